From an optimization exercise on the open Yosys and OpenROAD flow, aimed at small area, a short achievable clock period and few clock cycles per item; shortcuts taken in it are not production practice.
At most, simulation tests tie the RTL to the original design; equivalence was not proved.
Order is by start time. A run may have started before the one above it ended, and the first run may already hold edits.
The series may have gaps, and a smaller design here may also do less where the tests do not look.
For runs 3, 5, 7, 8, 15 and 16, only the layout was checked, not whether the RTL still works.

## design/flow/config.mk

```make
export PLATFORM = sky130hd
export DESIGN_NAME = velocity_reflector
export DESIGN_NICKNAME = velocity_reflector
export VERILOG_FILES = /design/flow/design.v
export SDC_FILE = /design/flow/constraint.sdc
export NUM_CORES = 4
export LEC_CHECK = 0
export CAP_MARGIN = 20
export CORE_MARGIN = 2
export CORE_UTILIZATION = 40
export PLACE_DENSITY = 0.6
export SLEW_MARGIN = 20
```

## design/flow/constraint.sdc

```tcl
create_clock -name core_clock -period 16.0 [get_ports {clk}]
set_input_delay 3.2000 -clock core_clock [delete_from_list [all_inputs] [get_ports {clk}]]
set_output_delay 3.2000 -clock core_clock [all_outputs]
set_load 0.01 [all_outputs]
```

## design/flow/design.v

```verilog
package billiard_fx_pkg;
  localparam int unsigned WIDTH      = 32;
  localparam int unsigned FRAC_WIDTH = 30;
  localparam logic [WIDTH-1:0] FX_ONE = {{(WIDTH-FRAC_WIDTH-1){1'b0}}, 1'b1, {FRAC_WIDTH{1'b0}}};
  localparam logic [WIDTH-1:0] FX_MAX = {1'b0, {(WIDTH-1){1'b1}}};
  localparam logic [WIDTH-1:0] FX_MIN = {1'b1, {(WIDTH-1){1'b0}}};
  typedef enum logic [2:0] {
    IDLE,
    MUL_X,
    MUL_Y,
    UPD_X,
    UPD_Y,
    DONE
  } state_t;
endpackage
module fx_mul_sat #(
  parameter int unsigned WIDTH      = billiard_fx_pkg::WIDTH,
  parameter int unsigned FRAC_WIDTH = billiard_fx_pkg::FRAC_WIDTH
) (
  input  logic [WIDTH-1:0] a,
  input  logic [WIDTH-1:0] b,
  output logic [WIDTH-1:0] y,
  output logic             sat
);
  localparam int unsigned PW   = 2 * WIDTH;
  localparam int unsigned TOP  = FRAC_WIDTH + WIDTH - 1;
  localparam int unsigned HI_W = PW - TOP;
  localparam logic [WIDTH-1:0] POS_LIM = {1'b0, {(WIDTH-1){1'b1}}};
  localparam logic [WIDTH-1:0] NEG_LIM = {1'b1, {(WIDTH-1){1'b0}}};
  logic signed [PW-1:0] ea;
  logic signed [PW-1:0] eb;
  logic signed [PW-1:0] prod;
  logic [HI_W-1:0]      hi;
  logic                 unused_lsb;
  always_comb begin
    ea   = {{WIDTH{a[WIDTH-1]}}, a};
    eb   = {{WIDTH{b[WIDTH-1]}}, b};
    prod = ea * eb;
    hi   = prod[PW-1:TOP];
    sat  = ~((&hi) | ~(|hi));
    if (sat) begin
      y = prod[PW-1] ? NEG_LIM : POS_LIM;
    end else begin
      y = prod[TOP:FRAC_WIDTH];
    end
  end
  assign unused_lsb = ^prod[FRAC_WIDTH-1:0];
endmodule
module velocity_reflector #(
  parameter int unsigned WIDTH      = billiard_fx_pkg::WIDTH,
  parameter int unsigned FRAC_WIDTH = billiard_fx_pkg::FRAC_WIDTH
) (
  input  logic             clk,
  input  logic             rst_n,
  input  logic             in_valid,
  output logic             in_ready,
  input  logic [WIDTH-1:0] vx,
  input  logic [WIDTH-1:0] vy,
  input  logic [WIDTH-1:0] nx,
  input  logic [WIDTH-1:0] ny,
  output logic             out_valid,
  input  logic             out_ready,
  output logic [WIDTH-1:0] vx_out,
  output logic [WIDTH-1:0] vy_out,
  output logic             out_reflected,
  output logic             out_sat
);
  localparam logic [WIDTH-1:0] POS_LIM = {1'b0, {(WIDTH-1){1'b1}}};
  localparam logic [WIDTH-1:0] NEG_LIM = {1'b1, {(WIDTH-1){1'b0}}};
  localparam logic [2:0] IDLE  = 3'd0;
  localparam logic [2:0] MUL_X = 3'd1;
  localparam logic [2:0] MUL_Y = 3'd2;
  localparam logic [2:0] UPD_X = 3'd3;
  localparam logic [2:0] UPD_Y = 3'd4;
  localparam logic [2:0] DONE  = 3'd5;
  logic [2:0]       state, state_n;
  logic [WIDTH-1:0] vx_r, vy_r, nx_r, ny_r;
  logic [WIDTH-1:0] vx_n, vy_n, nx_n, ny_n;
  logic [WIDTH-1:0] acc, acc_n;
  logic [WIDTH-1:0] k, k_n;
  logic             sat, sat_n;
  logic [WIDTH-1:0] vx_out_n, vy_out_n;
  logic             refl_n, out_sat_n, out_valid_n, in_ready_n;
  logic [WIDTH-1:0] mul_a, mul_b, mul_y;
  logic             mul_sat;
  logic [WIDTH:0]   add_res;
  logic [WIDTH:0]   dbl_res;
  function automatic logic [WIDTH:0] add_sat(input logic [WIDTH-1:0] a,
                                             input logic [WIDTH-1:0] b,
                                             input logic             sub);
    logic [WIDTH:0] s;
    if (sub) s = {a[WIDTH-1], a} - {b[WIDTH-1], b};
    else     s = {a[WIDTH-1], a} + {b[WIDTH-1], b};
    if (s[WIDTH] != s[WIDTH-1]) add_sat = {1'b1, (s[WIDTH] ? NEG_LIM : POS_LIM)};
    else                        add_sat = {1'b0, s[WIDTH-1:0]};
  endfunction
  fx_mul_sat #(
    .WIDTH      (WIDTH),
    .FRAC_WIDTH (FRAC_WIDTH)
  ) u_mul (
    .a   (mul_a),
    .b   (mul_b),
    .y   (mul_y),
    .sat (mul_sat)
  );
  always_comb begin
    mul_a = '0;
    mul_b = '0;
    case (state)
      MUL_X: begin mul_a = vx_r; mul_b = nx_r; end
      MUL_Y: begin mul_a = vy_r; mul_b = ny_r; end
      UPD_X: begin mul_a = k;    mul_b = nx_r; end
      UPD_Y: begin mul_a = k;    mul_b = ny_r; end
      default: ;
    endcase
  end
  always_comb begin
    state_n  = state;
    vx_n     = vx_r;
    vy_n     = vy_r;
    nx_n     = nx_r;
    ny_n     = ny_r;
    acc_n    = acc;
    k_n      = k;
    sat_n    = sat;
    vx_out_n = vx_out;
    vy_out_n = vy_out;
    refl_n   = out_reflected;
    add_res  = '0;
    dbl_res  = '0;
    case (state)
      IDLE: begin
        if (in_valid && in_ready) begin
          vx_n    = vx;
          vy_n    = vy;
          nx_n    = nx;
          ny_n    = ny;
          acc_n   = '0;
          sat_n   = 1'b0;
          state_n = MUL_X;
        end
      end
      MUL_X: begin
        acc_n   = mul_y;
        sat_n   = sat | mul_sat;
        state_n = MUL_Y;
      end
      MUL_Y: begin
        add_res = add_sat(acc, mul_y, 1'b0);
        sat_n   = sat | mul_sat | add_res[WIDTH];
        if (!add_res[WIDTH-1]) begin
          vx_out_n = vx_r;
          vy_out_n = vy_r;
          refl_n   = 1'b0;
          state_n  = DONE;
        end else begin
          dbl_res = add_sat(add_res[WIDTH-1:0], add_res[WIDTH-1:0], 1'b0);
          k_n     = dbl_res[WIDTH-1:0];
          sat_n   = sat | mul_sat | add_res[WIDTH] | dbl_res[WIDTH];
          state_n = UPD_X;
        end
      end
      UPD_X: begin
        add_res  = add_sat(vx_r, mul_y, 1'b1);
        vx_out_n = add_res[WIDTH-1:0];
        sat_n    = sat | mul_sat | add_res[WIDTH];
        state_n  = UPD_Y;
      end
      UPD_Y: begin
        add_res  = add_sat(vy_r, mul_y, 1'b1);
        vy_out_n = add_res[WIDTH-1:0];
        sat_n    = sat | mul_sat | add_res[WIDTH];
        refl_n   = 1'b1;
        state_n  = DONE;
      end
      DONE: begin
        if (out_ready) state_n = IDLE;
      end
      default: state_n = IDLE;
    endcase
    out_valid_n = (state_n == DONE);
    in_ready_n  = (state_n == IDLE);
    out_sat_n   = (state_n == DONE) ? sat_n : out_sat;
  end
  always_ff @(posedge clk or negedge rst_n) begin
    if (!rst_n) begin
      state         <= IDLE;
      vx_r          <= '0;
      vy_r          <= '0;
      nx_r          <= '0;
      ny_r          <= '0;
      acc           <= '0;
      k             <= '0;
      sat           <= 1'b0;
      vx_out        <= '0;
      vy_out        <= '0;
      out_reflected <= 1'b0;
      out_sat       <= 1'b0;
      out_valid     <= 1'b0;
      in_ready      <= 1'b0;
    end else begin
      state         <= state_n;
      vx_r          <= vx_n;
      vy_r          <= vy_n;
      nx_r          <= nx_n;
      ny_r          <= ny_n;
      acc           <= acc_n;
      k             <= k_n;
      sat           <= sat_n;
      vx_out        <= vx_out_n;
      vy_out        <= vy_out_n;
      out_reflected <= refl_n;
      out_sat       <= out_sat_n;
      out_valid     <= out_valid_n;
      in_ready      <= in_ready_n;
    end
  end
endmodule
```

## design/flow/run.sh

```bash
#!/bin/bash
# synth_recipe.tcl (not shown) runs the flow's synth.tcl, then flattens the netlist and writes it again
# the make line also repeats each setting of config.mk as NAME=value (left out here)
make -C /OpenROAD-flow-scripts/flow DESIGN_CONFIG=/design/flow/config.mk WORK_HOME=/design/flow/orfs CLKGATE_MAP_FILE= SYNTH_SCRIPT=/design/flow/synth_recipe.tcl finish
```

==> run notes, run 1 <==
- The number of nets handed over by synthesis was 7,261.
- The clock passes through at most 3 buffers.
- The number of pins exceeding their max-slew limit in the final report is 0.
- The number of port buffers is 199.
- The clock transition at the registers of the reported paths is 0.07 ns.
- Summing all multi-input logic gate instances after layout gives 40,600 um2.
- The final standard cell count with taps included and fillers excluded is 7,661.
- Detailed routing inserted a total of 42,200 vias.
- The slowest stage of the critical path belongs to the cell sky130_fd_sc_hd__dfrtp_2.
- The critical register-to-register path endpoint is out_sat.
- The tree is rooted in a sky130_fd_sc_hd__clkbuf_16.
- The standard cell area after detailed placement is 56,700 um2.
- The clock buffer count from CTS is 28.
- The number of hold violations in the final report was 0.
- The data required time at the worst endpoint is 16.52 ns.
- For the finished layout, the period the worst path requires is 15.36 ns.
- Buffers inserted to repair hold after CTS numbered 0.
- The largest net degree at the start of global routing is 80.
- The half-perimeter wire length of the detailed placement result is 155 mm.
- The post-detailed-route via-to-cell ratio is 5.51.
- The die is 365 um wide.
- For this run the aggregate overflow at the end of global routing stands at 0.
- The first detailed-routing pass took 6 iterations.
- The worst setup path startpoint is state[0].
- Setup repair after global routing left no endpoint under its margin.
- During I/O placement, the number of pins put on the boundary was 200.
- Summing the areas of all compound-gate instances in the mapped netlist gives ~10% of the synthesized area.
- The final worst clock skew is 0.0644 ns.
- After routing the design area is ~58,000 um2.
- The primary flip-flop cell chosen by synthesis mapping is sky130_fd_sc_hd__dfrtp_1.
- The total clock sinks is 264.
- The maximum clock rate is between 60 and 70 MHz.
- Counting buffers and inverters, the worst setup path is 53 cells deep.
- Data on the critical path arrives at its endpoint at ~16 ns.
- The worst setup path is captured at a flip-flop.
- The termination of the worst setup path is out_sat.
- The first global-routing pass estimated 282 mm of wire.
- Of the total synthesized cell area, the portion taken by XOR and XNOR cells is 2.03%.
- The worst-skew pair later-pin latency is about 0.66 ns.
- The residual antenna-violating net count after detailed routing is 0.
- The number of design rule violations left after detail routing is 0.
- The initial detailed-routing violation count is 3,563.
- Once layout is complete, the utilization of the core stands at 44.8%.
- The synthesized netlist contains between 80 and 90 unique library cells.
- From bottom edge to top edge, the die measures around 360 um.
- The fraction of the cycle the final worst path needs is 96.0%.
- The worst reg-to-reg path cell count is 53.
- The post-synthesis share of cell area spent on full adders, half adders and majority gates is 48.3%.
- The run finished with no timing, DRC or antenna violations.
- Setup violations remaining at the end of the flow were counted as 0.
- The starting density of the core is 40.3%.
- The floorplan step defined a core boundary enclosing 129,000 um2.
- For this run, asynchronously set or reset flops after synthesis account for between 90% and 100%.
- Global routing consumed, over all layers together, 28.6% of the routing resources.
- TritonCTS built the clock tree.
- Across the run, the number of max-cap violations was 0.
- The final weighted congestion of routability-driven global placement is 0.989.
- The cell row count is 132.
- The detailed-route wire length is 187 mm.
- Grouping stages by cell kind, the critical path spends the most delay in adder cells.
- Synthesis inferred 264 register bits.
- The number of global-route vias before repair was 44,100.
- The number of inserted filler cells in the final layout is 12,600.
- The worst-case headroom to the max-slew limit is 18.6%.
- The combinational family with the most area after synthesis is adder cells.
- The synthesized design contains 0 enable-type register cells.
- After synthesis, the most frequently instantiated cells are sky130_fd_sc_hd__fa_1 (1,084), sky130_fd_sc_hd__inv_1 (1,043), sky130_fd_sc_hd__nand2_1 (812).
- The synthesized netlist occupies a cell area of between 50,000 and 60,000 um2.
- The Yosys step of the flow raised 2 warnings.
- The post-synthesis to final-layout area growth is 11.1%.
- The critical path is of the reg2reg type.
- The aggregate negative setup slack is 0 ns.
- After detailed placement, the design holds a cell count of 7,603.
- The synthesized-area fraction occupied by and/or/nand/nor cells is 13.6%.
- The sequential-to-total area share from yosys stat is 12.7%.
- Across the whole layout, storage elements account for around 6600 um2.
- The worst register-to-register path has a setup slack of 0.64 ns.
- In the synthesized netlist, mux cells make up 3.30% of the area.
- Dividing the detail-routed wire length by the instance count gives 24.4 um.
- The delay of the slowest cell on the worst path is 0.60 ns.
- The cell type with the largest total area after synthesis is sky130_fd_sc_hd__fa_1.
- In this run the biggest area consumer among cell types represents roughly two fifths of the synthesized area.
- In this design, the critical path's most frequently occurring cell is sky130_fd_sc_hd__fa_1.
- The deepest level of the CTS H-tree is 1.
- Cells with a size suffix above 1 make up 7.66% of the layout.
- The count of buffer and inverter cells on the critical path is 9.
- The most common cell in the netlist is sky130_fd_sc_hd__fa_1.
- The per-instance average area after synthesis is about 9 um2.
- The type of the most critical hold path is reg2reg.
- Along the worst path, the maximum fanout reaches 32.
- The transition at the pin with the smallest max-transition slack is 1.21 ns.
- The floorplan step defined a die boundary enclosing 133,000 um2.
- The initial antenna violation count is 11.
- The category of the worst setup path launch point is a flip-flop.
- The number of nets in the final layout is roughly 7,400.
- Yosys attributes the largest share of cell area to sky130_fd_sc_hd__fa_1 (42%), sky130_fd_sc_hd__dfrtp_1 (13%), sky130_fd_sc_hd__inv_1 (7.5%), sky130_fd_sc_hd__ha_1 (6.7%), sky130_fd_sc_hd__nand2_1 (5.8%).
- The launch point of the worst reg-to-reg path is state[0].
- The synthesized instance count is 5,766.
-- layout by cell type (no fill, tap or decap), types with 7 or more instances in the layout --
master | netlist | routed
sky130_fd_sc_hd__o21bai_1 | 18 | 18
sky130_fd_sc_hd__or2_1 | 26 | 26
sky130_fd_sc_hd__a21oi_1 | 252 | 247
sky130_fd_sc_hd__xnor2_1 | 78 | 77
sky130_fd_sc_hd__o21a_1 | 26 | 26
sky130_fd_sc_hd__and3_1 | 20 | 18
sky130_fd_sc_hd__dfrtp_1 | 264 | 263
sky130_fd_sc_hd__clkbuf_16 | 0 | 28
sky130_fd_sc_hd__and2_2 | 0 | 7
sky130_fd_sc_hd__a31oi_1 | 31 | 30
sky130_fd_sc_hd__mux2i_1 | 13 | 13
sky130_fd_sc_hd__a22o_1 | 64 | 63
sky130_fd_sc_hd__or2_2 | 10 | 10
sky130_fd_sc_hd__nand4_1 | 27 | 27
sky130_fd_sc_hd__buf_4 | 4 | 177
sky130_fd_sc_hd__nor2_1 | 590 | 587
sky130_fd_sc_hd__or3_1 | 8 | 8
sky130_fd_sc_hd__mux2_2 | 141 | 141
sky130_fd_sc_hd__clkdlybuf4s50_1 | 0 | 198
sky130_fd_sc_hd__nor3_1 | 28 | 27
sky130_fd_sc_hd__inv_1 | 1043 | 1043
sky130_fd_sc_hd__nand2_1 | 812 | 811
sky130_fd_sc_hd__a22oi_1 | 55 | 50
sky130_fd_sc_hd__xor2_1 | 43 | 43
sky130_fd_sc_hd__a211oi_1 | 9 | 9
sky130_fd_sc_hd__a21o_1 | 95 | 91
sky130_fd_sc_hd__nand2b_1 | 33 | 33
sky130_fd_sc_hd__o31ai_1 | 7 | 7
sky130_fd_sc_hd__fa_1 | 1084 | 1084
sky130_fd_sc_hd__nand3_1 | 32 | 32
sky130_fd_sc_hd__nor2b_1 | 40 | 36
sky130_fd_sc_hd__ha_1 | 279 | 279
sky130_fd_sc_hd__o211ai_1 | 18 | 18
sky130_fd_sc_hd__o21ai_1 | 37 | 37
sky130_fd_sc_hd__and2_1 | 28 | 21
sky130_fd_sc_hd__buf_12 | 0 | 7
sky130_fd_sc_hd__o21ai_0 | 155 | 152
-- through the flow --
| stage | hold WS (ns) | setup slack [ns] |
|---|---|---|
| after global placement | 0.472 | 0.408 |
| after detailed placement | 0.474 | 0.139 |
| final | 0.494 | 0.643 |
| after CTS | 0.498 | 0.101 |
| after global routing | 0.520 | 0.00827 |
| after floorplan | 0.442 | 2.06 |
-- sequential cells by signal, summed over array words and instances, names as in the netlist --
signal,count
vx_out,32
ny_r,32
nx_r,32
vx_r,32
out_valid,1
acc,32
out_reflected,1
sat,1
vy_r,32
state,3
out_sat,1
k,32
in_ready,1
vy_out,32
-- worst register-to-register path: cells and delay by family (launching register included) --
family	cells	cell delay [ns]
fa+ha+maj	12	5.37
buf+inv	9	1.54
compound gates	20	5.06
xor+xnor	1	0.18
flops	1	0.60
simple gates	11	2.53
-- how the worst min path moves through the flow --
stage | from | endpoint | slack (ns) | cells past startpoint
2_1_floorplan | k[0] | k[0] | 0.44 | 2
3_3_place_gp | vx_out[28] | vx_out[28] | 0.47 | 2
3_5_place_dp | vy_out[27] | vy_out[27] | 0.47 | 2
4_1_cts | acc[29] | acc[29] | 0.50 | 2
5_1_grt | k[31] | k[31] | 0.52 | 1
6_report | vx_out[27] | vx_out[27] | 0.49 | 2
-- area by class of cell --
| class | count | share of cell area, % |
|---|---|---|
| clock inverter | 15 | 0.417 |
| inverter | 1045 | 6.78 |
| antenna | 2 | 0.00865 |
| multi-input combinational | 4170 | 70.2 |
| tap | 1742 | 3.77 |
| timing repair buffer | 387 | 6.09 |
| sequential | 264 | 11.4 |
| clock buffer | 36 | 1.37 |
-- routing by layer --
metal	routed length, um	share of wire, %	track usage [%]
met5	41	0.022	0
met4	8050	4.3	10.2
met3	18200	9.8	6.47
met2	83300	45	44.7
met1	77000	41	39.0
-- cell families after synthesis --
group,count (synthesis)
AO/OA/AOI/OAI,842
XOR/XNOR,121
adder cells (fa/ha/maj),1363
buffers and inverters,1333
flip-flops,264
multiplexers,154
AND/OR/NAND/NOR,1689
-- repair_timing --
item                       4_1_cts  5_1_grt
setup buffers                    0        4
gates resized for setup          0       23
setup endpoints to repair        0       97
Testbench counts, summed over its fixed seeds: cycles 12,144, items 2,400.
Power of run 1 is left out: the tool's default activity adds up to more than one toggle a clock period on the data nets, which glitch-free logic cannot reach.
==> run 2: too many edits to list; what changed since run 1 <==
design/flow/design.v: 218 -> 2795 lines; modules unchanged: 0
  fx_mul_sat: edited, 33 -> 20 lines
  fx_mul_hi: new, 2648 lines, shown in part
  velocity_reflector: edited, 170 -> 112 lines
==> module fx_mul_sat as of run 2 <==
module fx_mul_sat #(
  parameter int unsigned WIDTH      = billiard_fx_pkg::WIDTH,
  parameter int unsigned FRAC_WIDTH = billiard_fx_pkg::FRAC_WIDTH
) (
  input  logic [WIDTH-1:0] a,
  input  logic [WIDTH-1:0] b,
  output logic [WIDTH-1:0] y,
  output logic             sat
);
  localparam int unsigned HI_W = 2 * WIDTH - FRAC_WIDTH;
  localparam logic [WIDTH-1:0] POS_LIM = {1'b0, {(WIDTH-1){1'b1}}};
  localparam logic [WIDTH-1:0] NEG_LIM = {1'b1, {(WIDTH-1){1'b0}}};
  logic [HI_W-1:0] p;
  fx_mul_hi u_core (.a(a), .b(b), .p(p));
  always_comb begin
    sat = ~((&p[HI_W-1:WIDTH-1]) | ~(|p[HI_W-1:WIDTH-1]));
    if (sat) y = p[HI_W-1] ? NEG_LIM : POS_LIM;
    else     y = p[WIDTH-1:0];
  end
endmodule
==> module fx_mul_hi as of run 2, first 114 of 2648 lines <==
module fx_mul_hi (
  input  logic [31:0] a,
  input  logic [31:0] b,
  output logic [33:0] p
);
  logic bneg0;
  logic bone0;
  logic btwo0;
  logic bneg1;
  logic bone1;
  logic btwo1;
  logic bneg2;
  logic bone2;
  logic btwo2;
  logic bneg3;
  logic bone3;
  logic btwo3;
  logic bneg4;
  logic bone4;
  logic btwo4;
  logic bneg5;
  logic bone5;
  logic btwo5;
  logic bneg6;
  logic bone6;
  logic btwo6;
  logic bneg7;
  logic bone7;
  logic btwo7;
  logic bneg8;
  logic bone8;
  logic btwo8;
  logic bneg9;
  logic bone9;
  logic btwo9;
  logic bneg10;
  logic bone10;
  logic btwo10;
  logic bneg11;
  logic bone11;
  logic btwo11;
  logic bneg12;
  logic bone12;
  logic btwo12;
  logic bneg13;
  logic bone13;
  logic btwo13;
  logic bneg14;
  logic bone14;
  logic btwo14;
  logic bneg15;
  logic bone15;
  logic btwo15;
  logic pp0_0;
  logic pp0_1;
  logic pp0_2;
  logic pp0_3;
  logic pp0_4;
  logic pp0_5;
  logic pp0_6;
  logic pp0_7;
  logic pp0_8;
  logic pp0_9;
  logic pp0_10;
  logic pp0_11;
  logic pp0_12;
  logic pp0_13;
  logic pp0_14;
  logic pp0_15;
  logic pp0_16;
  logic pp0_17;
  logic pp0_18;
  logic pp0_19;
  logic pp0_20;
  logic pp0_21;
  logic pp0_22;
  logic pp0_23;
  logic pp0_24;
  logic pp0_25;
  logic pp0_26;
  logic pp0_27;
  logic pp0_28;
  logic pp0_29;
  logic pp0_30;
  logic pp0_31;
  logic pp0_32;
  logic pp1_0;
  logic pp1_1;
  logic pp1_2;
  logic pp1_3;
  logic pp1_4;
  logic pp1_5;
  logic pp1_6;
  logic pp1_7;
  logic pp1_8;
  logic pp1_9;
  logic pp1_10;
  logic pp1_11;
  logic pp1_12;
  logic pp1_13;
  logic pp1_14;
  logic pp1_15;
  logic pp1_16;
  logic pp1_17;
  logic pp1_18;
  logic pp1_19;
  logic pp1_20;
  logic pp1_21;
  logic pp1_22;
  logic pp1_23;
  logic pp1_24;
  logic pp1_25;
  logic pp1_26;
  logic pp1_27;
==> module velocity_reflector as of run 2 <==
module velocity_reflector #(
  parameter int unsigned WIDTH      = billiard_fx_pkg::WIDTH,
  parameter int unsigned FRAC_WIDTH = billiard_fx_pkg::FRAC_WIDTH
) (
  input  logic             clk,
  input  logic             rst_n,
  input  logic             in_valid,
  output logic             in_ready,
  input  logic [WIDTH-1:0] vx,
  input  logic [WIDTH-1:0] vy,
  input  logic [WIDTH-1:0] nx,
  input  logic [WIDTH-1:0] ny,
  output logic             out_valid,
  input  logic             out_ready,
  output logic [WIDTH-1:0] vx_out,
  output logic [WIDTH-1:0] vy_out,
  output logic             out_reflected,
  output logic             out_sat
);
  localparam logic [WIDTH-1:0] POS_LIM = {1'b0, {(WIDTH-1){1'b1}}};
  localparam logic [WIDTH-1:0] NEG_LIM = {1'b1, {(WIDTH-1){1'b0}}};
  logic             in_v;
  logic [WIDTH-1:0] i_vx, i_vy, i_nx, i_ny;
  logic             s_v;
  logic [WIDTH-1:0] s_vx, s_vy, s_nx, s_ny, s_k;
  logic             s_sat;
  logic             out_free;
  logic             in_take;
  logic [WIDTH-1:0] m1_a, m1_b, m2_a, m2_b, m1_y, m2_y;
  logic             m1_sat, m2_sat;
  logic [WIDTH:0]   sum, dif_x, dif_y;
  logic [WIDTH-1:0] d, k, r_x, r_y;
  logic             neg, sum_sat, dbl_sat, dx_sat, dy_sat;
  logic             sat_1, sat_2;
  function automatic logic [WIDTH:0] add_sat(input logic [WIDTH-1:0] a,
                                             input logic [WIDTH-1:0] b,
                                             input logic             sub);
    logic [WIDTH:0] s;
    if (sub) s = {a[WIDTH-1], a} - {b[WIDTH-1], b};
    else     s = {a[WIDTH-1], a} + {b[WIDTH-1], b};
    if (s[WIDTH] != s[WIDTH-1]) add_sat = {1'b1, (s[WIDTH] ? NEG_LIM : POS_LIM)};
    else                        add_sat = {1'b0, s[WIDTH-1:0]};
  endfunction
  assign m1_a = s_v ? s_k  : i_vx;
  assign m1_b = s_v ? s_nx : i_nx;
  assign m2_a = s_v ? s_k  : i_vy;
  assign m2_b = s_v ? s_ny : i_ny;
  fx_mul_sat #(.WIDTH(WIDTH), .FRAC_WIDTH(FRAC_WIDTH)) u_mul1 (
    .a(m1_a), .b(m1_b), .y(m1_y), .sat(m1_sat)
  );
  fx_mul_sat #(.WIDTH(WIDTH), .FRAC_WIDTH(FRAC_WIDTH)) u_mul2 (
    .a(m2_a), .b(m2_b), .y(m2_y), .sat(m2_sat)
  );
  always_comb begin
    sum     = add_sat(m1_y, m2_y, 1'b0);
    sum_sat = sum[WIDTH];
    d       = sum[WIDTH-1:0];
    neg     = d[WIDTH-1];
    dbl_sat = d[WIDTH-1] != d[WIDTH-2];
    k       = dbl_sat ? (d[WIDTH-1] ? NEG_LIM : POS_LIM) : {d[WIDTH-2:0], 1'b0};
    sat_1   = m1_sat | m2_sat | sum_sat | (neg & dbl_sat);
  end
  always_comb begin
    dif_x  = add_sat(s_vx, m1_y, 1'b1);
    dif_y  = add_sat(s_vy, m2_y, 1'b1);
    dx_sat = dif_x[WIDTH];
    dy_sat = dif_y[WIDTH];
    r_x    = dif_x[WIDTH-1:0];
    r_y    = dif_y[WIDTH-1:0];
    sat_2  = s_sat | m1_sat | m2_sat | dx_sat | dy_sat;
  end
  assign out_free = !out_valid || out_ready;
  assign in_take  = in_v && !s_v && out_free;
  assign in_ready = !in_v || in_take;
  always_ff @(posedge clk or negedge rst_n) begin
    if (!rst_n) begin
      in_v      <= 1'b0;
      s_v       <= 1'b0;
      out_valid <= 1'b0;
    end else begin
      if (in_ready) in_v <= in_valid;
      if (s_v) begin
        if (out_free) s_v <= 1'b0;
      end else begin
        s_v <= in_take && neg;
      end
      if (out_free) out_valid <= s_v || (in_v && !neg);
    end
  end
  always_ff @(posedge clk) begin
    if (in_ready) begin
      i_vx <= vx;
      i_vy <= vy;
      i_nx <= nx;
      i_ny <= ny;
    end
    if (!s_v) begin
      s_vx  <= i_vx;
      s_vy  <= i_vy;
      s_nx  <= i_nx;
      s_ny  <= i_ny;
      s_k   <= k;
      s_sat <= sat_1;
    end
    if (out_free) begin
      vx_out        <= s_v ? r_x : i_vx;
      vy_out        <= s_v ? r_y : i_vy;
      out_reflected <= s_v;
      out_sat       <= s_v ? sat_2 : sat_1;
    end
  end
endmodule
--- a/design/flow/config.mk
+++ b/design/flow/config.mk
@@ -6,4 +6,5 @@
 export NUM_CORES = 4
 export LEC_CHECK = 0
+export ABC_AREA = 1
 export CAP_MARGIN = 20
 export CORE_MARGIN = 2
==> run 2 against run 1 <==
Against the previous run: clock-buffer cell count grew 19; first-iteration DRC count up 120%; die area increased by 26%; synthesized area increased by 27%; routed wire length rose by 56%; synthesized cell count rose by 37%; critical endpoint is now s_k[22]; still clean on timing, DRC and antenna; final area grew 24%.
==> run notes, run 2 <==
- The worst-case headroom to the max-slew limit is 23.1% (was 18.6%).
- The shortest clock period the worst path allows after layout is 14.36 ns (was 15.36 ns).
- The cell repeated most along the worst path was sky130_fd_sc_hd__nand2_1 (was sky130_fd_sc_hd__fa_1).
- The launch point of the worst reg-to-reg path is s_v (was state[0]).
- The vertical die dimension is 410 um (was 365 um).
- The netlist area before placement was 65,900 um2 (was 52,100 um2).
- The global-route usage over all layers is 33.8% (was 28.6%).
- The primary flip-flop cell chosen by synthesis mapping is sky130_fd_sc_hd__edfxtp_1 (was sky130_fd_sc_hd__dfrtp_1).
- The average routed wire per standard cell is 29.1 um (was 24.4 um).
- The commonest non-fill, non-tap cell in the layout is sky130_fd_sc_hd__xor2_1 (was sky130_fd_sc_hd__fa_1).
- The number of global-route vias before repair was 61,700 (was 44,100).
- The largest net degree at the start of global routing is 68 (was 80).
- The number of hold violations in the final report is 0 (unchanged).
- The top-level port count is 200 (unchanged).
- The aggregate negative setup slack is 0 ns (unchanged).
- The cell row count is 148 (was 132).
- The clock transition at the registers of the reported paths is 0.06 ns (was 0.07 ns).
- The count of instances resized after the clock tree is built is 0 (unchanged).
- The final worst clock skew came to 0.0290 ns (was 0.0644 ns).
- The endpoint of the worst hold-timing path is s_vx[6] (was vx_out[27]).
- The clock buffer count from CTS was 47 (was 28).
- The number of nets in the final layout is 9,082 (was 7,391).
- The layout cell share with drive strength beyond 1 is 6.17% (was 7.66%).
- The distinct cell type count of the synthesized netlist is 53 (was 86).
- The top fanout value on the critical path came to 64 (was 32).
- The worst-path cell with the longest stage delay was sky130_fd_sc_hd__dfrtp_4 (was sky130_fd_sc_hd__dfrtp_2).
- The maximum clock rate is 69.6 MHz (was 65.1 MHz).
- Top post-synthesis cells by count: sky130_fd_sc_hd__xor2_1 (1,084), sky130_fd_sc_hd__nand2_1 (1,066), sky130_fd_sc_hd__o22ai_1 (988) (was sky130_fd_sc_hd__fa_1 (1,084), sky130_fd_sc_hd__inv_1 (1,043), sky130_fd_sc_hd__nand2_1 (812)).
- The category of the worst setup path launch point is a flip-flop (unchanged).
- The number of warnings printed during yosys synthesis is 2 (unchanged).
- The final count of negative-setup-slack endpoints is 0 (unchanged).
- The number of hold buffers added after CTS is 0 (unchanged).
- The post-detailed-route via-to-cell ratio is 6.12 (was 5.51).
- The initial antenna violation count is 4 (was 11).
- The area of the die is 168,000 um2 (was 133,000 um2).
- The global route total overflow came to 0 (unchanged).
- The initial detailed-routing violation count is 7,906 (was 3,563).
- The standard cell area after detailed placement is 70,200 um2 (was 56,700 um2).
- The worst reg-to-reg setup slack is 1.64 ns (was 0.64 ns).
- The detailed-route via count was 61,200 (was 42,200).
- The starting density of the core is 40.4% (was 40.3%).
- The fraction of registers with async set or reset after synthesis is 0.838% (was 100%).
- The worst-skew pair later-pin latency came to 0.68 ns (was 0.66 ns).
- The half-perimeter wire length of the detailed placement result is 215 mm (was 155 mm).
- The total clock sinks is 358 (was 264).
- The post-route cell area is 71,900 um2 (was 57,900 um2).
- The wire length of the first global-routing pass was 422 mm (was 282 mm).
- The number of design rule violations left after detail routing is 0 (unchanged).
- The residual antenna-violating net count after detailed routing came to 0 (unchanged).
- The detailed-route wire length is 291 mm (was 187 mm).
- The width of the chip came to 410 um (was 365 um).
- The sequential-to-total area share from yosys stat is 15.3% (was 12.7%).
- Setup repair after global routing missed its margin: no (unchanged).
- The net count of the mapped netlist is 9,223 (was 7,261).
- The fraction of the cycle the final worst path needs was 89.8% (was 96.0%).
- Top library cells by usage in the layout, fill and taps aside: sky130_fd_sc_hd__xor2_1 (1,084), sky130_fd_sc_hd__nand2_1 (1,046), sky130_fd_sc_hd__o22ai_1 (988) (was sky130_fd_sc_hd__fa_1 (1,084), sky130_fd_sc_hd__inv_1 (1,043), sky130_fd_sc_hd__nand2_1 (811)).
- The data required time at the worst endpoint is 16.37 ns (was 16.52 ns).
- The root cell of the clock tree is sky130_fd_sc_hd__clkbuf_16 (unchanged).
- Status: timing/DRC/antenna clean (unchanged).
- The cell depth of the worst min-delay path is 0 (was 2).
- The deepest level of the CTS H-tree came to 2 (was 1).
- The worst reg-to-reg path cell count is 50 (was 53).
- The post-synthesis to final-layout area growth came to 9.01% (was 11.1%).
- The delay of the slowest cell on the worst path came to 0.69 ns (was 0.60 ns).
- The cell type with the largest total area after synthesis is sky130_fd_sc_hd__fa_1 (unchanged).
- The synthesized instance count is 7,919 (was 5,766).
- The critical register-to-register path endpoint is s_k[22] (was out_sat).
- The first-pass detailed-route iteration total was 6 (unchanged).
- The number of max-capacitance violations reported is 0 (unchanged).
- The critical setup path kind was reg2reg (unchanged).
- The worst path arrival time is 14.73 ns (was 15.88 ns).
- The number of port buffers came to 199 (unchanged).
- The most common cell in the netlist is sky130_fd_sc_hd__xor2_1 (was sky130_fd_sc_hd__fa_1).
- The type of the most critical hold path is reg2reg (unchanged).
- The per-instance average area after synthesis is 8.32 um2 (was 9.04 um2).
- Top cells by area in the synthesized netlist: sky130_fd_sc_hd__fa_1 (26%), sky130_fd_sc_hd__xor2_1 (14%), sky130_fd_sc_hd__edfxtp_1 (13%), sky130_fd_sc_hd__o22ai_1 (9.4%), sky130_fd_sc_hd__nand2_1 (6.1%) (was sky130_fd_sc_hd__fa_1 (42%), sky130_fd_sc_hd__dfrtp_1 (13%), sky130_fd_sc_hd__inv_1 (7.5%), sky130_fd_sc_hd__ha_1 (6.7%), sky130_fd_sc_hd__nand2_1 (5.8%)).
- The number of enable flip-flop cells after synthesis is 291 (was 0).
- The kind of capture point of the worst setup path is a flip-flop (unchanged).
- The post-synthesis register bit count was 358 (was 264).
- The fraction of post-synthesis cell area in the top cell type by area was 25.9% (was 41.6%).
- The beginning of the worst hold path is i_vx[6] (was vx_out[27]).
- The post-CTS setup-driven buffer insertion count came to 0 (unchanged).
- The maximum buffer depth of the clock tree is 3 (unchanged).
- The final weighted congestion of routability-driven global placement is 1.02 (was 0.989).
- The area of the core came to 163,000 um2 (was 129,000 um2).
- The transition at the pin with the smallest max-transition slack came to 1.15 ns (was 1.21 ns).
- The TritonCTS clock tree is done (unchanged).
- The number of pins exceeding their max-slew limit in the final report is 0 (unchanged).
[run 2: worst max path at each step]
| stage | from | to | cells after the start |
|---|---|---|---|
| after floorplan | out_ready | in_ready | 2 |
| after global placement | s_v | s_k[9] | 48 |
| after detailed placement | s_v | s_k[29] | 50 |
| after CTS | s_v | s_k[22] | 50 |
| after global routing | s_v | s_k[29] | 53 |
| final | s_v | s_k[22] | 50 |
[run 2: metrics by stage]
| stage | hold slack, ns | util [%] | instances | setup WS, ns |
|---|---|---|---|---|
| final | 0.459 | 44.0 | 9994 | 1.64 |
| after global routing | 0.475 | 44.0 | 9990 | 0.831 |
| after CTS | 0.461 | 44.0 | 9990 | 1.90 |
| after detailed placement | 0.443 | 43.1 | 9904 | 1.96 |
| after global placement | 0.439 | 43.0 | 9902 | 2.04 |
| after floorplan | 0.426 | - | 7919 | 0.352 |
[run 2: final cells by class]
type | count | area (um2)
Antenna cell | 4 | 10.0
Clock buffer | 55 | 1230
Clock inverter | 31 | 362
Fill cell | 16200 | 91300
Inverter | 1007 | 3790
Multi-Input combinational cell | 5993 | 50300
Sequential cell | 358 | 10100
Tap cell | 2175 | 2720
Timing Repair Buffer | 371 | 3320
[run 2: worst max-delay path, delay by kind of cell, from the launching register on]
kind	cells	cell delay (ns)
AO/OA/AOI/OAI	12	2.68
XOR/XNOR	2	0.44
adder cells (fa/ha/maj)	10	4.45
buffers and inverters	9	2.43
flip-flops	1	0.69
AND/OR/NAND/NOR	17	3.27
[run 2: routing by layer]
| layer | vias up | GRT usage (%) | share of wire, % |
|---|---|---|---|
| met4 | 2 | 13.2 | 4.6 |
| li1 | 26000 | - | - |
| met3 | 811 | 11.4 | 13 |
| met5 | - | 0 | 0.0045 |
| met1 | 30000 | 46.2 | 41 |
| met2 | 4363 | 48.9 | 41 |
[run 2: kinds of logic after synthesis]
logic type / synth area share (%)
simple gates: 11.1
flops: 15.3
compound gates: 17.2
buf+inv: 9.49
fa+ha+maj: 32.0
xor+xnor: 14.9
Testbench counts for the RTL of run 2, summed over its fixed seeds: cycles 3,684, items 2,400.
Power of run 2 is left out for the same reason.
==> run 3: changes to the inputs <==
--- a/design/flow/design.v
+++ b/design/flow/design.v
@@ -2152,32 +2152,24 @@
   assign pp15_31 = ((bone15 & a[31]) | (btwo15 & a[30])) ^ bneg15;
   assign pp15_32 = ((bone15 & a[31]) | (btwo15 & a[31])) ^ bneg15;
-  assign fs0 = bneg12 ^ pp0_24;
-  assign fc0 = bneg12 & pp0_24;
-  assign fs1 = pp0_25 ^ pp1_23;
-  assign fc1 = pp0_25 & pp1_23;
+  assign {fc0, fs0} = {1'b0, bneg12} + {1'b0, pp0_24};
+  assign {fc1, fs1} = {1'b0, pp0_25} + {1'b0, pp1_23};
   assign {fc2, fs2} = {1'b0, bneg13} + {1'b0, pp0_26} + {1'b0, pp1_24};
-  assign fs3 = pp2_22 ^ pp3_20;
-  assign fc3 = pp2_22 & pp3_20;
+  assign {fc3, fs3} = {1'b0, pp2_22} + {1'b0, pp3_20};
   assign {fc4, fs4} = {1'b0, pp0_27} + {1'b0, pp1_25} + {1'b0, pp2_23};
-  assign fs5 = pp3_21 ^ pp4_19;
-  assign fc5 = pp3_21 & pp4_19;
+  assign {fc5, fs5} = {1'b0, pp3_21} + {1'b0, pp4_19};
   assign {fc6, fs6} = {1'b0, bneg14} + {1'b0, pp0_28} + {1'b0, pp1_26};
   assign {fc7, fs7} = {1'b0, pp2_24} + {1'b0, pp3_22} + {1'b0, pp4_20};
-  assign fs8 = pp5_18 ^ pp6_16;
-  assign fc8 = pp5_18 & pp6_16;
+  assign {fc8, fs8} = {1'b0, pp5_18} + {1'b0, pp6_16};
   assign {fc9, fs9} = {1'b0, pp0_29} + {1'b0, pp1_27} + {1'b0, pp2_25};
   assign {fc10, fs10} = {1'b0, pp3_23} + {1'b0, pp4_21} + {1'b0, pp5_19};
-  assign fs11 = pp6_17 ^ pp7_15;
-  assign fc11 = pp6_17 & pp7_15;
+  assign {fc11, fs11} = {1'b0, pp6_17} + {1'b0, pp7_15};
   assign {fc12, fs12} = {1'b0, bneg15} + {1'b0, pp0_30} + {1'b0, pp1_28};
   assign {fc13, fs13} = {1'b0, pp2_26} + {1'b0, pp3_24} + {1'b0, pp4_22};
   assign {fc14, fs14} = {1'b0, pp5_20} + {1'b0, pp6_18} + {1'b0, pp7_16};
-  assign fs15 = pp8_14 ^ pp9_12;
-  assign fc15 = pp8_14 & pp9_12;
+  assign {fc15, fs15} = {1'b0, pp8_14} + {1'b0, pp9_12};
   assign {fc16, fs16} = {1'b0, pp0_31} + {1'b0, pp1_29} + {1'b0, pp2_27};
   assign {fc17, fs17} = {1'b0, pp3_25} + {1'b0, pp4_23} + {1'b0, pp5_21};
   assign {fc18, fs18} = {1'b0, pp6_19} + {1'b0, pp7_17} + {1'b0, pp8_15};
-  assign fs19 = pp9_13 ^ pp10_11;
-  assign fc19 = pp9_13 & pp10_11;
+  assign {fc19, fs19} = {1'b0, pp9_13} + {1'b0, pp10_11};
   assign {fc20, fs20} = {1'b0, 1'b1} + {1'b0, ~pp0_32} + {1'b0, pp1_30};
   assign {fc21, fs21} = {1'b0, pp2_28} + {1'b0, pp3_26} + {1'b0, pp4_24};
@@ -2187,6 +2179,5 @@
   assign {fc25, fs25} = {1'b0, pp3_27} + {1'b0, pp4_25} + {1'b0, pp5_23};
   assign {fc26, fs26} = {1'b0, pp6_21} + {1'b0, pp7_19} + {1'b0, pp8_17};
-  assign fs27 = pp9_15 ^ pp10_13;
-  assign fc27 = pp9_15 & pp10_13;
+  assign {fc27, fs27} = {1'b0, pp9_15} + {1'b0, pp10_13};
   assign {fc28, fs28} = {1'b0, ~pp1_32} + {1'b0, pp2_30} + {1'b0, pp3_28};
   assign {fc29, fs29} = {1'b0, pp4_26} + {1'b0, pp5_24} + {1'b0, pp6_22};
@@ -2194,42 +2185,31 @@
   assign {fc31, fs31} = {1'b0, 1'b1} + {1'b0, pp2_31} + {1'b0, pp3_29};
   assign {fc32, fs32} = {1'b0, pp4_27} + {1'b0, pp5_25} + {1'b0, pp6_23};
-  assign fs33 = pp7_21 ^ pp8_19;
-  assign fc33 = pp7_21 & pp8_19;
+  assign {fc33, fs33} = {1'b0, pp7_21} + {1'b0, pp8_19};
   assign {fc34, fs34} = {1'b0, ~pp2_32} + {1'b0, pp3_30} + {1'b0, pp4_28};
   assign {fc35, fs35} = {1'b0, pp5_26} + {1'b0, pp6_24} + {1'b0, pp7_22};
   assign {fc36, fs36} = {1'b0, 1'b1} + {1'b0, pp3_31} + {1'b0, pp4_29};
-  assign fs37 = pp5_27 ^ pp6_25;
-  assign fc37 = pp5_27 & pp6_25;
+  assign {fc37, fs37} = {1'b0, pp5_27} + {1'b0, pp6_25};
   assign {fc38, fs38} = {1'b0, ~pp3_32} + {1'b0, pp4_30} + {1'b0, pp5_28};
-  assign fs39 = 1'b1 ^ pp4_31;
-  assign fc39 = 1'b1 & pp4_31;
-  assign fs40 = bneg8 ^ pp0_16;
-  assign fc40 = bneg8 & pp0_16;
-  assign fs41 = pp0_17 ^ pp1_15;
-  assign fc41 = pp0_17 & pp1_15;
+  assign {fc39, fs39} = {1'b0, 1'b1} + {1'b0, pp4_31};
+  assign {fc40, fs40} = {1'b0, bneg8} + {1'b0, pp0_16};
+  assign {fc41, fs41} = {1'b0, pp0_17} + {1'b0, pp1_15};
   assign {fc42, fs42} = {1'b0, bneg9} + {1'b0, pp0_18} + {1'b0, pp1_16};
-  assign fs43 = pp2_14 ^ pp3_12;
-  assign fc43 = pp2_14 & pp3_12;
+  assign {fc43, fs43} = {1'b0, pp2_14} + {1'b0, pp3_12};
   assign {fc44, fs44} = {1'b0, pp0_19} + {1'b0, pp1_17} + {1'b0, pp2_15};
-  assign fs45 = pp3_13 ^ pp4_11;
-  assign fc45 = pp3_13 & pp4_11;
+  assign {fc45, fs45} = {1'b0, pp3_13} + {1'b0, pp4_11};
   assign {fc46, fs46} = {1'b0, bneg10} + {1'b0, pp0_20} + {1'b0, pp1_18};
   assign {fc47, fs47} = {1'b0, pp2_16} + {1'b0, pp3_14} + {1'b0, pp4_12};
-  assign fs48 = pp5_10 ^ pp6_8;
-  assign fc48 = pp5_10 & pp6_8;
+  assign {fc48, fs48} = {1'b0, pp5_10} + {1'b0, pp6_8};
   assign {fc49, fs49} = {1'b0, pp0_21} + {1'b0, pp1_19} + {1'b0, pp2_17};
   assign {fc50, fs50} = {1'b0, pp3_15} + {1'b0, pp4_13} + {1'b0, pp5_11};
-  assign fs51 = pp6_9 ^ pp7_7;
-  assign fc51 = pp6_9 & pp7_7;
+  assign {fc51, fs51} = {1'b0, pp6_9} + {1'b0, pp7_7};
   assign {fc52, fs52} = {1'b0, bneg11} + {1'b0, pp0_22} + {1'b0, pp1_20};
   assign {fc53, fs53} = {1'b0, pp2_18} + {1'b0, pp3_16} + {1'b0, pp4_14};
   assign {fc54, fs54} = {1'b0, pp5_12} + {1'b0, pp6_10} + {1'b0, pp7_8};
-  assign fs55 = pp8_6 ^ pp9_4;
-  assign fc55 = pp8_6 & pp9_4;
+  assign {fc55, fs55} = {1'b0, pp8_6} + {1'b0, pp9_4};
   assign {fc56, fs56} = {1'b0, pp0_23} + {1'b0, pp1_21} + {1'b0, pp2_19};
   assign {fc57, fs57} = {1'b0, pp3_17} + {1'b0, pp4_15} + {1'b0, pp5_13};
   assign {fc58, fs58} = {1'b0, pp6_11} + {1'b0, pp7_9} + {1'b0, pp8_7};
-  assign fs59 = pp9_5 ^ pp10_3;
-  assign fc59 = pp9_5 & pp10_3;
+  assign {fc59, fs59} = {1'b0, pp9_5} + {1'b0, pp10_3};
   assign {fc60, fs60} = {1'b0, pp1_22} + {1'b0, pp2_20} + {1'b0, pp3_18};
   assign {fc61, fs61} = {1'b0, pp4_16} + {1'b0, pp5_14} + {1'b0, pp6_12};
@@ -2303,6 +2283,5 @@
   assign {fc129, fs129} = {1'b0, pp7_27} + {1'b0, pp8_25} + {1'b0, pp9_23};
   assign {fc130, fs130} = {1'b0, pp10_21} + {1'b0, pp11_19} + {1'b0, pp12_17};
-  assign fs131 = pp13_15 ^ pp14_13;
-  assign fc131 = pp13_15 & pp14_13;
+  assign {fc131, fs131} = {1'b0, pp13_15} + {1'b0, pp14_13};
   assign {fc132, fs132} = {1'b0, ~pp5_32} + {1'b0, pp6_30} + {1'b0, pp7_28};
   assign {fc133, fs133} = {1'b0, pp8_26} + {1'b0, pp9_24} + {1'b0, pp10_22};
@@ -2310,32 +2289,23 @@
   assign {fc135, fs135} = {1'b0, 1'b1} + {1'b0, pp6_31} + {1'b0, pp7_29};
   assign {fc136, fs136} = {1'b0, pp8_27} + {1'b0, pp9_25} + {1'b0, pp10_23};
-  assign fs137 = pp11_21 ^ pp12_19;
-  assign fc137 = pp11_21 & pp12_19;
+  assign {fc137, fs137} = {1'b0, pp11_21} + {1'b0, pp12_19};
   assign {fc138, fs138} = {1'b0, ~pp6_32} + {1'b0, pp7_30} + {1'b0, pp8_28};
   assign {fc139, fs139} = {1'b0, pp9_26} + {1'b0, pp10_24} + {1'b0, pp11_22};
   assign {fc140, fs140} = {1'b0, 1'b1} + {1'b0, pp7_31} + {1'b0, pp8_29};
-  assign fs141 = pp9_27 ^ pp10_25;
-  assign fc141 = pp9_27 & pp10_25;
+  assign {fc141, fs141} = {1'b0, pp9_27} + {1'b0, pp10_25};
   assign {fc142, fs142} = {1'b0, ~pp7_32} + {1'b0, pp8_30} + {1'b0, pp9_28};
-  assign fs143 = 1'b1 ^ pp8_31;
-  assign fc143 = 1'b1 & pp8_31;
-  assign fs144 = bneg5 ^ pp0_10;
-  assign fc144 = bneg5 & pp0_10;
-  assign fs145 = pp0_11 ^ pp1_9;
-  assign fc145 = pp0_11 & pp1_9;
+  assign {fc143, fs143} = {1'b0, 1'b1} + {1'b0, pp8_31};
+  assign {fc144, fs144} = {1'b0, bneg5} + {1'b0, pp0_10};
+  assign {fc145, fs145} = {1'b0, pp0_11} + {1'b0, pp1_9};
   assign {fc146, fs146} = {1'b0, bneg6} + {1'b0, pp0_12} + {1'b0, pp1_10};
-  assign fs147 = pp2_8 ^ pp3_6;
-  assign fc147 = pp2_8 & pp3_6;
+  assign {fc147, fs147} = {1'b0, pp2_8} + {1'b0, pp3_6};
   assign {fc148, fs148} = {1'b0, pp0_13} + {1'b0, pp1_11} + {1'b0, pp2_9};
-  assign fs149 = pp3_7 ^ pp4_5;
-  assign fc149 = pp3_7 & pp4_5;
+  assign {fc149, fs149} = {1'b0, pp3_7} + {1'b0, pp4_5};
   assign {fc150, fs150} = {1'b0, bneg7} + {1'b0, pp0_14} + {1'b0, pp1_12};
   assign {fc151, fs151} = {1'b0, pp2_10} + {1'b0, pp3_8} + {1'b0, pp4_6};
-  assign fs152 = pp5_4 ^ pp6_2;
-  assign fc152 = pp5_4 & pp6_2;
+  assign {fc152, fs152} = {1'b0, pp5_4} + {1'b0, pp6_2};
   assign {fc153, fs153} = {1'b0, pp0_15} + {1'b0, pp1_13} + {1'b0, pp2_11};
   assign {fc154, fs154} = {1'b0, pp3_9} + {1'b0, pp4_7} + {1'b0, pp5_5};
-  assign fs155 = pp6_3 ^ pp7_1;
-  assign fc155 = pp6_3 & pp7_1;
+  assign {fc155, fs155} = {1'b0, pp6_3} + {1'b0, pp7_1};
   assign {fc156, fs156} = {1'b0, pp1_14} + {1'b0, pp2_12} + {1'b0, pp3_10};
   assign {fc157, fs157} = {1'b0, pp4_8} + {1'b0, pp5_6} + {1'b0, pp6_4};
@@ -2439,24 +2409,17 @@
   assign {fc255, fs255} = {1'b0, 1'b1} + {1'b0, pp9_31} + {1'b0, pp10_29};
   assign {fc256, fs256} = {1'b0, pp11_27} + {1'b0, pp12_25} + {1'b0, pp13_23};
-  assign fs257 = pp14_21 ^ pp15_19;
-  assign fc257 = pp14_21 & pp15_19;
+  assign {fc257, fs257} = {1'b0, pp14_21} + {1'b0, pp15_19};
   assign {fc258, fs258} = {1'b0, ~pp9_32} + {1'b0, pp10_30} + {1'b0, pp11_28};
   assign {fc259, fs259} = {1'b0, pp12_26} + {1'b0, pp13_24} + {1'b0, pp14_22};
   assign {fc260, fs260} = {1'b0, 1'b1} + {1'b0, pp10_31} + {1'b0, pp11_29};
-  assign fs261 = pp12_27 ^ pp13_25;
-  assign fc261 = pp12_27 & pp13_25;
+  assign {fc261, fs261} = {1'b0, pp12_27} + {1'b0, pp13_25};
   assign {fc262, fs262} = {1'b0, ~pp10_32} + {1'b0, pp11_30} + {1'b0, pp12_28};
-  assign fs263 = 1'b1 ^ pp11_31;
-  assign fc263 = 1'b1 & pp11_31;
-  assign fs264 = bneg3 ^ pp0_6;
-  assign fc264 = bneg3 & pp0_6;
-  assign fs265 = pp0_7 ^ pp1_5;
-  assign fc265 = pp0_7 & pp1_5;
+  assign {fc263, fs263} = {1'b0, 1'b1} + {1'b0, pp11_31};
+  assign {fc264, fs264} = {1'b0, bneg3} + {1'b0, pp0_6};
+  assign {fc265, fs265} = {1'b0, pp0_7} + {1'b0, pp1_5};
   assign {fc266, fs266} = {1'b0, bneg4} + {1'b0, pp0_8} + {1'b0, pp1_6};
-  assign fs267 = pp2_4 ^ pp3_2;
-  assign fc267 = pp2_4 & pp3_2;
+  assign {fc267, fs267} = {1'b0, pp2_4} + {1'b0, pp3_2};
   assign {fc268, fs268} = {1'b0, pp0_9} + {1'b0, pp1_7} + {1'b0, pp2_5};
-  assign fs269 = pp3_3 ^ pp4_1;
-  assign fc269 = pp3_3 & pp4_1;
+  assign {fc269, fs269} = {1'b0, pp3_3} + {1'b0, pp4_1};
   assign {fc270, fs270} = {1'b0, pp1_8} + {1'b0, pp2_6} + {1'b0, pp3_4};
   assign {fc271, fs271} = {1'b0, pp4_2} + {1'b0, pp5_0} + {1'b0, fs144};
@@ -2550,13 +2513,9 @@
   assign {fc359, fs359} = {1'b0, pp14_26} + {1'b0, pp15_24} + {1'b0, fc263};
   assign {fc360, fs360} = {1'b0, 1'b1} + {1'b0, pp12_31} + {1'b0, pp13_29};
-  assign fs361 = pp14_27 ^ pp15_25;
-  assign fc361 = pp14_27 & pp15_25;
+  assign {fc361, fs361} = {1'b0, pp14_27} + {1'b0, pp15_25};
   assign {fc362, fs362} = {1'b0, ~pp12_32} + {1'b0, pp13_30} + {1'b0, pp14_28};
-  assign fs363 = 1'b1 ^ pp13_31;
-  assign fc363 = 1'b1 & pp13_31;
-  assign fs364 = bneg2 ^ pp0_4;
-  assign fc364 = bneg2 & pp0_4;
-  assign fs365 = pp0_5 ^ pp1_3;
-  assign fc365 = pp0_5 & pp1_3;
+  assign {fc363, fs363} = {1'b0, 1'b1} + {1'b0, pp13_31};
+  assign {fc364, fs364} = {1'b0, bneg2} + {1'b0, pp0_4};
+  assign {fc365, fs365} = {1'b0, pp0_5} + {1'b0, pp1_3};
   assign {fc366, fs366} = {1'b0, pp1_4} + {1'b0, pp2_2} + {1'b0, pp3_0};
   assign {fc367, fs367} = {1'b0, pp2_3} + {1'b0, pp3_1} + {1'b0, fc264};
@@ -2612,10 +2571,7 @@
   assign {fc417, fs417} = {1'b0, pp14_29} + {1'b0, pp15_27} + {1'b0, fs363};
   assign {fc418, fs418} = {1'b0, ~pp13_32} + {1'b0, pp14_30} + {1'b0, pp15_28};
-  assign fs419 = 1'b1 ^ pp14_31;
-  assign fc419 = 1'b1 & pp14_31;
-  assign fs420 = bneg1 ^ pp0_2;
-  assign fc420 = bneg1 & pp0_2;
-  assign fs421 = pp0_3 ^ pp1_1;
-  assign fc421 = pp0_3 & pp1_1;
+  assign {fc419, fs419} = {1'b0, 1'b1} + {1'b0, pp14_31};
+  assign {fc420, fs420} = {1'b0, bneg1} + {1'b0, pp0_2};
+  assign {fc421, fs421} = {1'b0, pp0_3} + {1'b0, pp1_1};
   assign {fc422, fs422} = {1'b0, pp1_2} + {1'b0, pp2_0} + {1'b0, fs364};
   assign {fc423, fs423} = {1'b0, pp2_1} + {1'b0, fc364} + {1'b0, fs365};
@@ -2675,9 +2631,382 @@
   assign {fc477, fs477} = {1'b0, pp15_29} + {1'b0, fs419} + {1'b0, fc418};
   assign {fc478, fs478} = {1'b0, ~pp14_32} + {1'b0, pp15_30} + {1'b0, fc419};
-  assign fs479 = 1'b1 ^ pp15_31;
-  assign fc479 = 1'b1 & pp15_31;
+  assign {fc479, fs479} = {1'b0, 1'b1} + {1'b0, pp15_31};
   assign r0 = {1'b1, fc479, fc478, fc477, fc476, fc475, fc474, fc473, fc472, fc471, fc470, fc469, fc468, fc467, fc466, fc465, fc464, fc463, fc462, fc461, fc460, fc459, fc458, fc457, fc456, fc455, fc454, fc453, fc452, fc451, fc450, fc449, fc448, fc447, fc446, fc445, fc444, fc443, fc442, fc441, fc440, fc439, fc438, fc437, fc436, fc435, fc434, fc433, fc432, fc431, fc430, fc429, fc428, fc427, fc426, fc425, fc424, fc423, fc422, fc421, fc420, fs420, pp0_1, bneg0};
   assign r1 = {1'b0, ~pp15_32, fs479, fs478, fs477, fs476, fs475, fs474, fs473, fs472, fs471, fs470, fs469, fs468, fs467, fs466, fs465, fs464, fs463, fs462, fs461, fs460, fs459, fs458, fs457, fs456, fs455, fs454, fs453, fs452, fs451, fs450, fs449, fs448, fs447, fs446, fs445, fs444, fs443, fs442, fs441, fs440, fs439, fs438, fs437, fs436, fs435, fs434, fs433, fs432, fs431, fs430, fs429, fs428, fs427, fs426, fs425, fs424, fs423, fs422, fs421, pp1_0, 1'b0, pp0_0};
-  assign sum = r0 + r1;
+  logic [63:0] ag, ap;
+  assign ag = r0 & r1;
+  assign ap = r0 ^ r1;
+  logic xg0, xp0;
+  assign xg0 = ag[29] | (ap[29] & ag[28]);
+  assign xp0 = ap[29] & ap[28];
+  logic xg1, xp1;
+  assign xg1 = ag[27] | (ap[27] & ag[26]);
+  assign xp1 = ap[27] & ap[26];
+  logic xg2, xp2;
+  assign xg2 = xg0 | (xp0 & xg1);
+  assign xp2 = xp0 & xp1;
+  logic xg3, xp3;
+  assign xg3 = ag[25] | (ap[25] & ag[24]);
+  assign xp3 = ap[25] & ap[24];
+  logic xg4, xp4;
+  assign xg4 = ag[23] | (ap[23] & ag[22]);
+  assign xp4 = ap[23] & ap[22];
+  logic xg5, xp5;
+  assign xg5 = xg3 | (xp3 & xg4);
+  assign xp5 = xp3 & xp4;
+  logic xg6, xp6;
+  assign xg6 = xg2 | (xp2 & xg5);
+  assign xp6 = xp2 & xp5;
+  logic xg7, xp7;
+  assign xg7 = ag[21] | (ap[21] & ag[20]);
+  assign xp7 = ap[21] & ap[20];
+  logic xg8, xp8;
+  assign xg8 = ag[19] | (ap[19] & ag[18]);
+  assign xp8 = ap[19] & ap[18];
+  logic xg9, xp9;
+  assign xg9 = xg7 | (xp7 & xg8);
+  assign xp9 = xp7 & xp8;
+  logic xg10, xp10;
+  assign xg10 = ag[17] | (ap[17] & ag[16]);
+  assign xp10 = ap[17] & ap[16];
+  logic xg11, xp11;
+  assign xg11 = xg10 | (xp10 & ag[15]);
+  assign xp11 = xp10 & ap[15];
+  logic xg12, xp12;
+  assign xg12 = xg9 | (xp9 & xg11);
+  assign xp12 = xp9 & xp11;
+  logic xg13, xp13;
+  assign xg13 = xg6 | (xp6 & xg12);
+  assign xp13 = xp6 & xp12;
+  logic xg14, xp14;
+  assign xg14 = ag[14] | (ap[14] & ag[13]);
+  assign xp14 = ap[14] & ap[13];
+  logic xg15, xp15;
+  assign xg15 = ag[12] | (ap[12] & ag[11]);
+  assign xp15 = ap[12] & ap[11];
+  logic xg16, xp16;
+  assign xg16 = xg14 | (xp14 & xg15);
+  assign xp16 = xp14 & xp15;
+  logic xg17, xp17;
+  assign xg17 = ag[10] | (ap[10] & ag[9]);
+  assign xp17 = ap[10] & ap[9];
+  logic xg18, xp18;
+  assign xg18 = ag[8] | (ap[8] & ag[7]);
+  assign xp18 = ap[8] & ap[7];
+  logic xg19, xp19;
+  assign xg19 = xg17 | (xp17 & xg18);
+  assign xp19 = xp17 & xp18;
+  logic xg20, xp20;
+  assign xg20 = xg16 | (xp16 & xg19);
+  assign xp20 = xp16 & xp19;
+  logic xg21, xp21;
+  assign xg21 = ag[6] | (ap[6] & ag[5]);
+  assign xp21 = ap[6] & ap[5];
+  logic xg22, xp22;
+  assign xg22 = ag[4] | (ap[4] & ag[3]);
+  assign xp22 = ap[4] & ap[3];
+  logic xg23, xp23;
+  assign xg23 = xg21 | (xp21 & xg22);
+  assign xp23 = xp21 & xp22;
+  logic xg24, xp24;
+  assign xg24 = ag[2] | (ap[2] & ag[1]);
+  assign xp24 = ap[2] & ap[1];
+  logic xg25, xp25;
+  assign xg25 = xg24 | (xp24 & ag[0]);
+  assign xp25 = xp24 & ap[0];
+  logic xg26, xp26;
+  assign xg26 = xg23 | (xp23 & xg25);
+  assign xp26 = xp23 & xp25;
+  logic xg27, xp27;
+  assign xg27 = xg20 | (xp20 & xg26);
+  assign xp27 = xp20 & xp26;
+  logic xg28, xp28;
+  assign xg28 = xg13 | (xp13 & xg27);
+  logic xg29, xp29;
+  assign xg29 = ag[31] | (ap[31] & ag[30]);
+  assign xp29 = ap[31] & ap[30];
+  logic xg30, xp30;
+  assign xg30 = ag[33] | (ap[33] & ag[32]);
+  assign xp30 = ap[33] & ap[32];
+  logic xg31, xp31;
+  assign xg31 = ag[35] | (ap[35] & ag[34]);
+  assign xp31 = ap[35] & ap[34];
+  logic xg32, xp32;
+  assign xg32 = ag[37] | (ap[37] & ag[36]);
+  assign xp32 = ap[37] & ap[36];
+  logic xg33, xp33;
+  assign xg33 = ag[39] | (ap[39] & ag[38]);
+  assign xp33 = ap[39] & ap[38];
+  logic xg34, xp34;
+  assign xg34 = ag[41] | (ap[41] & ag[40]);
+  assign xp34 = ap[41] & ap[40];
+  logic xg35, xp35;
+  assign xg35 = ag[43] | (ap[43] & ag[42]);
+  assign xp35 = ap[43] & ap[42];
+  logic xg36, xp36;
+  assign xg36 = ag[45] | (ap[45] & ag[44]);
+  assign xp36 = ap[45] & ap[44];
+  logic xg37, xp37;
+  assign xg37 = ag[47] | (ap[47] & ag[46]);
+  assign xp37 = ap[47] & ap[46];
+  logic xg38, xp38;
+  assign xg38 = ag[49] | (ap[49] & ag[48]);
+  assign xp38 = ap[49] & ap[48];
+  logic xg39, xp39;
+  assign xg39 = ag[51] | (ap[51] & ag[50]);
+  assign xp39 = ap[51] & ap[50];
+  logic xg40, xp40;
+  assign xg40 = ag[53] | (ap[53] & ag[52]);
+  assign xp40 = ap[53] & ap[52];
+  logic xg41, xp41;
+  assign xg41 = ag[55] | (ap[55] & ag[54]);
+  assign xp41 = ap[55] & ap[54];
+  logic xg42, xp42;
+  assign xg42 = ag[57] | (ap[57] & ag[56]);
+  assign xp42 = ap[57] & ap[56];
+  logic xg43, xp43;
+  assign xg43 = ag[59] | (ap[59] & ag[58]);
+  assign xp43 = ap[59] & ap[58];
+  logic xg44, xp44;
+  assign xg44 = ag[61] | (ap[61] & ag[60]);
+  assign xp44 = ap[61] & ap[60];
+  logic xg45, xp45;
+  assign xg45 = ag[63] | (ap[63] & ag[62]);
+  assign xp45 = ap[63] & ap[62];
+  logic xg46, xp46;
+  assign xg46 = ag[32] | (ap[32] & xg29);
+  assign xp46 = ap[32] & xp29;
+  logic xg47, xp47;
+  assign xg47 = xg30 | (xp30 & xg29);
+  assign xp47 = xp30 & xp29;
+  logic xg48, xp48;
+  assign xg48 = ag[36] | (ap[36] & xg31);
+  assign xp48 = ap[36] & xp31;
+  logic xg49, xp49;
+  assign xg49 = xg32 | (xp32 & xg31);
+  assign xp49 = xp32 & xp31;
+  logic xg50, xp50;
+  assign xg50 = ag[40] | (ap[40] & xg33);
+  assign xp50 = ap[40] & xp33;
+  logic xg51, xp51;
+  assign xg51 = xg34 | (xp34 & xg33);
+  assign xp51 = xp34 & xp33;
+  logic xg52, xp52;
+  assign xg52 = ag[44] | (ap[44] & xg35);
+  assign xp52 = ap[44] & xp35;
+  logic xg53, xp53;
+  assign xg53 = xg36 | (xp36 & xg35);
+  assign xp53 = xp36 & xp35;
+  logic xg54, xp54;
+  assign xg54 = ag[48] | (ap[48] & xg37);
+  assign xp54 = ap[48] & xp37;
+  logic xg55, xp55;
+  assign xg55 = xg38 | (xp38 & xg37);
+  assign xp55 = xp38 & xp37;
+  logic xg56, xp56;
+  assign xg56 = ag[52] | (ap[52] & xg39);
+  assign xp56 = ap[52] & xp39;
+  logic xg57, xp57;
+  assign xg57 = xg40 | (xp40 & xg39);
+  assign xp57 = xp40 & xp39;
+  logic xg58, xp58;
+  assign xg58 = ag[56] | (ap[56] & xg41);
+  assign xp58 = ap[56] & xp41;
+  logic xg59, xp59;
+  assign xg59 = xg42 | (xp42 & xg41);
+  assign xp59 = xp42 & xp41;
+  logic xg60, xp60;
+  assign xg60 = ag[60] | (ap[60] & xg43);
+  assign xp60 = ap[60] & xp43;
+  logic xg61, xp61;
+  assign xg61 = xg44 | (xp44 & xg43);
+  assign xp61 = xp44 & xp43;
+  logic xg62, xp62;
+  assign xg62 = ag[34] | (ap[34] & xg47);
+  assign xp62 = ap[34] & xp47;
+  logic xg63, xp63;
+  assign xg63 = xg31 | (xp31 & xg47);
+  assign xp63 = xp31 & xp47;
+  logic xg64, xp64;
+  assign xg64 = xg48 | (xp48 & xg47);
+  assign xp64 = xp48 & xp47;
+  logic xg65, xp65;
+  assign xg65 = xg49 | (xp49 & xg47);
+  assign xp65 = xp49 & xp47;
+  logic xg66, xp66;
+  assign xg66 = ag[42] | (ap[42] & xg51);
+  assign xp66 = ap[42] & xp51;
+  logic xg67, xp67;
+  assign xg67 = xg35 | (xp35 & xg51);
+  assign xp67 = xp35 & xp51;
+  logic xg68, xp68;
+  assign xg68 = xg52 | (xp52 & xg51);
+  assign xp68 = xp52 & xp51;
+  logic xg69, xp69;
+  assign xg69 = xg53 | (xp53 & xg51);
+  assign xp69 = xp53 & xp51;
+  logic xg70, xp70;
+  assign xg70 = ag[50] | (ap[50] & xg55);
+  assign xp70 = ap[50] & xp55;
+  logic xg71, xp71;
+  assign xg71 = xg39 | (xp39 & xg55);
+  assign xp71 = xp39 & xp55;
+  logic xg72, xp72;
+  assign xg72 = xg56 | (xp56 & xg55);
+  assign xp72 = xp56 & xp55;
+  logic xg73, xp73;
+  assign xg73 = xg57 | (xp57 & xg55);
+  assign xp73 = xp57 & xp55;
+  logic xg74, xp74;
+  assign xg74 = ag[58] | (ap[58] & xg59);
+  assign xp74 = ap[58] & xp59;
+  logic xg75, xp75;
+  assign xg75 = xg43 | (xp43 & xg59);
+  assign xp75 = xp43 & xp59;
+  logic xg76, xp76;
+  assign xg76 = xg60 | (xp60 & xg59);
+  assign xp76 = xp60 & xp59;
+  logic xg77, xp77;
+  assign xg77 = xg61 | (xp61 & xg59);
+  assign xp77 = xp61 & xp59;
+  logic xg78, xp78;
+  assign xg78 = ag[38] | (ap[38] & xg65);
+  assign xp78 = ap[38] & xp65;
+  logic xg79, xp79;
+  assign xg79 = xg33 | (xp33 & xg65);
+  assign xp79 = xp33 & xp65;
+  logic xg80, xp80;
+  assign xg80 = xg50 | (xp50 & xg65);
+  assign xp80 = xp50 & xp65;
+  logic xg81, xp81;
+  assign xg81 = xg51 | (xp51 & xg65);
+  assign xp81 = xp51 & xp65;
+  logic xg82, xp82;
+  assign xg82 = xg66 | (xp66 & xg65);
+  assign xp82 = xp66 & xp65;
+  logic xg83, xp83;
+  assign xg83 = xg67 | (xp67 & xg65);
+  assign xp83 = xp67 & xp65;
+  logic xg84, xp84;
+  assign xg84 = xg68 | (xp68 & xg65);
+  assign xp84 = xp68 & xp65;
+  logic xg85, xp85;
+  assign xg85 = xg69 | (xp69 & xg65);
+  assign xp85 = xp69 & xp65;
+  logic xg86, xp86;
+  assign xg86 = ag[54] | (ap[54] & xg73);
+  assign xp86 = ap[54] & xp73;
+  logic xg87, xp87;
+  assign xg87 = xg41 | (xp41 & xg73);
+  assign xp87 = xp41 & xp73;
+  logic xg88, xp88;
+  assign xg88 = xg58 | (xp58 & xg73);
+  assign xp88 = xp58 & xp73;
+  logic xg89, xp89;
+  assign xg89 = xg59 | (xp59 & xg73);
+  assign xp89 = xp59 & xp73;
+  logic xg90, xp90;
+  assign xg90 = xg74 | (xp74 & xg73);
+  assign xp90 = xp74 & xp73;
+  logic xg91, xp91;
+  assign xg91 = xg75 | (xp75 & xg73);
+  assign xp91 = xp75 & xp73;
+  logic xg92, xp92;
+  assign xg92 = xg76 | (xp76 & xg73);
+  assign xp92 = xp76 & xp73;
+  logic xg93, xp93;
+  assign xg93 = xg77 | (xp77 & xg73);
+  assign xp93 = xp77 & xp73;
+  logic xg94, xp94;
+  assign xg94 = ag[46] | (ap[46] & xg85);
+  assign xp94 = ap[46] & xp85;
+  logic xg95, xp95;
+  assign xg95 = xg37 | (xp37 & xg85);
+  assign xp95 = xp37 & xp85;
+  logic xg96, xp96;
+  assign xg96 = xg54 | (xp54 & xg85);
+  assign xp96 = xp54 & xp85;
+  logic xg97, xp97;
+  assign xg97 = xg55 | (xp55 & xg85);
+  assign xp97 = xp55 & xp85;
+  logic xg98, xp98;
+  assign xg98 = xg70 | (xp70 & xg85);
+  assign xp98 = xp70 & xp85;
+  logic xg99, xp99;
+  assign xg99 = xg71 | (xp71 & xg85);
+  assign xp99 = xp71 & xp85;
+  logic xg100, xp100;
+  assign xg100 = xg72 | (xp72 & xg85);
+  assign xp100 = xp72 & xp85;
+  logic xg101, xp101;
+  assign xg101 = xg73 | (xp73 & xg85);
+  assign xp101 = xp73 & xp85;
+  logic xg102, xp102;
+  assign xg102 = xg86 | (xp86 & xg85);
+  assign xp102 = xp86 & xp85;
+  logic xg103, xp103;
+  assign xg103 = xg87 | (xp87 & xg85);
+  assign xp103 = xp87 & xp85;
+  logic xg104, xp104;
+  assign xg104 = xg88 | (xp88 & xg85);
+  assign xp104 = xp88 & xp85;
+  logic xg105, xp105;
+  assign xg105 = xg89 | (xp89 & xg85);
+  assign xp105 = xp89 & xp85;
+  logic xg106, xp106;
+  assign xg106 = xg90 | (xp90 & xg85);
+  assign xp106 = xp90 & xp85;
+  logic xg107, xp107;
+  assign xg107 = xg91 | (xp91 & xg85);
+  assign xp107 = xp91 & xp85;
+  logic xg108, xp108;
+  assign xg108 = xg92 | (xp92 & xg85);
+  assign xp108 = xp92 & xp85;
+  logic xg109, xp109;
+  assign xg109 = xg93 | (xp93 & xg85);
+  assign xp109 = xp93 & xp85;
+  logic xg110, xp110;
+  assign xg110 = ag[62] | (ap[62] & xg109);
+  assign xp110 = ap[62] & xp109;
+  logic xg111, xp111;
+  assign xg111 = xg45 | (xp45 & xg109);
+  assign xp111 = xp45 & xp109;
+  logic [33:0] hc;
+  assign hc[0] = xg28;
+  assign hc[1] = ag[30] | (ap[30] & xg28);
+  assign hc[2] = xg29 | (xp29 & xg28);
+  assign hc[3] = xg46 | (xp46 & xg28);
+  assign hc[4] = xg47 | (xp47 & xg28);
+  assign hc[5] = xg62 | (xp62 & xg28);
+  assign hc[6] = xg63 | (xp63 & xg28);
+  assign hc[7] = xg64 | (xp64 & xg28);
+  assign hc[8] = xg65 | (xp65 & xg28);
+  assign hc[9] = xg78 | (xp78 & xg28);
+  assign hc[10] = xg79 | (xp79 & xg28);
+  assign hc[11] = xg80 | (xp80 & xg28);
+  assign hc[12] = xg81 | (xp81 & xg28);
+  assign hc[13] = xg82 | (xp82 & xg28);
+  assign hc[14] = xg83 | (xp83 & xg28);
+  assign hc[15] = xg84 | (xp84 & xg28);
+  assign hc[16] = xg85 | (xp85 & xg28);
+  assign hc[17] = xg94 | (xp94 & xg28);
+  assign hc[18] = xg95 | (xp95 & xg28);
+  assign hc[19] = xg96 | (xp96 & xg28);
+  assign hc[20] = xg97 | (xp97 & xg28);
+  assign hc[21] = xg98 | (xp98 & xg28);
+  assign hc[22] = xg99 | (xp99 & xg28);
+  assign hc[23] = xg100 | (xp100 & xg28);
+  assign hc[24] = xg101 | (xp101 & xg28);
+  assign hc[25] = xg102 | (xp102 & xg28);
+  assign hc[26] = xg103 | (xp103 & xg28);
+  assign hc[27] = xg104 | (xp104 & xg28);
+  assign hc[28] = xg105 | (xp105 & xg28);
+  assign hc[29] = xg106 | (xp106 & xg28);
+  assign hc[30] = xg107 | (xp107 & xg28);
+  assign hc[31] = xg108 | (xp108 & xg28);
+  assign hc[32] = xg109 | (xp109 & xg28);
+  assign hc[33] = xg110 | (xp110 & xg28);
+  assign sum[63:30] = ap[63:30] ^ hc;
+  assign sum[29:0] = '0;
   assign p = sum[63:30];
 endmodule
--- a/design/flow/config.mk
+++ b/design/flow/config.mk
@@ -11,3 +11,4 @@
 export CORE_UTILIZATION = 40
 export PLACE_DENSITY = 0.6
+export SETUP_SLACK_MARGIN = 5
 export SLEW_MARGIN = 20
==> run 3 against run 2 <==
Against the previous run: die area fell by 4.3%; via count is 6.0% lower; utilization is 3.3 points higher; synthesized cell count down 9.4%; clock-buffer cell count grew 3; worst hold slack lost 0.0067 ns; critical path depth rose by 7; register-to-register slack better by 3.3 ns; clock skew is 0.062 ns higher; final cell count decreased by 5.6%; first-iteration DRC count is 0.90% lower.
==> run notes, run 3 <==
- The delay of the slowest cell on the worst path is 0.57 ns (was 0.69 ns).
- The wire length of the first global-routing pass came to 386 mm (was 422 mm).
- The area of the core is 156,000 um2 (was 163,000 um2).
- The utilization of the core after routing was 47.3% (was 44.0%).
- The most common cell in the netlist is sky130_fd_sc_hd__xor2_1 (unchanged).
- The root cell of the clock tree is sky130_fd_sc_hd__clkbuf_16 (unchanged).
- The worst-path cell with the longest stage delay is sky130_fd_sc_hd__fa_1 (was sky130_fd_sc_hd__dfrtp_4).
- The per-instance average area after synthesis is 8.79 um2 (was 8.32 um2).
- The shortest clock period the worst path allows after layout is 11.03 ns (was 14.36 ns).
- The first-pass detailed-route iteration total is 8 (was 6).
- The global route total overflow is 0 (unchanged).
- The width of the chip came to 401 um (was 410 um).
- The net count of the mapped netlist is 8,480 (was 9,223).
- Top post-synthesis cells by count: sky130_fd_sc_hd__xor2_1 (1,085), sky130_fd_sc_hd__o22ai_1 (988), sky130_fd_sc_hd__nand2_1 (870) (was sky130_fd_sc_hd__xor2_1 (1,084), sky130_fd_sc_hd__nand2_1 (1,066), sky130_fd_sc_hd__o22ai_1 (988)).
- The average routed wire per standard cell is 28.3 um (was 29.1 um).
- The fraction of registers with async set or reset after synthesis is 0.838% (unchanged).
- Top cells by area in the synthesized netlist: sky130_fd_sc_hd__fa_1 (27%), sky130_fd_sc_hd__xor2_1 (15%), sky130_fd_sc_hd__edfxtp_1 (14%), sky130_fd_sc_hd__o22ai_1 (9.8%), sky130_fd_sc_hd__ha_1 (6.3%) (was sky130_fd_sc_hd__fa_1 (26%), sky130_fd_sc_hd__xor2_1 (14%), sky130_fd_sc_hd__edfxtp_1 (13%), sky130_fd_sc_hd__o22ai_1 (9.4%), sky130_fd_sc_hd__nand2_1 (6.1%)).
- The post-synthesis to final-layout area growth was 17.3% (was 9.01%).
- The total clock sinks came to 358 (unchanged).
- The endpoint of the worst hold-timing path is s_vx[9] (was s_vx[6]).
- The detailed-route via count came to 57,500 (was 61,200).
- The final weighted congestion of routability-driven global placement is 0.998 (was 1.02).
- The data required time at the worst endpoint is 16.44 ns (was 16.37 ns).
- The deepest level of the CTS H-tree was 2 (unchanged).
- The number of global-route vias before repair is 57,200 (was 61,700).
- Status: timing/DRC/antenna clean (unchanged).
- The final worst clock skew was 0.0912 ns (was 0.0290 ns).
- The half-perimeter wire length of the detailed placement result is 185 mm (was 215 mm).
- The aggregate negative setup slack was 0 ns (unchanged).
- The storage element area came to 10,100 um2 (unchanged).
- The type of the most critical hold path is reg2reg (unchanged).
- The critical setup path kind is reg2reg (unchanged).
- The number of pins exceeding their max-slew limit in the final report came to 0 (unchanged).
- Top library cells by usage in the layout, fill and taps aside: sky130_fd_sc_hd__xor2_1 (1,080), sky130_fd_sc_hd__o22ai_1 (979), sky130_fd_sc_hd__fa_1 (827) (was sky130_fd_sc_hd__xor2_1 (1,084), sky130_fd_sc_hd__nand2_1 (1,046), sky130_fd_sc_hd__o22ai_1 (988)).
- The cell count after placement came to 9,062 (was 9,904).
- The beginning of the worst hold path is i_vx[9] (was i_vx[6]).
- The fraction of the cycle the final worst path needs is 68.9% (was 89.8%).
- The number of nets in the final layout is 8,640 (was 9,082).
- The top fanout value on the critical path came to 17 (was 64).
- The post-synthesis register bit count is 358 (unchanged).
- The highest signal layer in the routed design was met5 (unchanged).
- The post-synthesis share of cell area spent on full adders, half adders and majority gates was 33.5% (was 32.0%).
- The largest net degree at the start of global routing was 82 (was 68).
- The number of hold violations in the final report is 0 (unchanged).
- The vertical die dimension came to 401 um (was 410 um).
- The primary flip-flop cell chosen by synthesis mapping is sky130_fd_sc_hd__edfxtp_1 (unchanged).
- The initial detailed-routing violation count came to 7,835 (was 7,906).
- The cell repeated most along the worst path is sky130_fd_sc_hd__nand2_1 (unchanged).
- The number of inserted filler cells in the final layout was 14,800 (was 16,200).
- The clock transition at the registers of the reported paths is 0.06 ns (about the same).
- The launch point of the worst reg-to-reg path was s_v (unchanged).
- The area of the die is 161,000 um2 (was 168,000 um2).
- The worst reg-to-reg setup slack was 4.97 ns (was 1.64 ns).
- The residual antenna-violating net count after detailed routing came to 0 (unchanged).
- The number of enable flip-flop cells after synthesis is 291 (unchanged).
- The number of max-capacitance violations reported is 0 (unchanged).
- The post-route met1 wirelength is 105 mm (was 118 mm).
- The transition at the pin with the smallest max-transition slack came to 1.14 ns (was 1.15 ns).
- The category of the worst setup path launch point is a flip-flop (unchanged).
- The share of cell area taken by muxes after synthesis is 0% (unchanged).
- The maximum buffer depth of the clock tree came to 3 (unchanged).
- The number of warnings printed during yosys synthesis was 2 (unchanged).
- The maximum clock rate is 90.7 MHz (was 69.6 MHz).
- The multi-input logic area is 48,900 um2 (was 50,300 um2).
- The fraction of the mapped netlist area in compound gates is 15.4% (was 17.2%).
- The worst-case headroom to the max-slew limit is 23.3% (was 23.1%).
- The kind of capture point of the worst setup path is a flip-flop (unchanged).
- The worst-skew pair later-pin latency is 0.70 ns (was 0.68 ns).
- The TritonCTS clock tree is done (unchanged).
- The synthesized instance count is 7,174 (was 7,919).
- The combinational family with the most area after synthesis is adder cells (unchanged).
- The sequential-to-total area share from yosys stat is 16.0% (was 15.3%).
- The distinct cell type count of the synthesized netlist is 58 (was 53).
- The number of port buffers is 199 (unchanged).
- The critical register-to-register path endpoint is s_k[3] (was s_k[22]).
- The number of hold buffers added after CTS is 0 (unchanged).
- The fraction of post-synthesis cell area in the top cell type by area is 27.1% (was 25.9%).
- The cell row count was 145 (was 148).
- The worst reg-to-reg path cell count is 57 (was 50).
- The global-route usage over all layers is 32.1% (was 33.8%).
- The initial antenna violation count is 2 (was 4).
- The final count of negative-setup-slack endpoints is 0 (unchanged).
- The met2 layer wire length in the routed design was 115 mm (was 120 mm).
- The detailed-route wire length is 267 mm (was 291 mm).
- The post-detailed-route via-to-cell ratio was 6.09 (was 6.12).
- The synthesized-area fraction occupied by and/or/nand/nor cells came to 10.2% (was 11.1%).
- The synthesized-area fraction occupied by xor and xnor cells is 15.5% (was 14.9%).
- The met3 wirelength from detailed routing is 31.7 mm (was 39.2 mm).
- The number of design rule violations left after detail routing is 0 (unchanged).
- The layout cell share with drive strength beyond 1 is 15.1% (was 6.17%).
- Setup repair after global routing missed its margin: yes (was no).
- The cell depth of the worst min-delay path was 0 (unchanged).
- The cell type with the largest total area after synthesis is sky130_fd_sc_hd__fa_1 (unchanged).
- The netlist area before placement was 63,100 um2 (was 65,900 um2).
- The worst path arrival time is 11.47 ns (was 14.73 ns).
- The clock buffer count from CTS is 50 (was 47).
- The final standard cell count with taps included and fillers excluded is 9,438 (was 9,994).
- The starting density of the core is 40.3% (was 40.4%).
- The top-level port count is 200 (unchanged).
- The commonest non-fill, non-tap cell in the layout is sky130_fd_sc_hd__xor2_1 (unchanged).
==> run 3: changes by cell type after synthesis, moves of 19 or more <==
cell and delta:
sky130_fd_sc_hd__inv_1 -202, sky130_fd_sc_hd__nand2_1 -196, sky130_fd_sc_hd__nor2_1 -190, sky130_fd_sc_hd__o21ai_0 -133
sky130_fd_sc_hd__buf_2 +113, sky130_fd_sc_hd__clkbuf_1 -109, sky130_fd_sc_hd__a21oi_1 -98, sky130_fd_sc_hd__inv_2 +50
sky130_fd_sc_hd__nand2_2 +50, sky130_fd_sc_hd__nand3_1 +37, sky130_fd_sc_hd__a31oi_1 -28, sky130_fd_sc_hd__or2_1 +19
==> run 3: area by class of cell <==
| cell class | count | share of cell area [%] |
|---|---|---|
| clock buffer | 58 | 1.74 |
| inverter | 860 | 4.63 |
| sequential | 358 | 13.6 |
| tap | 2058 | 3.48 |
| timing repair buffer | 658 | 9.66 |
| multi-input combinational | 5400 | 66.1 |
| clock inverter | 36 | 0.605 |
| antenna | 4 | 0.0135 |
| timing repair inverter | 6 | 0.105 |
==> run 3: per-layer routing <==
layer | vias to the layer above | global-route usage, %
met2 | 3988 | 48.3
met5 | - | 0.565
met4 | 4 | 14.8
li1 | 24200 | -
met3 | 902 | 7.87
met1 | 28400 | 43.3
==> run 3: worst max-delay path by stage <==
stage	startpoint	endpoint	slack, ns	cells after the start
after floorplan	s_v	s_k[10]	5.15	59
after global placement	s_v	s_k[3]	1.90	52
after detailed placement	s_v	s_k[8]	1.85	54
after CTS	s_v	s_k[8]	5.01	54
after global routing	s_v	s_k[2]	4.56	59
final	s_v	s_k[3]	4.97	57
==> run 3: cells by family after synthesis <==
kind of cell | after synthesis
adder cells (fa/ha/maj) | 1174
AND/OR/NAND/NOR | 1484
AO/OA/AOI/OAI | 1618
XOR/XNOR | 1115
flip-flops | 358
buffers and inverters | 1425
==> run 3: per-stage QoR <==
stage / worst slack [ns] / hold WS, ns / instance area, um2
final: 4.97 / 0.452 / 74000
after global routing: 4.56 / 0.463 / 74000
after CTS: 5.01 / 0.452 / 72300
after detailed placement: 1.85 / 0.437 / 66800
after global placement: 1.90 / 0.439 / 66800
after floorplan: 5.15 / 0.426 / 63100
==> run 3: critical path, delay by kind of cell (launching register included) <==
family | cells | cell delay [ns]
DFF | 1 | 0.52
xor gates and xnor gates | 1 | 0.18
AOI/OAI and AO/OA | 10 | 1.53
adders and majority gates | 11 | 4.15
and+or+nand+nor | 21 | 2.50
buffers and inverters | 14 | 1.86
==> run 3: repair_timing <==
| action | CTS | global route |
|---|---|---|
| cloned | 29 | 15 |
| gates resized for setup | 426 | 181 |
| setup buffers | 141 | 93 |
| pin swaps | 56 | 50 |
| endpoints found under the setup margin | 100 | 96 |
Power of run 3 is left out for the same reason.
==> run 4: changes to the inputs <==
--- a/design/flow/design.v
+++ b/design/flow/design.v
@@ -3034,14 +3034,13 @@
   logic             in_v;
   logic [WIDTH-1:0] i_vx, i_vy, i_nx, i_ny;
-  logic             s_v;
-  logic [WIDTH-1:0] s_vx, s_vy, s_nx, s_ny, s_k;
-  logic             s_sat;
-  logic             out_free;
-  logic             in_take;
-  logic [WIDTH-1:0] m1_a, m1_b, m2_a, m2_b, m1_y, m2_y;
+  logic             w_v, w_s2, w_sat;
+  logic [WIDTH-1:0] w_a1, w_b1, w_a2, w_b2;
+  logic             out_free, w_adv, w_to2, w_free;
+  logic [WIDTH-1:0] n_a1, n_b1, n_a2, n_b2;
+  logic [WIDTH-1:0] m1_y, m2_y;
   logic             m1_sat, m2_sat;
   logic [WIDTH:0]   sum, dif_x, dif_y;
-  logic [WIDTH-1:0] d, k, r_x, r_y;
-  logic             neg, sum_sat, dbl_sat, dx_sat, dy_sat;
+  logic [WIDTH-1:0] d, k;
+  logic             neg, dbl_sat;
   logic             sat_1, sat_2;
   function automatic logic [WIDTH:0] add_sat(input logic [WIDTH-1:0] a,
@@ -3054,48 +3053,47 @@
     else                        add_sat = {1'b0, s[WIDTH-1:0]};
   endfunction
-  assign m1_a = s_v ? s_k  : i_vx;
-  assign m1_b = s_v ? s_nx : i_nx;
-  assign m2_a = s_v ? s_k  : i_vy;
-  assign m2_b = s_v ? s_ny : i_ny;
   fx_mul_sat #(.WIDTH(WIDTH), .FRAC_WIDTH(FRAC_WIDTH)) u_mul1 (
-    .a(m1_a), .b(m1_b), .y(m1_y), .sat(m1_sat)
+    .a(w_a1), .b(w_b1), .y(m1_y), .sat(m1_sat)
   );
   fx_mul_sat #(.WIDTH(WIDTH), .FRAC_WIDTH(FRAC_WIDTH)) u_mul2 (
-    .a(m2_a), .b(m2_b), .y(m2_y), .sat(m2_sat)
+    .a(w_a2), .b(w_b2), .y(m2_y), .sat(m2_sat)
   );
   always_comb begin
     sum     = add_sat(m1_y, m2_y, 1'b0);
-    sum_sat = sum[WIDTH];
     d       = sum[WIDTH-1:0];
     neg     = d[WIDTH-1];
     dbl_sat = d[WIDTH-1] != d[WIDTH-2];
     k       = dbl_sat ? (d[WIDTH-1] ? NEG_LIM : POS_LIM) : {d[WIDTH-2:0], 1'b0};
-    sat_1   = m1_sat | m2_sat | sum_sat | (neg & dbl_sat);
+    sat_1   = m1_sat | m2_sat | sum[WIDTH] | (neg & dbl_sat);
   end
   always_comb begin
-    dif_x  = add_sat(s_vx, m1_y, 1'b1);
-    dif_y  = add_sat(s_vy, m2_y, 1'b1);
-    dx_sat = dif_x[WIDTH];
-    dy_sat = dif_y[WIDTH];
-    r_x    = dif_x[WIDTH-1:0];
-    r_y    = dif_y[WIDTH-1:0];
-    sat_2  = s_sat | m1_sat | m2_sat | dx_sat | dy_sat;
+    dif_x = add_sat(vx_out, m1_y, 1'b1);
+    dif_y = add_sat(vy_out, m2_y, 1'b1);
+    sat_2 = w_sat | m1_sat | m2_sat | dif_x[WIDTH] | dif_y[WIDTH];
   end
   assign out_free = !out_valid || out_ready;
-  assign in_take  = in_v && !s_v && out_free;
-  assign in_ready = !in_v || in_take;
+  assign w_adv    = w_v && out_free;
+  assign w_to2    = w_adv && !w_s2 && neg;
+  assign w_free   = !w_v || (w_adv && (w_s2 || !neg));
+  assign in_ready = !in_v;
+  assign n_a1 = in_v ? i_vx : vx;
+  assign n_b1 = in_v ? i_nx : nx;
+  assign n_a2 = in_v ? i_vy : vy;
+  assign n_b2 = in_v ? i_ny : ny;
   always_ff @(posedge clk or negedge rst_n) begin
     if (!rst_n) begin
       in_v      <= 1'b0;
-      s_v       <= 1'b0;
+      w_v       <= 1'b0;
+      w_s2      <= 1'b0;
       out_valid <= 1'b0;
     end else begin
-      if (in_ready) in_v <= in_valid;
-      if (s_v) begin
-        if (out_free) s_v <= 1'b0;
-      end else begin
-        s_v <= in_take && neg;
+      in_v <= (in_v || in_valid) && !w_free;
+      if (w_free) begin
+        w_v  <= in_v || in_valid;
+        w_s2 <= 1'b0;
+      end else if (w_to2) begin
+        w_s2 <= 1'b1;
       end
-      if (out_free) out_valid <= s_v || (in_v && !neg);
+      if (out_free) out_valid <= w_v && (w_s2 || !neg);
     end
   end
@@ -3107,17 +3105,19 @@
       i_ny <= ny;
     end
-    if (!s_v) begin
-      s_vx  <= i_vx;
-      s_vy  <= i_vy;
-      s_nx  <= i_nx;
-      s_ny  <= i_ny;
-      s_k   <= k;
-      s_sat <= sat_1;
+    if (w_to2) begin
+      w_a1  <= k;
+      w_a2  <= k;
+      w_sat <= sat_1;
+    end else if (w_free) begin
+      w_a1 <= n_a1;
+      w_b1 <= n_b1;
+      w_a2 <= n_a2;
+      w_b2 <= n_b2;
     end
     if (out_free) begin
-      vx_out        <= s_v ? r_x : i_vx;
-      vy_out        <= s_v ? r_y : i_vy;
-      out_reflected <= s_v;
-      out_sat       <= s_v ? sat_2 : sat_1;
+      vx_out        <= w_s2 ? dif_x[WIDTH-1:0] : w_a1;
+      vy_out        <= w_s2 ? dif_y[WIDTH-1:0] : w_a2;
+      out_reflected <= w_s2;
+      out_sat       <= w_s2 ? sat_2 : sat_1;
     end
   end
==> run 4 against run 3 <==
Against the previous run: global-route usage rose by 0.072 points; fmax is 3.3% higher; clock-buffer cell count down 7.
==> run notes, run 4 <==
- The kind of capture point of the worst setup path is a flip-flop (unchanged).
- The worst path arrival time is 11.04 ns (was 11.47 ns).
- The first-pass detailed-route iteration total is 6 (was 8).
- The number of global-route vias before repair is 55,900 (was 57,200).
- The aggregate negative setup slack is 0 ns (unchanged).
- The utilization of the core after routing is 45.4% (was 47.3%).
- The number of design rule violations left after detail routing came to 0 (unchanged).
- The shortest clock period the worst path allows after layout came to 10.68 ns (was 11.03 ns).
- The total clock sinks is 327 (was 358).
- The post-synthesis to final-layout area growth is 12.4% (was 17.3%).
- The number of warnings printed during yosys synthesis was 2 (unchanged).
- The transition at the pin with the smallest max-transition slack is 1.11 ns (was 1.14 ns).
- The top-level port count is 200 (unchanged).
- The cell type with the largest total area after synthesis was sky130_fd_sc_hd__fa_1 (unchanged).
- The worst reg-to-reg path cell count was 46 (was 57).
- The root cell of the clock tree was sky130_fd_sc_hd__clkbuf_16 (unchanged).
- The final weighted congestion of routability-driven global placement was 1.00 (was 0.998).
- The synthesized instance count is 7,357 (was 7,174).
- The area of the die is 157,000 um2 (was 161,000 um2).
- The maximum clock rate is 93.6 MHz (was 90.7 MHz).
- The worst-skew pair later-pin latency is 0.63 ns (was 0.70 ns).
- The clock buffer count from CTS came to 40 (was 50).
- The data required time at the worst endpoint is 16.36 ns (was 16.44 ns).
- Status: timing/DRC/antenna clean (unchanged).
- The most common cell in the netlist is sky130_fd_sc_hd__nand2_1 (was sky130_fd_sc_hd__xor2_1).
- The critical setup path kind is reg2reg (unchanged).
- The layout cell share with drive strength beyond 1 is 9.06% (was 15.1%).
- The vertical die dimension is 396 um (was 401 um).
- The number of nets in the final layout is 8,622 (was 8,640).
- The number of max-capacitance violations reported is 0 (unchanged).
- The fraction of the cycle the final worst path needs is 66.8% (was 68.9%).
- The cell repeated most along the worst path is sky130_fd_sc_hd__nand2_1 (unchanged).
- Top cells by area in the synthesized netlist: sky130_fd_sc_hd__fa_1 (28%), sky130_fd_sc_hd__xor2_1 (15%), sky130_fd_sc_hd__edfxtp_1 (9.5%), sky130_fd_sc_hd__o22ai_1 (9.5%), sky130_fd_sc_hd__nand2_1 (7.2%) (was sky130_fd_sc_hd__fa_1 (27%), sky130_fd_sc_hd__xor2_1 (15%), sky130_fd_sc_hd__edfxtp_1 (14%), sky130_fd_sc_hd__o22ai_1 (9.8%), sky130_fd_sc_hd__ha_1 (6.3%)).
- The distinct cell type count of the synthesized netlist is 58 (unchanged).
- The wire length of the first global-routing pass is 378 mm (was 386 mm).
- The residual antenna-violating net count after detailed routing is 0 (unchanged).
- The commonest non-fill, non-tap cell in the layout is sky130_fd_sc_hd__nand2_1 (was sky130_fd_sc_hd__xor2_1).
- The launch point of the worst reg-to-reg path is w_a1[30] (was s_v).
- The netlist area before placement is 61,500 um2 (was 63,100 um2).
- The post-detailed-route via-to-cell ratio came to 6.07 (was 6.09).
- The global-route usage over all layers is 32.1% (about the same).
- The number of port buffers is 199 (unchanged).
- The worst-path cell with the longest stage delay is sky130_fd_sc_hd__fa_1 (unchanged).
- The number of hold violations in the final report came to 0 (unchanged).
- The worst-case headroom to the max-slew limit is 26.1% (was 23.3%).
- The largest net degree at the start of global routing is 75 (was 82).
- The final worst clock skew came to 0.0296 ns (was 0.0912 ns).
- The global route total overflow is 0 (unchanged).
- The per-instance average area after synthesis is 8.37 um2 (was 8.79 um2).
- The clock transition at the registers of the reported paths is 0.06 ns (about the same).
- The number of pins exceeding their max-slew limit in the final report came to 0 (unchanged).
- The half-perimeter wire length of the detailed placement result came to 183 mm (was 185 mm).
- The number of inserted filler cells in the final layout was 15,000 (was 14,800).
- The post-synthesis register bit count came to 327 (was 358).
- Top library cells by usage in the layout, fill and taps aside: sky130_fd_sc_hd__nand2_1 (1,142), sky130_fd_sc_hd__xor2_1 (1,035), sky130_fd_sc_hd__o22ai_1 (930) (was sky130_fd_sc_hd__xor2_1 (1,080), sky130_fd_sc_hd__o22ai_1 (979), sky130_fd_sc_hd__fa_1 (827)).
- Top post-synthesis cells by count: sky130_fd_sc_hd__nand2_1 (1,185), sky130_fd_sc_hd__xor2_1 (1,037), sky130_fd_sc_hd__o22ai_1 (930) (was sky130_fd_sc_hd__xor2_1 (1,085), sky130_fd_sc_hd__o22ai_1 (988), sky130_fd_sc_hd__nand2_1 (870)).
- The deepest level of the CTS H-tree is 2 (unchanged).
- The initial antenna violation count is 18 (was 2).
- The average routed wire per standard cell is 27.6 um (was 28.3 um).
- The detailed-route wire length is 259 mm (was 267 mm).
- The TritonCTS clock tree is done (unchanged).
- The width of the chip is 396 um (was 401 um).
- The final hold slack came to 0.447 ns (was 0.452 ns).
- The area of the core was 152,000 um2 (was 156,000 um2).
- The final count of negative-setup-slack endpoints was 0 (unchanged).
- The detailed-route via count is 57,000 (was 57,500).
- The sequential-to-total area share from yosys stat is 13.8% (was 16.0%).
- Setup repair after global routing missed its margin: no (was yes).
- The delay of the slowest cell on the worst path came to 0.64 ns (was 0.57 ns).
- The primary flip-flop cell chosen by synthesis mapping is sky130_fd_sc_hd__edfxtp_1 (unchanged).
- The cell row count is 143 (was 145).
- The critical register-to-register path endpoint is w_a1[28] (was s_k[3]).
- The fraction of post-synthesis cell area in the top cell type by area came to 27.8% (was 27.1%).
- The fraction of registers with async set or reset after synthesis is 1.22% (was 0.838%).
- The net count of the mapped netlist is 8,664 (was 8,480).
- The maximum buffer depth of the clock tree was 3 (unchanged).
- The category of the worst setup path launch point is a flip-flop (unchanged).
- The number of enable flip-flop cells after synthesis came to 195 (was 291).
- The termination of the worst setup path is w_a1[28] (was s_k[3]).
- The starting density of the core is 40.4% (was 40.3%).
- The type of the most critical hold path is reg2reg (unchanged).
- The initial detailed-routing violation count is 7,167 (was 7,835).
- The worst setup path startpoint is w_a1[30] (was s_v).
- The top fanout value on the critical path is 28 (was 17).
- The worst reg-to-reg setup slack is 5.32 ns (was 4.97 ns).
-- run 4: kinds of logic (layout without fill, tap and decap cells) --
group	Yosys count	after routing	share of synthesized area, %
other	0	3	0
AO/OA/AOI/OAI	1644	1646	16.4
XOR/XNOR	1081	1081	15.4
flip-flops	327	327	13.8
adder cells (fa/ha/maj)	1175	1175	34.3
AND/OR/NAND/NOR	1637	1644	10.8
buffers and inverters	1493	1474	9.25
-- run 4: timing repair --
action,CTS,global route
endpoints found under the setup margin,198,192
gates cloned,7,11
gates resized for setup,140,201
setup buffers,49,65
hold buffers,0,0
pin swaps,11,23
-- run 4: worst max-delay path, delay by kind of cell (launching register included) --
| kind | cells | cell delay (ns) |
|---|---|---|
| fa+ha+maj | 9 | 3.93 |
| simple gates | 19 | 2.37 |
| buf+inv | 8 | 1.54 |
| compound gates | 8 | 1.50 |
| flops | 1 | 0.60 |
| xor+xnor | 2 | 0.38 |
-- run 4: how the worst min path moves through the flow --
stage,startpoint,endpoint,depth (start not counted)
6_report,i_nx[17],i_nx[17],2
5_1_grt,i_ny[29],i_ny[29],2
4_1_cts,i_nx[17],i_nx[17],2
3_5_place_dp,i_ny[2],i_ny[2],2
3_3_place_gp,i_nx[31],i_nx[31],2
2_1_floorplan,i_nx[0],i_nx[0],2
-- run 4: layer usage --
metal / track usage [%] / up-vias / part of all wire (%)
met4: 12.7 / 16 / 4.9
met1: 45.8 / 28000 / 41
li1: - / 24200 / -
met2: 45.4 / 4041 / 41
met3: 9.51 / 723 / 14
met5: 0 / - / 0.041
-- run 4: metrics by stage --
step	setup WS, ns	instance area (um2)	instances
after floorplan	5.38	61500	7357
after global placement	2.34	65300	9171
after detailed placement	2.29	65300	9171
after CTS	5.01	67800	9301
after global routing	4.97	69200	9378
final	5.32	69200	9380
-- run 4: cell type report --
cell class	count	area [um2]	share of cell area, %
Antenna cell	3	7.51	0.0108
Timing Repair Buffer	491	4880	7.05
Tap cell	2030	2540	3.67
Inverter	907	3610	5.21
Timing Repair inverter	2	12.5	0.0181
Clock inverter	23	223	0.322
Clock buffer	51	1100	1.60
Sequential cell	327	8520	12.3
Multi-Input combinational cell	5546	48300	69.8
Testbench counts for the RTL of run 4, summed over its fixed seeds: cycles 3,684, items 2,400.
Power of run 4 is left out for the same reason.
==> run 5: changes to the inputs <==
--- a/design/flow/design.v
+++ b/design/flow/design.v
@@ -14,27 +14,10 @@
   } state_t;
 endpackage
-module fx_mul_sat #(
-  parameter int unsigned WIDTH      = billiard_fx_pkg::WIDTH,
-  parameter int unsigned FRAC_WIDTH = billiard_fx_pkg::FRAC_WIDTH
-) (
-  input  logic [WIDTH-1:0] a,
-  input  logic [WIDTH-1:0] b,
-  output logic [WIDTH-1:0] y,
-  output logic             sat
-);
-  localparam int unsigned HI_W = 2 * WIDTH - FRAC_WIDTH;
-  localparam logic [WIDTH-1:0] POS_LIM = {1'b0, {(WIDTH-1){1'b1}}};
-  localparam logic [WIDTH-1:0] NEG_LIM = {1'b1, {(WIDTH-1){1'b0}}};
-  logic [HI_W-1:0] p;
-  fx_mul_hi u_core (.a(a), .b(b), .p(p));
-  always_comb begin
-    sat = ~((&p[HI_W-1:WIDTH-1]) | ~(|p[HI_W-1:WIDTH-1]));
-    if (sat) y = p[HI_W-1] ? NEG_LIM : POS_LIM;
-    else     y = p[WIDTH-1:0];
-  end
-endmodule
-module fx_mul_hi (
+module fx_mul_cs (
   input  logic [31:0] a,
   input  logic [31:0] b,
+  output logic [33:0] hs,
+  output logic [33:0] hc,
+  output logic lc,
   output logic [33:0] p
 );
@@ -2972,42 +2955,47 @@
   assign xg111 = xg45 | (xp45 & xg109);
   assign xp111 = xp45 & xp109;
-  logic [33:0] hc;
-  assign hc[0] = xg28;
-  assign hc[1] = ag[30] | (ap[30] & xg28);
-  assign hc[2] = xg29 | (xp29 & xg28);
-  assign hc[3] = xg46 | (xp46 & xg28);
-  assign hc[4] = xg47 | (xp47 & xg28);
-  assign hc[5] = xg62 | (xp62 & xg28);
-  assign hc[6] = xg63 | (xp63 & xg28);
-  assign hc[7] = xg64 | (xp64 & xg28);
-  assign hc[8] = xg65 | (xp65 & xg28);
-  assign hc[9] = xg78 | (xp78 & xg28);
-  assign hc[10] = xg79 | (xp79 & xg28);
-  assign hc[11] = xg80 | (xp80 & xg28);
-  assign hc[12] = xg81 | (xp81 & xg28);
-  assign hc[13] = xg82 | (xp82 & xg28);
-  assign hc[14] = xg83 | (xp83 & xg28);
-  assign hc[15] = xg84 | (xp84 & xg28);
-  assign hc[16] = xg85 | (xp85 & xg28);
-  assign hc[17] = xg94 | (xp94 & xg28);
-  assign hc[18] = xg95 | (xp95 & xg28);
-  assign hc[19] = xg96 | (xp96 & xg28);
-  assign hc[20] = xg97 | (xp97 & xg28);
-  assign hc[21] = xg98 | (xp98 & xg28);
-  assign hc[22] = xg99 | (xp99 & xg28);
-  assign hc[23] = xg100 | (xp100 & xg28);
-  assign hc[24] = xg101 | (xp101 & xg28);
-  assign hc[25] = xg102 | (xp102 & xg28);
-  assign hc[26] = xg103 | (xp103 & xg28);
-  assign hc[27] = xg104 | (xp104 & xg28);
-  assign hc[28] = xg105 | (xp105 & xg28);
-  assign hc[29] = xg106 | (xp106 & xg28);
-  assign hc[30] = xg107 | (xp107 & xg28);
-  assign hc[31] = xg108 | (xp108 & xg28);
-  assign hc[32] = xg109 | (xp109 & xg28);
-  assign hc[33] = xg110 | (xp110 & xg28);
-  assign sum[63:30] = ap[63:30] ^ hc;
+  logic [33:0] hcy;
+  logic hc_0;
+  assign hc_0 = xg28;
+  assign hcy[0] = xg28;
+  assign hcy[1] = ag[30] | (ap[30] & xg28);
+  assign hcy[2] = xg29 | (xp29 & xg28);
+  assign hcy[3] = xg46 | (xp46 & xg28);
+  assign hcy[4] = xg47 | (xp47 & xg28);
+  assign hcy[5] = xg62 | (xp62 & xg28);
+  assign hcy[6] = xg63 | (xp63 & xg28);
+  assign hcy[7] = xg64 | (xp64 & xg28);
+  assign hcy[8] = xg65 | (xp65 & xg28);
+  assign hcy[9] = xg78 | (xp78 & xg28);
+  assign hcy[10] = xg79 | (xp79 & xg28);
+  assign hcy[11] = xg80 | (xp80 & xg28);
+  assign hcy[12] = xg81 | (xp81 & xg28);
+  assign hcy[13] = xg82 | (xp82 & xg28);
+  assign hcy[14] = xg83 | (xp83 & xg28);
+  assign hcy[15] = xg84 | (xp84 & xg28);
+  assign hcy[16] = xg85 | (xp85 & xg28);
+  assign hcy[17] = xg94 | (xp94 & xg28);
+  assign hcy[18] = xg95 | (xp95 & xg28);
+  assign hcy[19] = xg96 | (xp96 & xg28);
+  assign hcy[20] = xg97 | (xp97 & xg28);
+  assign hcy[21] = xg98 | (xp98 & xg28);
+  assign hcy[22] = xg99 | (xp99 & xg28);
+  assign hcy[23] = xg100 | (xp100 & xg28);
+  assign hcy[24] = xg101 | (xp101 & xg28);
+  assign hcy[25] = xg102 | (xp102 & xg28);
+  assign hcy[26] = xg103 | (xp103 & xg28);
+  assign hcy[27] = xg104 | (xp104 & xg28);
+  assign hcy[28] = xg105 | (xp105 & xg28);
+  assign hcy[29] = xg106 | (xp106 & xg28);
+  assign hcy[30] = xg107 | (xp107 & xg28);
+  assign hcy[31] = xg108 | (xp108 & xg28);
+  assign hcy[32] = xg109 | (xp109 & xg28);
+  assign hcy[33] = xg110 | (xp110 & xg28);
+  assign sum[63:30] = ap[63:30] ^ hcy;
   assign sum[29:0] = '0;
   assign p = sum[63:30];
+  assign hs = r0[63:30];
+  assign hc = r1[63:30];
+  assign lc = hc_0;
 endmodule
 module velocity_reflector #(
@@ -3038,37 +3026,69 @@
   logic             out_free, w_adv, w_to2, w_free;
   logic [WIDTH-1:0] n_a1, n_b1, n_a2, n_b2;
-  logic [WIDTH-1:0] m1_y, m2_y;
-  logic             m1_sat, m2_sat;
-  logic [WIDTH:0]   sum, dif_x, dif_y;
-  logic [WIDTH-1:0] d, k;
-  logic             neg, dbl_sat;
-  logic             sat_1, sat_2;
-  function automatic logic [WIDTH:0] add_sat(input logic [WIDTH-1:0] a,
-                                             input logic [WIDTH-1:0] b,
-                                             input logic             sub);
-    logic [WIDTH:0] s;
-    if (sub) s = {a[WIDTH-1], a} - {b[WIDTH-1], b};
-    else     s = {a[WIDTH-1], a} + {b[WIDTH-1], b};
-    if (s[WIDTH] != s[WIDTH-1]) add_sat = {1'b1, (s[WIDTH] ? NEG_LIM : POS_LIM)};
-    else                        add_sat = {1'b0, s[WIDTH-1:0]};
-  endfunction
-  fx_mul_sat #(.WIDTH(WIDTH), .FRAC_WIDTH(FRAC_WIDTH)) u_mul1 (
-    .a(w_a1), .b(w_b1), .y(m1_y), .sat(m1_sat)
-  );
-  fx_mul_sat #(.WIDTH(WIDTH), .FRAC_WIDTH(FRAC_WIDTH)) u_mul2 (
-    .a(w_a2), .b(w_b2), .y(m2_y), .sat(m2_sat)
-  );
+  localparam int unsigned HW = 2 * WIDTH - FRAC_WIDTH;   
+  logic [HW-1:0]    p1, p2, hs1, hc1, hs2, hc2;
+  logic             lc1, lc2;
+  logic             m1_sat, m2_sat, m1_neg, m2_neg;
+  logic [WIDTH-1:0] f1, f2;
+  logic [WIDTH:0]   fs, dx, dy;
+  logic [WIDTH-1:0] d, k_main, k, r_x, r_y, vx_inc, vy_inc;
+  logic             neg_main, neg, dbl_sat, sat_1, sat_2, dx_sat, dy_sat;
+  fx_mul_cs u_mul1 (.a(w_a1), .b(w_b1), .hs(hs1), .hc(hc1), .lc(lc1), .p(p1));
+  fx_mul_cs u_mul2 (.a(w_a2), .b(w_b2), .hs(hs2), .hc(hc2), .lc(lc2), .p(p2));
+  assign m1_sat = ~((&p1[HW-1:WIDTH-1]) | ~(|p1[HW-1:WIDTH-1]));
+  assign m2_sat = ~((&p2[HW-1:WIDTH-1]) | ~(|p2[HW-1:WIDTH-1]));
+  assign m1_neg = p1[HW-1];
+  assign m2_neg = p2[HW-1];
+  assign f1     = p1[WIDTH-1:0];    
+  assign f2     = p2[WIDTH-1:0];
   always_comb begin
-    sum     = add_sat(m1_y, m2_y, 1'b0);
-    d       = sum[WIDTH-1:0];
-    neg     = d[WIDTH-1];
-    dbl_sat = d[WIDTH-1] != d[WIDTH-2];
-    k       = dbl_sat ? (d[WIDTH-1] ? NEG_LIM : POS_LIM) : {d[WIDTH-2:0], 1'b0};
-    sat_1   = m1_sat | m2_sat | sum[WIDTH] | (neg & dbl_sat);
+    fs       = hs1[WIDTH:0] + hc1[WIDTH:0] + hs2[WIDTH:0] + hc2[WIDTH:0]
+             + {{WIDTH{1'b0}}, lc1} + {{WIDTH{1'b0}}, lc2};
+    d        = (fs[WIDTH] != fs[WIDTH-1]) ? (fs[WIDTH] ? NEG_LIM : POS_LIM) : fs[WIDTH-1:0];
+    neg_main = fs[WIDTH];
+    dbl_sat  = d[WIDTH-1] != d[WIDTH-2];
+    k_main   = dbl_sat ? (d[WIDTH-1] ? NEG_LIM : POS_LIM) : {d[WIDTH-2:0], 1'b0};
+    neg      = neg_main;
+    k        = k_main;
+    if (m1_sat && m2_sat) begin
+      neg = m1_neg | m2_neg;
+      k   = (m1_neg & m2_neg) ? NEG_LIM : {{(WIDTH-1){1'b1}}, 1'b0};
+    end else if (m1_sat) begin
+      if (m1_neg) begin
+        neg = 1'b1;
+        k   = (!f2[WIDTH-1] && f2[WIDTH-2]) ? {f2[WIDTH-2:0], 1'b0} : NEG_LIM;
+      end else begin
+        neg = f2 == NEG_LIM;
+        k   = {{(WIDTH-1){1'b1}}, 1'b0};
+      end
+    end else if (m2_sat) begin
+      if (m2_neg) begin
+        neg = 1'b1;
+        k   = (!f1[WIDTH-1] && f1[WIDTH-2]) ? {f1[WIDTH-2:0], 1'b0} : NEG_LIM;
+      end else begin
+        neg = f1 == NEG_LIM;
+        k   = {{(WIDTH-1){1'b1}}, 1'b0};
+      end
+    end
+    sat_1 = m1_sat | m2_sat | (fs[WIDTH] != fs[WIDTH-1]) | (neg_main & dbl_sat);
   end
+  assign vx_inc = vx_out + 1'b1;
+  assign vy_inc = vy_out + 1'b1;
   always_comb begin
-    dif_x = add_sat(vx_out, m1_y, 1'b1);
-    dif_y = add_sat(vy_out, m2_y, 1'b1);
-    sat_2 = w_sat | m1_sat | m2_sat | dif_x[WIDTH] | dif_y[WIDTH];
+    dx     = {vx_out[WIDTH-1], vx_out} - hs1[WIDTH:0] - hc1[WIDTH:0] - {{WIDTH{1'b0}}, lc1};
+    dy     = {vy_out[WIDTH-1], vy_out} - hs2[WIDTH:0] - hc2[WIDTH:0] - {{WIDTH{1'b0}}, lc2};
+    dx_sat = dx[WIDTH] != dx[WIDTH-1];
+    dy_sat = dy[WIDTH] != dy[WIDTH-1];
+    r_x    = dx_sat ? (dx[WIDTH] ? NEG_LIM : POS_LIM) : dx[WIDTH-1:0];
+    r_y    = dy_sat ? (dy[WIDTH] ? NEG_LIM : POS_LIM) : dy[WIDTH-1:0];
+    if (m1_sat) begin
+      if (m1_neg) r_x = vx_out[WIDTH-1] ? {1'b0, vx_out[WIDTH-2:0]} : POS_LIM;
+      else        r_x = vx_out[WIDTH-1] ? NEG_LIM : {~vx_inc[WIDTH-1], vx_inc[WIDTH-2:0]};
+    end
+    if (m2_sat) begin
+      if (m2_neg) r_y = vy_out[WIDTH-1] ? {1'b0, vy_out[WIDTH-2:0]} : POS_LIM;
+      else        r_y = vy_out[WIDTH-1] ? NEG_LIM : {~vy_inc[WIDTH-1], vy_inc[WIDTH-2:0]};
+    end
+    sat_2 = w_sat | m1_sat | m2_sat | dx_sat | dy_sat;
   end
   assign out_free = !out_valid || out_ready;
@@ -3116,6 +3136,6 @@
     end
     if (out_free) begin
-      vx_out        <= w_s2 ? dif_x[WIDTH-1:0] : w_a1;
-      vy_out        <= w_s2 ? dif_y[WIDTH-1:0] : w_a2;
+      vx_out        <= w_s2 ? r_x : w_a1;
+      vy_out        <= w_s2 ? r_y : w_a2;
       out_reflected <= w_s2;
       out_sat       <= w_s2 ? sat_2 : sat_1;
==> run 5 against run 4 <==
Against the previous run: die area rose by 12%; worst hold slack improved by 0.0014 ns; final area rose by 9.0%; still clean; clock skew rose by 0.060 ns; fmax rose by 0.29%; register-to-register slack improved by 0.03 ns; final cell count rose by 15%; global-route usage rose by 0.62 points; critical path type unchanged; via count rose by 13%; critical endpoint is now w_a2[10]; critical path depth rose by 1; first-iteration DRC count rose by 5.4%.
==> run notes, run 5 <==
- Status: timing/DRC/antenna clean (unchanged).
- The top-level port count is 200 (unchanged).
- The post-detailed-route via-to-cell ratio was 5.98 (was 6.07).
- The clock buffer count from CTS is 40 (unchanged).
- The number of design rule violations left after detail routing is 0 (unchanged).
- The met3 wirelength from detailed routing is 31.3 mm (was 35.9 mm).
- The initial detailed-routing violation count is 7,555 (was 7,167).
- The final standard cell count with taps included and fillers excluded came to 10,800 (was 9,380).
- The worst-path cell with the longest stage delay is sky130_fd_sc_hd__fa_1 (unchanged).
- The starting density of the core is 40.2% (was 40.4%).
- The fraction of post-synthesis cell area in the top cell type by area is 28.6% (was 27.8%).
- The final count of negative-setup-slack endpoints is 0 (unchanged).
- The netlist area before placement was 68,900 um2 (was 61,500 um2).
- The kind of capture point of the worst setup path is a flip-flop (unchanged).
- The wire length of the first global-routing pass is 428 mm (was 378 mm).
- The initial antenna violation count is 8 (was 18).
- Top post-synthesis cells by count: sky130_fd_sc_hd__nand2_1 (1,589), sky130_fd_sc_hd__inv_1 (1,053), sky130_fd_sc_hd__xor2_1 (1,038) (was sky130_fd_sc_hd__nand2_1 (1,185), sky130_fd_sc_hd__xor2_1 (1,037), sky130_fd_sc_hd__o22ai_1 (930)).
- The number of nets in the final layout came to 9,918 (was 8,622).
- The post-route met1 wirelength came to 111 mm (was 105 mm).
- The average routed wire per standard cell is 27.3 um (was 27.6 um).
- The global-route usage over all layers is 32.8% (was 32.1%).
- The maximum buffer depth of the clock tree came to 3 (unchanged).
- The number of warnings printed during yosys synthesis is 1 (was 2).
- The cell repeated most along the worst path is sky130_fd_sc_hd__nand2_1 (unchanged).
- The most common cell in the netlist is sky130_fd_sc_hd__nand2_1 (unchanged).
- The utilization of the core after routing was 44.0% (was 45.4%).
- The TritonCTS clock tree was done (unchanged).
- The area of the die is 176,000 um2 (was 157,000 um2).
- The worst-skew pair later-pin latency is 0.68 ns (was 0.63 ns).
- The cell type with the largest total area after synthesis is sky130_fd_sc_hd__fa_1 (unchanged).
- The number of hold buffers added after CTS is 0 (unchanged).
- The fraction of the cycle the final worst path needs is 66.6% (was 66.8%).
- The layout cell share with drive strength beyond 1 came to 5.47% (was 9.06%).
- The final weighted congestion of routability-driven global placement came to 0.982 (was 1.00).
- The commonest non-fill, non-tap cell in the layout is sky130_fd_sc_hd__nand2_1 (unchanged).
- The top fanout value on the critical path is 31 (was 28).
- The sequential-to-total area share from yosys stat was 12.4% (was 13.8%).
- The residual antenna-violating net count after detailed routing was 0 (unchanged).
- The net count of the mapped netlist is 10,100 (was 8,664).
- The data required time at the worst endpoint is 16.44 ns (was 16.36 ns).
- The aggregate negative setup slack is 0 ns (unchanged).
- The clock transition at the registers of the reported paths is 0.06 ns (about the same).
- The number of hold violations in the final report was 0 (unchanged).
- The transition at the pin with the smallest max-transition slack was 1.13 ns (was 1.11 ns).
- The total clock sinks is 327 (unchanged).
- The number of port buffers is 199 (unchanged).
- The type of the most critical hold path is reg2reg (unchanged).
- The half-perimeter wire length of the detailed placement result is 213 mm (was 183 mm).
- The global route total overflow is 0 (unchanged).
- The number of enable flip-flop cells after synthesis came to 195 (unchanged).
- The worst-case headroom to the max-slew limit came to 24.8% (was 26.1%).
- The number of pins exceeding their max-slew limit in the final report is 0 (unchanged).
- The synthesized instance count is 8,577 (was 7,357).
- The number of max-capacitance violations reported is 0 (unchanged).
- The met2 layer wire length in the routed design came to 130 mm (was 105 mm).
- The cell count after placement is 10,600 (was 9,171).
- The final worst clock skew is 0.0892 ns (was 0.0296 ns).
- The post-synthesis register bit count came to 327 (unchanged).
- The area of the core is 171,000 um2 (was 152,000 um2).
- The cell row count is 152 (was 143).
- Top cells by area in the synthesized netlist: sky130_fd_sc_hd__fa_1 (29%), sky130_fd_sc_hd__xor2_1 (13%), sky130_fd_sc_hd__nand2_1 (8.7%), sky130_fd_sc_hd__o22ai_1 (8.6%), sky130_fd_sc_hd__edfxtp_1 (8.5%) (was sky130_fd_sc_hd__fa_1 (28%), sky130_fd_sc_hd__xor2_1 (15%), sky130_fd_sc_hd__edfxtp_1 (9.5%), sky130_fd_sc_hd__o22ai_1 (9.5%), sky130_fd_sc_hd__nand2_1 (7.2%)).
- The detailed-route wire length is 294 mm (was 259 mm).
- The critical setup path kind is reg2reg (unchanged).
- Top library cells by usage in the layout, fill and taps aside: sky130_fd_sc_hd__nand2_1 (1,569), sky130_fd_sc_hd__xor2_1 (1,038), sky130_fd_sc_hd__inv_1 (1,025) (was sky130_fd_sc_hd__nand2_1 (1,142), sky130_fd_sc_hd__xor2_1 (1,035), sky130_fd_sc_hd__o22ai_1 (930)).
- The vertical die dimension is 419 um (was 396 um).
- The detailed-route via count was 64,400 (was 57,000).
- The distinct cell type count of the synthesized netlist is 56 (was 58).
- The delay of the slowest cell on the worst path is 0.57 ns (was 0.64 ns).
- The root cell of the clock tree is sky130_fd_sc_hd__clkbuf_16 (unchanged).
- The number of global-route vias before repair came to 64,600 (was 55,900).
- The shortest clock period the worst path allows after layout is 10.65 ns (was 10.68 ns).
- The deepest level of the CTS H-tree was 2 (unchanged).
- The largest net degree at the start of global routing is 105 (was 75).
- The maximum clock rate was 93.9 MHz (was 93.6 MHz).
- The first-pass detailed-route iteration total is 8 (was 6).
- The fraction of registers with async set or reset after synthesis is 1.22% (unchanged).
- The post-synthesis to final-layout area growth is 9.45% (was 12.4%).
- The category of the worst setup path launch point is a flip-flop (unchanged).
- The highest signal layer in the routed design was met5 (unchanged).
- The primary flip-flop cell chosen by synthesis mapping is sky130_fd_sc_hd__edfxtp_1 (unchanged).
- The width of the chip is 419 um (was 396 um).
- The worst path arrival time came to 11.09 ns (was 11.04 ns).
- Setup repair after global routing missed its margin: yes (was no).
- The per-instance average area after synthesis is 8.03 um2 (was 8.37 um2).
-- run 5: cell types whose count changed after synthesis, moves of 67 or more --
cell / delta
sky130_fd_sc_hd__nor3_1: +76
sky130_fd_sc_hd__inv_1: +194
sky130_fd_sc_hd__fa_1: +128
sky130_fd_sc_hd__nand3_1: +95
sky130_fd_sc_hd__o21ai_0: +95
sky130_fd_sc_hd__nand2_1: +404
sky130_fd_sc_hd__nor2_1: +94
sky130_fd_sc_hd__clkbuf_1: +67
-- run 5: worst max-delay path: cells and delay by family (launching register included) --
kind | cells | cell delay (ns)
adders and majority gates | 10 | 4.31
xor gates and xnor gates | 1 | 0.24
buffers and inverters | 8 | 1.43
and+or+nand+nor | 22 | 2.89
AOI/OAI and AO/OA | 6 | 1.14
DFF | 1 | 0.36
-- run 5: cell families after synthesis --
kind of cell | after synthesis | share of synthesized area (%)
flip-flops | 327 | 12.4
AND/OR/NAND/NOR | 2315 | 13.7
AO/OA/AOI/OAI | 1776 | 15.2
XOR/XNOR | 1081 | 13.7
buffers and inverters | 1720 | 9.57
adder cells (fa/ha/maj) | 1358 | 35.4
-- run 5: repair_timing --
action	CTS	global route
pin swaps	0	11
gates resized for setup	61	106
setup buffers	32	25
gates cloned	2	9
setup endpoints to repair	195	164
-- run 5: cell type report --
type	count	area, um2
inverter	1082	4140
clock inverter	19	259
multi-input combinational	6534	54200
timing repair inverter	4	25.0
clock buffer	55	1110
sequential	327	8530
antenna	3	7.51
fill	17100	95900
tap	2310	2890
timing repair buffer	439	4220
-- run 5: path summary, 6_finish.rpt --
path                           from        end  slack (ns)  cells past startpoint
setup / recovery           w_b1[21]   w_a2[10]        5.35                     47
hold / removal             i_nx[13]   i_nx[13]        0.45                      2
setup reg to reg           w_b1[21]   w_a2[10]        5.35                     47
hold reg to reg            i_nx[13]   i_nx[13]        0.45                      2
max in group asynchronous     rst_n  out_valid       12.84                      1
min in group asynchronous     rst_n       w_s2        2.82                      1
-- run 5: per-stage QoR --
step	hold slack, ns	area [um2]	setup WS [ns]
2_1_floorplan	0.414	68900	5.58
3_3_place_gp	0.429	72700	3.59
3_5_place_dp	0.435	72800	3.65
4_1_cts	0.452	74600	5.00
5_1_grt	0.459	75400	4.97
6_report	0.449	75400	5.35
-- run 5: routing by layer --
metal | track usage [%] | up-vias
met4 | 19.2 | 20
met3 | 7.28 | 1049
li1 | - | 27800
met2 | 50.8 | 4162
met5 | 0 | -
met1 | 41.8 | 31400
Power of run 5 is left out for the same reason.
==> run 6: changes to the inputs <==
==> design/flow/design.v: back to that of run 4 <==
==> design/flow/flow/run.sh (new file) <==
#!/bin/bash
set -euo pipefail
MARGIN=$(cat flow/margin.txt)
bash standard.sh SETUP_SLACK_MARGIN=$MARGIN finish > standard_flow.log 2>&1
==> design/flow/flow/margin.txt (new file) <==
8
==> design/flow/standard.sh (new file) <==
#!/bin/bash
# synth_recipe.tcl (not shown) runs the flow's synth.tcl, then flattens the netlist and writes it again
# the make line also repeats each setting of config.mk as NAME=value (left out here)
make -C /OpenROAD-flow-scripts/flow DESIGN_CONFIG=/design/flow/config.mk WORK_HOME=/design/flow/orfs CLKGATE_MAP_FILE= SYNTH_SCRIPT=/design/flow/synth_recipe.tcl "${@:-finish}"
--- a/design/flow/config.mk
+++ b/design/flow/config.mk
@@ -11,4 +11,3 @@
 export CORE_UTILIZATION = 40
 export PLACE_DENSITY = 0.6
-export SETUP_SLACK_MARGIN = 5
 export SLEW_MARGIN = 20
removed: design/flow/run.sh
==> run 6 against run 5 <==
Against the previous run: still clean; worst hold slack about the same; flip-flop and latch count unchanged; via count down 7.9%; fmax up 6.5%; clock skew up 0.012 ns; utilization up 6.0 points; final area up 1.0%; clock-buffer cell count up 5; die area down 11%; global-route usage up 2.6 points; setup slack better by 0.65 ns; critical path type unchanged; critical endpoint is now w_a2[9].
==> run notes, run 6 <==
- Status: timing/DRC/antenna clean (unchanged).
- The top fanout value on the critical path was 16 (was 31).
- The data required time at the worst endpoint was 16.40 ns (was 16.44 ns).
- The global route total overflow was 0 (unchanged).
- The fraction of the cycle the final worst path needs is 62.5% (was 66.6%).
- The starting density of the core came to 40.4% (was 40.2%).
- The termination of the worst setup path was w_a2[9] (was w_a2[10]).
- Top post-synthesis cells by count: sky130_fd_sc_hd__nand2_1 (1,185), sky130_fd_sc_hd__xor2_1 (1,037), sky130_fd_sc_hd__o22ai_1 (930) (was sky130_fd_sc_hd__nand2_1 (1,589), sky130_fd_sc_hd__inv_1 (1,053), sky130_fd_sc_hd__xor2_1 (1,038)).
- The post-synthesis to final-layout area growth is 23.8% (was 9.45%).
- The cell row count is 143 (was 152).
- The average routed wire per standard cell came to 29.3 um (was 27.3 um).
- The kind of capture point of the worst setup path was a flip-flop (unchanged).
- The area of the die is 157,000 um2 (was 176,000 um2).
- The primary flip-flop cell chosen by synthesis mapping is sky130_fd_sc_hd__edfxtp_1 (unchanged).
- The worst-path cell with the longest stage delay is sky130_fd_sc_hd__edfxtp_1 (was sky130_fd_sc_hd__fa_1).
- The detailed-route via count came to 59,300 (was 64,400).
- The per-instance average area after synthesis is 8.37 um2 (was 8.03 um2).
- The number of hold violations in the final report is 0 (unchanged).
- The area of the core was 152,000 um2 (was 171,000 um2).
- The category of the worst setup path launch point was a flip-flop (unchanged).
- The clock transition at the registers of the reported paths was 0.06 ns (about the same).
- The deepest level of the CTS H-tree is 2 (unchanged).
- The sequential-to-total area share from yosys stat came to 13.8% (was 12.4%).
- The fraction of post-synthesis cell area in the top cell type by area was 27.8% (was 28.6%).
- The worst setup path startpoint is w_a1[15] (was w_b1[21]).
- The synthesized instance count is 7,357 (was 8,577).
- The transition at the pin with the smallest max-transition slack came to 1.37 ns (was 1.13 ns).
- The number of warnings printed during yosys synthesis is 2 (was 1).
- The shortest clock period the worst path allows after layout is 10.00 ns (was 10.65 ns).
- The residual antenna-violating net count after detailed routing came to 0 (unchanged).
- The largest net degree at the start of global routing was 69 (was 105).
- The number of inserted filler cells in the final layout is 14,200 (was 17,100).
- The post-detailed-route via-to-cell ratio was 6.13 (was 5.98).
- The initial detailed-routing violation count is 7,184 (was 7,555).
- The number of global-route vias before repair is 60,200 (was 64,600).
- Top library cells by usage in the layout, fill and taps aside: sky130_fd_sc_hd__nand2_1 (1,078), sky130_fd_sc_hd__xor2_1 (1,029), sky130_fd_sc_hd__o22ai_1 (913) (was sky130_fd_sc_hd__nand2_1 (1,569), sky130_fd_sc_hd__xor2_1 (1,038), sky130_fd_sc_hd__inv_1 (1,025)).
- Top cells by area in the synthesized netlist: sky130_fd_sc_hd__fa_1 (28%), sky130_fd_sc_hd__xor2_1 (15%), sky130_fd_sc_hd__edfxtp_1 (9.5%), sky130_fd_sc_hd__o22ai_1 (9.5%), sky130_fd_sc_hd__nand2_1 (7.2%) (was sky130_fd_sc_hd__fa_1 (29%), sky130_fd_sc_hd__xor2_1 (13%), sky130_fd_sc_hd__nand2_1 (8.7%), sky130_fd_sc_hd__o22ai_1 (8.6%), sky130_fd_sc_hd__edfxtp_1 (8.5%)).
- The number of design rule violations left after detail routing was 0 (unchanged).
- The top-level port count is 200 (unchanged).
- The detailed-route wire length came to 284 mm (was 294 mm).
- The type of the most critical hold path is reg2reg (unchanged).
- The vertical die dimension was 396 um (was 419 um).
- The worst reg-to-reg path cell count is 47 (unchanged).
- The clock buffer count from CTS is 45 (was 40).
- The worst reg-to-reg setup slack is 6.00 ns (was 5.35 ns).
- The maximum clock rate is 100 MHz (was 93.9 MHz).
- The number of enable flip-flop cells after synthesis is 195 (unchanged).
- The delay of the slowest cell on the worst path is 0.80 ns (was 0.57 ns).
- The width of the chip is 396 um (was 419 um).
- The wire length of the first global-routing pass is 411 mm (was 428 mm).
- The initial antenna violation count is 4 (was 8).
- The TritonCTS clock tree is done (unchanged).
- The number of port buffers is 199 (unchanged).
- The final worst clock skew is 0.101 ns (was 0.0892 ns).
- The cell type with the largest total area after synthesis is sky130_fd_sc_hd__fa_1 (unchanged).
- The layout cell share with drive strength beyond 1 was 18.0% (was 5.47%).
- The total clock sinks came to 327 (unchanged).
- The global-route usage over all layers is 35.4% (was 32.8%).
- The critical setup path kind is reg2reg (unchanged).
- The first-pass detailed-route iteration total is 9 (was 8).
- The commonest non-fill, non-tap cell in the layout is sky130_fd_sc_hd__nand2_1 (unchanged).
- The critical register-to-register path endpoint is w_a2[9] (was w_a2[10]).
- The fraction of registers with async set or reset after synthesis is 1.22% (unchanged).
- The root cell of the clock tree is sky130_fd_sc_hd__clkbuf_16 (unchanged).
- The maximum buffer depth of the clock tree came to 3 (unchanged).
- The worst-skew pair later-pin latency came to 0.70 ns (was 0.68 ns).
- The post-synthesis register bit count is 327 (unchanged).
- The number of max-capacitance violations reported is 0 (unchanged).
- The aggregate negative setup slack was 0 ns (unchanged).
- The most common cell in the netlist is sky130_fd_sc_hd__nand2_1 (unchanged).
- The number of nets in the final layout came to 8,921 (was 9,918).
- The launch point of the worst reg-to-reg path is w_a1[15] (was w_b1[21]).
- The worst path arrival time was 10.40 ns (was 11.09 ns).
- The half-perimeter wire length of the detailed placement result is 186 mm (was 213 mm).
- The final weighted congestion of routability-driven global placement is 0.995 (was 0.982).
- Setup repair after global routing missed its margin: yes (unchanged).
- The final count of negative-setup-slack endpoints is 0 (unchanged).
- The net count of the mapped netlist came to 8,664 (was 10,100).
- The worst-case headroom to the max-slew limit is 8.03% (was 24.8%).
- The netlist area before placement is 61,500 um2 (was 68,900 um2).
- The distinct cell type count of the synthesized netlist is 58 (was 56).
- The number of pins exceeding their max-slew limit in the final report is 0 (unchanged).
==> run 6: changes by cell type after synthesis, moves of 67 or more <==
cell / change
sky130_fd_sc_hd__clkbuf_1: -67
sky130_fd_sc_hd__fa_1: -128
sky130_fd_sc_hd__inv_1: -194
sky130_fd_sc_hd__nand2_1: -404
sky130_fd_sc_hd__nand3_1: -95
sky130_fd_sc_hd__nor2_1: -94
sky130_fd_sc_hd__nor3_1: -76
sky130_fd_sc_hd__o21ai_0: -95
==> run 6: stage by stage <==
stage,cell area (um2),hold WS [ns],utilization (%),std cells,worst slack [ns]
global placement,66100,0.431,43.4,9159,2.82
finish,76200,0.448,50.0,9682,6.00
detailed placement,66100,0.435,43.4,9159,2.70
CTS,75100,0.451,49.3,9630,6.22
floorplan,63200,0.418,-,7357,6.85
global route,76200,0.465,50.0,9682,5.68
==> run 6: critical path: cells and delay by family (launching register included) <==
family                   cells  cell delay (ns)
XOR/XNOR                     2             0.34
AO/OA/AOI/OAI                7             1.24
adder cells (fa/ha/maj)     10             3.99
AND/OR/NAND/NOR             18             1.76
flip-flops                   1             0.80
buffers and inverters       10             1.54
==> run 6: per-layer routing <==
metal  vias to the layer above  wire length [um]  track usage (%)
li1                      24900                 -                -
met1                     29000            105000             44.4
met2                      4221            116000             51.1
met3                      1148             39900             13.2
met4                         4             22400             22.4
met5                         -               159            0.831
==> run 6: kinds of logic after synthesis <==
group,count (synthesis),share of synthesized area [%]
AO/OA/AOI/OAI,1644,16.4
AND/OR/NAND/NOR,1637,10.8
buffers and inverters,1493,9.25
adder cells (fa/ha/maj),1175,34.3
XOR/XNOR,1081,15.4
flip-flops,327,13.8
==> run 6: what timing repair did <==
item | in CTS | in global routing
endpoints found under the hold margin | 0 | 0
hold buffers | 0 | 0
pin swaps | 166 | 75
cloned | 70 | 6
gates resized for setup | 828 | 126
setup buffers | 317 | 45
endpoints found under the setup margin | 199 | 199
==> run 6: area by class of cell <==
class,count,area [um2],area share [%]
multi-input cells,5559,50900,66.8
well taps,2030,2540,3.33
repair inverters,8,65.1,0.0854
inverters,907,3830,5.02
repair buffers,766,8820,11.6
diodes,1,2.50,0.00328
clock buffers,60,1320,1.73
flip-flops and latches,327,8520,11.2
clock inverters,24,230,0.302
==> run 6: worst min path at each step <==
stage / startpoint / end / slack, ns / cells after the start
2_1_floorplan: i_nx[0] / i_nx[0] / 0.42 / 2
3_3_place_gp: i_ny[2] / i_ny[2] / 0.43 / 2
3_5_place_dp: i_nx[25] / i_nx[25] / 0.44 / 2
4_1_cts: i_ny[6] / i_ny[6] / 0.45 / 2
5_1_grt: i_ny[27] / i_ny[27] / 0.47 / 2
6_report: i_nx[24] / i_nx[24] / 0.45 / 2
Testbench counts for the RTL of run 6, summed over its fixed seeds: cycles 3,684, items 2,400.
Power of run 6 is left out for the same reason.
==> run 7: changes to the inputs <==
==> design/flow/design.v: back to that of run 5 <==
==> run 7 against run 6 <==
Against the previous run: critical endpoint is now w_a2[17]; still clean on timing, DRC and antenna; utilization shrank 1.1 points; critical path type unchanged; global-route usage grew 0.22 points; setup slack gained 0.76 ns; largest cell class unchanged; die area grew 12%; fmax grew 8.3%; register-to-register slack gained 0.76 ns; worst hold slack lost 0.0029 ns; synthesized area grew 12%.
==> run notes, run 7 <==
- Status: timing/DRC/antenna clean (unchanged).
- Top library cells by usage in the layout, fill and taps aside: sky130_fd_sc_hd__nand2_1 (1,443), sky130_fd_sc_hd__xor2_1 (1,028), sky130_fd_sc_hd__inv_1 (981) (was sky130_fd_sc_hd__nand2_1 (1,078), sky130_fd_sc_hd__xor2_1 (1,029), sky130_fd_sc_hd__o22ai_1 (913)).
- The most congested layer reported by global routing was met2 (unchanged).
- The worst-case headroom to the max-slew limit is 23.5% (was 8.03%).
- The average routed wire per standard cell is 29.0 um (was 29.3 um).
- The wire length of the first global-routing pass was 460 mm (was 411 mm).
- The aggregate negative setup slack came to 0 ns (unchanged).
- The number of enable flip-flop cells after synthesis is 195 (unchanged).
- The worst setup timing slack at the placement stage was 4.32 ns (was 2.70 ns).
- The number of max-capacitance violations reported was 0 (unchanged).
- The fraction of post-synthesis cell area in the top cell type by area is 28.6% (was 27.8%).
- The per-instance average area after synthesis is 8.03 um2 (was 8.37 um2).
- The final worst setup slack is 6.76 ns (was 6.00 ns).
- The detailed-route via count is 68,600 (was 59,300).
- The half-perimeter wire length of the detailed placement result is 217 mm (was 186 mm).
- The delay of the slowest cell on the worst path is 0.73 ns (was 0.80 ns).
- Top cells by area in the synthesized netlist: sky130_fd_sc_hd__fa_1 (29%), sky130_fd_sc_hd__xor2_1 (13%), sky130_fd_sc_hd__nand2_1 (8.7%), sky130_fd_sc_hd__o22ai_1 (8.6%), sky130_fd_sc_hd__edfxtp_1 (8.5%) (was sky130_fd_sc_hd__fa_1 (28%), sky130_fd_sc_hd__xor2_1 (15%), sky130_fd_sc_hd__edfxtp_1 (9.5%), sky130_fd_sc_hd__o22ai_1 (9.5%), sky130_fd_sc_hd__nand2_1 (7.2%)).
- The global routing met2 resource utilization came to 54.4% (was 51.1%).
- The worst-path cell with the longest stage delay is sky130_fd_sc_hd__fa_2 (was sky130_fd_sc_hd__edfxtp_1).
- The layout cell share with drive strength beyond 1 is 15.2% (was 18.0%).
- The starting density of the core is 40.2% (was 40.4%).
- The transition at the pin with the smallest max-transition slack came to 1.15 ns (was 1.37 ns).
- The synthesized instance count came to 8,577 (was 7,357).
- The launch point of the worst reg-to-reg path is w_b1[5] (was w_a1[15]).
- The number of global-route vias before repair is 67,100 (was 60,200).
- The final count of negative-setup-slack endpoints is 0 (unchanged).
- The commonest non-fill, non-tap cell in the layout is sky130_fd_sc_hd__nand2_1 (unchanged).
- The data required time at the worst endpoint came to 16.56 ns (was 16.40 ns).
- The post-synthesis register bit count is 327 (unchanged).
- The area of the die came to 176,000 um2 (was 157,000 um2).
- The type of the most critical hold path is reg2reg (unchanged).
- The met1 track utilization from global routing came to 44.5% (was 44.4%).
- The worst-skew pair later-pin latency is 0.68 ns (was 0.70 ns).
- The netlist area before placement is 68,900 um2 (was 61,500 um2).
- The root cell of the clock tree is sky130_fd_sc_hd__clkbuf_16 (unchanged).
- The cell type with the largest total area after synthesis is sky130_fd_sc_hd__fa_1 (unchanged).
- Setup repair after global routing missed its margin: yes (unchanged).
- The global-route usage over all layers is 35.6% (was 35.4%).
- The final worst clock skew is 0.0757 ns (was 0.101 ns).
- The deepest level of the CTS H-tree is 2 (unchanged).
- The maximum clock rate is 108 MHz (was 100 MHz).
- The shortest clock period the worst path allows after layout is 9.24 ns (was 10.00 ns).
- The detailed-route wire length was 324 mm (was 284 mm).
- The top-level port count was 200 (unchanged).
- The fraction of the cycle the final worst path needs came to 57.8% (was 62.5%).
- The worst path arrival time was 9.80 ns (was 10.40 ns).
- The number of design rule violations left after detail routing is 0 (unchanged).
- Top post-synthesis cells by count: sky130_fd_sc_hd__nand2_1 (1,589), sky130_fd_sc_hd__inv_1 (1,053), sky130_fd_sc_hd__xor2_1 (1,038) (was sky130_fd_sc_hd__nand2_1 (1,185), sky130_fd_sc_hd__xor2_1 (1,037), sky130_fd_sc_hd__o22ai_1 (930)).
- The cell row count is 152 (was 143).
- The kind of capture point of the worst setup path is a flip-flop (unchanged).
- The routing usage on met3 came to 9.92% (was 13.2%).
- The multi-input logic area came to 57,100 um2 (was 50,900 um2).
- The initial antenna violation count was 7 (was 4).
- The residual antenna-violating net count after detailed routing was 0 (unchanged).
- The initial detailed-routing violation count came to 8,929 (was 7,184).
- The total clock sinks is 327 (unchanged).
- The worst setup path startpoint was w_b1[5] (was w_a1[15]).
- The number of port buffers is 199 (unchanged).
- The clock transition at the registers of the reported paths came to 0.07 ns (was 0.06 ns).
- The distinct cell type count of the synthesized netlist is 56 (was 58).
- The beginning of the worst hold path is i_nx[30] (was i_nx[24]).
- The most numerous cell type found on the critical path is sky130_fd_sc_hd__nand2_1.
- The number of warnings printed during yosys synthesis is 1 (was 2).
- The post-detailed-route via-to-cell ratio is 6.15 (was 6.13).
- The critical setup path kind is reg2reg (unchanged).
- The clock buffer count from CTS is 41 (was 45).
- The category of the worst setup path launch point is a flip-flop (unchanged).
- The global route total overflow was 0 (unchanged).
- The TritonCTS clock tree is done (unchanged).
- The number of hold violations in the final report is 0 (unchanged).
- The most common cell in the netlist was sky130_fd_sc_hd__nand2_1 (unchanged).
- The largest net degree at the start of global routing is 108 (was 69).
- The number of nets in the final layout was 10,300 (was 8,921).
- The post-synthesis to final-layout area growth came to 21.5% (was 23.8%).
- The net count of the mapped netlist was 10,100 (was 8,664).
- The top fanout value on the critical path is 15 (was 16).
- The area of the core came to 171,000 um2 (was 152,000 um2).
- The fraction of registers with async set or reset after synthesis is 1.22% (unchanged).
- The sequential-to-total area share from yosys stat came to 12.4% (was 13.8%).
- The vertical die dimension came to 419 um (was 396 um).
- The width of the chip came to 419 um (was 396 um).
- The first-pass detailed-route iteration total is 8 (was 9).
- The primary flip-flop cell chosen by synthesis mapping was sky130_fd_sc_hd__edfxtp_1 (unchanged).
- The storage element area was 8530 um2 (was 8520 um2).
- The number of pins exceeding their max-slew limit in the final report came to 0 (unchanged).
- The number of inserted filler cells in the final layout is 16,200 (was 14,200).
- The final weighted congestion of routability-driven global placement is 1.01 (was 0.995).
- The maximum buffer depth of the clock tree is 3 (unchanged).
- The number of hold buffers added after CTS was 0 (unchanged).
## run 7: cell count changes after synthesis, sizes merged, moves of 40 or more
cell / before / now
ha: 320 / 375
clkbuf: 459 / 524
nand2: 1199 / 1607
nand3: 110 / 206
nor2: 223 / 316
nor3: 20 / 97
o21ai: 314 / 410
a21oi: 219 / 259
inv: 906 / 1074
fa: 855 / 983
## run 7: final cells by class
| type | count | share of cell area (%) |
|---|---|---|
| well taps | 2310 | 3.45 |
| clock buffers | 52 | 1.39 |
| diodes | 3 | 0.00897 |
| flip-flops and latches | 327 | 10.2 |
| clock inverters | 24 | 0.242 |
| repair buffers | 790 | 11.1 |
| repair inverters | 10 | 0.143 |
| inverters | 1082 | 5.27 |
| multi-input cells | 6556 | 68.2 |
## run 7: worst max-delay path: cells and delay by family (launching register included)
kind	cells	cell delay (ns)
and+or+nand+nor	15	1.15
AOI/OAI and AO/OA	7	1.25
adders and majority gates	11	5.29
xor gates and xnor gates	1	0.21
buffers and inverters	6	0.78
DFF	1	0.45
## run 7: routing by layer
layer	wire (um)	share of wire [%]
met4	26700	8.3
met2	140000	43
met3	39700	12
met1	118000	36
met5	191	0.059
## run 7: final timing paths
path                            depth (start not counted)  slack [ns]        to
worst max-delay path                                   40        6.76  w_a2[17]
worst min-delay path                                    2        0.45  i_nx[30]
worst max register to register                         40        6.76  w_a2[17]
worst min register to register                          2        0.45  i_nx[30]
max in group asynchronous                               1       12.88      in_v
min in group asynchronous                               1        2.78       w_v
## run 7: what timing repair did
action                     CTS  global route
setup endpoints to repair  261           261
gates resized for setup    704           326
pin swaps                  183           170
setup buffers              254           115
gates cloned                74            19
## run 7: logic make-up (layout without fill, tap and decap cells)
| kind of cell | Yosys count | in the layout | share of synthesized area, % |
|---|---|---|---|
| buf+inv | 1720 | 1958 | 9.57 |
| compound gates | 1776 | 1780 | 15.2 |
| other cells | 0 | 3 | 0 |
| flops | 327 | 327 | 12.4 |
| simple gates | 2315 | 2337 | 13.7 |
| fa+ha+maj | 1358 | 1358 | 35.4 |
| xor+xnor | 1081 | 1081 | 13.7 |
## run 7: metrics by stage
stage                     hold slack [ns]  util [%]  std cells  cell area, um2
after floorplan                     0.414         -       8577           69800
after global placement              0.429      42.6      10600           73000
after detailed placement            0.432      42.6      10600           73000
after CTS                           0.449      47.3      11000           81000
after global routing                0.460      48.8      11200           83700
final                               0.445      48.8      11200           83700
Power of run 7 is left out for the same reason.
==> run 8: changes to the inputs <==
--- a/design/flow/design.v
+++ b/design/flow/design.v
@@ -3018,126 +3018,155 @@
   output logic             out_sat
 );
+  localparam int unsigned HW = 2 * WIDTH - FRAC_WIDTH;   
+  localparam int unsigned NB = 4;                        
   localparam logic [WIDTH-1:0] POS_LIM = {1'b0, {(WIDTH-1){1'b1}}};
   localparam logic [WIDTH-1:0] NEG_LIM = {1'b1, {(WIDTH-1){1'b0}}};
-  logic             in_v;
-  logic [WIDTH-1:0] i_vx, i_vy, i_nx, i_ny;
-  logic             w_v, w_s2, w_sat;
-  logic [WIDTH-1:0] w_a1, w_b1, w_a2, w_b2;
-  logic             out_free, w_adv, w_to2, w_free;
-  logic [WIDTH-1:0] n_a1, n_b1, n_a2, n_b2;
-  localparam int unsigned HW = 2 * WIDTH - FRAC_WIDTH;   
-  logic [HW-1:0]    p1, p2, hs1, hc1, hs2, hc2;
+  logic [NB-1:0]    bv;       
+  logic [NB-1:0]    bw;       
+  logic [NB-1:0]    bd;       
+  logic [NB-1:0]    b_refl, b_sat;
+  logic [WIDTH-1:0] b_vx [NB];
+  logic [WIDTH-1:0] b_vy [NB];
+  logic [WIDTH-1:0] b_nx [NB];
+  logic [WIDTH-1:0] b_ny [NB];
+  logic [1:0]       tail, head, iss;    
+  logic             p_v;
+  logic [1:0]       p_bank;
+  logic [WIDTH-1:0] p_k;
+  logic [1:0]       a_bank;
+  logic             a_v, a_op2;
+  logic [WIDTH-1:0] m1_a, m1_b, m2_a, m2_b;
+  logic [HW-1:0]    hs1, hc1, hs2, hc2, p1_unused, p2_unused;
   logic             lc1, lc2;
-  logic             m1_sat, m2_sat, m1_neg, m2_neg;
-  logic [WIDTH-1:0] f1, f2;
-  logic [WIDTH:0]   fs, dx, dy;
-  logic [WIDTH-1:0] d, k_main, k, r_x, r_y, vx_inc, vy_inc;
-  logic             neg_main, neg, dbl_sat, sat_1, sat_2, dx_sat, dy_sat;
-  fx_mul_cs u_mul1 (.a(w_a1), .b(w_b1), .hs(hs1), .hc(hc1), .lc(lc1), .p(p1));
-  fx_mul_cs u_mul2 (.a(w_a2), .b(w_b2), .hs(hs2), .hc(hc2), .lc(lc2), .p(p2));
+  logic             s_v, s_op2;
+  logic [1:0]       s_bank;
+  logic [HW-1:0]    s_hs1, s_hc1, s_hs2, s_hc2;
+  logic             s_lc1, s_lc2;
+  logic [HW-1:0]    p1, p2;
+  logic [WIDTH-1:0] f1, f2, d, k, r_x, r_y, s_vx, s_vy;
+  logic [WIDTH:0]   sum, dif_x, dif_y;
+  logic             m1_sat, m2_sat, neg, dbl_sat, sat_1, sat_2, s_sat;
+  logic             s_done, s_to2;
+  logic [WIDTH-1:0] res_x, res_y;
+  logic             res_refl, res_sat;
+  logic             out_free, take_bank, take_byp, take;
+  function automatic logic [WIDTH:0] add_sat(input logic [WIDTH-1:0] a,
+                                             input logic [WIDTH-1:0] b,
+                                             input logic             sub);
+    logic [WIDTH:0] s;
+    if (sub) s = {a[WIDTH-1], a} - {b[WIDTH-1], b};
+    else     s = {a[WIDTH-1], a} + {b[WIDTH-1], b};
+    if (s[WIDTH] != s[WIDTH-1]) add_sat = {1'b1, (s[WIDTH] ? NEG_LIM : POS_LIM)};
+    else                        add_sat = {1'b0, s[WIDTH-1:0]};
+  endfunction
+  assign a_op2  = p_v;
+  assign a_bank = p_v ? p_bank : iss;
+  assign a_v    = p_v || bw[iss];
+  assign m1_a   = p_v ? p_k : b_vx[iss];
+  assign m2_a   = p_v ? p_k : b_vy[iss];
+  assign m1_b   = b_nx[a_bank];
+  assign m2_b   = b_ny[a_bank];
+  fx_mul_cs u_mul1 (.a(m1_a), .b(m1_b), .hs(hs1), .hc(hc1), .lc(lc1), .p(p1_unused));
+  fx_mul_cs u_mul2 (.a(m2_a), .b(m2_b), .hs(hs2), .hc(hc2), .lc(lc2), .p(p2_unused));
+  assign p1     = s_hs1 + s_hc1 + {{(HW-1){1'b0}}, s_lc1};
+  assign p2     = s_hs2 + s_hc2 + {{(HW-1){1'b0}}, s_lc2};
   assign m1_sat = ~((&p1[HW-1:WIDTH-1]) | ~(|p1[HW-1:WIDTH-1]));
   assign m2_sat = ~((&p2[HW-1:WIDTH-1]) | ~(|p2[HW-1:WIDTH-1]));
-  assign m1_neg = p1[HW-1];
-  assign m2_neg = p2[HW-1];
-  assign f1     = p1[WIDTH-1:0];    
-  assign f2     = p2[WIDTH-1:0];
+  assign f1     = m1_sat ? (p1[HW-1] ? NEG_LIM : POS_LIM) : p1[WIDTH-1:0];
+  assign f2     = m2_sat ? (p2[HW-1] ? NEG_LIM : POS_LIM) : p2[WIDTH-1:0];
+  assign s_vx   = b_vx[s_bank];
+  assign s_vy   = b_vy[s_bank];
+  assign s_sat  = b_sat[s_bank];
   always_comb begin
-    fs       = hs1[WIDTH:0] + hc1[WIDTH:0] + hs2[WIDTH:0] + hc2[WIDTH:0]
-             + {{WIDTH{1'b0}}, lc1} + {{WIDTH{1'b0}}, lc2};
-    d        = (fs[WIDTH] != fs[WIDTH-1]) ? (fs[WIDTH] ? NEG_LIM : POS_LIM) : fs[WIDTH-1:0];
-    neg_main = fs[WIDTH];
-    dbl_sat  = d[WIDTH-1] != d[WIDTH-2];
-    k_main   = dbl_sat ? (d[WIDTH-1] ? NEG_LIM : POS_LIM) : {d[WIDTH-2:0], 1'b0};
-    neg      = neg_main;
-    k        = k_main;
-    if (m1_sat && m2_sat) begin
-      neg = m1_neg | m2_neg;
-      k   = (m1_neg & m2_neg) ? NEG_LIM : {{(WIDTH-1){1'b1}}, 1'b0};
-    end else if (m1_sat) begin
-      if (m1_neg) begin
-        neg = 1'b1;
-        k   = (!f2[WIDTH-1] && f2[WIDTH-2]) ? {f2[WIDTH-2:0], 1'b0} : NEG_LIM;
-      end else begin
-        neg = f2 == NEG_LIM;
-        k   = {{(WIDTH-1){1'b1}}, 1'b0};
-      end
-    end else if (m2_sat) begin
-      if (m2_neg) begin
-        neg = 1'b1;
-        k   = (!f1[WIDTH-1] && f1[WIDTH-2]) ? {f1[WIDTH-2:0], 1'b0} : NEG_LIM;
-      end else begin
-        neg = f1 == NEG_LIM;
-        k   = {{(WIDTH-1){1'b1}}, 1'b0};
-      end
-    end
-    sat_1 = m1_sat | m2_sat | (fs[WIDTH] != fs[WIDTH-1]) | (neg_main & dbl_sat);
+    sum     = add_sat(f1, f2, 1'b0);
+    d       = sum[WIDTH-1:0];
+    neg     = d[WIDTH-1];
+    dbl_sat = d[WIDTH-1] != d[WIDTH-2];
+    k       = dbl_sat ? (d[WIDTH-1] ? NEG_LIM : POS_LIM) : {d[WIDTH-2:0], 1'b0};
+    sat_1   = m1_sat | m2_sat | sum[WIDTH] | (neg & dbl_sat);
   end
-  assign vx_inc = vx_out + 1'b1;
-  assign vy_inc = vy_out + 1'b1;
   always_comb begin
-    dx     = {vx_out[WIDTH-1], vx_out} - hs1[WIDTH:0] - hc1[WIDTH:0] - {{WIDTH{1'b0}}, lc1};
-    dy     = {vy_out[WIDTH-1], vy_out} - hs2[WIDTH:0] - hc2[WIDTH:0] - {{WIDTH{1'b0}}, lc2};
-    dx_sat = dx[WIDTH] != dx[WIDTH-1];
-    dy_sat = dy[WIDTH] != dy[WIDTH-1];
-    r_x    = dx_sat ? (dx[WIDTH] ? NEG_LIM : POS_LIM) : dx[WIDTH-1:0];
-    r_y    = dy_sat ? (dy[WIDTH] ? NEG_LIM : POS_LIM) : dy[WIDTH-1:0];
-    if (m1_sat) begin
-      if (m1_neg) r_x = vx_out[WIDTH-1] ? {1'b0, vx_out[WIDTH-2:0]} : POS_LIM;
-      else        r_x = vx_out[WIDTH-1] ? NEG_LIM : {~vx_inc[WIDTH-1], vx_inc[WIDTH-2:0]};
-    end
-    if (m2_sat) begin
-      if (m2_neg) r_y = vy_out[WIDTH-1] ? {1'b0, vy_out[WIDTH-2:0]} : POS_LIM;
-      else        r_y = vy_out[WIDTH-1] ? NEG_LIM : {~vy_inc[WIDTH-1], vy_inc[WIDTH-2:0]};
-    end
-    sat_2 = w_sat | m1_sat | m2_sat | dx_sat | dy_sat;
+    dif_x = add_sat(s_vx, f1, 1'b1);
+    dif_y = add_sat(s_vy, f2, 1'b1);
+    r_x   = dif_x[WIDTH-1:0];
+    r_y   = dif_y[WIDTH-1:0];
+    sat_2 = s_sat | m1_sat | m2_sat | dif_x[WIDTH] | dif_y[WIDTH];
   end
-  assign out_free = !out_valid || out_ready;
-  assign w_adv    = w_v && out_free;
-  assign w_to2    = w_adv && !w_s2 && neg;
-  assign w_free   = !w_v || (w_adv && (w_s2 || !neg));
-  assign in_ready = !in_v;
-  assign n_a1 = in_v ? i_vx : vx;
-  assign n_b1 = in_v ? i_nx : nx;
-  assign n_a2 = in_v ? i_vy : vy;
-  assign n_b2 = in_v ? i_ny : ny;
+  assign s_to2    = s_v && !s_op2 && neg;
+  assign s_done   = s_v && (s_op2 || !neg);
+  assign res_x    = s_op2 ? r_x : s_vx;
+  assign res_y    = s_op2 ? r_y : s_vy;
+  assign res_refl = s_op2;
+  assign res_sat  = s_op2 ? sat_2 : sat_1;
+  assign out_free  = !out_valid || out_ready;
+  assign take_bank = out_free && bd[head];
+  assign take_byp  = out_free && !bd[head] && s_done && (s_bank == head);
+  assign take      = take_bank || take_byp;
+  assign in_ready  = !bv[tail];
   always_ff @(posedge clk or negedge rst_n) begin
     if (!rst_n) begin
-      in_v      <= 1'b0;
-      w_v       <= 1'b0;
-      w_s2      <= 1'b0;
+      bv        <= '0;
+      bw        <= '0;
+      bd        <= '0;
+      tail      <= '0;
+      head      <= '0;
+      iss       <= '0;
+      p_v       <= 1'b0;
+      s_v       <= 1'b0;
       out_valid <= 1'b0;
     end else begin
-      in_v <= (in_v || in_valid) && !w_free;
-      if (w_free) begin
-        w_v  <= in_v || in_valid;
-        w_s2 <= 1'b0;
-      end else if (w_to2) begin
-        w_s2 <= 1'b1;
+      if (!p_v && bw[iss]) begin
+        bw[iss] <= 1'b0;
+        iss     <= iss + 2'd1;
+      end
+      p_v <= s_to2;
+      s_v <= a_v;
+      if (s_done && !take_byp) bd[s_bank] <= 1'b1;
+      if (take) begin
+        bv[head] <= 1'b0;
+        bd[head] <= 1'b0;
+        head     <= head + 2'd1;
+      end
+      if (out_free) out_valid <= take;
+      if (in_valid && in_ready) begin
+        bv[tail] <= 1'b1;
+        bw[tail] <= 1'b1;
+        tail     <= tail + 2'd1;
       end
-      if (out_free) out_valid <= w_v && (w_s2 || !neg);
     end
   end
   always_ff @(posedge clk) begin
-    if (in_ready) begin
-      i_vx <= vx;
-      i_vy <= vy;
-      i_nx <= nx;
-      i_ny <= ny;
-    end
-    if (w_to2) begin
-      w_a1  <= k;
-      w_a2  <= k;
-      w_sat <= sat_1;
-    end else if (w_free) begin
-      w_a1 <= n_a1;
-      w_b1 <= n_b1;
-      w_a2 <= n_a2;
-      w_b2 <= n_b2;
+    s_op2  <= a_op2;
+    s_bank <= a_bank;
+    s_hs1  <= hs1;
+    s_hc1  <= hc1;
+    s_lc1  <= lc1;
+    s_hs2  <= hs2;
+    s_hc2  <= hc2;
+    s_lc2  <= lc2;
+    if (s_to2) begin
+      p_bank <= s_bank;
+      p_k    <= k;
+    end
+    for (int i = 0; i < NB; i++) begin
+      if (in_ready && tail == 2'(i)) begin
+        b_vx[i] <= vx;
+        b_vy[i] <= vy;
+        b_nx[i] <= nx;
+        b_ny[i] <= ny;
+      end else if (s_done && !take_byp && s_bank == 2'(i)) begin
+        b_vx[i]   <= res_x;
+        b_vy[i]   <= res_y;
+        b_refl[i] <= res_refl;
+        b_sat[i]  <= res_sat;
+      end else if (s_to2 && s_bank == 2'(i)) begin
+        b_sat[i] <= sat_1;
+      end
     end
-    if (out_free) begin
-      vx_out        <= w_s2 ? r_x : w_a1;
-      vy_out        <= w_s2 ? r_y : w_a2;
-      out_reflected <= w_s2;
-      out_sat       <= w_s2 ? sat_2 : sat_1;
+    if (take) begin
+      vx_out        <= take_bank ? b_vx[head]   : res_x;
+      vy_out        <= take_bank ? b_vy[head]   : res_y;
+      out_reflected <= take_bank ? b_refl[head] : res_refl;
+      out_sat       <= take_bank ? b_sat[head]  : res_sat;
     end
   end
==> design/flow/flow/margin.txt (replaced) <==
10
==> run 8 against run 7 <==
Against the previous run: clock skew rose by 0.020 ns; synthesized area rose by 25%; final cell count rose by 19%; utilization rose by 0.44 points; setup slack improved by 1.9 ns; fmax rose by 26%; register-to-register slack improved by 1.9 ns; global-route usage fell by 0.52 points; final area rose by 26%; synthesized cell count rose by 18%; flip-flop and latch count rose by 451.
==> run notes, run 8 <==
- The number of port buffers came to 199 (unchanged).
- The number of nets in the final layout is 11,700 (was 10,300).
- The width of the chip is 467 um (was 419 um).
- The critical setup path kind is reg2reg (unchanged).
- The cell type with the largest total area after synthesis is sky130_fd_sc_hd__edfxtp_1 (was sky130_fd_sc_hd__fa_1).
- The clock transition at the registers of the reported paths is 0.07 ns (about the same).
- The vertical die dimension came to 467 um (was 419 um).
- The final worst setup slack is 8.67 ns (was 6.76 ns).
- The number of warnings printed during yosys synthesis is 5 (was 1).
- The layout cell share with drive strength beyond 1 is 16.6% (was 15.2%).
- The worst-path cell with the longest stage delay is sky130_fd_sc_hd__nor2_1 (was sky130_fd_sc_hd__fa_2).
- The first-pass detailed-route iteration total is 8 (unchanged).
- The fraction of the cycle the final worst path needs is 45.8% (was 57.8%).
- The type of the most critical hold path is reg2reg (unchanged).
- The detailed-route wire length is 404 mm (was 324 mm).
- The commonest non-fill, non-tap cell in the layout is sky130_fd_sc_hd__nand2_1 (unchanged).
- The final weighted congestion of routability-driven global placement is 1.00 (was 1.01).
- The post-synthesis to final-layout area growth was 22.9% (was 21.5%).
- The standard cell area after detailed placement came to 90,300 um2 (was 73,000 um2).
- Setup repair after global routing missed its margin: yes (unchanged).
- The primary flip-flop cell chosen by synthesis mapping is sky130_fd_sc_hd__edfxtp_1 (unchanged).
- The starting density of the core came to 40.1% (was 40.2%).
- The number of enable flip-flop cells after synthesis is 620 (was 195).
- The final count of negative-setup-slack endpoints is 0 (unchanged).
- The final hold slack is 0.487 ns (was 0.445 ns).
- The maximum clock rate is 136 MHz (was 108 MHz).
- The number of hold violations in the final report is 0 (unchanged).
- The final worst clock skew was 0.0955 ns (was 0.0757 ns).
- The number of hold buffers added after CTS was 0 (unchanged).
- The clock buffer count from CTS was 85 (was 41).
- The top-level port count is 200 (unchanged).
- The cell repeated most along the worst path is sky130_fd_sc_hd__fa_1 (was sky130_fd_sc_hd__nand2_1).
- The sequential-to-total area share from yosys stat is 25.5% (was 12.4%).
- The initial detailed-routing violation count is 13,000 (was 8,929).
- The worst path arrival time is 7.93 ns (was 9.80 ns).
- Top library cells by usage in the layout, fill and taps aside: sky130_fd_sc_hd__nand2_1 (1,940), sky130_fd_sc_hd__xor2_1 (1,035), sky130_fd_sc_hd__inv_1 (858) (was sky130_fd_sc_hd__nand2_1 (1,443), sky130_fd_sc_hd__xor2_1 (1,028), sky130_fd_sc_hd__inv_1 (981)).
- The number of pins exceeding their max-slew limit in the final report is 0 (unchanged).
- The deepest level of the CTS H-tree is 3 (was 2).
- Status: timing/DRC/antenna clean (unchanged).
- The post-synthesis register bit count is 778 (was 327).
- The top fanout value on the critical path came to 32 (was 15).
- The worst setup timing slack at the placement stage was 5.88 ns (was 4.32 ns).
- The aggregate negative setup slack is 0 ns (unchanged).
- The number of max-capacitance violations reported is 0 (unchanged).
- The global route total overflow is 0 (unchanged).
- The transition at the pin with the smallest max-transition slack is 1.43 ns (was 1.15 ns).
- The netlist area before placement is 85,800 um2 (was 68,900 um2).
- The critical path goes through buf_4 > inv_6 > nor2_1 > a21oi_1 > inv_1 > buf_4 > o22ai_1 > xor2_1 > fa_1 > fa_2 > fa_1 > fa_1 > inv_2 > fa_1 > ha_4 > nand4_1 > inv_1 > nand4_1 > buf_4 > a21oi_4 > a2111oi_4 > nand2_2.
- The wire length of the first global-routing pass was 563 mm (was 460 mm).
- The data required time at the worst endpoint is 16.60 ns (was 16.56 ns).
- The detailed-route via count is 84,300 (was 68,600).
- The kind of capture point of the worst setup path is a flip-flop (unchanged).
- The root cell of the clock tree is sky130_fd_sc_hd__clkbuf_16 (unchanged).
- The fraction of registers with async set or reset after synthesis came to 2.70% (was 1.22%).
- The largest net degree at the start of global routing came to 89 (was 108).
- The number of inserted filler cells in the final layout is 19,700 (was 16,200).
- The number of design rule violations left after detail routing was 0 (unchanged).
- The cell row count is 170 (was 152).
- The shortest clock period the worst path allows after layout is 7.33 ns (was 9.24 ns).
- The area of the core is 214,000 um2 (was 171,000 um2).
- Top cells by area in the synthesized netlist: sky130_fd_sc_hd__edfxtp_1 (22%), sky130_fd_sc_hd__fa_1 (20%), sky130_fd_sc_hd__xor2_1 (11%), sky130_fd_sc_hd__nand2_1 (9.1%), sky130_fd_sc_hd__o22ai_1 (6.7%) (was sky130_fd_sc_hd__fa_1 (29%), sky130_fd_sc_hd__xor2_1 (13%), sky130_fd_sc_hd__nand2_1 (8.7%), sky130_fd_sc_hd__o22ai_1 (8.6%), sky130_fd_sc_hd__edfxtp_1 (8.5%)).
- The category of the worst setup path launch point is a flip-flop (unchanged).
- The worst-skew pair later-pin latency is 0.77 ns (was 0.68 ns).
- Top post-synthesis cells by count: sky130_fd_sc_hd__nand2_1 (2,082), sky130_fd_sc_hd__xor2_1 (1,059), sky130_fd_sc_hd__o22ai_1 (924) (was sky130_fd_sc_hd__nand2_1 (1,589), sky130_fd_sc_hd__inv_1 (1,053), sky130_fd_sc_hd__xor2_1 (1,038)).
- The global-route usage over all layers came to 35.1% (was 35.6%).
- The half-perimeter wire length of the detailed placement result was 237 mm (was 217 mm).
- The delay of the slowest cell on the worst path came to 0.85 ns (was 0.73 ns).
- The maximum buffer depth of the clock tree is 3 (unchanged).
- The TritonCTS clock tree is done (unchanged).
- The residual antenna-violating net count after detailed routing is 0 (unchanged).
- The average routed wire per standard cell is 30.3 um (was 29.0 um).
- The post-detailed-route via-to-cell ratio is 6.33 (was 6.15).
- The fraction of post-synthesis cell area in the top cell type by area is 21.7% (was 28.6%).
- The post-route cell area is 105,000 um2 (was 83,700 um2).
- The worst-case headroom to the max-slew limit is 4.39% (was 23.5%).
- The area of the die is 218,000 um2 (was 176,000 um2).
- The net count of the mapped netlist is 11,400 (was 10,100).
- The number of global-route vias before repair came to 82,000 (was 67,100).
- The per-instance average area after synthesis is 8.48 um2 (was 8.03 um2).
- The most common cell in the netlist was sky130_fd_sc_hd__nand2_1 (unchanged).
- The total clock sinks is 778 (was 327).
- The synthesized instance count is 10,100 (was 8,577).
- The initial antenna violation count came to 47 (was 7).
- The distinct cell type count of the synthesized netlist is 57 (was 56).
run 8: kinds of logic after synthesis:
logic type,synth area share [%]
AND/OR/NAND/NOR,14.9
AO/OA/AOI/OAI,15.2
buffers and inverters,7.90
adder cells (fa/ha/maj),24.9
XOR/XNOR,11.6
flip-flops,25.5
run 8: path summary, 6_finish.rpt:
kind	slack [ns]	cells past startpoint	to	from
min in group asynchronous	2.41	1	bv[2]	rst_n
max in group asynchronous	13.20	1	p_v	rst_n
min reg2reg	0.49	2	bw[2]	bw[2]
max reg2reg	8.67	22	s_lc1	p_v
min	0.49	2	bw[2]	bw[2]
max	8.67	22	s_lc1	p_v
run 8: metal layers:
metal	vias up	global-route usage [%]	part of all wire [%]
li1	34600	-	-
met1	40400	44.1	35
met2	7139	50.9	41
met3	2136	12.4	15
met4	42	23.0	8.6
met5	-	0	0.082
run 8: critical path, delay by kind of cell, from the launching register on:
family / cells / cell delay, ns
DFF: 1 / 0.51
AOI/OAI and AO/OA: 4 / 0.77
buffers and inverters: 7 / 1.40
and+or+nand+nor: 4 / 1.35
xor gates and xnor gates: 1 / 0.25
adders and majority gates: 6 / 2.80
run 8: timing repair:
| item | in CTS | in global routing |
|---|---|---|
| setup endpoints to repair | 857 | 699 |
| setup buffers | 203 | 165 |
| endpoints found under the hold margin | 0 | 0 |
| gates resized for setup | 854 | 601 |
| pin swaps | 176 | 311 |
| gates cloned | 104 | 42 |
run 8: area by class of cell:
| class | count | area, um2 | area share [%] |
|---|---|---|---|
| inverters | 951 | 3910 | 3.71 |
| well taps | 2838 | 3550 | 3.37 |
| clock buffers | 107 | 2360 | 2.23 |
| repair inverters | 12 | 153 | 0.145 |
| repair buffers | 863 | 11000 | 10.4 |
| clock inverters | 52 | 517 | 0.490 |
| multi-input cells | 7694 | 62000 | 58.8 |
| flip-flops and latches | 778 | 21900 | 20.8 |
| diodes | 15 | 37.5 | 0.0356 |
run 8: stage by stage:
step,util (%),cells
after floorplan,-,10100
after global placement,42.2,12600
after CTS,47.1,13100
after global routing,49.3,13300
after detailed placement,42.2,12600
final,49.3,13300
Power of run 8 is left out for the same reason.
==> run 9: changes to the inputs <==
==> design/flow/design.v: back to that of run 4 <==
==> design/flow/run.sh (new file) <==
#!/bin/bash
# synth_recipe.tcl (not shown) runs the flow's synth.tcl, then flattens the netlist and writes it again
# the make line also repeats each setting of config.mk as NAME=value (left out here)
make -C /OpenROAD-flow-scripts/flow DESIGN_CONFIG=/design/flow/config.mk WORK_HOME=/design/flow/orfs CLKGATE_MAP_FILE= SYNTH_SCRIPT=/design/flow/synth_recipe.tcl finish
--- a/design/flow/config.mk
+++ b/design/flow/config.mk
@@ -9,5 +9,6 @@
 export CAP_MARGIN = 20
 export CORE_MARGIN = 2
-export CORE_UTILIZATION = 40
-export PLACE_DENSITY = 0.6
+export CORE_UTILIZATION = 60
+export PLACE_DENSITY = 0.75
+export SETUP_SLACK_MARGIN = 5
 export SLEW_MARGIN = 20
removed: design/flow/flow/run.sh
removed: design/flow/flow/margin.txt
removed: design/flow/standard.sh
==> run 9 against run 8 <==
Against the previous run: sequential share of layout area fell by 8.3 points; utilization rose by 18 points; die area fell by 52%; synthesized area fell by 28%; clock-buffer cell count fell by 54; via count fell by 30%; critical path depth rose by 24; critical path type unchanged; highest routed layer unchanged.
==> run notes, run 9 <==
- The wire length of the first global-routing pass is 357 mm (was 563 mm).
- The worst-skew pair later-pin latency came to 0.64 ns (was 0.77 ns).
- Setup repair after global routing missed its margin: no (was yes).
- The number of enable flip-flop cells after synthesis is 195 (was 620).
- The number of global-route vias before repair came to 57,100 (was 82,000).
- The clock buffer count from CTS is 40 (was 85).
- The final count of negative-setup-slack endpoints is 0 (unchanged).
- The utilization of the core after routing is 67.2% (was 49.3%).
- The area of the die is 105,000 um2 (was 218,000 um2).
- Top post-synthesis cells by count: sky130_fd_sc_hd__nand2_1 (1,185), sky130_fd_sc_hd__xor2_1 (1,037), sky130_fd_sc_hd__o22ai_1 (930) (was sky130_fd_sc_hd__nand2_1 (2,082), sky130_fd_sc_hd__xor2_1 (1,059), sky130_fd_sc_hd__o22ai_1 (924)).
- The total clock sinks was 327 (was 778).
- The maximum buffer depth of the clock tree came to 3 (unchanged).
- The residual antenna-violating net count after detailed routing is 0 (unchanged).
- The vertical die dimension is 324 um (was 467 um).
- The first-pass detailed-route iteration total is 13 (was 8).
- Status: timing/DRC/antenna clean (unchanged).
- The most common cell in the netlist is sky130_fd_sc_hd__nand2_1 (unchanged).
- The sequential-to-total area share from yosys stat came to 13.8% (was 25.5%).
- The detailed-route wire length came to 244 mm (was 404 mm).
- The number of hold buffers added after CTS is 0 (unchanged).
- The worst path arrival time came to 11.00 ns (was 7.93 ns).
- The largest net degree at the start of global routing is 78 (was 89).
- The launch point of the worst reg-to-reg path is w_a1[23] (was p_v).
- The kind of capture point of the worst setup path is a flip-flop (unchanged).
- The number of inserted filler cells in the final layout is 8,314 (was 19,700).
- The final weighted congestion of routability-driven global placement is 1.05 (was 1.00).
- The clock transition at the registers of the reported paths is 0.07 ns (about the same).
- The number of nets in the final layout is 8,637 (was 11,700).
- The average routed wire per standard cell is 27.9 um (was 30.3 um).
- The half-perimeter wire length of the detailed placement result is 174 mm (was 237 mm).
- The cell type with the largest total area after synthesis is sky130_fd_sc_hd__fa_1 (was sky130_fd_sc_hd__edfxtp_1).
- The net count of the mapped netlist is 8,664 (was 11,400).
- The global-route usage over all layers is 45.7% (was 35.1%).
- The post-route met1 wirelength is 86.7 mm (was 142 mm).
- The number of max-capacitance violations reported is 0 (unchanged).
- The fraction of post-synthesis cell area in the top cell type by area is 27.8% (was 21.7%).
- The starting density of the core is 60.5% (was 40.1%).
- Top cells by area in the synthesized netlist: sky130_fd_sc_hd__fa_1 (28%), sky130_fd_sc_hd__xor2_1 (15%), sky130_fd_sc_hd__edfxtp_1 (9.5%), sky130_fd_sc_hd__o22ai_1 (9.5%), sky130_fd_sc_hd__nand2_1 (7.2%) (was sky130_fd_sc_hd__edfxtp_1 (22%), sky130_fd_sc_hd__fa_1 (20%), sky130_fd_sc_hd__xor2_1 (11%), sky130_fd_sc_hd__nand2_1 (9.1%), sky130_fd_sc_hd__o22ai_1 (6.7%)).
- The layout cell share with drive strength beyond 1 is 8.91% (was 16.6%).
- The aggregate negative setup slack is 0 ns (unchanged).
- The worst-path cell with the longest stage delay is sky130_fd_sc_hd__edfxtp_1 (was sky130_fd_sc_hd__nor2_1).
- The cell repeated most along the worst path is sky130_fd_sc_hd__nand2_1 (was sky130_fd_sc_hd__fa_1).
- The type of the most critical hold path is reg2reg (unchanged).
- The fraction of the cycle the final worst path needs is 66.7% (was 45.8%).
- The critical setup path kind is reg2reg (unchanged).
- The shortest clock period the worst path allows after layout is 10.66 ns (was 7.33 ns).
- The category of the worst setup path launch point is a flip-flop (unchanged).
- The worst setup path startpoint was w_a1[23] (was p_v).
- The number of design rule violations left after detail routing is 0 (unchanged).
- The maximum clock rate is 93.8 MHz (was 136 MHz).
- The netlist area before placement is 61,500 um2 (was 85,800 um2).
- The synthesized instance count was 7,357 (was 10,100).
- The storage element area is 8520 um2 (was 21,900 um2).
- The initial antenna violation count is 15 (was 47).
- The top-level port count is 200 (unchanged).
- The met3 wirelength from detailed routing is 40.9 mm (was 61.4 mm).
- The top fanout value on the critical path is 30 (was 32).
- The fraction of registers with async set or reset after synthesis was 1.22% (was 2.70%).
- The global route total overflow is 0 (unchanged).
- The delay of the slowest cell on the worst path is 0.77 ns (was 0.85 ns).
- The commonest non-fill, non-tap cell in the layout is sky130_fd_sc_hd__nand2_1 (unchanged).
- The final worst clock skew is 0.0725 ns (was 0.0955 ns).
- The deepest level of the CTS H-tree was 2 (was 3).
- The root cell of the clock tree is sky130_fd_sc_hd__clkbuf_16 (unchanged).
- The multi-input logic area is 48,200 um2 (was 62,000 um2).
- The number of pins exceeding their max-slew limit in the final report is 0 (unchanged).
- The post-synthesis to final-layout area growth came to 11.1% (was 22.9%).
- The met2 layer wire length in the routed design came to 99.7 mm (was 165 mm).
- The number of hold violations in the final report came to 0 (unchanged).
- Top library cells by usage in the layout, fill and taps aside: sky130_fd_sc_hd__nand2_1 (1,155), sky130_fd_sc_hd__xor2_1 (1,035), sky130_fd_sc_hd__o22ai_1 (929) (was sky130_fd_sc_hd__nand2_1 (1,940), sky130_fd_sc_hd__xor2_1 (1,035), sky130_fd_sc_hd__inv_1 (858)).
- The post-synthesis register bit count is 327 (was 778).
- The number of port buffers came to 199 (unchanged).
- The area of the core is 102,000 um2 (was 214,000 um2).
- The distinct cell type count of the synthesized netlist is 58 (was 57).
- The transition at the pin with the smallest max-transition slack is 1.22 ns (was 1.43 ns).
- The data required time at the worst endpoint is 16.34 ns (was 16.60 ns).
- The width of the chip is 324 um (was 467 um).
- The TritonCTS clock tree was done (unchanged).
- The per-instance average area after synthesis is 8.37 um2 (was 8.48 um2).
- The initial detailed-routing violation count was 8,771 (was 13,000).
- The worst-case headroom to the max-slew limit is 17.9% (was 4.39%).
- The post-detailed-route via-to-cell ratio is 6.70 (was 6.33).
- The primary flip-flop cell chosen by synthesis mapping is sky130_fd_sc_hd__edfxtp_1 (unchanged).
- The beginning of the worst hold path is i_nx[18] (was bw[2]).
- The highest signal layer in the routed design is met5 (unchanged).
- The detailed-route via count came to 58,600 (was 84,300).
- The number of warnings printed during yosys synthesis is 2 (was 5).
- The cell row count is 117 (was 170).
[run 9: changes by cell type in the layout (fill, tap and decap cells not counted), sizes merged, moves of 44 or more]
cell and change:
nand3 -447, nand2 -929, o22ai -63, a21oi -156
a31oi -62, nor2 -132, clkbuf -68, bufbuf -44
o21ai -304, inv -54, buf -298, or2 -52
edfxtp -425
[run 9: cells by family (layout without fill, tap and decap cells)]
logic type / after synthesis / in the layout / synth area share, %
compound gates: 1644 / 1646 / 16.4
xor+xnor: 1081 / 1081 / 15.4
fa+ha+maj: 1175 / 1175 / 34.3
buf+inv: 1493 / 1492 / 9.25
flops: 327 / 327 / 13.8
other cells: 0 / 16 / 0
simple gates: 1637 / 1641 / 10.8
[run 9: final timing paths]
path / endpoint / slack [ns] / depth (start not counted)
min: i_nx[18] / 0.45 / 2
max: w_a1[2] / 5.34 / 46
min reg2reg: i_nx[18] / 0.45 / 2
min in group asynchronous: out_valid / 2.98 / 1
max in group asynchronous: in_v / 12.47 / 1
max reg2reg: w_a1[2] / 5.34 / 46
[run 9: layer usage]
layer,track usage (%),vias up
li1,-,24300
met4,22.9,14
met3,20.3,1337
met1,58.8,27900
met2,64.9,5110
met5,0.417,-
[run 9: area by class of cell]
| type | instances | area share [%] |
|---|---|---|
| diodes | 16 | 0.0585 |
| multi-input cells | 5543 | 70.5 |
| repair inverters | 3 | 0.0311 |
| repair buffers | 508 | 7.08 |
| inverters | 907 | 5.32 |
| clock buffers | 53 | 1.73 |
| clock inverters | 21 | 0.353 |
| flip-flops and latches | 327 | 12.5 |
| well taps | 1368 | 2.50 |
[run 9: through the flow]
step | std cells | hold slack [ns] | setup slack [ns] | instance area (um2)
CTS | 8628 | 0.451 | 5.04 | 66700
detailed placement | 8516 | 0.434 | 2.69 | 64500
global placement | 8515 | 0.432 | 3.02 | 64500
floorplan | 7357 | 0.418 | 5.38 | 61500
finish | 8746 | 0.447 | 5.34 | 68400
global route | 8730 | 0.470 | 4.94 | 68400
[run 9: what timing repair did]
item	CTS	global route
pin swaps	7	30
cloned	4	13
resized for setup	98	175
setup endpoints to repair	198	195
setup buffers	34	87
hold endpoints to repair	0	0
[run 9: critical path: cells and delay by family (launching register included)]
kind | cells | cell delay [ns]
adders and majority gates | 10 | 4.39
buffers and inverters | 7 | 1.17
AOI/OAI and AO/OA | 9 | 1.80
and+or+nand+nor | 18 | 1.83
DFF | 1 | 0.77
xor gates and xnor gates | 2 | 0.33
Testbench counts for the RTL of run 9, summed over its fixed seeds: cycles 3,684, items 2,400.
Power of run 9 is left out for the same reason.
==> run 10: changes to the inputs <==
--- a/design/flow/config.mk
+++ b/design/flow/config.mk
@@ -9,6 +9,6 @@
 export CAP_MARGIN = 20
 export CORE_MARGIN = 2
-export CORE_UTILIZATION = 60
-export PLACE_DENSITY = 0.75
-export SETUP_SLACK_MARGIN = 5
+export CORE_UTILIZATION = 40
+export PLACE_DENSITY = 0.6
+export SETUP_SLACK_MARGIN = 4
 export SLEW_MARGIN = 20
==> run 10 against run 9 <==
Against the previous run: final area down 0.97%; synthesized cell count unchanged; global-route usage down 14 points; fmax down 7.1%; first-iteration DRC count down 17%; register-to-register slack worse by 0.81 ns; clock-buffer cell count down 5; setup slack worse by 0.81 ns; non-clock buffer count down 75.
==> run notes, run 10 <==
- Status: timing/DRC/antenna clean (unchanged).
- The delay of the slowest cell on the worst path was 0.53 ns (was 0.77 ns).
- The kind of capture point of the worst setup path is a flip-flop (unchanged).
- The worst-skew pair later-pin latency is 0.64 ns (about the same).
- The fraction of registers with async set or reset after synthesis is 1.22% (unchanged).
- The TritonCTS clock tree is done (unchanged).
- The detailed-route wire length is 255 mm (was 244 mm).
- The initial detailed-routing violation count is 7,253 (was 8,771).
- The data required time at the worst endpoint is 16.47 ns (was 16.34 ns).
- The number of max-capacitance violations reported is 0 (unchanged).
- The multi-input logic area is 47,900 um2 (was 48,200 um2).
- The initial antenna violation count was 14 (was 15).
- The final worst setup slack is 4.52 ns (was 5.34 ns).
- The standard cell area after detailed placement was 65,300 um2 (was 64,500 um2).
- The total clock sinks is 327 (unchanged).
- The number of inserted filler cells in the final layout came to 14,900 (was 8,314).
- The largest net degree at the start of global routing is 68 (was 78).
- The top-level port count was 200 (unchanged).
- The worst path arrival time is 11.95 ns (was 11.00 ns).
- The utilization of the core after routing is 44.4% (was 67.2%).
- The net count of the mapped netlist is 8,664 (unchanged).
- The deepest level of the CTS H-tree is 2 (unchanged).
- The number of port buffers is 199 (unchanged).
- The layout cell share with drive strength beyond 1 came to 7.34% (was 8.91%).
- The category of the worst setup path launch point is a flip-flop (unchanged).
- The wire length of the first global-routing pass is 374 mm (was 357 mm).
- The cell row count is 143 (was 117).
- The residual antenna-violating net count after detailed routing came to 0 (unchanged).
- The synthesized instance count was 7,357 (unchanged).
- The aggregate negative setup slack is 0 ns (unchanged).
- The number of warnings printed during yosys synthesis is 2 (unchanged).
- The global routing met2 resource utilization was 44.4% (was 64.9%).
- The root cell of the clock tree is sky130_fd_sc_hd__clkbuf_16 (unchanged).
- The top fanout value on the critical path is 32 (was 30).
- The clock transition at the registers of the reported paths is 0.08 ns (was 0.07 ns).
- The post-route cell area is 67,700 um2 (was 68,400 um2).
- The final weighted congestion of routability-driven global placement was 1.02 (was 1.05).
- The worst-case headroom to the max-slew limit is 22.3% (was 17.9%).
- The type of the most critical hold path is reg2reg (unchanged).
- The final count of negative-setup-slack endpoints is 0 (unchanged).
- The fraction of post-synthesis cell area in the top cell type by area is 27.8% (unchanged).
- The cell depth of the worst min-delay path was 2 (unchanged).
- Top library cells by usage in the layout, fill and taps aside: sky130_fd_sc_hd__nand2_1 (1,165), sky130_fd_sc_hd__xor2_1 (1,036), sky130_fd_sc_hd__o22ai_1 (930) (was sky130_fd_sc_hd__nand2_1 (1,155), sky130_fd_sc_hd__xor2_1 (1,035), sky130_fd_sc_hd__o22ai_1 (929)).
- The number of global-route vias before repair is 55,400 (was 57,100).
- The cell type with the largest total area after synthesis was sky130_fd_sc_hd__fa_1 (unchanged).
- The worst reg-to-reg setup slack is 4.52 ns (was 5.34 ns).
- The clock buffer count from CTS is 40 (unchanged).
- The distinct cell type count of the synthesized netlist is 58 (unchanged).
- The width of the chip is 396 um (was 324 um).
- Top cells by area in the synthesized netlist: sky130_fd_sc_hd__fa_1 (28%), sky130_fd_sc_hd__xor2_1 (15%), sky130_fd_sc_hd__edfxtp_1 (9.5%), sky130_fd_sc_hd__o22ai_1 (9.5%), sky130_fd_sc_hd__nand2_1 (7.2%) (unchanged).
- The sequential-to-total area share from yosys stat is 13.8% (unchanged).
- The post-detailed-route via-to-cell ratio is 6.05 (was 6.70).
- The starting density of the core is 40.4% (was 60.5%).
- The met1 track utilization from global routing is 45.5% (was 58.8%).
- The per-instance average area after synthesis is 8.37 um2 (unchanged).
- Top post-synthesis cells by count: sky130_fd_sc_hd__nand2_1 (1,185), sky130_fd_sc_hd__xor2_1 (1,037), sky130_fd_sc_hd__o22ai_1 (930) (unchanged).
- The primary flip-flop cell chosen by synthesis mapping is sky130_fd_sc_hd__edfxtp_1 (unchanged).
- The global route total overflow was 0 (unchanged).
- The number of pins exceeding their max-slew limit in the final report is 0 (unchanged).
- The final worst clock skew is 0.0471 ns (was 0.0725 ns).
- The post-synthesis to final-layout area growth was 10.1% (was 11.1%).
- The shortest clock period the worst path allows after layout is 11.48 ns (was 10.66 ns).
- The worst setup timing slack at the placement stage was 2.43 ns (was 2.69 ns).
- The post-synthesis register bit count is 327 (unchanged).
- The worst reg-to-reg path cell count is 51 (was 46).
- The commonest non-fill, non-tap cell in the layout is sky130_fd_sc_hd__nand2_1 (unchanged).
- The vertical die dimension was 396 um (was 324 um).
- The area of the core was 152,000 um2 (was 102,000 um2).
- The maximum buffer depth of the clock tree is 3 (unchanged).
- The first-pass detailed-route iteration total is 8 (was 13).
- The netlist area before placement came to 61,500 um2 (unchanged).
- The half-perimeter wire length of the detailed placement result is 183 mm (was 174 mm).
- The detailed-route via count is 56,400 (was 58,600).
- The average routed wire per standard cell is 27.4 um (was 27.9 um).
- The number of nets in the final layout is 8,559 (was 8,637).
- The routing usage on met3 is 9.89% (was 20.3%).
- The storage element area is 8520 um2 (unchanged).
- The number of enable flip-flop cells after synthesis is 195 (unchanged).
- The critical setup path kind is reg2reg (unchanged).
- The most common cell in the netlist is sky130_fd_sc_hd__nand2_1 (unchanged).
- The cell repeated most along the worst path was sky130_fd_sc_hd__nand2_1 (unchanged).
- The maximum clock rate is 87.1 MHz (was 93.8 MHz).
- The global-route usage over all layers is 31.8% (was 45.7%).
- The transition at the pin with the smallest max-transition slack is 1.15 ns (was 1.22 ns).
- The worst-path cell with the longest stage delay is sky130_fd_sc_hd__fa_1 (was sky130_fd_sc_hd__edfxtp_1).
- The number of design rule violations left after detail routing is 0 (unchanged).
- The fraction of the cycle the final worst path needs is 71.7% (was 66.7%).
- Setup repair after global routing missed its margin: no (unchanged).
- The most congested layer reported by global routing is met1 (was met2).
- The number of hold violations in the final report is 0 (unchanged).
- The area of the die was 157,000 um2 (was 105,000 um2).
==> run 10: critical path, delay by kind of cell, from the launching register on <==
| kind | cells | cell delay (ns) |
|---|---|---|
| and+or+nand+nor | 19 | 2.53 |
| xor gates and xnor gates | 2 | 0.46 |
| adders and majority gates | 10 | 4.18 |
| AOI/OAI and AO/OA | 9 | 1.71 |
| buffers and inverters | 11 | 2.04 |
| DFF | 1 | 0.37 |
==> run 10: stage by stage <==
step / std cells / hold WS [ns]
finish: 9315 / 0.447
global route: 9314 / 0.461
CTS: 9263 / 0.450
detailed placement: 9169 / 0.434
global placement: 9169 / 0.430
floorplan: 7357 / 0.418
==> run 10: what timing repair did <==
| item | in CTS | in global routing |
|---|---|---|
| setup endpoints to repair | 133 | 145 |
| pin swaps | 2 | 9 |
| hold buffers | 0 | 0 |
| resized for setup | 26 | 99 |
| setup buffers | 17 | 47 |
| gates cloned | 3 | 3 |
==> run 10: layout make-up <==
class	instances	share of cell area [%]
diodes	1	0.00369
repair inverters	2	0.0148
inverters	907	5.17
repair buffers	433	5.88
flip-flops and latches	327	12.6
multi-input cells	5541	70.7
well taps	2030	3.75
clock buffers	48	1.57
clock inverters	26	0.371
==> run 10: logic make-up (layout without fill, tap and decap cells) <==
group	Yosys count	after routing	synth area share (%)
compound gates	1644	1648	16.4
xor+xnor	1081	1081	15.4
fa+ha+maj	1175	1175	34.3
buf+inv	1493	1416	9.25
flops	327	327	13.8
other cells	0	1	0
simple gates	1637	1637	10.8
==> run 10: worst paths after layout <==
kind                          start       end
max                        w_b1[21]  w_a1[11]
min                        i_nx[30]  i_nx[30]
max reg2reg                w_b1[21]  w_a1[11]
min reg2reg                i_nx[30]  i_nx[30]
max in group asynchronous     rst_n      in_v
min in group asynchronous     rst_n       w_v
==> run 10: per-layer routing <==
metal	vias to the layer above	wire length [um]
met5	-	35
met4	6	12500
met3	740	35400
met2	4033	102000
met1	27500	105000
li1	24100	-
Power of run 10 is left out for the same reason.
==> run 11: changes to the inputs <==
==> design/flow/flow/run.sh (new file) <==
#!/bin/bash
set -euo pipefail
MARGIN=$(cat flow/margin.txt)
bash standard.sh SETUP_SLACK_MARGIN=$MARGIN finish > standard_flow.log 2>&1
==> design/flow/flow/margin.txt (new file) <==
6
==> design/flow/standard.sh (new file) <==
#!/bin/bash
# synth_recipe.tcl (not shown) runs the flow's synth.tcl, then flattens the netlist and writes it again
# the make line also repeats each setting of config.mk as NAME=value (left out here)
make -C /OpenROAD-flow-scripts/flow DESIGN_CONFIG=/design/flow/config.mk WORK_HOME=/design/flow/orfs CLKGATE_MAP_FILE= SYNTH_SCRIPT=/design/flow/synth_recipe.tcl "${@:-finish}"
--- a/design/flow/config.mk
+++ b/design/flow/config.mk
@@ -11,4 +11,3 @@
 export CORE_UTILIZATION = 40
 export PLACE_DENSITY = 0.6
-export SETUP_SLACK_MARGIN = 4
 export SLEW_MARGIN = 20
removed: design/flow/run.sh
==> run 11 against run 10 <==
Against the previous run: still clean on timing, DRC and antenna; critical path type unchanged; utilization rose by 4.7 points; register-to-register slack gained 1.6 ns; die area stayed put.
==> run notes, run 11 <==
- The worst-path cell with the longest stage delay is sky130_fd_sc_hd__fa_2 (was sky130_fd_sc_hd__fa_1).
- The number of pins exceeding their max-slew limit in the final report came to 0 (unchanged).
- The initial detailed-routing violation count is 8,457 (was 7,253).
- The type of the most critical hold path is reg2reg (unchanged).
- The TritonCTS clock tree is done (unchanged).
- The number of port buffers is 199 (unchanged).
- The starting density of the core is 40.4% (unchanged).
- The deepest level of the CTS H-tree is 2 (unchanged).
- The cell repeated most along the worst path is sky130_fd_sc_hd__nand2_1 (unchanged).
- The number of hold violations in the final report is 0 (unchanged).
- The residual antenna-violating net count after detailed routing came to 0 (unchanged).
- The first-pass detailed-route iteration total is 7 (was 8).
- The top fanout value on the critical path is 21 (was 32).
- The storage element area is 8520 um2 (unchanged).
- The final hold slack is 0.449 ns (was 0.447 ns).
- The clock transition at the registers of the reported paths is 0.07 ns (was 0.08 ns).
- The commonest non-fill, non-tap cell in the layout was sky130_fd_sc_hd__nand2_1 (unchanged).
- The maximum buffer depth of the clock tree is 3 (unchanged).
- The layout cell share with drive strength beyond 1 is 17.1% (was 7.34%).
- The worst-skew pair later-pin latency came to 0.64 ns (about the same).
- The detailed-route wire length is 275 mm (was 255 mm).
- The largest net degree at the start of global routing is 78 (was 68).
- The fraction of post-synthesis cell area in the top cell type by area came to 27.8% (unchanged).
- The vertical die dimension is 396 um (unchanged).
- The shortest clock period the worst path allows after layout is 9.83 ns (was 11.48 ns).
- The initial antenna violation count came to 17 (was 14).
- The half-perimeter wire length of the detailed placement result is 186 mm (was 183 mm).
- The global-route usage over all layers is 33.6% (was 31.8%).
- The final worst setup slack is 6.17 ns (was 4.52 ns).
- The number of nets in the final layout is 8,902 (was 8,559).
- The area of the core is 152,000 um2 (unchanged).
- The final count of negative-setup-slack endpoints is 0 (unchanged).
- The netlist area before placement is 61,500 um2 (unchanged).
- Top post-synthesis cells by count: sky130_fd_sc_hd__nand2_1 (1,185), sky130_fd_sc_hd__xor2_1 (1,037), sky130_fd_sc_hd__o22ai_1 (930) (unchanged).
- The aggregate negative setup slack came to 0 ns (unchanged).
- The transition at the pin with the smallest max-transition slack is 1.15 ns (about the same).
- The cell type with the largest total area after synthesis is sky130_fd_sc_hd__fa_1 (unchanged).
- The number of warnings printed during yosys synthesis came to 2 (unchanged).
- The post-synthesis to final-layout area growth is 21.6% (was 10.1%).
- The area of the die is 157,000 um2 (unchanged).
- Top library cells by usage in the layout, fill and taps aside: sky130_fd_sc_hd__nand2_1 (1,079), sky130_fd_sc_hd__xor2_1 (1,020), sky130_fd_sc_hd__o22ai_1 (900) (was sky130_fd_sc_hd__nand2_1 (1,165), sky130_fd_sc_hd__xor2_1 (1,036), sky130_fd_sc_hd__o22ai_1 (930)).
- The delay of the slowest cell on the worst path came to 0.61 ns (was 0.53 ns).
- The worst setup timing slack at the placement stage is 2.20 ns (was 2.43 ns).
- Setup repair after global routing missed its margin: no (unchanged).
- The fraction of the cycle the final worst path needs was 61.5% (was 71.7%).
- The final worst clock skew is 0.0553 ns (was 0.0471 ns).
- The clock buffer count from CTS came to 40 (unchanged).
- The number of global-route vias before repair is 57,700 (was 55,400).
- The wire length of the first global-routing pass is 394 mm (was 374 mm).
- The fraction of registers with async set or reset after synthesis came to 1.22% (unchanged).
- The number of enable flip-flop cells after synthesis is 195 (unchanged).
- The post-synthesis register bit count came to 327 (unchanged).
- The maximum clock rate was 102 MHz (was 87.1 MHz).
- The number of design rule violations left after detail routing is 0 (unchanged).
- The global route total overflow is 0 (unchanged).
- The per-instance average area after synthesis was 8.37 um2 (unchanged).
- The synthesized instance count is 7,357 (unchanged).
- The primary flip-flop cell chosen by synthesis mapping is sky130_fd_sc_hd__edfxtp_1 (unchanged).
- The number of max-capacitance violations reported is 0 (unchanged).
- The final weighted congestion of routability-driven global placement is 1.00 (was 1.02).
- The average routed wire per standard cell is 28.5 um (was 27.4 um).
- The multi-input logic area is 50,400 um2 (was 47,900 um2).
- The kind of capture point of the worst setup path is a flip-flop (unchanged).
- The distinct cell type count of the synthesized netlist is 58 (unchanged).
- The category of the worst setup path launch point was a flip-flop (unchanged).
- The root cell of the clock tree is sky130_fd_sc_hd__clkbuf_16 (unchanged).
- The detailed-route via count came to 59,500 (was 56,400).
- The number of hold buffers added after CTS is 0 (unchanged).
- The top-level port count was 200 (unchanged).
- The data required time at the worst endpoint is 16.46 ns (was 16.47 ns).
- The cell row count is 143 (unchanged).
- The width of the chip is 396 um (unchanged).
- The worst-case headroom to the max-slew limit is 23.6% (was 22.3%).
- The net count of the mapped netlist is 8,664 (unchanged).
- The most common cell in the netlist was sky130_fd_sc_hd__nand2_1 (unchanged).
- Status: timing/DRC/antenna clean (unchanged).
- Top cells by area in the synthesized netlist: sky130_fd_sc_hd__fa_1 (28%), sky130_fd_sc_hd__xor2_1 (15%), sky130_fd_sc_hd__edfxtp_1 (9.5%), sky130_fd_sc_hd__o22ai_1 (9.5%), sky130_fd_sc_hd__nand2_1 (7.2%) (unchanged).
- The post-detailed-route via-to-cell ratio came to 6.16 (was 6.05).
- The critical setup path kind was reg2reg (unchanged).
- The worst path arrival time came to 10.30 ns (was 11.95 ns).
- The sequential-to-total area share from yosys stat is 13.8% (unchanged).
- The number of inserted filler cells in the final layout came to 14,300 (was 14,900).
- The total clock sinks is 327 (unchanged).
run 11: cell counts after synthesis:
Identical to the previous run, type by type.
run 11: critical path, delay by kind of cell, from the launching register on:
family / cells / cell delay (ns)
buffers and inverters: 11 / 1.66
and+or+nand+nor: 14 / 1.89
AOI/OAI and AO/OA: 9 / 1.61
DFF: 1 / 0.53
adders and majority gates: 8 / 3.50
xor gates and xnor gates: 2 / 0.44
run 11: through the flow:
step	cells	instance area [um2]	utilization (%)
after floorplan	7357	61600	-
after global placement	9184	65400	42.9
after detailed placement	9184	65400	42.9
after CTS	9479	71100	46.6
after global routing	9657	74800	49.1
final	9667	74900	49.1
run 11: cell families (layout without fill, tap and decap cells):
logic type / after synthesis / in the layout / share of synthesized area, %
DFF: 327 / 327 / 13.8
other: 0 / 10 / 0
and+or+nand+nor: 1637 / 1652 / 10.8
AOI/OAI and AO/OA: 1644 / 1651 / 16.4
adders and majority gates: 1175 / 1175 / 34.3
buffers and inverters: 1493 / 1741 / 9.25
xor gates and xnor gates: 1081 / 1081 / 15.4
run 11: final cells by class:
class | instances | share of cell area [%]
sequential | 327 | 11.4
timing repair buffer | 750 | 10.9
clock buffer | 50 | 1.53
clock inverter | 24 | 0.379
antenna | 10 | 0.0334
tap | 2030 | 3.39
multi-input combinational | 5559 | 67.3
timing repair inverter | 10 | 0.115
inverter | 907 | 4.99
run 11: final timing paths:
kind                          start         end  slack [ns]  cells past startpoint
hold / removal             i_ny[15]    i_ny[15]        0.45                      2
max in group asynchronous     rst_n        in_v       12.82                      1
setup / recovery           w_b1[17]  vx_out[21]        6.17                     44
hold reg to reg            i_ny[15]    i_ny[15]        0.45                      2
min in group asynchronous     rst_n   out_valid        2.87                      1
setup reg to reg           w_b1[17]  vx_out[21]        6.17                     44
run 11: repair_timing:
action                     4_1_cts  5_1_grt
setup buffers                  182      155
cloned                          39       23
pin swaps                       89      270
setup endpoints to repair      199      197
gates resized for setup        469      500
run 11: routing by layer:
metal	up-vias	GRT usage [%]	part of all wire (%)
met5	-	0.0616	0.011
met4	4	13.4	5.3
met3	1001	11.2	15
met2	4674	47.2	40
met1	29000	47.2	40
li1	24900	-	-
Power of run 11 is left out for the same reason.
==> run 12: changes to the inputs <==
==> design/flow/run.sh (new file) <==
#!/bin/bash
# synth_recipe.tcl (not shown) runs the flow's synth.tcl, then flattens the netlist and writes it again
# the make line also repeats each setting of config.mk as NAME=value (left out here)
make -C /OpenROAD-flow-scripts/flow DESIGN_CONFIG=/design/flow/config.mk WORK_HOME=/design/flow/orfs CLKGATE_MAP_FILE= SYNTH_SCRIPT=/design/flow/synth_recipe.tcl finish
--- a/design/flow/config.mk
+++ b/design/flow/config.mk
@@ -7,7 +7,8 @@
 export LEC_CHECK = 0
 export ABC_AREA = 1
-export CAP_MARGIN = 20
+export CAP_MARGIN = 0
 export CORE_MARGIN = 2
 export CORE_UTILIZATION = 40
 export PLACE_DENSITY = 0.6
-export SLEW_MARGIN = 20
+export SETUP_SLACK_MARGIN = 5
+export SLEW_MARGIN = 0
removed: design/flow/flow/run.sh
removed: design/flow/flow/margin.txt
removed: design/flow/standard.sh
==> run 12 against run 11 <==
Against the previous run: still clean on timing, DRC and antenna; die area unchanged; register-to-register slack lost 0.81 ns; global-route usage is 1.5 points lower; flip-flop and latch count did not move; synthesized cell count is the same; critical path type unchanged; largest cell class unchanged; highest routed layer unchanged.
==> run notes, run 12 <==
- Status: timing/DRC/antenna clean (unchanged).
- The critical register-to-register path endpoint is w_a1[25] (was vx_out[21]).
- The total clock sinks is 327 (unchanged).
- The starting density of the core is 40.4% (unchanged).
- The transition at the pin with the smallest max-transition slack is 1.30 ns (was 1.15 ns).
- The width of the chip was 396 um (unchanged).
- The fraction of registers with async set or reset after synthesis came to 1.22% (unchanged).
- The clock transition at the registers of the reported paths is 0.06 ns (was 0.07 ns).
- The fraction of the cycle the final worst path needs is 66.5% (was 61.5%).
- The number of hold buffers added after CTS is 0 (unchanged).
- The average routed wire per standard cell is 27.5 um (was 28.5 um).
- The root cell of the clock tree is sky130_fd_sc_hd__clkbuf_16 (unchanged).
- The clock buffer count from CTS is 40 (unchanged).
- The type of the most critical hold path is reg2reg (unchanged).
- The netlist area before placement is 61,500 um2 (unchanged).
- The shortest clock period the worst path allows after layout is 10.64 ns (was 9.83 ns).
- The largest net degree at the start of global routing came to 75 (was 78).
- The post-synthesis to final-layout area growth was 11.8% (was 21.6%).
- Setup repair after global routing missed its margin: yes (was no).
- The cell type with the largest total area after synthesis was sky130_fd_sc_hd__fa_1 (unchanged).
- The number of enable flip-flop cells after synthesis came to 195 (unchanged).
- The delay of the slowest cell on the worst path is 0.59 ns (was 0.61 ns).
- The maximum clock rate is 94.0 MHz (was 102 MHz).
- The category of the worst setup path launch point is a flip-flop (unchanged).
- The deepest level of the CTS H-tree was 2 (unchanged).
- The cell count after placement is 9,172 (was 9,184).
- The maximum buffer depth of the clock tree is 3 (unchanged).
- The area of the die is 157,000 um2 (unchanged).
- The number of global-route vias before repair came to 55,800 (was 57,700).
- The worst reg-to-reg setup slack is 5.36 ns (was 6.17 ns).
- The aggregate negative setup slack is 0 ns (unchanged).
- The worst-skew pair later-pin latency came to 0.64 ns (about the same).
- The cell depth of the worst min-delay path is 2 (unchanged).
- The global route total overflow is 0 (unchanged).
- Top library cells by usage in the layout, fill and taps aside: sky130_fd_sc_hd__nand2_1 (1,129), sky130_fd_sc_hd__xor2_1 (1,035), sky130_fd_sc_hd__o22ai_1 (930) (was sky130_fd_sc_hd__nand2_1 (1,079), sky130_fd_sc_hd__xor2_1 (1,020), sky130_fd_sc_hd__o22ai_1 (900)).
- The worst reg-to-reg path cell count is 50 (was 44).
- The commonest non-fill, non-tap cell in the layout was sky130_fd_sc_hd__nand2_1 (unchanged).
- The launch point of the worst reg-to-reg path is w_b1[11] (was w_b1[17]).
- The detailed-route via count was 56,800 (was 59,500).
- The wire length of the first global-routing pass came to 379 mm (was 394 mm).
- The number of max-capacitance violations reported is 0 (unchanged).
- The final worst clock skew is 0.0395 ns (was 0.0553 ns).
- The primary flip-flop cell chosen by synthesis mapping was sky130_fd_sc_hd__edfxtp_1 (unchanged).
- The vertical die dimension was 396 um (unchanged).
- The layout cell share with drive strength beyond 1 came to 8.82% (was 17.1%).
- The number of port buffers is 199 (unchanged).
- The critical setup path kind is reg2reg (unchanged).
- The distinct cell type count of the synthesized netlist is 58 (unchanged).
- Top post-synthesis cells by count: sky130_fd_sc_hd__nand2_1 (1,185), sky130_fd_sc_hd__xor2_1 (1,037), sky130_fd_sc_hd__o22ai_1 (930) (unchanged).
- The first-pass detailed-route iteration total is 6 (was 7).
- The initial detailed-routing violation count was 7,568 (was 8,457).
- The final hold slack is 0.449 ns (about the same).
- The final count of negative-setup-slack endpoints is 0 (unchanged).
- The top-level port count is 200 (unchanged).
- The residual antenna-violating net count after detailed routing was 0 (unchanged).
- The kind of capture point of the worst setup path is a flip-flop (unchanged).
- The global-route usage over all layers was 32.2% (was 33.6%).
- The worst-case headroom to the max-slew limit is 12.5% (was 23.6%).
- The detailed-route wire length was 258 mm (was 275 mm).
- The TritonCTS clock tree is done (unchanged).
- Top cells by area in the synthesized netlist: sky130_fd_sc_hd__fa_1 (28%), sky130_fd_sc_hd__xor2_1 (15%), sky130_fd_sc_hd__edfxtp_1 (9.5%), sky130_fd_sc_hd__o22ai_1 (9.5%), sky130_fd_sc_hd__nand2_1 (7.2%) (unchanged).
- The top fanout value on the critical path was 31 (was 21).
- The final standard cell count with taps included and fillers excluded is 9,356 (was 9,667).
- The endpoint of the worst hold-timing path is i_nx[17] (was i_ny[15]).
- The cell repeated most along the worst path was sky130_fd_sc_hd__nand2_1 (unchanged).
- The cell row count was 143 (unchanged).
- The net count of the mapped netlist came to 8,664 (unchanged).
- The data required time at the worst endpoint is 16.36 ns (was 16.46 ns).
- The worst-path cell with the longest stage delay is sky130_fd_sc_hd__fa_1 (was sky130_fd_sc_hd__fa_2).
- The area of the core is 152,000 um2 (unchanged).
- The sequential-to-total area share from yosys stat is 13.8% (unchanged).
- The final weighted congestion of routability-driven global placement is 1.00 (about the same).
- The synthesized instance count is 7,357 (unchanged).
- The number of nets in the final layout is 8,599 (was 8,902).
- The number of design rule violations left after detail routing was 0 (unchanged).
- The number of pins exceeding their max-slew limit in the final report is 0 (unchanged).
- The post-synthesis register bit count is 327 (unchanged).
- The fraction of post-synthesis cell area in the top cell type by area is 27.8% (unchanged).
- The worst path arrival time was 11.00 ns (was 10.30 ns).
- The half-perimeter wire length of the detailed placement result is 183 mm (was 186 mm).
- The number of warnings printed during yosys synthesis is 2 (unchanged).
- The initial antenna violation count came to 12 (was 17).
- The number of hold violations in the final report is 0 (unchanged).
- The per-instance average area after synthesis was 8.37 um2 (unchanged).
- The post-detailed-route via-to-cell ratio came to 6.07 (was 6.16).
- The most common cell in the netlist is sky130_fd_sc_hd__nand2_1 (unchanged).
- The beginning of the worst hold path is i_nx[17] (was i_ny[15]).
==> run 12: cell counts after synthesis <==
Identical to the previous run, type by type.
==> run 12: cell type report <==
| class | count | area [um2] |
|---|---|---|
| Tap cell | 2030 | 2540 |
| Multi-Input combinational cell | 5543 | 48200 |
| Timing Repair inverter | 2 | 15.0 |
| Clock inverter | 23 | 219 |
| Clock buffer | 51 | 1130 |
| Inverter | 907 | 3580 |
| Antenna cell | 2 | 5.00 |
| Sequential cell | 327 | 8520 |
| Fill cell | 15000 | 83600 |
| Timing Repair Buffer | 471 | 4580 |
==> run 12: kinds of logic (layout without fill, tap and decap cells) <==
group	count (synthesis)	in the layout	synth area share, %
AO/OA/AOI/OAI	1644	1646	16.4
AND/OR/NAND/NOR	1637	1641	10.8
buffers and inverters	1493	1454	9.25
adder cells (fa/ha/maj)	1175	1175	34.3
XOR/XNOR	1081	1081	15.4
flip-flops	327	327	13.8
other	0	2	0
==> run 12: worst max-delay path: cells and delay by family, from the launching register on <==
family | cells | cell delay (ns)
AOI/OAI and AO/OA | 8 | 1.32
xor gates and xnor gates | 2 | 0.40
adders and majority gates | 9 | 3.93
buffers and inverters | 11 | 1.75
DFF | 1 | 0.37
and+or+nand+nor | 20 | 2.58
==> run 12: how the worst max path moves through the flow <==
stage	startpoint	end	slack (ns)	cells after the start
2_1_floorplan	w_b1[3]	w_b1[0]	5.38	47
5_1_grt	w_b1[9]	w_a2[14]	4.93	54
3_5_place_dp	w_b2[11]	w_a2[7]	2.23	48
4_1_cts	w_b2[5]	w_a2[20]	5.06	51
3_3_place_gp	w_b2[11]	w_a2[1]	2.34	48
6_report	w_b1[11]	w_a1[25]	5.36	50
==> run 12: per-layer routing <==
layer | track usage [%] | part of all wire [%] | wire, um
met5 | 0 | 0.012 | 32
met4 | 12.3 | 4.7 | 12200
met3 | 9.43 | 14 | 35000
met2 | 45.3 | 41 | 105000
met1 | 46.1 | 41 | 106000
==> run 12: through the flow <==
step                      worst slack (ns)  cell area, um2  util [%]
after floorplan                       5.38           61500         -
after global placement                2.34           65300      42.9
after detailed placement              2.23           65400      42.9
after CTS                             5.06           67900      44.6
after global routing                  4.93           68800      45.1
final                                 5.36           68800      45.1
==> run 12: repair_timing <==
item | in CTS | in global routing
pin swaps | 13 | 15
gates cloned | 6 | 5
resized for setup | 160 | 144
endpoints found under the setup margin | 198 | 194
setup buffers | 58 | 39
Power of run 12 is left out for the same reason.
==> run 13: changes to the inputs <==
--- a/design/flow/design.v
+++ b/design/flow/design.v
@@ -14,27 +14,12 @@
   } state_t;
 endpackage
-module fx_mul_sat #(
-  parameter int unsigned WIDTH      = billiard_fx_pkg::WIDTH,
-  parameter int unsigned FRAC_WIDTH = billiard_fx_pkg::FRAC_WIDTH
-) (
-  input  logic [WIDTH-1:0] a,
-  input  logic [WIDTH-1:0] b,
-  output logic [WIDTH-1:0] y,
-  output logic             sat
-);
-  localparam int unsigned HI_W = 2 * WIDTH - FRAC_WIDTH;
-  localparam logic [WIDTH-1:0] POS_LIM = {1'b0, {(WIDTH-1){1'b1}}};
-  localparam logic [WIDTH-1:0] NEG_LIM = {1'b1, {(WIDTH-1){1'b0}}};
-  logic [HI_W-1:0] p;
-  fx_mul_hi u_core (.a(a), .b(b), .p(p));
-  always_comb begin
-    sat = ~((&p[HI_W-1:WIDTH-1]) | ~(|p[HI_W-1:WIDTH-1]));
-    if (sat) y = p[HI_W-1] ? NEG_LIM : POS_LIM;
-    else     y = p[WIDTH-1:0];
-  end
-endmodule
-module fx_mul_hi (
+module fx_mul_cs (
   input  logic [31:0] a,
   input  logic [31:0] b,
+  output logic [33:0] hs,
+  output logic [33:0] hc,
+  output logic lc,
+  output logic [7:0] lg,
+  output logic [7:0] lp,
   output logic [33:0] p
 );
@@ -2724,186 +2709,202 @@
   assign xg28 = xg13 | (xp13 & xg27);
   logic xg29, xp29;
-  assign xg29 = ag[31] | (ap[31] & ag[30]);
-  assign xp29 = ap[31] & ap[30];
+  assign xg29 = ag[3] | (ap[3] & ag[2]);
+  assign xp29 = ap[3] & ap[2];
   logic xg30, xp30;
-  assign xg30 = ag[33] | (ap[33] & ag[32]);
-  assign xp30 = ap[33] & ap[32];
+  assign xg30 = ag[1] | (ap[1] & ag[0]);
+  assign xp30 = ap[1] & ap[0];
   logic xg31, xp31;
-  assign xg31 = ag[35] | (ap[35] & ag[34]);
-  assign xp31 = ap[35] & ap[34];
+  assign xg31 = xg29 | (xp29 & xg30);
+  assign xp31 = xp29 & xp30;
+  assign lg[0] = xg31;
+  assign lp[0] = xp31;
   logic xg32, xp32;
-  assign xg32 = ag[37] | (ap[37] & ag[36]);
-  assign xp32 = ap[37] & ap[36];
+  assign xg32 = ag[7] | (ap[7] & ag[6]);
+  assign xp32 = ap[7] & ap[6];
   logic xg33, xp33;
-  assign xg33 = ag[39] | (ap[39] & ag[38]);
-  assign xp33 = ap[39] & ap[38];
+  assign xg33 = ag[5] | (ap[5] & ag[4]);
+  assign xp33 = ap[5] & ap[4];
   logic xg34, xp34;
-  assign xg34 = ag[41] | (ap[41] & ag[40]);
-  assign xp34 = ap[41] & ap[40];
+  assign xg34 = xg32 | (xp32 & xg33);
+  assign xp34 = xp32 & xp33;
+  assign lg[1] = xg34;
+  assign lp[1] = xp34;
   logic xg35, xp35;
-  assign xg35 = ag[43] | (ap[43] & ag[42]);
-  assign xp35 = ap[43] & ap[42];
+  assign xg35 = ag[11] | (ap[11] & ag[10]);
+  assign xp35 = ap[11] & ap[10];
   logic xg36, xp36;
-  assign xg36 = ag[45] | (ap[45] & ag[44]);
-  assign xp36 = ap[45] & ap[44];
+  assign xg36 = ag[9] | (ap[9] & ag[8]);
+  assign xp36 = ap[9] & ap[8];
   logic xg37, xp37;
-  assign xg37 = ag[47] | (ap[47] & ag[46]);
-  assign xp37 = ap[47] & ap[46];
+  assign xg37 = xg35 | (xp35 & xg36);
+  assign xp37 = xp35 & xp36;
+  assign lg[2] = xg37;
+  assign lp[2] = xp37;
   logic xg38, xp38;
-  assign xg38 = ag[49] | (ap[49] & ag[48]);
-  assign xp38 = ap[49] & ap[48];
+  assign xg38 = ag[15] | (ap[15] & ag[14]);
+  assign xp38 = ap[15] & ap[14];
   logic xg39, xp39;
-  assign xg39 = ag[51] | (ap[51] & ag[50]);
-  assign xp39 = ap[51] & ap[50];
+  assign xg39 = ag[13] | (ap[13] & ag[12]);
+  assign xp39 = ap[13] & ap[12];
   logic xg40, xp40;
-  assign xg40 = ag[53] | (ap[53] & ag[52]);
-  assign xp40 = ap[53] & ap[52];
+  assign xg40 = xg38 | (xp38 & xg39);
+  assign xp40 = xp38 & xp39;
+  assign lg[3] = xg40;
+  assign lp[3] = xp40;
   logic xg41, xp41;
-  assign xg41 = ag[55] | (ap[55] & ag[54]);
-  assign xp41 = ap[55] & ap[54];
+  assign xg41 = ag[19] | (ap[19] & ag[18]);
+  assign xp41 = ap[19] & ap[18];
   logic xg42, xp42;
-  assign xg42 = ag[57] | (ap[57] & ag[56]);
-  assign xp42 = ap[57] & ap[56];
+  assign xg42 = ag[17] | (ap[17] & ag[16]);
+  assign xp42 = ap[17] & ap[16];
   logic xg43, xp43;
-  assign xg43 = ag[59] | (ap[59] & ag[58]);
-  assign xp43 = ap[59] & ap[58];
+  assign xg43 = xg41 | (xp41 & xg42);
+  assign xp43 = xp41 & xp42;
+  assign lg[4] = xg43;
+  assign lp[4] = xp43;
   logic xg44, xp44;
-  assign xg44 = ag[61] | (ap[61] & ag[60]);
-  assign xp44 = ap[61] & ap[60];
+  assign xg44 = ag[23] | (ap[23] & ag[22]);
+  assign xp44 = ap[23] & ap[22];
   logic xg45, xp45;
-  assign xg45 = ag[63] | (ap[63] & ag[62]);
-  assign xp45 = ap[63] & ap[62];
+  assign xg45 = ag[21] | (ap[21] & ag[20]);
+  assign xp45 = ap[21] & ap[20];
   logic xg46, xp46;
-  assign xg46 = ag[32] | (ap[32] & xg29);
-  assign xp46 = ap[32] & xp29;
+  assign xg46 = xg44 | (xp44 & xg45);
+  assign xp46 = xp44 & xp45;
+  assign lg[5] = xg46;
+  assign lp[5] = xp46;
   logic xg47, xp47;
-  assign xg47 = xg30 | (xp30 & xg29);
-  assign xp47 = xp30 & xp29;
+  assign xg47 = ag[27] | (ap[27] & ag[26]);
+  assign xp47 = ap[27] & ap[26];
   logic xg48, xp48;
-  assign xg48 = ag[36] | (ap[36] & xg31);
-  assign xp48 = ap[36] & xp31;
+  assign xg48 = ag[25] | (ap[25] & ag[24]);
+  assign xp48 = ap[25] & ap[24];
   logic xg49, xp49;
-  assign xg49 = xg32 | (xp32 & xg31);
-  assign xp49 = xp32 & xp31;
+  assign xg49 = xg47 | (xp47 & xg48);
+  assign xp49 = xp47 & xp48;
+  assign lg[6] = xg49;
+  assign lp[6] = xp49;
   logic xg50, xp50;
-  assign xg50 = ag[40] | (ap[40] & xg33);
-  assign xp50 = ap[40] & xp33;
+  assign xg50 = ag[29] | (ap[29] & ag[28]);
+  assign xp50 = ap[29] & ap[28];
+  assign lg[7] = xg50;
+  assign lp[7] = xp50;
   logic xg51, xp51;
-  assign xg51 = xg34 | (xp34 & xg33);
-  assign xp51 = xp34 & xp33;
+  assign xg51 = ag[31] | (ap[31] & ag[30]);
+  assign xp51 = ap[31] & ap[30];
   logic xg52, xp52;
-  assign xg52 = ag[44] | (ap[44] & xg35);
-  assign xp52 = ap[44] & xp35;
+  assign xg52 = ag[33] | (ap[33] & ag[32]);
+  assign xp52 = ap[33] & ap[32];
   logic xg53, xp53;
-  assign xg53 = xg36 | (xp36 & xg35);
-  assign xp53 = xp36 & xp35;
+  assign xg53 = ag[35] | (ap[35] & ag[34]);
+  assign xp53 = ap[35] & ap[34];
   logic xg54, xp54;
-  assign xg54 = ag[48] | (ap[48] & xg37);
-  assign xp54 = ap[48] & xp37;
+  assign xg54 = ag[37] | (ap[37] & ag[36]);
+  assign xp54 = ap[37] & ap[36];
   logic xg55, xp55;
-  assign xg55 = xg38 | (xp38 & xg37);
-  assign xp55 = xp38 & xp37;
+  assign xg55 = ag[39] | (ap[39] & ag[38]);
+  assign xp55 = ap[39] & ap[38];
   logic xg56, xp56;
-  assign xg56 = ag[52] | (ap[52] & xg39);
-  assign xp56 = ap[52] & xp39;
+  assign xg56 = ag[41] | (ap[41] & ag[40]);
+  assign xp56 = ap[41] & ap[40];
   logic xg57, xp57;
-  assign xg57 = xg40 | (xp40 & xg39);
-  assign xp57 = xp40 & xp39;
+  assign xg57 = ag[43] | (ap[43] & ag[42]);
+  assign xp57 = ap[43] & ap[42];
   logic xg58, xp58;
-  assign xg58 = ag[56] | (ap[56] & xg41);
-  assign xp58 = ap[56] & xp41;
+  assign xg58 = ag[45] | (ap[45] & ag[44]);
+  assign xp58 = ap[45] & ap[44];
   logic xg59, xp59;
-  assign xg59 = xg42 | (xp42 & xg41);
-  assign xp59 = xp42 & xp41;
+  assign xg59 = ag[47] | (ap[47] & ag[46]);
+  assign xp59 = ap[47] & ap[46];
   logic xg60, xp60;
-  assign xg60 = ag[60] | (ap[60] & xg43);
-  assign xp60 = ap[60] & xp43;
+  assign xg60 = ag[49] | (ap[49] & ag[48]);
+  assign xp60 = ap[49] & ap[48];
   logic xg61, xp61;
-  assign xg61 = xg44 | (xp44 & xg43);
-  assign xp61 = xp44 & xp43;
+  assign xg61 = ag[51] | (ap[51] & ag[50]);
+  assign xp61 = ap[51] & ap[50];
   logic xg62, xp62;
-  assign xg62 = ag[34] | (ap[34] & xg47);
-  assign xp62 = ap[34] & xp47;
+  assign xg62 = ag[53] | (ap[53] & ag[52]);
+  assign xp62 = ap[53] & ap[52];
   logic xg63, xp63;
-  assign xg63 = xg31 | (xp31 & xg47);
-  assign xp63 = xp31 & xp47;
+  assign xg63 = ag[55] | (ap[55] & ag[54]);
+  assign xp63 = ap[55] & ap[54];
   logic xg64, xp64;
-  assign xg64 = xg48 | (xp48 & xg47);
-  assign xp64 = xp48 & xp47;
+  assign xg64 = ag[57] | (ap[57] & ag[56]);
+  assign xp64 = ap[57] & ap[56];
   logic xg65, xp65;
-  assign xg65 = xg49 | (xp49 & xg47);
-  assign xp65 = xp49 & xp47;
+  assign xg65 = ag[59] | (ap[59] & ag[58]);
+  assign xp65 = ap[59] & ap[58];
   logic xg66, xp66;
-  assign xg66 = ag[42] | (ap[42] & xg51);
-  assign xp66 = ap[42] & xp51;
+  assign xg66 = ag[61] | (ap[61] & ag[60]);
+  assign xp66 = ap[61] & ap[60];
   logic xg67, xp67;
-  assign xg67 = xg35 | (xp35 & xg51);
-  assign xp67 = xp35 & xp51;
+  assign xg67 = ag[63] | (ap[63] & ag[62]);
+  assign xp67 = ap[63] & ap[62];
   logic xg68, xp68;
-  assign xg68 = xg52 | (xp52 & xg51);
-  assign xp68 = xp52 & xp51;
+  assign xg68 = ag[32] | (ap[32] & xg51);
+  assign xp68 = ap[32] & xp51;
   logic xg69, xp69;
-  assign xg69 = xg53 | (xp53 & xg51);
-  assign xp69 = xp53 & xp51;
+  assign xg69 = xg52 | (xp52 & xg51);
+  assign xp69 = xp52 & xp51;
   logic xg70, xp70;
-  assign xg70 = ag[50] | (ap[50] & xg55);
-  assign xp70 = ap[50] & xp55;
+  assign xg70 = ag[36] | (ap[36] & xg53);
+  assign xp70 = ap[36] & xp53;
   logic xg71, xp71;
-  assign xg71 = xg39 | (xp39 & xg55);
-  assign xp71 = xp39 & xp55;
+  assign xg71 = xg54 | (xp54 & xg53);
+  assign xp71 = xp54 & xp53;
   logic xg72, xp72;
-  assign xg72 = xg56 | (xp56 & xg55);
-  assign xp72 = xp56 & xp55;
+  assign xg72 = ag[40] | (ap[40] & xg55);
+  assign xp72 = ap[40] & xp55;
   logic xg73, xp73;
-  assign xg73 = xg57 | (xp57 & xg55);
-  assign xp73 = xp57 & xp55;
+  assign xg73 = xg56 | (xp56 & xg55);
+  assign xp73 = xp56 & xp55;
   logic xg74, xp74;
-  assign xg74 = ag[58] | (ap[58] & xg59);
-  assign xp74 = ap[58] & xp59;
+  assign xg74 = ag[44] | (ap[44] & xg57);
+  assign xp74 = ap[44] & xp57;
   logic xg75, xp75;
-  assign xg75 = xg43 | (xp43 & xg59);
-  assign xp75 = xp43 & xp59;
+  assign xg75 = xg58 | (xp58 & xg57);
+  assign xp75 = xp58 & xp57;
   logic xg76, xp76;
-  assign xg76 = xg60 | (xp60 & xg59);
-  assign xp76 = xp60 & xp59;
+  assign xg76 = ag[48] | (ap[48] & xg59);
+  assign xp76 = ap[48] & xp59;
   logic xg77, xp77;
-  assign xg77 = xg61 | (xp61 & xg59);
-  assign xp77 = xp61 & xp59;
+  assign xg77 = xg60 | (xp60 & xg59);
+  assign xp77 = xp60 & xp59;
   logic xg78, xp78;
-  assign xg78 = ag[38] | (ap[38] & xg65);
-  assign xp78 = ap[38] & xp65;
+  assign xg78 = ag[52] | (ap[52] & xg61);
+  assign xp78 = ap[52] & xp61;
   logic xg79, xp79;
-  assign xg79 = xg33 | (xp33 & xg65);
-  assign xp79 = xp33 & xp65;
+  assign xg79 = xg62 | (xp62 & xg61);
+  assign xp79 = xp62 & xp61;
   logic xg80, xp80;
-  assign xg80 = xg50 | (xp50 & xg65);
-  assign xp80 = xp50 & xp65;
+  assign xg80 = ag[56] | (ap[56] & xg63);
+  assign xp80 = ap[56] & xp63;
   logic xg81, xp81;
-  assign xg81 = xg51 | (xp51 & xg65);
-  assign xp81 = xp51 & xp65;
+  assign xg81 = xg64 | (xp64 & xg63);
+  assign xp81 = xp64 & xp63;
   logic xg82, xp82;
-  assign xg82 = xg66 | (xp66 & xg65);
-  assign xp82 = xp66 & xp65;
+  assign xg82 = ag[60] | (ap[60] & xg65);
+  assign xp82 = ap[60] & xp65;
   logic xg83, xp83;
-  assign xg83 = xg67 | (xp67 & xg65);
-  assign xp83 = xp67 & xp65;
+  assign xg83 = xg66 | (xp66 & xg65);
+  assign xp83 = xp66 & xp65;
   logic xg84, xp84;
-  assign xg84 = xg68 | (xp68 & xg65);
-  assign xp84 = xp68 & xp65;
+  assign xg84 = ag[34] | (ap[34] & xg69);
+  assign xp84 = ap[34] & xp69;
   logic xg85, xp85;
-  assign xg85 = xg69 | (xp69 & xg65);
-  assign xp85 = xp69 & xp65;
+  assign xg85 = xg53 | (xp53 & xg69);
+  assign xp85 = xp53 & xp69;
   logic xg86, xp86;
-  assign xg86 = ag[54] | (ap[54] & xg73);
-  assign xp86 = ap[54] & xp73;
+  assign xg86 = xg70 | (xp70 & xg69);
+  assign xp86 = xp70 & xp69;
   logic xg87, xp87;
-  assign xg87 = xg41 | (xp41 & xg73);
-  assign xp87 = xp41 & xp73;
+  assign xg87 = xg71 | (xp71 & xg69);
+  assign xp87 = xp71 & xp69;
   logic xg88, xp88;
-  assign xg88 = xg58 | (xp58 & xg73);
-  assign xp88 = xp58 & xp73;
+  assign xg88 = ag[42] | (ap[42] & xg73);
+  assign xp88 = ap[42] & xp73;
   logic xg89, xp89;
-  assign xg89 = xg59 | (xp59 & xg73);
-  assign xp89 = xp59 & xp73;
+  assign xg89 = xg57 | (xp57 & xg73);
+  assign xp89 = xp57 & xp73;
   logic xg90, xp90;
   assign xg90 = xg74 | (xp74 & xg73);
@@ -2913,101 +2914,466 @@
   assign xp91 = xp75 & xp73;
   logic xg92, xp92;
-  assign xg92 = xg76 | (xp76 & xg73);
-  assign xp92 = xp76 & xp73;
+  assign xg92 = ag[50] | (ap[50] & xg77);
+  assign xp92 = ap[50] & xp77;
   logic xg93, xp93;
-  assign xg93 = xg77 | (xp77 & xg73);
-  assign xp93 = xp77 & xp73;
+  assign xg93 = xg61 | (xp61 & xg77);
+  assign xp93 = xp61 & xp77;
   logic xg94, xp94;
-  assign xg94 = ag[46] | (ap[46] & xg85);
-  assign xp94 = ap[46] & xp85;
+  assign xg94 = xg78 | (xp78 & xg77);
+  assign xp94 = xp78 & xp77;
   logic xg95, xp95;
-  assign xg95 = xg37 | (xp37 & xg85);
-  assign xp95 = xp37 & xp85;
+  assign xg95 = xg79 | (xp79 & xg77);
+  assign xp95 = xp79 & xp77;
   logic xg96, xp96;
-  assign xg96 = xg54 | (xp54 & xg85);
-  assign xp96 = xp54 & xp85;
+  assign xg96 = ag[58] | (ap[58] & xg81);
+  assign xp96 = ap[58] & xp81;
   logic xg97, xp97;
-  assign xg97 = xg55 | (xp55 & xg85);
-  assign xp97 = xp55 & xp85;
+  assign xg97 = xg65 | (xp65 & xg81);
+  assign xp97 = xp65 & xp81;
   logic xg98, xp98;
-  assign xg98 = xg70 | (xp70 & xg85);
-  assign xp98 = xp70 & xp85;
+  assign xg98 = xg82 | (xp82 & xg81);
+  assign xp98 = xp82 & xp81;
   logic xg99, xp99;
-  assign xg99 = xg71 | (xp71 & xg85);
-  assign xp99 = xp71 & xp85;
+  assign xg99 = xg83 | (xp83 & xg81);
+  assign xp99 = xp83 & xp81;
   logic xg100, xp100;
-  assign xg100 = xg72 | (xp72 & xg85);
-  assign xp100 = xp72 & xp85;
+  assign xg100 = ag[38] | (ap[38] & xg87);
+  assign xp100 = ap[38] & xp87;
   logic xg101, xp101;
-  assign xg101 = xg73 | (xp73 & xg85);
-  assign xp101 = xp73 & xp85;
+  assign xg101 = xg55 | (xp55 & xg87);
+  assign xp101 = xp55 & xp87;
   logic xg102, xp102;
-  assign xg102 = xg86 | (xp86 & xg85);
-  assign xp102 = xp86 & xp85;
+  assign xg102 = xg72 | (xp72 & xg87);
+  assign xp102 = xp72 & xp87;
   logic xg103, xp103;
-  assign xg103 = xg87 | (xp87 & xg85);
-  assign xp103 = xp87 & xp85;
+  assign xg103 = xg73 | (xp73 & xg87);
+  assign xp103 = xp73 & xp87;
   logic xg104, xp104;
-  assign xg104 = xg88 | (xp88 & xg85);
-  assign xp104 = xp88 & xp85;
+  assign xg104 = xg88 | (xp88 & xg87);
+  assign xp104 = xp88 & xp87;
   logic xg105, xp105;
-  assign xg105 = xg89 | (xp89 & xg85);
-  assign xp105 = xp89 & xp85;
+  assign xg105 = xg89 | (xp89 & xg87);
+  assign xp105 = xp89 & xp87;
   logic xg106, xp106;
-  assign xg106 = xg90 | (xp90 & xg85);
-  assign xp106 = xp90 & xp85;
+  assign xg106 = xg90 | (xp90 & xg87);
+  assign xp106 = xp90 & xp87;
   logic xg107, xp107;
-  assign xg107 = xg91 | (xp91 & xg85);
-  assign xp107 = xp91 & xp85;
+  assign xg107 = xg91 | (xp91 & xg87);
+  assign xp107 = xp91 & xp87;
   logic xg108, xp108;
-  assign xg108 = xg92 | (xp92 & xg85);
-  assign xp108 = xp92 & xp85;
+  assign xg108 = ag[54] | (ap[54] & xg95);
+  assign xp108 = ap[54] & xp95;
   logic xg109, xp109;
-  assign xg109 = xg93 | (xp93 & xg85);
-  assign xp109 = xp93 & xp85;
+  assign xg109 = xg63 | (xp63 & xg95);
+  assign xp109 = xp63 & xp95;
   logic xg110, xp110;
-  assign xg110 = ag[62] | (ap[62] & xg109);
-  assign xp110 = ap[62] & xp109;
+  assign xg110 = xg80 | (xp80 & xg95);
+  assign xp110 = xp80 & xp95;
   logic xg111, xp111;
-  assign xg111 = xg45 | (xp45 & xg109);
-  assign xp111 = xp45 & xp109;
-  logic [33:0] hc;
-  assign hc[0] = xg28;
-  assign hc[1] = ag[30] | (ap[30] & xg28);
-  assign hc[2] = xg29 | (xp29 & xg28);
-  assign hc[3] = xg46 | (xp46 & xg28);
-  assign hc[4] = xg47 | (xp47 & xg28);
-  assign hc[5] = xg62 | (xp62 & xg28);
-  assign hc[6] = xg63 | (xp63 & xg28);
-  assign hc[7] = xg64 | (xp64 & xg28);
-  assign hc[8] = xg65 | (xp65 & xg28);
-  assign hc[9] = xg78 | (xp78 & xg28);
-  assign hc[10] = xg79 | (xp79 & xg28);
-  assign hc[11] = xg80 | (xp80 & xg28);
-  assign hc[12] = xg81 | (xp81 & xg28);
-  assign hc[13] = xg82 | (xp82 & xg28);
-  assign hc[14] = xg83 | (xp83 & xg28);
-  assign hc[15] = xg84 | (xp84 & xg28);
-  assign hc[16] = xg85 | (xp85 & xg28);
-  assign hc[17] = xg94 | (xp94 & xg28);
-  assign hc[18] = xg95 | (xp95 & xg28);
-  assign hc[19] = xg96 | (xp96 & xg28);
-  assign hc[20] = xg97 | (xp97 & xg28);
-  assign hc[21] = xg98 | (xp98 & xg28);
-  assign hc[22] = xg99 | (xp99 & xg28);
-  assign hc[23] = xg100 | (xp100 & xg28);
-  assign hc[24] = xg101 | (xp101 & xg28);
-  assign hc[25] = xg102 | (xp102 & xg28);
-  assign hc[26] = xg103 | (xp103 & xg28);
-  assign hc[27] = xg104 | (xp104 & xg28);
-  assign hc[28] = xg105 | (xp105 & xg28);
-  assign hc[29] = xg106 | (xp106 & xg28);
-  assign hc[30] = xg107 | (xp107 & xg28);
-  assign hc[31] = xg108 | (xp108 & xg28);
-  assign hc[32] = xg109 | (xp109 & xg28);
-  assign hc[33] = xg110 | (xp110 & xg28);
-  assign sum[63:30] = ap[63:30] ^ hc;
+  assign xg111 = xg81 | (xp81 & xg95);
+  assign xp111 = xp81 & xp95;
+  logic xg112, xp112;
+  assign xg112 = xg96 | (xp96 & xg95);
+  assign xp112 = xp96 & xp95;
+  logic xg113, xp113;
+  assign xg113 = xg97 | (xp97 & xg95);
+  assign xp113 = xp97 & xp95;
+  logic xg114, xp114;
+  assign xg114 = xg98 | (xp98 & xg95);
+  assign xp114 = xp98 & xp95;
+  logic xg115, xp115;
+  assign xg115 = xg99 | (xp99 & xg95);
+  assign xp115 = xp99 & xp95;
+  logic xg116, xp116;
+  assign xg116 = ag[46] | (ap[46] & xg107);
+  assign xp116 = ap[46] & xp107;
+  logic xg117, xp117;
+  assign xg117 = xg59 | (xp59 & xg107);
+  assign xp117 = xp59 & xp107;
+  logic xg118, xp118;
+  assign xg118 = xg76 | (xp76 & xg107);
+  assign xp118 = xp76 & xp107;
+  logic xg119, xp119;
+  assign xg119 = xg77 | (xp77 & xg107);
+  assign xp119 = xp77 & xp107;
+  logic xg120, xp120;
+  assign xg120 = xg92 | (xp92 & xg107);
+  assign xp120 = xp92 & xp107;
+  logic xg121, xp121;
+  assign xg121 = xg93 | (xp93 & xg107);
+  assign xp121 = xp93 & xp107;
+  logic xg122, xp122;
+  assign xg122 = xg94 | (xp94 & xg107);
+  assign xp122 = xp94 & xp107;
+  logic xg123, xp123;
+  assign xg123 = xg95 | (xp95 & xg107);
+  assign xp123 = xp95 & xp107;
+  logic xg124, xp124;
+  assign xg124 = xg108 | (xp108 & xg107);
+  assign xp124 = xp108 & xp107;
+  logic xg125, xp125;
+  assign xg125 = xg109 | (xp109 & xg107);
+  assign xp125 = xp109 & xp107;
+  logic xg126, xp126;
+  assign xg126 = xg110 | (xp110 & xg107);
+  assign xp126 = xp110 & xp107;
+  logic xg127, xp127;
+  assign xg127 = xg111 | (xp111 & xg107);
+  assign xp127 = xp111 & xp107;
+  logic xg128, xp128;
+  assign xg128 = xg112 | (xp112 & xg107);
+  assign xp128 = xp112 & xp107;
+  logic xg129, xp129;
+  assign xg129 = xg113 | (xp113 & xg107);
+  assign xp129 = xp113 & xp107;
+  logic xg130, xp130;
+  assign xg130 = xg114 | (xp114 & xg107);
+  assign xp130 = xp114 & xp107;
+  logic xg131, xp131;
+  assign xg131 = xg115 | (xp115 & xg107);
+  assign xp131 = xp115 & xp107;
+  logic xg132, xp132;
+  assign xg132 = ag[62] | (ap[62] & xg131);
+  assign xp132 = ap[62] & xp131;
+  logic xg133, xp133;
+  assign xg133 = xg67 | (xp67 & xg131);
+  assign xp133 = xp67 & xp131;
+  logic [33:0] hcy;
+  logic hc_0;
+  assign hc_0 = xg28;
+  assign hcy[0] = xg28;
+  assign hcy[1] = ag[30] | (ap[30] & xg28);
+  assign hcy[2] = xg51 | (xp51 & xg28);
+  assign hcy[3] = xg68 | (xp68 & xg28);
+  assign hcy[4] = xg69 | (xp69 & xg28);
+  assign hcy[5] = xg84 | (xp84 & xg28);
+  assign hcy[6] = xg85 | (xp85 & xg28);
+  assign hcy[7] = xg86 | (xp86 & xg28);
+  assign hcy[8] = xg87 | (xp87 & xg28);
+  assign hcy[9] = xg100 | (xp100 & xg28);
+  assign hcy[10] = xg101 | (xp101 & xg28);
+  assign hcy[11] = xg102 | (xp102 & xg28);
+  assign hcy[12] = xg103 | (xp103 & xg28);
+  assign hcy[13] = xg104 | (xp104 & xg28);
+  assign hcy[14] = xg105 | (xp105 & xg28);
+  assign hcy[15] = xg106 | (xp106 & xg28);
+  assign hcy[16] = xg107 | (xp107 & xg28);
+  assign hcy[17] = xg116 | (xp116 & xg28);
+  assign hcy[18] = xg117 | (xp117 & xg28);
+  assign hcy[19] = xg118 | (xp118 & xg28);
+  assign hcy[20] = xg119 | (xp119 & xg28);
+  assign hcy[21] = xg120 | (xp120 & xg28);
+  assign hcy[22] = xg121 | (xp121 & xg28);
+  assign hcy[23] = xg122 | (xp122 & xg28);
+  assign hcy[24] = xg123 | (xp123 & xg28);
+  assign hcy[25] = xg124 | (xp124 & xg28);
+  assign hcy[26] = xg125 | (xp125 & xg28);
+  assign hcy[27] = xg126 | (xp126 & xg28);
+  assign hcy[28] = xg127 | (xp127 & xg28);
+  assign hcy[29] = xg128 | (xp128 & xg28);
+  assign hcy[30] = xg129 | (xp129 & xg28);
+  assign hcy[31] = xg130 | (xp130 & xg28);
+  assign hcy[32] = xg131 | (xp131 & xg28);
+  assign hcy[33] = xg132 | (xp132 & xg28);
+  assign sum[63:30] = ap[63:30] ^ hcy;
   assign sum[29:0] = '0;
   assign p = sum[63:30];
+  assign hs = r0[63:30];
+  assign hc = r1[63:30];
+  assign lc = hc_0;
+endmodule
+module fx_add_ci (
+  input  logic [33:0] a,
+  input  logic [33:0] b,
+  input  logic ci,
+  output logic [33:0] s
+);
+  logic [33:0] g, p, c;
+  assign g = a & b;
+  assign p = a ^ b;
+  logic yg0, yp0;
+  assign yg0 = g[1] | (p[1] & g[0]);
+  assign yp0 = p[1] & p[0];
+  logic yg1, yp1;
+  assign yg1 = g[3] | (p[3] & g[2]);
+  assign yp1 = p[3] & p[2];
+  logic yg2, yp2;
+  assign yg2 = g[5] | (p[5] & g[4]);
+  assign yp2 = p[5] & p[4];
+  logic yg3, yp3;
+  assign yg3 = g[7] | (p[7] & g[6]);
+  assign yp3 = p[7] & p[6];
+  logic yg4, yp4;
+  assign yg4 = g[9] | (p[9] & g[8]);
+  assign yp4 = p[9] & p[8];
+  logic yg5, yp5;
+  assign yg5 = g[11] | (p[11] & g[10]);
+  assign yp5 = p[11] & p[10];
+  logic yg6, yp6;
+  assign yg6 = g[13] | (p[13] & g[12]);
+  assign yp6 = p[13] & p[12];
+  logic yg7, yp7;
+  assign yg7 = g[15] | (p[15] & g[14]);
+  assign yp7 = p[15] & p[14];
+  logic yg8, yp8;
+  assign yg8 = g[17] | (p[17] & g[16]);
+  assign yp8 = p[17] & p[16];
+  logic yg9, yp9;
+  assign yg9 = g[19] | (p[19] & g[18]);
+  assign yp9 = p[19] & p[18];
+  logic yg10, yp10;
+  assign yg10 = g[21] | (p[21] & g[20]);
+  assign yp10 = p[21] & p[20];
+  logic yg11, yp11;
+  assign yg11 = g[23] | (p[23] & g[22]);
+  assign yp11 = p[23] & p[22];
+  logic yg12, yp12;
+  assign yg12 = g[25] | (p[25] & g[24]);
+  assign yp12 = p[25] & p[24];
+  logic yg13, yp13;
+  assign yg13 = g[27] | (p[27] & g[26]);
+  assign yp13 = p[27] & p[26];
+  logic yg14, yp14;
+  assign yg14 = g[29] | (p[29] & g[28]);
+  assign yp14 = p[29] & p[28];
+  logic yg15, yp15;
+  assign yg15 = g[31] | (p[31] & g[30]);
+  assign yp15 = p[31] & p[30];
+  logic yg16, yp16;
+  assign yg16 = g[33] | (p[33] & g[32]);
+  assign yp16 = p[33] & p[32];
+  logic yg17, yp17;
+  assign yg17 = g[2] | (p[2] & yg0);
+  assign yp17 = p[2] & yp0;
+  logic yg18, yp18;
+  assign yg18 = yg1 | (yp1 & yg0);
+  assign yp18 = yp1 & yp0;
+  logic yg19, yp19;
+  assign yg19 = g[6] | (p[6] & yg2);
+  assign yp19 = p[6] & yp2;
+  logic yg20, yp20;
+  assign yg20 = yg3 | (yp3 & yg2);
+  assign yp20 = yp3 & yp2;
+  logic yg21, yp21;
+  assign yg21 = g[10] | (p[10] & yg4);
+  assign yp21 = p[10] & yp4;
+  logic yg22, yp22;
+  assign yg22 = yg5 | (yp5 & yg4);
+  assign yp22 = yp5 & yp4;
+  logic yg23, yp23;
+  assign yg23 = g[14] | (p[14] & yg6);
+  assign yp23 = p[14] & yp6;
+  logic yg24, yp24;
+  assign yg24 = yg7 | (yp7 & yg6);
+  assign yp24 = yp7 & yp6;
+  logic yg25, yp25;
+  assign yg25 = g[18] | (p[18] & yg8);
+  assign yp25 = p[18] & yp8;
+  logic yg26, yp26;
+  assign yg26 = yg9 | (yp9 & yg8);
+  assign yp26 = yp9 & yp8;
+  logic yg27, yp27;
+  assign yg27 = g[22] | (p[22] & yg10);
+  assign yp27 = p[22] & yp10;
+  logic yg28, yp28;
+  assign yg28 = yg11 | (yp11 & yg10);
+  assign yp28 = yp11 & yp10;
+  logic yg29, yp29;
+  assign yg29 = g[26] | (p[26] & yg12);
+  assign yp29 = p[26] & yp12;
+  logic yg30, yp30;
+  assign yg30 = yg13 | (yp13 & yg12);
+  assign yp30 = yp13 & yp12;
+  logic yg31, yp31;
+  assign yg31 = g[30] | (p[30] & yg14);
+  assign yp31 = p[30] & yp14;
+  logic yg32, yp32;
+  assign yg32 = yg15 | (yp15 & yg14);
+  assign yp32 = yp15 & yp14;
+  logic yg33, yp33;
+  assign yg33 = g[4] | (p[4] & yg18);
+  assign yp33 = p[4] & yp18;
+  logic yg34, yp34;
+  assign yg34 = yg2 | (yp2 & yg18);
+  assign yp34 = yp2 & yp18;
+  logic yg35, yp35;
+  assign yg35 = yg19 | (yp19 & yg18);
+  assign yp35 = yp19 & yp18;
+  logic yg36, yp36;
+  assign yg36 = yg20 | (yp20 & yg18);
+  assign yp36 = yp20 & yp18;
+  logic yg37, yp37;
+  assign yg37 = g[12] | (p[12] & yg22);
+  assign yp37 = p[12] & yp22;
+  logic yg38, yp38;
+  assign yg38 = yg6 | (yp6 & yg22);
+  assign yp38 = yp6 & yp22;
+  logic yg39, yp39;
+  assign yg39 = yg23 | (yp23 & yg22);
+  assign yp39 = yp23 & yp22;
+  logic yg40, yp40;
+  assign yg40 = yg24 | (yp24 & yg22);
+  assign yp40 = yp24 & yp22;
+  logic yg41, yp41;
+  assign yg41 = g[20] | (p[20] & yg26);
+  assign yp41 = p[20] & yp26;
+  logic yg42, yp42;
+  assign yg42 = yg10 | (yp10 & yg26);
+  assign yp42 = yp10 & yp26;
+  logic yg43, yp43;
+  assign yg43 = yg27 | (yp27 & yg26);
+  assign yp43 = yp27 & yp26;
+  logic yg44, yp44;
+  assign yg44 = yg28 | (yp28 & yg26);
+  assign yp44 = yp28 & yp26;
+  logic yg45, yp45;
+  assign yg45 = g[28] | (p[28] & yg30);
+  assign yp45 = p[28] & yp30;
+  logic yg46, yp46;
+  assign yg46 = yg14 | (yp14 & yg30);
+  assign yp46 = yp14 & yp30;
+  logic yg47, yp47;
+  assign yg47 = yg31 | (yp31 & yg30);
+  assign yp47 = yp31 & yp30;
+  logic yg48, yp48;
+  assign yg48 = yg32 | (yp32 & yg30);
+  assign yp48 = yp32 & yp30;
+  logic yg49, yp49;
+  assign yg49 = g[8] | (p[8] & yg36);
+  assign yp49 = p[8] & yp36;
+  logic yg50, yp50;
+  assign yg50 = yg4 | (yp4 & yg36);
+  assign yp50 = yp4 & yp36;
+  logic yg51, yp51;
+  assign yg51 = yg21 | (yp21 & yg36);
+  assign yp51 = yp21 & yp36;
+  logic yg52, yp52;
+  assign yg52 = yg22 | (yp22 & yg36);
+  assign yp52 = yp22 & yp36;
+  logic yg53, yp53;
+  assign yg53 = yg37 | (yp37 & yg36);
+  assign yp53 = yp37 & yp36;
+  logic yg54, yp54;
+  assign yg54 = yg38 | (yp38 & yg36);
+  assign yp54 = yp38 & yp36;
+  logic yg55, yp55;
+  assign yg55 = yg39 | (yp39 & yg36);
+  assign yp55 = yp39 & yp36;
+  logic yg56, yp56;
+  assign yg56 = yg40 | (yp40 & yg36);
+  assign yp56 = yp40 & yp36;
+  logic yg57, yp57;
+  assign yg57 = g[24] | (p[24] & yg44);
+  assign yp57 = p[24] & yp44;
+  logic yg58, yp58;
+  assign yg58 = yg12 | (yp12 & yg44);
+  assign yp58 = yp12 & yp44;
+  logic yg59, yp59;
+  assign yg59 = yg29 | (yp29 & yg44);
+  assign yp59 = yp29 & yp44;
+  logic yg60, yp60;
+  assign yg60 = yg30 | (yp30 & yg44);
+  assign yp60 = yp30 & yp44;
+  logic yg61, yp61;
+  assign yg61 = yg45 | (yp45 & yg44);
+  assign yp61 = yp45 & yp44;
+  logic yg62, yp62;
+  assign yg62 = yg46 | (yp46 & yg44);
+  assign yp62 = yp46 & yp44;
+  logic yg63, yp63;
+  assign yg63 = yg47 | (yp47 & yg44);
+  assign yp63 = yp47 & yp44;
+  logic yg64, yp64;
+  assign yg64 = yg48 | (yp48 & yg44);
+  assign yp64 = yp48 & yp44;
+  logic yg65, yp65;
+  assign yg65 = g[16] | (p[16] & yg56);
+  assign yp65 = p[16] & yp56;
+  logic yg66, yp66;
+  assign yg66 = yg8 | (yp8 & yg56);
+  assign yp66 = yp8 & yp56;
+  logic yg67, yp67;
+  assign yg67 = yg25 | (yp25 & yg56);
+  assign yp67 = yp25 & yp56;
+  logic yg68, yp68;
+  assign yg68 = yg26 | (yp26 & yg56);
+  assign yp68 = yp26 & yp56;
+  logic yg69, yp69;
+  assign yg69 = yg41 | (yp41 & yg56);
+  assign yp69 = yp41 & yp56;
+  logic yg70, yp70;
+  assign yg70 = yg42 | (yp42 & yg56);
+  assign yp70 = yp42 & yp56;
+  logic yg71, yp71;
+  assign yg71 = yg43 | (yp43 & yg56);
+  assign yp71 = yp43 & yp56;
+  logic yg72, yp72;
+  assign yg72 = yg44 | (yp44 & yg56);
+  assign yp72 = yp44 & yp56;
+  logic yg73, yp73;
+  assign yg73 = yg57 | (yp57 & yg56);
+  assign yp73 = yp57 & yp56;
+  logic yg74, yp74;
+  assign yg74 = yg58 | (yp58 & yg56);
+  assign yp74 = yp58 & yp56;
+  logic yg75, yp75;
+  assign yg75 = yg59 | (yp59 & yg56);
+  assign yp75 = yp59 & yp56;
+  logic yg76, yp76;
+  assign yg76 = yg60 | (yp60 & yg56);
+  assign yp76 = yp60 & yp56;
+  logic yg77, yp77;
+  assign yg77 = yg61 | (yp61 & yg56);
+  assign yp77 = yp61 & yp56;
+  logic yg78, yp78;
+  assign yg78 = yg62 | (yp62 & yg56);
+  assign yp78 = yp62 & yp56;
+  logic yg79, yp79;
+  assign yg79 = yg63 | (yp63 & yg56);
+  assign yp79 = yp63 & yp56;
+  logic yg80, yp80;
+  assign yg80 = yg64 | (yp64 & yg56);
+  assign yp80 = yp64 & yp56;
+  logic yg81, yp81;
+  assign yg81 = g[32] | (p[32] & yg80);
+  assign yp81 = p[32] & yp80;
+  logic yg82, yp82;
+  assign yg82 = yg16 | (yp16 & yg80);
+  assign yp82 = yp16 & yp80;
+  assign c[0] = ci;
+  assign c[1] = g[0] | (p[0] & ci);
+  assign c[2] = yg0 | (yp0 & ci);
+  assign c[3] = yg17 | (yp17 & ci);
+  assign c[4] = yg18 | (yp18 & ci);
+  assign c[5] = yg33 | (yp33 & ci);
+  assign c[6] = yg34 | (yp34 & ci);
+  assign c[7] = yg35 | (yp35 & ci);
+  assign c[8] = yg36 | (yp36 & ci);
+  assign c[9] = yg49 | (yp49 & ci);
+  assign c[10] = yg50 | (yp50 & ci);
+  assign c[11] = yg51 | (yp51 & ci);
+  assign c[12] = yg52 | (yp52 & ci);
+  assign c[13] = yg53 | (yp53 & ci);
+  assign c[14] = yg54 | (yp54 & ci);
+  assign c[15] = yg55 | (yp55 & ci);
+  assign c[16] = yg56 | (yp56 & ci);
+  assign c[17] = yg65 | (yp65 & ci);
+  assign c[18] = yg66 | (yp66 & ci);
+  assign c[19] = yg67 | (yp67 & ci);
+  assign c[20] = yg68 | (yp68 & ci);
+  assign c[21] = yg69 | (yp69 & ci);
+  assign c[22] = yg70 | (yp70 & ci);
+  assign c[23] = yg71 | (yp71 & ci);
+  assign c[24] = yg72 | (yp72 & ci);
+  assign c[25] = yg73 | (yp73 & ci);
+  assign c[26] = yg74 | (yp74 & ci);
+  assign c[27] = yg75 | (yp75 & ci);
+  assign c[28] = yg76 | (yp76 & ci);
+  assign c[29] = yg77 | (yp77 & ci);
+  assign c[30] = yg78 | (yp78 & ci);
+  assign c[31] = yg79 | (yp79 & ci);
+  assign c[32] = yg80 | (yp80 & ci);
+  assign c[33] = yg81 | (yp81 & ci);
+  assign s = p ^ c;
 endmodule
 module velocity_reflector #(
@@ -3030,18 +3396,44 @@
   output logic             out_sat
 );
+  localparam int unsigned HW = 2 * WIDTH - FRAC_WIDTH;   
+  localparam int unsigned NB = 4;                        
   localparam logic [WIDTH-1:0] POS_LIM = {1'b0, {(WIDTH-1){1'b1}}};
   localparam logic [WIDTH-1:0] NEG_LIM = {1'b1, {(WIDTH-1){1'b0}}};
-  logic             in_v;
-  logic [WIDTH-1:0] i_vx, i_vy, i_nx, i_ny;
-  logic             w_v, w_s2, w_sat;
-  logic [WIDTH-1:0] w_a1, w_b1, w_a2, w_b2;
-  logic             out_free, w_adv, w_to2, w_free;
-  logic [WIDTH-1:0] n_a1, n_b1, n_a2, n_b2;
-  logic [WIDTH-1:0] m1_y, m2_y;
-  logic             m1_sat, m2_sat;
+  logic [NB-1:0]    bv;       
+  logic [NB-1:0]    bw;       
+  logic [NB-1:0]    bd;       
+  logic [NB-1:0]    b_refl, b_sat;
+  logic [WIDTH-1:0] b_vx [NB];
+  logic [WIDTH-1:0] b_vy [NB];
+  logic [WIDTH-1:0] b_nx [NB];
+  logic [WIDTH-1:0] b_ny [NB];
+  logic [1:0]       tail, head, iss;    
+  logic             p_v;
+  logic [1:0]       p_bank;
+  logic [WIDTH-1:0] p_k;
+  logic             sel_k;
+  logic [NB-1:0]    sel_a, sel_b;
+  logic             p_v_n;
+  logic [1:0]       iss_n, a_bank_n;
+  logic [1:0]       a_bank;
+  logic             a_v, a_op2;
+  logic [WIDTH-1:0] m1_a, m1_b, m2_a, m2_b;
+  localparam int unsigned LG = (FRAC_WIDTH + 3) / 4;      
+  logic [HW-1:0]    hs1, hc1, hs2, hc2, p1_unused, p2_unused;
+  logic             lc1_unused, lc2_unused;
+  logic [LG-1:0]    lg1, lp1, lg2, lp2;
+  logic             s_v, s_op2;
+  logic [1:0]       s_bank;
+  logic [HW-1:0]    s_hs1, s_hc1, s_hs2, s_hc2;
+  logic [LG-1:0]    s_lg1, s_lp1, s_lg2, s_lp2;
+  logic             s_lc1, s_lc2;
+  logic [HW-1:0]    p1, p2;
+  logic [WIDTH-1:0] f1, f2, d, k, r_x, r_y, s_vx, s_vy;
   logic [WIDTH:0]   sum, dif_x, dif_y;
-  logic [WIDTH-1:0] d, k;
-  logic             neg, dbl_sat;
-  logic             sat_1, sat_2;
+  logic             m1_sat, m2_sat, neg, dbl_sat, sat_1, sat_2, s_sat;
+  logic             s_done, s_to2;
+  logic [WIDTH-1:0] res_x, res_y;
+  logic             res_refl, res_sat;
+  logic             out_free, take_bank, take_byp, take;
   function automatic logic [WIDTH:0] add_sat(input logic [WIDTH-1:0] a,
                                              input logic [WIDTH-1:0] b,
@@ -3053,12 +3445,52 @@
     else                        add_sat = {1'b0, s[WIDTH-1:0]};
   endfunction
-  fx_mul_sat #(.WIDTH(WIDTH), .FRAC_WIDTH(FRAC_WIDTH)) u_mul1 (
-    .a(w_a1), .b(w_b1), .y(m1_y), .sat(m1_sat)
-  );
-  fx_mul_sat #(.WIDTH(WIDTH), .FRAC_WIDTH(FRAC_WIDTH)) u_mul2 (
-    .a(w_a2), .b(w_b2), .y(m2_y), .sat(m2_sat)
-  );
+  function automatic logic low_carry(input logic [LG-1:0] g, input logic [LG-1:0] p);
+    logic [3:0] g1, p1;
+    logic [1:0] g2, p2;
+    for (int i = 0; i < 4; i++) begin
+      g1[i] = g[2*i+1] | (p[2*i+1] & g[2*i]);
+      p1[i] = p[2*i+1] & p[2*i];
+    end
+    for (int i = 0; i < 2; i++) begin
+      g2[i] = g1[2*i+1] | (p1[2*i+1] & g1[2*i]);
+      p2[i] = p1[2*i+1] & p1[2*i];
+    end
+    low_carry = g2[1] | (p2[1] & g2[0]);
+  endfunction
+  assign a_op2  = p_v;
+  assign a_bank = p_v ? p_bank : iss;
+  assign a_v    = p_v || bw[iss];
+  always_comb begin
+    m1_a = {WIDTH{sel_k}} & p_k;
+    m2_a = {WIDTH{sel_k}} & p_k;
+    m1_b = '0;
+    m2_b = '0;
+    for (int i = 0; i < NB; i++) begin
+      m1_a = m1_a | ({WIDTH{sel_a[i]}} & b_vx[i]);
+      m2_a = m2_a | ({WIDTH{sel_a[i]}} & b_vy[i]);
+      m1_b = m1_b | ({WIDTH{sel_b[i]}} & b_nx[i]);
+      m2_b = m2_b | ({WIDTH{sel_b[i]}} & b_ny[i]);
+    end
+  end
+  assign p_v_n    = s_to2;
+  assign iss_n    = (!p_v && bw[iss]) ? iss + 2'd1 : iss;
+  assign a_bank_n = p_v_n ? s_bank : iss_n;
+  fx_mul_cs u_mul1 (.a(m1_a), .b(m1_b), .hs(hs1), .hc(hc1), .lc(lc1_unused),
+                    .lg(lg1), .lp(lp1), .p(p1_unused));
+  fx_mul_cs u_mul2 (.a(m2_a), .b(m2_b), .hs(hs2), .hc(hc2), .lc(lc2_unused),
+                    .lg(lg2), .lp(lp2), .p(p2_unused));
+  assign s_lc1 = low_carry(s_lg1, s_lp1);
+  assign s_lc2 = low_carry(s_lg2, s_lp2);
+  fx_add_ci u_add1 (.a(s_hs1), .b(s_hc1), .ci(s_lc1), .s(p1));
+  fx_add_ci u_add2 (.a(s_hs2), .b(s_hc2), .ci(s_lc2), .s(p2));
+  assign m1_sat = ~((&p1[HW-1:WIDTH-1]) | ~(|p1[HW-1:WIDTH-1]));
+  assign m2_sat = ~((&p2[HW-1:WIDTH-1]) | ~(|p2[HW-1:WIDTH-1]));
+  assign f1     = m1_sat ? (p1[HW-1] ? NEG_LIM : POS_LIM) : p1[WIDTH-1:0];
+  assign f2     = m2_sat ? (p2[HW-1] ? NEG_LIM : POS_LIM) : p2[WIDTH-1:0];
+  assign s_vx   = b_vx[s_bank];
+  assign s_vy   = b_vy[s_bank];
+  assign s_sat  = b_sat[s_bank];
   always_comb begin
-    sum     = add_sat(m1_y, m2_y, 1'b0);
+    sum     = add_sat(f1, f2, 1'b0);
     d       = sum[WIDTH-1:0];
     neg     = d[WIDTH-1];
@@ -3068,56 +3500,96 @@
   end
   always_comb begin
-    dif_x = add_sat(vx_out, m1_y, 1'b1);
-    dif_y = add_sat(vy_out, m2_y, 1'b1);
-    sat_2 = w_sat | m1_sat | m2_sat | dif_x[WIDTH] | dif_y[WIDTH];
+    dif_x = add_sat(s_vx, f1, 1'b1);
+    dif_y = add_sat(s_vy, f2, 1'b1);
+    r_x   = dif_x[WIDTH-1:0];
+    r_y   = dif_y[WIDTH-1:0];
+    sat_2 = s_sat | m1_sat | m2_sat | dif_x[WIDTH] | dif_y[WIDTH];
   end
-  assign out_free = !out_valid || out_ready;
-  assign w_adv    = w_v && out_free;
-  assign w_to2    = w_adv && !w_s2 && neg;
-  assign w_free   = !w_v || (w_adv && (w_s2 || !neg));
-  assign in_ready = !in_v;
-  assign n_a1 = in_v ? i_vx : vx;
-  assign n_b1 = in_v ? i_nx : nx;
-  assign n_a2 = in_v ? i_vy : vy;
-  assign n_b2 = in_v ? i_ny : ny;
+  assign s_to2    = s_v && !s_op2 && neg;
+  assign s_done   = s_v && (s_op2 || !neg);
+  assign res_x    = s_op2 ? r_x : s_vx;
+  assign res_y    = s_op2 ? r_y : s_vy;
+  assign res_refl = s_op2;
+  assign res_sat  = s_op2 ? sat_2 : sat_1;
+  assign out_free  = !out_valid || out_ready;
+  assign take_bank = out_free && bd[head];
+  assign take_byp  = out_free && !bd[head] && s_done && (s_bank == head);
+  assign take      = take_bank || take_byp;
+  assign in_ready  = !bv[tail];
   always_ff @(posedge clk or negedge rst_n) begin
     if (!rst_n) begin
-      in_v      <= 1'b0;
-      w_v       <= 1'b0;
-      w_s2      <= 1'b0;
+      bv        <= '0;
+      bw        <= '0;
+      bd        <= '0;
+      tail      <= '0;
+      head      <= '0;
+      iss       <= '0;
+      p_v       <= 1'b0;
+      s_v       <= 1'b0;
+      sel_k     <= 1'b0;
+      sel_a     <= 4'b0001;
+      sel_b     <= 4'b0001;
       out_valid <= 1'b0;
     end else begin
-      in_v <= (in_v || in_valid) && !w_free;
-      if (w_free) begin
-        w_v  <= in_v || in_valid;
-        w_s2 <= 1'b0;
-      end else if (w_to2) begin
-        w_s2 <= 1'b1;
+      if (!p_v && bw[iss]) begin
+        bw[iss] <= 1'b0;
+        iss     <= iss + 2'd1;
+      end
+      p_v <= s_to2;
+      sel_k <= p_v_n;
+      for (int i = 0; i < NB; i++) begin
+        sel_a[i] <= !p_v_n && (iss_n == 2'(i));
+        sel_b[i] <= a_bank_n == 2'(i);
+      end
+      s_v <= a_v;
+      if (s_done && !take_byp) bd[s_bank] <= 1'b1;
+      if (take) begin
+        bv[head] <= 1'b0;
+        bd[head] <= 1'b0;
+        head     <= head + 2'd1;
+      end
+      if (out_free) out_valid <= take;
+      if (in_valid && in_ready) begin
+        bv[tail] <= 1'b1;
+        bw[tail] <= 1'b1;
+        tail     <= tail + 2'd1;
       end
-      if (out_free) out_valid <= w_v && (w_s2 || !neg);
     end
   end
   always_ff @(posedge clk) begin
-    if (in_ready) begin
-      i_vx <= vx;
-      i_vy <= vy;
-      i_nx <= nx;
-      i_ny <= ny;
+    s_op2  <= a_op2;
+    s_bank <= a_bank;
+    s_hs1  <= hs1;
+    s_hc1  <= hc1;
+    s_lg1  <= lg1;
+    s_lp1  <= lp1;
+    s_lg2  <= lg2;
+    s_lp2  <= lp2;
+    s_hs2  <= hs2;
+    s_hc2  <= hc2;
+    if (s_to2) begin
+      p_bank <= s_bank;
+      p_k    <= k;
     end
-    if (w_to2) begin
-      w_a1  <= k;
-      w_a2  <= k;
-      w_sat <= sat_1;
-    end else if (w_free) begin
-      w_a1 <= n_a1;
-      w_b1 <= n_b1;
-      w_a2 <= n_a2;
-      w_b2 <= n_b2;
+    for (int i = 0; i < NB; i++) begin
+      if (in_ready && tail == 2'(i)) begin
+        b_vx[i] <= vx;
+        b_vy[i] <= vy;
+        b_nx[i] <= nx;
+        b_ny[i] <= ny;
+      end else if (s_done && !take_byp && s_bank == 2'(i)) begin
+        b_vx[i]   <= res_x;
+        b_vy[i]   <= res_y;
+        b_refl[i] <= res_refl;
+        b_sat[i]  <= res_sat;
+      end else if (s_to2 && s_bank == 2'(i)) begin
+        b_sat[i] <= sat_1;
+      end
     end
-    if (out_free) begin
-      vx_out        <= w_s2 ? dif_x[WIDTH-1:0] : w_a1;
-      vy_out        <= w_s2 ? dif_y[WIDTH-1:0] : w_a2;
-      out_reflected <= w_s2;
-      out_sat       <= w_s2 ? sat_2 : sat_1;
+    if (take) begin
+      vx_out        <= take_bank ? b_vx[head]   : res_x;
+      vy_out        <= take_bank ? b_vy[head]   : res_y;
+      out_reflected <= take_bank ? b_refl[head] : res_refl;
+      out_sat       <= take_bank ? b_sat[head]  : res_sat;
     end
   end
==> design/flow/flow/run.sh (new file) <==
#!/bin/bash
set -euo pipefail
MARGIN=$(cat flow/margin.txt)
bash standard.sh SETUP_SLACK_MARGIN=$MARGIN finish > standard_flow.log 2>&1
==> design/flow/flow/margin.txt (new file) <==
9.5
==> design/flow/standard.sh (new file) <==
#!/bin/bash
# synth_recipe.tcl (not shown) runs the flow's synth.tcl, then flattens the netlist and writes it again
# the make line also repeats each setting of config.mk as NAME=value (left out here)
make -C /OpenROAD-flow-scripts/flow DESIGN_CONFIG=/design/flow/config.mk WORK_HOME=/design/flow/orfs CLKGATE_MAP_FILE= SYNTH_SCRIPT=/design/flow/synth_recipe.tcl "${@:-finish}"
--- a/design/flow/config.mk
+++ b/design/flow/config.mk
@@ -7,8 +7,7 @@
 export LEC_CHECK = 0
 export ABC_AREA = 1
-export CAP_MARGIN = 0
+export CAP_MARGIN = 20
 export CORE_MARGIN = 2
 export CORE_UTILIZATION = 40
 export PLACE_DENSITY = 0.6
-export SETUP_SLACK_MARGIN = 5
-export SLEW_MARGIN = 0
+export SLEW_MARGIN = 20
removed: design/flow/run.sh
==> run 13 against run 12 <==
Against the previous run: still clean; flip-flop and latch count grew 487; final cell count grew 31%; clock skew grew 0.096 ns; synthesized cell count grew 29%; sequential share of layout area grew 11 points; setup slack gained 4.2 ns; critical path type unchanged.
==> run notes, run 13 <==
- The clock buffer count from CTS is 96 (was 40).
- The net count of the mapped netlist is 10,800 (was 8,664).
- The worst path arrival time was 7.08 ns (was 11.00 ns).
- The number of port buffers is 199 (unchanged).
- The average routed wire per standard cell is 29.7 um (was 27.5 um).
- The transition at the pin with the smallest max-transition slack is 1.30 ns (about the same).
- The number of nets in the final layout is 10,700 (was 8,599).
- The detailed-route wire length is 364 mm (was 258 mm).
- The per-instance average area after synthesis was 8.94 um2 (was 8.37 um2).
- The critical register-to-register path endpoint is s_hc2[0] (was w_a1[25]).
- The post-synthesis share of cell area spent on full adders, half adders and majority gates is 25.1% (was 34.3%).
- The distinct cell type count of the synthesized netlist is 65 (was 58).
- The residual antenna-violating net count after detailed routing is 0 (unchanged).
- The storage element area was 22,700 um2 (was 8520 um2).
- The cell type with the largest total area after synthesis is sky130_fd_sc_hd__edfxtp_1 (was sky130_fd_sc_hd__fa_1).
- The primary flip-flop cell chosen by synthesis mapping is sky130_fd_sc_hd__edfxtp_1 (unchanged).
- The number of enable flip-flop cells after synthesis was 620 (was 195).
- The worst setup path startpoint is sel_a[3] (was w_b1[11]).
- The final count of negative-setup-slack endpoints is 0 (unchanged).
- The top fanout value on the critical path is 28 (was 31).
- The sequential-to-total area share from yosys stat is 26.7% (was 13.8%).
- The cell row count is 169 (was 143).
- The number of pins exceeding their max-slew limit in the final report is 0 (unchanged).
- The cell depth of the worst min-delay path came to 2 (unchanged).
- The number of hold violations in the final report is 0 (unchanged).
- The worst setup timing slack at the placement stage came to 6.74 ns (was 2.23 ns).
- The beginning of the worst hold path is p_bank[0] (was i_nx[17]).
- Top library cells by usage in the layout, fill and taps aside: sky130_fd_sc_hd__nand2_1 (1,610), sky130_fd_sc_hd__xor2_1 (1,073), sky130_fd_sc_hd__o22ai_1 (1,005) (was sky130_fd_sc_hd__nand2_1 (1,129), sky130_fd_sc_hd__xor2_1 (1,035), sky130_fd_sc_hd__o22ai_1 (930)).
- The standard cell area after detailed placement is 89,900 um2 (was 65,400 um2).
- The shortest clock period the worst path allows after layout is 6.46 ns (was 10.64 ns).
- The post-route cell area is 95,700 um2 (was 68,800 um2).
- The final worst setup slack came to 9.54 ns (was 5.36 ns).
- Top cells by area in the synthesized netlist: sky130_fd_sc_hd__edfxtp_1 (22%), sky130_fd_sc_hd__fa_1 (20%), sky130_fd_sc_hd__xor2_1 (11%), sky130_fd_sc_hd__o22ai_1 (7.4%), sky130_fd_sc_hd__nand2_1 (7.4%) (was sky130_fd_sc_hd__fa_1 (28%), sky130_fd_sc_hd__xor2_1 (15%), sky130_fd_sc_hd__edfxtp_1 (9.5%), sky130_fd_sc_hd__o22ai_1 (9.5%), sky130_fd_sc_hd__nand2_1 (7.2%)).
- The aggregate negative setup slack is 0 ns (unchanged).
- The share of cell area taken by muxes after synthesis is 0% (unchanged).
- The fraction of the cycle the final worst path needs is 40.4% (was 66.5%).
- The initial antenna violation count is 26 (was 12).
- The number of warnings printed during yosys synthesis came to 5 (was 2).
- The worst reg-to-reg path cell count is 15 (was 50).
- The global route total overflow is 0 (unchanged).
- The area of the core is 211,000 um2 (was 152,000 um2).
- The detailed-route via count is 77,100 (was 56,800).
- The vertical die dimension came to 465 um (was 396 um).
- The worst-skew pair later-pin latency is 0.85 ns (was 0.64 ns).
- The type of the most critical hold path is reg2reg (unchanged).
- The final weighted congestion of routability-driven global placement is 1.00 (about the same).
- The root cell of the clock tree is sky130_fd_sc_hd__clkbuf_16 (unchanged).
- The initial detailed-routing violation count is 10,700 (was 7,568).
- The multi-input logic area is 57,600 um2 (was 48,200 um2).
- The cell repeated most along the worst path is sky130_fd_sc_hd__fa_1 (was sky130_fd_sc_hd__nand2_1).
- The layout cell share with drive strength beyond 1 is 9.04% (was 8.82%).
- The most common cell in the netlist is sky130_fd_sc_hd__nand2_1 (unchanged).
- The fraction of the mapped netlist area in compound gates is 16.2% (was 16.4%).
- The category of the worst setup path launch point is a flip-flop (unchanged).
- The fraction of registers with async set or reset after synthesis is 3.56% (was 1.22%).
- Status: timing/DRC/antenna clean (unchanged).
- The critical setup path kind is reg2reg (unchanged).
- The synthesized-area fraction occupied by and/or/nand/nor cells is 12.7% (was 10.8%).
- The global-route usage over all layers came to 32.7% (was 32.2%).
- The delay of the slowest cell on the worst path is 0.71 ns (was 0.59 ns).
- The total clock sinks was 814 (was 327).
- The top-level port count was 200 (unchanged).
- The clock transition at the registers of the reported paths is 0.06 ns (about the same).
- The data required time at the worst endpoint was 16.61 ns (was 16.36 ns).
- The commonest non-fill, non-tap cell in the layout is sky130_fd_sc_hd__nand2_1 (unchanged).
- The post-synthesis to final-layout area growth is 12.8% (was 11.8%).
- Top post-synthesis cells by count: sky130_fd_sc_hd__nand2_1 (1,673), sky130_fd_sc_hd__xor2_1 (1,078), sky130_fd_sc_hd__o22ai_1 (1,005) (was sky130_fd_sc_hd__nand2_1 (1,185), sky130_fd_sc_hd__xor2_1 (1,037), sky130_fd_sc_hd__o22ai_1 (930)).
- The worst-path cell with the longest stage delay is sky130_fd_sc_hd__dfrtp_4 (was sky130_fd_sc_hd__fa_1).
- The synthesized instance count came to 9,493 (was 7,357).
- Setup repair after global routing missed its margin: no (was yes).
- The number of inserted filler cells in the final layout is 20,400 (was 15,000).
- The number of design rule violations left after detail routing is 0 (unchanged).
- The worst reg-to-reg setup slack is 9.54 ns (was 5.36 ns).
- The netlist area before placement is 84,900 um2 (was 61,500 um2).
- The launch point of the worst reg-to-reg path is sel_a[3] (was w_b1[11]).
- The TritonCTS clock tree is done (unchanged).
- The final worst clock skew is 0.136 ns (was 0.0395 ns).
- The wire length of the first global-routing pass came to 525 mm (was 379 mm).
- The signal on the critical path passes through inv_1 > buf_4 > o22ai_1 > a211oi_4 > buf_4 > o22ai_1 > xor2_1 > inv_1 > fa_1 > fa_1 > fa_1 > fa_1 > fa_1 > fa_1 > inv_1.
- The endpoint of the worst hold-timing path is s_bank[0] (was i_nx[17]).
- The post-detailed-route via-to-cell ratio is 6.28 (was 6.07).
- The post-synthesis register bit count is 814 (was 327).
- The maximum clock rate is 155 MHz (was 94.0 MHz).
- The category of cells accounting for the largest share of critical-path delay is adder cells (unchanged).
- The largest net degree at the start of global routing was 75 (unchanged).
- The first-pass detailed-route iteration total is 9 (was 6).
- The kind of capture point of the worst setup path is a flip-flop (unchanged).
- The width of the chip is 465 um (was 396 um).
- The count of buffer and inverter cells on the critical path is 5 (was 11).
- The combinational family with the most area after synthesis is adder cells (unchanged).
- The fraction of post-synthesis cell area in the top cell type by area is 21.9% (was 27.8%).
- The worst-case headroom to the max-slew limit is 13.2% (was 12.5%).
- The number of global-route vias before repair is 76,600 (was 55,800).
- The number of max-capacitance violations reported is 0 (unchanged).
- The area of the die is 216,000 um2 (was 157,000 um2).
- The utilization of the core after routing was 45.3% (was 45.1%).
- The deepest level of the CTS H-tree is 3 (was 2).
- The synthesized-area fraction occupied by xor and xnor cells was 11.6% (was 15.4%).
- The starting density of the core is 40.1% (was 40.4%).
- The maximum buffer depth of the clock tree is 3 (unchanged).
- The half-perimeter wire length of the detailed placement result was 241 mm (was 183 mm).
==> run 13: routing by layer <==
layer  up-vias  part of all wire, %  track usage [%]  wire length, um
met5         -                0.056                0              205
li1      32100                    -                -                -
met3      1532                   13             8.93            45700
met4        32                  7.1             19.1            25800
met2      5722                   43             48.8           155000
met1     37700                   38             42.5           137000
==> run 13: through the flow <==
step / instances / hold slack, ns
6_report: 12300 / 0.447
5_1_grt: 12300 / 0.475
4_1_cts: 12200 / 0.450
3_5_place_dp: 12000 / 0.438
3_3_place_gp: 12000 / 0.428
2_1_floorplan: 9493 / 0.364
==> run 13: final cells by class <==
type                    count  share of cell area [%]
multi-input cells        7064                    60.2
flip-flops and latches    814                    23.7
repair buffers            483                    5.22
well taps                2821                    3.69
inverters                 909                    3.69
clock buffers             126                    2.73
clock inverters            46                   0.714
repair inverters            3                  0.0235
diodes                      8                  0.0209
==> run 13: worst max path at each step <==
stage / slack [ns] / cells after the start / to
global route: 9.44 / 34 / b_vx[2][14]
floorplan: 10.00 / 37 / b_vx[3][0]
detailed placement: 6.74 / 34 / p_k[22]
CTS: 9.46 / 32 / p_k[22]
global placement: 6.93 / 32 / p_k[1]
finish: 9.54 / 15 / s_hc2[0]
==> run 13: worst register-to-register path: cells and delay by family, from the launching register on <==
family / cells / cell delay (ns)
fa+ha+maj: 6 / 3.21
flops: 1 / 0.71
compound gates: 3 / 1.07
xor+xnor: 1 / 0.16
buf+inv: 5 / 1.09
==> run 13: logic make-up after synthesis <==
family,after synthesis
DFF,814
and+or+nand+nor,2573
AOI/OAI and AO/OA,2169
adders and majority gates,1190
buffers and inverters,1622
xor gates and xnor gates,1125
==> run 13: what timing repair did <==
item | 4_1_cts | 5_1_grt
setup buffers | 22 | 44
hold buffers | 0 | 0
gates cloned | 14 | 8
endpoints found under the setup margin | 482 | 582
resized for setup | 169 | 193
pin swaps | 10 | 37
Testbench counts for the RTL of run 13, summed over its fixed seeds: cycles 3,698, items 2,400.
Power of run 13 is left out for the same reason.
==> run 14: changes to the inputs <==
==> design/flow/flow/margin.txt (replaced) <==
10.5
==> run 14 against run 13 <==
Against the previous run: largest cell class unchanged; fmax increased by 10%; register-to-register slack gained 0.61 ns; setup slack improved by 0.61 ns; via count is 9.5% higher; critical path depth rose by 22; final cell count rose by 5.4%; sequential share of layout area shrank 3.5 points; utilization is 7.8 points higher; first-iteration DRC count is 22% higher; die area stayed put.
==> run notes, run 14 <==
- Status: timing/DRC/antenna clean (unchanged).
- The worst path arrival time is 6.26 ns (was 7.08 ns).
- The half-perimeter wire length of the detailed placement result was 239 mm (was 241 mm).
- The number of hold violations in the final report is 0 (unchanged).
- The number of global-route vias before repair is 82,300 (was 76,600).
- The worst-path cell with the longest stage delay is sky130_fd_sc_hd__nor4_4 (was sky130_fd_sc_hd__dfrtp_4).
- The final worst clock skew came to 0.128 ns (was 0.136 ns).
- The critical setup path kind is reg2reg (unchanged).
- The average routed wire per standard cell is 32.9 um (was 29.7 um).
- The synthesized instance count is 9,493 (unchanged).
- The worst-skew pair later-pin latency is 0.84 ns (was 0.85 ns).
- The launch point of the worst reg-to-reg path is s_hs1[19] (was sel_a[3]).
- The clock transition at the registers of the reported paths came to 0.06 ns (about the same).
- The worst setup path startpoint is s_hs1[19] (was sel_a[3]).
- The detailed-route via count is 84,400 (was 77,100).
- The kind of capture point of the worst setup path is a flip-flop (unchanged).
- The data required time at the worst endpoint is 16.41 ns (was 16.61 ns).
- The initial antenna violation count is 36 (was 26).
- The wire length of the first global-routing pass is 587 mm (was 525 mm).
- The final count of negative-setup-slack endpoints is 0 (unchanged).
- The commonest non-fill, non-tap cell in the layout is sky130_fd_sc_hd__nand2_1 (unchanged).
- The cell row count came to 169 (unchanged).
- The sequential-to-total area share from yosys stat was 26.7% (unchanged).
- The layout cell share with drive strength beyond 1 came to 24.4% (was 9.04%).
- The netlist area before placement is 84,900 um2 (unchanged).
- The TritonCTS clock tree is done (unchanged).
- The first-pass detailed-route iteration total is 11 (was 9).
- The largest net degree at the start of global routing is 76 (was 75).
- The per-instance average area after synthesis is 8.94 um2 (unchanged).
- The total clock sinks is 814 (unchanged).
- The number of nets in the final layout came to 11,400 (was 10,700).
- Top library cells by usage in the layout, fill and taps aside: sky130_fd_sc_hd__nand2_1 (1,419), sky130_fd_sc_hd__xor2_1 (1,025), sky130_fd_sc_hd__o22ai_1 (843) (was sky130_fd_sc_hd__nand2_1 (1,610), sky130_fd_sc_hd__xor2_1 (1,073), sky130_fd_sc_hd__o22ai_1 (1,005)).
- The beginning of the worst hold path is p_bank[1] (was p_bank[0]).
- The type of the most critical hold path is reg2reg (unchanged).
- The number of max-capacitance violations reported was 0 (unchanged).
- The number of warnings printed during yosys synthesis is 5 (unchanged).
- The starting density of the core is 40.1% (unchanged).
- The initial detailed-routing violation count is 13,100 (was 10,700).
- The maximum buffer depth of the clock tree is 3 (unchanged).
- The net count of the mapped netlist came to 10,800 (unchanged).
- The area of the core is 211,000 um2 (unchanged).
- The delay of the slowest cell on the worst path is 0.35 ns (was 0.71 ns).
- The aggregate negative setup slack is 0 ns (unchanged).
- The number of hold buffers added after CTS is 0 (unchanged).
- The category of the worst setup path launch point is a flip-flop (unchanged).
- The number of port buffers was 199 (unchanged).
- The post-synthesis register bit count is 814 (unchanged).
- The width of the chip is 465 um (unchanged).
- The fraction of registers with async set or reset after synthesis is 3.56% (unchanged).
- The deepest level of the CTS H-tree is 3 (unchanged).
- The number of pins exceeding their max-slew limit in the final report is 0 (unchanged).
- The maximum clock rate is 171 MHz (was 155 MHz).
- Top cells by area in the synthesized netlist: sky130_fd_sc_hd__edfxtp_1 (22%), sky130_fd_sc_hd__fa_1 (20%), sky130_fd_sc_hd__xor2_1 (11%), sky130_fd_sc_hd__o22ai_1 (7.4%), sky130_fd_sc_hd__nand2_1 (7.4%) (unchanged).
- The worst-case headroom to the max-slew limit came to 16.0% (was 13.2%).
- The shortest clock period the worst path allows after layout is 5.85 ns (was 6.46 ns).
- The residual antenna-violating net count after detailed routing came to 0 (unchanged).
- The critical register-to-register path endpoint is b_vy[3][16] (was s_hc2[0]).
- The detailed-route wire length is 426 mm (was 364 mm).
- The vertical die dimension was 465 um (unchanged).
- The fraction of post-synthesis cell area in the top cell type by area is 21.9% (unchanged).
- The global route total overflow was 0 (unchanged).
- The worst reg-to-reg path cell count is 37 (was 15).
- The area of the die was 216,000 um2 (unchanged).
- The global-route usage over all layers came to 37.3% (was 32.7%).
- The transition at the pin with the smallest max-transition slack is 1.26 ns (was 1.30 ns).
- The worst reg-to-reg setup slack came to 10.15 ns (was 9.54 ns).
- Setup repair after global routing missed its margin: yes (was no).
- The final weighted congestion of routability-driven global placement is 0.976 (was 1.00).
- The fraction of the cycle the final worst path needs is 36.6% (was 40.4%).
- The number of design rule violations left after detail routing was 0 (unchanged).
- Top post-synthesis cells by count: sky130_fd_sc_hd__nand2_1 (1,673), sky130_fd_sc_hd__xor2_1 (1,078), sky130_fd_sc_hd__o22ai_1 (1,005) (unchanged).
- The distinct cell type count of the synthesized netlist is 65 (unchanged).
- The post-synthesis to final-layout area growth is 32.3% (was 12.8%).
- The termination of the worst setup path is b_vy[3][16] (was s_hc2[0]).
- The number of enable flip-flop cells after synthesis is 620 (unchanged).
- The primary flip-flop cell chosen by synthesis mapping is sky130_fd_sc_hd__edfxtp_1 (unchanged).
- The root cell of the clock tree is sky130_fd_sc_hd__clkbuf_16 (unchanged).
- The top fanout value on the critical path was 8 (was 28).
- The top-level port count is 200 (unchanged).
- The most common cell in the netlist is sky130_fd_sc_hd__nand2_1 (unchanged).
- The cell type with the largest total area after synthesis is sky130_fd_sc_hd__edfxtp_1 (unchanged).
- The post-detailed-route via-to-cell ratio is 6.52 (was 6.28).
- The clock buffer count from CTS was 96 (unchanged).
[run 14: cells by family (layout without fill, tap and decap cells)]
| kind of cell | count (synthesis) | count (layout) | synth area share [%] |
|---|---|---|---|
| AND/OR/NAND/NOR | 2573 | 2629 | 12.7 |
| AO/OA/AOI/OAI | 2169 | 2169 | 16.2 |
| buffers and inverters | 1622 | 2183 | 7.70 |
| adder cells (fa/ha/maj) | 1190 | 1190 | 25.1 |
| XOR/XNOR | 1125 | 1125 | 11.6 |
| flip-flops | 814 | 814 | 26.7 |
| other | 0 | 11 | 0 |
[run 14: stage by stage]
stage               utilization, %  worst slack, ns  hold WS [ns]  instance area, um2  cells
floorplan                        -            10.41         0.364               85000   9493
global placement              42.5             6.78         0.429               89900  12000
detailed placement            42.5             6.68         0.434               89900  12000
CTS                           50.1            10.34         0.452              106000  12700
global route                  53.1             9.98         0.481              112000  12900
finish                        53.1            10.15         0.449              112000  12900
[run 14: timing repair]
item,4_1_cts,5_1_grt
gates resized for setup,1348,831
setup buffers,380,209
endpoints found under the setup margin,865,741
gates cloned,136,33
pin swaps,382,522
[run 14: layout make-up]
| type | count | area [um2] |
|---|---|---|
| multi-input combinational | 7113 | 64300 |
| sequential | 814 | 22700 |
| clock buffer | 126 | 2630 |
| antenna | 11 | 27.5 |
| inverter | 909 | 3880 |
| timing repair inverter | 17 | 274 |
| tap | 2821 | 3530 |
| timing repair buffer | 1079 | 14300 |
| fill | 18200 | 99200 |
| clock inverter | 52 | 656 |
[run 14: per-layer routing]
layer,share of wire (%),global-route usage [%]
met5,0.076,0.0223
met4,9.9,26.7
met3,15,14.8
met2,40,53.0
met1,34,45.7
[run 14: worst min-delay path by stage]
stage / end / slack [ns] / depth (start not counted)
2_1_floorplan: s_op2 / 0.36 / 0
3_3_place_gp: s_bank[0] / 0.43 / 2
3_5_place_dp: s_bank[1] / 0.43 / 2
4_1_cts: s_bank[1] / 0.45 / 2
5_1_grt: s_bank[1] / 0.48 / 2
6_report: s_bank[1] / 0.45 / 2
[run 14: worst max-delay path, delay by kind of cell, from the launching register on]
kind | cells | cell delay, ns
flops | 1 | 0.32
simple gates | 22 | 2.58
buf+inv | 7 | 1.01
fa+ha+maj | 3 | 0.69
compound gates | 5 | 0.78
Power of run 14 is left out for the same reason.
==> run 15: changes to the inputs <==
--- a/design/flow/design.v
+++ b/design/flow/design.v
@@ -3527,7 +3527,4 @@
       p_v       <= 1'b0;
       s_v       <= 1'b0;
-      sel_k     <= 1'b0;
-      sel_a     <= 4'b0001;
-      sel_b     <= 4'b0001;
       out_valid <= 1'b0;
     end else begin
@@ -3537,9 +3534,4 @@
       end
       p_v <= s_to2;
-      sel_k <= p_v_n;
-      for (int i = 0; i < NB; i++) begin
-        sel_a[i] <= !p_v_n && (iss_n == 2'(i));
-        sel_b[i] <= a_bank_n == 2'(i);
-      end
       s_v <= a_v;
       if (s_done && !take_byp) bd[s_bank] <= 1'b1;
@@ -3558,4 +3550,9 @@
   end
   always_ff @(posedge clk) begin
+    sel_k <= p_v_n;
+    for (int i = 0; i < NB; i++) begin
+      sel_a[i] <= !p_v_n && (iss_n == 2'(i));
+      sel_b[i] <= a_bank_n == 2'(i);
+    end
     s_op2  <= a_op2;
     s_bank <= a_bank;
==> design/flow/flow/margin.txt (replaced) <==
9.5
--- a/design/flow/config.mk
+++ b/design/flow/config.mk
@@ -7,7 +7,7 @@
 export LEC_CHECK = 0
 export ABC_AREA = 1
-export CAP_MARGIN = 20
+export CAP_MARGIN = 0
 export CORE_MARGIN = 2
 export CORE_UTILIZATION = 40
 export PLACE_DENSITY = 0.6
-export SLEW_MARGIN = 20
+export SLEW_MARGIN = 0
==> run 15 against run 14 <==
Against the previous run: register-to-register slack got worse by 0.62 ns; first-iteration DRC count is 21% lower; die area grew 0.26%; sequential share of layout area increased by 3.4 points; global-route usage down 5.2 points; synthesized area up 0.26%; final cell count down 5.3%; synthesized cell count is 0.29% lower; clock skew decreased by 0.059 ns; critical endpoint is now vy_out[18]; highest routed layer unchanged.
==> run notes, run 15 <==
- Status: timing/DRC/antenna clean (unchanged).
- The final count of negative-setup-slack endpoints is 0 (unchanged).
- The type of the most critical hold path is reg2reg (unchanged).
- The commonest non-fill, non-tap cell in the layout is sky130_fd_sc_hd__nand2_1 (unchanged).
- The worst-skew pair later-pin latency was 0.78 ns (was 0.84 ns).
- The launch point of the worst reg-to-reg path is s_bank[0] (was s_hs1[19]).
- Top post-synthesis cells by count: sky130_fd_sc_hd__nand2_1 (1,566), sky130_fd_sc_hd__xor2_1 (1,073), sky130_fd_sc_hd__o22ai_1 (1,022) (was sky130_fd_sc_hd__nand2_1 (1,673), sky130_fd_sc_hd__xor2_1 (1,078), sky130_fd_sc_hd__o22ai_1 (1,005)).
- The final weighted congestion of routability-driven global placement is 0.981 (was 0.976).
- The number of global-route vias before repair was 76,800 (was 82,300).
- The initial antenna violation count is 34 (was 36).
- The utilization of the core after routing is 45.2% (was 53.1%).
- The top fanout value on the critical path came to 32 (was 8).
- The wire length of the first global-routing pass is 518 mm (was 587 mm).
- The routing usage on met3 came to 10.6% (was 14.8%).
- The final worst clock skew is 0.0696 ns (was 0.128 ns).
- The number of hold violations in the final report came to 0 (unchanged).
- The TritonCTS clock tree is done (unchanged).
- The worst reg-to-reg setup slack is 9.53 ns (was 10.15 ns).
- The starting density of the core is 40.2% (was 40.1%).
- The worst-path cell with the longest stage delay is sky130_fd_sc_hd__a21oi_1 (was sky130_fd_sc_hd__nor4_4).
- The category of cells accounting for the largest share of critical-path delay is compound AO/OA/AOI/OAI gates (was simple AND/OR/NAND/NOR gates).
- The layout cell share with drive strength beyond 1 is 9.54% (was 24.4%).
- The number of nets in the final layout was 10,700 (was 11,400).
- The transition at the pin with the smallest max-transition slack is 1.22 ns (was 1.26 ns).
- The synthesized instance count came to 9,465 (was 9,493).
- Top cells by area in the synthesized netlist: sky130_fd_sc_hd__edfxtp_1 (22%), sky130_fd_sc_hd__fa_1 (20%), sky130_fd_sc_hd__xor2_1 (11%), sky130_fd_sc_hd__o22ai_1 (7.5%), sky130_fd_sc_hd__nand2_1 (6.9%) (was sky130_fd_sc_hd__edfxtp_1 (22%), sky130_fd_sc_hd__fa_1 (20%), sky130_fd_sc_hd__xor2_1 (11%), sky130_fd_sc_hd__o22ai_1 (7.4%), sky130_fd_sc_hd__nand2_1 (7.4%)).
- The aggregate negative setup slack came to 0 ns (unchanged).
- The cell row count is 169 (unchanged).
- The number of max-capacitance violations reported is 0 (unchanged).
- The half-perimeter wire length of the detailed placement result is 234 mm (was 239 mm).
- The per-instance average area after synthesis is 8.99 um2 (was 8.94 um2).
- The cell depth of the worst min-delay path came to 2 (unchanged).
- The kind of capture point of the worst setup path is a flip-flop (unchanged).
- The largest net degree at the start of global routing was 93 (was 76).
- The root cell of the clock tree was sky130_fd_sc_hd__clkbuf_16 (unchanged).
- The fraction of registers with async set or reset after synthesis came to 2.58% (was 3.56%).
- The vertical die dimension was 465 um (about the same).
- The standard cell area after detailed placement is 90,100 um2 (was 89,900 um2).
- The most common cell in the netlist is sky130_fd_sc_hd__nand2_1 (unchanged).
- Top library cells by usage in the layout, fill and taps aside: sky130_fd_sc_hd__nand2_1 (1,501), sky130_fd_sc_hd__xor2_1 (1,073), sky130_fd_sc_hd__o22ai_1 (1,022) (was sky130_fd_sc_hd__nand2_1 (1,419), sky130_fd_sc_hd__xor2_1 (1,025), sky130_fd_sc_hd__o22ai_1 (843)).
- The global route total overflow came to 0 (unchanged).
- The cell type with the largest total area after synthesis is sky130_fd_sc_hd__edfxtp_1 (unchanged).
- The clock transition at the registers of the reported paths is 0.06 ns (about the same).
- The maximum buffer depth of the clock tree is 3 (unchanged).
- The beginning of the worst hold path is p_bank[1] (unchanged).
- The fraction of the cycle the final worst path needs is 40.4% (was 36.6%).
- The distinct cell type count of the synthesized netlist is 68 (was 65).
- The top-level port count was 200 (unchanged).
- The number of inserted filler cells in the final layout is 20,300 (was 18,200).
- The clock buffer count from CTS is 95 (was 96).
- The number of pins exceeding their max-slew limit in the final report was 0 (unchanged).
- The primary flip-flop cell chosen by synthesis mapping is sky130_fd_sc_hd__edfxtp_1 (unchanged).
- The deepest level of the CTS H-tree is 3 (unchanged).
- The worst reg-to-reg path cell count is 20 (was 37).
- The maximum clock rate was 155 MHz (was 171 MHz).
- The global routing met2 resource utilization is 46.3% (was 53.0%).
- The category of the worst setup path launch point is a flip-flop (unchanged).
- The width of the chip is 465 um (about the same).
- The endpoint of the worst hold-timing path is s_bank[1] (unchanged).
- The area of the core was 212,000 um2 (was 211,000 um2).
- The post-synthesis to final-layout area growth is 12.6% (was 32.3%).
- The initial detailed-routing violation count is 10,300 (was 13,100).
- The shortest clock period the worst path allows after layout is 6.47 ns (was 5.85 ns).
- The detailed-route wire length is 358 mm (was 426 mm).
- The total clock sinks was 815 (was 814).
- The number of enable flip-flop cells after synthesis is 620 (unchanged).
- The worst-case headroom to the max-slew limit is 16.3% (was 16.0%).
- The count of buffer and inverter cells on the critical path is 5 (was 7).
- The net count of the mapped netlist came to 10,800 (about the same).
- The delay of the slowest cell on the worst path came to 0.81 ns (was 0.35 ns).
- The number of design rule violations left after detail routing is 0 (unchanged).
- The met1 track utilization from global routing is 42.3% (was 45.7%).
- The critical register-to-register path endpoint is vy_out[18] (was b_vy[3][16]).
- The post-route cell area is 95,800 um2 (was 112,000 um2).
- The number of port buffers is 199 (unchanged).
- The global-route usage over all layers is 32.1% (was 37.3%).
- The residual antenna-violating net count after detailed routing was 0 (unchanged).
- The area of the die is 216,000 um2 (about the same).
- Traced cell by cell, the critical path runs through buf_4 > nand2_1 > buf_4 > clkinv_1 > buf_4 > a221oi_1 > a21oi_1 > ha_1 > a21oi_1 > o21ai_0 > a21oi_1 > nor2_1 > nor2_1 > nand3_1 > nand2_4 > o21ai_4 > inv_4 > o21ai_2 > nand3_1 > o21ai_0.
- Setup repair after global routing missed its margin: yes (unchanged).
- The sequential-to-total area share from yosys stat is 26.6% (was 26.7%).
- The number of hold buffers added after CTS came to 0 (unchanged).
- The number of warnings printed during yosys synthesis is 5 (unchanged).
- The post-detailed-route via-to-cell ratio is 6.30 (was 6.52).
- The detailed-route via count is 77,200 (was 84,400).
- The netlist area before placement came to 85,100 um2 (was 84,900 um2).
- The first-pass detailed-route iteration total came to 9 (was 11).
- The post-synthesis register bit count is 815 (was 814).
- The data required time at the worst endpoint is 16.41 ns (about the same).
- The fraction of post-synthesis cell area in the top cell type by area is 21.9% (about the same).
- The worst path arrival time came to 6.88 ns (was 6.26 ns).
- The most congested layer reported by global routing was met2 (unchanged).
- The critical setup path kind is reg2reg (unchanged).
- The average routed wire per standard cell is 29.3 um (was 32.9 um).
run 15: cell types whose count changed in the layout (fill, tap and decap cells not counted), sizes merged, moves of 30 or more:
cell / delta
o21ai: +171
a21oi: -30
nand2: -153
nand3: -118
buf: -529
inv: +82
bufbuf: -63
run 15: final cells by class:
type	count	area [um2]	share of cell area, %
Antenna cell	10	25.0	0.0261
Clock buffer	120	2610	2.72
Clock inverter	55	709	0.741
Inverter	977	3770	3.94
Multi-Input combinational cell	6970	57400	60.0
Sequential cell	815	22600	23.6
Tap cell	2821	3530	3.69
Timing Repair Buffer	483	5050	5.27
Timing Repair inverter	2	16.3	0.0170
run 15: logic make-up after synthesis:
| family | after synthesis | share of synthesized area [%] |
|---|---|---|
| compound gates | 2314 | 17.4 |
| xor+xnor | 1132 | 11.7 |
| flops | 815 | 26.6 |
| mux | 6 | 0.0706 |
| buf+inv | 1695 | 7.96 |
| simple gates | 2313 | 11.2 |
| fa+ha+maj | 1190 | 25.0 |
run 15: stage by stage:
step,worst slack [ns],instances,hold slack (ns)
floorplan,9.53,9465,0.422
global placement,7.19,12000,0.438
detailed placement,6.87,12000,0.431
CTS,9.48,12200,0.458
global route,9.45,12200,0.484
finish,9.53,12300,0.458
run 15: layer usage:
layer | share of wire (%) | wire length, um | vias to the layer above
met3 | 14 | 50800 | 1486
met5 | 0.044 | 159 | -
met4 | 6.7 | 24000 | 24
li1 | - | - | 32000
met1 | 38 | 135000 | 37700
met2 | 41 | 148000 | 6043
run 15: timing repair:
action,CTS,global route
setup endpoints to repair,555,442
setup buffers,26,36
pin swaps,10,20
resized for setup,170,156
gates cloned,16,17
run 15: worst max-delay path by stage:
stage / from / endpoint / cells past startpoint / slack, ns
after floorplan: s_hs1[9] / b_vx[1][0] / 37 / 9.53
after global placement: s_hs1[22] / p_k[5] / 33 / 7.19
after detailed placement: s_hs1[21] / p_k[15] / 33 / 6.87
after CTS: s_hs2[3] / b_vy[1][18] / 40 / 9.48
after global routing: s_hs2[16] / p_k[20] / 35 / 9.45
final: s_bank[0] / vy_out[18] / 20 / 9.53
run 15: worst reg2reg max path, stage by stage, from the launching register on:
cell and delay, ns:
sky130_fd_sc_hd__dfxtp_1 0.43, sky130_fd_sc_hd__buf_4 0.36, sky130_fd_sc_hd__nand2_1 0.10, sky130_fd_sc_hd__buf_4 0.28, sky130_fd_sc_hd__clkinv_1 0.38, sky130_fd_sc_hd__buf_4 0.61, sky130_fd_sc_hd__a221oi_1 0.26, sky130_fd_sc_hd__a21oi_1 0.81
sky130_fd_sc_hd__ha_1 0.49, sky130_fd_sc_hd__a21oi_1 0.28, sky130_fd_sc_hd__o21ai_0 0.18, sky130_fd_sc_hd__a21oi_1 0.22, sky130_fd_sc_hd__nor2_1 0.07, sky130_fd_sc_hd__nor2_1 0.13, sky130_fd_sc_hd__nand3_1 0.14, sky130_fd_sc_hd__nand2_4 0.15
sky130_fd_sc_hd__o21ai_4 0.13, sky130_fd_sc_hd__inv_4 0.48, sky130_fd_sc_hd__o21ai_2 0.22, sky130_fd_sc_hd__nand3_1 0.11, sky130_fd_sc_hd__o21ai_0 0.28
Power of run 15 is left out for the same reason.
==> run 16: changes to the inputs <==
==> design/flow/flow/margin.txt (replaced) <==
9
==> run 16 against run 15 <==
Against the previous run: via count shrank 1.6%; final cell count shrank 0.42%; sequential share of layout area grew 0.34 points; critical path depth shrank 1; clock skew shrank 0.0099 ns; critical endpoint is now s_lg1[6].
==> run notes, run 16 <==
- Status: timing/DRC/antenna clean (unchanged).
- The first-pass detailed-route iteration total came to 7 (was 9).
- The number of nets in the final layout came to 10,600 (was 10,700).
- The fraction of post-synthesis cell area in the top cell type by area is 21.9% (unchanged).
- The post-synthesis to final-layout area growth is 11.0% (was 12.6%).
- The number of hold buffers added after CTS was 0 (unchanged).
- The global route total overflow came to 0 (unchanged).
- The area of the die is 216,000 um2 (unchanged).
- The worst-case headroom to the max-slew limit was 21.5% (was 16.3%).
- The netlist area before placement came to 85,100 um2 (unchanged).
- The aggregate negative setup slack was 0 ns (unchanged).
- The maximum buffer depth of the clock tree is 3 (unchanged).
- The delay of the slowest cell on the worst path is 0.69 ns (was 0.81 ns).
- The kind of capture point of the worst setup path is a flip-flop (unchanged).
- The area of the core is 212,000 um2 (unchanged).
- The deepest level of the CTS H-tree is 3 (unchanged).
- The commonest non-fill, non-tap cell in the layout is sky130_fd_sc_hd__nand2_1 (unchanged).
- Top cells by area in the synthesized netlist: sky130_fd_sc_hd__edfxtp_1 (22%), sky130_fd_sc_hd__fa_1 (20%), sky130_fd_sc_hd__xor2_1 (11%), sky130_fd_sc_hd__o22ai_1 (7.5%), sky130_fd_sc_hd__nand2_1 (6.9%) (unchanged).
- The cell depth of the worst setup path came to 19 (was 20).
- Cells along the critical path: buf_12 > a22o_1 > nor2_4 > buf_4 > inv_2 > o21ai_2 > nand2_1 > nand2_2 > o22ai_1 > xor2_1 > fa_1 > fa_1 > fa_1 > fa_1 > fa_1 > inv_1 > ha_1 > nand2_1 > o21ai_0 (was buf_4 > nand2_1 > buf_4 > clkinv_1 > buf_4 > a221oi_1 > a21oi_1 > ha_1 > a21oi_1 > o21ai_0 > a21oi_1 > nor2_1 > nor2_1 > nand3_1 > nand2_4 > o21ai_4 > inv_4 > o21ai_2 > nand3_1 > o21ai_0).
- The routing usage on met3 is 10.8% (was 10.6%).
- The synthesized instance count was 9,465 (unchanged).
- The met1 track utilization from global routing is 41.7% (was 42.3%).
- The maximum clock rate is 144 MHz (was 155 MHz).
- The post-route cell area is 94,400 um2 (was 95,800 um2).
- The standard cell area after detailed placement is 90,100 um2 (about the same).
- The detailed-route via count is 76,000 (was 77,200).
- The width of the chip came to 465 um (unchanged).
- Setup repair after global routing missed its margin: no (was yes).
- The worst-skew pair later-pin latency is 0.79 ns (was 0.78 ns).
- The detailed-route wire length is 353 mm (was 358 mm).
- The shortest clock period the worst path allows after layout is 6.95 ns (was 6.47 ns).
- The wire length of the first global-routing pass was 513 mm (was 518 mm).
- The clock transition at the registers of the reported paths is 0.06 ns (about the same).
- The vertical die dimension is 465 um (unchanged).
- The total clock sinks is 815 (unchanged).
- The worst path arrival time is 7.59 ns (was 6.88 ns).
- The top-level port count is 200 (unchanged).
- The cell row count is 169 (unchanged).
- The data required time at the worst endpoint is 16.64 ns (was 16.41 ns).
- The category of cells accounting for the largest share of critical-path delay was adder cells (was compound AO/OA/AOI/OAI gates).
- The fraction of the cycle the final worst path needs was 43.4% (was 40.4%).
- The number of enable flip-flop cells after synthesis is 620 (unchanged).
- The primary flip-flop cell chosen by synthesis mapping is sky130_fd_sc_hd__edfxtp_1 (unchanged).
- The clock buffer count from CTS is 97 (was 95).
- The worst reg-to-reg path cell count is 19 (was 20).
- The number of port buffers is 199 (unchanged).
- The net count of the mapped netlist is 10,800 (unchanged).
- Top post-synthesis cells by count: sky130_fd_sc_hd__nand2_1 (1,566), sky130_fd_sc_hd__xor2_1 (1,073), sky130_fd_sc_hd__o22ai_1 (1,022) (unchanged).
- The post-detailed-route via-to-cell ratio came to 6.23 (was 6.30).
- The type of the most critical hold path is reg2reg (unchanged).
- The number of max-capacitance violations reported came to 0 (unchanged).
- The number of pins exceeding their max-slew limit in the final report was 0 (unchanged).
- The final weighted congestion of routability-driven global placement is 1.00 (was 0.981).
- The global-route usage over all layers is 31.7% (was 32.1%).
- The initial detailed-routing violation count is 9,647 (was 10,300).
- The root cell of the clock tree is sky130_fd_sc_hd__clkbuf_16 (unchanged).
- The final count of negative-setup-slack endpoints is 0 (unchanged).
- The number of global-route vias before repair is 76,000 (was 76,800).
- The distinct cell type count of the synthesized netlist is 68 (unchanged).
- The critical setup path kind is reg2reg (unchanged).
- The number of design rule violations left after detail routing is 0 (unchanged).
- The initial antenna violation count came to 31 (was 34).
- The count of buffer and inverter cells on the critical path is 4 (was 5).
- The category of the worst setup path launch point is a flip-flop (unchanged).
- The global routing met2 resource utilization came to 46.2% (was 46.3%).
- The number of warnings printed during yosys synthesis is 5 (unchanged).
- The largest net degree at the start of global routing is 71 (was 93).
- The average routed wire per standard cell was 28.9 um (was 29.3 um).
- The starting density of the core is 40.2% (unchanged).
- The most common cell in the netlist was sky130_fd_sc_hd__nand2_1 (unchanged).
- The number of hold violations in the final report is 0 (unchanged).
- The most numerous cell type found on the critical path is sky130_fd_sc_hd__fa_1.
- The top fanout value on the critical path came to 64 (was 32).
- The TritonCTS clock tree was done (unchanged).
- The residual antenna-violating net count after detailed routing came to 0 (unchanged).
- The half-perimeter wire length of the detailed placement result is 235 mm (was 234 mm).
- The fraction of registers with async set or reset after synthesis came to 2.58% (unchanged).
- The most congested layer reported by global routing was met2 (unchanged).
- The cell type with the largest total area after synthesis is sky130_fd_sc_hd__edfxtp_1 (unchanged).
- The layout cell share with drive strength beyond 1 was 8.74% (was 9.54%).
- The sequential-to-total area share from yosys stat is 26.6% (unchanged).
- The transition at the pin with the smallest max-transition slack is 1.18 ns (was 1.22 ns).
- The final worst clock skew is 0.0596 ns (was 0.0696 ns).
- The post-synthesis register bit count is 815 (unchanged).
- The cell depth of the worst min-delay path is 2 (unchanged).
- The per-instance average area after synthesis is 8.99 um2 (unchanged).
- Top library cells by usage in the layout, fill and taps aside: sky130_fd_sc_hd__nand2_1 (1,516), sky130_fd_sc_hd__xor2_1 (1,073), sky130_fd_sc_hd__o22ai_1 (1,022) (was sky130_fd_sc_hd__nand2_1 (1,501), sky130_fd_sc_hd__xor2_1 (1,073), sky130_fd_sc_hd__o22ai_1 (1,022)).
- The worst-path cell with the longest stage delay was sky130_fd_sc_hd__nand2_2 (was sky130_fd_sc_hd__a21oi_1).
[run 16: worst paths after layout]
kind,from,endpoint,slack [ns]
hold reg to reg,p_bank[1],s_bank[1],0.49
setup reg to reg,sel_b[2],s_lg1[6],9.05
max in group asynchronous,rst_n,tail[1],12.37
hold / removal,p_bank[1],s_bank[1],0.49
setup / recovery,sel_b[2],s_lg1[6],9.05
min in group asynchronous,rst_n,bv[2],3.00
[run 16: per-stage QoR]
stage / hold WS, ns / utilization (%) / worst slack, ns / instances
2_1_floorplan: 0.422 / - / 9.40 / 9465
3_3_place_gp: 0.456 / 42.5 / 6.88 / 12000
3_5_place_dp: 0.452 / 42.5 / 6.49 / 12000
4_1_cts: 0.485 / 44.4 / 9.00 / 12200
5_1_grt: 0.516 / 44.5 / 8.98 / 12200
6_report: 0.487 / 44.6 / 9.05 / 12200
[run 16: layer usage]
layer	vias up	part of all wire (%)	wire length [um]
li1	31800	-	-
met1	37300	38	135000
met2	5532	42	148000
met3	1311	14	48000
met4	28	6.0	21100
met5	-	0.055	193
[run 16: worst register-to-register path, cell delays in order, from the launching register on]
cell and delay [ns]:
sky130_fd_sc_hd__dfxtp_2 0.32, sky130_fd_sc_hd__buf_12 0.15, sky130_fd_sc_hd__a22o_1 0.57, sky130_fd_sc_hd__nor2_4 0.10, sky130_fd_sc_hd__buf_4 0.56, sky130_fd_sc_hd__inv_2 0.44
sky130_fd_sc_hd__o21ai_2 0.21, sky130_fd_sc_hd__nand2_1 0.09, sky130_fd_sc_hd__nand2_2 0.69, sky130_fd_sc_hd__o22ai_1 0.17, sky130_fd_sc_hd__xor2_1 0.20, sky130_fd_sc_hd__fa_1 0.59
sky130_fd_sc_hd__fa_1 0.45, sky130_fd_sc_hd__fa_1 0.46, sky130_fd_sc_hd__fa_1 0.51, sky130_fd_sc_hd__fa_1 0.54, sky130_fd_sc_hd__inv_1 0.04, sky130_fd_sc_hd__ha_1 0.28
sky130_fd_sc_hd__nand2_1 0.08, sky130_fd_sc_hd__o21ai_0 0.37
[run 16: cell type report]
cell class	instances	area (um2)
antenna	10	25.0
clock buffer	127	2680
clock inverter	51	582
fill	20500	117000
inverter	977	3730
multi-input combinational	6962	57100
sequential	815	22600
tap	2821	3530
timing repair buffer	438	4140
timing repair inverter	1	7.51
[run 16: kinds of logic after synthesis]
family / share of synthesized area [%]
compound gates: 17.4
xor+xnor: 11.7
fa+ha+maj: 25.0
buf+inv: 7.96
flops: 26.6
mux: 0.0706
simple gates: 11.2
[run 16: what timing repair did]
action                     in CTS  in global routing
setup buffers                  17                 13
hold endpoints to repair        0                  0
setup endpoints to repair     421                396
pin swaps                       2                  8
resized for setup              62                 72
gates cloned                    8                  4
Power of run 16 is left out for the same reason.
==> run 17: changes to the inputs <==
--- a/design/flow/design.v
+++ b/design/flow/design.v
@@ -3565,8 +3565,6 @@
     s_hs2  <= hs2;
     s_hc2  <= hc2;
-    if (s_to2) begin
-      p_bank <= s_bank;
-      p_k    <= k;
-    end
+    p_bank <= s_bank;
+    p_k    <= k;
     for (int i = 0; i < NB; i++) begin
       if (in_ready && tail == 2'(i)) begin
==> design/flow/flow/margin.txt (replaced) <==
9.5
--- a/design/flow/config.mk
+++ b/design/flow/config.mk
@@ -7,7 +7,7 @@
 export LEC_CHECK = 0
 export ABC_AREA = 1
-export CAP_MARGIN = 0
+export CAP_MARGIN = 20
 export CORE_MARGIN = 2
 export CORE_UTILIZATION = 40
 export PLACE_DENSITY = 0.6
-export SLEW_MARGIN = 0
+export SLEW_MARGIN = 20
==> run 17 against run 16 <==
Against the previous run: still clean; flip-flop and latch count did not move; synthesized area fell by 1.1%; sequential share of layout area fell by 0.38 points; non-clock buffer count rose by 58; setup slack improved by 0.44 ns; first-iteration DRC count rose by 5.0%; fmax rose by 6.7%; routed wire length rose by 4.7%; final area rose by 0.13%; critical path type unchanged; largest cell class unchanged; highest routed layer unchanged.
==> run notes, run 17 <==
- The number of hold buffers added after CTS was 0 (unchanged).
- The aggregate negative setup slack is 0 ns (unchanged).
- The multi-input logic area is 56,700 um2 (was 57,100 um2).
- The primary flip-flop cell chosen by synthesis mapping is sky130_fd_sc_hd__edfxtp_1 (unchanged).
- Top library cells by usage in the layout, fill and taps aside: sky130_fd_sc_hd__nand2_1 (1,489), sky130_fd_sc_hd__xor2_1 (1,093), sky130_fd_sc_hd__o22ai_1 (1,000) (was sky130_fd_sc_hd__nand2_1 (1,516), sky130_fd_sc_hd__xor2_1 (1,073), sky130_fd_sc_hd__o22ai_1 (1,022)).
- The maximum buffer depth of the clock tree is 3 (unchanged).
- The kind of capture point of the worst setup path is a flip-flop (unchanged).
- The distinct cell type count of the synthesized netlist came to 65 (was 68).
- The TritonCTS clock tree is done (unchanged).
- The detailed-route via count is 75,900 (was 76,000).
- The fraction of post-synthesis cell area in the top cell type by area came to 20.9% (was 21.9%).
- The synthesized instance count is 9,410 (was 9,465).
- The number of pins exceeding their max-slew limit in the final report is 0 (unchanged).
- The critical setup path kind is reg2reg (unchanged).
- The starting density of the core is 40.2% (about the same).
- The area of the core was 209,000 um2 (was 212,000 um2).
- The final count of negative-setup-slack endpoints is 0 (unchanged).
- The root cell of the clock tree is sky130_fd_sc_hd__clkbuf_16 (unchanged).
- The shortest clock period the worst path allows after layout is 6.51 ns (was 6.95 ns).
- The worst-skew pair later-pin latency is 0.75 ns (was 0.79 ns).
- The top-level port count came to 200 (unchanged).
- The most common cell in the netlist is sky130_fd_sc_hd__nand2_1 (unchanged).
- Status: timing/DRC/antenna clean (unchanged).
- The first-pass detailed-route iteration total is 9 (was 7).
- The post-synthesis to final-layout area growth is 12.3% (was 11.0%).
- The number of enable flip-flop cells after synthesis is 586 (was 620).
- The data required time at the worst endpoint came to 16.55 ns (was 16.64 ns).
- The number of nets in the final layout is 10,600 (about the same).
- The total clock sinks is 815 (unchanged).
- The commonest non-fill, non-tap cell in the layout is sky130_fd_sc_hd__nand2_1 (unchanged).
- The net count of the mapped netlist came to 10,700 (was 10,800).
- The average routed wire per standard cell is 30.3 um (was 28.9 um).
- The clock buffer count from CTS is 93 (was 97).
- The number of global-route vias before repair is 76,700 (was 76,000).
- The storage element area is 22,300 um2 (was 22,600 um2).
- The half-perimeter wire length of the detailed placement result is 247 mm (was 235 mm).
- The number of hold violations in the final report was 0 (unchanged).
- The netlist area before placement was 84,200 um2 (was 85,100 um2).
- The initial detailed-routing violation count is 10,100 (was 9,647).
- The clock transition at the registers of the reported paths came to 0.06 ns (about the same).
- The sequential-to-total area share from yosys stat was 26.5% (was 26.6%).
- The type of the most critical hold path is reg2reg (unchanged).
- The global-route usage over all layers is 33.4% (was 31.7%).
- The final weighted congestion of routability-driven global placement is 1.01 (was 1.00).
- Top post-synthesis cells by count: sky130_fd_sc_hd__nand2_1 (1,547), sky130_fd_sc_hd__xor2_1 (1,093), sky130_fd_sc_hd__o22ai_1 (1,000) (was sky130_fd_sc_hd__nand2_1 (1,566), sky130_fd_sc_hd__xor2_1 (1,073), sky130_fd_sc_hd__o22ai_1 (1,022)).
- The initial antenna violation count came to 20 (was 31).
- The worst-case headroom to the max-slew limit is 16.9% (was 21.5%).
- The global route total overflow is 0 (unchanged).
- The detailed-route wire length is 370 mm (was 353 mm).
- The worst path arrival time is 7.06 ns (was 7.59 ns).
- The maximum clock rate was 154 MHz (was 144 MHz).
- The transition at the pin with the smallest max-transition slack is 1.23 ns (was 1.18 ns).
- The vertical die dimension is 463 um (was 465 um).
- The layout cell share with drive strength beyond 1 is 9.24% (was 8.74%).
- The wire length of the first global-routing pass was 530 mm (was 513 mm).
- The final worst clock skew was 0.0530 ns (was 0.0596 ns).
- The category of the worst setup path launch point is a flip-flop (unchanged).
- The post-detailed-route via-to-cell ratio is 6.23 (about the same).
- The deepest level of the CTS H-tree is 3 (unchanged).
- The fraction of registers with async set or reset after synthesis came to 2.58% (unchanged).
- The number of warnings printed during yosys synthesis is 5 (unchanged).
- The width of the chip came to 463 um (was 465 um).
- The number of design rule violations left after detail routing came to 0 (unchanged).
- Top cells by area in the synthesized netlist: sky130_fd_sc_hd__edfxtp_1 (21%), sky130_fd_sc_hd__fa_1 (20%), sky130_fd_sc_hd__xor2_1 (11%), sky130_fd_sc_hd__o22ai_1 (7.4%), sky130_fd_sc_hd__nand2_1 (6.9%) (was sky130_fd_sc_hd__edfxtp_1 (22%), sky130_fd_sc_hd__fa_1 (20%), sky130_fd_sc_hd__xor2_1 (11%), sky130_fd_sc_hd__o22ai_1 (7.5%), sky130_fd_sc_hd__nand2_1 (6.9%)).
- The area of the die is 214,000 um2 (was 216,000 um2).
- The number of port buffers is 199 (unchanged).
- The number of inserted filler cells in the final layout is 20,200 (was 20,500).
- The number of max-capacitance violations reported is 0 (unchanged).
- The post-synthesis register bit count is 815 (unchanged).
- The cell type with the largest total area after synthesis was sky130_fd_sc_hd__edfxtp_1 (unchanged).
- The largest net degree at the start of global routing is 83 (was 71).
- The fraction of the cycle the final worst path needs is 40.7% (was 43.4%).
- Setup repair after global routing missed its margin: yes (was no).
- The cell row count came to 168 (was 169).
- The top fanout value on the critical path came to 35 (was 64).
- The residual antenna-violating net count after detailed routing is 0 (unchanged).
- The per-instance average area after synthesis came to 8.95 um2 (was 8.99 um2).
## run 17: final timing paths
check | startpoint | end | slack (ns) | cells after the start
max reg2reg | sel_b[3] | s_lg1[7] | 9.49 | 18
max in group asynchronous | rst_n | bd[2] | 13.23 | 1
min in group asynchronous | rst_n | iss[1] | 2.42 | 1
min | p_bank[0] | s_bank[0] | 0.44 | 2
max | sel_b[3] | s_lg1[7] | 9.49 | 18
min reg2reg | p_bank[0] | s_bank[0] | 0.44 | 2
## run 17: logic make-up after synthesis
| kind of cell | Yosys count | synth area share (%) |
|---|---|---|
| compound gates | 2367 | 17.6 |
| simple gates | 2204 | 10.7 |
| buf+inv | 1685 | 7.99 |
| xor+xnor | 1149 | 12.0 |
| fa+ha+maj | 1190 | 25.3 |
| flops | 815 | 26.5 |
## run 17: metal layers
layer  part of all wire [%]  vias to the layer above  GRT usage (%)
li1                       -                    31700              -
met1                     38                    37300           43.2
met2                     43                     5578           50.6
met3                     13                     1294           9.48
met4                    6.3                       16           17.5
met5                  0.029                        -              0
## run 17: area by class of cell
cell class	count	share of cell area, %
diodes	3	0.00794
clock buffers	126	2.86
clock inverters	47	0.564
inverters	970	3.92
multi-input cells	6919	60.0
flip-flops and latches	815	23.6
well taps	2805	3.71
repair buffers	496	5.29
repair inverters	3	0.0185
## run 17: critical path, stage by stage, from the launching register on
cell and delay (ns):
sky130_fd_sc_hd__dfxtp_4 0.43, sky130_fd_sc_hd__buf_12 0.20, sky130_fd_sc_hd__a22o_1 0.31, sky130_fd_sc_hd__nor2_4 0.11, sky130_fd_sc_hd__buf_6 0.44, sky130_fd_sc_hd__inv_4 0.25, sky130_fd_sc_hd__o21ai_1 0.20, sky130_fd_sc_hd__nand2_1 0.13
sky130_fd_sc_hd__nand2_4 0.47, sky130_fd_sc_hd__o22ai_1 0.16, sky130_fd_sc_hd__xor2_1 0.20, sky130_fd_sc_hd__fa_1 0.57, sky130_fd_sc_hd__fa_1 0.45, sky130_fd_sc_hd__fa_1 0.48, sky130_fd_sc_hd__fa_1 0.55, sky130_fd_sc_hd__inv_1 0.06
sky130_fd_sc_hd__fa_1 0.50, sky130_fd_sc_hd__ha_1 0.31, sky130_fd_sc_hd__a21o_1 0.32
## run 17: repair_timing
action / CTS / global route
pin swaps: 12 / 17
gates cloned: 14 / 12
setup buffers: 27 / 36
gates resized for setup: 112 / 126
setup endpoints to repair: 484 / 434
## run 17: per-stage QoR
step	worst slack (ns)	cell area, um2	utilization [%]	std cells	hold WS [ns]
floorplan	9.53	84200	-	9410	0.375
global placement	6.83	89300	42.6	11900	0.416
detailed placement	6.58	89300	42.6	11900	0.427
CTS	9.50	93500	44.6	12100	0.442
global route	9.45	94500	45.1	12200	0.505
finish	9.49	94500	45.2	12200	0.444
Testbench counts for the RTL of run 17, summed over its fixed seeds: cycles 3,698, items 2,400.
Power of run 17 is left out for the same reason.
==> run 18: changes to the inputs <==
==> design/flow/flow/margin.txt (replaced) <==
9.0
==> run 18 against run 17 <==
Against the previous run: synthesized cell count is the same; sequential share of layout area grew 0.25 points; fmax shrank 5.4%; worst hold slack lost 0.0051 ns; critical endpoint is now s_lg1[6].
==> run notes, run 18 <==
- The number of global-route vias before repair came to 76,500 (was 76,700).
- The residual antenna-violating net count after detailed routing is 0 (unchanged).
- The worst-skew pair later-pin latency is 0.78 ns (was 0.75 ns).
- The type of the most critical hold path is reg2reg (unchanged).
- The average routed wire per standard cell is 29.9 um (was 30.3 um).
- The worst path arrival time is 7.49 ns (was 7.06 ns).
- The half-perimeter wire length of the detailed placement result is 246 mm (was 247 mm).
- The synthesized instance count came to 9,410 (unchanged).
- The detailed-route wire length was 364 mm (was 370 mm).
- The number of warnings printed during yosys synthesis is 5 (unchanged).
- The fraction of post-synthesis cell area in the top cell type by area is 20.9% (unchanged).
- The number of port buffers is 199 (unchanged).
- The category of the worst setup path launch point was a flip-flop (unchanged).
- The primary flip-flop cell chosen by synthesis mapping is sky130_fd_sc_hd__edfxtp_1 (unchanged).
- The vertical die dimension is 463 um (unchanged).
- The critical register-to-register path endpoint is s_lg1[6] (was s_lg1[7]).
- The net count of the mapped netlist is 10,700 (unchanged).
- The distinct cell type count of the synthesized netlist is 65 (unchanged).
- Cells along the critical path: buf_4 > inv_1 > buf_4 > buf_4 > o21ai_0 > a211oi_4 > buf_6 > o22ai_1 > xor2_1 > ha_1 > fa_1 > inv_1 > fa_1 > fa_1 > fa_1 > fa_1 > inv_1 > ha_1 > nand2_1 > o21ai_0 (was buf_12 > a22o_1 > nor2_4 > buf_6 > inv_4 > o21ai_1 > nand2_1 > nand2_4 > o22ai_1 > xor2_1 > fa_1 > fa_1 > fa_1 > fa_1 > inv_1 > fa_1 > ha_1 > a21o_1).
- Status: timing/DRC/antenna clean (unchanged).
- The number of inserted filler cells in the final layout came to 20,100 (was 20,200).
- The largest net degree at the start of global routing is 89 (was 83).
- The area of the die is 214,000 um2 (unchanged).
- The final count of negative-setup-slack endpoints is 0 (unchanged).
- The commonest non-fill, non-tap cell in the layout is sky130_fd_sc_hd__nand2_1 (unchanged).
- The worst-case headroom to the max-slew limit is 22.2% (was 16.9%).
- The cell depth of the worst min-delay path is 2 (unchanged).
- The top-level port count is 200 (unchanged).
- The critical setup path kind is reg2reg (unchanged).
- The netlist area before placement is 84,200 um2 (unchanged).
- The top fanout value on the critical path is 32 (was 35).
- The aggregate negative setup slack came to 0 ns (unchanged).
- The global-route usage over all layers is 32.9% (was 33.4%).
- The layout cell share with drive strength beyond 1 is 8.30% (was 9.24%).
- The number of pins exceeding their max-slew limit in the final report is 0 (unchanged).
- The wire length of the first global-routing pass is 523 mm (was 530 mm).
- The per-instance average area after synthesis is 8.95 um2 (unchanged).
- The utilization of the core after routing is 44.7% (was 45.2%).
- The area of the core came to 209,000 um2 (unchanged).
- The width of the chip is 463 um (unchanged).
- The initial detailed-routing violation count is 9,683 (was 10,100).
- The clock buffer count from CTS is 96 (was 93).
- The total clock sinks is 815 (unchanged).
- The data required time at the worst endpoint is 16.60 ns (was 16.55 ns).
- The cell repeated most along the worst path is sky130_fd_sc_hd__fa_1 (unchanged).
- The maximum clock rate came to 145 MHz (was 154 MHz).
- Top library cells by usage in the layout, fill and taps aside: sky130_fd_sc_hd__nand2_1 (1,497), sky130_fd_sc_hd__xor2_1 (1,093), sky130_fd_sc_hd__o22ai_1 (1,000) (was sky130_fd_sc_hd__nand2_1 (1,489), sky130_fd_sc_hd__xor2_1 (1,093), sky130_fd_sc_hd__o22ai_1 (1,000)).
- The beginning of the worst hold path was p_bank[0] (unchanged).
- The transition at the pin with the smallest max-transition slack is 1.17 ns (was 1.23 ns).
- The post-detailed-route via-to-cell ratio is 6.21 (was 6.23).
- The most common cell in the netlist is sky130_fd_sc_hd__nand2_1 (unchanged).
- The starting density of the core was 40.2% (unchanged).
- The number of hold buffers added after CTS was 0 (unchanged).
- The deepest level of the CTS H-tree is 3 (unchanged).
- The cell type with the largest total area after synthesis is sky130_fd_sc_hd__edfxtp_1 (unchanged).
- The number of nets in the final layout is 10,600 (about the same).
- The standard cell area after detailed placement is 89,300 um2 (about the same).
- The cell row count is 168 (unchanged).
- The post-route cell area is 93,500 um2 (was 94,500 um2).
- The post-synthesis to final-layout area growth is 11.1% (was 12.3%).
- The maximum buffer depth of the clock tree is 3 (unchanged).
- The first-pass detailed-route iteration total came to 8 (was 9).
- The number of max-capacitance violations reported is 0 (unchanged).
- The global route total overflow is 0 (unchanged).
- The fraction of registers with async set or reset after synthesis came to 2.58% (unchanged).
- The final worst clock skew is 0.0764 ns (was 0.0530 ns).
- The fraction of the cycle the final worst path needs is 43.0% (was 40.7%).
- The launch point of the worst reg-to-reg path is sel_a[0] (was sel_b[3]).
- The sequential-to-total area share from yosys stat is 26.5% (unchanged).
- The worst reg-to-reg setup slack is 9.12 ns (was 9.49 ns).
- Top post-synthesis cells by count: sky130_fd_sc_hd__nand2_1 (1,547), sky130_fd_sc_hd__xor2_1 (1,093), sky130_fd_sc_hd__o22ai_1 (1,000) (unchanged).
- The number of hold violations in the final report came to 0 (unchanged).
- The detailed-route via count is 75,500 (was 75,900).
- The root cell of the clock tree is sky130_fd_sc_hd__clkbuf_16 (unchanged).
- The number of design rule violations left after detail routing is 0 (unchanged).
- The worst-path cell with the longest stage delay is sky130_fd_sc_hd__fa_1 (unchanged).
- The TritonCTS clock tree is done (unchanged).
- The worst reg-to-reg path cell count was 20 (was 18).
- The clock transition at the registers of the reported paths is 0.06 ns (about the same).
- The post-synthesis register bit count is 815 (unchanged).
- The initial antenna violation count is 20 (unchanged).
- The final weighted congestion of routability-driven global placement came to 0.978 (was 1.01).
- The kind of capture point of the worst setup path was a flip-flop (unchanged).
- Top cells by area in the synthesized netlist: sky130_fd_sc_hd__edfxtp_1 (21%), sky130_fd_sc_hd__fa_1 (20%), sky130_fd_sc_hd__xor2_1 (11%), sky130_fd_sc_hd__o22ai_1 (7.4%), sky130_fd_sc_hd__nand2_1 (6.9%) (unchanged).
- The delay of the slowest cell on the worst path is 0.58 ns (was 0.57 ns).
- The shortest clock period the worst path allows after layout was 6.88 ns (was 6.51 ns).
- The number of enable flip-flop cells after synthesis is 586 (unchanged).
- Setup repair after global routing missed its margin: no (was yes).
- The endpoint of the worst hold-timing path is s_bank[0] (unchanged).
==> run 18: metal layers <==
layer  track usage (%)  vias to the layer above  wire (um)
met5                 0                        -        114
met4              19.7                       16      25200
met3              9.75                     1380      45500
met2              48.9                     5377     155000
met1              42.1                    37100     138000
li1                  -                    31600          -
==> run 18: final cells by class <==
cell class | instances | area, um2 | area share [%]
Antenna cell | 11 | 27.5 | 0.0294
Tap cell | 2805 | 3510 | 3.75
Sequential cell | 815 | 22300 | 23.9
Timing Repair Buffer | 458 | 4290 | 4.59
Clock inverter | 59 | 679 | 0.726
Timing Repair inverter | 2 | 12.5 | 0.0134
Clock buffer | 120 | 2540 | 2.72
Multi-Input combinational cell | 6917 | 56400 | 60.4
Inverter | 970 | 3690 | 3.95
==> run 18: how the worst max path moves through the flow <==
stage | start | endpoint | cells past startpoint
floorplan | s_hs1[9] | bv[0] | 36
global placement | s_hs2[27] | p_k[25] | 33
detailed placement | s_hs2[27] | p_k[20] | 32
CTS | s_hs1[2] | b_vx[1][21] | 36
global route | s_hs1[1] | b_vy[0][13] | 38
finish | sel_a[0] | s_lg1[6] | 20
==> run 18: metrics by stage <==
step                hold slack, ns  setup WS [ns]  cells
global placement             0.424           7.12  11900
global route                 0.475           8.94  12100
CTS                          0.439           9.01  12100
finish                       0.439           9.12  12200
floorplan                    0.375           9.27   9410
detailed placement           0.421           6.95  11900
==> run 18: worst max-delay path, delay by kind of cell, from the launching register on <==
kind                       cells  cell delay [ns]
adders and majority gates      7             3.27
buffers and inverters          7             1.82
AOI/OAI and AO/OA              4             0.97
DFF                            1             0.31
xor gates and xnor gates       1             0.18
and+or+nand+nor                1             0.07
==> run 18: cells by family (layout without fill, tap and decap cells) <==
family | count (synthesis) | in the layout | synth area share, %
compound gates | 2367 | 2368 | 17.6
simple gates | 2204 | 2210 | 10.7
buf+inv | 1685 | 1609 | 7.99
fa+ha+maj | 1190 | 1190 | 25.3
xor+xnor | 1149 | 1149 | 12.0
flops | 815 | 815 | 26.5
other cells | 0 | 11 | 0
==> run 18: what timing repair did <==
item	in CTS	in global routing
cloned	6	10
pin swaps	5	8
resized for setup	49	55
hold endpoints to repair	0	0
setup endpoints to repair	409	396
setup buffers	7	20
Power of run 18 is left out for the same reason.

[re-timing with driven ports]
The results above use ideal ports. As a check the final layouts listed here were re-extracted and re-timed, cells and wires unchanged.
Step 1 assumes that a clkbuf_16 drives the clock port and a buf_2 every other input.
Step 2 times the ports against the registers' clock, not the clock port: input delays grow and output delays shrink by t, the midpoint of the rising clock arrivals with the driver on.
Slacks: ideal / step 1 / step 2; pairs: ideal / step 1.
run	t, ns	setup WS [ns]	hold slack, ns	worst register clock-pin slew, ns	worst data-port slew with drivers (ns)
run 1	0.694	0.643 / 0.643 / 0.643	0.494 / 0.494 / 0.494	0.07 / 0.07	0.09
run 2	0.746	1.639 / 1.639 / 1.639	0.459 / 0.459 / 0.459	0.07 / 0.07	0.08
run 3	0.734	4.969 / 4.969 / 4.969	0.452 / 0.452 / 0.452	0.07 / 0.07	0.10
run 4	0.680	5.319 / 5.319 / 5.319	0.447 / 0.447 / 0.447	0.07 / 0.07	0.10
run 5	0.717	5.350 / 5.350 / 5.350	0.449 / 0.449 / 0.449	0.08 / 0.08	0.09
run 6	0.727	5.997 / 5.997 / 5.997	0.448 / 0.448 / 0.448	0.08 / 0.08	0.06
run 7	0.728	6.760 / 6.760 / 6.760	0.445 / 0.445 / 0.445	0.09 / 0.09	0.11
run 8	0.821	8.670 / 8.670 / 8.670	0.487 / 0.487 / 0.487	0.07 / 0.07	0.25
run 9	0.679	5.336 / 5.336 / 5.336	0.447 / 0.447 / 0.447	0.07 / 0.07	0.07
run 10	0.681	4.523 / 4.523 / 4.523	0.447 / 0.447 / 0.447	0.08 / 0.08	0.10
run 11	0.671	6.166 / 6.166 / 6.166	0.449 / 0.449 / 0.449	0.07 / 0.07	0.11
run 12	0.685	5.359 / 5.359 / 5.359	0.449 / 0.449 / 0.449	0.07 / 0.07	0.10
run 13	0.875	9.536 / 9.536 / 9.536	0.447 / 0.447 / 0.447	0.07 / 0.07	0.21
run 14	0.860	10.148 / 10.148 / 9.977	0.449 / 0.449 / 0.449	0.07 / 0.07	0.18
run 15	0.843	9.532 / 9.532 / 9.432	0.458 / 0.458 / 0.458	0.09 / 0.09	0.16
run 16	0.853	9.050 / 9.050 / 9.050	0.487 / 0.487 / 0.487	0.07 / 0.07	0.20
run 17	0.815	9.487 / 9.487 / 9.487	0.444 / 0.444 / 0.444	0.07 / 0.07	0.28
run 18	0.844	9.118 / 9.118 / 9.118	0.439 / 0.439 / 0.439	0.07 / 0.07	0.17
After both steps every run listed still meets setup and hold. For run 14, which loses most, drivers alone change the setup slack by 0.000 ns; drivers and shift together by -0.171 ns.
